Source: an optimization exercise on an open RTL-to-GDS flow (aim: small area and a short achievable clock period). Production flows keep margins and buffers that such runs may drop.
At most, simulation tests tie the RTL to the original design; equivalence was not proved.
Runs are listed by start time; runs that overlapped did not see each other's results, and the first one shown may already differ from the original design.
Some runs may be left out. An edit can pass the tests and still lose a function that they never use.
Function not checked in runs 2 to 4, 11 and 18: the RTL went through the layout flow alone.
Power figures rest on the tool's default switching activity, not on a simulated workload.

===== design/flow/config.mk =====
export PLATFORM = sky130hd
export DESIGN_NAME = csd_mult_bank
export DESIGN_NICKNAME = csd_mult_bank
export VERILOG_FILES = /design/flow/design.v
export SDC_FILE = /design/flow/constraint.sdc
export NUM_CORES = 4
export LEC_CHECK = 0
export CAP_MARGIN = 20
export CORE_MARGIN = 2
export CORE_UTILIZATION = 40
export SLEW_MARGIN = 20

===== design/flow/design.v =====
`timescale 1ns/1ps
`default_nettype none
module csd_input_stage #(
    parameter int SAMPLE_W = 16,
    parameter int TERM_W   = 32
) (
    input  wire logic                clk,
    input  wire logic                rst_n,
    input  wire logic [SAMPLE_W-1:0] x,
    input  wire logic                x_valid,
    output logic      [TERM_W-1:0]   x_ext,
    output logic                     x_ext_valid
);
    logic [TERM_W-1:0] x_sext;
    assign x_sext = {{(TERM_W-SAMPLE_W){x[SAMPLE_W-1]}}, x};
    always_ff @(posedge clk) begin
        if (x_valid) begin
            x_ext <= x_sext;  
        end
    end
    always_ff @(posedge clk) begin
        if (!rst_n) begin
            x_ext_valid <= 1'b0;
        end else begin
            x_ext_valid <= x_valid;
        end
    end
endmodule
`default_nettype wire
`timescale 1ns/1ps
`default_nettype none
module csd_tap #(
    parameter int TERM_W     = 32,
    parameter int MAX_DIGITS = 5,
    parameter logic [MAX_DIGITS*5-1:0] SHIFT = '0,
    parameter logic [MAX_DIGITS-1:0]   NEG   = '0,
    parameter logic [MAX_DIGITS-1:0]   USED  = '0
) (
    input  wire logic              clk,
    input  wire logic              rst_n,
    input  wire logic [TERM_W-1:0] x_ext,
    input  wire logic              x_ext_valid,
    output logic      [TERM_W-1:0] cs_sum,
    output logic      [TERM_W-1:0] cs_carry,
    output logic                   tree_valid
);
    function automatic [TERM_W-1:0] csa_sum(
        input [TERM_W-1:0] a,
        input [TERM_W-1:0] b,
        input [TERM_W-1:0] c
    );
        csa_sum = a ^ b ^ c;
    endfunction
    function automatic [TERM_W-1:0] csa_carry(
        input [TERM_W-1:0] a,
        input [TERM_W-1:0] b,
        input [TERM_W-1:0] c
    );
        csa_carry = (a & b) | (b & c) | (a & c);
    endfunction
    logic [MAX_DIGITS-1:0][TERM_W-1:0] term;
    for (genvar i = 0; i < MAX_DIGITS; i++) begin : g_term
        logic [TERM_W-1:0] shifted;
        assign shifted = x_ext << SHIFT[i*5 +: 5];
        assign term[i] = !USED[i] ? '0 :
                         NEG[i]   ? -shifted : shifted;
    end
    logic [TERM_W-1:0] s1;
    logic [TERM_W-1:0] c1;
    logic [TERM_W-1:0] s2;
    logic [TERM_W-1:0] c2;
    logic [TERM_W-1:0] s3;
    logic [TERM_W-1:0] c3;
    logic [TERM_W-1:0] s4;
    logic [TERM_W-1:0] c4;
    assign s1 = csa_sum(term[0], term[1], term[2]);
    assign c1 = csa_carry(term[0], term[1], term[2]);
    assign s2 = csa_sum(term[3], term[4], '0);
    assign c2 = csa_carry(term[3], term[4], '0);
    assign s3 = csa_sum(s1, s2, c1 << 1);
    assign c3 = csa_carry(s1, s2, c1 << 1);
    assign s4 = csa_sum(s3, c2 << 1, c3 << 1);
    assign c4 = csa_carry(s3, c2 << 1, c3 << 1);
    always_ff @(posedge clk) begin
        if (x_ext_valid) begin
            cs_sum   <= s4;
            cs_carry <= c4;  
        end
    end
    always_ff @(posedge clk) begin
        if (!rst_n) begin
            tree_valid <= 1'b0;
        end else begin
            tree_valid <= x_ext_valid;
        end
    end
endmodule
`default_nettype wire
`timescale 1ns/1ps
`default_nettype none
module csd_output_stage #(
    parameter int NUM_TAPS = 4,
    parameter int TERM_W   = 32
) (
    input  wire logic                             clk,
    input  wire logic                             rst_n,
    input  wire logic [NUM_TAPS-1:0][TERM_W-1:0]  cs_sum,
    input  wire logic [NUM_TAPS-1:0][TERM_W-1:0]  cs_carry,
    input  wire logic                             tree_valid,
    output logic      [NUM_TAPS-1:0][TERM_W-1:0]  y,
    output logic                                  y_valid
);
    logic [NUM_TAPS-1:0][TERM_W-1:0] product;
    always_comb begin
        for (int t = 0; t < NUM_TAPS; t++) begin
            product[t] = cs_sum[t] + (cs_carry[t] << 1);
        end
    end
    always_ff @(posedge clk) begin
        if (!rst_n) begin
            for (int t = 0; t < NUM_TAPS; t++) begin
                y[t] <= '0;
            end
        end else if (tree_valid) begin
            for (int t = 0; t < NUM_TAPS; t++) begin
                y[t] <= product[t];
            end
        end
    end
    always_ff @(posedge clk) begin
        if (!rst_n) begin
            y_valid <= 1'b0;
        end else begin
            y_valid <= tree_valid;
        end
    end
endmodule
`default_nettype wire
`timescale 1ns/1ps
`default_nettype none
module csd_mult_bank (
    input  wire logic        clk,
    input  wire logic        rst_n,
    input  wire logic [15:0] x,
    input  wire logic        x_valid,
    output logic      [31:0] y0,
    output logic      [31:0] y1,
    output logic      [31:0] y2,
    output logic      [31:0] y3,
    output logic             y_valid
);
    localparam int SAMPLE_W = 16;
    localparam int TERM_W = 32;
    localparam int NUM_TAPS   = 4;
    localparam int MAX_DIGITS = 5;  
    localparam logic [NUM_TAPS*MAX_DIGITS*5-1:0] CSD_SHIFT = {
        {5'd0, 5'd0, 5'd4, 5'd7, 5'd9},
        {5'd0, 5'd2, 5'd6, 5'd8, 5'd10},
        {5'd0, 5'd0, 5'd1, 5'd4, 5'd7},
        {5'd0, 5'd2, 5'd6, 5'd8, 5'd10}
    };
    localparam logic [NUM_TAPS*MAX_DIGITS-1:0] CSD_NEG = {
        5'b01110,
        5'b00100,
        5'b00111,
        5'b01101
    };
    localparam logic [NUM_TAPS*MAX_DIGITS-1:0] CSD_USED = {
        5'b01111,
        5'b11111,
        5'b00111,
        5'b11111
    };
    logic [TERM_W-1:0] x_ext;
    logic              x_ext_valid;
    logic [NUM_TAPS-1:0][TERM_W-1:0] cs_sum;
    logic [NUM_TAPS-1:0][TERM_W-1:0] cs_carry;
    logic [NUM_TAPS-1:0]             tap_valid;  
    logic [NUM_TAPS-1:0][TERM_W-1:0] y;
    csd_input_stage #(
        .SAMPLE_W (SAMPLE_W),
        .TERM_W   (TERM_W)
    ) csd_input_stage_i (
        .clk         (clk),
        .rst_n       (rst_n),
        .x           (x),
        .x_valid     (x_valid),
        .x_ext       (x_ext),
        .x_ext_valid (x_ext_valid)
    );
    for (genvar t = 0; t < NUM_TAPS; t++) begin : g_tap
        csd_tap #(
            .TERM_W     (TERM_W),
            .MAX_DIGITS (MAX_DIGITS),
            .SHIFT      (CSD_SHIFT[t*MAX_DIGITS*5 +: MAX_DIGITS*5]),
            .NEG        (CSD_NEG[t*MAX_DIGITS +: MAX_DIGITS]),
            .USED       (CSD_USED[t*MAX_DIGITS +: MAX_DIGITS])
        ) csd_tap_i (
            .clk         (clk),
            .rst_n       (rst_n),
            .x_ext       (x_ext),
            .x_ext_valid (x_ext_valid),
            .cs_sum      (cs_sum[t]),
            .cs_carry    (cs_carry[t]),
            .tree_valid  (tap_valid[t])
        );
    end
    csd_output_stage #(
        .NUM_TAPS (NUM_TAPS),
        .TERM_W   (TERM_W)
    ) csd_output_stage_i (
        .clk        (clk),
        .rst_n      (rst_n),
        .cs_sum     (cs_sum),
        .cs_carry   (cs_carry),
        .tree_valid (tap_valid[0]),
        .y          (y),
        .y_valid    (y_valid)
    );
    assign y0 = y[0];
    assign y1 = y[1];
    assign y2 = y[2];
    assign y3 = y[3];
endmodule
`default_nettype wire

===== design/flow/constraint.sdc =====
create_clock -name core_clock -period 5.0 [get_ports {clk}]
set_input_delay 1.0000 -clock core_clock [delete_from_list [all_inputs] [get_ports {clk}]]
set_output_delay 1.0000 -clock core_clock [all_outputs]
set_load 0.01 [all_outputs]

===== design/flow/run.sh =====
#!/bin/bash
# synth_recipe.tcl (not shown) runs the flow's synth.tcl, then flattens the netlist and writes it again
# the make line also repeats each setting of config.mk as NAME=value (left out here)
make -C /OpenROAD-flow-scripts/flow DESIGN_CONFIG=/design/flow/config.mk WORK_HOME=/design/flow/orfs CLKGATE_MAP_FILE= SYNTH_SCRIPT=/design/flow/synth_recipe.tcl finish

==> impl_metrics.py, run 1 <==
metrics = {
    "outcome": {
        "status": "timing/DRC/antenna clean",
    },
    "synth": {
        "ys_types": 87,
        "synth_fp_nets": 2539,
        "synth_area_leaders": "edfxtp_1 (30%), ha_1 (15%), dfxtp_1 (10%)",
        "ys.flop_type": "edfxtp_1",
        "synthTopCellsByCount": "ha_1 (293), edfxtp_1 (243), inv_1 (192)",
        "yosysSeqAreaShare_pct": 40.63,
        "syn_area_per_cell_sq_um": 11.40,
        "synth_area_leader_cell": "edfxtp_1",
        "syn_inst": 2108,
        "netlist.area_leader.share_pct": 30.38,
        "yosysMostFrequentCell": "ha_1",
        "yosys_warnings": 6,
        "synth-seq-cells": 366,
        "syn_area_sq_um": 24020,
        "async_flop_share_pct": 0,
        "synth_edf_count": 243,
    },
    "clocking": {
        "htree_levels": 2,
        "cts_resized": 0,
        "cts_tree": "done",
        "cts.path.max_buffers": 3,
        "clock_sinks": 366,
        "clock_latency_ns": 0.59,
        "post-cts-setup-buffers": 0,
        "clockRootBuffer": "clkbuf_16",
        "clkTransAtPathRegs_ns": 0.06,
        "numCtsBuffers": 45,
        "postCtsHoldBufs": 0,
    },
    "worst_setup_path": {
        "crit_path_start_kind": "flip-flop",
        "critPathMaxFanout": 8,
        "crit_required_ns": 5.30,
        "arrival_ns": 4.73,
        "crit_type": "reg2reg",
        "end_kind": "flip-flop",
    },
    "placed_design": {
        "place_area_sq_um": 26520,
        "hpwlAfterDp_microns": 49480,
        "pre_cts_ws_ns": 0.5777,
        "gp_congestion": 0.8667,
        "dp.cells": 3004,
        "io_buffer_count": 146,
    },
    "timing": {
        "setup_ws_ns": 0.5621,
        "fmax_ghz": 0.2253,
        "drv_slew": 0,
        "rsz0062_at_grt": "false",
        "worstMarginPinSlew_ns": 0.9853,
        "whs_ns": 0.4499,
        "finClkSkew_ns": 0.02886,
        "tns_ns": 0,
        "finalCritPeriodShare_pct": 88.76,
        "min_period_ns": 4.438,
        "hold_viol_final": 0,
        "relSlewSlack_pct": 34.31,
        "setup_viol": 0,
    },
    "final_layout": {
        "layoutNonFillerInstCount": 3087,
        "final_cell_area_sq_um": 28110,
        "area_delta_synth_final_pct": 17.02,
        "drive_gt1_share_pct": 7.131,
        "antennaDiodeCount": 0,
        "nets": 2709,
        "fin_util_pct": 47.45,
    },
    "floorplanning": {
        "die_h_microns": 249.1,
        "boundaryPins": 148,
        "die_x_microns": 249.1,
        "fp-row-count": 89,
        "initial_core_util_pct": 40.55,
        "fp.coreArea_sq_um": 59240,
        "die-area_sq_um": 62030,
    },
    "grt": {
        "grt_pass1_wl_microns": 100300,
        "grt.overflow.total": 0,
        "grt_pass1_vias": 16931,
        "grt_use_total_pct": 20.95,
        "grt_max_degree": 112,
        "antenna_found_initial": 2,
    },
    "power": {
        "p_leak_nw": 11.49,
        "vdd_drop_max_mv": 0.2479,
        "finalPower_mw": 12.51,
        "power_density_nw_per_um2": 445.1,
    },
    "routing": {
        "drc": 0,
        "via_count": 16223,
        "drt_iter0_markers": 851,
        "ant_nets": 0,
        "wl_per_cell_microns": 20.92,
        "dr.pass1.iters": 7,
        "drt-total-wl_microns": 64590,
        "via_per_inst": 5.255,
    },
    "flow_run": {
        "cap_violations": 0,
    },
    "hold_path": {
        "hp-class": "reg2reg",
    },
}
## per-layer routing
layer	up-vias	part of all wire (%)	track usage [%]
met5	-	0	0
met4	0	2.8	6.472
met3	94	4.3	2.685
met2	374	46	34.46
met1	7987	46	28.83
li1	7768	-	-
## worst paths after layout
path | start | end | slack (ns) | cells past startpoint
setup / recovery | csd_input_stage_i.x_ext[7] | g_tap[0].csd_tap_i.cs_sum[26] | 0.56 | 11
hold / removal | csd_output_stage_i.y[89] | csd_output_stage_i.y[89] | 0.45 | 2
setup reg to reg | csd_input_stage_i.x_ext[7] | g_tap[0].csd_tap_i.cs_sum[26] | 0.56 | 11
hold reg to reg | csd_output_stage_i.y[89] | csd_output_stage_i.y[89] | 0.45 | 2
## registers in the layout (all words and copies together) (netlist names)
register and cells:
csd_input_stage_i.x_ext 16, csd_input_stage_i.x_ext_valid 1, csd_output_stage_i.y 120, csd_output_stage_i.y_valid 1
g_tap.csd_tap_i.cs_carry 107, g_tap.csd_tap_i.cs_sum 120, g_tap.csd_tap_i.tree_valid 1
## final cells by class
type                       count  area (sq um)
fill                        5437         31130
clock buffer                  59          1250
timing repair buffer         191          1809
inverter                     198         743.2
tap                          773         967.2
multi-input combinational   1476         13240
clock inverter                24         340.3
sequential                   366          9767
## where the power goes
part	internal [mW]	total [mW]	switching [mW]
sequential	3.90	4.10	0.198
combinational	2.06	4.92	2.86
clock	2.13	3.49	1.36
total	8.10	12.5	4.42
## logic make-up (layout without fill, tap and decap cells)
kind of cell,after synthesis,in the layout,share of synthesized area (%)
mux,62,62,2.594
compound gates,396,396,10.96
buf+inv,266,472,4.313
xor+xnor,209,209,7.823
fa+ha+maj,421,421,25.56
other cells,1,1,0.01561
flops,366,366,40.63
simple gates,387,387,8.104
## placed cells by master (no fill, tap or decap), types with 9 or more instances in the layout
cell               n
a211o_1           15
a211oi_1          18
a21o_1            51
a21oi_1           88
a31oi_1           12
and2_1             9
and3_1            13
buf_4             45
clkbuf_16         46
clkdlybuf4s50_1  145
dfxtp_1          121
edfxtp_1         243
fa_1             119
ha_1             293
inv_1            192
mux2i_1           60
nand2_1          134
nand3_1           29
nand4_1           17
nor2_1            69
nor2b_1           66
nor3_1             9
o211ai_1          13
o21a_1            12
o21ai_0          100
o21ai_1           10
o21bai_1          17
xnor2_1          135
xor2_1            69
## critical path, cell delays in order (launching register included)
cell,delay [ns]
edfxtp_1,0.62
nor3_2,0.43
and3_1,0.33
and4_1,0.34
nand2_1,0.17
inv_1,0.18
nand2_1,0.10
ha_1,0.51
xor2_1,0.16
xnor2_1,0.34
fa_1,0.48
fa_1,0.48
==> run 2, diff against run 1 <==
==> design/flow/design.v (replaced) <==
`timescale 1ns/1ps
`default_nettype none
module csd_mult_bank (
    input  wire logic        clk,
    input  wire logic        rst_n,
    input  wire logic [15:0] x,
    input  wire logic        x_valid,
    output logic      [31:0] y0,
    output logic      [31:0] y1,
    output logic      [31:0] y2,
    output logic      [31:0] y3,
    output logic             y_valid
);
    logic signed [15:0] x_r;
    always_ff @(posedge clk) begin
        x_r <= x;
    end
    always_ff @(posedge clk) begin
        if (!rst_n) y_valid <= 1'b0;
        else        y_valid <= x_valid;
    end
    assign y0 = 32'(x_r * -835);
    assign y1 = 32'(x_r * -146);
    assign y2 = 32'(x_r * 1221);
    assign y3 = 32'(x_r * 367);
endmodule
`default_nettype wire
==> impl_metrics.py, run 2 <==
metrics = {
    "final_layout": {
        "area_delta_synth_final_pct": 65.88,
        "top_register": "x_r",
        "antennaDiodeCount": 0,
        "final_cell_area_sq_um": 22940,
        "drive_gt1_share_pct": 49.60,
        "nets": 2766,
        "fill_cells": 2667,
        "final_cell_mix": "buf_4 (453), inv_1 (373), fa_1 (197)",
        "mostFrequentLayoutCell": "buf_4",
        "largest_reg_flops": 16,
        "reg_top3": "x_r x16, y_valid x1",
        "layoutNonFillerInstCount": 2703,
    },
    "grt": {
        "grt_pass1_wl_microns": 74140,
        "grt_use_total_pct": 26.38,
        "grt_max_degree": 17,
        "grt_pass1_vias": 14349,
        "antenna_found_initial": 1,
        "grt.overflow.total": 0,
    },
    "routing": {
        "wl_per_cell_microns": 18.03,
        "drt_iter0_markers": 475,
        "met1_length_microns": 20170,
        "drt-total-wl_microns": 48720,
        "ant_nets": 0,
        "dr_wl_met3_microns": 1675,
        "via_per_inst": 4.883,
        "dr.pass1.iters": 5,
        "met2WireLength_microns": 25000,
        "top_layer": "met4",
        "drc": 0,
        "via_count": 13200,
    },
    "outcome": {
        "status": "finished with violations",
        "so_faults": "setup timing",
    },
    "timing": {
        "hold_viol_final": 0,
        "finalCritPeriodShare_pct": 122.6,
        "setup_ws_ns": -1.129,
        "min_period_ns": 6.129,
        "rsz0062_at_grt": "true",
        "worstMarginPinSlew_ns": 0.4939,
        "drv_slew": 0,
        "relSlewSlack_pct": 66.82,
        "setup_viol": 88,
        "whs_ns": 1.167,
        "fmax_ghz": 0.1632,
        "tns_ns": -66.52,
    },
    "placed_design": {
        "gp_congestion": 0.9318,
        "io_buffer_count": 146,
        "hpwlAfterDp_microns": 39100,
        "dp.cells": 2570,
        "place_area_sq_um": 19630,
    },
    "worst_setup_path": {
        "end_kind": "output pin",
        "crit_required_ns": 4.00,
        "crit_type": "reg2out",
        "critPathMaxFanout": 3,
        "crit_path_start_kind": "flip-flop",
        "arrival_ns": 5.13,
    },
    "synth": {
        "synth_fa_ha_area_share_pct": 57.11,
        "ys.flop_type": "dfxtp_1",
        "synth_compound_area_share_pct": 12.01,
        "async_flop_share_pct": 0,
        "syn_area_per_cell_sq_um": 8.758,
        "synthTopCellsByCount": "inv_1 (455), ha_1 (276), fa_1 (222)",
        "muxShareOfSynthArea_pct": 0.1448,
        "synth_fp_nets": 2096,
        "synth_xor_area_share_pct": 6.206,
        "synth-seq-cells": 17,
        "synthSimpleGateAreaFrac_pct": 7.482,
        "synth_edf_count": 0,
        "synth_area_leader_cell": "fa_1",
        "syn_inst": 1579,
        "synth_area_leaders": "fa_1 (32%), ha_1 (25%), inv_1 (12%)",
        "netlist.area_leader.share_pct": 32.14,
        "yosys_warnings": 1,
        "yosysSeqAreaShare_pct": 2.461,
        "syn_area_sq_um": 13830,
        "yosysMostFrequentCell": "inv_1",
        "synth_comb_area_leader": "adder cells",
        "ys_types": 74,
    },
    "flow_run": {
        "cap_violations": 0,
    },
    "clocking": {
        "clock_sinks": 17,
        "clkTransAtPathRegs_ns": 0.07,
        "numCtsBuffers": 3,
        "clockRootBuffer": "clkbuf_16",
        "htree_levels": 1,
        "cts_tree": "done",
        "cts.path.max_buffers": 2,
    },
    "floorplanning": {
        "die_h_microns": 189.9,
        "die_x_microns": 189.9,
        "initial_core_util_pct": 40.33,
        "die-area_sq_um": 36080,
        "boundaryPins": 148,
        "fp-row-count": 68,
        "fp.coreArea_sq_um": 34290,
    },
    "hold_path": {
        "hp-class": "in2reg",
    },
}
==> run 2: cell count changes in the layout (fill, tap and decap cells not counted), moves of 78 or more <==
cell / previous run / this run
buf_4: 45 / 453
buf_6: 0 / 122
clkdlybuf4s50_1: 145 / 45
dfxtp_1: 121 / 1
edfxtp_1: 243 / 0
fa_1: 119 / 197
ha_1: 293 / 172
ha_4: 0 / 97
inv_1: 192 / 373
nand2_1: 134 / 45
o21ai_0: 100 / 8
xnor2_1: 135 / 38
==> run 2: layout make-up <==
| cell class | instances | area [sq um] | share of cell area [%] |
|---|---|---|---|
| timing repair buffer | 715 | 5874 | 25.61 |
| tap | 455 | 569.3 | 2.482 |
| clock inverter | 1 | 5.005 | 0.02182 |
| sequential | 17 | 397.9 | 1.734 |
| multi-input combinational | 1057 | 14270 | 62.20 |
| inverter | 455 | 1749 | 7.625 |
| clock buffer | 3 | 75.07 | 0.3272 |
==> run 2: metrics by stage <==
| stage | setup WS (ns) | utilization, % |
|---|---|---|
| floorplan | -1.355 | - |
| global route | -1.292 | 66.91 |
| CTS | -1.149 | 63.34 |
| detailed placement | -1.379 | 57.24 |
| global placement | -1.326 | 57.24 |
| finish | -1.129 | 66.91 |
==> run 2: worst max-delay path: stages (launching register included) <==
cell and delay [ns]:
dfxtp_4 0.40, clkinvlp_4 0.11, fa_2 0.55, inv_2 0.04
fa_1 0.47, fa_2 0.49, fa_1 0.52, inv_1 0.06
fa_1 0.49, inv_2 0.05, ha_4 0.22, a21oi_4 0.16
o211ai_1 0.15, a21bo_2 0.25, a31o_2 0.20, a41oi_2 0.20
xnor2_2 0.16, buf_4 0.15, buf_6 0.10, buf_6 0.09
==> run 2: logic make-up after synthesis <==
group | count (synthesis)
AND/OR/NAND/NOR | 212
XOR/XNOR | 98
buffers and inverters | 505
other | 1
AO/OA/AOI/OAI | 246
adder cells (fa/ha/maj) | 498
flip-flops | 17
multiplexers | 2
==> run 2: path summary, 6_finish.rpt <==
path / from / endpoint / slack [ns] / cells past startpoint
setup / recovery: x_r[15] / y3[25] / -1.13 / 19
hold / removal: x[15] / x_r[15] / 1.17 / 1
==> run 2: metal layers <==
metal	vias to the layer above	GRT usage, %
met5	-	0
met4	0	8.259
met3	92	2.804
met2	278	48.67
met1	6499	32.11
li1	6331	-
==> run 2: timing repair <==
item,4_1_cts,5_1_grt
endpoints found under the setup margin,100,98
hold buffers,0,0
setup buffers,97,54
resized for setup,702,237
pin swaps,199,163
Power of run 2 is left out: the tool's default activity adds up to more than one toggle a clock period on the data nets, which glitch-free logic cannot reach.
==> run 3, diff against run 2 <==
--- a/design/flow/design.v
+++ b/design/flow/design.v
@@ -11,7 +11,7 @@
     output logic      [31:0] y3,
     output logic             y_valid
 );
-    logic signed [15:0] x_r;
+    logic [15:0] x_r;
     always_ff @(posedge clk) begin
         x_r <= x;
     end
@@ -19,9 +19,11 @@
         if (!rst_n) y_valid <= 1'b0;
         else        y_valid <= x_valid;
     end
-    assign y0 = 32'(x_r * -835);
-    assign y1 = 32'(x_r * -146);
-    assign y2 = 32'(x_r * 1221);
-    assign y3 = 32'(x_r * 367);
+    logic signed [31:0] xs;
+    assign xs = {{16{x_r[15]}}, x_r};
+    assign y0 = -(xs <<< 10) + (xs <<< 8) - (xs <<< 6) - (xs <<< 2) + xs;
+    assign y1 = -(xs <<< 7) - (xs <<< 4) - (xs <<< 1);
+    assign y2 = (xs <<< 10) + (xs <<< 8) - (xs <<< 6) + (xs <<< 2) + xs;
+    assign y3 = (xs <<< 9) - (xs <<< 7) - (xs <<< 4) - xs;
 endmodule
 `default_nettype wire
==> impl_metrics.py, run 3 <==
metrics = {
    "outcome": {
        "status": "finished with violations",
        "so_faults": "setup timing",
    },
    "clocking": {
        "cts_tree": "done",
        "htree_levels": 1,
        "clkTransAtPathRegs_ns": 0.06,
        "numCtsBuffers": 3,
        "cts.path.max_buffers": 2,
        "clock_sinks": 17,
        "clockRootBuffer": "clkbuf_16",
        "postCtsHoldBufs": 0,
    },
    "routing": {
        "drc": 0,
        "via_per_inst": 5.173,
        "ant_nets": 0,
        "wl_per_cell_microns": 16.54,
        "drt-total-wl_microns": 29080,
        "via_count": 9095,
        "drt_iter0_markers": 335,
        "dr.pass1.iters": 5,
    },
    "floorplanning": {
        "die_x_microns": 155.6,
        "fp.coreArea_sq_um": 22570,
        "die_h_microns": 155.6,
        "die-area_sq_um": 24220,
        "fp-row-count": 55,
        "boundaryPins": 148,
        "initial_core_util_pct": 40.74,
    },
    "worst_setup_path": {
        "crit_required_ns": 4.00,
        "critPathMaxFanout": 5,
        "arrival_ns": 4.27,
        "crit_type": "reg2out",
        "end_kind": "output pin",
        "crit_path_start_kind": "flip-flop",
    },
    "synth": {
        "synth_area_leaders": "fa_1 (26%), ha_1 (24%), inv_1 (6.2%)",
        "syn_area_per_cell_sq_um": 8.843,
        "synthTopCellsByCount": "ha_1 (179), inv_1 (152), fa_1 (119)",
        "ys.flop_type": "dfxtp_1",
        "synth_fp_nets": 1357,
        "ys_types": 69,
        "synth_edf_count": 0,
        "netlist.area_leader.share_pct": 25.90,
        "yosysMostFrequentCell": "ha_1",
        "synth_area_leader_cell": "fa_1",
        "yosys_warnings": 1,
        "synth-seq-cells": 17,
        "yosysSeqAreaShare_pct": 3.701,
        "async_flop_share_pct": 0,
        "syn_area_sq_um": 9196,
        "syn_inst": 1040,
    },
    "hold_path": {
        "min_to": "x_r[15]",
        "hold_start": "x[15]",
        "min_path_cells": 1,
        "hp-class": "in2reg",
    },
    "final_layout": {
        "top_register": "x_r",
        "mostFrequentLayoutCell": "buf_4",
        "largest_reg_flops": 16,
        "fill_cells": 1864,
        "drive_gt1_share_pct": 39.99,
        "multi_input_area_sq_um": 9338,
        "area_delta_synth_final_pct": 58.68,
        "antennaDiodeCount": 0,
        "nets": 1791,
        "final_cell_mix": "buf_4 (270), ha_1 (140), inv_1 (127)",
        "ff_latch_area_sq_um": 391.6,
        "final_cell_area_sq_um": 14590,
        "reg_top3": "x_r x16, y_valid x1",
    },
    "grt": {
        "grt_pass1_wl_microns": 45470,
        "grt_pass1_vias": 9020,
        "grt_use_total_pct": 23.12,
        "antenna_found_initial": 0,
        "grt.overflow.total": 0,
        "grt_max_degree": 17,
    },
    "timing": {
        "fmax_ghz": 0.1898,
        "drv_slew": 0,
        "tns_ns": -6.561,
        "finalCritPeriodShare_pct": 105.4,
        "worstMarginPinSlew_ns": 0.5181,
        "relSlewSlack_pct": 65.19,
        "hold_viol_final": 0,
        "rsz0062_at_grt": "true",
        "min_period_ns": 5.270,
        "setup_ws_ns": -0.2701,
        "setup_viol": 44,
    },
    "power": {
        "vdd_drop_max_mv": 0.2913,
        "p_leak_nw": 6.959,
        "power_density_nw_per_um2": 481.7,
    },
    "placed_design": {
        "gp_congestion": 0.8990,
        "place_area_sq_um": 12840,
        "hpwlAfterDp_microns": 22750,
        "io_buffer_count": 146,
    },
    "flow_run": {
        "cap_violations": 0,
    },
}
[run 3: changes by cell type in the layout (fill, tap and decap cells not counted), moves of 22 or more]
cell,delta
inv_1,-246
buf_4,-183
fa_1,-84
buf_6,-83
ha_4,-63
inv_2,-56
ha_1,-32
buf_2,-29
clkdlybuf4s50_1,+22
[run 3: per-layer routing]
metal  share of wire (%)  GRT usage [%]  vias up  wire length [microns]
li1                    -              -     4419                      -
met1                  45          31.99     4477                  13080
met2                  50          40.83      185                  14670
met3                 4.1          2.361       14                   1185
met4                0.48          1.616        0                    140
met5                   0              0        -                      0
[run 3: timing repair]
| item | CTS | global route |
|---|---|---|
| setup buffers | 39 | 42 |
| setup endpoints to repair | 75 | 78 |
| resized for setup | 324 | 180 |
| pin swaps | 97 | 88 |
[run 3: logic make-up after synthesis]
logic type / Yosys count / synth area share (%)
adders and majority gates: 298 / 50.26
other: 1 / 0.04078
AOI/OAI and AO/OA: 258 / 19.12
xor gates and xnor gates: 85 / 8.095
and+or+nand+nor: 195 / 10.44
DFF: 17 / 3.701
buffers and inverters: 185 / 8.245
muxes: 1 / 0.1088
[run 3: worst max-delay path by stage]
stage	from	endpoint	slack [ns]
after floorplan	x_r[7]	y2[30]	-0.17
after global placement	x_r[6]	y2[29]	-0.47
after detailed placement	x_r[6]	y2[29]	-0.51
after CTS	x_r[8]	y2[29]	-0.25
after global routing	x_r[6]	y0[27]	-0.43
final	x_r[6]	y2[29]	-0.27
[run 3: worst max-delay path, cell delays in order (launching register included)]
cell,delay [ns]
dfxtp_4,0.36
clkinvlp_4,0.15
fa_1,0.57
fa_1,0.44
fa_1,0.58
ha_4,0.23
buf_4,0.14
nand2_1,0.07
o21ai_2,0.07
a31oi_4,0.21
a31oi_4,0.13
o41a_1,0.39
a21o_1,0.23
a211oi_4,0.25
buf_2,0.17
[run 3: where the power goes]
part	internal [mW]	total [mW]	switching [mW]
Clock	0.108	0.170	0.0613
Combinational	3.47	6.71	3.24
Sequential	0.140	0.149	0.00842
[run 3: stage by stage]
| stage | hold WS, ns | worst slack (ns) | util [%] | total power, mW | instances |
|---|---|---|---|---|---|
| 2_1_floorplan | 1.028 | -0.1670 | - | 3.170 | 1040 |
| 3_3_place_gp | 1.443 | -0.4707 | 56.89 | 5.990 | 1681 |
| 3_5_place_dp | 1.441 | -0.5143 | 56.89 | 6.010 | 1681 |
| 4_1_cts | 1.167 | -0.2523 | 60.94 | 6.466 | 1722 |
| 5_1_grt | 1.170 | -0.4252 | 64.65 | 7.623 | 1758 |
| 6_report | 1.171 | -0.2701 | 64.65 | 7.029 | 1758 |
[run 3: cell type report]
cell class / count / share of cell area (%)
multi-input cells: 838 / 63.99
repair buffers: 461 / 26.00
inverters: 153 / 4.321
flip-flops and latches: 17 / 2.684
well taps: 285 / 2.444
clock buffers: 3 / 0.5144
clock inverters: 1 / 0.05144
==> run 4, diff against run 3 <==
==> design/flow/design.v (replaced) <==
`timescale 1ns/1ps
`default_nettype none
module csd_mult_bank (
    input  wire logic        clk,
    input  wire logic        rst_n,
    input  wire logic [15:0] x,
    input  wire logic        x_valid,
    output logic      [31:0] y0,
    output logic      [31:0] y1,
    output logic      [31:0] y2,
    output logic      [31:0] y3,
    output logic             y_valid
);
    logic [2:0] v;
    always_ff @(posedge clk) begin
        if (!rst_n) v <= '0;
        else        v <= {v[1:0], x_valid};
    end
    assign y_valid = v[2];
    logic [15:0] xr;
    logic [16:0] n1;
    logic [18:0] p5;
    logic [21:0] p63;
    logic [25:0] p0;
    logic [23:0] p1;
    logic [26:0] p2;
    logic [24:0] p3;
    wire [15:0] xr_d = {x[15], x[14], x[13], x[12], x[11], x[10], x[9], x[8], x[7], x[6], x[5], x[4], x[3], x[2], x[1], x[0]};
    wire n1_c1 = ~xr[1] & ~xr[0];
    wire n1_p2 = ~xr[3] & ~xr[2];
    wire n1_p3 = ~xr[5] & ~xr[4];
    wire n1_p4 = ~xr[7] & ~xr[6];
    wire n1_p5 = ~xr[9] & ~xr[8];
    wire n1_p6 = ~xr[11] & ~xr[10];
    wire n1_p7 = ~xr[13] & ~xr[12];
    wire n1_p8 = ~xr[15] & ~xr[14];
    wire n1_c9 = ~xr[2] & n1_c1;
    wire n1_p10 = ~xr[2] & ~xr[1];
    wire n1_c11 = n1_p2 & n1_c1;
    wire n1_p12 = n1_p2 & ~xr[1];
    wire n1_p13 = ~xr[6] & n1_p3;
    wire n1_p14 = n1_p4 & n1_p3;
    wire n1_p15 = ~xr[10] & n1_p5;
    wire n1_p16 = n1_p6 & n1_p5;
    wire n1_p17 = ~xr[14] & n1_p7;
    wire n1_p18 = n1_p8 & n1_p7;
    wire n1_c19 = ~xr[4] & n1_c11;
    wire n1_p20 = ~xr[4] & n1_p12;
    wire n1_c21 = n1_p3 & n1_c11;
    wire n1_p22 = n1_p3 & n1_p12;
    wire n1_c23 = n1_p13 & n1_c11;
    wire n1_p24 = n1_p13 & n1_p12;
    wire n1_c25 = n1_p14 & n1_c11;
    wire n1_p26 = n1_p14 & n1_p12;
    wire n1_p27 = ~xr[12] & n1_p16;
    wire n1_p28 = n1_p7 & n1_p16;
    wire n1_p29 = n1_p17 & n1_p16;
    wire n1_p30 = n1_p18 & n1_p16;
    wire n1_c31 = ~xr[8] & n1_c25;
    wire n1_p32 = ~xr[8] & n1_p26;
    wire n1_c33 = n1_p5 & n1_c25;
    wire n1_p34 = n1_p5 & n1_p26;
    wire n1_c35 = n1_p15 & n1_c25;
    wire n1_p36 = n1_p15 & n1_p26;
    wire n1_c37 = n1_p16 & n1_c25;
    wire n1_p38 = n1_p16 & n1_p26;
    wire n1_c39 = n1_p27 & n1_c25;
    wire n1_p40 = n1_p27 & n1_p26;
    wire n1_c41 = n1_p28 & n1_c25;
    wire n1_p42 = n1_p28 & n1_p26;
    wire n1_c43 = n1_p29 & n1_c25;
    wire n1_p44 = n1_p29 & n1_p26;
    wire n1_c45 = n1_p30 & n1_c25;
    wire n1_p46 = n1_p30 & n1_p26;
    wire n1_c47 = ~xr[15] & n1_c45;
    wire n1_p48 = ~xr[15] & n1_p46;
    wire n1_s49 = ~xr[1] ^ ~xr[0];
    wire n1_s50 = ~xr[2] ^ n1_c1;
    wire n1_s51 = ~xr[3] ^ n1_c9;
    wire n1_s52 = ~xr[4] ^ n1_c11;
    wire n1_s53 = ~xr[5] ^ n1_c19;
    wire n1_s54 = ~xr[6] ^ n1_c21;
    wire n1_s55 = ~xr[7] ^ n1_c23;
    wire n1_s56 = ~xr[8] ^ n1_c25;
    wire n1_s57 = ~xr[9] ^ n1_c31;
    wire n1_s58 = ~xr[10] ^ n1_c33;
    wire n1_s59 = ~xr[11] ^ n1_c35;
    wire n1_s60 = ~xr[12] ^ n1_c37;
    wire n1_s61 = ~xr[13] ^ n1_c39;
    wire n1_s62 = ~xr[14] ^ n1_c41;
    wire n1_s63 = ~xr[15] ^ n1_c43;
    wire n1_s64 = ~xr[15] ^ n1_c45;
    wire [16:0] n1_d = {n1_s64, n1_s63, n1_s62, n1_s61, n1_s60, n1_s59, n1_s58, n1_s57, n1_s56, n1_s55, n1_s54, n1_s53, n1_s52, n1_s51, n1_s50, n1_s49, xr[0]};
    wire p5_x65 = xr[0] ^ xr[2];
    wire p5_g66 = xr[0] & xr[2];
    wire p5_x67 = xr[1] ^ xr[3];
    wire p5_g68 = xr[1] & xr[3];
    wire p5_x69 = xr[2] ^ xr[4];
    wire p5_g70 = xr[2] & xr[4];
    wire p5_x71 = xr[3] ^ xr[5];
    wire p5_g72 = xr[3] & xr[5];
    wire p5_x73 = xr[4] ^ xr[6];
    wire p5_g74 = xr[4] & xr[6];
    wire p5_x75 = xr[5] ^ xr[7];
    wire p5_g76 = xr[5] & xr[7];
    wire p5_x77 = xr[6] ^ xr[8];
    wire p5_g78 = xr[6] & xr[8];
    wire p5_x79 = xr[7] ^ xr[9];
    wire p5_g80 = xr[7] & xr[9];
    wire p5_x81 = xr[8] ^ xr[10];
    wire p5_g82 = xr[8] & xr[10];
    wire p5_x83 = xr[9] ^ xr[11];
    wire p5_g84 = xr[9] & xr[11];
    wire p5_x85 = xr[10] ^ xr[12];
    wire p5_g86 = xr[10] & xr[12];
    wire p5_x87 = xr[11] ^ xr[13];
    wire p5_g88 = xr[11] & xr[13];
    wire p5_x89 = xr[12] ^ xr[14];
    wire p5_g90 = xr[12] & xr[14];
    wire p5_x91 = xr[13] ^ xr[15];
    wire p5_g92 = xr[13] & xr[15];
    wire p5_x93 = xr[14] ^ xr[15];
    wire p5_g94 = xr[14] & xr[15];
    wire p5_x95 = xr[15] ^ xr[15];
    wire p5_g96 = xr[15] & xr[15];
    wire p5_x97 = xr[15] ^ xr[15];
    wire p5_g98 = xr[15] & xr[15];
    wire p5_c99 = p5_g68 | (p5_x67 & p5_g66);
    wire p5_p100 = p5_x67 & p5_x65;
    wire p5_c101 = p5_g72 | (p5_x71 & p5_g70);
    wire p5_p102 = p5_x71 & p5_x69;
    wire p5_c103 = p5_g76 | (p5_x75 & p5_g74);
    wire p5_p104 = p5_x75 & p5_x73;
    wire p5_c105 = p5_g80 | (p5_x79 & p5_g78);
    wire p5_p106 = p5_x79 & p5_x77;
    wire p5_c107 = p5_g84 | (p5_x83 & p5_g82);
    wire p5_p108 = p5_x83 & p5_x81;
    wire p5_c109 = p5_g88 | (p5_x87 & p5_g86);
    wire p5_p110 = p5_x87 & p5_x85;
    wire p5_c111 = p5_g92 | (p5_x91 & p5_g90);
    wire p5_p112 = p5_x91 & p5_x89;
    wire p5_c113 = p5_g96 | (p5_x95 & p5_g94);
    wire p5_p114 = p5_x95 & p5_x93;
    wire p5_c115 = p5_g70 | (p5_x69 & p5_c99);
    wire p5_p116 = p5_x69 & p5_p100;
    wire p5_c117 = p5_c101 | (p5_p102 & p5_c99);
    wire p5_p118 = p5_p102 & p5_p100;
    wire p5_c119 = p5_g78 | (p5_x77 & p5_c103);
    wire p5_p120 = p5_x77 & p5_p104;
    wire p5_c121 = p5_c105 | (p5_p106 & p5_c103);
    wire p5_p122 = p5_p106 & p5_p104;
    wire p5_c123 = p5_g86 | (p5_x85 & p5_c107);
    wire p5_p124 = p5_x85 & p5_p108;
    wire p5_c125 = p5_c109 | (p5_p110 & p5_c107);
    wire p5_p126 = p5_p110 & p5_p108;
    wire p5_c127 = p5_g94 | (p5_x93 & p5_c111);
    wire p5_p128 = p5_x93 & p5_p112;
    wire p5_c129 = p5_c113 | (p5_p114 & p5_c111);
    wire p5_p130 = p5_p114 & p5_p112;
    wire p5_c131 = p5_g74 | (p5_x73 & p5_c117);
    wire p5_p132 = p5_x73 & p5_p118;
    wire p5_c133 = p5_c103 | (p5_p104 & p5_c117);
    wire p5_p134 = p5_p104 & p5_p118;
    wire p5_c135 = p5_c119 | (p5_p120 & p5_c117);
    wire p5_p136 = p5_p120 & p5_p118;
    wire p5_c137 = p5_c121 | (p5_p122 & p5_c117);
    wire p5_p138 = p5_p122 & p5_p118;
    wire p5_c139 = p5_g90 | (p5_x89 & p5_c125);
    wire p5_p140 = p5_x89 & p5_p126;
    wire p5_c141 = p5_c111 | (p5_p112 & p5_c125);
    wire p5_p142 = p5_p112 & p5_p126;
    wire p5_c143 = p5_c127 | (p5_p128 & p5_c125);
    wire p5_p144 = p5_p128 & p5_p126;
    wire p5_c145 = p5_c129 | (p5_p130 & p5_c125);
    wire p5_p146 = p5_p130 & p5_p126;
    wire p5_c147 = p5_g82 | (p5_x81 & p5_c137);
    wire p5_p148 = p5_x81 & p5_p138;
    wire p5_c149 = p5_c107 | (p5_p108 & p5_c137);
    wire p5_p150 = p5_p108 & p5_p138;
    wire p5_c151 = p5_c123 | (p5_p124 & p5_c137);
    wire p5_p152 = p5_p124 & p5_p138;
    wire p5_c153 = p5_c125 | (p5_p126 & p5_c137);
    wire p5_p154 = p5_p126 & p5_p138;
    wire p5_c155 = p5_c139 | (p5_p140 & p5_c137);
    wire p5_p156 = p5_p140 & p5_p138;
    wire p5_c157 = p5_c141 | (p5_p142 & p5_c137);
    wire p5_p158 = p5_p142 & p5_p138;
    wire p5_c159 = p5_c143 | (p5_p144 & p5_c137);
    wire p5_p160 = p5_p144 & p5_p138;
    wire p5_c161 = p5_c145 | (p5_p146 & p5_c137);
    wire p5_p162 = p5_p146 & p5_p138;
    wire p5_c163 = p5_g98 | (p5_x97 & p5_c161);
    wire p5_p164 = p5_x97 & p5_p162;
    wire p5_s165 = p5_x67 ^ p5_g66;
    wire p5_s166 = p5_x69 ^ p5_c99;
    wire p5_s167 = p5_x71 ^ p5_c115;
    wire p5_s168 = p5_x73 ^ p5_c117;
    wire p5_s169 = p5_x75 ^ p5_c131;
    wire p5_s170 = p5_x77 ^ p5_c133;
    wire p5_s171 = p5_x79 ^ p5_c135;
    wire p5_s172 = p5_x81 ^ p5_c137;
    wire p5_s173 = p5_x83 ^ p5_c147;
    wire p5_s174 = p5_x85 ^ p5_c149;
    wire p5_s175 = p5_x87 ^ p5_c151;
    wire p5_s176 = p5_x89 ^ p5_c153;
    wire p5_s177 = p5_x91 ^ p5_c155;
    wire p5_s178 = p5_x93 ^ p5_c157;
    wire p5_s179 = p5_x95 ^ p5_c159;
    wire p5_s180 = p5_x97 ^ p5_c161;
    wire [18:0] p5_d = {p5_s180, p5_s179, p5_s178, p5_s177, p5_s176, p5_s175, p5_s174, p5_s173, p5_s172, p5_s171, p5_s170, p5_s169, p5_s168, p5_s167, p5_s166, p5_s165, p5_x65, xr[1], xr[0]};
    wire p63_x181 = xr[0] ^ ~xr[6];
    wire p63_g182 = xr[0] & ~xr[6];
    wire p63_x183 = xr[1] ^ ~xr[7];
    wire p63_g184 = xr[1] & ~xr[7];
    wire p63_x185 = xr[2] ^ ~xr[8];
    wire p63_g186 = xr[2] & ~xr[8];
    wire p63_x187 = xr[3] ^ ~xr[9];
    wire p63_g188 = xr[3] & ~xr[9];
    wire p63_x189 = xr[4] ^ ~xr[10];
    wire p63_g190 = xr[4] & ~xr[10];
    wire p63_x191 = xr[5] ^ ~xr[11];
    wire p63_g192 = xr[5] & ~xr[11];
    wire p63_x193 = xr[6] ^ ~xr[12];
    wire p63_g194 = xr[6] & ~xr[12];
    wire p63_x195 = xr[7] ^ ~xr[13];
    wire p63_g196 = xr[7] & ~xr[13];
    wire p63_x197 = xr[8] ^ ~xr[14];
    wire p63_g198 = xr[8] & ~xr[14];
    wire p63_x199 = xr[9] ^ ~xr[15];
    wire p63_g200 = xr[9] & ~xr[15];
    wire p63_x201 = xr[10] ^ ~xr[15];
    wire p63_g202 = xr[10] & ~xr[15];
    wire p63_x203 = xr[11] ^ ~xr[15];
    wire p63_g204 = xr[11] & ~xr[15];
    wire p63_x205 = xr[12] ^ ~xr[15];
    wire p63_g206 = xr[12] & ~xr[15];
    wire p63_x207 = xr[13] ^ ~xr[15];
    wire p63_g208 = xr[13] & ~xr[15];
    wire p63_x209 = xr[14] ^ ~xr[15];
    wire p63_g210 = xr[14] & ~xr[15];
    wire p63_x211 = xr[15] ^ ~xr[15];
    wire p63_g212 = xr[15] & ~xr[15];
    wire p63_c213 = ~xr[1] & ~xr[0];
    wire p63_p214 = ~xr[3] & ~xr[2];
    wire p63_p215 = ~xr[5] & ~xr[4];
    wire p63_c216 = p63_g184 | (p63_x183 & p63_g182);
    wire p63_p217 = p63_x183 & p63_x181;
    wire p63_c218 = p63_g188 | (p63_x187 & p63_g186);
    wire p63_p219 = p63_x187 & p63_x185;
    wire p63_c220 = p63_g192 | (p63_x191 & p63_g190);
    wire p63_p221 = p63_x191 & p63_x189;
    wire p63_c222 = p63_g196 | (p63_x195 & p63_g194);
    wire p63_p223 = p63_x195 & p63_x193;
    wire p63_c224 = p63_g200 | (p63_x199 & p63_g198);
    wire p63_p225 = p63_x199 & p63_x197;
    wire p63_c226 = p63_g204 | (p63_x203 & p63_g202);
    wire p63_p227 = p63_x203 & p63_x201;
    wire p63_c228 = p63_g208 | (p63_x207 & p63_g206);
    wire p63_p229 = p63_x207 & p63_x205;
    wire p63_c230 = p63_g212 | (p63_x211 & p63_g210);
    wire p63_p231 = p63_x211 & p63_x209;
    wire p63_c232 = ~xr[2] & p63_c213;
    wire p63_p233 = ~xr[2] & ~xr[1];
    wire p63_c234 = p63_p214 & p63_c213;
    wire p63_p235 = p63_p214 & ~xr[1];
    wire p63_p236 = p63_x181 & p63_p215;
    wire p63_p237 = p63_p217 & p63_p215;
    wire p63_c238 = p63_g190 | (p63_x189 & p63_c218);
    wire p63_p239 = p63_x189 & p63_p219;
    wire p63_c240 = p63_c220 | (p63_p221 & p63_c218);
    wire p63_p241 = p63_p221 & p63_p219;
    wire p63_c242 = p63_g198 | (p63_x197 & p63_c222);
    wire p63_p243 = p63_x197 & p63_p223;
    wire p63_c244 = p63_c224 | (p63_p225 & p63_c222);
    wire p63_p245 = p63_p225 & p63_p223;
    wire p63_c246 = p63_g206 | (p63_x205 & p63_c226);
    wire p63_p247 = p63_x205 & p63_p227;
    wire p63_c248 = p63_c228 | (p63_p229 & p63_c226);
    wire p63_p249 = p63_p229 & p63_p227;
    wire p63_c250 = ~xr[4] & p63_c234;
    wire p63_p251 = ~xr[4] & p63_p235;
    wire p63_c252 = p63_p215 & p63_c234;
    wire p63_p253 = p63_p215 & p63_p235;
    wire p63_c254 = p63_g182 | (p63_p236 & p63_c234);
    wire p63_p255 = p63_p236 & p63_p235;
    wire p63_c256 = p63_c216 | (p63_p237 & p63_c234);
    wire p63_p257 = p63_p237 & p63_p235;
    wire p63_c258 = p63_g194 | (p63_x193 & p63_c240);
    wire p63_p259 = p63_x193 & p63_p241;
    wire p63_c260 = p63_c222 | (p63_p223 & p63_c240);
    wire p63_p261 = p63_p223 & p63_p241;
    wire p63_c262 = p63_c242 | (p63_p243 & p63_c240);
    wire p63_p263 = p63_p243 & p63_p241;
    wire p63_c264 = p63_c244 | (p63_p245 & p63_c240);
    wire p63_p265 = p63_p245 & p63_p241;
    wire p63_c266 = p63_g210 | (p63_x209 & p63_c248);
    wire p63_p267 = p63_x209 & p63_p249;
    wire p63_c268 = p63_c230 | (p63_p231 & p63_c248);
    wire p63_p269 = p63_p231 & p63_p249;
    wire p63_c270 = p63_g186 | (p63_x185 & p63_c256);
    wire p63_p271 = p63_x185 & p63_p257;
    wire p63_c272 = p63_c218 | (p63_p219 & p63_c256);
    wire p63_p273 = p63_p219 & p63_p257;
    wire p63_c274 = p63_c238 | (p63_p239 & p63_c256);
    wire p63_p275 = p63_p239 & p63_p257;
    wire p63_c276 = p63_c240 | (p63_p241 & p63_c256);
    wire p63_p277 = p63_p241 & p63_p257;
    wire p63_c278 = p63_c258 | (p63_p259 & p63_c256);
    wire p63_p279 = p63_p259 & p63_p257;
    wire p63_c280 = p63_c260 | (p63_p261 & p63_c256);
    wire p63_p281 = p63_p261 & p63_p257;
    wire p63_c282 = p63_c262 | (p63_p263 & p63_c256);
    wire p63_p283 = p63_p263 & p63_p257;
    wire p63_c284 = p63_c264 | (p63_p265 & p63_c256);
    wire p63_p285 = p63_p265 & p63_p257;
    wire p63_c286 = p63_g202 | (p63_x201 & p63_c284);
    wire p63_p287 = p63_x201 & p63_p285;
    wire p63_c288 = p63_c226 | (p63_p227 & p63_c284);
    wire p63_p289 = p63_p227 & p63_p285;
    wire p63_c290 = p63_c246 | (p63_p247 & p63_c284);
    wire p63_p291 = p63_p247 & p63_p285;
    wire p63_c292 = p63_c248 | (p63_p249 & p63_c284);
    wire p63_p293 = p63_p249 & p63_p285;
    wire p63_c294 = p63_c266 | (p63_p267 & p63_c284);
    wire p63_p295 = p63_p267 & p63_p285;
    wire p63_c296 = p63_c268 | (p63_p269 & p63_c284);
    wire p63_p297 = p63_p269 & p63_p285;
    wire p63_s298 = ~xr[1] ^ ~xr[0];
    wire p63_s299 = ~xr[2] ^ p63_c213;
    wire p63_s300 = ~xr[3] ^ p63_c232;
    wire p63_s301 = ~xr[4] ^ p63_c234;
    wire p63_s302 = ~xr[5] ^ p63_c250;
    wire p63_s303 = p63_x181 ^ p63_c252;
    wire p63_s304 = p63_x183 ^ p63_c254;
    wire p63_s305 = p63_x185 ^ p63_c256;
    wire p63_s306 = p63_x187 ^ p63_c270;
    wire p63_s307 = p63_x189 ^ p63_c272;
    wire p63_s308 = p63_x191 ^ p63_c274;
    wire p63_s309 = p63_x193 ^ p63_c276;
    wire p63_s310 = p63_x195 ^ p63_c278;
    wire p63_s311 = p63_x197 ^ p63_c280;
    wire p63_s312 = p63_x199 ^ p63_c282;
    wire p63_s313 = p63_x201 ^ p63_c284;
    wire p63_s314 = p63_x203 ^ p63_c286;
    wire p63_s315 = p63_x205 ^ p63_c288;
    wire p63_s316 = p63_x207 ^ p63_c290;
    wire p63_s317 = p63_x209 ^ p63_c292;
    wire p63_s318 = p63_x211 ^ p63_c294;
    wire [21:0] p63_d = {p63_s318, p63_s317, p63_s316, p63_s315, p63_s314, p63_s313, p63_s312, p63_s311, p63_s310, p63_s309, p63_s308, p63_s307, p63_s306, p63_s305, p63_s304, p63_s303, p63_s302, p63_s301, p63_s300, p63_s299, p63_s298, xr[0]};
    wire p0_319 = n1[0] ^ p63[10];
    wire p0_320 = n1[0] & p63[10];
    wire p0_321 = n1[1] ^ p63[11] ^ p63[10];
    wire p0_322 = (n1[1] & p63[11]) | (n1[1] & p63[10]) | (p63[11] & p63[10]);
    wire p0_323 = n1[2] ^ p63[12] ^ p63[11];
    wire p0_324 = (n1[2] & p63[12]) | (n1[2] & p63[11]) | (p63[12] & p63[11]);
    wire p0_325 = n1[3] ^ p63[13] ^ p63[12];
    wire p0_326 = (n1[3] & p63[13]) | (n1[3] & p63[12]) | (p63[13] & p63[12]);
    wire p0_327 = n1[4] ^ p63[14] ^ p63[13];
    wire p0_328 = (n1[4] & p63[14]) | (n1[4] & p63[13]) | (p63[14] & p63[13]);
    wire p0_329 = n1[5] ^ p63[15] ^ p63[14];
    wire p0_330 = (n1[5] & p63[15]) | (n1[5] & p63[14]) | (p63[15] & p63[14]);
    wire p0_331 = n1[6] ^ p63[16] ^ p63[15];
    wire p0_332 = (n1[6] & p63[16]) | (n1[6] & p63[15]) | (p63[16] & p63[15]);
    wire p0_333 = n1[7] ^ p63[17] ^ p63[16];
    wire p0_334 = (n1[7] & p63[17]) | (n1[7] & p63[16]) | (p63[17] & p63[16]);
    wire p0_335 = n1[8] ^ p63[18] ^ p63[17];
    wire p0_336 = (n1[8] & p63[18]) | (n1[8] & p63[17]) | (p63[18] & p63[17]);
    wire p0_337 = n1[9] ^ p63[19] ^ p63[18];
    wire p0_338 = (n1[9] & p63[19]) | (n1[9] & p63[18]) | (p63[19] & p63[18]);
    wire p0_339 = n1[10] ^ p63[20] ^ p63[19];
    wire p0_340 = (n1[10] & p63[20]) | (n1[10] & p63[19]) | (p63[20] & p63[19]);
    wire p0_341 = n1[11] ^ p63[21] ^ p63[20];
    wire p0_342 = (n1[11] & p63[21]) | (n1[11] & p63[20]) | (p63[21] & p63[20]);
    wire p0_343 = n1[12] ^ p63[21] ^ p63[21];
    wire p0_344 = (n1[12] & p63[21]) | (n1[12] & p63[21]) | (p63[21] & p63[21]);
    wire p0_345 = n1[13] ^ p63[21] ^ p63[21];
    wire p0_346 = (n1[13] & p63[21]) | (n1[13] & p63[21]) | (p63[21] & p63[21]);
    wire p0_347 = n1[14] ^ p63[21] ^ p63[21];
    wire p0_348 = (n1[14] & p63[21]) | (n1[14] & p63[21]) | (p63[21] & p63[21]);
    wire p0_349 = n1[15] ^ p63[21] ^ p63[21];
    wire p0_350 = (n1[15] & p63[21]) | (n1[15] & p63[21]) | (p63[21] & p63[21]);
    wire p0_x351 = p63[1] ^ p63[0];
    wire p0_g352 = p63[1] & p63[0];
    wire p0_x353 = p63[2] ^ p63[1];
    wire p0_g354 = p63[2] & p63[1];
    wire p0_x355 = p63[3] ^ p63[2];
    wire p0_g356 = p63[3] & p63[2];
    wire p0_x357 = p63[4] ^ p63[3];
    wire p0_g358 = p63[4] & p63[3];
    wire p0_x359 = p63[5] ^ p63[4];
    wire p0_g360 = p63[5] & p63[4];
    wire p0_x361 = p63[6] ^ p63[5];
    wire p0_g362 = p63[6] & p63[5];
    wire p0_x363 = p63[7] ^ p63[6];
    wire p0_g364 = p63[7] & p63[6];
    wire p0_x365 = p63[8] ^ p63[7];
    wire p0_g366 = p63[8] & p63[7];
    wire p0_x367 = p63[9] ^ p63[8];
    wire p0_g368 = p63[9] & p63[8];
    wire p0_x369 = p63[9] ^ p0_319;
    wire p0_g370 = p63[9] & p0_319;
    wire p0_x371 = p0_320 ^ p0_321;
    wire p0_g372 = p0_320 & p0_321;
    wire p0_x373 = p0_322 ^ p0_323;
    wire p0_g374 = p0_322 & p0_323;
    wire p0_x375 = p0_324 ^ p0_325;
    wire p0_g376 = p0_324 & p0_325;
    wire p0_x377 = p0_326 ^ p0_327;
    wire p0_g378 = p0_326 & p0_327;
    wire p0_x379 = p0_328 ^ p0_329;
    wire p0_g380 = p0_328 & p0_329;
    wire p0_x381 = p0_330 ^ p0_331;
    wire p0_g382 = p0_330 & p0_331;
    wire p0_x383 = p0_332 ^ p0_333;
    wire p0_g384 = p0_332 & p0_333;
    wire p0_x385 = p0_334 ^ p0_335;
    wire p0_g386 = p0_334 & p0_335;
    wire p0_x387 = p0_336 ^ p0_337;
    wire p0_g388 = p0_336 & p0_337;
    wire p0_x389 = p0_338 ^ p0_339;
    wire p0_g390 = p0_338 & p0_339;
    wire p0_x391 = p0_340 ^ p0_341;
    wire p0_g392 = p0_340 & p0_341;
    wire p0_x393 = p0_342 ^ p0_343;
    wire p0_g394 = p0_342 & p0_343;
    wire p0_x395 = p0_344 ^ p0_345;
    wire p0_g396 = p0_344 & p0_345;
    wire p0_x397 = p0_346 ^ p0_347;
    wire p0_g398 = p0_346 & p0_347;
    wire p0_x399 = p0_348 ^ p0_349;
    wire p0_g400 = p0_348 & p0_349;
    wire p0_c401 = p0_g354 | (p0_x353 & p0_g352);
    wire p0_p402 = p0_x353 & p0_x351;
    wire p0_c403 = p0_g358 | (p0_x357 & p0_g356);
    wire p0_p404 = p0_x357 & p0_x355;
    wire p0_c405 = p0_g362 | (p0_x361 & p0_g360);
    wire p0_p406 = p0_x361 & p0_x359;
    wire p0_c407 = p0_g366 | (p0_x365 & p0_g364);
    wire p0_p408 = p0_x365 & p0_x363;
    wire p0_c409 = p0_g370 | (p0_x369 & p0_g368);
    wire p0_p410 = p0_x369 & p0_x367;
    wire p0_c411 = p0_g374 | (p0_x373 & p0_g372);
    wire p0_p412 = p0_x373 & p0_x371;
    wire p0_c413 = p0_g378 | (p0_x377 & p0_g376);
    wire p0_p414 = p0_x377 & p0_x375;
    wire p0_c415 = p0_g382 | (p0_x381 & p0_g380);
    wire p0_p416 = p0_x381 & p0_x379;
    wire p0_c417 = p0_g386 | (p0_x385 & p0_g384);
    wire p0_p418 = p0_x385 & p0_x383;
    wire p0_c419 = p0_g390 | (p0_x389 & p0_g388);
    wire p0_p420 = p0_x389 & p0_x387;
    wire p0_c421 = p0_g394 | (p0_x393 & p0_g392);
    wire p0_p422 = p0_x393 & p0_x391;
    wire p0_c423 = p0_g398 | (p0_x397 & p0_g396);
    wire p0_p424 = p0_x397 & p0_x395;
    wire p0_c425 = p0_g356 | (p0_x355 & p0_c401);
    wire p0_p426 = p0_x355 & p0_p402;
    wire p0_c427 = p0_c403 | (p0_p404 & p0_c401);
    wire p0_p428 = p0_p404 & p0_p402;
    wire p0_c429 = p0_g364 | (p0_x363 & p0_c405);
    wire p0_p430 = p0_x363 & p0_p406;
    wire p0_c431 = p0_c407 | (p0_p408 & p0_c405);
    wire p0_p432 = p0_p408 & p0_p406;
    wire p0_c433 = p0_g372 | (p0_x371 & p0_c409);
    wire p0_p434 = p0_x371 & p0_p410;
    wire p0_c435 = p0_c411 | (p0_p412 & p0_c409);
    wire p0_p436 = p0_p412 & p0_p410;
    wire p0_c437 = p0_g380 | (p0_x379 & p0_c413);
    wire p0_p438 = p0_x379 & p0_p414;
    wire p0_c439 = p0_c415 | (p0_p416 & p0_c413);
    wire p0_p440 = p0_p416 & p0_p414;
    wire p0_c441 = p0_g388 | (p0_x387 & p0_c417);
    wire p0_p442 = p0_x387 & p0_p418;
    wire p0_c443 = p0_c419 | (p0_p420 & p0_c417);
    wire p0_p444 = p0_p420 & p0_p418;
    wire p0_c445 = p0_g396 | (p0_x395 & p0_c421);
    wire p0_p446 = p0_x395 & p0_p422;
    wire p0_c447 = p0_c423 | (p0_p424 & p0_c421);
    wire p0_p448 = p0_p424 & p0_p422;
    wire p0_c449 = p0_g360 | (p0_x359 & p0_c427);
    wire p0_p450 = p0_x359 & p0_p428;
    wire p0_c451 = p0_c405 | (p0_p406 & p0_c427);
    wire p0_p452 = p0_p406 & p0_p428;
    wire p0_c453 = p0_c429 | (p0_p430 & p0_c427);
    wire p0_p454 = p0_p430 & p0_p428;
    wire p0_c455 = p0_c431 | (p0_p432 & p0_c427);
    wire p0_p456 = p0_p432 & p0_p428;
    wire p0_c457 = p0_g376 | (p0_x375 & p0_c435);
    wire p0_p458 = p0_x375 & p0_p436;
    wire p0_c459 = p0_c413 | (p0_p414 & p0_c435);
    wire p0_p460 = p0_p414 & p0_p436;
    wire p0_c461 = p0_c437 | (p0_p438 & p0_c435);
    wire p0_p462 = p0_p438 & p0_p436;
    wire p0_c463 = p0_c439 | (p0_p440 & p0_c435);
    wire p0_p464 = p0_p440 & p0_p436;
    wire p0_c465 = p0_g392 | (p0_x391 & p0_c443);
    wire p0_p466 = p0_x391 & p0_p444;
    wire p0_c467 = p0_c421 | (p0_p422 & p0_c443);
    wire p0_p468 = p0_p422 & p0_p444;
    wire p0_c469 = p0_c445 | (p0_p446 & p0_c443);
    wire p0_p470 = p0_p446 & p0_p444;
    wire p0_c471 = p0_c447 | (p0_p448 & p0_c443);
    wire p0_p472 = p0_p448 & p0_p444;
    wire p0_c473 = p0_g368 | (p0_x367 & p0_c455);
    wire p0_p474 = p0_x367 & p0_p456;
    wire p0_c475 = p0_c409 | (p0_p410 & p0_c455);
    wire p0_p476 = p0_p410 & p0_p456;
    wire p0_c477 = p0_c433 | (p0_p434 & p0_c455);
    wire p0_p478 = p0_p434 & p0_p456;
    wire p0_c479 = p0_c435 | (p0_p436 & p0_c455);
    wire p0_p480 = p0_p436 & p0_p456;
    wire p0_c481 = p0_c457 | (p0_p458 & p0_c455);
    wire p0_p482 = p0_p458 & p0_p456;
    wire p0_c483 = p0_c459 | (p0_p460 & p0_c455);
    wire p0_p484 = p0_p460 & p0_p456;
    wire p0_c485 = p0_c461 | (p0_p462 & p0_c455);
    wire p0_p486 = p0_p462 & p0_p456;
    wire p0_c487 = p0_c463 | (p0_p464 & p0_c455);
    wire p0_p488 = p0_p464 & p0_p456;
    wire p0_c489 = p0_g400 | (p0_x399 & p0_c471);
    wire p0_p490 = p0_x399 & p0_p472;
    wire p0_c491 = p0_g384 | (p0_x383 & p0_c487);
    wire p0_p492 = p0_x383 & p0_p488;
    wire p0_c493 = p0_c417 | (p0_p418 & p0_c487);
    wire p0_p494 = p0_p418 & p0_p488;
    wire p0_c495 = p0_c441 | (p0_p442 & p0_c487);
    wire p0_p496 = p0_p442 & p0_p488;
    wire p0_c497 = p0_c443 | (p0_p444 & p0_c487);
    wire p0_p498 = p0_p444 & p0_p488;
    wire p0_c499 = p0_c465 | (p0_p466 & p0_c487);
    wire p0_p500 = p0_p466 & p0_p488;
    wire p0_c501 = p0_c467 | (p0_p468 & p0_c487);
    wire p0_p502 = p0_p468 & p0_p488;
    wire p0_c503 = p0_c469 | (p0_p470 & p0_c487);
    wire p0_p504 = p0_p470 & p0_p488;
    wire p0_c505 = p0_c471 | (p0_p472 & p0_c487);
    wire p0_p506 = p0_p472 & p0_p488;
    wire p0_c507 = p0_c489 | (p0_p490 & p0_c487);
    wire p0_p508 = p0_p490 & p0_p488;
    wire p0_s509 = p0_x353 ^ p0_g352;
    wire p0_s510 = p0_x355 ^ p0_c401;
    wire p0_s511 = p0_x357 ^ p0_c425;
    wire p0_s512 = p0_x359 ^ p0_c427;
    wire p0_s513 = p0_x361 ^ p0_c449;
    wire p0_s514 = p0_x363 ^ p0_c451;
    wire p0_s515 = p0_x365 ^ p0_c453;
    wire p0_s516 = p0_x367 ^ p0_c455;
    wire p0_s517 = p0_x369 ^ p0_c473;
    wire p0_s518 = p0_x371 ^ p0_c475;
    wire p0_s519 = p0_x373 ^ p0_c477;
    wire p0_s520 = p0_x375 ^ p0_c479;
    wire p0_s521 = p0_x377 ^ p0_c481;
    wire p0_s522 = p0_x379 ^ p0_c483;
    wire p0_s523 = p0_x381 ^ p0_c485;
    wire p0_s524 = p0_x383 ^ p0_c487;
    wire p0_s525 = p0_x385 ^ p0_c491;
    wire p0_s526 = p0_x387 ^ p0_c493;
    wire p0_s527 = p0_x389 ^ p0_c495;
    wire p0_s528 = p0_x391 ^ p0_c497;
    wire p0_s529 = p0_x393 ^ p0_c499;
    wire p0_s530 = p0_x395 ^ p0_c501;
    wire p0_s531 = p0_x397 ^ p0_c503;
    wire p0_s532 = p0_x399 ^ p0_c505;
    wire [25:0] p0_d = {p0_s532, p0_s531, p0_s530, p0_s529, p0_s528, p0_s527, p0_s526, p0_s525, p0_s524, p0_s523, p0_s522, p0_s521, p0_s520, p0_s519, p0_s518, p0_s517, p0_s516, p0_s515, p0_s514, p0_s513, p0_s512, p0_s511, p0_s510, p0_s509, p0_x351, p63[0]};
    wire p1_533 = n1[6] ^ n1[3];
    wire p1_534 = n1[6] & n1[3];
    wire p1_535 = n1[7] ^ n1[4] ^ n1[1];
    wire p1_536 = (n1[7] & n1[4]) | (n1[7] & n1[1]) | (n1[4] & n1[1]);
    wire p1_537 = n1[8] ^ n1[5] ^ n1[2];
    wire p1_538 = (n1[8] & n1[5]) | (n1[8] & n1[2]) | (n1[5] & n1[2]);
    wire p1_539 = n1[9] ^ n1[6] ^ n1[3];
    wire p1_540 = (n1[9] & n1[6]) | (n1[9] & n1[3]) | (n1[6] & n1[3]);
    wire p1_541 = n1[10] ^ n1[7] ^ n1[4];
    wire p1_542 = (n1[10] & n1[7]) | (n1[10] & n1[4]) | (n1[7] & n1[4]);
    wire p1_543 = n1[11] ^ n1[8] ^ n1[5];
    wire p1_544 = (n1[11] & n1[8]) | (n1[11] & n1[5]) | (n1[8] & n1[5]);
    wire p1_545 = n1[12] ^ n1[9] ^ n1[6];
    wire p1_546 = (n1[12] & n1[9]) | (n1[12] & n1[6]) | (n1[9] & n1[6]);
    wire p1_547 = n1[13] ^ n1[10] ^ n1[7];
    wire p1_548 = (n1[13] & n1[10]) | (n1[13] & n1[7]) | (n1[10] & n1[7]);
    wire p1_549 = n1[14] ^ n1[11] ^ n1[8];
    wire p1_550 = (n1[14] & n1[11]) | (n1[14] & n1[8]) | (n1[11] & n1[8]);
    wire p1_551 = n1[15] ^ n1[12] ^ n1[9];
    wire p1_552 = (n1[15] & n1[12]) | (n1[15] & n1[9]) | (n1[12] & n1[9]);
    wire p1_553 = n1[16] ^ n1[13] ^ n1[10];
    wire p1_554 = (n1[16] & n1[13]) | (n1[16] & n1[10]) | (n1[13] & n1[10]);
    wire p1_555 = n1[16] ^ n1[14] ^ n1[11];
    wire p1_556 = (n1[16] & n1[14]) | (n1[16] & n1[11]) | (n1[14] & n1[11]);
    wire p1_557 = n1[16] ^ n1[15] ^ n1[12];
    wire p1_558 = (n1[16] & n1[15]) | (n1[16] & n1[12]) | (n1[15] & n1[12]);
    wire p1_559 = n1[16] ^ n1[16] ^ n1[13];
    wire p1_560 = (n1[16] & n1[16]) | (n1[16] & n1[13]) | (n1[16] & n1[13]);
    wire p1_561 = n1[16] ^ n1[16] ^ n1[14];
    wire p1_562 = (n1[16] & n1[16]) | (n1[16] & n1[14]) | (n1[16] & n1[14]);
    wire p1_563 = n1[16] ^ n1[16] ^ n1[15];
    wire p1_564 = (n1[16] & n1[16]) | (n1[16] & n1[15]) | (n1[16] & n1[15]);
    wire p1_565 = n1[16] ^ n1[16] ^ n1[16];
    wire p1_566 = (n1[16] & n1[16]) | (n1[16] & n1[16]) | (n1[16] & n1[16]);
    wire p1_x567 = n1[3] ^ n1[0];
    wire p1_g568 = n1[3] & n1[0];
    wire p1_x569 = n1[4] ^ n1[1];
    wire p1_g570 = n1[4] & n1[1];
    wire p1_x571 = n1[5] ^ n1[2];
    wire p1_g572 = n1[5] & n1[2];
    wire p1_x573 = n1[0] ^ p1_533;
    wire p1_g574 = n1[0] & p1_533;
    wire p1_x575 = p1_534 ^ p1_535;
    wire p1_g576 = p1_534 & p1_535;
    wire p1_x577 = p1_536 ^ p1_537;
    wire p1_g578 = p1_536 & p1_537;
    wire p1_x579 = p1_538 ^ p1_539;
    wire p1_g580 = p1_538 & p1_539;
    wire p1_x581 = p1_540 ^ p1_541;
    wire p1_g582 = p1_540 & p1_541;
    wire p1_x583 = p1_542 ^ p1_543;
    wire p1_g584 = p1_542 & p1_543;
    wire p1_x585 = p1_544 ^ p1_545;
    wire p1_g586 = p1_544 & p1_545;
    wire p1_x587 = p1_546 ^ p1_547;
    wire p1_g588 = p1_546 & p1_547;
    wire p1_x589 = p1_548 ^ p1_549;
    wire p1_g590 = p1_548 & p1_549;
    wire p1_x591 = p1_550 ^ p1_551;
    wire p1_g592 = p1_550 & p1_551;
    wire p1_x593 = p1_552 ^ p1_553;
    wire p1_g594 = p1_552 & p1_553;
    wire p1_x595 = p1_554 ^ p1_555;
    wire p1_g596 = p1_554 & p1_555;
    wire p1_x597 = p1_556 ^ p1_557;
    wire p1_g598 = p1_556 & p1_557;
    wire p1_x599 = p1_558 ^ p1_559;
    wire p1_g600 = p1_558 & p1_559;
    wire p1_x601 = p1_560 ^ p1_561;
    wire p1_g602 = p1_560 & p1_561;
    wire p1_x603 = p1_562 ^ p1_563;
    wire p1_g604 = p1_562 & p1_563;
    wire p1_x605 = p1_564 ^ p1_565;
    wire p1_g606 = p1_564 & p1_565;
    wire p1_c607 = p1_g570 | (p1_x569 & p1_g568);
    wire p1_p608 = p1_x569 & p1_x567;
    wire p1_c609 = p1_g574 | (p1_x573 & p1_g572);
    wire p1_p610 = p1_x573 & p1_x571;
    wire p1_c611 = p1_g578 | (p1_x577 & p1_g576);
    wire p1_p612 = p1_x577 & p1_x575;
    wire p1_c613 = p1_g582 | (p1_x581 & p1_g580);
    wire p1_p614 = p1_x581 & p1_x579;
    wire p1_c615 = p1_g586 | (p1_x585 & p1_g584);
    wire p1_p616 = p1_x585 & p1_x583;
    wire p1_c617 = p1_g590 | (p1_x589 & p1_g588);
    wire p1_p618 = p1_x589 & p1_x587;
    wire p1_c619 = p1_g594 | (p1_x593 & p1_g592);
    wire p1_p620 = p1_x593 & p1_x591;
    wire p1_c621 = p1_g598 | (p1_x597 & p1_g596);
    wire p1_p622 = p1_x597 & p1_x595;
    wire p1_c623 = p1_g602 | (p1_x601 & p1_g600);
    wire p1_p624 = p1_x601 & p1_x599;
    wire p1_c625 = p1_g606 | (p1_x605 & p1_g604);
    wire p1_p626 = p1_x605 & p1_x603;
    wire p1_c627 = p1_g572 | (p1_x571 & p1_c607);
    wire p1_p628 = p1_x571 & p1_p608;
    wire p1_c629 = p1_c609 | (p1_p610 & p1_c607);
    wire p1_p630 = p1_p610 & p1_p608;
    wire p1_c631 = p1_g580 | (p1_x579 & p1_c611);
    wire p1_p632 = p1_x579 & p1_p612;
    wire p1_c633 = p1_c613 | (p1_p614 & p1_c611);
    wire p1_p634 = p1_p614 & p1_p612;
    wire p1_c635 = p1_g588 | (p1_x587 & p1_c615);
    wire p1_p636 = p1_x587 & p1_p616;
    wire p1_c637 = p1_c617 | (p1_p618 & p1_c615);
    wire p1_p638 = p1_p618 & p1_p616;
    wire p1_c639 = p1_g596 | (p1_x595 & p1_c619);
    wire p1_p640 = p1_x595 & p1_p620;
    wire p1_c641 = p1_c621 | (p1_p622 & p1_c619);
    wire p1_p642 = p1_p622 & p1_p620;
    wire p1_c643 = p1_g604 | (p1_x603 & p1_c623);
    wire p1_p644 = p1_x603 & p1_p624;
    wire p1_c645 = p1_c625 | (p1_p626 & p1_c623);
    wire p1_p646 = p1_p626 & p1_p624;
    wire p1_c647 = p1_g576 | (p1_x575 & p1_c629);
    wire p1_p648 = p1_x575 & p1_p630;
    wire p1_c649 = p1_c611 | (p1_p612 & p1_c629);
    wire p1_p650 = p1_p612 & p1_p630;
    wire p1_c651 = p1_c631 | (p1_p632 & p1_c629);
    wire p1_p652 = p1_p632 & p1_p630;
    wire p1_c653 = p1_c633 | (p1_p634 & p1_c629);
    wire p1_p654 = p1_p634 & p1_p630;
    wire p1_c655 = p1_g592 | (p1_x591 & p1_c637);
    wire p1_p656 = p1_x591 & p1_p638;
    wire p1_c657 = p1_c619 | (p1_p620 & p1_c637);
    wire p1_p658 = p1_p620 & p1_p638;
    wire p1_c659 = p1_c639 | (p1_p640 & p1_c637);
    wire p1_p660 = p1_p640 & p1_p638;
    wire p1_c661 = p1_c641 | (p1_p642 & p1_c637);
    wire p1_p662 = p1_p642 & p1_p638;
    wire p1_c663 = p1_g584 | (p1_x583 & p1_c653);
    wire p1_p664 = p1_x583 & p1_p654;
    wire p1_c665 = p1_c615 | (p1_p616 & p1_c653);
    wire p1_p666 = p1_p616 & p1_p654;
    wire p1_c667 = p1_c635 | (p1_p636 & p1_c653);
    wire p1_p668 = p1_p636 & p1_p654;
    wire p1_c669 = p1_c637 | (p1_p638 & p1_c653);
    wire p1_p670 = p1_p638 & p1_p654;
    wire p1_c671 = p1_c655 | (p1_p656 & p1_c653);
    wire p1_p672 = p1_p656 & p1_p654;
    wire p1_c673 = p1_c657 | (p1_p658 & p1_c653);
    wire p1_p674 = p1_p658 & p1_p654;
    wire p1_c675 = p1_c659 | (p1_p660 & p1_c653);
    wire p1_p676 = p1_p660 & p1_p654;
    wire p1_c677 = p1_c661 | (p1_p662 & p1_c653);
    wire p1_p678 = p1_p662 & p1_p654;
    wire p1_c679 = p1_g600 | (p1_x599 & p1_c677);
    wire p1_p680 = p1_x599 & p1_p678;
    wire p1_c681 = p1_c623 | (p1_p624 & p1_c677);
    wire p1_p682 = p1_p624 & p1_p678;
    wire p1_c683 = p1_c643 | (p1_p644 & p1_c677);
    wire p1_p684 = p1_p644 & p1_p678;
    wire p1_c685 = p1_c645 | (p1_p646 & p1_c677);
    wire p1_p686 = p1_p646 & p1_p678;
    wire p1_s687 = p1_x569 ^ p1_g568;
    wire p1_s688 = p1_x571 ^ p1_c607;
    wire p1_s689 = p1_x573 ^ p1_c627;
    wire p1_s690 = p1_x575 ^ p1_c629;
    wire p1_s691 = p1_x577 ^ p1_c647;
    wire p1_s692 = p1_x579 ^ p1_c649;
    wire p1_s693 = p1_x581 ^ p1_c651;
    wire p1_s694 = p1_x583 ^ p1_c653;
    wire p1_s695 = p1_x585 ^ p1_c663;
    wire p1_s696 = p1_x587 ^ p1_c665;
    wire p1_s697 = p1_x589 ^ p1_c667;
    wire p1_s698 = p1_x591 ^ p1_c669;
    wire p1_s699 = p1_x593 ^ p1_c671;
    wire p1_s700 = p1_x595 ^ p1_c673;
    wire p1_s701 = p1_x597 ^ p1_c675;
    wire p1_s702 = p1_x599 ^ p1_c677;
    wire p1_s703 = p1_x601 ^ p1_c679;
    wire p1_s704 = p1_x603 ^ p1_c681;
    wire p1_s705 = p1_x605 ^ p1_c683;
    wire [23:0] p1_d = {p1_s705, p1_s704, p1_s703, p1_s702, p1_s701, p1_s700, p1_s699, p1_s698, p1_s697, p1_s696, p1_s695, p1_s694, p1_s693, p1_s692, p1_s691, p1_s690, p1_s689, p1_s688, p1_s687, p1_x567, n1[2], n1[1], n1[0], 1'b0};
    wire p2_706 = n1[2] ^ p5[8];
    wire p2_707 = n1[2] & p5[8];
    wire p2_708 = n1[3] ^ p5[9] ^ p5[1];
    wire p2_709 = (n1[3] & p5[9]) | (n1[3] & p5[1]) | (p5[9] & p5[1]);
    wire p2_710 = n1[4] ^ p5[10] ^ p5[2];
    wire p2_711 = (n1[4] & p5[10]) | (n1[4] & p5[2]) | (p5[10] & p5[2]);
    wire p2_712 = n1[5] ^ p5[11] ^ p5[3];
    wire p2_713 = (n1[5] & p5[11]) | (n1[5] & p5[3]) | (p5[11] & p5[3]);
    wire p2_714 = n1[6] ^ p5[12] ^ p5[4];
    wire p2_715 = (n1[6] & p5[12]) | (n1[6] & p5[4]) | (p5[12] & p5[4]);
    wire p2_716 = n1[7] ^ p5[13] ^ p5[5];
    wire p2_717 = (n1[7] & p5[13]) | (n1[7] & p5[5]) | (p5[13] & p5[5]);
    wire p2_718 = n1[8] ^ p5[14] ^ p5[6];
    wire p2_719 = (n1[8] & p5[14]) | (n1[8] & p5[6]) | (p5[14] & p5[6]);
    wire p2_720 = n1[9] ^ p5[15] ^ p5[7];
    wire p2_721 = (n1[9] & p5[15]) | (n1[9] & p5[7]) | (p5[15] & p5[7]);
    wire p2_722 = n1[10] ^ p5[16] ^ p5[8];
    wire p2_723 = (n1[10] & p5[16]) | (n1[10] & p5[8]) | (p5[16] & p5[8]);
    wire p2_724 = n1[11] ^ p5[17] ^ p5[9];
    wire p2_725 = (n1[11] & p5[17]) | (n1[11] & p5[9]) | (p5[17] & p5[9]);
    wire p2_726 = n1[12] ^ p5[18] ^ p5[10];
    wire p2_727 = (n1[12] & p5[18]) | (n1[12] & p5[10]) | (p5[18] & p5[10]);
    wire p2_728 = n1[13] ^ p5[18] ^ p5[11];
    wire p2_729 = (n1[13] & p5[18]) | (n1[13] & p5[11]) | (p5[18] & p5[11]);
    wire p2_730 = n1[14] ^ p5[18] ^ p5[12];
    wire p2_731 = (n1[14] & p5[18]) | (n1[14] & p5[12]) | (p5[18] & p5[12]);
    wire p2_732 = n1[15] ^ p5[18] ^ p5[13];
    wire p2_733 = (n1[15] & p5[18]) | (n1[15] & p5[13]) | (p5[18] & p5[13]);
    wire p2_734 = n1[16] ^ p5[18] ^ p5[14];
    wire p2_735 = (n1[16] & p5[18]) | (n1[16] & p5[14]) | (p5[18] & p5[14]);
    wire p2_736 = n1[16] ^ p5[18] ^ p5[15];
    wire p2_737 = (n1[16] & p5[18]) | (n1[16] & p5[15]) | (p5[18] & p5[15]);
    wire p2_738 = n1[16] ^ p5[18] ^ p5[16];
    wire p2_739 = (n1[16] & p5[18]) | (n1[16] & p5[16]) | (p5[18] & p5[16]);
    wire p2_740 = n1[16] ^ p5[18] ^ p5[17];
    wire p2_741 = (n1[16] & p5[18]) | (n1[16] & p5[17]) | (p5[18] & p5[17]);
    wire p2_742 = n1[16] ^ p5[18] ^ p5[18];
    wire p2_743 = (n1[16] & p5[18]) | (n1[16] & p5[18]) | (p5[18] & p5[18]);
    wire p2_x744 = n1[0] ^ p5[6];
    wire p2_g745 = n1[0] & p5[6];
    wire p2_x746 = n1[1] ^ p5[7];
    wire p2_g747 = n1[1] & p5[7];
    wire p2_x748 = p5[0] ^ p2_706;
    wire p2_g749 = p5[0] & p2_706;
    wire p2_x750 = p2_707 ^ p2_708;
    wire p2_g751 = p2_707 & p2_708;
    wire p2_x752 = p2_709 ^ p2_710;
    wire p2_g753 = p2_709 & p2_710;
    wire p2_x754 = p2_711 ^ p2_712;
    wire p2_g755 = p2_711 & p2_712;
    wire p2_x756 = p2_713 ^ p2_714;
    wire p2_g757 = p2_713 & p2_714;
    wire p2_x758 = p2_715 ^ p2_716;
    wire p2_g759 = p2_715 & p2_716;
    wire p2_x760 = p2_717 ^ p2_718;
    wire p2_g761 = p2_717 & p2_718;
    wire p2_x762 = p2_719 ^ p2_720;
    wire p2_g763 = p2_719 & p2_720;
    wire p2_x764 = p2_721 ^ p2_722;
    wire p2_g765 = p2_721 & p2_722;
    wire p2_x766 = p2_723 ^ p2_724;
    wire p2_g767 = p2_723 & p2_724;
    wire p2_x768 = p2_725 ^ p2_726;
    wire p2_g769 = p2_725 & p2_726;
    wire p2_x770 = p2_727 ^ p2_728;
    wire p2_g771 = p2_727 & p2_728;
    wire p2_x772 = p2_729 ^ p2_730;
    wire p2_g773 = p2_729 & p2_730;
    wire p2_x774 = p2_731 ^ p2_732;
    wire p2_g775 = p2_731 & p2_732;
    wire p2_x776 = p2_733 ^ p2_734;
    wire p2_g777 = p2_733 & p2_734;
    wire p2_x778 = p2_735 ^ p2_736;
    wire p2_g779 = p2_735 & p2_736;
    wire p2_x780 = p2_737 ^ p2_738;
    wire p2_g781 = p2_737 & p2_738;
    wire p2_x782 = p2_739 ^ p2_740;
    wire p2_g783 = p2_739 & p2_740;
    wire p2_x784 = p2_741 ^ p2_742;
    wire p2_g785 = p2_741 & p2_742;
    wire p2_c786 = p2_g747 | (p2_x746 & p2_g745);
    wire p2_p787 = p2_x746 & p2_x744;
    wire p2_c788 = p2_g751 | (p2_x750 & p2_g749);
    wire p2_p789 = p2_x750 & p2_x748;
    wire p2_c790 = p2_g755 | (p2_x754 & p2_g753);
    wire p2_p791 = p2_x754 & p2_x752;
    wire p2_c792 = p2_g759 | (p2_x758 & p2_g757);
    wire p2_p793 = p2_x758 & p2_x756;
    wire p2_c794 = p2_g763 | (p2_x762 & p2_g761);
    wire p2_p795 = p2_x762 & p2_x760;
    wire p2_c796 = p2_g767 | (p2_x766 & p2_g765);
    wire p2_p797 = p2_x766 & p2_x764;
    wire p2_c798 = p2_g771 | (p2_x770 & p2_g769);
    wire p2_p799 = p2_x770 & p2_x768;
    wire p2_c800 = p2_g775 | (p2_x774 & p2_g773);
    wire p2_p801 = p2_x774 & p2_x772;
    wire p2_c802 = p2_g779 | (p2_x778 & p2_g777);
    wire p2_p803 = p2_x778 & p2_x776;
    wire p2_c804 = p2_g783 | (p2_x782 & p2_g781);
    wire p2_p805 = p2_x782 & p2_x780;
    wire p2_c806 = p2_g749 | (p2_x748 & p2_c786);
    wire p2_p807 = p2_x748 & p2_p787;
    wire p2_c808 = p2_c788 | (p2_p789 & p2_c786);
    wire p2_p809 = p2_p789 & p2_p787;
    wire p2_c810 = p2_g757 | (p2_x756 & p2_c790);
    wire p2_p811 = p2_x756 & p2_p791;
    wire p2_c812 = p2_c792 | (p2_p793 & p2_c790);
    wire p2_p813 = p2_p793 & p2_p791;
    wire p2_c814 = p2_g765 | (p2_x764 & p2_c794);
    wire p2_p815 = p2_x764 & p2_p795;
    wire p2_c816 = p2_c796 | (p2_p797 & p2_c794);
    wire p2_p817 = p2_p797 & p2_p795;
    wire p2_c818 = p2_g773 | (p2_x772 & p2_c798);
    wire p2_p819 = p2_x772 & p2_p799;
    wire p2_c820 = p2_c800 | (p2_p801 & p2_c798);
    wire p2_p821 = p2_p801 & p2_p799;
    wire p2_c822 = p2_g781 | (p2_x780 & p2_c802);
    wire p2_p823 = p2_x780 & p2_p803;
    wire p2_c824 = p2_c804 | (p2_p805 & p2_c802);
    wire p2_p825 = p2_p805 & p2_p803;
    wire p2_c826 = p2_g753 | (p2_x752 & p2_c808);
    wire p2_p827 = p2_x752 & p2_p809;
    wire p2_c828 = p2_c790 | (p2_p791 & p2_c808);
    wire p2_p829 = p2_p791 & p2_p809;
    wire p2_c830 = p2_c810 | (p2_p811 & p2_c808);
    wire p2_p831 = p2_p811 & p2_p809;
    wire p2_c832 = p2_c812 | (p2_p813 & p2_c808);
    wire p2_p833 = p2_p813 & p2_p809;
    wire p2_c834 = p2_g769 | (p2_x768 & p2_c816);
    wire p2_p835 = p2_x768 & p2_p817;
    wire p2_c836 = p2_c798 | (p2_p799 & p2_c816);
    wire p2_p837 = p2_p799 & p2_p817;
    wire p2_c838 = p2_c818 | (p2_p819 & p2_c816);
    wire p2_p839 = p2_p819 & p2_p817;
    wire p2_c840 = p2_c820 | (p2_p821 & p2_c816);
    wire p2_p841 = p2_p821 & p2_p817;
    wire p2_c842 = p2_g785 | (p2_x784 & p2_c824);
    wire p2_p843 = p2_x784 & p2_p825;
    wire p2_c844 = p2_g761 | (p2_x760 & p2_c832);
    wire p2_p845 = p2_x760 & p2_p833;
    wire p2_c846 = p2_c794 | (p2_p795 & p2_c832);
    wire p2_p847 = p2_p795 & p2_p833;
    wire p2_c848 = p2_c814 | (p2_p815 & p2_c832);
    wire p2_p849 = p2_p815 & p2_p833;
    wire p2_c850 = p2_c816 | (p2_p817 & p2_c832);
    wire p2_p851 = p2_p817 & p2_p833;
    wire p2_c852 = p2_c834 | (p2_p835 & p2_c832);
    wire p2_p853 = p2_p835 & p2_p833;
    wire p2_c854 = p2_c836 | (p2_p837 & p2_c832);
    wire p2_p855 = p2_p837 & p2_p833;
    wire p2_c856 = p2_c838 | (p2_p839 & p2_c832);
    wire p2_p857 = p2_p839 & p2_p833;
    wire p2_c858 = p2_c840 | (p2_p841 & p2_c832);
    wire p2_p859 = p2_p841 & p2_p833;
    wire p2_c860 = p2_g777 | (p2_x776 & p2_c858);
    wire p2_p861 = p2_x776 & p2_p859;
    wire p2_c862 = p2_c802 | (p2_p803 & p2_c858);
    wire p2_p863 = p2_p803 & p2_p859;
    wire p2_c864 = p2_c822 | (p2_p823 & p2_c858);
    wire p2_p865 = p2_p823 & p2_p859;
    wire p2_c866 = p2_c824 | (p2_p825 & p2_c858);
    wire p2_p867 = p2_p825 & p2_p859;
    wire p2_c868 = p2_c842 | (p2_p843 & p2_c858);
    wire p2_p869 = p2_p843 & p2_p859;
    wire p2_s870 = p2_x746 ^ p2_g745;
    wire p2_s871 = p2_x748 ^ p2_c786;
    wire p2_s872 = p2_x750 ^ p2_c806;
    wire p2_s873 = p2_x752 ^ p2_c808;
    wire p2_s874 = p2_x754 ^ p2_c826;
    wire p2_s875 = p2_x756 ^ p2_c828;
    wire p2_s876 = p2_x758 ^ p2_c830;
    wire p2_s877 = p2_x760 ^ p2_c832;
    wire p2_s878 = p2_x762 ^ p2_c844;
    wire p2_s879 = p2_x764 ^ p2_c846;
    wire p2_s880 = p2_x766 ^ p2_c848;
    wire p2_s881 = p2_x768 ^ p2_c850;
    wire p2_s882 = p2_x770 ^ p2_c852;
    wire p2_s883 = p2_x772 ^ p2_c854;
    wire p2_s884 = p2_x774 ^ p2_c856;
    wire p2_s885 = p2_x776 ^ p2_c858;
    wire p2_s886 = p2_x778 ^ p2_c860;
    wire p2_s887 = p2_x780 ^ p2_c862;
    wire p2_s888 = p2_x782 ^ p2_c864;
    wire p2_s889 = p2_x784 ^ p2_c866;
    wire [26:0] p2_d = {p2_s889, p2_s888, p2_s887, p2_s886, p2_s885, p2_s884, p2_s883, p2_s882, p2_s881, p2_s880, p2_s879, p2_s878, p2_s877, p2_s876, p2_s875, p2_s874, p2_s873, p2_s872, p2_s871, p2_s870, p2_x744, p5[5], p5[4], p5[3], p5[2], p5[1], p5[0]};
    wire p3_890 = n1[2] ^ p5[0];
    wire p3_891 = n1[2] & p5[0];
    wire p3_892 = n1[3] ^ p5[1] ^ p63[7];
    wire p3_893 = (n1[3] & p5[1]) | (n1[3] & p63[7]) | (p5[1] & p63[7]);
    wire p3_894 = n1[4] ^ p5[2] ^ p63[8];
    wire p3_895 = (n1[4] & p5[2]) | (n1[4] & p63[8]) | (p5[2] & p63[8]);
    wire p3_896 = n1[5] ^ p5[3] ^ p63[9];
    wire p3_897 = (n1[5] & p5[3]) | (n1[5] & p63[9]) | (p5[3] & p63[9]);
    wire p3_898 = n1[6] ^ p5[4] ^ p63[10];
    wire p3_899 = (n1[6] & p5[4]) | (n1[6] & p63[10]) | (p5[4] & p63[10]);
    wire p3_900 = n1[7] ^ p5[5] ^ p63[11];
    wire p3_901 = (n1[7] & p5[5]) | (n1[7] & p63[11]) | (p5[5] & p63[11]);
    wire p3_902 = n1[8] ^ p5[6] ^ p63[12];
    wire p3_903 = (n1[8] & p5[6]) | (n1[8] & p63[12]) | (p5[6] & p63[12]);
    wire p3_904 = n1[9] ^ p5[7] ^ p63[13];
    wire p3_905 = (n1[9] & p5[7]) | (n1[9] & p63[13]) | (p5[7] & p63[13]);
    wire p3_906 = n1[10] ^ p5[8] ^ p63[14];
    wire p3_907 = (n1[10] & p5[8]) | (n1[10] & p63[14]) | (p5[8] & p63[14]);
    wire p3_908 = n1[11] ^ p5[9] ^ p63[15];
    wire p3_909 = (n1[11] & p5[9]) | (n1[11] & p63[15]) | (p5[9] & p63[15]);
    wire p3_910 = n1[12] ^ p5[10] ^ p63[16];
    wire p3_911 = (n1[12] & p5[10]) | (n1[12] & p63[16]) | (p5[10] & p63[16]);
    wire p3_912 = n1[13] ^ p5[11] ^ p63[17];
    wire p3_913 = (n1[13] & p5[11]) | (n1[13] & p63[17]) | (p5[11] & p63[17]);
    wire p3_914 = n1[14] ^ p5[12] ^ p63[18];
    wire p3_915 = (n1[14] & p5[12]) | (n1[14] & p63[18]) | (p5[12] & p63[18]);
    wire p3_916 = n1[15] ^ p5[13] ^ p63[19];
    wire p3_917 = (n1[15] & p5[13]) | (n1[15] & p63[19]) | (p5[13] & p63[19]);
    wire p3_918 = n1[16] ^ p5[14] ^ p63[20];
    wire p3_919 = (n1[16] & p5[14]) | (n1[16] & p63[20]) | (p5[14] & p63[20]);
    wire p3_920 = n1[16] ^ p5[15] ^ p63[21];
    wire p3_921 = (n1[16] & p5[15]) | (n1[16] & p63[21]) | (p5[15] & p63[21]);
    wire p3_922 = n1[16] ^ p5[16] ^ p63[21];
    wire p3_923 = (n1[16] & p5[16]) | (n1[16] & p63[21]) | (p5[16] & p63[21]);
    wire p3_924 = n1[16] ^ p5[17] ^ p63[21];
    wire p3_925 = (n1[16] & p5[17]) | (n1[16] & p63[21]) | (p5[17] & p63[21]);
    wire p3_926 = n1[16] ^ p5[18] ^ p63[21];
    wire p3_927 = (n1[16] & p5[18]) | (n1[16] & p63[21]) | (p5[18] & p63[21]);
    wire p3_x928 = n1[0] ^ p63[4];
    wire p3_g929 = n1[0] & p63[4];
    wire p3_x930 = n1[1] ^ p63[5];
    wire p3_g931 = n1[1] & p63[5];
    wire p3_x932 = p63[6] ^ p3_890;
    wire p3_g933 = p63[6] & p3_890;
    wire p3_x934 = p3_891 ^ p3_892;
    wire p3_g935 = p3_891 & p3_892;
    wire p3_x936 = p3_893 ^ p3_894;
    wire p3_g937 = p3_893 & p3_894;
    wire p3_x938 = p3_895 ^ p3_896;
    wire p3_g939 = p3_895 & p3_896;
    wire p3_x940 = p3_897 ^ p3_898;
    wire p3_g941 = p3_897 & p3_898;
    wire p3_x942 = p3_899 ^ p3_900;
    wire p3_g943 = p3_899 & p3_900;
    wire p3_x944 = p3_901 ^ p3_902;
    wire p3_g945 = p3_901 & p3_902;
    wire p3_x946 = p3_903 ^ p3_904;
    wire p3_g947 = p3_903 & p3_904;
    wire p3_x948 = p3_905 ^ p3_906;
    wire p3_g949 = p3_905 & p3_906;
    wire p3_x950 = p3_907 ^ p3_908;
    wire p3_g951 = p3_907 & p3_908;
    wire p3_x952 = p3_909 ^ p3_910;
    wire p3_g953 = p3_909 & p3_910;
    wire p3_x954 = p3_911 ^ p3_912;
    wire p3_g955 = p3_911 & p3_912;
    wire p3_x956 = p3_913 ^ p3_914;
    wire p3_g957 = p3_913 & p3_914;
    wire p3_x958 = p3_915 ^ p3_916;
    wire p3_g959 = p3_915 & p3_916;
    wire p3_x960 = p3_917 ^ p3_918;
    wire p3_g961 = p3_917 & p3_918;
    wire p3_x962 = p3_919 ^ p3_920;
    wire p3_g963 = p3_919 & p3_920;
    wire p3_x964 = p3_921 ^ p3_922;
    wire p3_g965 = p3_921 & p3_922;
    wire p3_x966 = p3_923 ^ p3_924;
    wire p3_g967 = p3_923 & p3_924;
    wire p3_x968 = p3_925 ^ p3_926;
    wire p3_g969 = p3_925 & p3_926;
    wire p3_c970 = p3_g931 | (p3_x930 & p3_g929);
    wire p3_p971 = p3_x930 & p3_x928;
    wire p3_c972 = p3_g935 | (p3_x934 & p3_g933);
    wire p3_p973 = p3_x934 & p3_x932;
    wire p3_c974 = p3_g939 | (p3_x938 & p3_g937);
    wire p3_p975 = p3_x938 & p3_x936;
    wire p3_c976 = p3_g943 | (p3_x942 & p3_g941);
    wire p3_p977 = p3_x942 & p3_x940;
    wire p3_c978 = p3_g947 | (p3_x946 & p3_g945);
    wire p3_p979 = p3_x946 & p3_x944;
    wire p3_c980 = p3_g951 | (p3_x950 & p3_g949);
    wire p3_p981 = p3_x950 & p3_x948;
    wire p3_c982 = p3_g955 | (p3_x954 & p3_g953);
    wire p3_p983 = p3_x954 & p3_x952;
    wire p3_c984 = p3_g959 | (p3_x958 & p3_g957);
    wire p3_p985 = p3_x958 & p3_x956;
    wire p3_c986 = p3_g963 | (p3_x962 & p3_g961);
    wire p3_p987 = p3_x962 & p3_x960;
    wire p3_c988 = p3_g967 | (p3_x966 & p3_g965);
    wire p3_p989 = p3_x966 & p3_x964;
    wire p3_c990 = p3_g933 | (p3_x932 & p3_c970);
    wire p3_p991 = p3_x932 & p3_p971;
    wire p3_c992 = p3_c972 | (p3_p973 & p3_c970);
    wire p3_p993 = p3_p973 & p3_p971;
    wire p3_c994 = p3_g941 | (p3_x940 & p3_c974);
    wire p3_p995 = p3_x940 & p3_p975;
    wire p3_c996 = p3_c976 | (p3_p977 & p3_c974);
    wire p3_p997 = p3_p977 & p3_p975;
    wire p3_c998 = p3_g949 | (p3_x948 & p3_c978);
    wire p3_p999 = p3_x948 & p3_p979;
    wire p3_c1000 = p3_c980 | (p3_p981 & p3_c978);
    wire p3_p1001 = p3_p981 & p3_p979;
    wire p3_c1002 = p3_g957 | (p3_x956 & p3_c982);
    wire p3_p1003 = p3_x956 & p3_p983;
    wire p3_c1004 = p3_c984 | (p3_p985 & p3_c982);
    wire p3_p1005 = p3_p985 & p3_p983;
    wire p3_c1006 = p3_g965 | (p3_x964 & p3_c986);
    wire p3_p1007 = p3_x964 & p3_p987;
    wire p3_c1008 = p3_c988 | (p3_p989 & p3_c986);
    wire p3_p1009 = p3_p989 & p3_p987;
    wire p3_c1010 = p3_g937 | (p3_x936 & p3_c992);
    wire p3_p1011 = p3_x936 & p3_p993;
    wire p3_c1012 = p3_c974 | (p3_p975 & p3_c992);
    wire p3_p1013 = p3_p975 & p3_p993;
    wire p3_c1014 = p3_c994 | (p3_p995 & p3_c992);
    wire p3_p1015 = p3_p995 & p3_p993;
    wire p3_c1016 = p3_c996 | (p3_p997 & p3_c992);
    wire p3_p1017 = p3_p997 & p3_p993;
    wire p3_c1018 = p3_g953 | (p3_x952 & p3_c1000);
    wire p3_p1019 = p3_x952 & p3_p1001;
    wire p3_c1020 = p3_c982 | (p3_p983 & p3_c1000);
    wire p3_p1021 = p3_p983 & p3_p1001;
    wire p3_c1022 = p3_c1002 | (p3_p1003 & p3_c1000);
    wire p3_p1023 = p3_p1003 & p3_p1001;
    wire p3_c1024 = p3_c1004 | (p3_p1005 & p3_c1000);
    wire p3_p1025 = p3_p1005 & p3_p1001;
    wire p3_c1026 = p3_g969 | (p3_x968 & p3_c1008);
    wire p3_p1027 = p3_x968 & p3_p1009;
    wire p3_c1028 = p3_g945 | (p3_x944 & p3_c1016);
    wire p3_p1029 = p3_x944 & p3_p1017;
    wire p3_c1030 = p3_c978 | (p3_p979 & p3_c1016);
    wire p3_p1031 = p3_p979 & p3_p1017;
    wire p3_c1032 = p3_c998 | (p3_p999 & p3_c1016);
    wire p3_p1033 = p3_p999 & p3_p1017;
    wire p3_c1034 = p3_c1000 | (p3_p1001 & p3_c1016);
    wire p3_p1035 = p3_p1001 & p3_p1017;
    wire p3_c1036 = p3_c1018 | (p3_p1019 & p3_c1016);
    wire p3_p1037 = p3_p1019 & p3_p1017;
    wire p3_c1038 = p3_c1020 | (p3_p1021 & p3_c1016);
    wire p3_p1039 = p3_p1021 & p3_p1017;
    wire p3_c1040 = p3_c1022 | (p3_p1023 & p3_c1016);
    wire p3_p1041 = p3_p1023 & p3_p1017;
    wire p3_c1042 = p3_c1024 | (p3_p1025 & p3_c1016);
    wire p3_p1043 = p3_p1025 & p3_p1017;
    wire p3_c1044 = p3_g961 | (p3_x960 & p3_c1042);
    wire p3_p1045 = p3_x960 & p3_p1043;
    wire p3_c1046 = p3_c986 | (p3_p987 & p3_c1042);
    wire p3_p1047 = p3_p987 & p3_p1043;
    wire p3_c1048 = p3_c1006 | (p3_p1007 & p3_c1042);
    wire p3_p1049 = p3_p1007 & p3_p1043;
    wire p3_c1050 = p3_c1008 | (p3_p1009 & p3_c1042);
    wire p3_p1051 = p3_p1009 & p3_p1043;
    wire p3_c1052 = p3_c1026 | (p3_p1027 & p3_c1042);
    wire p3_p1053 = p3_p1027 & p3_p1043;
    wire p3_s1054 = p3_x930 ^ p3_g929;
    wire p3_s1055 = p3_x932 ^ p3_c970;
    wire p3_s1056 = p3_x934 ^ p3_c990;
    wire p3_s1057 = p3_x936 ^ p3_c992;
    wire p3_s1058 = p3_x938 ^ p3_c1010;
    wire p3_s1059 = p3_x940 ^ p3_c1012;
    wire p3_s1060 = p3_x942 ^ p3_c1014;
    wire p3_s1061 = p3_x944 ^ p3_c1016;
    wire p3_s1062 = p3_x946 ^ p3_c1028;
    wire p3_s1063 = p3_x948 ^ p3_c1030;
    wire p3_s1064 = p3_x950 ^ p3_c1032;
    wire p3_s1065 = p3_x952 ^ p3_c1034;
    wire p3_s1066 = p3_x954 ^ p3_c1036;
    wire p3_s1067 = p3_x956 ^ p3_c1038;
    wire p3_s1068 = p3_x958 ^ p3_c1040;
    wire p3_s1069 = p3_x960 ^ p3_c1042;
    wire p3_s1070 = p3_x962 ^ p3_c1044;
    wire p3_s1071 = p3_x964 ^ p3_c1046;
    wire p3_s1072 = p3_x966 ^ p3_c1048;
    wire p3_s1073 = p3_x968 ^ p3_c1050;
    wire [24:0] p3_d = {p3_s1073, p3_s1072, p3_s1071, p3_s1070, p3_s1069, p3_s1068, p3_s1067, p3_s1066, p3_s1065, p3_s1064, p3_s1063, p3_s1062, p3_s1061, p3_s1060, p3_s1059, p3_s1058, p3_s1057, p3_s1056, p3_s1055, p3_s1054, p3_x928, p63[3], p63[2], p63[1], p63[0]};
    always_ff @(posedge clk) begin
        xr <= xr_d;
        n1 <= n1_d;
        p5 <= p5_d;
        p63 <= p63_d;
        p0 <= p0_d;
        p1 <= p1_d;
        p2 <= p2_d;
        p3 <= p3_d;
    end
    assign y0 = {{6{p0[25]}}, p0};
    assign y1 = {{8{p1[23]}}, p1};
    assign y2 = {{5{p2[26]}}, p2};
    assign y3 = {{7{p3[24]}}, p3};
endmodule
`default_nettype wire
==> design/flow/flow/run.sh (new file) <==
#!/bin/bash
# The standard layout, with a small buffer (buf_2) on each port instead of the default
# port buffer cell. Each tool's output goes to its own log in this folder; ORFS keeps its
# per-step logs under orfs/logs.
set -euo pipefail
bash standard.sh 'BUFFER_PORTS_ARGS=-buffer_cell sky130_fd_sc_hd__buf_2' finish > make_finish.log 2>&1
==> design/flow/standard.sh (new file) <==
#!/bin/bash
# synth_recipe.tcl (not shown) runs the flow's synth.tcl, then flattens the netlist and writes it again
# the make line also repeats each setting of config.mk as NAME=value (left out here)
make -C /OpenROAD-flow-scripts/flow DESIGN_CONFIG=/design/flow/config.mk WORK_HOME=/design/flow/orfs CLKGATE_MAP_FILE= SYNTH_SCRIPT=/design/flow/synth_recipe.tcl "${@:-finish}"
--- a/design/flow/config.mk
+++ b/design/flow/config.mk
@@ -8,4 +8,5 @@
 export CAP_MARGIN = 20
 export CORE_MARGIN = 2
 export CORE_UTILIZATION = 40
+export SETUP_SLACK_MARGIN = 2.5
 export SLEW_MARGIN = 20
removed: design/flow/run.sh
==> impl_metrics.py, run 4 <==
metrics = {
    "outcome": {
        "status": "timing/DRC/antenna clean",
    },
    "placed_design": {
        "hpwlAfterDp_microns": 17540,
        "dp.cells": 1374,
        "io_buffer_count": 146,
        "pre_cts_ws_ns": 1.990,
        "gp_congestion": 0.8532,
    },
    "grt": {
        "antenna_found_initial": 0,
        "grt_pass1_vias": 7424,
        "grt_pass1_wl_microns": 37850,
        "grt.overflow.total": 0,
        "grt_use_total_pct": 18.82,
        "grt_max_degree": 19,
    },
    "final_layout": {
        "antennaDiodeCount": 0,
        "largest_reg_flops": 26,
        "top_register": "p2",
        "final_cell_mix": "buf_2 (146), dfxtp_1 (114), buf_4 (97)",
        "nets": 1418,
        "area_delta_synth_final_pct": 40.13,
        "drive_gt1_share_pct": 45.73,
        "fill_cells": 2012,
        "mostFrequentLayoutCell": "buf_2",
        "reg_top3": "p2 x26, p0 x25, p3 x25",
        "layoutNonFillerInstCount": 1529,
    },
    "synth": {
        "yosys_warnings": 1,
        "syn_inst": 938,
        "synth_area_leaders": "dfxtp_1 (34%), fa_1 (17%), ha_1 (16%)",
        "synth-seq-cells": 166,
        "synth_fp_nets": 1164,
        "ys_types": 60,
        "synth_area_leader_cell": "dfxtp_1",
        "syn_area_per_cell_sq_um": 10.55,
        "syn_area_sq_um": 9898,
        "synth_edf_count": 0,
        "netlist.area_leader.share_pct": 33.57,
        "async_flop_share_pct": 0,
        "yosysMostFrequentCell": "dfxtp_1",
        "synthTopCellsByCount": "dfxtp_1 (166), ha_1 (124), inv_1 (111)",
        "yosysSeqAreaShare_pct": 33.57,
        "ys.flop_type": "dfxtp_1",
    },
    "clocking": {
        "htree_levels": 4,
        "clockRootBuffer": "clkbuf_16",
        "numCtsBuffers": 17,
        "clkTransAtPathRegs_ns": 0.07,
        "clock_sinks": 166,
        "cts_tree": "done",
        "clock_latency_ns": 0.43,
        "postCtsHoldBufs": 0,
        "cts.path.max_buffers": 2,
    },
    "timing": {
        "tns_ns": 0,
        "worstMarginPinSlew_ns": 0.6575,
        "rsz0062_at_grt": "true",
        "finalCritPeriodShare_pct": 56.78,
        "min_period_ns": 2.839,
        "fmax_ghz": 0.3522,
        "finClkSkew_ns": 0.01137,
        "hold_viol_final": 0,
        "drv_slew": 0,
        "relSlewSlack_pct": 56.10,
        "setup_ws_ns": 2.161,
        "setup_viol": 0,
    },
    "power": {
        "p_sw_share_pct": 40.37,
        "p_comb_share_pct": 57.6,
        "vdd_drop_max_mv": 0.2230,
        "p_clk_share_pct": 16.5,
        "power_frac_seq_pct": 25.9,
        "power_density_nw_per_um2": 565.6,
        "switching_power_mw": 3.167,
        "internal_power_mw": 4.678,
        "p_leak_nw": 6.306,
    },
    "hold_path": {
        "hp-class": "reg2reg",
        "hold_start": "p5[4]",
        "min_to": "p2[4]",
        "min_path_cells": 0,
    },
    "worst_setup_path": {
        "path_cells": "fa_1 -> ha_4 -> a21oi_2 -> o21a_1 -> nor3b_4 -> a2111oi_4 -> buf_4 -> or4_4 -> a31oi_4 -> xnor2_1",
        "critical_path_buf_inv_count": 1,
        "end_kind": "flip-flop",
        "max_stage_delay_ns": 0.59,
        "crit_type": "reg2reg",
        "cp-startpoint": "n1[9]",
        "reg2reg_slack_ns": 2.16,
        "arrival_ns": 3.16,
        "crit_family": "adder cells",
        "crit_path_start_kind": "flip-flop",
        "crit_required_ns": 5.32,
        "critPathMaxFanout": 6,
        "r2r_start": "n1[9]",
        "timing.rr.end": "p3[23]",
        "slowest_stage": "fa_1",
        "r2r_cells": 10,
    },
    "routing": {
        "via_count": 7267,
        "ant_nets": 0,
        "dr.pass1.iters": 4,
        "wl_per_cell_microns": 16.19,
        "drc": 0,
        "drt-total-wl_microns": 24760,
        "via_per_inst": 4.753,
        "drt_iter0_markers": 245,
    },
    "floorplanning": {
        "fp-row-count": 57,
        "boundaryPins": 148,
        "initial_core_util_pct": 40.70,
        "die_x_microns": 161.3,
        "fp.coreArea_sq_um": 24320,
        "die-area_sq_um": 26020,
        "die_h_microns": 161.3,
    },
    "flow_run": {
        "cap_violations": 0,
    },
}
==> run 4: stage by stage <==
step	power [mW]	cell area, sq um	hold WS [ns]	utilization (%)
5_1_grt	8.404	13870	0.3825	57.04
4_1_cts	7.366	13030	0.3797	53.59
3_3_place_gp	5.423	11260	0.3486	46.28
3_5_place_dp	5.453	11260	0.3627	46.28
6_report	7.845	13870	0.3738	57.04
2_1_floorplan	4.503	10370	0.3395	-
==> run 4: worst max-delay path by stage <==
stage	to	slack, ns	cells past startpoint
global route	p3[23]	2.07	10
global placement	p2[22]	2.03	9
floorplan	p5[11]	2.37	9
CTS	p2[22]	2.18	11
detailed placement	p2[22]	1.99	10
finish	p3[23]	2.16	10
==> run 4: cell type report <==
class / count / area [sq um] / share of cell area [%]
multi-input cells: 627 / 7197 / 51.89
clock buffers: 17 / 425.4 / 3.067
clock inverters: 15 / 156.4 / 1.128
inverters: 111 / 439.2 / 3.166
flip-flops and latches: 166 / 3461 / 24.95
well taps: 324 / 405.4 / 2.923
repair buffers: 269 / 1787 / 12.88
==> run 4: per-layer routing <==
metal / track usage (%) / vias up / share of wire (%)
met2: 32.60 / 142 / 50
met1: 23.77 / 3481 / 44
met5: 0 / - / 0
met4: 6.575 / 0 / 2.4
met3: 3.133 / 39 / 3.2
li1: - / 3605 / -
==> run 4: what timing repair did <==
item                                   CTS  global route
setup endpoints to repair               49            56
resized for setup                      156            92
setup buffers                           72            51
endpoints found under the hold margin    0             0
pin swaps                               74            76
==> run 4: power by group through the flow <==
stage | Clock [mW] | Sequential [mW] | Combinational (mW)
floorplan | 0 | 2.19 | 2.32
global placement | 0 | 2.07 | 3.36
detailed placement | 0 | 2.07 | 3.38
CTS | 1.32 | 2.04 | 4.00
global route | 1.39 | 2.08 | 4.93
finish | 1.29 | 2.03 | 4.52
==> run 4: cells by family (layout without fill, tap and decap cells) <==
logic type	after synthesis	in the layout	share of synthesized area [%]
xor gates and xnor gates	89	89	7.875
adders and majority gates	207	207	32.46
other	1	1	0.03789
buffers and inverters	145	412	6.725
DFF	166	166	33.57
and+or+nand+nor	178	178	9.202
AOI/OAI and AO/OA	152	152	10.13
==> run 4: worst register-to-register path, stage by stage (launching register included) <==
cell and delay (ns):
dfxtp_4 0.38, fa_1 0.59, ha_4 0.24, a21oi_2 0.12, o21a_1 0.17, nor3b_4 0.25, a2111oi_4 0.13, buf_4 0.17
or4_4 0.43, a31oi_4 0.18, xnor2_1 0.08
==> run 5, diff against run 4 <==
--- a/design/flow/design.v
+++ b/design/flow/design.v
@@ -11,13 +11,12 @@
     output logic      [31:0] y3,
     output logic             y_valid
 );
-    logic [2:0] v;
+    logic [1:0] v;
     always_ff @(posedge clk) begin
         if (!rst_n) v <= '0;
-        else        v <= {v[1:0], x_valid};
+        else        v <= {v[0:0], x_valid};
     end
-    assign y_valid = v[2];
-    logic [15:0] xr;
+    assign y_valid = v[1];
     logic [16:0] n1;
     logic [18:0] p5;
     logic [21:0] p63;
@@ -25,39 +24,38 @@
     logic [23:0] p1;
     logic [26:0] p2;
     logic [24:0] p3;
-    wire [15:0] xr_d = {x[15], x[14], x[13], x[12], x[11], x[10], x[9], x[8], x[7], x[6], x[5], x[4], x[3], x[2], x[1], x[0]};
-    wire n1_c1 = ~xr[1] & ~xr[0];
-    wire n1_p2 = ~xr[3] & ~xr[2];
-    wire n1_p3 = ~xr[5] & ~xr[4];
-    wire n1_p4 = ~xr[7] & ~xr[6];
-    wire n1_p5 = ~xr[9] & ~xr[8];
-    wire n1_p6 = ~xr[11] & ~xr[10];
-    wire n1_p7 = ~xr[13] & ~xr[12];
-    wire n1_p8 = ~xr[15] & ~xr[14];
-    wire n1_c9 = ~xr[2] & n1_c1;
-    wire n1_p10 = ~xr[2] & ~xr[1];
+    wire n1_c1 = ~x[1] & ~x[0];
+    wire n1_p2 = ~x[3] & ~x[2];
+    wire n1_p3 = ~x[5] & ~x[4];
+    wire n1_p4 = ~x[7] & ~x[6];
+    wire n1_p5 = ~x[9] & ~x[8];
+    wire n1_p6 = ~x[11] & ~x[10];
+    wire n1_p7 = ~x[13] & ~x[12];
+    wire n1_p8 = ~x[15] & ~x[14];
+    wire n1_c9 = ~x[2] & n1_c1;
+    wire n1_p10 = ~x[2] & ~x[1];
     wire n1_c11 = n1_p2 & n1_c1;
-    wire n1_p12 = n1_p2 & ~xr[1];
-    wire n1_p13 = ~xr[6] & n1_p3;
+    wire n1_p12 = n1_p2 & ~x[1];
+    wire n1_p13 = ~x[6] & n1_p3;
     wire n1_p14 = n1_p4 & n1_p3;
-    wire n1_p15 = ~xr[10] & n1_p5;
+    wire n1_p15 = ~x[10] & n1_p5;
     wire n1_p16 = n1_p6 & n1_p5;
-    wire n1_p17 = ~xr[14] & n1_p7;
+    wire n1_p17 = ~x[14] & n1_p7;
     wire n1_p18 = n1_p8 & n1_p7;
-    wire n1_c19 = ~xr[4] & n1_c11;
-    wire n1_p20 = ~xr[4] & n1_p12;
+    wire n1_c19 = ~x[4] & n1_c11;
+    wire n1_p20 = ~x[4] & n1_p12;
     wire n1_c21 = n1_p3 & n1_c11;
     wire n1_p22 = n1_p3 & n1_p12;
     wire n1_c23 = n1_p13 & n1_c11;
     wire n1_p24 = n1_p13 & n1_p12;
     wire n1_c25 = n1_p14 & n1_c11;
     wire n1_p26 = n1_p14 & n1_p12;
-    wire n1_p27 = ~xr[12] & n1_p16;
+    wire n1_p27 = ~x[12] & n1_p16;
     wire n1_p28 = n1_p7 & n1_p16;
     wire n1_p29 = n1_p17 & n1_p16;
     wire n1_p30 = n1_p18 & n1_p16;
-    wire n1_c31 = ~xr[8] & n1_c25;
-    wire n1_p32 = ~xr[8] & n1_p26;
+    wire n1_c31 = ~x[8] & n1_c25;
+    wire n1_p32 = ~x[8] & n1_p26;
     wire n1_c33 = n1_p5 & n1_c25;
     wire n1_p34 = n1_p5 & n1_p26;
     wire n1_c35 = n1_p15 & n1_c25;
@@ -72,59 +70,59 @@
     wire n1_p44 = n1_p29 & n1_p26;
     wire n1_c45 = n1_p30 & n1_c25;
     wire n1_p46 = n1_p30 & n1_p26;
-    wire n1_c47 = ~xr[15] & n1_c45;
-    wire n1_p48 = ~xr[15] & n1_p46;
-    wire n1_s49 = ~xr[1] ^ ~xr[0];
-    wire n1_s50 = ~xr[2] ^ n1_c1;
-    wire n1_s51 = ~xr[3] ^ n1_c9;
-    wire n1_s52 = ~xr[4] ^ n1_c11;
-    wire n1_s53 = ~xr[5] ^ n1_c19;
-    wire n1_s54 = ~xr[6] ^ n1_c21;
-    wire n1_s55 = ~xr[7] ^ n1_c23;
-    wire n1_s56 = ~xr[8] ^ n1_c25;
-    wire n1_s57 = ~xr[9] ^ n1_c31;
-    wire n1_s58 = ~xr[10] ^ n1_c33;
-    wire n1_s59 = ~xr[11] ^ n1_c35;
-    wire n1_s60 = ~xr[12] ^ n1_c37;
-    wire n1_s61 = ~xr[13] ^ n1_c39;
-    wire n1_s62 = ~xr[14] ^ n1_c41;
-    wire n1_s63 = ~xr[15] ^ n1_c43;
-    wire n1_s64 = ~xr[15] ^ n1_c45;
-    wire [16:0] n1_d = {n1_s64, n1_s63, n1_s62, n1_s61, n1_s60, n1_s59, n1_s58, n1_s57, n1_s56, n1_s55, n1_s54, n1_s53, n1_s52, n1_s51, n1_s50, n1_s49, xr[0]};
-    wire p5_x65 = xr[0] ^ xr[2];
-    wire p5_g66 = xr[0] & xr[2];
-    wire p5_x67 = xr[1] ^ xr[3];
-    wire p5_g68 = xr[1] & xr[3];
-    wire p5_x69 = xr[2] ^ xr[4];
-    wire p5_g70 = xr[2] & xr[4];
-    wire p5_x71 = xr[3] ^ xr[5];
-    wire p5_g72 = xr[3] & xr[5];
-    wire p5_x73 = xr[4] ^ xr[6];
-    wire p5_g74 = xr[4] & xr[6];
-    wire p5_x75 = xr[5] ^ xr[7];
-    wire p5_g76 = xr[5] & xr[7];
-    wire p5_x77 = xr[6] ^ xr[8];
-    wire p5_g78 = xr[6] & xr[8];
-    wire p5_x79 = xr[7] ^ xr[9];
-    wire p5_g80 = xr[7] & xr[9];
-    wire p5_x81 = xr[8] ^ xr[10];
-    wire p5_g82 = xr[8] & xr[10];
-    wire p5_x83 = xr[9] ^ xr[11];
-    wire p5_g84 = xr[9] & xr[11];
-    wire p5_x85 = xr[10] ^ xr[12];
-    wire p5_g86 = xr[10] & xr[12];
-    wire p5_x87 = xr[11] ^ xr[13];
-    wire p5_g88 = xr[11] & xr[13];
-    wire p5_x89 = xr[12] ^ xr[14];
-    wire p5_g90 = xr[12] & xr[14];
-    wire p5_x91 = xr[13] ^ xr[15];
-    wire p5_g92 = xr[13] & xr[15];
-    wire p5_x93 = xr[14] ^ xr[15];
-    wire p5_g94 = xr[14] & xr[15];
-    wire p5_x95 = xr[15] ^ xr[15];
-    wire p5_g96 = xr[15] & xr[15];
-    wire p5_x97 = xr[15] ^ xr[15];
-    wire p5_g98 = xr[15] & xr[15];
+    wire n1_c47 = ~x[15] & n1_c45;
+    wire n1_p48 = ~x[15] & n1_p46;
+    wire n1_s49 = ~x[1] ^ ~x[0];
+    wire n1_s50 = ~x[2] ^ n1_c1;
+    wire n1_s51 = ~x[3] ^ n1_c9;
+    wire n1_s52 = ~x[4] ^ n1_c11;
+    wire n1_s53 = ~x[5] ^ n1_c19;
+    wire n1_s54 = ~x[6] ^ n1_c21;
+    wire n1_s55 = ~x[7] ^ n1_c23;
+    wire n1_s56 = ~x[8] ^ n1_c25;
+    wire n1_s57 = ~x[9] ^ n1_c31;
+    wire n1_s58 = ~x[10] ^ n1_c33;
+    wire n1_s59 = ~x[11] ^ n1_c35;
+    wire n1_s60 = ~x[12] ^ n1_c37;
+    wire n1_s61 = ~x[13] ^ n1_c39;
+    wire n1_s62 = ~x[14] ^ n1_c41;
+    wire n1_s63 = ~x[15] ^ n1_c43;
+    wire n1_s64 = ~x[15] ^ n1_c45;
+    wire [16:0] n1_d = {n1_s64, n1_s63, n1_s62, n1_s61, n1_s60, n1_s59, n1_s58, n1_s57, n1_s56, n1_s55, n1_s54, n1_s53, n1_s52, n1_s51, n1_s50, n1_s49, x[0]};
+    wire p5_x65 = x[0] ^ x[2];
+    wire p5_g66 = x[0] & x[2];
+    wire p5_x67 = x[1] ^ x[3];
+    wire p5_g68 = x[1] & x[3];
+    wire p5_x69 = x[2] ^ x[4];
+    wire p5_g70 = x[2] & x[4];
+    wire p5_x71 = x[3] ^ x[5];
+    wire p5_g72 = x[3] & x[5];
+    wire p5_x73 = x[4] ^ x[6];
+    wire p5_g74 = x[4] & x[6];
+    wire p5_x75 = x[5] ^ x[7];
+    wire p5_g76 = x[5] & x[7];
+    wire p5_x77 = x[6] ^ x[8];
+    wire p5_g78 = x[6] & x[8];
+    wire p5_x79 = x[7] ^ x[9];
+    wire p5_g80 = x[7] & x[9];
+    wire p5_x81 = x[8] ^ x[10];
+    wire p5_g82 = x[8] & x[10];
+    wire p5_x83 = x[9] ^ x[11];
+    wire p5_g84 = x[9] & x[11];
+    wire p5_x85 = x[10] ^ x[12];
+    wire p5_g86 = x[10] & x[12];
+    wire p5_x87 = x[11] ^ x[13];
+    wire p5_g88 = x[11] & x[13];
+    wire p5_x89 = x[12] ^ x[14];
+    wire p5_g90 = x[12] & x[14];
+    wire p5_x91 = x[13] ^ x[15];
+    wire p5_g92 = x[13] & x[15];
+    wire p5_x93 = x[14] ^ x[15];
+    wire p5_g94 = x[14] & x[15];
+    wire p5_x95 = x[15] ^ x[15];
+    wire p5_g96 = x[15] & x[15];
+    wire p5_x97 = x[15] ^ x[15];
+    wire p5_g98 = x[15] & x[15];
     wire p5_c99 = p5_g68 | (p5_x67 & p5_g66);
     wire p5_p100 = p5_x67 & p5_x65;
     wire p5_c101 = p5_g72 | (p5_x71 & p5_g70);
@@ -207,42 +205,42 @@
     wire p5_s178 = p5_x93 ^ p5_c157;
     wire p5_s179 = p5_x95 ^ p5_c159;
     wire p5_s180 = p5_x97 ^ p5_c161;
-    wire [18:0] p5_d = {p5_s180, p5_s179, p5_s178, p5_s177, p5_s176, p5_s175, p5_s174, p5_s173, p5_s172, p5_s171, p5_s170, p5_s169, p5_s168, p5_s167, p5_s166, p5_s165, p5_x65, xr[1], xr[0]};
-    wire p63_x181 = xr[0] ^ ~xr[6];
-    wire p63_g182 = xr[0] & ~xr[6];
-    wire p63_x183 = xr[1] ^ ~xr[7];
-    wire p63_g184 = xr[1] & ~xr[7];
-    wire p63_x185 = xr[2] ^ ~xr[8];
-    wire p63_g186 = xr[2] & ~xr[8];
-    wire p63_x187 = xr[3] ^ ~xr[9];
-    wire p63_g188 = xr[3] & ~xr[9];
-    wire p63_x189 = xr[4] ^ ~xr[10];
-    wire p63_g190 = xr[4] & ~xr[10];
-    wire p63_x191 = xr[5] ^ ~xr[11];
-    wire p63_g192 = xr[5] & ~xr[11];
-    wire p63_x193 = xr[6] ^ ~xr[12];
-    wire p63_g194 = xr[6] & ~xr[12];
-    wire p63_x195 = xr[7] ^ ~xr[13];
-    wire p63_g196 = xr[7] & ~xr[13];
-    wire p63_x197 = xr[8] ^ ~xr[14];
-    wire p63_g198 = xr[8] & ~xr[14];
-    wire p63_x199 = xr[9] ^ ~xr[15];
-    wire p63_g200 = xr[9] & ~xr[15];
-    wire p63_x201 = xr[10] ^ ~xr[15];
-    wire p63_g202 = xr[10] & ~xr[15];
-    wire p63_x203 = xr[11] ^ ~xr[15];
-    wire p63_g204 = xr[11] & ~xr[15];
-    wire p63_x205 = xr[12] ^ ~xr[15];
-    wire p63_g206 = xr[12] & ~xr[15];
-    wire p63_x207 = xr[13] ^ ~xr[15];
-    wire p63_g208 = xr[13] & ~xr[15];
-    wire p63_x209 = xr[14] ^ ~xr[15];
-    wire p63_g210 = xr[14] & ~xr[15];
-    wire p63_x211 = xr[15] ^ ~xr[15];
-    wire p63_g212 = xr[15] & ~xr[15];
-    wire p63_c213 = ~xr[1] & ~xr[0];
-    wire p63_p214 = ~xr[3] & ~xr[2];
-    wire p63_p215 = ~xr[5] & ~xr[4];
+    wire [18:0] p5_d = {p5_s180, p5_s179, p5_s178, p5_s177, p5_s176, p5_s175, p5_s174, p5_s173, p5_s172, p5_s171, p5_s170, p5_s169, p5_s168, p5_s167, p5_s166, p5_s165, p5_x65, x[1], x[0]};
+    wire p63_x181 = x[0] ^ ~x[6];
+    wire p63_g182 = x[0] & ~x[6];
+    wire p63_x183 = x[1] ^ ~x[7];
+    wire p63_g184 = x[1] & ~x[7];
+    wire p63_x185 = x[2] ^ ~x[8];
+    wire p63_g186 = x[2] & ~x[8];
+    wire p63_x187 = x[3] ^ ~x[9];
+    wire p63_g188 = x[3] & ~x[9];
+    wire p63_x189 = x[4] ^ ~x[10];
+    wire p63_g190 = x[4] & ~x[10];
+    wire p63_x191 = x[5] ^ ~x[11];
+    wire p63_g192 = x[5] & ~x[11];
+    wire p63_x193 = x[6] ^ ~x[12];
+    wire p63_g194 = x[6] & ~x[12];
+    wire p63_x195 = x[7] ^ ~x[13];
+    wire p63_g196 = x[7] & ~x[13];
+    wire p63_x197 = x[8] ^ ~x[14];
+    wire p63_g198 = x[8] & ~x[14];
+    wire p63_x199 = x[9] ^ ~x[15];
+    wire p63_g200 = x[9] & ~x[15];
+    wire p63_x201 = x[10] ^ ~x[15];
+    wire p63_g202 = x[10] & ~x[15];
+    wire p63_x203 = x[11] ^ ~x[15];
+    wire p63_g204 = x[11] & ~x[15];
+    wire p63_x205 = x[12] ^ ~x[15];
+    wire p63_g206 = x[12] & ~x[15];
+    wire p63_x207 = x[13] ^ ~x[15];
+    wire p63_g208 = x[13] & ~x[15];
+    wire p63_x209 = x[14] ^ ~x[15];
+    wire p63_g210 = x[14] & ~x[15];
+    wire p63_x211 = x[15] ^ ~x[15];
+    wire p63_g212 = x[15] & ~x[15];
+    wire p63_c213 = ~x[1] & ~x[0];
+    wire p63_p214 = ~x[3] & ~x[2];
+    wire p63_p215 = ~x[5] & ~x[4];
     wire p63_c216 = p63_g184 | (p63_x183 & p63_g182);
     wire p63_p217 = p63_x183 & p63_x181;
     wire p63_c218 = p63_g188 | (p63_x187 & p63_g186);
@@ -259,10 +257,10 @@
     wire p63_p229 = p63_x207 & p63_x205;
     wire p63_c230 = p63_g212 | (p63_x211 & p63_g210);
     wire p63_p231 = p63_x211 & p63_x209;
-    wire p63_c232 = ~xr[2] & p63_c213;
-    wire p63_p233 = ~xr[2] & ~xr[1];
+    wire p63_c232 = ~x[2] & p63_c213;
+    wire p63_p233 = ~x[2] & ~x[1];
     wire p63_c234 = p63_p214 & p63_c213;
-    wire p63_p235 = p63_p214 & ~xr[1];
+    wire p63_p235 = p63_p214 & ~x[1];
     wire p63_p236 = p63_x181 & p63_p215;
     wire p63_p237 = p63_p217 & p63_p215;
     wire p63_c238 = p63_g190 | (p63_x189 & p63_c218);
@@ -277,8 +275,8 @@
     wire p63_p247 = p63_x205 & p63_p227;
     wire p63_c248 = p63_c228 | (p63_p229 & p63_c226);
     wire p63_p249 = p63_p229 & p63_p227;
-    wire p63_c250 = ~xr[4] & p63_c234;
-    wire p63_p251 = ~xr[4] & p63_p235;
+    wire p63_c250 = ~x[4] & p63_c234;
+    wire p63_p251 = ~x[4] & p63_p235;
     wire p63_c252 = p63_p215 & p63_c234;
     wire p63_p253 = p63_p215 & p63_p235;
     wire p63_c254 = p63_g182 | (p63_p236 & p63_c234);
@@ -325,11 +323,11 @@
     wire p63_p295 = p63_p267 & p63_p285;
     wire p63_c296 = p63_c268 | (p63_p269 & p63_c284);
     wire p63_p297 = p63_p269 & p63_p285;
-    wire p63_s298 = ~xr[1] ^ ~xr[0];
-    wire p63_s299 = ~xr[2] ^ p63_c213;
-    wire p63_s300 = ~xr[3] ^ p63_c232;
-    wire p63_s301 = ~xr[4] ^ p63_c234;
-    wire p63_s302 = ~xr[5] ^ p63_c250;
+    wire p63_s298 = ~x[1] ^ ~x[0];
+    wire p63_s299 = ~x[2] ^ p63_c213;
+    wire p63_s300 = ~x[3] ^ p63_c232;
+    wire p63_s301 = ~x[4] ^ p63_c234;
+    wire p63_s302 = ~x[5] ^ p63_c250;
     wire p63_s303 = p63_x181 ^ p63_c252;
     wire p63_s304 = p63_x183 ^ p63_c254;
     wire p63_s305 = p63_x185 ^ p63_c256;
@@ -346,7 +344,7 @@
     wire p63_s316 = p63_x207 ^ p63_c290;
     wire p63_s317 = p63_x209 ^ p63_c292;
     wire p63_s318 = p63_x211 ^ p63_c294;
-    wire [21:0] p63_d = {p63_s318, p63_s317, p63_s316, p63_s315, p63_s314, p63_s313, p63_s312, p63_s311, p63_s310, p63_s309, p63_s308, p63_s307, p63_s306, p63_s305, p63_s304, p63_s303, p63_s302, p63_s301, p63_s300, p63_s299, p63_s298, xr[0]};
+    wire [21:0] p63_d = {p63_s318, p63_s317, p63_s316, p63_s315, p63_s314, p63_s313, p63_s312, p63_s311, p63_s310, p63_s309, p63_s308, p63_s307, p63_s306, p63_s305, p63_s304, p63_s303, p63_s302, p63_s301, p63_s300, p63_s299, p63_s298, x[0]};
     wire p0_319 = n1[0] ^ p63[10];
     wire p0_320 = n1[0] & p63[10];
     wire p0_321 = n1[1] ^ p63[11] ^ p63[10];
@@ -1107,7 +1105,6 @@
     wire p3_s1073 = p3_x968 ^ p3_c1050;
     wire [24:0] p3_d = {p3_s1073, p3_s1072, p3_s1071, p3_s1070, p3_s1069, p3_s1068, p3_s1067, p3_s1066, p3_s1065, p3_s1064, p3_s1063, p3_s1062, p3_s1061, p3_s1060, p3_s1059, p3_s1058, p3_s1057, p3_s1056, p3_s1055, p3_s1054, p3_x928, p63[3], p63[2], p63[1], p63[0]};
     always_ff @(posedge clk) begin
-        xr <= xr_d;
         n1 <= n1_d;
         p5 <= p5_d;
         p63 <= p63_d;
==> impl_metrics.py, run 5 <==
metrics = {
    "synth": {
        "yosysSeqAreaShare_pct": 31.23,
        "synth-seq-cells": 149,
        "synth_edf_count": 0,
        "syn_inst": 920,
        "async_flop_share_pct": 0,
        "synth_area_leader_cell": "dfxtp_1",
        "synth_fp_nets": 1146,
        "syn_area_sq_um": 9552,
        "yosys_warnings": 1,
        "syn_area_per_cell_sq_um": 10.38,
        "synth_area_leaders": "dfxtp_1 (31%), fa_1 (17%), ha_1 (16%)",
        "yosysMostFrequentCell": "dfxtp_1",
        "ys.flop_type": "dfxtp_1",
        "netlist.area_leader.share_pct": 31.23,
        "synthTopCellsByCount": "dfxtp_1 (149), ha_1 (124), inv_1 (111)",
        "ys_types": 60,
    },
    "final_layout": {
        "multi_input_area_sq_um": 7302,
        "fill_cells": 1957,
        "nets": 1390,
        "final_cell_mix": "buf_2 (137), dfxtp_1 (109), ha_1 (86)",
        "reg_top3": "p2 x26, p0 x25, p3 x25",
        "mostFrequentLayoutCell": "buf_2",
        "largest_reg_flops": 26,
        "fin_util_pct": 58.15,
        "top_register": "p2",
        "area_delta_synth_final_pct": 42.90,
        "ff_latch_area_sq_um": 3103,
        "antennaDiodeCount": 0,
        "drive_gt1_share_pct": 46.22,
        "final_cell_area_sq_um": 13650,
        "layoutNonFillerInstCount": 1496,
    },
    "worst_setup_path": {
        "arrival_ns": 3.22,
        "r2r_cells": 9,
        "cp-startpoint": "x[2]",
        "crit_path_start_kind": "primary input",
        "reg2reg_slack_ns": 2.16,
        "crit_required_ns": 5.31,
        "r2r_start": "p63[4]",
        "crit_type": "in2reg",
        "end_kind": "flip-flop",
        "timing.rr.end": "p2[22]",
        "critPathMaxFanout": 2,
    },
    "power": {
        "finalPower_mw": 7.568,
        "power_density_nw_per_um2": 554.5,
        "p_leak_nw": 6.186,
        "vdd_drop_max_mv": 0.2245,
    },
    "routing": {
        "via_count": 7198,
        "drt-total-wl_microns": 24360,
        "drt_iter0_markers": 234,
        "wl_per_cell_microns": 16.28,
        "ant_nets": 0,
        "via_per_inst": 4.811,
        "dr.pass1.iters": 4,
        "drc": 0,
    },
    "placed_design": {
        "hpwlAfterDp_microns": 17240,
        "dp.cells": 1351,
        "gp_congestion": 0.8548,
        "place_area_sq_um": 10940,
        "io_buffer_count": 146,
        "pre_cts_ws_ns": 1.418,
    },
    "timing": {
        "tns_ns": 0,
        "relSlewSlack_pct": 57.49,
        "hold_viol_final": 0,
        "worstMarginPinSlew_ns": 0.6216,
        "min_period_ns": 2.908,
        "rsz0062_at_grt": "true",
        "whs_ns": 0.3672,
        "finClkSkew_ns": 0.009757,
        "drv_slew": 0,
        "finalCritPeriodShare_pct": 58.16,
        "setup_viol": 0,
        "fmax_ghz": 0.3439,
        "setup_ws_ns": 2.092,
    },
    "grt": {
        "antenna_found_initial": 0,
        "grt_max_degree": 17,
        "grt_use_total_pct": 19.63,
        "grt_pass1_vias": 7307,
        "grt_pass1_wl_microns": 37210,
        "grt.overflow.total": 0,
    },
    "outcome": {
        "status": "timing/DRC/antenna clean",
    },
    "clocking": {
        "postCtsHoldBufs": 0,
        "clkTransAtPathRegs_ns": 0.06,
        "clockRootBuffer": "clkbuf_16",
        "numCtsBuffers": 17,
        "htree_levels": 4,
        "clock_sinks": 149,
        "cts_tree": "done",
        "cts.path.max_buffers": 2,
        "clock_latency_ns": 0.43,
    },
    "hold_path": {
        "min_path_cells": 0,
        "min_to": "p2[4]",
        "hp-class": "reg2reg",
        "hold_start": "p5[4]",
    },
    "floorplanning": {
        "die-area_sq_um": 25130,
        "fp-row-count": 56,
        "initial_core_util_pct": 40.69,
        "die_x_microns": 158.5,
        "die_h_microns": 158.5,
        "boundaryPins": 148,
        "fp.coreArea_sq_um": 23470,
    },
    "flow_run": {
        "cap_violations": 0,
    },
}
run 5: cell count changes in the layout (fill, tap and decap cells not counted), sizes merged:
cell / before / now
and2: 4 / 3
buf: 269 / 259
inv: 120 / 115
dfxtp: 166 / 149
clkbuf: 17 / 22
run 5: how the worst max path moves through the flow:
stage / endpoint / slack [ns] / cells after the start
6_report: p5[11] / 2.09 / 10
5_1_grt: p63[16] / 2.03 / 12
4_1_cts: p5[11] / 2.03 / 10
3_5_place_dp: p63[16] / 1.42 / 11
3_3_place_gp: p63[16] / 1.44 / 11
2_1_floorplan: p5[11] / 1.75 / 9
run 5: critical path, stage by stage:
cell      delay (ns)
buf_12          0.10
ha_4            0.15
fa_2            0.33
a21o_1          0.16
a21o_1          0.17
a2111o_1        0.39
and3_4          0.17
or2_4           0.23
fa_2            0.38
xor2_1          0.14
run 5: cells by family after synthesis:
family / share of synthesized area [%]
AND/OR/NAND/NOR: 9.471
AO/OA/AOI/OAI: 10.49
flip-flops: 31.23
other: 0.03926
adder cells (fa/ha/maj): 33.64
buffers and inverters: 6.969
XOR/XNOR: 8.161
run 5: area by class of cell:
cell class | instances | area share, %
clock buffer | 22 | 3.639
clock inverter | 10 | 0.6050
inverter | 111 | 3.383
multi-input combinational | 626 | 53.50
sequential | 149 | 22.73
tap | 319 | 2.924
timing repair buffer | 259 | 13.22
run 5: what timing repair did:
item | CTS | global route
setup endpoints to repair | 61 | 69
pin swaps | 111 | 89
gates cloned | 0 | 0
gates resized for setup | 173 | 110
setup buffers | 89 | 24
run 5: routing by layer:
metal / up-vias / GRT usage (%) / share of wire, %
li1: 3542 / - / -
met1: 3458 / 24.55 / 44
met2: 161 / 33.95 / 50
met3: 37 / 3.402 / 3.6
met4: 0 / 7.293 / 2.2
met5: - / 0 / 0
run 5: report_power, final:
part,leakage [nW],internal (mW),switching (mW)
combinational,4.64,2.18,2.28
clock,0.283,0.717,0.531
sequential,1.27,1.65,0.221
==> run 6, diff against run 5 <==
--- a/design/flow/config.mk
+++ b/design/flow/config.mk
@@ -8,5 +8,5 @@
 export CAP_MARGIN = 20
 export CORE_MARGIN = 2
 export CORE_UTILIZATION = 40
-export SETUP_SLACK_MARGIN = 2.5
+export SETUP_SLACK_MARGIN = 1.5
 export SLEW_MARGIN = 20
==> impl_metrics.py, run 6 <==
metrics = {
    "outcome": {
        "status": "timing/DRC/antenna clean",
    },
    "synth": {
        "ys.flop_type": "dfxtp_1",
        "synthTopCellsByCount": "dfxtp_1 (149), ha_1 (124), inv_1 (111)",
        "syn_area_sq_um": 9552,
        "yosysMostFrequentCell": "dfxtp_1",
        "async_flop_share_pct": 0,
        "ys_types": 60,
        "syn_area_per_cell_sq_um": 10.38,
        "synth_edf_count": 0,
        "synth_area_leaders": "dfxtp_1 (31%), fa_1 (17%), ha_1 (16%)",
        "syn_inst": 920,
        "synth_area_leader_cell": "dfxtp_1",
        "yosys_warnings": 1,
        "yosysSeqAreaShare_pct": 31.23,
        "netlist.area_leader.share_pct": 31.23,
        "synth_fp_nets": 1146,
        "synth-seq-cells": 149,
    },
    "grt": {
        "grt_use_total_pct": 17.36,
        "grt.overflow.total": 0,
        "grt_pass1_wl_microns": 32780,
        "grt_pass1_vias": 6503,
        "antenna_found_initial": 0,
        "grt_max_degree": 17,
    },
    "clocking": {
        "clock_latency_ns": 0.43,
        "cts_tree": "done",
        "clockRootBuffer": "clkbuf_16",
        "htree_levels": 4,
        "numCtsBuffers": 17,
        "clock_sinks": 149,
        "cts.path.max_buffers": 2,
        "clkTransAtPathRegs_ns": 0.07,
    },
    "timing": {
        "worstMarginPinSlew_ns": 0.6495,
        "whs_ns": 0.3653,
        "setup_viol": 0,
        "tns_ns": 0,
        "min_period_ns": 3.314,
        "drv_slew": 0,
        "finClkSkew_ns": 0.009985,
        "finalCritPeriodShare_pct": 66.27,
        "relSlewSlack_pct": 56.64,
        "fmax_ghz": 0.3018,
        "rsz0062_at_grt": "false",
        "hold_viol_final": 0,
    },
    "floorplanning": {
        "initial_core_util_pct": 40.69,
        "die_h_microns": 158.5,
        "fp.coreArea_sq_um": 23470,
        "fp-row-count": 56,
        "die_x_microns": 158.5,
        "die-area_sq_um": 25130,
        "boundaryPins": 148,
    },
    "routing": {
        "wl_per_cell_microns": 15.02,
        "via_per_inst": 4.736,
        "dr.pass1.iters": 4,
        "drt_iter0_markers": 229,
        "drt-total-wl_microns": 20810,
        "via_count": 6559,
        "drc": 0,
        "ant_nets": 0,
    },
    "worst_setup_path": {
        "critPathMaxFanout": 6,
        "crit_path_start_kind": "primary input",
        "end_kind": "flip-flop",
        "arrival_ns": 3.63,
        "crit_type": "in2reg",
        "crit_required_ns": 5.31,
    },
    "final_layout": {
        "antennaDiodeCount": 0,
        "reg_top3": "p2 x26, p0 x25, p3 x25",
        "layoutNonFillerInstCount": 1385,
        "final_cell_mix": "buf_2 (146), dfxtp_1 (145), ha_1 (124)",
        "fill_cells": 2255,
        "area_delta_synth_final_pct": 16.24,
        "ff_latch_area_sq_um": 2990,
        "largest_reg_flops": 26,
        "multi_input_area_sq_um": 5931,
        "mostFrequentLayoutCell": "buf_2",
        "drive_gt1_share_pct": 19.23,
        "top_register": "p2",
        "nets": 1279,
    },
    "power": {
        "power_density_nw_per_um2": 572.3,
        "finalPower_mw": 6.354,
        "p_leak_nw": 5.384,
        "vdd_drop_max_mv": 0.2040,
    },
    "hold_path": {
        "hp-class": "reg2reg",
    },
    "placed_design": {
        "hpwlAfterDp_microns": 16900,
        "io_buffer_count": 146,
        "dp.cells": 1352,
        "gp_congestion": 0.8448,
    },
    "flow_run": {
        "cap_violations": 0,
    },
}
[run 6: metal layers]
layer  GRT usage [%]  routed length [microns]  up-vias
met5               0                        0        -
met4           6.178                      442        0
met3           2.450                      580       26
met2           28.96                     9787      106
met1           23.07                     9997     3114
li1                -                        -     3313
[run 6: final cells by class]
cell class	count	share of cell area [%]
Clock inverter	15	1.724
Multi-Input combinational cell	626	53.41
Tap cell	319	3.595
Timing Repair Buffer	148	6.716
Clock buffer	17	3.831
Inverter	111	3.786
Sequential cell	149	26.93
[run 6: power breakdown]
group          total, mW  internal, mW  switching, mW  leakage [nW]
Sequential          1.86          1.63          0.225          1.26
Clock               1.35         0.798          0.547         0.291
Combinational       3.15          1.38           1.77          3.84
[run 6: kinds of logic after synthesis]
group                    share of synthesized area (%)
XOR/XNOR                                         8.161
buffers and inverters                            6.969
AO/OA/AOI/OAI                                    10.49
AND/OR/NAND/NOR                                  9.471
adder cells (fa/ha/maj)                          33.64
other                                          0.03926
flip-flops                                       31.23
[run 6: path summary, 6_finish.rpt]
kind	slack (ns)	cells after the start	start	to
hold reg to reg	0.37	0	p5[4]	p2[4]
setup / recovery	1.69	10	x[2]	p5[11]
setup reg to reg	1.71	10	n1[10]	p3[23]
hold / removal	0.37	0	p5[4]	p2[4]
[run 6: repair_timing]
action                     CTS  global route
setup buffers                0             1
setup endpoints to repair   10            13
hold buffers                 0             0
gates cloned                 0             0
resized for setup            3             8
[run 6: metrics by stage]
step           worst slack (ns)  cell area (sq um)  utilization, %
2_1_floorplan             1.508               9552               -
3_3_place_gp              1.270              10440           44.48
3_5_place_dp              1.230              10440           44.48
4_1_cts                   1.508              11060           47.14
5_1_grt                   1.507              11100           47.30
6_report                  1.686              11100           47.30
[run 6: critical path: stages]
cell and delay, ns:
buf_2 0.14, ha_1 0.20, fa_1 0.40, a21o_1 0.17
a21o_1 0.21, a2111o_1 0.45, and3_1 0.22, or2_2 0.29
fa_1 0.37, xor2_1 0.17
==> run 7, diff against run 6 <==
==> design/flow/design.v (replaced) <==
`timescale 1ns/1ps
`default_nettype none
module csd_mult_bank (
    input  wire logic        clk,
    input  wire logic        rst_n,
    input  wire logic [15:0] x,
    input  wire logic        x_valid,
    output logic      [31:0] y0,
    output logic      [31:0] y1,
    output logic      [31:0] y2,
    output logic      [31:0] y3,
    output logic             y_valid
);
    logic [1:0] v;
    always_ff @(posedge clk) begin
        if (!rst_n) v <= '0;
        else        v <= {v[0:0], x_valid};
    end
    assign y_valid = v[1];
    logic [16:0] n1;
    logic [18:0] p5;
    logic [21:0] p63;
    logic [25:0] p0;
    logic [23:0] p1;
    logic [26:0] p2;
    logic [24:0] p3;
    wire n1_c1 = ~x[1] & ~x[0];
    wire n1_p2 = ~x[2] & ~x[1];
    wire n1_p3 = ~x[3] & ~x[2];
    wire n1_p4 = ~x[4] & ~x[3];
    wire n1_p5 = ~x[5] & ~x[4];
    wire n1_p6 = ~x[6] & ~x[5];
    wire n1_p7 = ~x[7] & ~x[6];
    wire n1_p8 = ~x[8] & ~x[7];
    wire n1_p9 = ~x[9] & ~x[8];
    wire n1_p10 = ~x[10] & ~x[9];
    wire n1_p11 = ~x[11] & ~x[10];
    wire n1_p12 = ~x[12] & ~x[11];
    wire n1_p13 = ~x[13] & ~x[12];
    wire n1_p14 = ~x[14] & ~x[13];
    wire n1_p15 = ~x[15] & ~x[14];
    wire n1_p16 = ~x[15] & ~x[15];
    wire n1_c17 = n1_p2 & ~x[0];
    wire n1_c18 = n1_p3 & n1_c1;
    wire n1_p19 = n1_p3 & ~x[1];
    wire n1_p20 = n1_p4 & n1_p2;
    wire n1_p21 = n1_p5 & n1_p3;
    wire n1_p22 = n1_p6 & n1_p4;
    wire n1_p23 = n1_p7 & n1_p5;
    wire n1_p24 = n1_p8 & n1_p6;
    wire n1_p25 = n1_p9 & n1_p7;
    wire n1_p26 = n1_p10 & n1_p8;
    wire n1_p27 = n1_p11 & n1_p9;
    wire n1_p28 = n1_p12 & n1_p10;
    wire n1_p29 = n1_p13 & n1_p11;
    wire n1_p30 = n1_p14 & n1_p12;
    wire n1_p31 = n1_p15 & n1_p13;
    wire n1_p32 = n1_p16 & n1_p14;
    wire n1_c33 = n1_p20 & ~x[0];
    wire n1_c34 = n1_p21 & n1_c1;
    wire n1_p35 = n1_p21 & ~x[1];
    wire n1_c36 = n1_p22 & n1_c17;
    wire n1_p37 = n1_p22 & n1_p2;
    wire n1_c38 = n1_p23 & n1_c18;
    wire n1_p39 = n1_p23 & n1_p19;
    wire n1_p40 = n1_p24 & n1_p20;
    wire n1_p41 = n1_p25 & n1_p21;
    wire n1_p42 = n1_p26 & n1_p22;
    wire n1_p43 = n1_p27 & n1_p23;
    wire n1_p44 = n1_p28 & n1_p24;
    wire n1_p45 = n1_p29 & n1_p25;
    wire n1_p46 = n1_p30 & n1_p26;
    wire n1_p47 = n1_p31 & n1_p27;
    wire n1_p48 = n1_p32 & n1_p28;
    wire n1_c49 = n1_p40 & ~x[0];
    wire n1_c50 = n1_p41 & n1_c1;
    wire n1_p51 = n1_p41 & ~x[1];
    wire n1_c52 = n1_p42 & n1_c17;
    wire n1_p53 = n1_p42 & n1_p2;
    wire n1_c54 = n1_p43 & n1_c18;
    wire n1_p55 = n1_p43 & n1_p19;
    wire n1_c56 = n1_p44 & n1_c33;
    wire n1_p57 = n1_p44 & n1_p20;
    wire n1_c58 = n1_p45 & n1_c34;
    wire n1_p59 = n1_p45 & n1_p35;
    wire n1_c60 = n1_p46 & n1_c36;
    wire n1_p61 = n1_p46 & n1_p37;
    wire n1_c62 = n1_p47 & n1_c38;
    wire n1_p63 = n1_p47 & n1_p39;
    wire n1_p64 = n1_p48 & n1_p40;
    wire n1_c65 = n1_p64 & ~x[0];
    wire n1_s66 = ~x[1] ^ ~x[0];
    wire n1_s67 = ~x[2] ^ n1_c1;
    wire n1_s68 = ~x[3] ^ n1_c17;
    wire n1_s69 = ~x[4] ^ n1_c18;
    wire n1_s70 = ~x[5] ^ n1_c33;
    wire n1_s71 = ~x[6] ^ n1_c34;
    wire n1_s72 = ~x[7] ^ n1_c36;
    wire n1_s73 = ~x[8] ^ n1_c38;
    wire n1_s74 = ~x[9] ^ n1_c49;
    wire n1_s75 = ~x[10] ^ n1_c50;
    wire n1_s76 = ~x[11] ^ n1_c52;
    wire n1_s77 = ~x[12] ^ n1_c54;
    wire n1_s78 = ~x[13] ^ n1_c56;
    wire n1_s79 = ~x[14] ^ n1_c58;
    wire n1_s80 = ~x[15] ^ n1_c60;
    wire n1_s81 = ~x[15] ^ n1_c62;
    wire [16:0] n1_d = {n1_s81, n1_s80, n1_s79, n1_s78, n1_s77, n1_s76, n1_s75, n1_s74, n1_s73, n1_s72, n1_s71, n1_s70, n1_s69, n1_s68, n1_s67, n1_s66, x[0]};
    wire p5_x82 = x[0] ^ x[2];
    wire p5_g83 = x[0] & x[2];
    wire p5_x84 = x[1] ^ x[3];
    wire p5_g85 = x[1] & x[3];
    wire p5_x86 = x[2] ^ x[4];
    wire p5_g87 = x[2] & x[4];
    wire p5_x88 = x[3] ^ x[5];
    wire p5_g89 = x[3] & x[5];
    wire p5_x90 = x[4] ^ x[6];
    wire p5_g91 = x[4] & x[6];
    wire p5_x92 = x[5] ^ x[7];
    wire p5_g93 = x[5] & x[7];
    wire p5_x94 = x[6] ^ x[8];
    wire p5_g95 = x[6] & x[8];
    wire p5_x96 = x[7] ^ x[9];
    wire p5_g97 = x[7] & x[9];
    wire p5_x98 = x[8] ^ x[10];
    wire p5_g99 = x[8] & x[10];
    wire p5_x100 = x[9] ^ x[11];
    wire p5_g101 = x[9] & x[11];
    wire p5_x102 = x[10] ^ x[12];
    wire p5_g103 = x[10] & x[12];
    wire p5_x104 = x[11] ^ x[13];
    wire p5_g105 = x[11] & x[13];
    wire p5_x106 = x[12] ^ x[14];
    wire p5_g107 = x[12] & x[14];
    wire p5_x108 = x[13] ^ x[15];
    wire p5_g109 = x[13] & x[15];
    wire p5_x110 = x[14] ^ x[15];
    wire p5_g111 = x[14] & x[15];
    wire p5_x112 = x[15] ^ x[15];
    wire p5_g113 = x[15] & x[15];
    wire p5_x114 = x[15] ^ x[15];
    wire p5_g115 = x[15] & x[15];
    wire p5_c116 = p5_g85 | (p5_x84 & p5_g83);
    wire p5_p117 = p5_x84 & p5_x82;
    wire p5_c118 = p5_g87 | (p5_x86 & p5_g85);
    wire p5_p119 = p5_x86 & p5_x84;
    wire p5_c120 = p5_g89 | (p5_x88 & p5_g87);
    wire p5_p121 = p5_x88 & p5_x86;
    wire p5_c122 = p5_g91 | (p5_x90 & p5_g89);
    wire p5_p123 = p5_x90 & p5_x88;
    wire p5_c124 = p5_g93 | (p5_x92 & p5_g91);
    wire p5_p125 = p5_x92 & p5_x90;
    wire p5_c126 = p5_g95 | (p5_x94 & p5_g93);
    wire p5_p127 = p5_x94 & p5_x92;
    wire p5_c128 = p5_g97 | (p5_x96 & p5_g95);
    wire p5_p129 = p5_x96 & p5_x94;
    wire p5_c130 = p5_g99 | (p5_x98 & p5_g97);
    wire p5_p131 = p5_x98 & p5_x96;
    wire p5_c132 = p5_g101 | (p5_x100 & p5_g99);
    wire p5_p133 = p5_x100 & p5_x98;
    wire p5_c134 = p5_g103 | (p5_x102 & p5_g101);
    wire p5_p135 = p5_x102 & p5_x100;
    wire p5_c136 = p5_g105 | (p5_x104 & p5_g103);
    wire p5_p137 = p5_x104 & p5_x102;
    wire p5_c138 = p5_g107 | (p5_x106 & p5_g105);
    wire p5_p139 = p5_x106 & p5_x104;
    wire p5_c140 = p5_g109 | (p5_x108 & p5_g107);
    wire p5_p141 = p5_x108 & p5_x106;
    wire p5_c142 = p5_g111 | (p5_x110 & p5_g109);
    wire p5_p143 = p5_x110 & p5_x108;
    wire p5_c144 = p5_g113 | (p5_x112 & p5_g111);
    wire p5_p145 = p5_x112 & p5_x110;
    wire p5_c146 = p5_g115 | (p5_x114 & p5_g113);
    wire p5_p147 = p5_x114 & p5_x112;
    wire p5_c148 = p5_c118 | (p5_p119 & p5_g83);
    wire p5_p149 = p5_p119 & p5_x82;
    wire p5_c150 = p5_c120 | (p5_p121 & p5_c116);
    wire p5_p151 = p5_p121 & p5_p117;
    wire p5_c152 = p5_c122 | (p5_p123 & p5_c118);
    wire p5_p153 = p5_p123 & p5_p119;
    wire p5_c154 = p5_c124 | (p5_p125 & p5_c120);
    wire p5_p155 = p5_p125 & p5_p121;
    wire p5_c156 = p5_c126 | (p5_p127 & p5_c122);
    wire p5_p157 = p5_p127 & p5_p123;
    wire p5_c158 = p5_c128 | (p5_p129 & p5_c124);
    wire p5_p159 = p5_p129 & p5_p125;
    wire p5_c160 = p5_c130 | (p5_p131 & p5_c126);
    wire p5_p161 = p5_p131 & p5_p127;
    wire p5_c162 = p5_c132 | (p5_p133 & p5_c128);
    wire p5_p163 = p5_p133 & p5_p129;
    wire p5_c164 = p5_c134 | (p5_p135 & p5_c130);
    wire p5_p165 = p5_p135 & p5_p131;
    wire p5_c166 = p5_c136 | (p5_p137 & p5_c132);
    wire p5_p167 = p5_p137 & p5_p133;
    wire p5_c168 = p5_c138 | (p5_p139 & p5_c134);
    wire p5_p169 = p5_p139 & p5_p135;
    wire p5_c170 = p5_c140 | (p5_p141 & p5_c136);
    wire p5_p171 = p5_p141 & p5_p137;
    wire p5_c172 = p5_c142 | (p5_p143 & p5_c138);
    wire p5_p173 = p5_p143 & p5_p139;
    wire p5_c174 = p5_c144 | (p5_p145 & p5_c140);
    wire p5_p175 = p5_p145 & p5_p141;
    wire p5_c176 = p5_c146 | (p5_p147 & p5_c142);
    wire p5_p177 = p5_p147 & p5_p143;
    wire p5_c178 = p5_c152 | (p5_p153 & p5_g83);
    wire p5_p179 = p5_p153 & p5_x82;
    wire p5_c180 = p5_c154 | (p5_p155 & p5_c116);
    wire p5_p181 = p5_p155 & p5_p117;
    wire p5_c182 = p5_c156 | (p5_p157 & p5_c148);
    wire p5_p183 = p5_p157 & p5_p149;
    wire p5_c184 = p5_c158 | (p5_p159 & p5_c150);
    wire p5_p185 = p5_p159 & p5_p151;
    wire p5_c186 = p5_c160 | (p5_p161 & p5_c152);
    wire p5_p187 = p5_p161 & p5_p153;
    wire p5_c188 = p5_c162 | (p5_p163 & p5_c154);
    wire p5_p189 = p5_p163 & p5_p155;
    wire p5_c190 = p5_c164 | (p5_p165 & p5_c156);
    wire p5_p191 = p5_p165 & p5_p157;
    wire p5_c192 = p5_c166 | (p5_p167 & p5_c158);
    wire p5_p193 = p5_p167 & p5_p159;
    wire p5_c194 = p5_c168 | (p5_p169 & p5_c160);
    wire p5_p195 = p5_p169 & p5_p161;
    wire p5_c196 = p5_c170 | (p5_p171 & p5_c162);
    wire p5_p197 = p5_p171 & p5_p163;
    wire p5_c198 = p5_c172 | (p5_p173 & p5_c164);
    wire p5_p199 = p5_p173 & p5_p165;
    wire p5_c200 = p5_c174 | (p5_p175 & p5_c166);
    wire p5_p201 = p5_p175 & p5_p167;
    wire p5_c202 = p5_c176 | (p5_p177 & p5_c168);
    wire p5_p203 = p5_p177 & p5_p169;
    wire p5_c204 = p5_c186 | (p5_p187 & p5_g83);
    wire p5_p205 = p5_p187 & p5_x82;
    wire p5_c206 = p5_c188 | (p5_p189 & p5_c116);
    wire p5_p207 = p5_p189 & p5_p117;
    wire p5_c208 = p5_c190 | (p5_p191 & p5_c148);
    wire p5_p209 = p5_p191 & p5_p149;
    wire p5_c210 = p5_c192 | (p5_p193 & p5_c150);
    wire p5_p211 = p5_p193 & p5_p151;
    wire p5_c212 = p5_c194 | (p5_p195 & p5_c178);
    wire p5_p213 = p5_p195 & p5_p179;
    wire p5_c214 = p5_c196 | (p5_p197 & p5_c180);
    wire p5_p215 = p5_p197 & p5_p181;
    wire p5_c216 = p5_c198 | (p5_p199 & p5_c182);
    wire p5_p217 = p5_p199 & p5_p183;
    wire p5_c218 = p5_c200 | (p5_p201 & p5_c184);
    wire p5_p219 = p5_p201 & p5_p185;
    wire p5_c220 = p5_c202 | (p5_p203 & p5_c186);
    wire p5_p221 = p5_p203 & p5_p187;
    wire p5_c222 = p5_c220 | (p5_p221 & p5_g83);
    wire p5_p223 = p5_p221 & p5_x82;
    wire p5_s224 = p5_x84 ^ p5_g83;
    wire p5_s225 = p5_x86 ^ p5_c116;
    wire p5_s226 = p5_x88 ^ p5_c148;
    wire p5_s227 = p5_x90 ^ p5_c150;
    wire p5_s228 = p5_x92 ^ p5_c178;
    wire p5_s229 = p5_x94 ^ p5_c180;
    wire p5_s230 = p5_x96 ^ p5_c182;
    wire p5_s231 = p5_x98 ^ p5_c184;
    wire p5_s232 = p5_x100 ^ p5_c204;
    wire p5_s233 = p5_x102 ^ p5_c206;
    wire p5_s234 = p5_x104 ^ p5_c208;
    wire p5_s235 = p5_x106 ^ p5_c210;
    wire p5_s236 = p5_x108 ^ p5_c212;
    wire p5_s237 = p5_x110 ^ p5_c214;
    wire p5_s238 = p5_x112 ^ p5_c216;
    wire p5_s239 = p5_x114 ^ p5_c218;
    wire [18:0] p5_d = {p5_s239, p5_s238, p5_s237, p5_s236, p5_s235, p5_s234, p5_s233, p5_s232, p5_s231, p5_s230, p5_s229, p5_s228, p5_s227, p5_s226, p5_s225, p5_s224, p5_x82, x[1], x[0]};
    wire p63_x240 = x[0] ^ ~x[6];
    wire p63_g241 = x[0] & ~x[6];
    wire p63_x242 = x[1] ^ ~x[7];
    wire p63_g243 = x[1] & ~x[7];
    wire p63_x244 = x[2] ^ ~x[8];
    wire p63_g245 = x[2] & ~x[8];
    wire p63_x246 = x[3] ^ ~x[9];
    wire p63_g247 = x[3] & ~x[9];
    wire p63_x248 = x[4] ^ ~x[10];
    wire p63_g249 = x[4] & ~x[10];
    wire p63_x250 = x[5] ^ ~x[11];
    wire p63_g251 = x[5] & ~x[11];
    wire p63_x252 = x[6] ^ ~x[12];
    wire p63_g253 = x[6] & ~x[12];
    wire p63_x254 = x[7] ^ ~x[13];
    wire p63_g255 = x[7] & ~x[13];
    wire p63_x256 = x[8] ^ ~x[14];
    wire p63_g257 = x[8] & ~x[14];
    wire p63_x258 = x[9] ^ ~x[15];
    wire p63_g259 = x[9] & ~x[15];
    wire p63_x260 = x[10] ^ ~x[15];
    wire p63_g261 = x[10] & ~x[15];
    wire p63_x262 = x[11] ^ ~x[15];
    wire p63_g263 = x[11] & ~x[15];
    wire p63_x264 = x[12] ^ ~x[15];
    wire p63_g265 = x[12] & ~x[15];
    wire p63_x266 = x[13] ^ ~x[15];
    wire p63_g267 = x[13] & ~x[15];
    wire p63_x268 = x[14] ^ ~x[15];
    wire p63_g269 = x[14] & ~x[15];
    wire p63_x270 = x[15] ^ ~x[15];
    wire p63_g271 = x[15] & ~x[15];
    wire p63_c272 = ~x[1] & ~x[0];
    wire p63_p273 = ~x[2] & ~x[1];
    wire p63_p274 = ~x[3] & ~x[2];
    wire p63_p275 = ~x[4] & ~x[3];
    wire p63_p276 = ~x[5] & ~x[4];
    wire p63_p277 = p63_x240 & ~x[5];
    wire p63_c278 = p63_g243 | (p63_x242 & p63_g241);
    wire p63_p279 = p63_x242 & p63_x240;
    wire p63_c280 = p63_g245 | (p63_x244 & p63_g243);
    wire p63_p281 = p63_x244 & p63_x242;
    wire p63_c282 = p63_g247 | (p63_x246 & p63_g245);
    wire p63_p283 = p63_x246 & p63_x244;
    wire p63_c284 = p63_g249 | (p63_x248 & p63_g247);
    wire p63_p285 = p63_x248 & p63_x246;
    wire p63_c286 = p63_g251 | (p63_x250 & p63_g249);
    wire p63_p287 = p63_x250 & p63_x248;
    wire p63_c288 = p63_g253 | (p63_x252 & p63_g251);
    wire p63_p289 = p63_x252 & p63_x250;
    wire p63_c290 = p63_g255 | (p63_x254 & p63_g253);
    wire p63_p291 = p63_x254 & p63_x252;
    wire p63_c292 = p63_g257 | (p63_x256 & p63_g255);
    wire p63_p293 = p63_x256 & p63_x254;
    wire p63_c294 = p63_g259 | (p63_x258 & p63_g257);
    wire p63_p295 = p63_x258 & p63_x256;
    wire p63_c296 = p63_g261 | (p63_x260 & p63_g259);
    wire p63_p297 = p63_x260 & p63_x258;
    wire p63_c298 = p63_g263 | (p63_x262 & p63_g261);
    wire p63_p299 = p63_x262 & p63_x260;
    wire p63_c300 = p63_g265 | (p63_x264 & p63_g263);
    wire p63_p301 = p63_x264 & p63_x262;
    wire p63_c302 = p63_g267 | (p63_x266 & p63_g265);
    wire p63_p303 = p63_x266 & p63_x264;
    wire p63_c304 = p63_g269 | (p63_x268 & p63_g267);
    wire p63_p305 = p63_x268 & p63_x266;
    wire p63_c306 = p63_g271 | (p63_x270 & p63_g269);
    wire p63_p307 = p63_x270 & p63_x268;
    wire p63_c308 = p63_p273 & ~x[0];
    wire p63_c309 = p63_p274 & p63_c272;
    wire p63_p310 = p63_p274 & ~x[1];
    wire p63_p311 = p63_p275 & p63_p273;
    wire p63_p312 = p63_p276 & p63_p274;
    wire p63_p313 = p63_p277 & p63_p275;
    wire p63_p314 = p63_p279 & p63_p276;
    wire p63_c315 = p63_c280 | (p63_p281 & p63_g241);
    wire p63_p316 = p63_p281 & p63_p277;
    wire p63_c317 = p63_c282 | (p63_p283 & p63_c278);
    wire p63_p318 = p63_p283 & p63_p279;
    wire p63_c319 = p63_c284 | (p63_p285 & p63_c280);
    wire p63_p320 = p63_p285 & p63_p281;
    wire p63_c321 = p63_c286 | (p63_p287 & p63_c282);
    wire p63_p322 = p63_p287 & p63_p283;
    wire p63_c323 = p63_c288 | (p63_p289 & p63_c284);
    wire p63_p324 = p63_p289 & p63_p285;
    wire p63_c325 = p63_c290 | (p63_p291 & p63_c286);
    wire p63_p326 = p63_p291 & p63_p287;
    wire p63_c327 = p63_c292 | (p63_p293 & p63_c288);
    wire p63_p328 = p63_p293 & p63_p289;
    wire p63_c329 = p63_c294 | (p63_p295 & p63_c290);
    wire p63_p330 = p63_p295 & p63_p291;
    wire p63_c331 = p63_c296 | (p63_p297 & p63_c292);
    wire p63_p332 = p63_p297 & p63_p293;
    wire p63_c333 = p63_c298 | (p63_p299 & p63_c294);
    wire p63_p334 = p63_p299 & p63_p295;
    wire p63_c335 = p63_c300 | (p63_p301 & p63_c296);
    wire p63_p336 = p63_p301 & p63_p297;
    wire p63_c337 = p63_c302 | (p63_p303 & p63_c298);
    wire p63_p338 = p63_p303 & p63_p299;
    wire p63_c339 = p63_c304 | (p63_p305 & p63_c300);
    wire p63_p340 = p63_p305 & p63_p301;
    wire p63_c341 = p63_c306 | (p63_p307 & p63_c302);
    wire p63_p342 = p63_p307 & p63_p303;
    wire p63_c343 = p63_p311 & ~x[0];
    wire p63_c344 = p63_p312 & p63_c272;
    wire p63_p345 = p63_p312 & ~x[1];
    wire p63_c346 = p63_g241 | (p63_p313 & p63_c308);
    wire p63_p347 = p63_p313 & p63_p273;
    wire p63_c348 = p63_c278 | (p63_p314 & p63_c309);
    wire p63_p349 = p63_p314 & p63_p310;
    wire p63_p350 = p63_p316 & p63_p311;
    wire p63_p351 = p63_p318 & p63_p312;
    wire p63_c352 = p63_c319 | (p63_p320 & p63_g241);
    wire p63_p353 = p63_p320 & p63_p313;
    wire p63_c354 = p63_c321 | (p63_p322 & p63_c278);
    wire p63_p355 = p63_p322 & p63_p314;
    wire p63_c356 = p63_c323 | (p63_p324 & p63_c315);
    wire p63_p357 = p63_p324 & p63_p316;
    wire p63_c358 = p63_c325 | (p63_p326 & p63_c317);
    wire p63_p359 = p63_p326 & p63_p318;
    wire p63_c360 = p63_c327 | (p63_p328 & p63_c319);
    wire p63_p361 = p63_p328 & p63_p320;
    wire p63_c362 = p63_c329 | (p63_p330 & p63_c321);
    wire p63_p363 = p63_p330 & p63_p322;
    wire p63_c364 = p63_c331 | (p63_p332 & p63_c323);
    wire p63_p365 = p63_p332 & p63_p324;
    wire p63_c366 = p63_c333 | (p63_p334 & p63_c325);
    wire p63_p367 = p63_p334 & p63_p326;
    wire p63_c368 = p63_c335 | (p63_p336 & p63_c327);
    wire p63_p369 = p63_p336 & p63_p328;
    wire p63_c370 = p63_c337 | (p63_p338 & p63_c329);
    wire p63_p371 = p63_p338 & p63_p330;
    wire p63_c372 = p63_c339 | (p63_p340 & p63_c331);
    wire p63_p373 = p63_p340 & p63_p332;
    wire p63_c374 = p63_c341 | (p63_p342 & p63_c333);
    wire p63_p375 = p63_p342 & p63_p334;
    wire p63_c376 = p63_c315 | (p63_p350 & ~x[0]);
    wire p63_c377 = p63_c317 | (p63_p351 & p63_c272);
    wire p63_p378 = p63_p351 & ~x[1];
    wire p63_c379 = p63_c352 | (p63_p353 & p63_c308);
    wire p63_p380 = p63_p353 & p63_p273;
    wire p63_c381 = p63_c354 | (p63_p355 & p63_c309);
    wire p63_p382 = p63_p355 & p63_p310;
    wire p63_c383 = p63_c356 | (p63_p357 & p63_c343);
    wire p63_p384 = p63_p357 & p63_p311;
    wire p63_c385 = p63_c358 | (p63_p359 & p63_c344);
    wire p63_p386 = p63_p359 & p63_p345;
    wire p63_c387 = p63_c360 | (p63_p361 & p63_c346);
    wire p63_p388 = p63_p361 & p63_p347;
    wire p63_c389 = p63_c362 | (p63_p363 & p63_c348);
    wire p63_p390 = p63_p363 & p63_p349;
    wire p63_c391 = p63_c364 | (p63_p365 & p63_c315);
    wire p63_p392 = p63_p365 & p63_p350;
    wire p63_c393 = p63_c366 | (p63_p367 & p63_c317);
    wire p63_p394 = p63_p367 & p63_p351;
    wire p63_c395 = p63_c368 | (p63_p369 & p63_c352);
    wire p63_p396 = p63_p369 & p63_p353;
    wire p63_c397 = p63_c370 | (p63_p371 & p63_c354);
    wire p63_p398 = p63_p371 & p63_p355;
    wire p63_c399 = p63_c372 | (p63_p373 & p63_c356);
    wire p63_p400 = p63_p373 & p63_p357;
    wire p63_c401 = p63_c374 | (p63_p375 & p63_c358);
    wire p63_p402 = p63_p375 & p63_p359;
    wire p63_c403 = p63_c391 | (p63_p392 & ~x[0]);
    wire p63_c404 = p63_c393 | (p63_p394 & p63_c272);
    wire p63_p405 = p63_p394 & ~x[1];
    wire p63_c406 = p63_c395 | (p63_p396 & p63_c308);
    wire p63_p407 = p63_p396 & p63_p273;
    wire p63_c408 = p63_c397 | (p63_p398 & p63_c309);
    wire p63_p409 = p63_p398 & p63_p310;
    wire p63_c410 = p63_c399 | (p63_p400 & p63_c343);
    wire p63_p411 = p63_p400 & p63_p311;
    wire p63_c412 = p63_c401 | (p63_p402 & p63_c344);
    wire p63_p413 = p63_p402 & p63_p345;
    wire p63_s414 = ~x[1] ^ ~x[0];
    wire p63_s415 = ~x[2] ^ p63_c272;
    wire p63_s416 = ~x[3] ^ p63_c308;
    wire p63_s417 = ~x[4] ^ p63_c309;
    wire p63_s418 = ~x[5] ^ p63_c343;
    wire p63_s419 = p63_x240 ^ p63_c344;
    wire p63_s420 = p63_x242 ^ p63_c346;
    wire p63_s421 = p63_x244 ^ p63_c348;
    wire p63_s422 = p63_x246 ^ p63_c376;
    wire p63_s423 = p63_x248 ^ p63_c377;
    wire p63_s424 = p63_x250 ^ p63_c379;
    wire p63_s425 = p63_x252 ^ p63_c381;
    wire p63_s426 = p63_x254 ^ p63_c383;
    wire p63_s427 = p63_x256 ^ p63_c385;
    wire p63_s428 = p63_x258 ^ p63_c387;
    wire p63_s429 = p63_x260 ^ p63_c389;
    wire p63_s430 = p63_x262 ^ p63_c403;
    wire p63_s431 = p63_x264 ^ p63_c404;
    wire p63_s432 = p63_x266 ^ p63_c406;
    wire p63_s433 = p63_x268 ^ p63_c408;
    wire p63_s434 = p63_x270 ^ p63_c410;
    wire [21:0] p63_d = {p63_s434, p63_s433, p63_s432, p63_s431, p63_s430, p63_s429, p63_s428, p63_s427, p63_s426, p63_s425, p63_s424, p63_s423, p63_s422, p63_s421, p63_s420, p63_s419, p63_s418, p63_s417, p63_s416, p63_s415, p63_s414, x[0]};
    wire p0_435 = n1[0] ^ p63[10];
    wire p0_436 = n1[0] & p63[10];
    wire p0_437 = n1[1] ^ p63[11] ^ p63[10];
    wire p0_438 = (n1[1] & p63[11]) | (n1[1] & p63[10]) | (p63[11] & p63[10]);
    wire p0_439 = n1[2] ^ p63[12] ^ p63[11];
    wire p0_440 = (n1[2] & p63[12]) | (n1[2] & p63[11]) | (p63[12] & p63[11]);
    wire p0_441 = n1[3] ^ p63[13] ^ p63[12];
    wire p0_442 = (n1[3] & p63[13]) | (n1[3] & p63[12]) | (p63[13] & p63[12]);
    wire p0_443 = n1[4] ^ p63[14] ^ p63[13];
    wire p0_444 = (n1[4] & p63[14]) | (n1[4] & p63[13]) | (p63[14] & p63[13]);
    wire p0_445 = n1[5] ^ p63[15] ^ p63[14];
    wire p0_446 = (n1[5] & p63[15]) | (n1[5] & p63[14]) | (p63[15] & p63[14]);
    wire p0_447 = n1[6] ^ p63[16] ^ p63[15];
    wire p0_448 = (n1[6] & p63[16]) | (n1[6] & p63[15]) | (p63[16] & p63[15]);
    wire p0_449 = n1[7] ^ p63[17] ^ p63[16];
    wire p0_450 = (n1[7] & p63[17]) | (n1[7] & p63[16]) | (p63[17] & p63[16]);
    wire p0_451 = n1[8] ^ p63[18] ^ p63[17];
    wire p0_452 = (n1[8] & p63[18]) | (n1[8] & p63[17]) | (p63[18] & p63[17]);
    wire p0_453 = n1[9] ^ p63[19] ^ p63[18];
    wire p0_454 = (n1[9] & p63[19]) | (n1[9] & p63[18]) | (p63[19] & p63[18]);
    wire p0_455 = n1[10] ^ p63[20] ^ p63[19];
    wire p0_456 = (n1[10] & p63[20]) | (n1[10] & p63[19]) | (p63[20] & p63[19]);
    wire p0_457 = n1[11] ^ p63[21] ^ p63[20];
    wire p0_458 = (n1[11] & p63[21]) | (n1[11] & p63[20]) | (p63[21] & p63[20]);
    wire p0_459 = n1[12] ^ p63[21] ^ p63[21];
    wire p0_460 = (n1[12] & p63[21]) | (n1[12] & p63[21]) | (p63[21] & p63[21]);
    wire p0_461 = n1[13] ^ p63[21] ^ p63[21];
    wire p0_462 = (n1[13] & p63[21]) | (n1[13] & p63[21]) | (p63[21] & p63[21]);
    wire p0_463 = n1[14] ^ p63[21] ^ p63[21];
    wire p0_464 = (n1[14] & p63[21]) | (n1[14] & p63[21]) | (p63[21] & p63[21]);
    wire p0_465 = n1[15] ^ p63[21] ^ p63[21];
    wire p0_466 = (n1[15] & p63[21]) | (n1[15] & p63[21]) | (p63[21] & p63[21]);
    wire p0_x467 = p63[1] ^ p63[0];
    wire p0_g468 = p63[1] & p63[0];
    wire p0_x469 = p63[2] ^ p63[1];
    wire p0_g470 = p63[2] & p63[1];
    wire p0_x471 = p63[3] ^ p63[2];
    wire p0_g472 = p63[3] & p63[2];
    wire p0_x473 = p63[4] ^ p63[3];
    wire p0_g474 = p63[4] & p63[3];
    wire p0_x475 = p63[5] ^ p63[4];
    wire p0_g476 = p63[5] & p63[4];
    wire p0_x477 = p63[6] ^ p63[5];
    wire p0_g478 = p63[6] & p63[5];
    wire p0_x479 = p63[7] ^ p63[6];
    wire p0_g480 = p63[7] & p63[6];
    wire p0_x481 = p63[8] ^ p63[7];
    wire p0_g482 = p63[8] & p63[7];
    wire p0_x483 = p63[9] ^ p63[8];
    wire p0_g484 = p63[9] & p63[8];
    wire p0_x485 = p63[9] ^ p0_435;
    wire p0_g486 = p63[9] & p0_435;
    wire p0_x487 = p0_436 ^ p0_437;
    wire p0_g488 = p0_436 & p0_437;
    wire p0_x489 = p0_438 ^ p0_439;
    wire p0_g490 = p0_438 & p0_439;
    wire p0_x491 = p0_440 ^ p0_441;
    wire p0_g492 = p0_440 & p0_441;
    wire p0_x493 = p0_442 ^ p0_443;
    wire p0_g494 = p0_442 & p0_443;
    wire p0_x495 = p0_444 ^ p0_445;
    wire p0_g496 = p0_444 & p0_445;
    wire p0_x497 = p0_446 ^ p0_447;
    wire p0_g498 = p0_446 & p0_447;
    wire p0_x499 = p0_448 ^ p0_449;
    wire p0_g500 = p0_448 & p0_449;
    wire p0_x501 = p0_450 ^ p0_451;
    wire p0_g502 = p0_450 & p0_451;
    wire p0_x503 = p0_452 ^ p0_453;
    wire p0_g504 = p0_452 & p0_453;
    wire p0_x505 = p0_454 ^ p0_455;
    wire p0_g506 = p0_454 & p0_455;
    wire p0_x507 = p0_456 ^ p0_457;
    wire p0_g508 = p0_456 & p0_457;
    wire p0_x509 = p0_458 ^ p0_459;
    wire p0_g510 = p0_458 & p0_459;
    wire p0_x511 = p0_460 ^ p0_461;
    wire p0_g512 = p0_460 & p0_461;
    wire p0_x513 = p0_462 ^ p0_463;
    wire p0_g514 = p0_462 & p0_463;
    wire p0_x515 = p0_464 ^ p0_465;
    wire p0_g516 = p0_464 & p0_465;
    wire p0_c517 = p0_g470 | (p0_x469 & p0_g468);
    wire p0_p518 = p0_x469 & p0_x467;
    wire p0_c519 = p0_g472 | (p0_x471 & p0_g470);
    wire p0_p520 = p0_x471 & p0_x469;
    wire p0_c521 = p0_g474 | (p0_x473 & p0_g472);
    wire p0_p522 = p0_x473 & p0_x471;
    wire p0_c523 = p0_g476 | (p0_x475 & p0_g474);
    wire p0_p524 = p0_x475 & p0_x473;
    wire p0_c525 = p0_g478 | (p0_x477 & p0_g476);
    wire p0_p526 = p0_x477 & p0_x475;
    wire p0_c527 = p0_g480 | (p0_x479 & p0_g478);
    wire p0_p528 = p0_x479 & p0_x477;
    wire p0_c529 = p0_g482 | (p0_x481 & p0_g480);
    wire p0_p530 = p0_x481 & p0_x479;
    wire p0_c531 = p0_g484 | (p0_x483 & p0_g482);
    wire p0_p532 = p0_x483 & p0_x481;
    wire p0_c533 = p0_g486 | (p0_x485 & p0_g484);
    wire p0_p534 = p0_x485 & p0_x483;
    wire p0_c535 = p0_g488 | (p0_x487 & p0_g486);
    wire p0_p536 = p0_x487 & p0_x485;
    wire p0_c537 = p0_g490 | (p0_x489 & p0_g488);
    wire p0_p538 = p0_x489 & p0_x487;
    wire p0_c539 = p0_g492 | (p0_x491 & p0_g490);
    wire p0_p540 = p0_x491 & p0_x489;
    wire p0_c541 = p0_g494 | (p0_x493 & p0_g492);
    wire p0_p542 = p0_x493 & p0_x491;
    wire p0_c543 = p0_g496 | (p0_x495 & p0_g494);
    wire p0_p544 = p0_x495 & p0_x493;
    wire p0_c545 = p0_g498 | (p0_x497 & p0_g496);
    wire p0_p546 = p0_x497 & p0_x495;
    wire p0_c547 = p0_g500 | (p0_x499 & p0_g498);
    wire p0_p548 = p0_x499 & p0_x497;
    wire p0_c549 = p0_g502 | (p0_x501 & p0_g500);
    wire p0_p550 = p0_x501 & p0_x499;
    wire p0_c551 = p0_g504 | (p0_x503 & p0_g502);
    wire p0_p552 = p0_x503 & p0_x501;
    wire p0_c553 = p0_g506 | (p0_x505 & p0_g504);
    wire p0_p554 = p0_x505 & p0_x503;
    wire p0_c555 = p0_g508 | (p0_x507 & p0_g506);
    wire p0_p556 = p0_x507 & p0_x505;
    wire p0_c557 = p0_g510 | (p0_x509 & p0_g508);
    wire p0_p558 = p0_x509 & p0_x507;
    wire p0_c559 = p0_g512 | (p0_x511 & p0_g510);
    wire p0_p560 = p0_x511 & p0_x509;
    wire p0_c561 = p0_g514 | (p0_x513 & p0_g512);
    wire p0_p562 = p0_x513 & p0_x511;
    wire p0_c563 = p0_g516 | (p0_x515 & p0_g514);
    wire p0_p564 = p0_x515 & p0_x513;
    wire p0_c565 = p0_c519 | (p0_p520 & p0_g468);
    wire p0_p566 = p0_p520 & p0_x467;
    wire p0_c567 = p0_c521 | (p0_p522 & p0_c517);
    wire p0_p568 = p0_p522 & p0_p518;
    wire p0_c569 = p0_c523 | (p0_p524 & p0_c519);
    wire p0_p570 = p0_p524 & p0_p520;
    wire p0_c571 = p0_c525 | (p0_p526 & p0_c521);
    wire p0_p572 = p0_p526 & p0_p522;
    wire p0_c573 = p0_c527 | (p0_p528 & p0_c523);
    wire p0_p574 = p0_p528 & p0_p524;
    wire p0_c575 = p0_c529 | (p0_p530 & p0_c525);
    wire p0_p576 = p0_p530 & p0_p526;
    wire p0_c577 = p0_c531 | (p0_p532 & p0_c527);
    wire p0_p578 = p0_p532 & p0_p528;
    wire p0_c579 = p0_c533 | (p0_p534 & p0_c529);
    wire p0_p580 = p0_p534 & p0_p530;
    wire p0_c581 = p0_c535 | (p0_p536 & p0_c531);
    wire p0_p582 = p0_p536 & p0_p532;
    wire p0_c583 = p0_c537 | (p0_p538 & p0_c533);
    wire p0_p584 = p0_p538 & p0_p534;
    wire p0_c585 = p0_c539 | (p0_p540 & p0_c535);
    wire p0_p586 = p0_p540 & p0_p536;
    wire p0_c587 = p0_c541 | (p0_p542 & p0_c537);
    wire p0_p588 = p0_p542 & p0_p538;
    wire p0_c589 = p0_c543 | (p0_p544 & p0_c539);
    wire p0_p590 = p0_p544 & p0_p540;
    wire p0_c591 = p0_c545 | (p0_p546 & p0_c541);
    wire p0_p592 = p0_p546 & p0_p542;
    wire p0_c593 = p0_c547 | (p0_p548 & p0_c543);
    wire p0_p594 = p0_p548 & p0_p544;
    wire p0_c595 = p0_c549 | (p0_p550 & p0_c545);
    wire p0_p596 = p0_p550 & p0_p546;
    wire p0_c597 = p0_c551 | (p0_p552 & p0_c547);
    wire p0_p598 = p0_p552 & p0_p548;
    wire p0_c599 = p0_c553 | (p0_p554 & p0_c549);
    wire p0_p600 = p0_p554 & p0_p550;
    wire p0_c601 = p0_c555 | (p0_p556 & p0_c551);
    wire p0_p602 = p0_p556 & p0_p552;
    wire p0_c603 = p0_c557 | (p0_p558 & p0_c553);
    wire p0_p604 = p0_p558 & p0_p554;
    wire p0_c605 = p0_c559 | (p0_p560 & p0_c555);
    wire p0_p606 = p0_p560 & p0_p556;
    wire p0_c607 = p0_c561 | (p0_p562 & p0_c557);
    wire p0_p608 = p0_p562 & p0_p558;
    wire p0_c609 = p0_c563 | (p0_p564 & p0_c559);
    wire p0_p610 = p0_p564 & p0_p560;
    wire p0_c611 = p0_c569 | (p0_p570 & p0_g468);
    wire p0_p612 = p0_p570 & p0_x467;
    wire p0_c613 = p0_c571 | (p0_p572 & p0_c517);
    wire p0_p614 = p0_p572 & p0_p518;
    wire p0_c615 = p0_c573 | (p0_p574 & p0_c565);
    wire p0_p616 = p0_p574 & p0_p566;
    wire p0_c617 = p0_c575 | (p0_p576 & p0_c567);
    wire p0_p618 = p0_p576 & p0_p568;
    wire p0_c619 = p0_c577 | (p0_p578 & p0_c569);
    wire p0_p620 = p0_p578 & p0_p570;
    wire p0_c621 = p0_c579 | (p0_p580 & p0_c571);
    wire p0_p622 = p0_p580 & p0_p572;
    wire p0_c623 = p0_c581 | (p0_p582 & p0_c573);
    wire p0_p624 = p0_p582 & p0_p574;
    wire p0_c625 = p0_c583 | (p0_p584 & p0_c575);
    wire p0_p626 = p0_p584 & p0_p576;
    wire p0_c627 = p0_c585 | (p0_p586 & p0_c577);
    wire p0_p628 = p0_p586 & p0_p578;
    wire p0_c629 = p0_c587 | (p0_p588 & p0_c579);
    wire p0_p630 = p0_p588 & p0_p580;
    wire p0_c631 = p0_c589 | (p0_p590 & p0_c581);
    wire p0_p632 = p0_p590 & p0_p582;
    wire p0_c633 = p0_c591 | (p0_p592 & p0_c583);
    wire p0_p634 = p0_p592 & p0_p584;
    wire p0_c635 = p0_c593 | (p0_p594 & p0_c585);
    wire p0_p636 = p0_p594 & p0_p586;
    wire p0_c637 = p0_c595 | (p0_p596 & p0_c587);
    wire p0_p638 = p0_p596 & p0_p588;
    wire p0_c639 = p0_c597 | (p0_p598 & p0_c589);
    wire p0_p640 = p0_p598 & p0_p590;
    wire p0_c641 = p0_c599 | (p0_p600 & p0_c591);
    wire p0_p642 = p0_p600 & p0_p592;
    wire p0_c643 = p0_c601 | (p0_p602 & p0_c593);
    wire p0_p644 = p0_p602 & p0_p594;
    wire p0_c645 = p0_c603 | (p0_p604 & p0_c595);
    wire p0_p646 = p0_p604 & p0_p596;
    wire p0_c647 = p0_c605 | (p0_p606 & p0_c597);
    wire p0_p648 = p0_p606 & p0_p598;
    wire p0_c649 = p0_c607 | (p0_p608 & p0_c599);
    wire p0_p650 = p0_p608 & p0_p600;
    wire p0_c651 = p0_c609 | (p0_p610 & p0_c601);
    wire p0_p652 = p0_p610 & p0_p602;
    wire p0_c653 = p0_c619 | (p0_p620 & p0_g468);
    wire p0_p654 = p0_p620 & p0_x467;
    wire p0_c655 = p0_c621 | (p0_p622 & p0_c517);
    wire p0_p656 = p0_p622 & p0_p518;
    wire p0_c657 = p0_c623 | (p0_p624 & p0_c565);
    wire p0_p658 = p0_p624 & p0_p566;
    wire p0_c659 = p0_c625 | (p0_p626 & p0_c567);
    wire p0_p660 = p0_p626 & p0_p568;
    wire p0_c661 = p0_c627 | (p0_p628 & p0_c611);
    wire p0_p662 = p0_p628 & p0_p612;
    wire p0_c663 = p0_c629 | (p0_p630 & p0_c613);
    wire p0_p664 = p0_p630 & p0_p614;
    wire p0_c665 = p0_c631 | (p0_p632 & p0_c615);
    wire p0_p666 = p0_p632 & p0_p616;
    wire p0_c667 = p0_c633 | (p0_p634 & p0_c617);
    wire p0_p668 = p0_p634 & p0_p618;
    wire p0_c669 = p0_c635 | (p0_p636 & p0_c619);
    wire p0_p670 = p0_p636 & p0_p620;
    wire p0_c671 = p0_c637 | (p0_p638 & p0_c621);
    wire p0_p672 = p0_p638 & p0_p622;
    wire p0_c673 = p0_c639 | (p0_p640 & p0_c623);
    wire p0_p674 = p0_p640 & p0_p624;
    wire p0_c675 = p0_c641 | (p0_p642 & p0_c625);
    wire p0_p676 = p0_p642 & p0_p626;
    wire p0_c677 = p0_c643 | (p0_p644 & p0_c627);
    wire p0_p678 = p0_p644 & p0_p628;
    wire p0_c679 = p0_c645 | (p0_p646 & p0_c629);
    wire p0_p680 = p0_p646 & p0_p630;
    wire p0_c681 = p0_c647 | (p0_p648 & p0_c631);
    wire p0_p682 = p0_p648 & p0_p632;
    wire p0_c683 = p0_c649 | (p0_p650 & p0_c633);
    wire p0_p684 = p0_p650 & p0_p634;
    wire p0_c685 = p0_c651 | (p0_p652 & p0_c635);
    wire p0_p686 = p0_p652 & p0_p636;
    wire p0_c687 = p0_c669 | (p0_p670 & p0_g468);
    wire p0_p688 = p0_p670 & p0_x467;
    wire p0_c689 = p0_c671 | (p0_p672 & p0_c517);
    wire p0_p690 = p0_p672 & p0_p518;
    wire p0_c691 = p0_c673 | (p0_p674 & p0_c565);
    wire p0_p692 = p0_p674 & p0_p566;
    wire p0_c693 = p0_c675 | (p0_p676 & p0_c567);
    wire p0_p694 = p0_p676 & p0_p568;
    wire p0_c695 = p0_c677 | (p0_p678 & p0_c611);
    wire p0_p696 = p0_p678 & p0_p612;
    wire p0_c697 = p0_c679 | (p0_p680 & p0_c613);
    wire p0_p698 = p0_p680 & p0_p614;
    wire p0_c699 = p0_c681 | (p0_p682 & p0_c615);
    wire p0_p700 = p0_p682 & p0_p616;
    wire p0_c701 = p0_c683 | (p0_p684 & p0_c617);
    wire p0_p702 = p0_p684 & p0_p618;
    wire p0_c703 = p0_c685 | (p0_p686 & p0_c653);
    wire p0_p704 = p0_p686 & p0_p654;
    wire p0_s705 = p0_x469 ^ p0_g468;
    wire p0_s706 = p0_x471 ^ p0_c517;
    wire p0_s707 = p0_x473 ^ p0_c565;
    wire p0_s708 = p0_x475 ^ p0_c567;
    wire p0_s709 = p0_x477 ^ p0_c611;
    wire p0_s710 = p0_x479 ^ p0_c613;
    wire p0_s711 = p0_x481 ^ p0_c615;
    wire p0_s712 = p0_x483 ^ p0_c617;
    wire p0_s713 = p0_x485 ^ p0_c653;
    wire p0_s714 = p0_x487 ^ p0_c655;
    wire p0_s715 = p0_x489 ^ p0_c657;
    wire p0_s716 = p0_x491 ^ p0_c659;
    wire p0_s717 = p0_x493 ^ p0_c661;
    wire p0_s718 = p0_x495 ^ p0_c663;
    wire p0_s719 = p0_x497 ^ p0_c665;
    wire p0_s720 = p0_x499 ^ p0_c667;
    wire p0_s721 = p0_x501 ^ p0_c687;
    wire p0_s722 = p0_x503 ^ p0_c689;
    wire p0_s723 = p0_x505 ^ p0_c691;
    wire p0_s724 = p0_x507 ^ p0_c693;
    wire p0_s725 = p0_x509 ^ p0_c695;
    wire p0_s726 = p0_x511 ^ p0_c697;
    wire p0_s727 = p0_x513 ^ p0_c699;
    wire p0_s728 = p0_x515 ^ p0_c701;
    wire [25:0] p0_d = {p0_s728, p0_s727, p0_s726, p0_s725, p0_s724, p0_s723, p0_s722, p0_s721, p0_s720, p0_s719, p0_s718, p0_s717, p0_s716, p0_s715, p0_s714, p0_s713, p0_s712, p0_s711, p0_s710, p0_s709, p0_s708, p0_s707, p0_s706, p0_s705, p0_x467, p63[0]};
    wire p1_729 = n1[6] ^ n1[3];
    wire p1_730 = n1[6] & n1[3];
    wire p1_731 = n1[7] ^ n1[4] ^ n1[1];
    wire p1_732 = (n1[7] & n1[4]) | (n1[7] & n1[1]) | (n1[4] & n1[1]);
    wire p1_733 = n1[8] ^ n1[5] ^ n1[2];
    wire p1_734 = (n1[8] & n1[5]) | (n1[8] & n1[2]) | (n1[5] & n1[2]);
    wire p1_735 = n1[9] ^ n1[6] ^ n1[3];
    wire p1_736 = (n1[9] & n1[6]) | (n1[9] & n1[3]) | (n1[6] & n1[3]);
    wire p1_737 = n1[10] ^ n1[7] ^ n1[4];
    wire p1_738 = (n1[10] & n1[7]) | (n1[10] & n1[4]) | (n1[7] & n1[4]);
    wire p1_739 = n1[11] ^ n1[8] ^ n1[5];
    wire p1_740 = (n1[11] & n1[8]) | (n1[11] & n1[5]) | (n1[8] & n1[5]);
    wire p1_741 = n1[12] ^ n1[9] ^ n1[6];
    wire p1_742 = (n1[12] & n1[9]) | (n1[12] & n1[6]) | (n1[9] & n1[6]);
    wire p1_743 = n1[13] ^ n1[10] ^ n1[7];
    wire p1_744 = (n1[13] & n1[10]) | (n1[13] & n1[7]) | (n1[10] & n1[7]);
    wire p1_745 = n1[14] ^ n1[11] ^ n1[8];
    wire p1_746 = (n1[14] & n1[11]) | (n1[14] & n1[8]) | (n1[11] & n1[8]);
    wire p1_747 = n1[15] ^ n1[12] ^ n1[9];
    wire p1_748 = (n1[15] & n1[12]) | (n1[15] & n1[9]) | (n1[12] & n1[9]);
    wire p1_749 = n1[16] ^ n1[13] ^ n1[10];
    wire p1_750 = (n1[16] & n1[13]) | (n1[16] & n1[10]) | (n1[13] & n1[10]);
    wire p1_751 = n1[16] ^ n1[14] ^ n1[11];
    wire p1_752 = (n1[16] & n1[14]) | (n1[16] & n1[11]) | (n1[14] & n1[11]);
    wire p1_753 = n1[16] ^ n1[15] ^ n1[12];
    wire p1_754 = (n1[16] & n1[15]) | (n1[16] & n1[12]) | (n1[15] & n1[12]);
    wire p1_755 = n1[16] ^ n1[16] ^ n1[13];
    wire p1_756 = (n1[16] & n1[16]) | (n1[16] & n1[13]) | (n1[16] & n1[13]);
    wire p1_757 = n1[16] ^ n1[16] ^ n1[14];
    wire p1_758 = (n1[16] & n1[16]) | (n1[16] & n1[14]) | (n1[16] & n1[14]);
    wire p1_759 = n1[16] ^ n1[16] ^ n1[15];
    wire p1_760 = (n1[16] & n1[16]) | (n1[16] & n1[15]) | (n1[16] & n1[15]);
    wire p1_761 = n1[16] ^ n1[16] ^ n1[16];
    wire p1_762 = (n1[16] & n1[16]) | (n1[16] & n1[16]) | (n1[16] & n1[16]);
    wire p1_x763 = n1[3] ^ n1[0];
    wire p1_g764 = n1[3] & n1[0];
    wire p1_x765 = n1[4] ^ n1[1];
    wire p1_g766 = n1[4] & n1[1];
    wire p1_x767 = n1[5] ^ n1[2];
    wire p1_g768 = n1[5] & n1[2];
    wire p1_x769 = n1[0] ^ p1_729;
    wire p1_g770 = n1[0] & p1_729;
    wire p1_x771 = p1_730 ^ p1_731;
    wire p1_g772 = p1_730 & p1_731;
    wire p1_x773 = p1_732 ^ p1_733;
    wire p1_g774 = p1_732 & p1_733;
    wire p1_x775 = p1_734 ^ p1_735;
    wire p1_g776 = p1_734 & p1_735;
    wire p1_x777 = p1_736 ^ p1_737;
    wire p1_g778 = p1_736 & p1_737;
    wire p1_x779 = p1_738 ^ p1_739;
    wire p1_g780 = p1_738 & p1_739;
    wire p1_x781 = p1_740 ^ p1_741;
    wire p1_g782 = p1_740 & p1_741;
    wire p1_x783 = p1_742 ^ p1_743;
    wire p1_g784 = p1_742 & p1_743;
    wire p1_x785 = p1_744 ^ p1_745;
    wire p1_g786 = p1_744 & p1_745;
    wire p1_x787 = p1_746 ^ p1_747;
    wire p1_g788 = p1_746 & p1_747;
    wire p1_x789 = p1_748 ^ p1_749;
    wire p1_g790 = p1_748 & p1_749;
    wire p1_x791 = p1_750 ^ p1_751;
    wire p1_g792 = p1_750 & p1_751;
    wire p1_x793 = p1_752 ^ p1_753;
    wire p1_g794 = p1_752 & p1_753;
    wire p1_x795 = p1_754 ^ p1_755;
    wire p1_g796 = p1_754 & p1_755;
    wire p1_x797 = p1_756 ^ p1_757;
    wire p1_g798 = p1_756 & p1_757;
    wire p1_x799 = p1_758 ^ p1_759;
    wire p1_g800 = p1_758 & p1_759;
    wire p1_x801 = p1_760 ^ p1_761;
    wire p1_g802 = p1_760 & p1_761;
    wire p1_c803 = p1_g766 | (p1_x765 & p1_g764);
    wire p1_p804 = p1_x765 & p1_x763;
    wire p1_c805 = p1_g768 | (p1_x767 & p1_g766);
    wire p1_p806 = p1_x767 & p1_x765;
    wire p1_c807 = p1_g770 | (p1_x769 & p1_g768);
    wire p1_p808 = p1_x769 & p1_x767;
    wire p1_c809 = p1_g772 | (p1_x771 & p1_g770);
    wire p1_p810 = p1_x771 & p1_x769;
    wire p1_c811 = p1_g774 | (p1_x773 & p1_g772);
    wire p1_p812 = p1_x773 & p1_x771;
    wire p1_c813 = p1_g776 | (p1_x775 & p1_g774);
    wire p1_p814 = p1_x775 & p1_x773;
    wire p1_c815 = p1_g778 | (p1_x777 & p1_g776);
    wire p1_p816 = p1_x777 & p1_x775;
    wire p1_c817 = p1_g780 | (p1_x779 & p1_g778);
    wire p1_p818 = p1_x779 & p1_x777;
    wire p1_c819 = p1_g782 | (p1_x781 & p1_g780);
    wire p1_p820 = p1_x781 & p1_x779;
    wire p1_c821 = p1_g784 | (p1_x783 & p1_g782);
    wire p1_p822 = p1_x783 & p1_x781;
    wire p1_c823 = p1_g786 | (p1_x785 & p1_g784);
    wire p1_p824 = p1_x785 & p1_x783;
    wire p1_c825 = p1_g788 | (p1_x787 & p1_g786);
    wire p1_p826 = p1_x787 & p1_x785;
    wire p1_c827 = p1_g790 | (p1_x789 & p1_g788);
    wire p1_p828 = p1_x789 & p1_x787;
    wire p1_c829 = p1_g792 | (p1_x791 & p1_g790);
    wire p1_p830 = p1_x791 & p1_x789;
    wire p1_c831 = p1_g794 | (p1_x793 & p1_g792);
    wire p1_p832 = p1_x793 & p1_x791;
    wire p1_c833 = p1_g796 | (p1_x795 & p1_g794);
    wire p1_p834 = p1_x795 & p1_x793;
    wire p1_c835 = p1_g798 | (p1_x797 & p1_g796);
    wire p1_p836 = p1_x797 & p1_x795;
    wire p1_c837 = p1_g800 | (p1_x799 & p1_g798);
    wire p1_p838 = p1_x799 & p1_x797;
    wire p1_c839 = p1_g802 | (p1_x801 & p1_g800);
    wire p1_p840 = p1_x801 & p1_x799;
    wire p1_c841 = p1_c805 | (p1_p806 & p1_g764);
    wire p1_p842 = p1_p806 & p1_x763;
    wire p1_c843 = p1_c807 | (p1_p808 & p1_c803);
    wire p1_p844 = p1_p808 & p1_p804;
    wire p1_c845 = p1_c809 | (p1_p810 & p1_c805);
    wire p1_p846 = p1_p810 & p1_p806;
    wire p1_c847 = p1_c811 | (p1_p812 & p1_c807);
    wire p1_p848 = p1_p812 & p1_p808;
    wire p1_c849 = p1_c813 | (p1_p814 & p1_c809);
    wire p1_p850 = p1_p814 & p1_p810;
    wire p1_c851 = p1_c815 | (p1_p816 & p1_c811);
    wire p1_p852 = p1_p816 & p1_p812;
    wire p1_c853 = p1_c817 | (p1_p818 & p1_c813);
    wire p1_p854 = p1_p818 & p1_p814;
    wire p1_c855 = p1_c819 | (p1_p820 & p1_c815);
    wire p1_p856 = p1_p820 & p1_p816;
    wire p1_c857 = p1_c821 | (p1_p822 & p1_c817);
    wire p1_p858 = p1_p822 & p1_p818;
    wire p1_c859 = p1_c823 | (p1_p824 & p1_c819);
    wire p1_p860 = p1_p824 & p1_p820;
    wire p1_c861 = p1_c825 | (p1_p826 & p1_c821);
    wire p1_p862 = p1_p826 & p1_p822;
    wire p1_c863 = p1_c827 | (p1_p828 & p1_c823);
    wire p1_p864 = p1_p828 & p1_p824;
    wire p1_c865 = p1_c829 | (p1_p830 & p1_c825);
    wire p1_p866 = p1_p830 & p1_p826;
    wire p1_c867 = p1_c831 | (p1_p832 & p1_c827);
    wire p1_p868 = p1_p832 & p1_p828;
    wire p1_c869 = p1_c833 | (p1_p834 & p1_c829);
    wire p1_p870 = p1_p834 & p1_p830;
    wire p1_c871 = p1_c835 | (p1_p836 & p1_c831);
    wire p1_p872 = p1_p836 & p1_p832;
    wire p1_c873 = p1_c837 | (p1_p838 & p1_c833);
    wire p1_p874 = p1_p838 & p1_p834;
    wire p1_c875 = p1_c839 | (p1_p840 & p1_c835);
    wire p1_p876 = p1_p840 & p1_p836;
    wire p1_c877 = p1_c845 | (p1_p846 & p1_g764);
    wire p1_p878 = p1_p846 & p1_x763;
    wire p1_c879 = p1_c847 | (p1_p848 & p1_c803);
    wire p1_p880 = p1_p848 & p1_p804;
    wire p1_c881 = p1_c849 | (p1_p850 & p1_c841);
    wire p1_p882 = p1_p850 & p1_p842;
    wire p1_c883 = p1_c851 | (p1_p852 & p1_c843);
    wire p1_p884 = p1_p852 & p1_p844;
    wire p1_c885 = p1_c853 | (p1_p854 & p1_c845);
    wire p1_p886 = p1_p854 & p1_p846;
    wire p1_c887 = p1_c855 | (p1_p856 & p1_c847);
    wire p1_p888 = p1_p856 & p1_p848;
    wire p1_c889 = p1_c857 | (p1_p858 & p1_c849);
    wire p1_p890 = p1_p858 & p1_p850;
    wire p1_c891 = p1_c859 | (p1_p860 & p1_c851);
    wire p1_p892 = p1_p860 & p1_p852;
    wire p1_c893 = p1_c861 | (p1_p862 & p1_c853);
    wire p1_p894 = p1_p862 & p1_p854;
    wire p1_c895 = p1_c863 | (p1_p864 & p1_c855);
    wire p1_p896 = p1_p864 & p1_p856;
    wire p1_c897 = p1_c865 | (p1_p866 & p1_c857);
    wire p1_p898 = p1_p866 & p1_p858;
    wire p1_c899 = p1_c867 | (p1_p868 & p1_c859);
    wire p1_p900 = p1_p868 & p1_p860;
    wire p1_c901 = p1_c869 | (p1_p870 & p1_c861);
    wire p1_p902 = p1_p870 & p1_p862;
    wire p1_c903 = p1_c871 | (p1_p872 & p1_c863);
    wire p1_p904 = p1_p872 & p1_p864;
    wire p1_c905 = p1_c873 | (p1_p874 & p1_c865);
    wire p1_p906 = p1_p874 & p1_p866;
    wire p1_c907 = p1_c875 | (p1_p876 & p1_c867);
    wire p1_p908 = p1_p876 & p1_p868;
    wire p1_c909 = p1_c885 | (p1_p886 & p1_g764);
    wire p1_p910 = p1_p886 & p1_x763;
    wire p1_c911 = p1_c887 | (p1_p888 & p1_c803);
    wire p1_p912 = p1_p888 & p1_p804;
    wire p1_c913 = p1_c889 | (p1_p890 & p1_c841);
    wire p1_p914 = p1_p890 & p1_p842;
    wire p1_c915 = p1_c891 | (p1_p892 & p1_c843);
    wire p1_p916 = p1_p892 & p1_p844;
    wire p1_c917 = p1_c893 | (p1_p894 & p1_c877);
    wire p1_p918 = p1_p894 & p1_p878;
    wire p1_c919 = p1_c895 | (p1_p896 & p1_c879);
    wire p1_p920 = p1_p896 & p1_p880;
    wire p1_c921 = p1_c897 | (p1_p898 & p1_c881);
    wire p1_p922 = p1_p898 & p1_p882;
    wire p1_c923 = p1_c899 | (p1_p900 & p1_c883);
    wire p1_p924 = p1_p900 & p1_p884;
    wire p1_c925 = p1_c901 | (p1_p902 & p1_c885);
    wire p1_p926 = p1_p902 & p1_p886;
    wire p1_c927 = p1_c903 | (p1_p904 & p1_c887);
    wire p1_p928 = p1_p904 & p1_p888;
    wire p1_c929 = p1_c905 | (p1_p906 & p1_c889);
    wire p1_p930 = p1_p906 & p1_p890;
    wire p1_c931 = p1_c907 | (p1_p908 & p1_c891);
    wire p1_p932 = p1_p908 & p1_p892;
    wire p1_c933 = p1_c925 | (p1_p926 & p1_g764);
    wire p1_p934 = p1_p926 & p1_x763;
    wire p1_c935 = p1_c927 | (p1_p928 & p1_c803);
    wire p1_p936 = p1_p928 & p1_p804;
    wire p1_c937 = p1_c929 | (p1_p930 & p1_c841);
    wire p1_p938 = p1_p930 & p1_p842;
    wire p1_c939 = p1_c931 | (p1_p932 & p1_c843);
    wire p1_p940 = p1_p932 & p1_p844;
    wire p1_s941 = p1_x765 ^ p1_g764;
    wire p1_s942 = p1_x767 ^ p1_c803;
    wire p1_s943 = p1_x769 ^ p1_c841;
    wire p1_s944 = p1_x771 ^ p1_c843;
    wire p1_s945 = p1_x773 ^ p1_c877;
    wire p1_s946 = p1_x775 ^ p1_c879;
    wire p1_s947 = p1_x777 ^ p1_c881;
    wire p1_s948 = p1_x779 ^ p1_c883;
    wire p1_s949 = p1_x781 ^ p1_c909;
    wire p1_s950 = p1_x783 ^ p1_c911;
    wire p1_s951 = p1_x785 ^ p1_c913;
    wire p1_s952 = p1_x787 ^ p1_c915;
    wire p1_s953 = p1_x789 ^ p1_c917;
    wire p1_s954 = p1_x791 ^ p1_c919;
    wire p1_s955 = p1_x793 ^ p1_c921;
    wire p1_s956 = p1_x795 ^ p1_c923;
    wire p1_s957 = p1_x797 ^ p1_c933;
    wire p1_s958 = p1_x799 ^ p1_c935;
    wire p1_s959 = p1_x801 ^ p1_c937;
    wire [23:0] p1_d = {p1_s959, p1_s958, p1_s957, p1_s956, p1_s955, p1_s954, p1_s953, p1_s952, p1_s951, p1_s950, p1_s949, p1_s948, p1_s947, p1_s946, p1_s945, p1_s944, p1_s943, p1_s942, p1_s941, p1_x763, n1[2], n1[1], n1[0], 1'b0};
    wire p2_960 = n1[2] ^ p5[8];
    wire p2_961 = n1[2] & p5[8];
    wire p2_962 = n1[3] ^ p5[9] ^ p5[1];
    wire p2_963 = (n1[3] & p5[9]) | (n1[3] & p5[1]) | (p5[9] & p5[1]);
    wire p2_964 = n1[4] ^ p5[10] ^ p5[2];
    wire p2_965 = (n1[4] & p5[10]) | (n1[4] & p5[2]) | (p5[10] & p5[2]);
    wire p2_966 = n1[5] ^ p5[11] ^ p5[3];
    wire p2_967 = (n1[5] & p5[11]) | (n1[5] & p5[3]) | (p5[11] & p5[3]);
    wire p2_968 = n1[6] ^ p5[12] ^ p5[4];
    wire p2_969 = (n1[6] & p5[12]) | (n1[6] & p5[4]) | (p5[12] & p5[4]);
    wire p2_970 = n1[7] ^ p5[13] ^ p5[5];
    wire p2_971 = (n1[7] & p5[13]) | (n1[7] & p5[5]) | (p5[13] & p5[5]);
    wire p2_972 = n1[8] ^ p5[14] ^ p5[6];
    wire p2_973 = (n1[8] & p5[14]) | (n1[8] & p5[6]) | (p5[14] & p5[6]);
    wire p2_974 = n1[9] ^ p5[15] ^ p5[7];
    wire p2_975 = (n1[9] & p5[15]) | (n1[9] & p5[7]) | (p5[15] & p5[7]);
    wire p2_976 = n1[10] ^ p5[16] ^ p5[8];
    wire p2_977 = (n1[10] & p5[16]) | (n1[10] & p5[8]) | (p5[16] & p5[8]);
    wire p2_978 = n1[11] ^ p5[17] ^ p5[9];
    wire p2_979 = (n1[11] & p5[17]) | (n1[11] & p5[9]) | (p5[17] & p5[9]);
    wire p2_980 = n1[12] ^ p5[18] ^ p5[10];
    wire p2_981 = (n1[12] & p5[18]) | (n1[12] & p5[10]) | (p5[18] & p5[10]);
    wire p2_982 = n1[13] ^ p5[18] ^ p5[11];
    wire p2_983 = (n1[13] & p5[18]) | (n1[13] & p5[11]) | (p5[18] & p5[11]);
    wire p2_984 = n1[14] ^ p5[18] ^ p5[12];
    wire p2_985 = (n1[14] & p5[18]) | (n1[14] & p5[12]) | (p5[18] & p5[12]);
    wire p2_986 = n1[15] ^ p5[18] ^ p5[13];
    wire p2_987 = (n1[15] & p5[18]) | (n1[15] & p5[13]) | (p5[18] & p5[13]);
    wire p2_988 = n1[16] ^ p5[18] ^ p5[14];
    wire p2_989 = (n1[16] & p5[18]) | (n1[16] & p5[14]) | (p5[18] & p5[14]);
    wire p2_990 = n1[16] ^ p5[18] ^ p5[15];
    wire p2_991 = (n1[16] & p5[18]) | (n1[16] & p5[15]) | (p5[18] & p5[15]);
    wire p2_992 = n1[16] ^ p5[18] ^ p5[16];
    wire p2_993 = (n1[16] & p5[18]) | (n1[16] & p5[16]) | (p5[18] & p5[16]);
    wire p2_994 = n1[16] ^ p5[18] ^ p5[17];
    wire p2_995 = (n1[16] & p5[18]) | (n1[16] & p5[17]) | (p5[18] & p5[17]);
    wire p2_996 = n1[16] ^ p5[18] ^ p5[18];
    wire p2_997 = (n1[16] & p5[18]) | (n1[16] & p5[18]) | (p5[18] & p5[18]);
    wire p2_x998 = n1[0] ^ p5[6];
    wire p2_g999 = n1[0] & p5[6];
    wire p2_x1000 = n1[1] ^ p5[7];
    wire p2_g1001 = n1[1] & p5[7];
    wire p2_x1002 = p5[0] ^ p2_960;
    wire p2_g1003 = p5[0] & p2_960;
    wire p2_x1004 = p2_961 ^ p2_962;
    wire p2_g1005 = p2_961 & p2_962;
    wire p2_x1006 = p2_963 ^ p2_964;
    wire p2_g1007 = p2_963 & p2_964;
    wire p2_x1008 = p2_965 ^ p2_966;
    wire p2_g1009 = p2_965 & p2_966;
    wire p2_x1010 = p2_967 ^ p2_968;
    wire p2_g1011 = p2_967 & p2_968;
    wire p2_x1012 = p2_969 ^ p2_970;
    wire p2_g1013 = p2_969 & p2_970;
    wire p2_x1014 = p2_971 ^ p2_972;
    wire p2_g1015 = p2_971 & p2_972;
    wire p2_x1016 = p2_973 ^ p2_974;
    wire p2_g1017 = p2_973 & p2_974;
    wire p2_x1018 = p2_975 ^ p2_976;
    wire p2_g1019 = p2_975 & p2_976;
    wire p2_x1020 = p2_977 ^ p2_978;
    wire p2_g1021 = p2_977 & p2_978;
    wire p2_x1022 = p2_979 ^ p2_980;
    wire p2_g1023 = p2_979 & p2_980;
    wire p2_x1024 = p2_981 ^ p2_982;
    wire p2_g1025 = p2_981 & p2_982;
    wire p2_x1026 = p2_983 ^ p2_984;
    wire p2_g1027 = p2_983 & p2_984;
    wire p2_x1028 = p2_985 ^ p2_986;
    wire p2_g1029 = p2_985 & p2_986;
    wire p2_x1030 = p2_987 ^ p2_988;
    wire p2_g1031 = p2_987 & p2_988;
    wire p2_x1032 = p2_989 ^ p2_990;
    wire p2_g1033 = p2_989 & p2_990;
    wire p2_x1034 = p2_991 ^ p2_992;
    wire p2_g1035 = p2_991 & p2_992;
    wire p2_x1036 = p2_993 ^ p2_994;
    wire p2_g1037 = p2_993 & p2_994;
    wire p2_x1038 = p2_995 ^ p2_996;
    wire p2_g1039 = p2_995 & p2_996;
    wire p2_c1040 = p2_g1001 | (p2_x1000 & p2_g999);
    wire p2_p1041 = p2_x1000 & p2_x998;
    wire p2_c1042 = p2_g1003 | (p2_x1002 & p2_g1001);
    wire p2_p1043 = p2_x1002 & p2_x1000;
    wire p2_c1044 = p2_g1005 | (p2_x1004 & p2_g1003);
    wire p2_p1045 = p2_x1004 & p2_x1002;
    wire p2_c1046 = p2_g1007 | (p2_x1006 & p2_g1005);
    wire p2_p1047 = p2_x1006 & p2_x1004;
    wire p2_c1048 = p2_g1009 | (p2_x1008 & p2_g1007);
    wire p2_p1049 = p2_x1008 & p2_x1006;
    wire p2_c1050 = p2_g1011 | (p2_x1010 & p2_g1009);
    wire p2_p1051 = p2_x1010 & p2_x1008;
    wire p2_c1052 = p2_g1013 | (p2_x1012 & p2_g1011);
    wire p2_p1053 = p2_x1012 & p2_x1010;
    wire p2_c1054 = p2_g1015 | (p2_x1014 & p2_g1013);
    wire p2_p1055 = p2_x1014 & p2_x1012;
    wire p2_c1056 = p2_g1017 | (p2_x1016 & p2_g1015);
    wire p2_p1057 = p2_x1016 & p2_x1014;
    wire p2_c1058 = p2_g1019 | (p2_x1018 & p2_g1017);
    wire p2_p1059 = p2_x1018 & p2_x1016;
    wire p2_c1060 = p2_g1021 | (p2_x1020 & p2_g1019);
    wire p2_p1061 = p2_x1020 & p2_x1018;
    wire p2_c1062 = p2_g1023 | (p2_x1022 & p2_g1021);
    wire p2_p1063 = p2_x1022 & p2_x1020;
    wire p2_c1064 = p2_g1025 | (p2_x1024 & p2_g1023);
    wire p2_p1065 = p2_x1024 & p2_x1022;
    wire p2_c1066 = p2_g1027 | (p2_x1026 & p2_g1025);
    wire p2_p1067 = p2_x1026 & p2_x1024;
    wire p2_c1068 = p2_g1029 | (p2_x1028 & p2_g1027);
    wire p2_p1069 = p2_x1028 & p2_x1026;
    wire p2_c1070 = p2_g1031 | (p2_x1030 & p2_g1029);
    wire p2_p1071 = p2_x1030 & p2_x1028;
    wire p2_c1072 = p2_g1033 | (p2_x1032 & p2_g1031);
    wire p2_p1073 = p2_x1032 & p2_x1030;
    wire p2_c1074 = p2_g1035 | (p2_x1034 & p2_g1033);
    wire p2_p1075 = p2_x1034 & p2_x1032;
    wire p2_c1076 = p2_g1037 | (p2_x1036 & p2_g1035);
    wire p2_p1077 = p2_x1036 & p2_x1034;
    wire p2_c1078 = p2_g1039 | (p2_x1038 & p2_g1037);
    wire p2_p1079 = p2_x1038 & p2_x1036;
    wire p2_c1080 = p2_c1042 | (p2_p1043 & p2_g999);
    wire p2_p1081 = p2_p1043 & p2_x998;
    wire p2_c1082 = p2_c1044 | (p2_p1045 & p2_c1040);
    wire p2_p1083 = p2_p1045 & p2_p1041;
    wire p2_c1084 = p2_c1046 | (p2_p1047 & p2_c1042);
    wire p2_p1085 = p2_p1047 & p2_p1043;
    wire p2_c1086 = p2_c1048 | (p2_p1049 & p2_c1044);
    wire p2_p1087 = p2_p1049 & p2_p1045;
    wire p2_c1088 = p2_c1050 | (p2_p1051 & p2_c1046);
    wire p2_p1089 = p2_p1051 & p2_p1047;
    wire p2_c1090 = p2_c1052 | (p2_p1053 & p2_c1048);
    wire p2_p1091 = p2_p1053 & p2_p1049;
    wire p2_c1092 = p2_c1054 | (p2_p1055 & p2_c1050);
    wire p2_p1093 = p2_p1055 & p2_p1051;
    wire p2_c1094 = p2_c1056 | (p2_p1057 & p2_c1052);
    wire p2_p1095 = p2_p1057 & p2_p1053;
    wire p2_c1096 = p2_c1058 | (p2_p1059 & p2_c1054);
    wire p2_p1097 = p2_p1059 & p2_p1055;
    wire p2_c1098 = p2_c1060 | (p2_p1061 & p2_c1056);
    wire p2_p1099 = p2_p1061 & p2_p1057;
    wire p2_c1100 = p2_c1062 | (p2_p1063 & p2_c1058);
    wire p2_p1101 = p2_p1063 & p2_p1059;
    wire p2_c1102 = p2_c1064 | (p2_p1065 & p2_c1060);
    wire p2_p1103 = p2_p1065 & p2_p1061;
    wire p2_c1104 = p2_c1066 | (p2_p1067 & p2_c1062);
    wire p2_p1105 = p2_p1067 & p2_p1063;
    wire p2_c1106 = p2_c1068 | (p2_p1069 & p2_c1064);
    wire p2_p1107 = p2_p1069 & p2_p1065;
    wire p2_c1108 = p2_c1070 | (p2_p1071 & p2_c1066);
    wire p2_p1109 = p2_p1071 & p2_p1067;
    wire p2_c1110 = p2_c1072 | (p2_p1073 & p2_c1068);
    wire p2_p1111 = p2_p1073 & p2_p1069;
    wire p2_c1112 = p2_c1074 | (p2_p1075 & p2_c1070);
    wire p2_p1113 = p2_p1075 & p2_p1071;
    wire p2_c1114 = p2_c1076 | (p2_p1077 & p2_c1072);
    wire p2_p1115 = p2_p1077 & p2_p1073;
    wire p2_c1116 = p2_c1078 | (p2_p1079 & p2_c1074);
    wire p2_p1117 = p2_p1079 & p2_p1075;
    wire p2_c1118 = p2_c1084 | (p2_p1085 & p2_g999);
    wire p2_p1119 = p2_p1085 & p2_x998;
    wire p2_c1120 = p2_c1086 | (p2_p1087 & p2_c1040);
    wire p2_p1121 = p2_p1087 & p2_p1041;
    wire p2_c1122 = p2_c1088 | (p2_p1089 & p2_c1080);
    wire p2_p1123 = p2_p1089 & p2_p1081;
    wire p2_c1124 = p2_c1090 | (p2_p1091 & p2_c1082);
    wire p2_p1125 = p2_p1091 & p2_p1083;
    wire p2_c1126 = p2_c1092 | (p2_p1093 & p2_c1084);
    wire p2_p1127 = p2_p1093 & p2_p1085;
    wire p2_c1128 = p2_c1094 | (p2_p1095 & p2_c1086);
    wire p2_p1129 = p2_p1095 & p2_p1087;
    wire p2_c1130 = p2_c1096 | (p2_p1097 & p2_c1088);
    wire p2_p1131 = p2_p1097 & p2_p1089;
    wire p2_c1132 = p2_c1098 | (p2_p1099 & p2_c1090);
    wire p2_p1133 = p2_p1099 & p2_p1091;
    wire p2_c1134 = p2_c1100 | (p2_p1101 & p2_c1092);
    wire p2_p1135 = p2_p1101 & p2_p1093;
    wire p2_c1136 = p2_c1102 | (p2_p1103 & p2_c1094);
    wire p2_p1137 = p2_p1103 & p2_p1095;
    wire p2_c1138 = p2_c1104 | (p2_p1105 & p2_c1096);
    wire p2_p1139 = p2_p1105 & p2_p1097;
    wire p2_c1140 = p2_c1106 | (p2_p1107 & p2_c1098);
    wire p2_p1141 = p2_p1107 & p2_p1099;
    wire p2_c1142 = p2_c1108 | (p2_p1109 & p2_c1100);
    wire p2_p1143 = p2_p1109 & p2_p1101;
    wire p2_c1144 = p2_c1110 | (p2_p1111 & p2_c1102);
    wire p2_p1145 = p2_p1111 & p2_p1103;
    wire p2_c1146 = p2_c1112 | (p2_p1113 & p2_c1104);
    wire p2_p1147 = p2_p1113 & p2_p1105;
    wire p2_c1148 = p2_c1114 | (p2_p1115 & p2_c1106);
    wire p2_p1149 = p2_p1115 & p2_p1107;
    wire p2_c1150 = p2_c1116 | (p2_p1117 & p2_c1108);
    wire p2_p1151 = p2_p1117 & p2_p1109;
    wire p2_c1152 = p2_c1126 | (p2_p1127 & p2_g999);
    wire p2_p1153 = p2_p1127 & p2_x998;
    wire p2_c1154 = p2_c1128 | (p2_p1129 & p2_c1040);
    wire p2_p1155 = p2_p1129 & p2_p1041;
    wire p2_c1156 = p2_c1130 | (p2_p1131 & p2_c1080);
    wire p2_p1157 = p2_p1131 & p2_p1081;
    wire p2_c1158 = p2_c1132 | (p2_p1133 & p2_c1082);
    wire p2_p1159 = p2_p1133 & p2_p1083;
    wire p2_c1160 = p2_c1134 | (p2_p1135 & p2_c1118);
    wire p2_p1161 = p2_p1135 & p2_p1119;
    wire p2_c1162 = p2_c1136 | (p2_p1137 & p2_c1120);
    wire p2_p1163 = p2_p1137 & p2_p1121;
    wire p2_c1164 = p2_c1138 | (p2_p1139 & p2_c1122);
    wire p2_p1165 = p2_p1139 & p2_p1123;
    wire p2_c1166 = p2_c1140 | (p2_p1141 & p2_c1124);
    wire p2_p1167 = p2_p1141 & p2_p1125;
    wire p2_c1168 = p2_c1142 | (p2_p1143 & p2_c1126);
    wire p2_p1169 = p2_p1143 & p2_p1127;
    wire p2_c1170 = p2_c1144 | (p2_p1145 & p2_c1128);
    wire p2_p1171 = p2_p1145 & p2_p1129;
    wire p2_c1172 = p2_c1146 | (p2_p1147 & p2_c1130);
    wire p2_p1173 = p2_p1147 & p2_p1131;
    wire p2_c1174 = p2_c1148 | (p2_p1149 & p2_c1132);
    wire p2_p1175 = p2_p1149 & p2_p1133;
    wire p2_c1176 = p2_c1150 | (p2_p1151 & p2_c1134);
    wire p2_p1177 = p2_p1151 & p2_p1135;
    wire p2_c1178 = p2_c1168 | (p2_p1169 & p2_g999);
    wire p2_p1179 = p2_p1169 & p2_x998;
    wire p2_c1180 = p2_c1170 | (p2_p1171 & p2_c1040);
    wire p2_p1181 = p2_p1171 & p2_p1041;
    wire p2_c1182 = p2_c1172 | (p2_p1173 & p2_c1080);
    wire p2_p1183 = p2_p1173 & p2_p1081;
    wire p2_c1184 = p2_c1174 | (p2_p1175 & p2_c1082);
    wire p2_p1185 = p2_p1175 & p2_p1083;
    wire p2_c1186 = p2_c1176 | (p2_p1177 & p2_c1118);
    wire p2_p1187 = p2_p1177 & p2_p1119;
    wire p2_s1188 = p2_x1000 ^ p2_g999;
    wire p2_s1189 = p2_x1002 ^ p2_c1040;
    wire p2_s1190 = p2_x1004 ^ p2_c1080;
    wire p2_s1191 = p2_x1006 ^ p2_c1082;
    wire p2_s1192 = p2_x1008 ^ p2_c1118;
    wire p2_s1193 = p2_x1010 ^ p2_c1120;
    wire p2_s1194 = p2_x1012 ^ p2_c1122;
    wire p2_s1195 = p2_x1014 ^ p2_c1124;
    wire p2_s1196 = p2_x1016 ^ p2_c1152;
    wire p2_s1197 = p2_x1018 ^ p2_c1154;
    wire p2_s1198 = p2_x1020 ^ p2_c1156;
    wire p2_s1199 = p2_x1022 ^ p2_c1158;
    wire p2_s1200 = p2_x1024 ^ p2_c1160;
    wire p2_s1201 = p2_x1026 ^ p2_c1162;
    wire p2_s1202 = p2_x1028 ^ p2_c1164;
    wire p2_s1203 = p2_x1030 ^ p2_c1166;
    wire p2_s1204 = p2_x1032 ^ p2_c1178;
    wire p2_s1205 = p2_x1034 ^ p2_c1180;
    wire p2_s1206 = p2_x1036 ^ p2_c1182;
    wire p2_s1207 = p2_x1038 ^ p2_c1184;
    wire [26:0] p2_d = {p2_s1207, p2_s1206, p2_s1205, p2_s1204, p2_s1203, p2_s1202, p2_s1201, p2_s1200, p2_s1199, p2_s1198, p2_s1197, p2_s1196, p2_s1195, p2_s1194, p2_s1193, p2_s1192, p2_s1191, p2_s1190, p2_s1189, p2_s1188, p2_x998, p5[5], p5[4], p5[3], p5[2], p5[1], p5[0]};
    wire p3_1208 = n1[2] ^ p5[0];
    wire p3_1209 = n1[2] & p5[0];
    wire p3_1210 = n1[3] ^ p5[1] ^ p63[7];
    wire p3_1211 = (n1[3] & p5[1]) | (n1[3] & p63[7]) | (p5[1] & p63[7]);
    wire p3_1212 = n1[4] ^ p5[2] ^ p63[8];
    wire p3_1213 = (n1[4] & p5[2]) | (n1[4] & p63[8]) | (p5[2] & p63[8]);
    wire p3_1214 = n1[5] ^ p5[3] ^ p63[9];
    wire p3_1215 = (n1[5] & p5[3]) | (n1[5] & p63[9]) | (p5[3] & p63[9]);
    wire p3_1216 = n1[6] ^ p5[4] ^ p63[10];
    wire p3_1217 = (n1[6] & p5[4]) | (n1[6] & p63[10]) | (p5[4] & p63[10]);
    wire p3_1218 = n1[7] ^ p5[5] ^ p63[11];
    wire p3_1219 = (n1[7] & p5[5]) | (n1[7] & p63[11]) | (p5[5] & p63[11]);
    wire p3_1220 = n1[8] ^ p5[6] ^ p63[12];
    wire p3_1221 = (n1[8] & p5[6]) | (n1[8] & p63[12]) | (p5[6] & p63[12]);
    wire p3_1222 = n1[9] ^ p5[7] ^ p63[13];
    wire p3_1223 = (n1[9] & p5[7]) | (n1[9] & p63[13]) | (p5[7] & p63[13]);
    wire p3_1224 = n1[10] ^ p5[8] ^ p63[14];
    wire p3_1225 = (n1[10] & p5[8]) | (n1[10] & p63[14]) | (p5[8] & p63[14]);
    wire p3_1226 = n1[11] ^ p5[9] ^ p63[15];
    wire p3_1227 = (n1[11] & p5[9]) | (n1[11] & p63[15]) | (p5[9] & p63[15]);
    wire p3_1228 = n1[12] ^ p5[10] ^ p63[16];
    wire p3_1229 = (n1[12] & p5[10]) | (n1[12] & p63[16]) | (p5[10] & p63[16]);
    wire p3_1230 = n1[13] ^ p5[11] ^ p63[17];
    wire p3_1231 = (n1[13] & p5[11]) | (n1[13] & p63[17]) | (p5[11] & p63[17]);
    wire p3_1232 = n1[14] ^ p5[12] ^ p63[18];
    wire p3_1233 = (n1[14] & p5[12]) | (n1[14] & p63[18]) | (p5[12] & p63[18]);
    wire p3_1234 = n1[15] ^ p5[13] ^ p63[19];
    wire p3_1235 = (n1[15] & p5[13]) | (n1[15] & p63[19]) | (p5[13] & p63[19]);
    wire p3_1236 = n1[16] ^ p5[14] ^ p63[20];
    wire p3_1237 = (n1[16] & p5[14]) | (n1[16] & p63[20]) | (p5[14] & p63[20]);
    wire p3_1238 = n1[16] ^ p5[15] ^ p63[21];
    wire p3_1239 = (n1[16] & p5[15]) | (n1[16] & p63[21]) | (p5[15] & p63[21]);
    wire p3_1240 = n1[16] ^ p5[16] ^ p63[21];
    wire p3_1241 = (n1[16] & p5[16]) | (n1[16] & p63[21]) | (p5[16] & p63[21]);
    wire p3_1242 = n1[16] ^ p5[17] ^ p63[21];
    wire p3_1243 = (n1[16] & p5[17]) | (n1[16] & p63[21]) | (p5[17] & p63[21]);
    wire p3_1244 = n1[16] ^ p5[18] ^ p63[21];
    wire p3_1245 = (n1[16] & p5[18]) | (n1[16] & p63[21]) | (p5[18] & p63[21]);
    wire p3_x1246 = n1[0] ^ p63[4];
    wire p3_g1247 = n1[0] & p63[4];
    wire p3_x1248 = n1[1] ^ p63[5];
    wire p3_g1249 = n1[1] & p63[5];
    wire p3_x1250 = p63[6] ^ p3_1208;
    wire p3_g1251 = p63[6] & p3_1208;
    wire p3_x1252 = p3_1209 ^ p3_1210;
    wire p3_g1253 = p3_1209 & p3_1210;
    wire p3_x1254 = p3_1211 ^ p3_1212;
    wire p3_g1255 = p3_1211 & p3_1212;
    wire p3_x1256 = p3_1213 ^ p3_1214;
    wire p3_g1257 = p3_1213 & p3_1214;
    wire p3_x1258 = p3_1215 ^ p3_1216;
    wire p3_g1259 = p3_1215 & p3_1216;
    wire p3_x1260 = p3_1217 ^ p3_1218;
    wire p3_g1261 = p3_1217 & p3_1218;
    wire p3_x1262 = p3_1219 ^ p3_1220;
    wire p3_g1263 = p3_1219 & p3_1220;
    wire p3_x1264 = p3_1221 ^ p3_1222;
    wire p3_g1265 = p3_1221 & p3_1222;
    wire p3_x1266 = p3_1223 ^ p3_1224;
    wire p3_g1267 = p3_1223 & p3_1224;
    wire p3_x1268 = p3_1225 ^ p3_1226;
    wire p3_g1269 = p3_1225 & p3_1226;
    wire p3_x1270 = p3_1227 ^ p3_1228;
    wire p3_g1271 = p3_1227 & p3_1228;
    wire p3_x1272 = p3_1229 ^ p3_1230;
    wire p3_g1273 = p3_1229 & p3_1230;
    wire p3_x1274 = p3_1231 ^ p3_1232;
    wire p3_g1275 = p3_1231 & p3_1232;
    wire p3_x1276 = p3_1233 ^ p3_1234;
    wire p3_g1277 = p3_1233 & p3_1234;
    wire p3_x1278 = p3_1235 ^ p3_1236;
    wire p3_g1279 = p3_1235 & p3_1236;
    wire p3_x1280 = p3_1237 ^ p3_1238;
    wire p3_g1281 = p3_1237 & p3_1238;
    wire p3_x1282 = p3_1239 ^ p3_1240;
    wire p3_g1283 = p3_1239 & p3_1240;
    wire p3_x1284 = p3_1241 ^ p3_1242;
    wire p3_g1285 = p3_1241 & p3_1242;
    wire p3_x1286 = p3_1243 ^ p3_1244;
    wire p3_g1287 = p3_1243 & p3_1244;
    wire p3_c1288 = p3_g1249 | (p3_x1248 & p3_g1247);
    wire p3_p1289 = p3_x1248 & p3_x1246;
    wire p3_c1290 = p3_g1251 | (p3_x1250 & p3_g1249);
    wire p3_p1291 = p3_x1250 & p3_x1248;
    wire p3_c1292 = p3_g1253 | (p3_x1252 & p3_g1251);
    wire p3_p1293 = p3_x1252 & p3_x1250;
    wire p3_c1294 = p3_g1255 | (p3_x1254 & p3_g1253);
    wire p3_p1295 = p3_x1254 & p3_x1252;
    wire p3_c1296 = p3_g1257 | (p3_x1256 & p3_g1255);
    wire p3_p1297 = p3_x1256 & p3_x1254;
    wire p3_c1298 = p3_g1259 | (p3_x1258 & p3_g1257);
    wire p3_p1299 = p3_x1258 & p3_x1256;
    wire p3_c1300 = p3_g1261 | (p3_x1260 & p3_g1259);
    wire p3_p1301 = p3_x1260 & p3_x1258;
    wire p3_c1302 = p3_g1263 | (p3_x1262 & p3_g1261);
    wire p3_p1303 = p3_x1262 & p3_x1260;
    wire p3_c1304 = p3_g1265 | (p3_x1264 & p3_g1263);
    wire p3_p1305 = p3_x1264 & p3_x1262;
    wire p3_c1306 = p3_g1267 | (p3_x1266 & p3_g1265);
    wire p3_p1307 = p3_x1266 & p3_x1264;
    wire p3_c1308 = p3_g1269 | (p3_x1268 & p3_g1267);
    wire p3_p1309 = p3_x1268 & p3_x1266;
    wire p3_c1310 = p3_g1271 | (p3_x1270 & p3_g1269);
    wire p3_p1311 = p3_x1270 & p3_x1268;
    wire p3_c1312 = p3_g1273 | (p3_x1272 & p3_g1271);
    wire p3_p1313 = p3_x1272 & p3_x1270;
    wire p3_c1314 = p3_g1275 | (p3_x1274 & p3_g1273);
    wire p3_p1315 = p3_x1274 & p3_x1272;
    wire p3_c1316 = p3_g1277 | (p3_x1276 & p3_g1275);
    wire p3_p1317 = p3_x1276 & p3_x1274;
    wire p3_c1318 = p3_g1279 | (p3_x1278 & p3_g1277);
    wire p3_p1319 = p3_x1278 & p3_x1276;
    wire p3_c1320 = p3_g1281 | (p3_x1280 & p3_g1279);
    wire p3_p1321 = p3_x1280 & p3_x1278;
    wire p3_c1322 = p3_g1283 | (p3_x1282 & p3_g1281);
    wire p3_p1323 = p3_x1282 & p3_x1280;
    wire p3_c1324 = p3_g1285 | (p3_x1284 & p3_g1283);
    wire p3_p1325 = p3_x1284 & p3_x1282;
    wire p3_c1326 = p3_g1287 | (p3_x1286 & p3_g1285);
    wire p3_p1327 = p3_x1286 & p3_x1284;
    wire p3_c1328 = p3_c1290 | (p3_p1291 & p3_g1247);
    wire p3_p1329 = p3_p1291 & p3_x1246;
    wire p3_c1330 = p3_c1292 | (p3_p1293 & p3_c1288);
    wire p3_p1331 = p3_p1293 & p3_p1289;
    wire p3_c1332 = p3_c1294 | (p3_p1295 & p3_c1290);
    wire p3_p1333 = p3_p1295 & p3_p1291;
    wire p3_c1334 = p3_c1296 | (p3_p1297 & p3_c1292);
    wire p3_p1335 = p3_p1297 & p3_p1293;
    wire p3_c1336 = p3_c1298 | (p3_p1299 & p3_c1294);
    wire p3_p1337 = p3_p1299 & p3_p1295;
    wire p3_c1338 = p3_c1300 | (p3_p1301 & p3_c1296);
    wire p3_p1339 = p3_p1301 & p3_p1297;
    wire p3_c1340 = p3_c1302 | (p3_p1303 & p3_c1298);
    wire p3_p1341 = p3_p1303 & p3_p1299;
    wire p3_c1342 = p3_c1304 | (p3_p1305 & p3_c1300);
    wire p3_p1343 = p3_p1305 & p3_p1301;
    wire p3_c1344 = p3_c1306 | (p3_p1307 & p3_c1302);
    wire p3_p1345 = p3_p1307 & p3_p1303;
    wire p3_c1346 = p3_c1308 | (p3_p1309 & p3_c1304);
    wire p3_p1347 = p3_p1309 & p3_p1305;
    wire p3_c1348 = p3_c1310 | (p3_p1311 & p3_c1306);
    wire p3_p1349 = p3_p1311 & p3_p1307;
    wire p3_c1350 = p3_c1312 | (p3_p1313 & p3_c1308);
    wire p3_p1351 = p3_p1313 & p3_p1309;
    wire p3_c1352 = p3_c1314 | (p3_p1315 & p3_c1310);
    wire p3_p1353 = p3_p1315 & p3_p1311;
    wire p3_c1354 = p3_c1316 | (p3_p1317 & p3_c1312);
    wire p3_p1355 = p3_p1317 & p3_p1313;
    wire p3_c1356 = p3_c1318 | (p3_p1319 & p3_c1314);
    wire p3_p1357 = p3_p1319 & p3_p1315;
    wire p3_c1358 = p3_c1320 | (p3_p1321 & p3_c1316);
    wire p3_p1359 = p3_p1321 & p3_p1317;
    wire p3_c1360 = p3_c1322 | (p3_p1323 & p3_c1318);
    wire p3_p1361 = p3_p1323 & p3_p1319;
    wire p3_c1362 = p3_c1324 | (p3_p1325 & p3_c1320);
    wire p3_p1363 = p3_p1325 & p3_p1321;
    wire p3_c1364 = p3_c1326 | (p3_p1327 & p3_c1322);
    wire p3_p1365 = p3_p1327 & p3_p1323;
    wire p3_c1366 = p3_c1332 | (p3_p1333 & p3_g1247);
    wire p3_p1367 = p3_p1333 & p3_x1246;
    wire p3_c1368 = p3_c1334 | (p3_p1335 & p3_c1288);
    wire p3_p1369 = p3_p1335 & p3_p1289;
    wire p3_c1370 = p3_c1336 | (p3_p1337 & p3_c1328);
    wire p3_p1371 = p3_p1337 & p3_p1329;
    wire p3_c1372 = p3_c1338 | (p3_p1339 & p3_c1330);
    wire p3_p1373 = p3_p1339 & p3_p1331;
    wire p3_c1374 = p3_c1340 | (p3_p1341 & p3_c1332);
    wire p3_p1375 = p3_p1341 & p3_p1333;
    wire p3_c1376 = p3_c1342 | (p3_p1343 & p3_c1334);
    wire p3_p1377 = p3_p1343 & p3_p1335;
    wire p3_c1378 = p3_c1344 | (p3_p1345 & p3_c1336);
    wire p3_p1379 = p3_p1345 & p3_p1337;
    wire p3_c1380 = p3_c1346 | (p3_p1347 & p3_c1338);
    wire p3_p1381 = p3_p1347 & p3_p1339;
    wire p3_c1382 = p3_c1348 | (p3_p1349 & p3_c1340);
    wire p3_p1383 = p3_p1349 & p3_p1341;
    wire p3_c1384 = p3_c1350 | (p3_p1351 & p3_c1342);
    wire p3_p1385 = p3_p1351 & p3_p1343;
    wire p3_c1386 = p3_c1352 | (p3_p1353 & p3_c1344);
    wire p3_p1387 = p3_p1353 & p3_p1345;
    wire p3_c1388 = p3_c1354 | (p3_p1355 & p3_c1346);
    wire p3_p1389 = p3_p1355 & p3_p1347;
    wire p3_c1390 = p3_c1356 | (p3_p1357 & p3_c1348);
    wire p3_p1391 = p3_p1357 & p3_p1349;
    wire p3_c1392 = p3_c1358 | (p3_p1359 & p3_c1350);
    wire p3_p1393 = p3_p1359 & p3_p1351;
    wire p3_c1394 = p3_c1360 | (p3_p1361 & p3_c1352);
    wire p3_p1395 = p3_p1361 & p3_p1353;
    wire p3_c1396 = p3_c1362 | (p3_p1363 & p3_c1354);
    wire p3_p1397 = p3_p1363 & p3_p1355;
    wire p3_c1398 = p3_c1364 | (p3_p1365 & p3_c1356);
    wire p3_p1399 = p3_p1365 & p3_p1357;
    wire p3_c1400 = p3_c1374 | (p3_p1375 & p3_g1247);
    wire p3_p1401 = p3_p1375 & p3_x1246;
    wire p3_c1402 = p3_c1376 | (p3_p1377 & p3_c1288);
    wire p3_p1403 = p3_p1377 & p3_p1289;
    wire p3_c1404 = p3_c1378 | (p3_p1379 & p3_c1328);
    wire p3_p1405 = p3_p1379 & p3_p1329;
    wire p3_c1406 = p3_c1380 | (p3_p1381 & p3_c1330);
    wire p3_p1407 = p3_p1381 & p3_p1331;
    wire p3_c1408 = p3_c1382 | (p3_p1383 & p3_c1366);
    wire p3_p1409 = p3_p1383 & p3_p1367;
    wire p3_c1410 = p3_c1384 | (p3_p1385 & p3_c1368);
    wire p3_p1411 = p3_p1385 & p3_p1369;
    wire p3_c1412 = p3_c1386 | (p3_p1387 & p3_c1370);
    wire p3_p1413 = p3_p1387 & p3_p1371;
    wire p3_c1414 = p3_c1388 | (p3_p1389 & p3_c1372);
    wire p3_p1415 = p3_p1389 & p3_p1373;
    wire p3_c1416 = p3_c1390 | (p3_p1391 & p3_c1374);
    wire p3_p1417 = p3_p1391 & p3_p1375;
    wire p3_c1418 = p3_c1392 | (p3_p1393 & p3_c1376);
    wire p3_p1419 = p3_p1393 & p3_p1377;
    wire p3_c1420 = p3_c1394 | (p3_p1395 & p3_c1378);
    wire p3_p1421 = p3_p1395 & p3_p1379;
    wire p3_c1422 = p3_c1396 | (p3_p1397 & p3_c1380);
    wire p3_p1423 = p3_p1397 & p3_p1381;
    wire p3_c1424 = p3_c1398 | (p3_p1399 & p3_c1382);
    wire p3_p1425 = p3_p1399 & p3_p1383;
    wire p3_c1426 = p3_c1416 | (p3_p1417 & p3_g1247);
    wire p3_p1427 = p3_p1417 & p3_x1246;
    wire p3_c1428 = p3_c1418 | (p3_p1419 & p3_c1288);
    wire p3_p1429 = p3_p1419 & p3_p1289;
    wire p3_c1430 = p3_c1420 | (p3_p1421 & p3_c1328);
    wire p3_p1431 = p3_p1421 & p3_p1329;
    wire p3_c1432 = p3_c1422 | (p3_p1423 & p3_c1330);
    wire p3_p1433 = p3_p1423 & p3_p1331;
    wire p3_c1434 = p3_c1424 | (p3_p1425 & p3_c1366);
    wire p3_p1435 = p3_p1425 & p3_p1367;
    wire p3_s1436 = p3_x1248 ^ p3_g1247;
    wire p3_s1437 = p3_x1250 ^ p3_c1288;
    wire p3_s1438 = p3_x1252 ^ p3_c1328;
    wire p3_s1439 = p3_x1254 ^ p3_c1330;
    wire p3_s1440 = p3_x1256 ^ p3_c1366;
    wire p3_s1441 = p3_x1258 ^ p3_c1368;
    wire p3_s1442 = p3_x1260 ^ p3_c1370;
    wire p3_s1443 = p3_x1262 ^ p3_c1372;
    wire p3_s1444 = p3_x1264 ^ p3_c1400;
    wire p3_s1445 = p3_x1266 ^ p3_c1402;
    wire p3_s1446 = p3_x1268 ^ p3_c1404;
    wire p3_s1447 = p3_x1270 ^ p3_c1406;
    wire p3_s1448 = p3_x1272 ^ p3_c1408;
    wire p3_s1449 = p3_x1274 ^ p3_c1410;
    wire p3_s1450 = p3_x1276 ^ p3_c1412;
    wire p3_s1451 = p3_x1278 ^ p3_c1414;
    wire p3_s1452 = p3_x1280 ^ p3_c1426;
    wire p3_s1453 = p3_x1282 ^ p3_c1428;
    wire p3_s1454 = p3_x1284 ^ p3_c1430;
    wire p3_s1455 = p3_x1286 ^ p3_c1432;
    wire [24:0] p3_d = {p3_s1455, p3_s1454, p3_s1453, p3_s1452, p3_s1451, p3_s1450, p3_s1449, p3_s1448, p3_s1447, p3_s1446, p3_s1445, p3_s1444, p3_s1443, p3_s1442, p3_s1441, p3_s1440, p3_s1439, p3_s1438, p3_s1437, p3_s1436, p3_x1246, p63[3], p63[2], p63[1], p63[0]};
    always_ff @(posedge clk) begin
        n1 <= n1_d;
        p5 <= p5_d;
        p63 <= p63_d;
        p0 <= p0_d;
        p1 <= p1_d;
        p2 <= p2_d;
        p3 <= p3_d;
    end
    assign y0 = {{6{p0[25]}}, p0};
    assign y1 = {{8{p1[23]}}, p1};
    assign y2 = {{5{p2[26]}}, p2};
    assign y3 = {{7{p3[24]}}, p3};
endmodule
`default_nettype wire
--- a/design/flow/config.mk
+++ b/design/flow/config.mk
@@ -8,5 +8,5 @@
 export CAP_MARGIN = 20
 export CORE_MARGIN = 2
 export CORE_UTILIZATION = 40
-export SETUP_SLACK_MARGIN = 1.5
+export SETUP_SLACK_MARGIN = 1.8
 export SLEW_MARGIN = 20
==> impl_metrics.py, run 7 <==
metrics = {
    "power": {
        "power_density_nw_per_um2": 585.3,
        "vdd_drop_max_mv": 0.2935,
        "p_leak_nw": 5.383,
    },
    "grt": {
        "grt_pass1_wl_microns": 40440,
        "grt_pass1_vias": 7921,
        "antenna_found_initial": 0,
        "grt.overflow.total": 0,
        "grt_use_total_pct": 18.34,
        "grt_max_degree": 18,
    },
    "synth": {
        "ys_types": 68,
        "synth_fp_nets": 1277,
        "netlist.area_leader.share_pct": 28.54,
        "syn_area_sq_um": 10450,
        "yosysSeqAreaShare_pct": 28.54,
        "synthTopCellsByCount": "dfxtp_1 (149), ha_1 (126), a21oi_1 (93)",
        "yosys_warnings": 1,
        "yosysMostFrequentCell": "dfxtp_1",
        "synth_area_leader_cell": "dfxtp_1",
        "synth_area_leaders": "dfxtp_1 (29%), ha_1 (15%), fa_1 (12%)",
        "synth-seq-cells": 149,
        "synth_edf_count": 0,
        "syn_inst": 1070,
        "ys.flop_type": "dfxtp_1",
        "async_flop_share_pct": 0,
        "syn_area_per_cell_sq_um": 9.768,
    },
    "timing": {
        "relSlewSlack_pct": 41.56,
        "finClkSkew_ns": 0.008313,
        "fmax_ghz": 0.3293,
        "rsz0062_at_grt": "false",
        "tns_ns": 0,
        "hold_viol_final": 0,
        "worstMarginPinSlew_ns": 0.8754,
        "finalCritPeriodShare_pct": 60.74,
        "min_period_ns": 3.037,
        "setup_viol": 0,
        "setup_ws_ns": 1.963,
        "drv_slew": 0,
    },
    "final_layout": {
        "fill_cells": 2522,
        "nets": 1400,
        "layoutNonFillerInstCount": 1541,
        "mostFrequentLayoutCell": "buf_2",
        "largest_reg_flops": 26,
        "drive_gt1_share_pct": 18.24,
        "reg_top3": "p2 x26, p0 x25, p3 x25",
        "final_cell_mix": "buf_2 (146), dfxtp_1 (137), ha_1 (126)",
        "top_register": "p2",
        "antennaDiodeCount": 0,
        "area_delta_synth_final_pct": 14.34,
    },
    "worst_setup_path": {
        "critPathMaxFanout": 3,
        "end_kind": "flip-flop",
        "crit_type": "reg2reg",
        "crit_required_ns": 5.32,
        "arrival_ns": 3.36,
        "crit_path_start_kind": "flip-flop",
    },
    "floorplanning": {
        "boundaryPins": 148,
        "die-area_sq_um": 27440,
        "fp-row-count": 59,
        "fp.coreArea_sq_um": 25840,
        "initial_core_util_pct": 40.45,
        "die_h_microns": 165.6,
        "die_x_microns": 165.6,
    },
    "clocking": {
        "clockRootBuffer": "clkbuf_16",
        "htree_levels": 4,
        "cts.path.max_buffers": 2,
        "numCtsBuffers": 17,
        "clkTransAtPathRegs_ns": 0.07,
        "cts_tree": "done",
        "clock_latency_ns": 0.43,
        "post-cts-setup-buffers": 0,
        "clock_sinks": 149,
    },
    "placed_design": {
        "hpwlAfterDp_microns": 20030,
        "io_buffer_count": 146,
        "dp.cells": 1509,
        "pre_cts_ws_ns": 1.678,
        "gp_congestion": 0.8669,
    },
    "routing": {
        "wl_per_cell_microns": 16.19,
        "ant_nets": 0,
        "drt-total-wl_microns": 24950,
        "dr.pass1.iters": 5,
        "drc": 0,
        "via_per_inst": 5.145,
        "drt_iter0_markers": 456,
        "via_count": 7929,
    },
    "outcome": {
        "status": "timing/DRC/antenna clean",
    },
    "hold_path": {
        "hp-class": "reg2reg",
    },
    "flow_run": {
        "cap_violations": 0,
    },
}
-- run 7: changes by cell type in the layout (fill, tap and decap cells not counted), sizes merged, moves of 10 or more --
cell,change
a211oi,+11
a21o,+10
a21oi,+44
fa,-21
inv,-52
nand2,+28
nor2,-10
nor2b,+15
o21ai,+34
o21bai,+12
xnor2,+25
-- run 7: layer usage --
layer	share of wire, %	GRT usage (%)
met3	4.2	3.178
met4	2.3	7.032
met1	45	23.21
met2	48	31.25
met5	0	0
-- run 7: logic make-up after synthesis --
group                    count (synthesis)  synth area share (%)
AND/OR/NAND/NOR                        218                 10.74
buffers and inverters                   98                 4.681
XOR/XNOR                               117                 9.805
adder cells (fa/ha/maj)                188                 26.96
flip-flops                             149                 28.54
multiplexers                             1               0.09578
AO/OA/AOI/OAI                          298                 19.14
other                                    1               0.03588
-- run 7: path summary, 6_finish.rpt --
path / cells after the start / slack [ns] / start / to
hold / removal: 1 / 0.43 / v[0] / v[1]
setup reg to reg: 8 / 1.96 / p5[10] / p2[22]
hold reg to reg: 1 / 0.43 / v[0] / v[1]
setup / recovery: 8 / 1.96 / p5[10] / p2[22]
-- run 7: through the flow --
| step | instance area [sq um] | util [%] | total power [mW] | hold WS, ns |
|---|---|---|---|---|
| 3_5_place_dp | 11320 | 43.82 | 5.702 | 0.4223 |
| 6_report | 11950 | 46.25 | 6.994 | 0.4340 |
| 4_1_cts | 11930 | 46.18 | 7.050 | 0.4382 |
| 3_3_place_gp | 11320 | 43.82 | 5.664 | 0.4247 |
| 2_1_floorplan | 10450 | - | 4.652 | 0.3761 |
| 5_1_grt | 11950 | 46.25 | 7.556 | 0.4472 |
-- run 7: timing repair --
action	4_1_cts	5_1_grt
resized for setup	3	10
setup endpoints to repair	5	19
hold buffers	0	0
-- run 7: critical path, stage by stage, from the launching register on --
cell and delay, ns:
dfxtp_1 0.56, fa_1 0.49, ha_1 0.33, o21ai_0 0.25, a21oi_1 0.14, o31ai_1 0.42, a21oi_1 0.19, or3b_1 0.38
and3_1 0.17
-- run 7: final cells by class --
| type | count | area, sq um | share of cell area [%] |
|---|---|---|---|
| inverter | 56 | 210.2 | 1.759 |
| clock buffer | 17 | 425.4 | 3.560 |
| tap | 335 | 419.2 | 3.507 |
| clock inverter | 15 | 181.4 | 1.518 |
| multi-input combinational | 823 | 6985 | 58.45 |
| sequential | 149 | 2998 | 25.09 |
| timing repair buffer | 146 | 730.7 | 6.115 |
-- run 7: power breakdown --
| group | internal (mW) | switching, mW |
|---|---|---|
| sequential | 1.64 | 0.259 |
| combinational | 1.64 | 2.15 |
| clock | 0.757 | 0.559 |
| total | 4.03 | 2.96 |
==> run 8, diff against run 7 <==
==> design/flow/design.v: back to that of run 5 <==
--- a/design/flow/config.mk
+++ b/design/flow/config.mk
@@ -7,6 +7,7 @@
 export LEC_CHECK = 0
 export CAP_MARGIN = 20
 export CORE_MARGIN = 2
-export CORE_UTILIZATION = 40
-export SETUP_SLACK_MARGIN = 1.8
+export CORE_UTILIZATION = 60
+export PLACE_DENSITY = 0.75
+export SETUP_SLACK_MARGIN = 1.5
 export SLEW_MARGIN = 20
==> impl_metrics.py, run 8 <==
metrics = {
    "final_layout": {
        "final_cell_mix": "buf_2 (146), dfxtp_1 (145), ha_1 (124)",
        "mostFrequentLayoutCell": "buf_2",
        "final_cell_area_sq_um": 10970,
        "fin_util_pct": 69.84,
        "fill_cells": 1236,
        "reg_top3": "p2 x26, p0 x25, p3 x25",
        "area_delta_synth_final_pct": 14.89,
        "top_register": "p2",
        "largest_reg_flops": 26,
        "drive_gt1_share_pct": 19.46,
        "nets": 1282,
        "layoutNonFillerInstCount": 1285,
        "antennaDiodeCount": 0,
    },
    "clocking": {
        "cts_tree": "done",
        "numCtsBuffers": 17,
        "clock_latency_ns": 0.44,
        "clock_sinks": 149,
        "cts.path.max_buffers": 2,
        "htree_levels": 4,
        "clockRootBuffer": "clkbuf_16",
        "clkTransAtPathRegs_ns": 0.06,
    },
    "worst_setup_path": {
        "path_cells": "inv_1 -> fa_1 -> inv_1 -> ha_1 -> a21oi_1 -> o21a_1 -> nor3b_2 -> a2111oi_4 -> or4_1 -> a31oi_1 -> xnor2_1",
        "crit_required_ns": 5.37,
        "critical_path_buf_inv_count": 2,
        "crit_top_cell": "inv_1",
        "slowest_stage": "fa_1",
        "end_kind": "flip-flop",
        "crit_type": "reg2reg",
        "max_stage_delay_ns": 0.56,
        "arrival_ns": 3.69,
        "crit_path_start_kind": "flip-flop",
        "critPathMaxFanout": 5,
        "crit_family": "simple AND/OR/NAND/NOR gates",
        "reg2reg_slack_ns": 1.68,
    },
    "timing": {
        "setup_viol": 0,
        "min_period_ns": 3.325,
        "finalCritPeriodShare_pct": 66.49,
        "worstMarginPinSlew_ns": 0.6267,
        "finClkSkew_ns": 0.009645,
        "hold_viol_final": 0,
        "tns_ns": 0,
        "setup_ws_ns": 1.675,
        "drv_slew": 0,
        "relSlewSlack_pct": 57.78,
        "whs_ns": 0.3536,
        "fmax_ghz": 0.3008,
        "rsz0062_at_grt": "false",
    },
    "synth": {
        "synthTopCellsByCount": "dfxtp_1 (149), ha_1 (124), inv_1 (111)",
        "netlist.area_leader.share_pct": 31.23,
        "yosysMostFrequentCell": "dfxtp_1",
        "ys_types": 60,
        "syn_area_sq_um": 9552,
        "synth-seq-cells": 149,
        "async_flop_share_pct": 0,
        "syn_area_per_cell_sq_um": 10.38,
        "yosysSeqAreaShare_pct": 31.23,
        "synth_area_leader_cell": "dfxtp_1",
        "synth_area_leaders": "dfxtp_1 (31%), fa_1 (17%), ha_1 (16%)",
        "syn_inst": 920,
        "ys.flop_type": "dfxtp_1",
        "synth_fp_nets": 1146,
        "yosys_warnings": 1,
        "synth_edf_count": 0,
    },
    "power": {
        "finalPower_mw": 6.290,
        "p_leak_nw": 5.379,
        "vdd_drop_max_mv": 0.3203,
        "power_density_nw_per_um2": 573.1,
    },
    "placed_design": {
        "hpwlAfterDp_microns": 15570,
        "pre_cts_ws_ns": 1.246,
        "gp_congestion": 0.9302,
        "dp.cells": 1249,
        "place_area_sq_um": 10310,
        "io_buffer_count": 146,
    },
    "hold_path": {
        "hp-class": "reg2reg",
    },
    "grt": {
        "antenna_found_initial": 0,
        "grt.overflow.total": 0,
        "grt_max_degree": 17,
        "grt_pass1_wl_microns": 31600,
        "grt_use_total_pct": 24.80,
        "grt_pass1_vias": 6465,
    },
    "floorplanning": {
        "boundaryPins": 148,
        "fp.coreArea_sq_um": 15710,
        "fp-row-count": 46,
        "die_h_microns": 130.2,
        "initial_core_util_pct": 60.79,
        "die_x_microns": 130.2,
        "die-area_sq_um": 16940,
    },
    "routing": {
        "via_count": 6680,
        "met2WireLength_microns": 9648,
        "ant_nets": 0,
        "drc": 0,
        "via_per_inst": 5.198,
        "dr.pass1.iters": 5,
        "top_layer": "met4",
        "drt_iter0_markers": 297,
        "drt-total-wl_microns": 20150,
        "met1_length_microns": 9106,
        "dr_wl_met3_microns": 974,
        "wl_per_cell_microns": 15.68,
    },
    "outcome": {
        "status": "timing/DRC/antenna clean",
    },
    "flow_run": {
        "cap_violations": 0,
    },
}
run 8: cell type report:
| type | instances | area [sq um] | area share, % |
|---|---|---|---|
| Tap cell | 216 | 270.3 | 2.463 |
| Timing Repair Buffer | 151 | 768.2 | 7.000 |
| Clock inverter | 13 | 147.6 | 1.345 |
| Multi-Input combinational cell | 626 | 5931 | 54.04 |
| Clock buffer | 19 | 442.9 | 4.036 |
| Sequential cell | 149 | 2990 | 27.25 |
| Inverter | 111 | 424.2 | 3.865 |
run 8: where the power goes:
part           switching [mW]  total, mW  internal, mW
clock network           0.527       1.28         0.753
logic                    1.78       3.16          1.38
registers               0.214       1.85          1.63
run 8: path summary, 6_finish.rpt:
check / end / start / depth (start not counted)
max: p3[23] / n1[6] / 11
min: p2[4] / p5[4] / 0
max reg2reg: p3[23] / n1[6] / 11
min reg2reg: p2[4] / p5[4] / 0
run 8: timing repair:
item                       4_1_cts  5_1_grt
setup endpoints to repair        9       13
gates resized for setup          2       10
setup buffers                    0        4
hold buffers                     0        0
hold endpoints to repair         0        0
run 8: layer usage:
metal	GRT usage (%)	vias up
li1	-	3318
met1	33.00	3147
met2	40.84	181
met3	5.002	34
met4	8.223	0
met5	0	-
run 8: cell families after synthesis:
family | Yosys count | synth area share (%)
adder cells (fa/ha/maj) | 207 | 33.64
AND/OR/NAND/NOR | 177 | 9.471
AO/OA/AOI/OAI | 152 | 10.49
flip-flops | 149 | 31.23
buffers and inverters | 145 | 6.969
XOR/XNOR | 89 | 8.161
other | 1 | 0.03926
==> run 9, diff against run 8 <==
==> design/flow/design.v: back to that of run 7 <==
--- a/design/flow/config.mk
+++ b/design/flow/config.mk
@@ -7,7 +7,7 @@
 export LEC_CHECK = 0
 export CAP_MARGIN = 20
 export CORE_MARGIN = 2
-export CORE_UTILIZATION = 60
-export PLACE_DENSITY = 0.75
-export SETUP_SLACK_MARGIN = 1.5
+export CORE_UTILIZATION = 40
+export CTS_BUF_LIST = sky130_fd_sc_hd__clkbuf_8
+export SETUP_SLACK_MARGIN = 1.8
 export SLEW_MARGIN = 20
==> impl_metrics.py, run 9 <==
metrics = {
    "power": {
        "p_sw_share_pct": 43.92,
        "switching_power_mw": 2.926,
        "vdd_drop_max_mv": 0.2600,
        "p_comb_share_pct": 56.8,
        "p_clk_share_pct": 14.8,
        "internal_power_mw": 3.735,
        "p_leak_nw": 5.296,
        "power_density_nw_per_um2": 566.5,
        "power_frac_seq_pct": 28.4,
    },
    "final_layout": {
        "fin_util_pct": 45.51,
        "multi_input_area_sq_um": 6985,
        "largest_reg_flops": 26,
        "reg_top3": "p2 x26, p0 x25, p3 x25",
        "mostFrequentLayoutCell": "buf_2",
        "fill_cells": 2546,
        "nets": 1400,
        "area_delta_synth_final_pct": 12.51,
        "ff_latch_area_sq_um": 2998,
        "final_cell_mix": "buf_2 (146), dfxtp_1 (137), ha_1 (126)",
        "top_register": "p2",
        "drive_gt1_share_pct": 18.24,
        "antennaDiodeCount": 0,
        "final_cell_area_sq_um": 11760,
    },
    "synth": {
        "syn_area_sq_um": 10450,
        "synth_area_leader_cell": "dfxtp_1",
        "ys_types": 68,
        "syn_inst": 1070,
        "yosysMostFrequentCell": "dfxtp_1",
        "synth-seq-cells": 149,
        "syn_area_per_cell_sq_um": 9.768,
        "synth_edf_count": 0,
        "synth_fp_nets": 1277,
        "ys.flop_type": "dfxtp_1",
        "yosysSeqAreaShare_pct": 28.54,
        "synth_area_leaders": "dfxtp_1 (29%), ha_1 (15%), fa_1 (12%)",
        "synthTopCellsByCount": "dfxtp_1 (149), ha_1 (126), a21oi_1 (93)",
        "yosys_warnings": 1,
        "netlist.area_leader.share_pct": 28.54,
        "async_flop_share_pct": 0,
    },
    "placed_design": {
        "place_area_sq_um": 11320,
        "pre_cts_ws_ns": 1.678,
        "hpwlAfterDp_microns": 20030,
        "gp_congestion": 0.8669,
        "io_buffer_count": 146,
    },
    "timing": {
        "worstMarginPinSlew_ns": 0.8849,
        "relSlewSlack_pct": 40.93,
        "rsz0062_at_grt": "false",
        "finClkSkew_ns": 0.01445,
        "setup_viol": 0,
        "fmax_ghz": 0.3281,
        "tns_ns": 0,
        "min_period_ns": 3.048,
        "setup_ws_ns": 1.952,
        "drv_slew": 0,
        "hold_viol_final": 0,
        "finalCritPeriodShare_pct": 60.95,
    },
    "worst_setup_path": {
        "critical_path_buf_inv_count": 0,
        "r2r_cells": 8,
        "crit_path_start_kind": "flip-flop",
        "endpoint": "p2[22]",
        "cp.depth": 8,
        "max_stage_delay_ns": 0.56,
        "crit_family": "compound AO/OA/AOI/OAI gates",
        "reg2reg_slack_ns": 1.95,
        "critPathMaxFanout": 3,
        "cp-startpoint": "p5[10]",
        "end_kind": "flip-flop",
        "r2r_start": "p5[10]",
        "slowest_stage": "dfxtp_1",
        "crit_top_cell": "a21oi_1",
        "arrival_ns": 3.41,
        "crit_type": "reg2reg",
        "timing.rr.end": "p2[22]",
        "path_cells": "fa_1 -> ha_1 -> o21ai_0 -> a21oi_1 -> o31ai_1 -> a21oi_1 -> or3b_1 -> and3_1",
        "crit_required_ns": 5.36,
    },
    "floorplanning": {
        "initial_core_util_pct": 40.45,
        "fp-row-count": 59,
        "fp.coreArea_sq_um": 25840,
        "boundaryPins": 148,
        "die-area_sq_um": 27440,
        "die_x_microns": 165.6,
        "die_h_microns": 165.6,
    },
    "grt": {
        "antenna_found_initial": 0,
        "grt_pass1_vias": 7928,
        "grt_max_degree": 18,
        "grt_pass1_wl_microns": 40490,
        "grt_use_total_pct": 18.32,
        "grt.overflow.total": 0,
    },
    "hold_path": {
        "hp-class": "reg2reg",
        "hold_start": "p5[3]",
    },
    "routing": {
        "via_per_inst": 5.148,
        "drt_iter0_markers": 412,
        "dr.pass1.iters": 5,
        "wl_per_cell_microns": 16.16,
        "drc": 0,
        "drt-total-wl_microns": 24900,
        "via_count": 7933,
        "ant_nets": 0,
    },
    "flow_run": {
        "cap_violations": 0,
    },
    "outcome": {
        "status": "timing/DRC/antenna clean",
    },
    "clocking": {
        "cts_tree": "done",
        "clockRootBuffer": "clkbuf_8",
        "numCtsBuffers": 17,
        "htree_levels": 4,
        "clkTransAtPathRegs_ns": 0.09,
        "cts.path.max_buffers": 2,
        "clock_sinks": 149,
        "postCtsHoldBufs": 0,
        "clock_latency_ns": 0.46,
    },
}
run 9: stage by stage:
step / std cells / power, mW / hold WS, ns
floorplan: 1070 / 4.652 / 0.3761
global placement: 1509 / 5.664 / 0.4247
detailed placement: 1509 / 5.702 / 0.4223
CTS: 1541 / 6.715 / 0.4355
global route: 1541 / 7.221 / 0.4521
finish: 1541 / 6.661 / 0.4288
run 9: area by class of cell:
| type | instances | area share (%) |
|---|---|---|
| Sequential cell | 149 | 25.49 |
| Timing Repair Buffer | 146 | 6.214 |
| Clock inverter | 15 | 1.543 |
| Multi-Input combinational cell | 823 | 59.41 |
| Tap cell | 335 | 3.565 |
| Inverter | 56 | 1.788 |
| Clock buffer | 17 | 1.990 |
run 9: worst min-delay path by stage:
stage | to | cells past startpoint
after floorplan | p2[1] | 0
after global placement | v[1] | 1
after detailed placement | v[1] | 1
after CTS | p2[1] | 0
after global routing | p2[1] | 0
final | p2[3] | 0
run 9: cells by family after synthesis:
group	share of synthesized area [%]
muxes	0.09578
xor gates and xnor gates	9.805
adders and majority gates	26.96
and+or+nand+nor	10.74
DFF	28.54
AOI/OAI and AO/OA	19.14
buffers and inverters	4.681
other	0.03588
run 9: power groups by stage:
stage	registers, mW	logic [mW]	clock network (mW)
2_1_floorplan	2.04	2.61	0
3_5_place_dp	1.93	3.77	0
5_1_grt	1.95	4.20	1.07
4_1_cts	1.90	3.79	1.02
6_report	1.89	3.79	0.983
3_3_place_gp	1.93	3.74	0
run 9: what timing repair did:
action / in CTS / in global routing
setup endpoints to repair: 5 / 19
setup buffers: 0 / 0
gates resized for setup: 3 / 10
gates cloned: 0 / 0
run 9: layer usage:
| layer | vias up | global-route usage, % | share of wire [%] | wire (microns) |
|---|---|---|---|---|
| li1 | 4003 | - | - | - |
| met1 | 3712 | 23.24 | 45 | 11320 |
| met2 | 185 | 31.52 | 48 | 12030 |
| met3 | 33 | 3.417 | 4.4 | 1103 |
| met4 | 0 | 5.898 | 1.8 | 449 |
| met5 | - | 0 | 0 | 0 |
==> run 10, diff against run 9 <==
--- a/design/flow/config.mk
+++ b/design/flow/config.mk
@@ -9,5 +9,5 @@
 export CORE_MARGIN = 2
 export CORE_UTILIZATION = 40
 export CTS_BUF_LIST = sky130_fd_sc_hd__clkbuf_8
-export SETUP_SLACK_MARGIN = 1.8
+export SETUP_SLACK_MARGIN = 2.5
 export SLEW_MARGIN = 20
==> impl_metrics.py, run 10 <==
metrics = {
    "floorplanning": {
        "fp-row-count": 59,
        "boundaryPins": 148,
        "die_h_microns": 165.6,
        "die_x_microns": 165.6,
        "fp.coreArea_sq_um": 25840,
        "die-area_sq_um": 27440,
        "initial_core_util_pct": 40.45,
    },
    "grt": {
        "grt.overflow.total": 0,
        "antenna_found_initial": 0,
        "grt_pass1_wl_microns": 43000,
        "grt_pass1_vias": 8358,
        "grt_use_total_pct": 19.52,
        "grt_max_degree": 19,
    },
    "worst_setup_path": {
        "r2r_cells": 9,
        "crit_required_ns": 5.37,
        "slowest_stage": "fa_1",
        "max_stage_delay_ns": 0.58,
        "crit_type": "reg2reg",
        "end_kind": "flip-flop",
        "critPathMaxFanout": 7,
        "r2r_start": "p5[7]",
        "reg2reg_slack_ns": 2.33,
        "path_cells": "fa_1 -> ha_4 -> a21oi_2 -> o31ai_2 -> or3_4 -> o21bai_4 -> o21ai_2 -> and3_1 -> nor4_2",
        "crit_path_start_kind": "flip-flop",
        "timing.rr.end": "p3[24]",
        "arrival_ns": 3.04,
    },
    "routing": {
        "dr.pass1.iters": 4,
        "via_per_inst": 5.166,
        "drt-total-wl_microns": 27690,
        "via_count": 8405,
        "wl_per_cell_microns": 17.02,
        "drc": 0,
        "drt_iter0_markers": 452,
        "ant_nets": 0,
    },
    "clocking": {
        "postCtsHoldBufs": 0,
        "cts_tree": "done",
        "clockRootBuffer": "clkbuf_8",
        "clock_latency_ns": 0.46,
        "clkTransAtPathRegs_ns": 0.11,
        "clock_sinks": 149,
        "cts.path.max_buffers": 2,
        "numCtsBuffers": 17,
        "htree_levels": 4,
    },
    "timing": {
        "setup_ws_ns": 2.331,
        "rsz0062_at_grt": "true",
        "setup_viol": 0,
        "tns_ns": 0,
        "min_period_ns": 2.669,
        "fmax_ghz": 0.3747,
        "drv_slew": 0,
        "finClkSkew_ns": 0.01821,
        "finalCritPeriodShare_pct": 53.37,
        "hold_viol_final": 0,
    },
    "final_layout": {
        "area_delta_synth_final_pct": 32.06,
        "reg_top3": "p2 x26, p0 x25, p3 x25",
        "mostFrequentLayoutCell": "buf_2",
        "largest_reg_flops": 26,
        "final_cell_mix": "buf_2 (137), dfxtp_1 (104), xnor2_1 (83)",
        "antennaDiodeCount": 0,
        "top_register": "p2",
        "drive_gt1_share_pct": 39.86,
        "nets": 1486,
    },
    "synth": {
        "synthTopCellsByCount": "dfxtp_1 (149), ha_1 (126), a21oi_1 (93)",
        "synth_edf_count": 0,
        "ys_types": 68,
        "yosys_warnings": 1,
        "synth_area_leader_cell": "dfxtp_1",
        "netlist.area_leader.share_pct": 28.54,
        "syn_inst": 1070,
        "async_flop_share_pct": 0,
        "syn_area_sq_um": 10450,
        "yosysMostFrequentCell": "dfxtp_1",
        "synth_area_leaders": "dfxtp_1 (29%), ha_1 (15%), fa_1 (12%)",
        "synth_fp_nets": 1277,
        "ys.flop_type": "dfxtp_1",
        "yosysSeqAreaShare_pct": 28.54,
        "syn_area_per_cell_sq_um": 9.768,
        "synth-seq-cells": 149,
    },
    "hold_path": {
        "min_to": "p2[1]",
        "hp-class": "reg2reg",
        "min_path_cells": 0,
        "hold_start": "p5[1]",
    },
    "power": {
        "p_leak_nw": 5.843,
        "vdd_drop_max_mv": 0.3467,
        "finalPower_mw": 7.891,
        "power_density_nw_per_um2": 571.7,
    },
    "placed_design": {
        "gp_congestion": 0.8546,
        "io_buffer_count": 146,
        "pre_cts_ws_ns": 1.959,
        "hpwlAfterDp_microns": 20110,
    },
    "outcome": {
        "status": "timing/DRC/antenna clean",
    },
    "flow_run": {
        "cap_violations": 0,
    },
}
-- run 10: cell counts after synthesis --
No cell type changed its count.
-- run 10: final cells by class --
type | count | area, sq um
Clock buffer | 17 | 234.0
Clock inverter | 15 | 176.4
Fill cell | 2274 | 12040
Inverter | 56 | 217.7
Multi-Input combinational cell | 823 | 8152
Sequential cell | 149 | 3112
Tap cell | 335 | 419.2
Timing Repair Buffer | 232 | 1491
-- run 10: worst max path at each step --
stage | start | end | slack (ns) | cells past startpoint
2_1_floorplan | x[2] | p5[14] | 2.38 | 8
3_3_place_gp | x[2] | p5[14] | 2.00 | 11
3_5_place_dp | x[2] | p5[14] | 1.96 | 11
4_1_cts | p63[3] | p3[14] | 2.33 | 9
5_1_grt | p63[7] | p3[23] | 2.24 | 10
6_report | p5[7] | p3[24] | 2.33 | 9
-- run 10: cell families (layout without fill, tap and decap cells) --
family          Yosys count  in the layout  share of synthesized area (%)
other cells               1              1                        0.03588
xor+xnor                117            117                          9.805
fa+ha+maj               188            188                          26.96
compound gates          298            298                          19.14
mux                       1              1                        0.09578
flops                   149            149                          28.54
simple gates            218            218                          10.74
buf+inv                  98            320                          4.681
-- run 10: critical path: cells and delay by family (launching register included) --
kind	cells	cell delay, ns
adder cells (fa/ha/maj)	2	0.81
flip-flops	1	0.39
AND/OR/NAND/NOR	3	0.81
AO/OA/AOI/OAI	4	0.56
-- run 10: routing by layer --
layer | GRT usage (%) | share of wire [%]
met5 | 0 | 0
met4 | 5.595 | 1.1
met3 | 3.297 | 4.1
met2 | 33.63 | 50
met1 | 25.20 | 45
-- run 10: what timing repair did --
item	CTS	global route
resized for setup	162	140
setup buffers	48	38
pin swaps	59	86
endpoints found under the setup margin	50	47
-- run 10: metrics by stage --
stage | hold WS, ns | util, % | area (sq um) | cells
after floorplan | 0.3761 | - | 10570 | 1070
after global placement | 0.4226 | 44.26 | 11430 | 1509
after detailed placement | 0.4193 | 44.26 | 11430 | 1509
after CTS | 0.4186 | 49.93 | 12900 | 1589
after global routing | 0.4260 | 53.42 | 13800 | 1627
final | 0.4070 | 53.42 | 13800 | 1627
-- run 10: power breakdown --
part	total (mW)	switching, mW	leakage [nW]	internal [mW]
clock network	0.936	0.552	0.208	0.384
registers	1.89	0.248	1.27	1.65
logic	5.06	2.65	4.37	2.41
==> run 11, diff against run 10 <==
--- a/design/flow/design.v
+++ b/design/flow/design.v
@@ -11,12 +11,13 @@
     output logic      [31:0] y3,
     output logic             y_valid
 );
-    logic [1:0] v;
+    logic [2:0] v;
     always_ff @(posedge clk) begin
         if (!rst_n) v <= '0;
-        else        v <= {v[0:0], x_valid};
+        else        v <= {v[1:0], x_valid};
     end
-    assign y_valid = v[1];
+    assign y_valid = v[2];
+    logic [15:0] xr;
     logic [16:0] n1;
     logic [18:0] p5;
     logic [21:0] p63;
@@ -24,25 +25,26 @@
     logic [23:0] p1;
     logic [26:0] p2;
     logic [24:0] p3;
-    wire n1_c1 = ~x[1] & ~x[0];
-    wire n1_p2 = ~x[2] & ~x[1];
-    wire n1_p3 = ~x[3] & ~x[2];
-    wire n1_p4 = ~x[4] & ~x[3];
-    wire n1_p5 = ~x[5] & ~x[4];
-    wire n1_p6 = ~x[6] & ~x[5];
-    wire n1_p7 = ~x[7] & ~x[6];
-    wire n1_p8 = ~x[8] & ~x[7];
-    wire n1_p9 = ~x[9] & ~x[8];
-    wire n1_p10 = ~x[10] & ~x[9];
-    wire n1_p11 = ~x[11] & ~x[10];
-    wire n1_p12 = ~x[12] & ~x[11];
-    wire n1_p13 = ~x[13] & ~x[12];
-    wire n1_p14 = ~x[14] & ~x[13];
-    wire n1_p15 = ~x[15] & ~x[14];
-    wire n1_p16 = ~x[15] & ~x[15];
-    wire n1_c17 = n1_p2 & ~x[0];
+    wire [15:0] xr_d = {x[15], x[14], x[13], x[12], x[11], x[10], x[9], x[8], x[7], x[6], x[5], x[4], x[3], x[2], x[1], x[0]};
+    wire n1_c1 = ~xr[1] & ~xr[0];
+    wire n1_p2 = ~xr[2] & ~xr[1];
+    wire n1_p3 = ~xr[3] & ~xr[2];
+    wire n1_p4 = ~xr[4] & ~xr[3];
+    wire n1_p5 = ~xr[5] & ~xr[4];
+    wire n1_p6 = ~xr[6] & ~xr[5];
+    wire n1_p7 = ~xr[7] & ~xr[6];
+    wire n1_p8 = ~xr[8] & ~xr[7];
+    wire n1_p9 = ~xr[9] & ~xr[8];
+    wire n1_p10 = ~xr[10] & ~xr[9];
+    wire n1_p11 = ~xr[11] & ~xr[10];
+    wire n1_p12 = ~xr[12] & ~xr[11];
+    wire n1_p13 = ~xr[13] & ~xr[12];
+    wire n1_p14 = ~xr[14] & ~xr[13];
+    wire n1_p15 = ~xr[15] & ~xr[14];
+    wire n1_p16 = ~xr[15] & ~xr[15];
+    wire n1_c17 = n1_p2 & ~xr[0];
     wire n1_c18 = n1_p3 & n1_c1;
-    wire n1_p19 = n1_p3 & ~x[1];
+    wire n1_p19 = n1_p3 & ~xr[1];
     wire n1_p20 = n1_p4 & n1_p2;
     wire n1_p21 = n1_p5 & n1_p3;
     wire n1_p22 = n1_p6 & n1_p4;
@@ -56,9 +58,9 @@
     wire n1_p30 = n1_p14 & n1_p12;
     wire n1_p31 = n1_p15 & n1_p13;
     wire n1_p32 = n1_p16 & n1_p14;
-    wire n1_c33 = n1_p20 & ~x[0];
+    wire n1_c33 = n1_p20 & ~xr[0];
     wire n1_c34 = n1_p21 & n1_c1;
-    wire n1_p35 = n1_p21 & ~x[1];
+    wire n1_p35 = n1_p21 & ~xr[1];
     wire n1_c36 = n1_p22 & n1_c17;
     wire n1_p37 = n1_p22 & n1_p2;
     wire n1_c38 = n1_p23 & n1_c18;
@@ -72,9 +74,9 @@
     wire n1_p46 = n1_p30 & n1_p26;
     wire n1_p47 = n1_p31 & n1_p27;
     wire n1_p48 = n1_p32 & n1_p28;
-    wire n1_c49 = n1_p40 & ~x[0];
+    wire n1_c49 = n1_p40 & ~xr[0];
     wire n1_c50 = n1_p41 & n1_c1;
-    wire n1_p51 = n1_p41 & ~x[1];
+    wire n1_p51 = n1_p41 & ~xr[1];
     wire n1_c52 = n1_p42 & n1_c17;
     wire n1_p53 = n1_p42 & n1_p2;
     wire n1_c54 = n1_p43 & n1_c18;
@@ -88,58 +90,58 @@
     wire n1_c62 = n1_p47 & n1_c38;
     wire n1_p63 = n1_p47 & n1_p39;
     wire n1_p64 = n1_p48 & n1_p40;
-    wire n1_c65 = n1_p64 & ~x[0];
-    wire n1_s66 = ~x[1] ^ ~x[0];
-    wire n1_s67 = ~x[2] ^ n1_c1;
-    wire n1_s68 = ~x[3] ^ n1_c17;
-    wire n1_s69 = ~x[4] ^ n1_c18;
-    wire n1_s70 = ~x[5] ^ n1_c33;
-    wire n1_s71 = ~x[6] ^ n1_c34;
-    wire n1_s72 = ~x[7] ^ n1_c36;
-    wire n1_s73 = ~x[8] ^ n1_c38;
-    wire n1_s74 = ~x[9] ^ n1_c49;
-    wire n1_s75 = ~x[10] ^ n1_c50;
-    wire n1_s76 = ~x[11] ^ n1_c52;
-    wire n1_s77 = ~x[12] ^ n1_c54;
-    wire n1_s78 = ~x[13] ^ n1_c56;
-    wire n1_s79 = ~x[14] ^ n1_c58;
-    wire n1_s80 = ~x[15] ^ n1_c60;
-    wire n1_s81 = ~x[15] ^ n1_c62;
-    wire [16:0] n1_d = {n1_s81, n1_s80, n1_s79, n1_s78, n1_s77, n1_s76, n1_s75, n1_s74, n1_s73, n1_s72, n1_s71, n1_s70, n1_s69, n1_s68, n1_s67, n1_s66, x[0]};
-    wire p5_x82 = x[0] ^ x[2];
-    wire p5_g83 = x[0] & x[2];
-    wire p5_x84 = x[1] ^ x[3];
-    wire p5_g85 = x[1] & x[3];
-    wire p5_x86 = x[2] ^ x[4];
-    wire p5_g87 = x[2] & x[4];
-    wire p5_x88 = x[3] ^ x[5];
-    wire p5_g89 = x[3] & x[5];
-    wire p5_x90 = x[4] ^ x[6];
-    wire p5_g91 = x[4] & x[6];
-    wire p5_x92 = x[5] ^ x[7];
-    wire p5_g93 = x[5] & x[7];
-    wire p5_x94 = x[6] ^ x[8];
-    wire p5_g95 = x[6] & x[8];
-    wire p5_x96 = x[7] ^ x[9];
-    wire p5_g97 = x[7] & x[9];
-    wire p5_x98 = x[8] ^ x[10];
-    wire p5_g99 = x[8] & x[10];
-    wire p5_x100 = x[9] ^ x[11];
-    wire p5_g101 = x[9] & x[11];
-    wire p5_x102 = x[10] ^ x[12];
-    wire p5_g103 = x[10] & x[12];
-    wire p5_x104 = x[11] ^ x[13];
-    wire p5_g105 = x[11] & x[13];
-    wire p5_x106 = x[12] ^ x[14];
-    wire p5_g107 = x[12] & x[14];
-    wire p5_x108 = x[13] ^ x[15];
-    wire p5_g109 = x[13] & x[15];
-    wire p5_x110 = x[14] ^ x[15];
-    wire p5_g111 = x[14] & x[15];
-    wire p5_x112 = x[15] ^ x[15];
-    wire p5_g113 = x[15] & x[15];
-    wire p5_x114 = x[15] ^ x[15];
-    wire p5_g115 = x[15] & x[15];
+    wire n1_c65 = n1_p64 & ~xr[0];
+    wire n1_s66 = ~xr[1] ^ ~xr[0];
+    wire n1_s67 = ~xr[2] ^ n1_c1;
+    wire n1_s68 = ~xr[3] ^ n1_c17;
+    wire n1_s69 = ~xr[4] ^ n1_c18;
+    wire n1_s70 = ~xr[5] ^ n1_c33;
+    wire n1_s71 = ~xr[6] ^ n1_c34;
+    wire n1_s72 = ~xr[7] ^ n1_c36;
+    wire n1_s73 = ~xr[8] ^ n1_c38;
+    wire n1_s74 = ~xr[9] ^ n1_c49;
+    wire n1_s75 = ~xr[10] ^ n1_c50;
+    wire n1_s76 = ~xr[11] ^ n1_c52;
+    wire n1_s77 = ~xr[12] ^ n1_c54;
+    wire n1_s78 = ~xr[13] ^ n1_c56;
+    wire n1_s79 = ~xr[14] ^ n1_c58;
+    wire n1_s80 = ~xr[15] ^ n1_c60;
+    wire n1_s81 = ~xr[15] ^ n1_c62;
+    wire [16:0] n1_d = {n1_s81, n1_s80, n1_s79, n1_s78, n1_s77, n1_s76, n1_s75, n1_s74, n1_s73, n1_s72, n1_s71, n1_s70, n1_s69, n1_s68, n1_s67, n1_s66, xr[0]};
+    wire p5_x82 = xr[0] ^ xr[2];
+    wire p5_g83 = xr[0] & xr[2];
+    wire p5_x84 = xr[1] ^ xr[3];
+    wire p5_g85 = xr[1] & xr[3];
+    wire p5_x86 = xr[2] ^ xr[4];
+    wire p5_g87 = xr[2] & xr[4];
+    wire p5_x88 = xr[3] ^ xr[5];
+    wire p5_g89 = xr[3] & xr[5];
+    wire p5_x90 = xr[4] ^ xr[6];
+    wire p5_g91 = xr[4] & xr[6];
+    wire p5_x92 = xr[5] ^ xr[7];
+    wire p5_g93 = xr[5] & xr[7];
+    wire p5_x94 = xr[6] ^ xr[8];
+    wire p5_g95 = xr[6] & xr[8];
+    wire p5_x96 = xr[7] ^ xr[9];
+    wire p5_g97 = xr[7] & xr[9];
+    wire p5_x98 = xr[8] ^ xr[10];
+    wire p5_g99 = xr[8] & xr[10];
+    wire p5_x100 = xr[9] ^ xr[11];
+    wire p5_g101 = xr[9] & xr[11];
+    wire p5_x102 = xr[10] ^ xr[12];
+    wire p5_g103 = xr[10] & xr[12];
+    wire p5_x104 = xr[11] ^ xr[13];
+    wire p5_g105 = xr[11] & xr[13];
+    wire p5_x106 = xr[12] ^ xr[14];
+    wire p5_g107 = xr[12] & xr[14];
+    wire p5_x108 = xr[13] ^ xr[15];
+    wire p5_g109 = xr[13] & xr[15];
+    wire p5_x110 = xr[14] ^ xr[15];
+    wire p5_g111 = xr[14] & xr[15];
+    wire p5_x112 = xr[15] ^ xr[15];
+    wire p5_g113 = xr[15] & xr[15];
+    wire p5_x114 = xr[15] ^ xr[15];
+    wire p5_g115 = xr[15] & xr[15];
     wire p5_c116 = p5_g85 | (p5_x84 & p5_g83);
     wire p5_p117 = p5_x84 & p5_x82;
     wire p5_c118 = p5_g87 | (p5_x86 & p5_g85);
@@ -264,45 +266,45 @@
     wire p5_s237 = p5_x110 ^ p5_c214;
     wire p5_s238 = p5_x112 ^ p5_c216;
     wire p5_s239 = p5_x114 ^ p5_c218;
-    wire [18:0] p5_d = {p5_s239, p5_s238, p5_s237, p5_s236, p5_s235, p5_s234, p5_s233, p5_s232, p5_s231, p5_s230, p5_s229, p5_s228, p5_s227, p5_s226, p5_s225, p5_s224, p5_x82, x[1], x[0]};
-    wire p63_x240 = x[0] ^ ~x[6];
-    wire p63_g241 = x[0] & ~x[6];
-    wire p63_x242 = x[1] ^ ~x[7];
-    wire p63_g243 = x[1] & ~x[7];
-    wire p63_x244 = x[2] ^ ~x[8];
-    wire p63_g245 = x[2] & ~x[8];
-    wire p63_x246 = x[3] ^ ~x[9];
-    wire p63_g247 = x[3] & ~x[9];
-    wire p63_x248 = x[4] ^ ~x[10];
-    wire p63_g249 = x[4] & ~x[10];
-    wire p63_x250 = x[5] ^ ~x[11];
-    wire p63_g251 = x[5] & ~x[11];
-    wire p63_x252 = x[6] ^ ~x[12];
-    wire p63_g253 = x[6] & ~x[12];
-    wire p63_x254 = x[7] ^ ~x[13];
-    wire p63_g255 = x[7] & ~x[13];
-    wire p63_x256 = x[8] ^ ~x[14];
-    wire p63_g257 = x[8] & ~x[14];
-    wire p63_x258 = x[9] ^ ~x[15];
-    wire p63_g259 = x[9] & ~x[15];
-    wire p63_x260 = x[10] ^ ~x[15];
-    wire p63_g261 = x[10] & ~x[15];
-    wire p63_x262 = x[11] ^ ~x[15];
-    wire p63_g263 = x[11] & ~x[15];
-    wire p63_x264 = x[12] ^ ~x[15];
-    wire p63_g265 = x[12] & ~x[15];
-    wire p63_x266 = x[13] ^ ~x[15];
-    wire p63_g267 = x[13] & ~x[15];
-    wire p63_x268 = x[14] ^ ~x[15];
-    wire p63_g269 = x[14] & ~x[15];
-    wire p63_x270 = x[15] ^ ~x[15];
-    wire p63_g271 = x[15] & ~x[15];
-    wire p63_c272 = ~x[1] & ~x[0];
-    wire p63_p273 = ~x[2] & ~x[1];
-    wire p63_p274 = ~x[3] & ~x[2];
-    wire p63_p275 = ~x[4] & ~x[3];
-    wire p63_p276 = ~x[5] & ~x[4];
-    wire p63_p277 = p63_x240 & ~x[5];
+    wire [18:0] p5_d = {p5_s239, p5_s238, p5_s237, p5_s236, p5_s235, p5_s234, p5_s233, p5_s232, p5_s231, p5_s230, p5_s229, p5_s228, p5_s227, p5_s226, p5_s225, p5_s224, p5_x82, xr[1], xr[0]};
+    wire p63_x240 = xr[0] ^ ~xr[6];
+    wire p63_g241 = xr[0] & ~xr[6];
+    wire p63_x242 = xr[1] ^ ~xr[7];
+    wire p63_g243 = xr[1] & ~xr[7];
+    wire p63_x244 = xr[2] ^ ~xr[8];
+    wire p63_g245 = xr[2] & ~xr[8];
+    wire p63_x246 = xr[3] ^ ~xr[9];
+    wire p63_g247 = xr[3] & ~xr[9];
+    wire p63_x248 = xr[4] ^ ~xr[10];
+    wire p63_g249 = xr[4] & ~xr[10];
+    wire p63_x250 = xr[5] ^ ~xr[11];
+    wire p63_g251 = xr[5] & ~xr[11];
+    wire p63_x252 = xr[6] ^ ~xr[12];
+    wire p63_g253 = xr[6] & ~xr[12];
+    wire p63_x254 = xr[7] ^ ~xr[13];
+    wire p63_g255 = xr[7] & ~xr[13];
+    wire p63_x256 = xr[8] ^ ~xr[14];
+    wire p63_g257 = xr[8] & ~xr[14];
+    wire p63_x258 = xr[9] ^ ~xr[15];
+    wire p63_g259 = xr[9] & ~xr[15];
+    wire p63_x260 = xr[10] ^ ~xr[15];
+    wire p63_g261 = xr[10] & ~xr[15];
+    wire p63_x262 = xr[11] ^ ~xr[15];
+    wire p63_g263 = xr[11] & ~xr[15];
+    wire p63_x264 = xr[12] ^ ~xr[15];
+    wire p63_g265 = xr[12] & ~xr[15];
+    wire p63_x266 = xr[13] ^ ~xr[15];
+    wire p63_g267 = xr[13] & ~xr[15];
+    wire p63_x268 = xr[14] ^ ~xr[15];
+    wire p63_g269 = xr[14] & ~xr[15];
+    wire p63_x270 = xr[15] ^ ~xr[15];
+    wire p63_g271 = xr[15] & ~xr[15];
+    wire p63_c272 = ~xr[1] & ~xr[0];
+    wire p63_p273 = ~xr[2] & ~xr[1];
+    wire p63_p274 = ~xr[3] & ~xr[2];
+    wire p63_p275 = ~xr[4] & ~xr[3];
+    wire p63_p276 = ~xr[5] & ~xr[4];
+    wire p63_p277 = p63_x240 & ~xr[5];
     wire p63_c278 = p63_g243 | (p63_x242 & p63_g241);
     wire p63_p279 = p63_x242 & p63_x240;
     wire p63_c280 = p63_g245 | (p63_x244 & p63_g243);
@@ -333,9 +335,9 @@
     wire p63_p305 = p63_x268 & p63_x266;
     wire p63_c306 = p63_g271 | (p63_x270 & p63_g269);
     wire p63_p307 = p63_x270 & p63_x268;
-    wire p63_c308 = p63_p273 & ~x[0];
+    wire p63_c308 = p63_p273 & ~xr[0];
     wire p63_c309 = p63_p274 & p63_c272;
-    wire p63_p310 = p63_p274 & ~x[1];
+    wire p63_p310 = p63_p274 & ~xr[1];
     wire p63_p311 = p63_p275 & p63_p273;
     wire p63_p312 = p63_p276 & p63_p274;
     wire p63_p313 = p63_p277 & p63_p275;
@@ -368,9 +370,9 @@
     wire p63_p340 = p63_p305 & p63_p301;
     wire p63_c341 = p63_c306 | (p63_p307 & p63_c302);
     wire p63_p342 = p63_p307 & p63_p303;
-    wire p63_c343 = p63_p311 & ~x[0];
+    wire p63_c343 = p63_p311 & ~xr[0];
     wire p63_c344 = p63_p312 & p63_c272;
-    wire p63_p345 = p63_p312 & ~x[1];
+    wire p63_p345 = p63_p312 & ~xr[1];
     wire p63_c346 = p63_g241 | (p63_p313 & p63_c308);
     wire p63_p347 = p63_p313 & p63_p273;
     wire p63_c348 = p63_c278 | (p63_p314 & p63_c309);
@@ -401,9 +403,9 @@
     wire p63_p373 = p63_p340 & p63_p332;
     wire p63_c374 = p63_c341 | (p63_p342 & p63_c333);
     wire p63_p375 = p63_p342 & p63_p334;
-    wire p63_c376 = p63_c315 | (p63_p350 & ~x[0]);
+    wire p63_c376 = p63_c315 | (p63_p350 & ~xr[0]);
     wire p63_c377 = p63_c317 | (p63_p351 & p63_c272);
-    wire p63_p378 = p63_p351 & ~x[1];
+    wire p63_p378 = p63_p351 & ~xr[1];
     wire p63_c379 = p63_c352 | (p63_p353 & p63_c308);
     wire p63_p380 = p63_p353 & p63_p273;
     wire p63_c381 = p63_c354 | (p63_p355 & p63_c309);
@@ -428,9 +430,9 @@
     wire p63_p400 = p63_p373 & p63_p357;
     wire p63_c401 = p63_c374 | (p63_p375 & p63_c358);
     wire p63_p402 = p63_p375 & p63_p359;
-    wire p63_c403 = p63_c391 | (p63_p392 & ~x[0]);
+    wire p63_c403 = p63_c391 | (p63_p392 & ~xr[0]);
     wire p63_c404 = p63_c393 | (p63_p394 & p63_c272);
-    wire p63_p405 = p63_p394 & ~x[1];
+    wire p63_p405 = p63_p394 & ~xr[1];
     wire p63_c406 = p63_c395 | (p63_p396 & p63_c308);
     wire p63_p407 = p63_p396 & p63_p273;
     wire p63_c408 = p63_c397 | (p63_p398 & p63_c309);
@@ -439,11 +441,11 @@
     wire p63_p411 = p63_p400 & p63_p311;
     wire p63_c412 = p63_c401 | (p63_p402 & p63_c344);
     wire p63_p413 = p63_p402 & p63_p345;
-    wire p63_s414 = ~x[1] ^ ~x[0];
-    wire p63_s415 = ~x[2] ^ p63_c272;
-    wire p63_s416 = ~x[3] ^ p63_c308;
-    wire p63_s417 = ~x[4] ^ p63_c309;
-    wire p63_s418 = ~x[5] ^ p63_c343;
+    wire p63_s414 = ~xr[1] ^ ~xr[0];
+    wire p63_s415 = ~xr[2] ^ p63_c272;
+    wire p63_s416 = ~xr[3] ^ p63_c308;
+    wire p63_s417 = ~xr[4] ^ p63_c309;
+    wire p63_s418 = ~xr[5] ^ p63_c343;
     wire p63_s419 = p63_x240 ^ p63_c344;
     wire p63_s420 = p63_x242 ^ p63_c346;
     wire p63_s421 = p63_x244 ^ p63_c348;
@@ -460,7 +462,7 @@
     wire p63_s432 = p63_x266 ^ p63_c406;
     wire p63_s433 = p63_x268 ^ p63_c408;
     wire p63_s434 = p63_x270 ^ p63_c410;
-    wire [21:0] p63_d = {p63_s434, p63_s433, p63_s432, p63_s431, p63_s430, p63_s429, p63_s428, p63_s427, p63_s426, p63_s425, p63_s424, p63_s423, p63_s422, p63_s421, p63_s420, p63_s419, p63_s418, p63_s417, p63_s416, p63_s415, p63_s414, x[0]};
+    wire [21:0] p63_d = {p63_s434, p63_s433, p63_s432, p63_s431, p63_s430, p63_s429, p63_s428, p63_s427, p63_s426, p63_s425, p63_s424, p63_s423, p63_s422, p63_s421, p63_s420, p63_s419, p63_s418, p63_s417, p63_s416, p63_s415, p63_s414, xr[0]};
     wire p0_435 = n1[0] ^ p63[10];
     wire p0_436 = n1[0] & p63[10];
     wire p0_437 = n1[1] ^ p63[11] ^ p63[10];
@@ -1487,6 +1489,7 @@
     wire p3_s1455 = p3_x1286 ^ p3_c1432;
     wire [24:0] p3_d = {p3_s1455, p3_s1454, p3_s1453, p3_s1452, p3_s1451, p3_s1450, p3_s1449, p3_s1448, p3_s1447, p3_s1446, p3_s1445, p3_s1444, p3_s1443, p3_s1442, p3_s1441, p3_s1440, p3_s1439, p3_s1438, p3_s1437, p3_s1436, p3_x1246, p63[3], p63[2], p63[1], p63[0]};
     always_ff @(posedge clk) begin
+        xr <= xr_d;
         n1 <= n1_d;
         p5 <= p5_d;
         p63 <= p63_d;
--- a/design/flow/config.mk
+++ b/design/flow/config.mk
@@ -9,5 +9,5 @@
 export CORE_MARGIN = 2
 export CORE_UTILIZATION = 40
 export CTS_BUF_LIST = sky130_fd_sc_hd__clkbuf_8
-export SETUP_SLACK_MARGIN = 2.5
+export SETUP_SLACK_MARGIN = 1.8
 export SLEW_MARGIN = 20
==> impl_metrics.py, run 11 <==
metrics = {
    "timing": {
        "setup_ws_ns": 1.936,
        "finClkSkew_ns": 0.01406,
        "relSlewSlack_pct": 58.96,
        "min_period_ns": 3.064,
        "tns_ns": 0,
        "worstMarginPinSlew_ns": 0.6148,
        "finalCritPeriodShare_pct": 61.27,
        "rsz0062_at_grt": "true",
        "setup_viol": 0,
        "drv_slew": 0,
        "fmax_ghz": 0.3264,
        "hold_viol_final": 0,
    },
    "floorplanning": {
        "die-area_sq_um": 28360,
        "die_x_microns": 168.4,
        "die_h_microns": 168.4,
        "fp-row-count": 60,
        "boundaryPins": 148,
        "fp.coreArea_sq_um": 26730,
        "initial_core_util_pct": 40.45,
    },
    "grt": {
        "use_met1_pct": 23.60,
        "grt_max_degree": 20,
        "grt_pass1_vias": 8071,
        "grt_pass1_wl_microns": 41200,
        "grt_use_total_pct": 18.53,
        "grt.overflow.total": 0,
        "grt.busiest_layer": "met2",
        "antenna_found_initial": 0,
        "gr-usage-met2_pct": 31.85,
        "met3_usage_pct": 3.056,
    },
    "clocking": {
        "clkTransAtPathRegs_ns": 0.11,
        "post-cts-setup-buffers": 0,
        "postCtsHoldBufs": 0,
        "clock_latency_ns": 0.48,
        "clock_sinks": 166,
        "clockRootBuffer": "clkbuf_8",
        "numCtsBuffers": 17,
        "htree_levels": 4,
        "cts.path.max_buffers": 2,
        "cts_tree": "done",
    },
    "worst_setup_path": {
        "reg2reg_slack_ns": 1.94,
        "cp-startpoint": "p63[2]",
        "crit_type": "reg2reg",
        "crit_path_start_kind": "flip-flop",
        "end_kind": "flip-flop",
        "r2r_start": "p63[2]",
        "arrival_ns": 3.44,
        "endpoint": "p1[21]",
        "r2r_cells": 9,
        "timing.rr.end": "p1[21]",
        "crit_required_ns": 5.38,
        "critPathMaxFanout": 9,
    },
    "final_layout": {
        "drive_gt1_share_pct": 16.56,
        "largest_reg_flops": 26,
        "mostFrequentLayoutCell": "dfxtp_1",
        "area_delta_synth_final_pct": 11.89,
        "layoutNonFillerInstCount": 1585,
        "final_cell_mix": "dfxtp_1 (151), buf_2 (146), ha_1 (126)",
        "nets": 1438,
        "top_register": "p2",
        "reg_top3": "p2 x26, p0 x25, p3 x25",
        "antennaDiodeCount": 0,
    },
    "power": {
        "p_leak_nw": 5.456,
        "switching_power_mw": 3.123,
        "internal_power_mw": 3.836,
        "power_frac_seq_pct": 29.6,
        "finalPower_mw": 6.959,
        "vdd_drop_max_mv": 0.1960,
        "p_clk_share_pct": 14.4,
        "power_density_nw_per_um2": 575.3,
        "p_sw_share_pct": 44.88,
        "p_comb_share_pct": 56.0,
    },
    "placed_design": {
        "hpwlAfterDp_microns": 20130,
        "io_buffer_count": 146,
        "pre_cts_ws_ns": 1.697,
        "dp.cells": 1553,
        "gp_congestion": 0.8861,
    },
    "synth": {
        "yosysMostFrequentCell": "dfxtp_1",
        "syn_area_per_cell_sq_um": 9.669,
        "netlist.area_leader.share_pct": 30.74,
        "synth_area_leaders": "dfxtp_1 (31%), ha_1 (15%), fa_1 (11%)",
        "syn_inst": 1118,
        "synthTopCellsByCount": "dfxtp_1 (166), ha_1 (126), xnor2_1 (84)",
        "synth-seq-cells": 166,
        "ys.flop_type": "dfxtp_1",
        "yosys_warnings": 1,
        "ys_types": 63,
        "syn_area_sq_um": 10810,
        "synth_edf_count": 0,
        "yosysSeqAreaShare_pct": 30.74,
        "synth_fp_nets": 1325,
        "synth_area_leader_cell": "dfxtp_1",
        "async_flop_share_pct": 0,
    },
    "routing": {
        "dr.pass1.iters": 5,
        "ant_nets": 0,
        "drt-total-wl_microns": 25870,
        "wl_per_cell_microns": 16.32,
        "via_per_inst": 5.256,
        "via_count": 8330,
        "drt_iter0_markers": 547,
        "drc": 0,
    },
    "flow_run": {
        "cap_violations": 0,
    },
    "hold_path": {
        "hp-class": "reg2reg",
    },
    "outcome": {
        "status": "timing/DRC/antenna clean",
    },
}
==> run 11: per-stage QoR <==
stage          area, sq um  utilization (%)  hold WS (ns)
2_1_floorplan        10810                -        0.3761
3_3_place_gp         11650            43.59        0.4114
3_5_place_dp         11650            43.59        0.4184
4_1_cts              12080            45.18        0.4365
5_1_grt              12100            45.26        0.4455
6_report             12100            45.26        0.4289
==> run 11: cells by family (layout without fill, tap and decap cells) <==
family | count (synthesis) | count (layout) | share of synthesized area [%]
adders and majority gates | 188 | 188 | 26.06
other | 1 | 1 | 0.03469
buffers and inverters | 108 | 234 | 4.884
xor gates and xnor gates | 117 | 117 | 9.479
DFF | 166 | 166 | 30.74
AOI/OAI and AO/OA | 279 | 279 | 16.76
and+or+nand+nor | 256 | 256 | 11.76
muxes | 3 | 3 | 0.2778
==> run 11: worst min path at each step <==
stage / start / end / slack [ns] / cells after the start
after floorplan: p5[1] / p2[1] / 0.38 / 0
after global placement: v[0] / v[1] / 0.41 / 1
after detailed placement: v[0] / v[1] / 0.42 / 1
after CTS: p5[3] / p2[3] / 0.44 / 0
after global routing: p5[3] / p2[3] / 0.45 / 0
final: xr[15] / p5[18] / 0.43 / 0
==> run 11: worst max-delay path, cell delays in order (launching register included) <==
cell	delay [ns]
dfxtp_1	0.67
fa_1	0.49
ha_1	0.39
and4_1	0.27
o2bb2a_1	0.23
o2111ai_1	0.11
o211ai_1	0.22
o21ai_0	0.31
o31ai_1	0.12
xnor2_1	0.13
==> run 11: routing by layer <==
layer	share of wire, %	wire [microns]
met3	4.7	1223
met2	48	12300
met1	46	11780
met5	0	0
met4	2.2	568
==> run 11: cell type report <==
cell class,count,area (sq um)
Tap cell,341,426.7
Timing Repair Buffer,146,730.7
Clock inverter,15,185.2
Inverter,56,210.2
Sequential cell,166,3349
Multi-Input combinational cell,844,6959
Clock buffer,17,234.0
Fill cell,2579,14630
==> run 11: what timing repair did <==
item                                    in CTS  in global routing
endpoints found under the hold margin        0                  0
resized for setup                            6                 14
endpoints found under the setup margin       5                 11
==> run 11: power groups by stage <==
| stage | Sequential [mW] | Clock [mW] | Combinational, mW |
|---|---|---|---|
| after global placement | 2.10 | 0 | 3.86 |
| final | 2.06 | 1.00 | 3.90 |
| after detailed placement | 2.10 | 0 | 3.87 |
| after floorplan | 2.20 | 0 | 2.68 |
| after CTS | 2.08 | 1.03 | 3.89 |
| after global routing | 2.12 | 1.10 | 4.33 |
==> run 12, diff against run 11 <==
==> design/flow/design.v: back to that of run 7 <==
--- a/design/flow/config.mk
+++ b/design/flow/config.mk
@@ -9,5 +9,6 @@
 export CORE_MARGIN = 2
 export CORE_UTILIZATION = 40
 export CTS_BUF_LIST = sky130_fd_sc_hd__clkbuf_8
-export SETUP_SLACK_MARGIN = 1.8
+export SETUP_SLACK_MARGIN = 2.6
 export SLEW_MARGIN = 20
+export TNS_END_PERCENT = 0
==> impl_metrics.py, run 12 <==
metrics = {
    "synth": {
        "synthTopCellsByCount": "dfxtp_1 (149), ha_1 (126), a21oi_1 (93)",
        "ys.flop_type": "dfxtp_1",
        "syn_inst": 1070,
        "syn_area_per_cell_sq_um": 9.768,
        "synth_edf_count": 0,
        "synth_area_leader_cell": "dfxtp_1",
        "syn_area_sq_um": 10450,
        "async_flop_share_pct": 0,
        "synth_area_leaders": "dfxtp_1 (29%), ha_1 (15%), fa_1 (12%)",
        "synth-seq-cells": 149,
        "yosysSeqAreaShare_pct": 28.54,
        "synth_fp_nets": 1277,
        "netlist.area_leader.share_pct": 28.54,
        "ys_types": 68,
        "yosysMostFrequentCell": "dfxtp_1",
        "yosys_warnings": 1,
    },
    "timing": {
        "whs_ns": 0.4180,
        "finClkSkew_ns": 0.01177,
        "tns_ns": 0,
        "finalCritPeriodShare_pct": 53.61,
        "hold_viol_final": 0,
        "drv_slew": 0,
        "setup_viol": 0,
        "min_period_ns": 2.681,
        "rsz0062_at_grt": "true",
        "fmax_ghz": 0.3731,
    },
    "power": {
        "p_clk_share_pct": 13.4,
        "internal_power_mw": 4.065,
        "p_sw_share_pct": 43.32,
        "vdd_drop_max_mv": 0.3167,
        "power_frac_seq_pct": 26.4,
        "power_density_nw_per_um2": 567.3,
        "p_leak_nw": 5.503,
        "finalPower_mw": 7.172,
        "p_comb_share_pct": 60.1,
        "switching_power_mw": 3.107,
    },
    "floorplanning": {
        "fp.coreArea_sq_um": 25840,
        "die_h_microns": 165.6,
        "die-area_sq_um": 27440,
        "fp-row-count": 59,
        "die_x_microns": 165.6,
        "initial_core_util_pct": 40.45,
        "boundaryPins": 148,
    },
    "clocking": {
        "numCtsBuffers": 17,
        "postCtsHoldBufs": 0,
        "clock_sinks": 149,
        "cts_tree": "done",
        "clock_latency_ns": 0.46,
        "clockRootBuffer": "clkbuf_8",
        "htree_levels": 4,
        "cts.path.max_buffers": 2,
        "clkTransAtPathRegs_ns": 0.08,
    },
    "routing": {
        "via_count": 8193,
        "drt_iter0_markers": 522,
        "dr.pass1.iters": 5,
        "wl_per_cell_microns": 16.61,
        "drc": 0,
        "via_per_inst": 5.212,
        "ant_nets": 0,
        "drt-total-wl_microns": 26110,
    },
    "hold_path": {
        "hold_start": "p5[2]",
        "hp-class": "reg2reg",
    },
    "final_layout": {
        "top_register": "p2",
        "drive_gt1_share_pct": 29.18,
        "nets": 1432,
        "fill_cells": 2441,
        "mostFrequentLayoutCell": "buf_2",
        "largest_reg_flops": 26,
        "antennaDiodeCount": 0,
        "final_cell_mix": "buf_2 (146), dfxtp_1 (108), ha_1 (99)",
        "reg_top3": "p2 x26, p0 x25, p3 x25",
        "area_delta_synth_final_pct": 20.96,
        "final_cell_area_sq_um": 12640,
    },
    "grt": {
        "grt_max_degree": 18,
        "antenna_found_initial": 0,
        "grt.overflow.total": 0,
        "grt_pass1_vias": 8222,
        "grt_use_total_pct": 19.04,
        "grt_pass1_wl_microns": 41880,
    },
    "placed_design": {
        "gp_congestion": 0.8800,
        "hpwlAfterDp_microns": 20140,
        "io_buffer_count": 146,
        "place_area_sq_um": 11380,
    },
    "worst_setup_path": {
        "reg2reg_slack_ns": 2.32,
        "crit_path_start_kind": "flip-flop",
        "critPathMaxFanout": 9,
        "crit_required_ns": 5.33,
        "cp-startpoint": "p63[0]",
        "r2r_start": "p63[0]",
        "crit_type": "reg2reg",
        "end_kind": "flip-flop",
        "arrival_ns": 3.01,
    },
    "flow_run": {
        "cap_violations": 0,
    },
    "outcome": {
        "status": "timing/DRC/antenna clean",
    },
}
[run 12: cell count changes after synthesis, moves of 8 or more]
cell,change
nand4_1,-8
clkbuf_1,-8
nor3_1,-8
nand3_1,-10
dfxtp_1,-17
nor2_1,-15
a21oi_1,+11
[run 12: per-layer routing]
layer	vias to the layer above	share of wire [%]	global-route usage, %	wire length (microns)
li1	4071	-	-	-
met1	3891	46	24.83	12110
met2	185	48	31.88	12430
met3	46	3.7	3.059	974
met4	0	2.3	7.032	605
met5	-	0	0	0
[run 12: final timing paths]
| kind | to | depth (start not counted) |
|---|---|---|
| max | p3[8] | 14 |
| max reg2reg | p3[8] | 14 |
| min | p2[2] | 0 |
| min reg2reg | p2[2] | 0 |
[run 12: timing repair]
action	CTS	global route
setup buffers	27	5
pin swaps	20	22
endpoints found under the setup margin	63	61
resized for setup	106	46
[run 12: cell type report]
cell class                 instances  area [sq um]  area share [%]
multi-input combinational        823          7535           59.60
clock buffer                      19         261.5           2.068
tap                              335         419.2           3.316
sequential                       149          3082           24.38
clock inverter                    12         147.6           1.168
inverter                          56         210.2           1.663
timing repair buffer             178         987.2           7.809
[run 12: logic make-up (layout without fill, tap and decap cells)]
group	count (synthesis)	after routing	share of synthesized area, %
buffers and inverters	98	265	4.681
AO/OA/AOI/OAI	298	298	19.14
multiplexers	1	1	0.09578
adder cells (fa/ha/maj)	188	188	26.96
flip-flops	149	149	28.54
other	1	1	0.03588
XOR/XNOR	117	117	9.805
AND/OR/NAND/NOR	218	218	10.74
[run 12: critical path, stage by stage (launching register included)]
cell     delay (ns)
dfxtp_4        0.40
ha_1           0.34
ha_4           0.24
nor2b_2        0.16
buf_4          0.12
buf_4          0.12
buf_4          0.12
buf_4          0.12
buf_4          0.12
buf_4          0.12
buf_4          0.12
buf_4          0.12
buf_4          0.12
o21ai_0        0.20
a21oi_1        0.14
[run 12: power groups by stage]
stage	combinational [mW]	clock, mW	sequential (mW)
finish	4.31	0.963	1.89
floorplan	2.62	0	2.04
detailed placement	3.79	0	1.93
global placement	3.77	0	1.92
CTS	4.12	0.983	1.90
global route	4.74	1.04	1.95
[run 12: per-stage QoR]
step           utilization (%)  setup slack, ns  std cells
2_1_floorplan                -            2.375       1070
3_3_place_gp             44.04            1.906       1509
3_5_place_dp             44.04            1.827       1509
4_1_cts                  48.00            2.353       1567
5_1_grt                  48.93            2.277       1572
6_report                 48.93            2.319       1572
==> run 13, diff against run 12 <==
--- a/design/flow/config.mk
+++ b/design/flow/config.mk
@@ -9,6 +9,6 @@
 export CORE_MARGIN = 2
 export CORE_UTILIZATION = 40
 export CTS_BUF_LIST = sky130_fd_sc_hd__clkbuf_8
-export SETUP_SLACK_MARGIN = 2.6
+export SETUP_SLACK_MARGIN = 2.2
 export SLEW_MARGIN = 20
 export TNS_END_PERCENT = 0
==> impl_metrics.py, run 13 <==
metrics = {
    "routing": {
        "dr_wl_met3_microns": 1099,
        "dr.pass1.iters": 7,
        "met2WireLength_microns": 12190,
        "drc": 0,
        "wl_per_cell_microns": 16.26,
        "drt_iter0_markers": 378,
        "via_per_inst": 5.167,
        "top_layer": "met4",
        "met1_length_microns": 11490,
        "ant_nets": 0,
        "drt-total-wl_microns": 25280,
        "via_count": 8035,
    },
    "timing": {
        "setup_viol": 0,
        "drv_slew": 0,
        "tns_ns": 0,
        "worstMarginPinSlew_ns": 0.4873,
        "finClkSkew_ns": 0.01585,
        "rsz0062_at_grt": "true",
        "hold_viol_final": 0,
        "fmax_ghz": 0.3610,
        "relSlewSlack_pct": 67.22,
        "min_period_ns": 2.770,
        "finalCritPeriodShare_pct": 55.40,
    },
    "power": {
        "p_comb_share_pct": 57.9,
        "internal_power_mw": 3.847,
        "switching_power_mw": 3.004,
        "vdd_drop_max_mv": 0.2589,
        "power_frac_seq_pct": 27.7,
        "p_sw_share_pct": 43.85,
        "finalPower_mw": 6.851,
        "p_leak_nw": 5.372,
        "power_density_nw_per_um2": 567.8,
        "p_clk_share_pct": 14.4,
    },
    "synth": {
        "synthTopCellsByCount": "dfxtp_1 (149), ha_1 (126), a21oi_1 (93)",
        "syn_area_sq_um": 10450,
        "ys.flop_type": "dfxtp_1",
        "synth-seq-cells": 149,
        "yosysSeqAreaShare_pct": 28.54,
        "async_flop_share_pct": 0,
        "ys_types": 68,
        "synth_area_leaders": "dfxtp_1 (29%), ha_1 (15%), fa_1 (12%)",
        "syn_inst": 1070,
        "synth_edf_count": 0,
        "yosysMostFrequentCell": "dfxtp_1",
        "yosys_warnings": 1,
        "syn_area_per_cell_sq_um": 9.768,
        "synth_fp_nets": 1277,
        "netlist.area_leader.share_pct": 28.54,
        "synth_area_leader_cell": "dfxtp_1",
    },
    "final_layout": {
        "drive_gt1_share_pct": 23.36,
        "reg_top3": "p2 x26, p0 x25, p3 x25",
        "nets": 1414,
        "layoutNonFillerInstCount": 1555,
        "largest_reg_flops": 26,
        "final_cell_mix": "buf_2 (146), ha_1 (119), dfxtp_1 (113)",
        "top_register": "p2",
        "area_delta_synth_final_pct": 15.46,
        "antennaDiodeCount": 0,
        "mostFrequentLayoutCell": "buf_2",
        "fill_cells": 2502,
    },
    "clocking": {
        "clock_sinks": 149,
        "cts.path.max_buffers": 2,
        "clock_latency_ns": 0.46,
        "htree_levels": 4,
        "clkTransAtPathRegs_ns": 0.10,
        "cts_tree": "done",
        "clockRootBuffer": "clkbuf_8",
        "numCtsBuffers": 17,
        "postCtsHoldBufs": 0,
    },
    "placed_design": {
        "dp.cells": 1509,
        "gp_congestion": 0.8669,
        "hpwlAfterDp_microns": 20030,
        "io_buffer_count": 146,
    },
    "worst_setup_path": {
        "path_cells": "fa_1 -> ha_1 -> a21oi_1 -> nand2_1 -> o31ai_2 -> a21oi_2 -> or3b_1 -> and3_1",
        "crit_required_ns": 5.36,
        "crit_type": "reg2reg",
        "crit_family": "adder cells",
        "cp-startpoint": "n1[7]",
        "arrival_ns": 3.14,
        "critical_path_buf_inv_count": 0,
        "max_stage_delay_ns": 0.50,
        "critPathMaxFanout": 6,
        "slowest_stage": "fa_1",
        "r2r_start": "n1[7]",
        "end_kind": "flip-flop",
        "crit_path_start_kind": "flip-flop",
    },
    "grt": {
        "grt_use_total_pct": 18.32,
        "grt_pass1_wl_microns": 40520,
        "grt_max_degree": 18,
        "grt.overflow.total": 0,
        "antenna_found_initial": 0,
        "grt_pass1_vias": 7917,
    },
    "flow_run": {
        "cap_violations": 0,
    },
    "hold_path": {
        "hp-class": "reg2reg",
        "hold_start": "p5[3]",
    },
    "floorplanning": {
        "initial_core_util_pct": 40.45,
        "fp-row-count": 59,
        "die-area_sq_um": 27440,
        "fp.coreArea_sq_um": 25840,
        "die_x_microns": 165.6,
        "die_h_microns": 165.6,
        "boundaryPins": 148,
    },
    "outcome": {
        "status": "timing/DRC/antenna clean",
    },
}
[run 13: kinds of logic after synthesis]
family	Yosys count	synth area share, %
xor+xnor	117	9.805
fa+ha+maj	188	26.96
compound gates	298	19.14
mux	1	0.09578
simple gates	218	10.74
buf+inv	98	4.681
other cells	1	0.03588
flops	149	28.54
[run 13: power by group through the flow]
stage / registers (mW) / clock network (mW) / logic [mW]
CTS: 1.91 / 1.02 / 3.81
finish: 1.89 / 0.986 / 3.97
detailed placement: 1.93 / 0 / 3.77
floorplan: 2.04 / 0 / 2.61
global placement: 1.93 / 0 / 3.74
global route: 1.95 / 1.07 / 4.38
[run 13: stage by stage]
step           hold slack, ns  cell area, sq um  utilization (%)  setup WS, ns
6_report               0.4269             12070            46.70         2.230
3_5_place_dp           0.4223             11320            43.82         1.678
4_1_cts                0.4356             11810            45.70         2.186
5_1_grt                0.4526             12070            46.70         2.132
2_1_floorplan          0.3761             10450                -         2.207
3_3_place_gp           0.4247             11320            43.82         1.781
[run 13: timing repair]
| action | 4_1_cts | 5_1_grt |
|---|---|---|
| cloned | 0 | 0 |
| setup endpoints to repair | 40 | 30 |
| pin swaps | 1 | 13 |
| setup buffers | 0 | 14 |
| resized for setup | 36 | 49 |
[run 13: layout make-up]
type / instances / area, sq um / area share (%)
repair buffers: 160 / 835.8 / 6.927
inverters: 56 / 210.2 / 1.742
well taps: 335 / 419.2 / 3.474
multi-input cells: 823 / 7126 / 59.05
clock inverters: 15 / 181.4 / 1.504
clock buffers: 17 / 234.0 / 1.939
flip-flops and latches: 149 / 3060 / 25.36
[run 13: final timing paths]
| check | endpoint | slack, ns | cells after the start |
|---|---|---|---|
| setup / recovery | p2[22] | 2.23 | 8 |
| setup reg to reg | p2[22] | 2.23 | 8 |
| hold / removal | p2[3] | 0.43 | 0 |
| hold reg to reg | p2[3] | 0.43 | 0 |
[run 13: per-layer routing]
| metal | global-route usage [%] | up-vias |
|---|---|---|
| met2 | 31.63 | 191 |
| li1 | - | 4038 |
| met3 | 3.321 | 34 |
| met4 | 5.822 | 0 |
| met1 | 23.24 | 3772 |
| met5 | 0 | - |
==> run 14, diff against run 13 <==
==> design/flow/design.v: back to that of run 5 <==
==> impl_metrics.py, run 14 <==
metrics = {
    "outcome": {
        "status": "timing/DRC/antenna clean",
    },
    "power": {
        "p_leak_nw": 5.541,
        "p_comb_share_pct": 56.0,
        "switching_power_mw": 2.733,
        "internal_power_mw": 3.644,
        "p_sw_share_pct": 42.85,
        "vdd_drop_max_mv": 0.1826,
        "p_clk_share_pct": 15.0,
        "power_frac_seq_pct": 29.1,
        "power_density_nw_per_um2": 545.4,
    },
    "clocking": {
        "clockRootBuffer": "clkbuf_8",
        "cts_tree": "done",
        "postCtsHoldBufs": 0,
        "cts.path.max_buffers": 2,
        "clock_latency_ns": 0.48,
        "clkTransAtPathRegs_ns": 0.10,
        "clock_sinks": 149,
        "htree_levels": 4,
        "numCtsBuffers": 17,
    },
    "final_layout": {
        "layoutNonFillerInstCount": 1426,
        "largest_reg_flops": 26,
        "reg_top3": "p2 x26, p0 x25, p3 x25",
        "final_cell_mix": "buf_2 (144), dfxtp_1 (114), ha_1 (112)",
        "top_register": "p2",
        "nets": 1320,
        "drive_gt1_share_pct": 29.54,
        "mostFrequentLayoutCell": "buf_2",
        "area_delta_synth_final_pct": 22.41,
        "antennaDiodeCount": 0,
    },
    "worst_setup_path": {
        "cp-startpoint": "x[0]",
        "slowest_stage": "a2111o_1",
        "critical_path_buf_inv_count": 1,
        "crit_type": "in2reg",
        "crit_required_ns": 5.37,
        "crit_path_start_kind": "primary input",
        "crit_family": "adder cells",
        "r2r_start": "p63[10]",
        "max_stage_delay_ns": 0.44,
        "path_cells": "buf_8 -> ha_4 -> fa_2 -> a21o_1 -> a21o_1 -> a2111o_1 -> and3_4 -> or2_4 -> fa_2 -> xor2_1",
        "end_kind": "flip-flop",
        "arrival_ns": 3.32,
        "critPathMaxFanout": 4,
    },
    "timing": {
        "relSlewSlack_pct": 56.51,
        "fmax_ghz": 0.3396,
        "setup_viol": 0,
        "worstMarginPinSlew_ns": 0.6515,
        "finalCritPeriodShare_pct": 58.89,
        "hold_viol_final": 0,
        "min_period_ns": 2.945,
        "rsz0062_at_grt": "true",
        "drv_slew": 0,
        "tns_ns": 0,
        "finClkSkew_ns": 0.02444,
    },
    "hold_path": {
        "hp-class": "reg2reg",
        "hold_start": "p5[4]",
    },
    "grt": {
        "grt_pass1_wl_microns": 34640,
        "grt.overflow.total": 0,
        "antenna_found_initial": 0,
        "grt_max_degree": 19,
        "grt_pass1_vias": 6880,
        "grt_use_total_pct": 18.39,
    },
    "floorplanning": {
        "die_h_microns": 158.5,
        "fp.coreArea_sq_um": 23470,
        "boundaryPins": 148,
        "initial_core_util_pct": 40.69,
        "fp-row-count": 56,
        "die_x_microns": 158.5,
        "die-area_sq_um": 25130,
    },
    "synth": {
        "ys_types": 60,
        "synth_area_leader_cell": "dfxtp_1",
        "syn_area_sq_um": 9552,
        "synthTopCellsByCount": "dfxtp_1 (149), ha_1 (124), inv_1 (111)",
        "syn_inst": 920,
        "async_flop_share_pct": 0,
        "synth_area_leaders": "dfxtp_1 (31%), fa_1 (17%), ha_1 (16%)",
        "yosysMostFrequentCell": "dfxtp_1",
        "synth_fp_nets": 1146,
        "synth-seq-cells": 149,
        "netlist.area_leader.share_pct": 31.23,
        "yosys_warnings": 1,
        "syn_area_per_cell_sq_um": 10.38,
        "synth_edf_count": 0,
        "yosysSeqAreaShare_pct": 31.23,
        "ys.flop_type": "dfxtp_1",
    },
    "flow_run": {
        "cap_violations": 0,
    },
    "routing": {
        "wl_per_cell_microns": 15.57,
        "via_count": 6803,
        "drt_iter0_markers": 270,
        "drt-total-wl_microns": 22200,
        "ant_nets": 0,
        "drc": 0,
        "via_per_inst": 4.771,
        "dr.pass1.iters": 5,
    },
    "placed_design": {
        "hpwlAfterDp_microns": 17190,
        "dp.cells": 1352,
        "gp_congestion": 0.8697,
        "io_buffer_count": 146,
    },
}
run 14: cell types whose count changed after synthesis, sizes merged, moves of 12 or more:
cell	change
nor2b	-15
o21ai	-34
xnor2	-25
nand2	-28
a21oi	-44
fa	+21
inv	+55
o21bai	-12
run 14: metal layers:
metal | vias up | global-route usage, % | part of all wire (%)
met5 | - | 0 | 0
met4 | 0 | 6.006 | 2.1
met3 | 33 | 3.321 | 4.1
met2 | 151 | 31.30 | 48
met1 | 3224 | 23.67 | 45
li1 | 3395 | - | -
run 14: timing repair:
| action | in CTS | in global routing |
|---|---|---|
| setup buffers | 27 | 15 |
| endpoints found under the setup margin | 50 | 51 |
| pin swaps | 25 | 22 |
| gates resized for setup | 90 | 39 |
| cloned | 0 | 0 |
run 14: cell type report:
cell class | count | area (sq um)
Fill cell | 2152 | 11780
Clock buffer | 17 | 234.0
Tap cell | 319 | 399.1
Sequential cell | 149 | 3069
Multi-Input combinational cell | 626 | 6266
Timing Repair Buffer | 189 | 1120
Clock inverter | 15 | 176.4
Inverter | 111 | 427.9
run 14: kinds of logic (layout without fill, tap and decap cells):
kind of cell	after synthesis	count (layout)	share of synthesized area (%)
simple gates	177	177	9.471
other cells	1	1	0.03926
buf+inv	145	332	6.969
fa+ha+maj	207	207	33.64
xor+xnor	89	89	8.161
compound gates	152	152	10.49
flops	149	149	31.23
run 14: worst paths after layout:
kind,to,slack [ns],cells after the start
setup / recovery,p5[11],2.06,10
hold / removal,p2[4],0.37,0
setup reg to reg,p3[20],2.10,11
hold reg to reg,p2[4],0.37,0
run 14: power by group through the flow:
stage               Clock, mW  Combinational (mW)  Sequential (mW)
floorplan                   0                2.05             2.03
global placement            0                3.12             1.89
detailed placement          0                3.16             1.89
CTS                     0.983                3.43             1.86
global route             1.03                3.98             1.91
finish                  0.954                3.57             1.85
run 14: stage by stage:
stage	area [sq um]	util [%]	hold slack, ns	total power [mW]	setup slack, ns
global route	11690	49.81	0.3829	6.923	1.956
floorplan	9582	-	0.3308	4.082	1.748
global placement	10470	44.61	0.3476	5.014	1.428
finish	11690	49.81	0.3688	6.377	2.055
CTS	11420	48.67	0.3586	6.279	2.073
detailed placement	10470	44.61	0.3396	5.050	1.375
==> run 15, diff against run 14 <==
==> design/flow/design.v: back to that of run 7 <==
--- a/design/flow/config.mk
+++ b/design/flow/config.mk
@@ -9,6 +9,6 @@
 export CORE_MARGIN = 2
 export CORE_UTILIZATION = 40
 export CTS_BUF_LIST = sky130_fd_sc_hd__clkbuf_8
-export SETUP_SLACK_MARGIN = 2.2
+export SETUP_SLACK_MARGIN = 2.0
 export SLEW_MARGIN = 20
 export TNS_END_PERCENT = 0
==> impl_metrics.py, run 15 <==
metrics = {
    "routing": {
        "dr_wl_met3_microns": 1019,
        "drc": 0,
        "ant_nets": 0,
        "drt_iter0_markers": 426,
        "top_layer": "met4",
        "met2WireLength_microns": 12050,
        "wl_per_cell_microns": 16.20,
        "via_per_inst": 5.171,
        "met1_length_microns": 11390,
        "drt-total-wl_microns": 24970,
        "dr.pass1.iters": 4,
        "via_count": 7968,
    },
    "worst_setup_path": {
        "slowest_stage": "dfxtp_2",
        "crit_required_ns": 5.36,
        "max_stage_delay_ns": 0.54,
        "crit_type": "reg2reg",
        "arrival_ns": 3.27,
        "path_cells": "fa_1 -> ha_1 -> a21oi_1 -> o31ai_1 -> or3_1 -> o21bai_4 -> o21ai_2 -> and3_1 -> nor4_1",
        "critPathMaxFanout": 6,
        "crit_path_start_kind": "flip-flop",
        "end_kind": "flip-flop",
    },
    "final_layout": {
        "drive_gt1_share_pct": 18.82,
        "multi_input_area_sq_um": 6999,
        "reg_top3": "p2 x26, p0 x25, p3 x25",
        "final_cell_mix": "buf_2 (146), dfxtp_1 (133), ha_1 (126)",
        "layoutNonFillerInstCount": 1541,
        "area_delta_synth_final_pct": 12.74,
        "fill_cells": 2541,
        "fin_util_pct": 45.60,
        "final_cell_area_sq_um": 11780,
        "mostFrequentLayoutCell": "buf_2",
        "top_register": "p2",
        "nets": 1400,
        "ff_latch_area_sq_um": 3008,
        "antennaDiodeCount": 0,
        "largest_reg_flops": 26,
    },
    "floorplanning": {
        "boundaryPins": 148,
        "initial_core_util_pct": 40.45,
        "fp-row-count": 59,
        "die_h_microns": 165.6,
        "fp.coreArea_sq_um": 25840,
        "die_x_microns": 165.6,
        "die-area_sq_um": 27440,
    },
    "synth": {
        "synth_edf_count": 0,
        "syn_area_sq_um": 10450,
        "ys_types": 68,
        "synthTopCellsByCount": "dfxtp_1 (149), ha_1 (126), a21oi_1 (93)",
        "syn_area_per_cell_sq_um": 9.768,
        "async_flop_share_pct": 0,
        "synth_area_leader_cell": "dfxtp_1",
        "yosysSeqAreaShare_pct": 28.54,
        "netlist.area_leader.share_pct": 28.54,
        "synth_area_leaders": "dfxtp_1 (29%), ha_1 (15%), fa_1 (12%)",
        "syn_inst": 1070,
        "yosys_warnings": 1,
        "synth-seq-cells": 149,
        "synth_fp_nets": 1277,
        "yosysMostFrequentCell": "dfxtp_1",
        "ys.flop_type": "dfxtp_1",
    },
    "placed_design": {
        "io_buffer_count": 146,
        "gp_congestion": 0.8669,
        "dp.cells": 1509,
        "hpwlAfterDp_microns": 20030,
        "place_area_sq_um": 11320,
        "pre_cts_ws_ns": 1.678,
    },
    "clocking": {
        "htree_levels": 4,
        "clkTransAtPathRegs_ns": 0.10,
        "numCtsBuffers": 17,
        "clockRootBuffer": "clkbuf_8",
        "cts_tree": "done",
        "cts.path.max_buffers": 2,
        "postCtsHoldBufs": 0,
        "clock_sinks": 149,
        "clock_latency_ns": 0.46,
        "post-cts-setup-buffers": 0,
    },
    "timing": {
        "tns_ns": 0,
        "setup_viol": 0,
        "whs_ns": 0.4238,
        "fmax_ghz": 0.3442,
        "setup_ws_ns": 2.095,
        "worstMarginPinSlew_ns": 0.6278,
        "hold_viol_final": 0,
        "drv_slew": 0,
        "min_period_ns": 2.905,
        "relSlewSlack_pct": 58.09,
        "finalCritPeriodShare_pct": 58.10,
        "rsz0062_at_grt": "true",
        "finClkSkew_ns": 0.01510,
    },
    "outcome": {
        "status": "timing/DRC/antenna clean",
    },
    "grt": {
        "grt_use_total_pct": 18.31,
        "antenna_found_initial": 0,
        "grt_max_degree": 18,
        "grt_pass1_wl_microns": 40500,
        "grt.overflow.total": 0,
        "grt_pass1_vias": 7917,
    },
    "hold_path": {
        "hp-class": "reg2reg",
    },
    "power": {
        "power_density_nw_per_um2": 566.5,
        "vdd_drop_max_mv": 0.2599,
        "p_leak_nw": 5.297,
        "finalPower_mw": 6.674,
    },
    "flow_run": {
        "cap_violations": 0,
    },
}
[run 15: cell count changes after synthesis, sizes merged, moves of 21 or more]
cell	change
o21ai	+34
a21oi	+44
nand2	+28
xnor2	+25
inv	-55
fa	-21
[run 15: path summary, 6_finish.rpt]
kind,startpoint,end,slack [ns],cells after the start
worst max register to register,n1[11],p3[24],2.10,9
worst min-delay path,p5[1],p2[1],0.42,0
worst max-delay path,n1[11],p3[24],2.10,9
worst min register to register,p5[1],p2[1],0.42,0
[run 15: report_power, final]
| part | internal [mW] | switching (mW) | total (mW) |
|---|---|---|---|
| Clock | 0.465 | 0.521 | 0.986 |
| Sequential | 1.64 | 0.258 | 1.89 |
| Combinational | 1.64 | 2.15 | 3.79 |
| Total | 3.74 | 2.93 | 6.67 |
[run 15: cell type report]
class	count	share of cell area [%]
clock buffers	17	1.986
well taps	335	3.557
inverters	56	1.784
flip-flops and latches	149	25.53
multi-input cells	823	59.40
repair buffers	146	6.202
clock inverters	15	1.540
[run 15: logic make-up (layout without fill, tap and decap cells)]
group,after synthesis,count (layout),synth area share (%)
compound gates,298,298,19.14
simple gates,218,218,10.74
fa+ha+maj,188,188,26.96
flops,149,149,28.54
xor+xnor,117,117,9.805
buf+inv,98,234,4.681
other cells,1,1,0.03588
mux,1,1,0.09578
[run 15: what timing repair did]
| item | 4_1_cts | 5_1_grt |
|---|---|---|
| cloned | 0 | 0 |
| pin swaps | 0 | 0 |
| setup endpoints to repair | 21 | 18 |
| resized for setup | 13 | 9 |
[run 15: metal layers]
metal	global-route usage (%)	up-vias
met4	5.822	0
met2	31.61	173
met3	3.321	34
li1	-	4007
met1	23.22	3754
met5	0	-
[run 15: worst max-delay path: cells and delay by family, from the launching register on]
family | cells | cell delay, ns
AOI/OAI and AO/OA | 4 | 0.62
adders and majority gates | 2 | 0.86
DFF | 1 | 0.54
and+or+nand+nor | 3 | 0.79
==> run 16, diff against run 15 <==
==> design/flow/flow/run.sh (replaced) <==
#!/bin/bash
# The standard layout, with a small buffer (buf_1) on each port instead of the default
# port buffer cell. Each tool's output goes to its own log in this folder; ORFS keeps its
# per-step logs under orfs/logs.
set -euo pipefail
bash standard.sh 'BUFFER_PORTS_ARGS=-buffer_cell sky130_fd_sc_hd__buf_1' finish > make_finish.log 2>&1
--- a/design/flow/config.mk
+++ b/design/flow/config.mk
@@ -9,6 +9,6 @@
 export CORE_MARGIN = 2
 export CORE_UTILIZATION = 40
 export CTS_BUF_LIST = sky130_fd_sc_hd__clkbuf_8
-export SETUP_SLACK_MARGIN = 2.0
+export SETUP_SLACK_MARGIN = 2.2
 export SLEW_MARGIN = 20
 export TNS_END_PERCENT = 0
==> impl_metrics.py, run 16 <==
metrics = {
    "power": {
        "internal_power_mw": 3.573,
        "finalPower_mw": 6.517,
        "p_clk_share_pct": 13.5,
        "vdd_drop_max_mv": 0.2764,
        "switching_power_mw": 2.945,
        "p_sw_share_pct": 45.18,
        "p_leak_nw": 4.901,
        "power_density_nw_per_um2": 559.5,
        "p_comb_share_pct": 57.3,
        "power_frac_seq_pct": 29.2,
    },
    "worst_setup_path": {
        "crit_family": "compound AO/OA/AOI/OAI gates",
        "crit_path_start_kind": "flip-flop",
        "path_cells": "fa_1 -> ha_1 -> a21oi_1 -> nand2_1 -> o211ai_1 -> a21boi_1 -> a221oi_2 -> o21ai_0 -> xnor2_1",
        "max_stage_delay_ns": 0.48,
        "crit_required_ns": 5.35,
        "arrival_ns": 3.19,
        "slowest_stage": "dfxtp_4",
        "critPathMaxFanout": 10,
        "crit_type": "reg2reg",
        "critical_path_buf_inv_count": 0,
        "reg2reg_slack_ns": 2.15,
        "end_kind": "flip-flop",
    },
    "grt": {
        "grt_max_degree": 18,
        "grt_pass1_vias": 7935,
        "grt_pass1_wl_microns": 40400,
        "grt.overflow.total": 0,
        "antenna_found_initial": 0,
        "grt_use_total_pct": 18.38,
    },
    "flow_run": {
        "cap_violations": 0,
    },
    "timing": {
        "relSlewSlack_pct": 63.63,
        "tns_ns": 0,
        "hold_viol_final": 0,
        "rsz0062_at_grt": "true",
        "worstMarginPinSlew_ns": 0.5406,
        "fmax_ghz": 0.3514,
        "finClkSkew_ns": 0.01080,
        "finalCritPeriodShare_pct": 56.92,
        "setup_ws_ns": 2.154,
        "drv_slew": 0,
        "setup_viol": 0,
        "min_period_ns": 2.846,
    },
    "clocking": {
        "clock_latency_ns": 0.46,
        "htree_levels": 4,
        "cts_tree": "done",
        "clockRootBuffer": "clkbuf_8",
        "clock_sinks": 149,
        "clkTransAtPathRegs_ns": 0.08,
        "cts.path.max_buffers": 2,
        "postCtsHoldBufs": 0,
        "numCtsBuffers": 17,
    },
    "synth": {
        "yosysSeqAreaShare_pct": 28.54,
        "synth_area_leader_cell": "dfxtp_1",
        "ys.flop_type": "dfxtp_1",
        "netlist.area_leader.share_pct": 28.54,
        "synthTopCellsByCount": "dfxtp_1 (149), ha_1 (126), a21oi_1 (93)",
        "yosysMostFrequentCell": "dfxtp_1",
        "ys_types": 68,
        "synth_edf_count": 0,
        "synth_area_leaders": "dfxtp_1 (29%), ha_1 (15%), fa_1 (12%)",
        "synth_fp_nets": 1277,
        "syn_area_sq_um": 10450,
        "syn_area_per_cell_sq_um": 9.768,
        "yosys_warnings": 1,
        "synth-seq-cells": 149,
        "async_flop_share_pct": 0,
        "syn_inst": 1070,
    },
    "floorplanning": {
        "die-area_sq_um": 27440,
        "die_x_microns": 165.6,
        "die_h_microns": 165.6,
        "fp.coreArea_sq_um": 25840,
        "boundaryPins": 148,
        "initial_core_util_pct": 40.45,
        "fp-row-count": 59,
    },
    "final_layout": {
        "fin_util_pct": 45.08,
        "antennaDiodeCount": 0,
        "final_cell_area_sq_um": 11650,
        "top_register": "p2",
        "reg_top3": "p2 x26, p0 x25, p3 x25",
        "largest_reg_flops": 26,
        "mostFrequentLayoutCell": "buf_1",
        "nets": 1401,
        "final_cell_mix": "buf_1 (142), ha_1 (124), dfxtp_1 (122)",
        "drive_gt1_share_pct": 8.699,
        "area_delta_synth_final_pct": 11.46,
    },
    "placed_design": {
        "gp_congestion": 0.8559,
        "place_area_sq_um": 11140,
        "hpwlAfterDp_microns": 19700,
        "io_buffer_count": 146,
        "pre_cts_ws_ns": 1.501,
    },
    "hold_path": {
        "hp-class": "reg2reg",
    },
    "routing": {
        "dr.pass1.iters": 4,
        "via_per_inst": 5.158,
        "via_count": 7953,
        "drt_iter0_markers": 354,
        "wl_per_cell_microns": 16.06,
        "ant_nets": 0,
        "drc": 0,
        "drt-total-wl_microns": 24770,
    },
    "outcome": {
        "status": "timing/DRC/antenna clean",
    },
}
==> run 16: cell counts after synthesis <==
No cell type changed its count.
==> run 16: cells by family after synthesis <==
| group | after synthesis | synth area share [%] |
|---|---|---|
| AO/OA/AOI/OAI | 298 | 19.14 |
| XOR/XNOR | 117 | 9.805 |
| adder cells (fa/ha/maj) | 188 | 26.96 |
| buffers and inverters | 98 | 4.681 |
| flip-flops | 149 | 28.54 |
| multiplexers | 1 | 0.09578 |
| other | 1 | 0.03588 |
| AND/OR/NAND/NOR | 218 | 10.74 |
==> run 16: layout make-up <==
cell class                 count  area [sq um]
fill                        2470         14190
multi-input combinational    823          7042
sequential                   149          3044
timing repair buffer         147         560.5
tap                          335         419.2
clock buffer                  19         261.5
inverter                      56         210.2
clock inverter                13         111.4
==> run 16: metal layers <==
metal	track usage [%]	share of wire [%]	vias to the layer above	wire length (microns)
met5	0	0	-	0
met1	23.31	47	3746	11540
met2	31.17	47	171	11720
li1	-	-	4007	-
met3	3.680	4.1	29	1020
met4	6.389	2.0	0	493
==> run 16: worst paths after layout <==
kind                               end  cells after the start    from
worst max register to register  p1[20]                      9  p63[5]
worst max-delay path            p1[20]                      9  p63[5]
worst min-delay path             p2[2]                      0   p5[2]
worst min register to register   p2[2]                      0   p5[2]
==> run 16: repair_timing <==
action	CTS	global route
pin swaps	1	1
setup buffers	0	1
cloned	0	0
hold endpoints to repair	0	0
gates resized for setup	37	19
setup endpoints to repair	47	38
==> run 16: power groups by stage <==
stage	clock [mW]	combinational, mW	sequential [mW]
final	0.879	3.73	1.91
after global routing	0.968	4.16	1.96
after CTS	0.916	3.69	1.92
after detailed placement	0	3.66	1.94
after global placement	0	3.62	1.94
after floorplan	0	2.61	2.04
==> run 16: metrics by stage <==
step	instances	hold slack (ns)
floorplan	1070	0.3761
global placement	1509	0.4183
detailed placement	1509	0.4236
CTS	1541	0.4433
global route	1542	0.4558
finish	1542	0.4402
==> run 17, diff against run 16 <==
==> design/flow/flow/run.sh (replaced) <==
#!/bin/bash
# The standard layout, with a small buffer (buf_2) on each port instead of the default
# port buffer cell. Each tool's output goes to its own log in this folder; ORFS keeps its
# per-step logs under orfs/logs.
set -euo pipefail
bash standard.sh 'BUFFER_PORTS_ARGS=-buffer_cell sky130_fd_sc_hd__buf_2' finish > make_finish.log 2>&1
--- a/design/flow/config.mk
+++ b/design/flow/config.mk
@@ -7,8 +7,8 @@
 export LEC_CHECK = 0
 export CAP_MARGIN = 20
 export CORE_MARGIN = 2
-export CORE_UTILIZATION = 40
+export CORE_UTILIZATION = 55
 export CTS_BUF_LIST = sky130_fd_sc_hd__clkbuf_8
-export SETUP_SLACK_MARGIN = 2.2
+export SETUP_SLACK_MARGIN = 2.4
 export SLEW_MARGIN = 20
 export TNS_END_PERCENT = 0
==> impl_metrics.py, run 17 <==
metrics = {
    "clocking": {
        "clkTransAtPathRegs_ns": 0.10,
        "htree_levels": 4,
        "cts_tree": "done",
        "clockRootBuffer": "clkbuf_8",
        "postCtsHoldBufs": 0,
        "numCtsBuffers": 17,
        "cts.path.max_buffers": 2,
        "clock_latency_ns": 0.46,
        "clock_sinks": 149,
    },
    "synth": {
        "synth_fp_nets": 1277,
        "syn_area_sq_um": 10450,
        "yosysSeqAreaShare_pct": 28.54,
        "synth_edf_count": 0,
        "synth_area_leaders": "dfxtp_1 (29%), ha_1 (15%), fa_1 (12%)",
        "async_flop_share_pct": 0,
        "ys_types": 68,
        "yosys_warnings": 1,
        "synthTopCellsByCount": "dfxtp_1 (149), ha_1 (126), a21oi_1 (93)",
        "netlist.area_leader.share_pct": 28.54,
        "syn_area_per_cell_sq_um": 9.768,
        "yosysMostFrequentCell": "dfxtp_1",
        "synth-seq-cells": 149,
        "syn_inst": 1070,
        "ys.flop_type": "dfxtp_1",
        "synth_area_leader_cell": "dfxtp_1",
    },
    "routing": {
        "via_count": 8150,
        "ant_nets": 0,
        "via_per_inst": 5.544,
        "wl_per_cell_microns": 16.84,
        "drt-total-wl_microns": 24750,
        "drc": 0,
        "drt_iter0_markers": 266,
        "dr.pass1.iters": 5,
    },
    "grt": {
        "grt.busiest_layer": "met2",
        "grt_max_degree": 18,
        "use_met1_pct": 33.14,
        "grt.overflow.total": 0,
        "met3_usage_pct": 4.320,
        "antenna_found_initial": 0,
        "gr-usage-met2_pct": 41.62,
        "grt_pass1_wl_microns": 38780,
        "grt_pass1_vias": 7618,
        "grt_use_total_pct": 24.68,
    },
    "worst_setup_path": {
        "max_stage_delay_ns": 0.59,
        "slowest_stage": "fa_1",
        "critPathMaxFanout": 6,
        "end_kind": "flip-flop",
        "crit_type": "reg2reg",
        "arrival_ns": 3.02,
        "path_cells": "fa_1 -> ha_4 -> o21a_1 -> o211ai_1 -> a21boi_2 -> o31ai_4 -> a21oi_2 -> or3b_1 -> and3_1",
        "crit_required_ns": 5.35,
        "crit_path_start_kind": "flip-flop",
    },
    "timing": {
        "tns_ns": 0,
        "hold_viol_final": 0,
        "rsz0062_at_grt": "true",
        "setup_viol": 0,
        "min_period_ns": 2.669,
        "fmax_ghz": 0.3747,
        "finalCritPeriodShare_pct": 53.37,
        "drv_slew": 0,
        "finClkSkew_ns": 0.01200,
    },
    "floorplanning": {
        "die-area_sq_um": 20120,
        "boundaryPins": 148,
        "fp-row-count": 50,
        "fp.coreArea_sq_um": 18710,
        "die_x_microns": 141.9,
        "initial_core_util_pct": 55.87,
        "die_h_microns": 141.9,
    },
    "power": {
        "vdd_drop_max_mv": 0.2792,
        "power_density_nw_per_um2": 568.9,
        "p_leak_nw": 5.463,
        "finalPower_mw": 7.063,
    },
    "placed_design": {
        "io_buffer_count": 146,
        "gp_congestion": 0.8868,
        "hpwlAfterDp_microns": 18990,
    },
    "final_layout": {
        "top_register": "p2",
        "mostFrequentLayoutCell": "buf_2",
        "area_delta_synth_final_pct": 18.81,
        "final_cell_mix": "buf_2 (147), dfxtp_1 (105), ha_1 (101)",
        "largest_reg_flops": 26,
        "nets": 1430,
        "reg_top3": "p2 x26, p0 x25, p3 x25",
        "antennaDiodeCount": 0,
        "drive_gt1_share_pct": 28.80,
    },
    "outcome": {
        "status": "timing/DRC/antenna clean",
    },
    "hold_path": {
        "hp-class": "reg2reg",
    },
    "flow_run": {
        "cap_violations": 0,
    },
}
[run 17: cell types whose count changed in the layout (fill, tap and decap cells not counted), moves of 9 or more]
cell / change
a21oi_2: +10
dfxtp_4: +9
buf_1: -142
ha_1: -23
ha_4: +15
a21oi_1: -13
buf_4: +27
dfxtp_1: -17
buf_2: +146
[run 17: path summary, 6_finish.rpt]
path	to	startpoint	slack, ns	cells after the start
worst max-delay path	p2[22]	n1[6]	2.33	9
worst min-delay path	p2[1]	p5[1]	0.42	0
worst max register to register	p2[22]	n1[6]	2.33	9
worst min register to register	p2[1]	p5[1]	0.42	0
[run 17: layout make-up]
cell class | instances | area [sq um]
clock inverter | 15 | 158.9
inverter | 56 | 217.7
clock buffer | 17 | 234.0
multi-input combinational | 823 | 7468
timing repair buffer | 176 | 957.2
sequential | 149 | 3088
fill | 1573 | 6289
tap | 234 | 292.8
[run 17: where the power goes]
part / leakage (nW) / internal, mW / switching, mW / total [mW]
Combinational: 4.00 / 1.94 / 2.31 / 4.24
Clock: 0.195 / 0.414 / 0.520 / 0.934
Sequential: 1.26 / 1.64 / 0.243 / 1.89
Total: 5.46 / 3.99 / 3.07 / 7.06
[run 17: cell families after synthesis]
group | after synthesis | synth area share (%)
multiplexers | 1 | 0.09578
buffers and inverters | 98 | 4.681
other | 1 | 0.03588
XOR/XNOR | 117 | 9.805
AND/OR/NAND/NOR | 218 | 10.74
AO/OA/AOI/OAI | 298 | 19.14
flip-flops | 149 | 28.54
adder cells (fa/ha/maj) | 188 | 26.96
[run 17: timing repair]
action / 4_1_cts / 5_1_grt
pin swaps: 6 / 26
hold endpoints to repair: 0 / 0
resized for setup: 78 / 77
setup endpoints to repair: 50 / 40
setup buffers: 9 / 21
[run 17: metrics by stage]
stage	hold slack [ns]	utilization [%]	cell area, sq um	cells	worst slack [ns]
floorplan	0.3761	-	10490	1070	2.317
global placement	0.4151	60.05	11230	1408	1.860
detailed placement	0.4223	60.05	11230	1408	1.829
CTS	0.4197	63.76	11930	1449	2.321
global route	0.4285	66.38	12420	1470	2.235
finish	0.4211	66.38	12420	1470	2.331
[run 17: layer usage]
| metal | wire [microns] | share of wire [%] |
|---|---|---|
| met1 | 11430 | 46 |
| met2 | 12040 | 49 |
| met3 | 960 | 3.9 |
| met4 | 318 | 1.3 |
| met5 | 0 | 0 |
[run 17: critical path, delay by kind of cell, from the launching register on]
kind | cells | cell delay [ns]
AOI/OAI and AO/OA | 5 | 0.82
DFF | 1 | 0.41
adders and majority gates | 2 | 0.81
and+or+nand+nor | 2 | 0.51
==> run 18, diff against run 17 <==
==> design/flow/design.v: back to that of run 11 <==
--- a/design/flow/config.mk
+++ b/design/flow/config.mk
@@ -7,8 +7,8 @@
 export LEC_CHECK = 0
 export CAP_MARGIN = 20
 export CORE_MARGIN = 2
-export CORE_UTILIZATION = 55
+export CORE_UTILIZATION = 40
 export CTS_BUF_LIST = sky130_fd_sc_hd__clkbuf_8
-export SETUP_SLACK_MARGIN = 2.4
+export SETUP_SLACK_MARGIN = 2.6
 export SLEW_MARGIN = 20
 export TNS_END_PERCENT = 0
==> impl_metrics.py, run 18 <==
metrics = {
    "worst_setup_path": {
        "r2r_cells": 8,
        "critPathMaxFanout": 9,
        "r2r_start": "n1[7]",
        "cp-startpoint": "n1[7]",
        "timing.rr.end": "p0[22]",
        "reg2reg_slack_ns": 2.22,
        "end_kind": "flip-flop",
        "crit_required_ns": 5.42,
        "crit_path_start_kind": "flip-flop",
        "arrival_ns": 3.20,
        "crit_type": "reg2reg",
    },
    "synth": {
        "synth_compound_area_share_pct": 16.76,
        "syn_area_per_cell_sq_um": 9.669,
        "ys.flop_type": "dfxtp_1",
        "netlist.area_leader.share_pct": 30.74,
        "synth_xor_area_share_pct": 9.479,
        "muxShareOfSynthArea_pct": 0.2778,
        "synth_comb_area_leader": "adder cells",
        "synth_area_leader_cell": "dfxtp_1",
        "yosysMostFrequentCell": "dfxtp_1",
        "synth-seq-cells": 166,
        "synth_fa_ha_area_share_pct": 26.06,
        "syn_inst": 1118,
        "synth_area_leaders": "dfxtp_1 (31%), ha_1 (15%), fa_1 (11%)",
        "synth_edf_count": 0,
        "async_flop_share_pct": 0,
        "synthSimpleGateAreaFrac_pct": 11.76,
        "synthTopCellsByCount": "dfxtp_1 (166), ha_1 (126), xnor2_1 (84)",
        "yosys_warnings": 1,
        "yosysSeqAreaShare_pct": 30.74,
        "synth_fp_nets": 1325,
        "ys_types": 63,
        "syn_area_sq_um": 10810,
    },
    "floorplanning": {
        "fp-row-count": 60,
        "die-area_sq_um": 28360,
        "boundaryPins": 148,
        "die_x_microns": 168.4,
        "initial_core_util_pct": 40.45,
        "fp.coreArea_sq_um": 26730,
        "die_h_microns": 168.4,
    },
    "flow_run": {
        "cap_violations": 0,
    },
    "final_layout": {
        "ff_latch_area_sq_um": 3407,
        "multi_input_area_sq_um": 7217,
        "area_delta_synth_final_pct": 17.07,
        "final_cell_mix": "buf_2 (146), dfxtp_1 (131), ha_1 (113)",
        "top_register": "p2",
        "largest_reg_flops": 26,
        "mostFrequentLayoutCell": "buf_2",
        "fill_cells": 2535,
        "nets": 1471,
        "antennaDiodeCount": 0,
        "drive_gt1_share_pct": 23.41,
        "reg_top3": "p2 x26, p0 x25, p3 x25",
    },
    "routing": {
        "drc": 0,
        "dr.pass1.iters": 5,
        "drt_iter0_markers": 497,
        "wl_per_cell_microns": 16.72,
        "drt-total-wl_microns": 27050,
        "via_per_inst": 5.185,
        "via_count": 8389,
        "ant_nets": 0,
    },
    "grt": {
        "grt_use_total_pct": 19.13,
        "antenna_found_initial": 0,
        "grt_max_degree": 19,
        "grt_pass1_vias": 8091,
        "grt_pass1_wl_microns": 42490,
        "grt.overflow.total": 0,
    },
    "hold_path": {
        "min_path_cells": 0,
        "hold_start": "p5[3]",
        "min_to": "p2[3]",
        "hp-class": "reg2reg",
    },
    "power": {
        "vdd_drop_max_mv": 0.2082,
        "finalPower_mw": 7.287,
        "power_density_nw_per_um2": 575.8,
        "p_leak_nw": 5.631,
    },
    "timing": {
        "hold_viol_final": 0,
        "min_period_ns": 2.778,
        "whs_ns": 0.4174,
        "rsz0062_at_grt": "true",
        "fmax_ghz": 0.3600,
        "setup_viol": 0,
        "finClkSkew_ns": 0.02071,
        "tns_ns": 0,
        "relSlewSlack_pct": 62.29,
        "finalCritPeriodShare_pct": 55.55,
        "worstMarginPinSlew_ns": 0.5605,
        "drv_slew": 0,
        "setup_ws_ns": 2.222,
    },
    "placed_design": {
        "io_buffer_count": 146,
        "gp_congestion": 0.8723,
        "hpwlAfterDp_microns": 20570,
        "pre_cts_ws_ns": 1.907,
    },
    "clocking": {
        "cts.path.max_buffers": 2,
        "clock_sinks": 166,
        "clock_latency_ns": 0.48,
        "numCtsBuffers": 17,
        "htree_levels": 4,
        "postCtsHoldBufs": 0,
        "cts_tree": "done",
        "clockRootBuffer": "clkbuf_8",
        "clkTransAtPathRegs_ns": 0.10,
    },
    "outcome": {
        "status": "timing/DRC/antenna clean",
    },
}
==> run 18: changes by cell type after synthesis, moves of 5 or more <==
cell and change:
a21oi_1 -11, and3_1 -5, clkbuf_1 +8, dfxtp_1 +17, nand2b_1 +7, nand3_1 +10
nand4_1 +8, nor2_1 +15, nor3_1 +8, o211ai_1 -5, o21a_1 -7, o21ai_0 +7
==> run 18: per-layer routing <==
layer / wire length [microns] / up-vias / track usage (%)
met2: 13210 / 194 / 32.98
met3: 948 / 20 / 3.150
met4: 331 / 0 / 4.648
met1: 12560 / 3966 / 25.04
li1: - / 4209 / -
met5: 0 / - / 0
==> run 18: power by group <==
part | switching, mW | internal [mW]
Sequential | 0.268 | 1.78
Combinational | 2.37 | 1.88
Clock | 0.599 | 0.390
==> run 18: through the flow <==
step                      std cells  utilization, %  cell area, sq um
after floorplan                1118               -             10860
after global routing           1618           47.35             12660
after global placement         1553           43.73             11690
after detailed placement       1553           43.73             11690
final                          1618           47.35             12660
after CTS                      1601           46.32             12380
==> run 18: worst max-delay path by stage <==
stage | end | cells past startpoint
after floorplan | p0[22] | 10
after global placement | p3[20] | 10
after detailed placement | p3[20] | 10
after CTS | p0[22] | 10
after global routing | p2[26] | 10
final | p0[22] | 8
==> run 18: layout make-up <==
class                      count  share of cell area (%)
clock buffer                  18                   1.957
clock inverter                14                   1.236
inverter                      56                   1.661
multi-input combinational    844                   57.02
sequential                   166                   26.92
tap                          341                   3.371
timing repair buffer         179                   7.830
==> run 18: timing repair <==
action / in CTS / in global routing
pin swaps: 10 / 20
gates resized for setup: 46 / 42
setup endpoints to repair: 60 / 71
setup buffers: 16 / 17
==> run 18: cells by family after synthesis <==
group | count (synthesis)
AO/OA/AOI/OAI | 279
other | 1
adder cells (fa/ha/maj) | 188
XOR/XNOR | 117
AND/OR/NAND/NOR | 256
buffers and inverters | 108
multiplexers | 3
flip-flops | 166
==> run 18: worst max-delay path, cell delays in order, from the launching register on <==
cell and delay (ns):
dfxtp_4 0.42, fa_1 0.55, ha_2 0.33, a21o_1 0.21, a211oi_1 0.28, inv_1 0.11, o211a_4 0.27, or4b_4 0.48
nand3_2 0.09
==> run 19, diff against run 18 <==
==> design/flow/design.v: back to that of run 7 <==
==> design/flow/flow/run.sh (replaced) <==
#!/bin/bash
# The standard layout, with a small buffer (buf_2) on each port instead of the default
# port buffer cell, and power recovery (downsizing of cells off the critical paths) after
# global routing. Each tool's output goes to its own log in this folder; ORFS keeps its
# per-step logs under orfs/logs.
set -euo pipefail
bash standard.sh 'BUFFER_PORTS_ARGS=-buffer_cell sky130_fd_sc_hd__buf_2' 'RECOVER_POWER=100' finish > make_finish.log 2>&1
--- a/design/flow/config.mk
+++ b/design/flow/config.mk
@@ -9,6 +9,6 @@
 export CORE_MARGIN = 2
 export CORE_UTILIZATION = 40
 export CTS_BUF_LIST = sky130_fd_sc_hd__clkbuf_8
-export SETUP_SLACK_MARGIN = 2.6
+export SETUP_SLACK_MARGIN = 2.4
 export SLEW_MARGIN = 20
 export TNS_END_PERCENT = 0
==> impl_metrics.py, run 19 <==
metrics = {
    "timing": {
        "setup_ws_ns": 1.753,
        "worstMarginPinSlew_ns": 0.7906,
        "relSlewSlack_pct": 46.63,
        "finalCritPeriodShare_pct": 64.94,
        "setup_viol": 0,
        "hold_viol_final": 0,
        "min_period_ns": 3.247,
        "tns_ns": 0,
        "finClkSkew_ns": 0.01444,
        "rsz0062_at_grt": "true",
        "drv_slew": 0,
        "fmax_ghz": 0.3080,
    },
    "worst_setup_path": {
        "crit_family": "compound AO/OA/AOI/OAI gates",
        "path_cells": "clkbuf_1 -> ha_1 -> inv_1 -> fa_1 -> nand2b_1 -> a211oi_1 -> o211ai_1 -> a21boi_0 -> a221oi_1 -> o21ai_0 -> xnor2_1",
        "crit_type": "reg2reg",
        "crit_path_start_kind": "flip-flop",
        "max_stage_delay_ns": 0.61,
        "crit_required_ns": 5.40,
        "end_kind": "flip-flop",
        "slowest_stage": "dfxtp_1",
        "critPathMaxFanout": 6,
        "arrival_ns": 3.65,
        "critical_path_buf_inv_count": 2,
        "timing.rr.end": "p1[22]",
        "r2r_start": "p63[3]",
        "r2r_cells": 11,
        "reg2reg_slack_ns": 1.75,
    },
    "final_layout": {
        "largest_reg_flops": 26,
        "antennaDiodeCount": 0,
        "top_register": "p2",
        "area_delta_synth_final_pct": 13.73,
        "drive_gt1_share_pct": 11.27,
        "layoutNonFillerInstCount": 1559,
        "reg_top3": "p2 x26, p0 x25, p3 x25",
        "nets": 1418,
        "mostFrequentLayoutCell": "clkbuf_1",
        "final_cell_mix": "clkbuf_1 (136), dfxtp_1 (113), ha_1 (111)",
        "fin_util_pct": 46.00,
    },
    "power": {
        "power_frac_seq_pct": 28.3,
        "p_sw_share_pct": 44.79,
        "p_comb_share_pct": 57.6,
        "power_density_nw_per_um2": 566.8,
        "internal_power_mw": 3.720,
        "finalPower_mw": 6.737,
        "switching_power_mw": 3.018,
        "vdd_drop_max_mv": 0.2596,
        "p_leak_nw": 4.996,
        "p_clk_share_pct": 14.1,
    },
    "outcome": {
        "status": "timing/DRC/antenna clean",
    },
    "floorplanning": {
        "boundaryPins": 148,
        "initial_core_util_pct": 40.45,
        "die_x_microns": 165.6,
        "die-area_sq_um": 27440,
        "fp.coreArea_sq_um": 25840,
        "fp-row-count": 59,
        "die_h_microns": 165.6,
    },
    "hold_path": {
        "hold_start": "v[0]",
        "min_path_cells": 1,
        "min_to": "v[1]",
        "hp-class": "reg2reg",
    },
    "routing": {
        "via_count": 8098,
        "top_layer": "met4",
        "drt-total-wl_microns": 25690,
        "drt_iter0_markers": 559,
        "via_per_inst": 5.194,
        "met1_length_microns": 11910,
        "dr.pass1.iters": 5,
        "met2WireLength_microns": 12160,
        "dr_wl_met3_microns": 1207,
        "wl_per_cell_microns": 16.48,
        "drc": 0,
        "ant_nets": 0,
    },
    "grt": {
        "grt_pass1_wl_microns": 41140,
        "antenna_found_initial": 0,
        "grt_max_degree": 18,
        "grt_pass1_vias": 7935,
        "grt_use_total_pct": 18.71,
        "grt.overflow.total": 0,
    },
    "clocking": {
        "cts.path.max_buffers": 2,
        "clkTransAtPathRegs_ns": 0.10,
        "clock_latency_ns": 0.47,
        "cts_tree": "done",
        "clockRootBuffer": "clkbuf_8",
        "clock_sinks": 149,
        "htree_levels": 4,
        "numCtsBuffers": 17,
    },
    "synth": {
        "syn_area_sq_um": 10450,
        "synthTopCellsByCount": "dfxtp_1 (149), ha_1 (126), a21oi_1 (93)",
        "syn_area_per_cell_sq_um": 9.768,
        "ys_types": 68,
        "syn_inst": 1070,
        "yosysMostFrequentCell": "dfxtp_1",
        "synth_edf_count": 0,
        "yosys_warnings": 1,
        "ys.flop_type": "dfxtp_1",
        "synth_area_leader_cell": "dfxtp_1",
        "netlist.area_leader.share_pct": 28.54,
        "yosysSeqAreaShare_pct": 28.54,
        "synth-seq-cells": 149,
        "synth_area_leaders": "dfxtp_1 (29%), ha_1 (15%), fa_1 (12%)",
        "synth_fp_nets": 1277,
        "async_flop_share_pct": 0,
    },
    "flow_run": {
        "cap_violations": 0,
    },
    "placed_design": {
        "pre_cts_ws_ns": 1.816,
        "dp.cells": 1509,
        "gp_congestion": 0.8908,
        "hpwlAfterDp_microns": 19930,
        "io_buffer_count": 146,
    },
}
## run 19: power by group through the flow
| stage | Sequential, mW | Clock (mW) | Combinational, mW |
|---|---|---|---|
| detailed placement | 1.93 | 0 | 3.78 |
| floorplan | 2.04 | 0 | 2.62 |
| finish | 1.91 | 0.949 | 3.88 |
| global placement | 1.93 | 0 | 3.76 |
| CTS | 1.91 | 0.981 | 4.06 |
| global route | 1.97 | 1.03 | 4.30 |
## run 19: kinds of logic after synthesis
family	count (synthesis)	share of synthesized area, %
flip-flops	149	28.54
AO/OA/AOI/OAI	298	19.14
AND/OR/NAND/NOR	218	10.74
other	1	0.03588
multiplexers	1	0.09578
adder cells (fa/ha/maj)	188	26.96
buffers and inverters	98	4.681
XOR/XNOR	117	9.805
## run 19: timing repair
| action | in CTS | in global routing |
|---|---|---|
| hold endpoints to repair | 0 | 0 |
| pin swaps | 15 | 16 |
| hold buffers | 0 | 0 |
| endpoints found under the setup margin | 52 | 39 |
| setup buffers | 14 | 4 |
| resized for setup | 100 | 30 |
## run 19: how the worst max path moves through the flow
stage | from | to | slack [ns] | cells after the start
3_3_place_gp | n1[8] | p1[20] | 1.90 | 9
5_1_grt | p63[2] | p1[22] | 1.54 | 9
2_1_floorplan | n1[8] | p1[20] | 2.32 | 9
4_1_cts | n1[6] | p2[22] | 2.36 | 9
3_5_place_dp | p63[3] | p1[22] | 1.82 | 9
6_report | p63[3] | p1[22] | 1.75 | 11
## run 19: cell type report
cell class	count	area [sq um]
tap	335	419.2
fill	2574	13950
clock buffer	17	234.0
sequential	149	3073
timing repair buffer	164	703.2
multi-input combinational	823	7084
clock inverter	15	162.7
inverter	56	210.2
## run 19: routing by layer
| metal | global-route usage, % | vias to the layer above |
|---|---|---|
| met1 | 24.80 | 3850 |
| li1 | - | 4037 |
| met5 | 0 | - |
| met2 | 31.41 | 183 |
| met4 | 5.595 | 0 |
| met3 | 3.082 | 28 |
## run 19: worst register-to-register path, delay by kind of cell (launching register included)
kind                       cells  cell delay (ns)
buffers and inverters          2             0.33
and+or+nand+nor                1             0.17
AOI/OAI and AO/OA              5             1.35
xor gates and xnor gates       1             0.14
adders and majority gates      2             0.60
DFF                            1             0.61
## run 19: through the flow
step,hold slack [ns],area (sq um)
final,0.4412,11890
after global routing,0.4623,11890
after CTS,0.4158,12220
after detailed placement,0.4236,11360
after global placement,0.4161,11360
after floorplan,0.3761,10490
==> run 20, diff against run 19 <==
==> design/flow/flow/run.sh (replaced) <==
#!/bin/bash
# The standard layout, with a small buffer (buf_2) on each port instead of the default
# port buffer cell. Each tool's output goes to its own log in this folder; ORFS keeps its
# per-step logs under orfs/logs.
set -euo pipefail
bash standard.sh 'BUFFER_PORTS_ARGS=-buffer_cell sky130_fd_sc_hd__buf_2' finish > make_finish.log 2>&1
--- a/design/flow/config.mk
+++ b/design/flow/config.mk
@@ -9,6 +9,7 @@
 export CORE_MARGIN = 2
 export CORE_UTILIZATION = 40
 export CTS_BUF_LIST = sky130_fd_sc_hd__clkbuf_8
+export CTS_CLUSTER_SIZE = 40
 export SETUP_SLACK_MARGIN = 2.4
 export SLEW_MARGIN = 20
 export TNS_END_PERCENT = 0
==> impl_metrics.py, run 20 <==
metrics = {
    "synth": {
        "ys_types": 68,
        "synthSimpleGateAreaFrac_pct": 10.74,
        "synth_fp_nets": 1277,
        "synth_area_leaders": "dfxtp_1 (29%), ha_1 (15%), fa_1 (12%)",
        "synth_compound_area_share_pct": 19.14,
        "synth-seq-cells": 149,
        "synth_area_leader_cell": "dfxtp_1",
        "synth_fa_ha_area_share_pct": 26.96,
        "yosys_warnings": 1,
        "ys.flop_type": "dfxtp_1",
        "async_flop_share_pct": 0,
        "synth_edf_count": 0,
        "synth_xor_area_share_pct": 9.805,
        "yosysSeqAreaShare_pct": 28.54,
        "syn_area_per_cell_sq_um": 9.768,
        "muxShareOfSynthArea_pct": 0.09577,
        "syn_area_sq_um": 10450,
        "synth_comb_area_leader": "adder cells",
        "synthTopCellsByCount": "dfxtp_1 (149), ha_1 (126), a21oi_1 (93)",
        "netlist.area_leader.share_pct": 28.54,
        "syn_inst": 1070,
        "yosysMostFrequentCell": "dfxtp_1",
    },
    "final_layout": {
        "reg_top3": "p2 x26, p0 x25, p3 x25",
        "area_delta_synth_final_pct": 18.48,
        "final_cell_mix": "buf_2 (146), ha_1 (107), dfxtp_1 (105)",
        "largest_reg_flops": 26,
        "layoutNonFillerInstCount": 1559,
        "nets": 1418,
        "fill_cells": 2461,
        "antennaDiodeCount": 0,
        "top_register": "p2",
        "multi_input_area_sq_um": 7373,
        "mostFrequentLayoutCell": "buf_2",
        "ff_latch_area_sq_um": 3093,
        "drive_gt1_share_pct": 26.39,
    },
    "clocking": {
        "clock_sinks": 149,
        "clock_latency_ns": 0.48,
        "clkTransAtPathRegs_ns": 0.09,
        "htree_levels": 4,
        "cts_tree": "done",
        "clockRootBuffer": "clkbuf_8",
        "postCtsHoldBufs": 0,
        "cts.path.max_buffers": 2,
        "numCtsBuffers": 17,
    },
    "routing": {
        "drt_iter0_markers": 565,
        "drt-total-wl_microns": 25620,
        "drc": 0,
        "ant_nets": 0,
        "dr.pass1.iters": 5,
        "wl_per_cell_microns": 16.43,
        "via_count": 8099,
        "via_per_inst": 5.195,
    },
    "floorplanning": {
        "die_h_microns": 165.6,
        "die-area_sq_um": 27440,
        "boundaryPins": 148,
        "initial_core_util_pct": 40.45,
        "fp.coreArea_sq_um": 25840,
        "fp-row-count": 59,
        "die_x_microns": 165.6,
    },
    "grt": {
        "grt_pass1_wl_microns": 41140,
        "grt_pass1_vias": 7935,
        "grt_use_total_pct": 18.71,
        "grt_max_degree": 18,
        "grt.overflow.total": 0,
        "antenna_found_initial": 0,
    },
    "power": {
        "p_leak_nw": 5.420,
        "internal_power_mw": 3.921,
        "p_sw_share_pct": 44.12,
        "power_frac_seq_pct": 27.0,
        "power_density_nw_per_um2": 566.6,
        "switching_power_mw": 3.095,
        "vdd_drop_max_mv": 0.2747,
        "p_clk_share_pct": 13.6,
        "p_comb_share_pct": 59.4,
    },
    "worst_setup_path": {
        "crit_path_start_kind": "flip-flop",
        "r2r_cells": 11,
        "timing.rr.end": "p3[22]",
        "critPathMaxFanout": 6,
        "reg2reg_slack_ns": 2.34,
        "crit_type": "reg2reg",
        "end_kind": "flip-flop",
        "crit_required_ns": 5.37,
        "arrival_ns": 3.04,
        "r2r_start": "p63[4]",
        "endpoint": "p3[22]",
        "cp-startpoint": "p63[4]",
    },
    "timing": {
        "drv_slew": 0,
        "finClkSkew_ns": 0.01546,
        "rsz0062_at_grt": "true",
        "fmax_ghz": 0.3755,
        "finalCritPeriodShare_pct": 53.27,
        "min_period_ns": 2.663,
        "setup_viol": 0,
        "hold_viol_final": 0,
        "tns_ns": 0,
    },
    "outcome": {
        "status": "timing/DRC/antenna clean",
    },
    "placed_design": {
        "gp_congestion": 0.8908,
        "dp.cells": 1509,
        "hpwlAfterDp_microns": 19930,
        "io_buffer_count": 146,
    },
    "hold_path": {
        "hp-class": "reg2reg",
    },
    "flow_run": {
        "cap_violations": 0,
    },
}
==> run 20: cell counts after synthesis <==
No cell type changed its count.
==> run 20: cell families (layout without fill, tap and decap cells) <==
group / Yosys count / after routing
xor gates and xnor gates: 117 / 117
and+or+nand+nor: 218 / 218
buffers and inverters: 98 / 252
muxes: 1 / 1
DFF: 149 / 149
other: 1 / 1
AOI/OAI and AO/OA: 298 / 298
adders and majority gates: 188 / 188
==> run 20: metrics by stage <==
stage          setup WS (ns)  hold slack [ns]  area, sq um  utilization (%)  power [mW]
2_1_floorplan          2.317           0.3761        10490                -       4.656
3_3_place_gp           1.903           0.4161        11360            43.97       5.685
3_5_place_dp           1.816           0.4236        11360            43.97       5.708
4_1_cts                2.358           0.4158        12220            47.29       6.942
5_1_grt                2.225           0.4231        12380            47.93       7.569
6_report               2.337           0.4159        12380            47.93       7.017
==> run 20: worst min path at each step <==
| stage | to | startpoint | slack, ns | cells after the start |
|---|---|---|---|---|
| after floorplan | p2[1] | p5[1] | 0.38 | 0 |
| after global placement | v[1] | v[0] | 0.42 | 1 |
| after detailed placement | v[1] | v[0] | 0.42 | 1 |
| after CTS | p2[1] | p5[1] | 0.42 | 0 |
| after global routing | p2[2] | p5[2] | 0.42 | 0 |
| final | p2[2] | p5[2] | 0.42 | 0 |
==> run 20: layout make-up <==
cell class	instances	area share (%)
Clock buffer	17	1.889
Clock inverter	15	1.314
Inverter	56	1.697
Multi-Input combinational cell	823	59.54
Sequential cell	149	24.98
Tap cell	335	3.385
Timing Repair Buffer	164	7.194
==> run 20: power groups by stage <==
stage               clock network, mW  logic (mW)  registers [mW]
finish                          0.951        4.17            1.90
global route                     1.03        4.59            1.95
floorplan                           0        2.62            2.04
global placement                    0        3.76            1.93
detailed placement                  0        3.78            1.93
CTS                             0.981        4.06            1.91
==> run 20: timing repair <==
action                     4_1_cts  5_1_grt
gates cloned                     0        0
resized for setup              100       30
setup buffers                   14        4
setup endpoints to repair       52       39
pin swaps                       15       16
==> run 20: layer usage <==
layer	wire, microns	GRT usage (%)
met2	12170	31.41
met3	1087	3.082
met1	11940	24.80
met4	418	5.595
met5	0	0
==> run 20: critical path, stage by stage (launching register included) <==
cell and delay, ns:
dfxtp_4 0.44, buf_4 0.18, ha_1 0.20, inv_1 0.06, fa_1 0.41, nor2b_1 0.21, o31a_1 0.20, o31a_1 0.23
o21bai_4 0.13, o21ai_2 0.22, a41oi_2 0.15, xnor2_1 0.14
==> run 21, diff against run 20 <==
--- a/design/flow/config.mk
+++ b/design/flow/config.mk
@@ -9,7 +9,8 @@
 export CORE_MARGIN = 2
 export CORE_UTILIZATION = 40
 export CTS_BUF_LIST = sky130_fd_sc_hd__clkbuf_8
-export CTS_CLUSTER_SIZE = 40
+export CTS_CLUSTER_DIAMETER = 100
+export CTS_CLUSTER_SIZE = 30
 export SETUP_SLACK_MARGIN = 2.4
 export SLEW_MARGIN = 20
 export TNS_END_PERCENT = 0
==> impl_metrics.py, run 21 <==
metrics = {
    "outcome": {
        "status": "timing/DRC/antenna clean",
    },
    "final_layout": {
        "nets": 1418,
        "antennaDiodeCount": 0,
        "reg_top3": "p2 x26, p0 x25, p3 x25",
        "mostFrequentLayoutCell": "buf_2",
        "largest_reg_flops": 26,
        "layoutNonFillerInstCount": 1559,
        "final_cell_mix": "buf_2 (146), ha_1 (107), dfxtp_1 (105)",
        "top_register": "p2",
        "drive_gt1_share_pct": 26.39,
        "area_delta_synth_final_pct": 18.48,
        "fill_cells": 2461,
    },
    "routing": {
        "dr_wl_met3_microns": 1087,
        "dr.pass1.iters": 5,
        "drc": 0,
        "drt_iter0_markers": 565,
        "wl_per_cell_microns": 16.43,
        "ant_nets": 0,
        "via_per_inst": 5.195,
        "met2WireLength_microns": 12170,
        "met1_length_microns": 11940,
        "top_layer": "met4",
        "drt-total-wl_microns": 25620,
        "via_count": 8099,
    },
    "worst_setup_path": {
        "crit_path_start_kind": "flip-flop",
        "slowest_stage": "dfxtp_4",
        "crit_required_ns": 5.37,
        "end_kind": "flip-flop",
        "path_cells": "buf_4 -> ha_1 -> inv_1 -> fa_1 -> nor2b_1 -> o31a_1 -> o31a_1 -> o21bai_4 -> o21ai_2 -> a41oi_2 -> xnor2_1",
        "critPathMaxFanout": 6,
        "reg2reg_slack_ns": 2.34,
        "crit_type": "reg2reg",
        "crit_top_cell": "o31a_1",
        "arrival_ns": 3.04,
        "max_stage_delay_ns": 0.44,
    },
    "placed_design": {
        "io_buffer_count": 146,
        "dp.cells": 1509,
        "gp_congestion": 0.8908,
        "hpwlAfterDp_microns": 19930,
    },
    "floorplanning": {
        "fp.coreArea_sq_um": 25840,
        "die-area_sq_um": 27440,
        "die_h_microns": 165.6,
        "fp-row-count": 59,
        "die_x_microns": 165.6,
        "initial_core_util_pct": 40.45,
        "boundaryPins": 148,
    },
    "synth": {
        "async_flop_share_pct": 0,
        "syn_area_per_cell_sq_um": 9.768,
        "yosysSeqAreaShare_pct": 28.54,
        "syn_inst": 1070,
        "syn_area_sq_um": 10450,
        "synth_area_leaders": "dfxtp_1 (29%), ha_1 (15%), fa_1 (12%)",
        "synth_fp_nets": 1277,
        "synth_area_leader_cell": "dfxtp_1",
        "synth_edf_count": 0,
        "ys_types": 68,
        "synth-seq-cells": 149,
        "yosys_warnings": 1,
        "netlist.area_leader.share_pct": 28.54,
        "yosysMostFrequentCell": "dfxtp_1",
        "synthTopCellsByCount": "dfxtp_1 (149), ha_1 (126), a21oi_1 (93)",
        "ys.flop_type": "dfxtp_1",
    },
    "grt": {
        "grt.overflow.total": 0,
        "grt_pass1_vias": 7935,
        "grt_use_total_pct": 18.71,
        "antenna_found_initial": 0,
        "grt_max_degree": 18,
        "grt_pass1_wl_microns": 41140,
    },
    "power": {
        "p_leak_nw": 5.420,
        "power_density_nw_per_um2": 566.6,
        "vdd_drop_max_mv": 0.2747,
    },
    "clocking": {
        "clkTransAtPathRegs_ns": 0.09,
        "clock_latency_ns": 0.48,
        "htree_levels": 4,
        "numCtsBuffers": 17,
        "postCtsHoldBufs": 0,
        "cts.path.max_buffers": 2,
        "cts_tree": "done",
        "clockRootBuffer": "clkbuf_8",
        "clock_sinks": 149,
    },
    "timing": {
        "hold_viol_final": 0,
        "min_period_ns": 2.663,
        "tns_ns": 0,
        "finClkSkew_ns": 0.01546,
        "fmax_ghz": 0.3755,
        "finalCritPeriodShare_pct": 53.27,
        "drv_slew": 0,
        "setup_viol": 0,
        "rsz0062_at_grt": "true",
    },
    "hold_path": {
        "hp-class": "reg2reg",
    },
    "flow_run": {
        "cap_violations": 0,
    },
}
-- run 21: cell counts after synthesis --
No cell type changed its count.
-- run 21: power by group --
group	internal, mW	switching (mW)	leakage, nW	total [mW]
clock network	0.417	0.534	0.206	0.951
registers	1.64	0.251	1.26	1.90
logic	1.86	2.31	3.95	4.17
total	3.92	3.10	5.42	7.02
-- run 21: path summary, 6_finish.rpt --
check / start / to / cells past startpoint
worst max register to register: p63[4] / p3[22] / 11
worst min-delay path: p5[2] / p2[2] / 0
worst min register to register: p5[2] / p2[2] / 0
worst max-delay path: p63[4] / p3[22] / 11
-- run 21: worst max-delay path: cells and delay by family, from the launching register on --
kind                       cells  cell delay, ns
DFF                            1            0.44
and+or+nand+nor                1            0.21
buffers and inverters          2            0.24
AOI/OAI and AO/OA              5            0.93
xor gates and xnor gates       1            0.14
adders and majority gates      2            0.61
-- run 21: layer usage --
layer  track usage, %  up-vias
met5                0        -
met4            5.595        0
met3            3.082       29
met2            31.41      173
met1            24.80     3855
li1                 -     4042
-- run 21: layout make-up --
type,count,area [sq um],share of cell area (%)
tap,335,419.2,3.385
multi-input combinational,823,7373,59.54
inverter,56,210.2,1.697
timing repair buffer,164,890.9,7.194
clock inverter,15,162.7,1.314
sequential,149,3093,24.98
clock buffer,17,234.0,1.889
-- run 21: kinds of logic after synthesis --
logic type / Yosys count / synth area share, %
AOI/OAI and AO/OA: 298 / 19.14
buffers and inverters: 98 / 4.681
muxes: 1 / 0.09578
other: 1 / 0.03588
xor gates and xnor gates: 117 / 9.805
DFF: 149 / 28.54
adders and majority gates: 188 / 26.96
and+or+nand+nor: 218 / 10.74
-- run 21: timing repair --
item	CTS	global route
resized for setup	100	30
pin swaps	15	16
endpoints found under the hold margin	0	0
endpoints found under the setup margin	52	39
setup buffers	14	4
-- run 21: per-stage QoR --
step / area [sq um] / total power [mW] / hold WS [ns] / util, % / setup WS, ns
floorplan: 10490 / 4.656 / 0.3761 / - / 2.317
global placement: 11360 / 5.685 / 0.4161 / 43.97 / 1.903
detailed placement: 11360 / 5.708 / 0.4236 / 43.97 / 1.816
CTS: 12220 / 6.942 / 0.4158 / 47.29 / 2.358
global route: 12380 / 7.569 / 0.4231 / 47.93 / 2.225
finish: 12380 / 7.017 / 0.4159 / 47.93 / 2.337
==> run 22, diff against run 21 <==
--- a/design/flow/config.mk
+++ b/design/flow/config.mk
@@ -9,8 +9,7 @@
 export CORE_MARGIN = 2
 export CORE_UTILIZATION = 40
 export CTS_BUF_LIST = sky130_fd_sc_hd__clkbuf_8
-export CTS_CLUSTER_DIAMETER = 100
-export CTS_CLUSTER_SIZE = 30
+export PLACE_DENSITY = 0.8
 export SETUP_SLACK_MARGIN = 2.4
 export SLEW_MARGIN = 20
 export TNS_END_PERCENT = 0
==> impl_metrics.py, run 22 <==
metrics = {
    "worst_setup_path": {
        "crit_type": "reg2reg",
        "slowest_stage": "fa_1",
        "critPathMaxFanout": 5,
        "end_kind": "flip-flop",
        "max_stage_delay_ns": 0.51,
        "crit_required_ns": 5.36,
        "crit_path_start_kind": "flip-flop",
        "path_cells": "fa_1 -> ha_1 -> a21oi_2 -> nand2_1 -> o31ai_4 -> a21oi_2 -> or3b_1 -> and3_1",
        "crit_top_cell": "a21oi_2",
        "arrival_ns": 3.05,
    },
    "routing": {
        "drt_iter0_markers": 772,
        "via_per_inst": 5.441,
        "drt-total-wl_microns": 26980,
        "ant_nets": 0,
        "dr.pass1.iters": 6,
        "wl_per_cell_microns": 17.31,
        "via_count": 8483,
        "drc": 0,
    },
    "synth": {
        "synth-seq-cells": 149,
        "ys_types": 68,
        "async_flop_share_pct": 0,
        "synth_edf_count": 0,
        "yosys_warnings": 1,
        "synth_area_leaders": "dfxtp_1 (29%), ha_1 (15%), fa_1 (12%)",
        "synth_area_leader_cell": "dfxtp_1",
        "synth_xor_area_share_pct": 9.805,
        "synthSimpleGateAreaFrac_pct": 10.74,
        "synth_fa_ha_area_share_pct": 26.96,
        "netlist.area_leader.share_pct": 28.54,
        "ys.flop_type": "dfxtp_1",
        "synth_comb_area_leader": "adder cells",
        "synthTopCellsByCount": "dfxtp_1 (149), ha_1 (126), a21oi_1 (93)",
        "yosysMostFrequentCell": "dfxtp_1",
        "syn_area_per_cell_sq_um": 9.768,
        "syn_inst": 1070,
        "synth_compound_area_share_pct": 19.14,
        "muxShareOfSynthArea_pct": 0.09577,
        "yosysSeqAreaShare_pct": 28.54,
        "synth_fp_nets": 1277,
        "syn_area_sq_um": 10450,
    },
    "grt": {
        "grt_max_degree": 18,
        "grt_pass1_vias": 8436,
        "antenna_found_initial": 1,
        "grt.overflow.total": 0,
        "grt_use_total_pct": 19.17,
        "grt_pass1_wl_microns": 42580,
    },
    "final_layout": {
        "area_delta_synth_final_pct": 17.84,
        "mostFrequentLayoutCell": "buf_2",
        "final_cell_mix": "buf_2 (147), ha_1 (110), dfxtp_1 (107)",
        "antennaDiodeCount": 0,
        "nets": 1419,
        "largest_reg_flops": 26,
        "top_register": "p2",
        "fill_cells": 2353,
        "drive_gt1_share_pct": 26.06,
        "reg_top3": "p2 x26, p0 x25, p3 x25",
    },
    "floorplanning": {
        "die_x_microns": 165.6,
        "initial_core_util_pct": 40.45,
        "die_h_microns": 165.6,
        "fp.coreArea_sq_um": 25840,
        "die-area_sq_um": 27440,
        "fp-row-count": 59,
        "boundaryPins": 148,
    },
    "timing": {
        "rsz0062_at_grt": "true",
        "drv_slew": 0,
        "tns_ns": 0,
        "hold_viol_final": 0,
        "whs_ns": 0.4169,
        "setup_viol": 0,
        "min_period_ns": 2.696,
        "finalCritPeriodShare_pct": 53.91,
        "fmax_ghz": 0.3710,
        "finClkSkew_ns": 0.01475,
    },
    "power": {
        "p_sw_share_pct": 44.57,
        "power_density_nw_per_um2": 572.5,
        "internal_power_mw": 3.908,
        "p_clk_share_pct": 12.7,
        "p_leak_nw": 5.407,
        "vdd_drop_max_mv": 0.3323,
        "power_frac_seq_pct": 26.9,
        "p_comb_share_pct": 60.4,
        "switching_power_mw": 3.143,
    },
    "outcome": {
        "status": "timing/DRC/antenna clean",
    },
    "clocking": {
        "htree_levels": 4,
        "clock_sinks": 149,
        "clkTransAtPathRegs_ns": 0.09,
        "cts.path.max_buffers": 2,
        "clock_latency_ns": 0.46,
        "numCtsBuffers": 17,
        "cts_tree": "done",
        "postCtsHoldBufs": 0,
        "clockRootBuffer": "clkbuf_8",
    },
    "hold_path": {
        "hp-class": "reg2reg",
    },
    "placed_design": {
        "gp_congestion": 0.9096,
        "hpwlAfterDp_microns": 20490,
        "io_buffer_count": 146,
    },
    "flow_run": {
        "cap_violations": 0,
    },
}
## run 22: cell counts after synthesis
Identical to the previous run, type by type.
## run 22: worst paths after layout
path | slack (ns) | to | cells after the start | from
hold / removal | 0.42 | p2[4] | 0 | p5[4]
setup / recovery | 2.30 | p2[22] | 8 | n1[9]
hold reg to reg | 0.42 | p2[4] | 0 | p5[4]
setup reg to reg | 2.30 | p2[22] | 8 | n1[9]
## run 22: cell type report
cell class	instances	area (sq um)	area share, %
well taps	335	419.2	3.403
repair buffers	165	908.4	7.376
clock inverters	13	123.9	1.006
multi-input cells	823	7326	59.48
flip-flops and latches	149	3080	25.01
inverters	56	210.2	1.707
clock buffers	18	247.7	2.012
## run 22: timing repair
action | CTS | global route
resized for setup | 77 | 46
setup endpoints to repair | 50 | 41
setup buffers | 9 | 10
pin swaps | 12 | 16
## run 22: power by group through the flow
stage                     Sequential, mW  Clock [mW]  Combinational [mW]
after global placement              1.93           0                3.72
final                               1.90       0.892                4.26
after global routing                1.96       0.961                4.63
after CTS                           1.91       0.911                3.99
after detailed placement            1.93           0                3.81
after floorplan                     2.04           0                2.62
## run 22: worst max-delay path: cells and delay by family, from the launching register on
| family | cells | cell delay (ns) |
|---|---|---|
| flops | 1 | 0.39 |
| fa+ha+maj | 2 | 0.89 |
| compound gates | 3 | 0.67 |
| simple gates | 3 | 0.65 |
## run 22: metrics by stage
step	worst slack, ns	total power [mW]	util, %	instance area [sq um]	std cells
floorplan	2.317	4.656	-	10490	1070
global placement	1.931	5.651	43.97	11360	1509
detailed placement	1.850	5.739	43.97	11360	1509
CTS	2.310	6.812	46.58	12030	1549
global route	2.212	7.548	47.67	12320	1559
finish	2.304	7.051	47.67	12320	1559
## run 22: cell families (layout without fill, tap and decap cells)
logic type / after synthesis / count (layout)
DFF: 149 / 149
and+or+nand+nor: 218 / 218
muxes: 1 / 1
other: 1 / 1
buffers and inverters: 98 / 252
AOI/OAI and AO/OA: 298 / 298
xor gates and xnor gates: 117 / 117
adders and majority gates: 188 / 188
## run 22: routing by layer
| layer | GRT usage, % | part of all wire, % |
|---|---|---|
| met5 | 0 | 0 |
| met4 | 7.259 | 3.0 |
| met3 | 4.134 | 7.2 |
| met2 | 32.71 | 49 |
| met1 | 23.74 | 41 |
==> run 23, diff against run 22 <==
==> design/flow/flow/run.sh (replaced) <==
#!/bin/bash
# The standard layout, with a small buffer (buf_1) on each port instead of the default
# port buffer cell. Each tool's output goes to its own log in this folder; ORFS keeps its
# per-step logs under orfs/logs.
set -euo pipefail
bash standard.sh 'BUFFER_PORTS_ARGS=-buffer_cell sky130_fd_sc_hd__buf_1' finish > make_finish.log 2>&1
--- a/design/flow/config.mk
+++ b/design/flow/config.mk
@@ -9,7 +9,6 @@
 export CORE_MARGIN = 2
 export CORE_UTILIZATION = 40
 export CTS_BUF_LIST = sky130_fd_sc_hd__clkbuf_8
-export PLACE_DENSITY = 0.8
 export SETUP_SLACK_MARGIN = 2.4
 export SLEW_MARGIN = 20
 export TNS_END_PERCENT = 0
==> impl_metrics.py, run 23 <==
metrics = {
    "outcome": {
        "status": "timing/DRC/antenna clean",
    },
    "timing": {
        "hold_viol_final": 0,
        "min_period_ns": 2.683,
        "setup_viol": 0,
        "finalCritPeriodShare_pct": 53.67,
        "rsz0062_at_grt": "true",
        "setup_ws_ns": 2.317,
        "drv_slew": 0,
        "fmax_ghz": 0.3727,
        "tns_ns": 0,
        "finClkSkew_ns": 0.01391,
    },
    "synth": {
        "netlist.area_leader.share_pct": 28.54,
        "synth_fp_nets": 1277,
        "yosys_warnings": 1,
        "synth-seq-cells": 149,
        "syn_area_per_cell_sq_um": 9.768,
        "yosysMostFrequentCell": "dfxtp_1",
        "syn_area_sq_um": 10450,
        "syn_inst": 1070,
        "ys_types": 68,
        "synth_area_leader_cell": "dfxtp_1",
        "synth_area_leaders": "dfxtp_1 (29%), ha_1 (15%), fa_1 (12%)",
        "synthTopCellsByCount": "dfxtp_1 (149), ha_1 (126), a21oi_1 (93)",
        "synth_edf_count": 0,
        "async_flop_share_pct": 0,
        "yosysSeqAreaShare_pct": 28.54,
        "ys.flop_type": "dfxtp_1",
    },
    "clocking": {
        "numCtsBuffers": 17,
        "cts_tree": "done",
        "clock_sinks": 149,
        "clockRootBuffer": "clkbuf_8",
        "clkTransAtPathRegs_ns": 0.10,
        "cts.path.max_buffers": 2,
        "clock_latency_ns": 0.47,
        "htree_levels": 4,
        "postCtsHoldBufs": 0,
    },
    "placed_design": {
        "pre_cts_ws_ns": 1.737,
        "io_buffer_count": 146,
        "gp_congestion": 0.9144,
        "hpwlAfterDp_microns": 19720,
    },
    "power": {
        "power_frac_seq_pct": 27.3,
        "p_sw_share_pct": 44.85,
        "p_clk_share_pct": 12.5,
        "vdd_drop_max_mv": 0.2921,
        "p_leak_nw": 5.092,
        "switching_power_mw": 3.124,
        "p_comb_share_pct": 60.2,
        "internal_power_mw": 3.842,
        "power_density_nw_per_um2": 565.5,
    },
    "grt": {
        "grt_max_degree": 18,
        "antenna_found_initial": 0,
        "grt.overflow.total": 0,
        "grt_pass1_vias": 7962,
        "grt_pass1_wl_microns": 40650,
        "grt_use_total_pct": 18.49,
    },
    "final_layout": {
        "mostFrequentLayoutCell": "buf_1",
        "fill_cells": 2483,
        "final_cell_mix": "buf_1 (135), ha_1 (107), dfxtp_1 (107)",
        "area_delta_synth_final_pct": 17.85,
        "drive_gt1_share_pct": 17.05,
        "multi_input_area_sq_um": 7468,
        "largest_reg_flops": 26,
        "ff_latch_area_sq_um": 3080,
        "nets": 1426,
        "antennaDiodeCount": 0,
        "top_register": "p2",
        "reg_top3": "p2 x26, p0 x25, p3 x25",
    },
    "floorplanning": {
        "fp-row-count": 59,
        "die_h_microns": 165.6,
        "fp.coreArea_sq_um": 25840,
        "boundaryPins": 148,
        "die_x_microns": 165.6,
        "die-area_sq_um": 27440,
        "initial_core_util_pct": 40.45,
    },
    "worst_setup_path": {
        "crit_top_cell": "a21oi_2",
        "end_kind": "flip-flop",
        "path_cells": "buf_4 -> fa_1 -> ha_1 -> o21ai_1 -> a21oi_2 -> o31ai_4 -> a21oi_2 -> or3b_1 -> and3_1",
        "crit_type": "reg2reg",
        "crit_required_ns": 5.36,
        "crit_path_start_kind": "flip-flop",
        "arrival_ns": 3.04,
        "critPathMaxFanout": 3,
        "reg2reg_slack_ns": 2.32,
        "r2r_start": "p5[9]",
        "timing.rr.end": "p2[22]",
        "r2r_cells": 9,
        "max_stage_delay_ns": 0.45,
        "slowest_stage": "fa_1",
    },
    "routing": {
        "drt-total-wl_microns": 25540,
        "drt_iter0_markers": 482,
        "via_per_inst": 5.191,
        "ant_nets": 0,
        "dr.pass1.iters": 7,
        "via_count": 8135,
        "drc": 0,
        "wl_per_cell_microns": 16.30,
    },
    "hold_path": {
        "min_path_cells": 0,
        "min_to": "p2[4]",
        "hp-class": "reg2reg",
        "hold_start": "p5[4]",
    },
    "flow_run": {
        "cap_violations": 0,
    },
}
## run 23: changes by cell type in the layout (fill, tap and decap cells not counted), sizes merged
cell,previous run,this run
bufinv,1,0
clkbuf,18,22
inv,61,62
buf,165,168
clkinv,5,6
## run 23: worst max-delay path: cells and delay by family (launching register included)
family / cells / cell delay, ns
fa+ha+maj: 2 / 0.77
buf+inv: 1 / 0.14
flops: 1 / 0.38
compound gates: 4 / 0.76
simple gates: 2 / 0.52
## run 23: metal layers
layer  vias to the layer above  global-route usage, %  wire length, microns
met5                         -                      0                     0
met4                         0                  5.595                   373
met3                        28                  3.274                  1106
met2                       189                  31.43                 12310
met1                      3866                  24.02                 11750
li1                       4052                      -                     -
## run 23: how the worst max path moves through the flow
stage	startpoint	endpoint	slack (ns)
4_1_cts	p63[4]	p1[21]	2.36
5_1_grt	n1[9]	p1[21]	2.25
3_5_place_dp	x[2]	p5[14]	1.74
6_report	p5[9]	p2[22]	2.32
2_1_floorplan	n1[8]	p1[20]	2.32
3_3_place_gp	x[2]	p5[14]	1.79
## run 23: per-stage QoR
stage / instances / power, mW / instance area (sq um) / hold slack [ns] / utilization, %
after global routing: 1567 / 7.527 / 12320 / 0.4301 / 47.67
after CTS: 1558 / 6.847 / 12090 / 0.4221 / 46.78
after floorplan: 1070 / 4.656 / 10490 / 0.3761 / -
after detailed placement: 1509 / 5.602 / 11180 / 0.4223 / 43.26
final: 1567 / 6.965 / 12320 / 0.4209 / 47.67
after global placement: 1509 / 5.571 / 11180 / 0.4149 / 43.26
## run 23: repair_timing
action,CTS,global route
setup buffers,17,9
setup endpoints to repair,59,41
resized for setup,121,36
pin swaps,23,21
## run 23: cell type report
type                            count  area share, %
Clock buffer                       18          2.011
Multi-Input combinational cell    823          60.64
Timing Repair Buffer              172          6.268
Inverter                           56          1.707
Tap cell                          335          3.403
Clock inverter                     14         0.9651
Sequential cell                   149          25.01
## run 23: cell families after synthesis
kind of cell / after synthesis / share of synthesized area, %
AOI/OAI and AO/OA: 298 / 19.14
adders and majority gates: 188 / 26.96
buffers and inverters: 98 / 4.681
xor gates and xnor gates: 117 / 9.805
DFF: 149 / 28.54
other: 1 / 0.03588
and+or+nand+nor: 218 / 10.74
muxes: 1 / 0.09578
## run 23: power by group through the flow
stage / Combinational (mW) / Clock [mW] / Sequential, mW
5_1_grt: 4.61 / 0.958 / 1.96
3_3_place_gp: 3.64 / 0 / 1.94
3_5_place_dp: 3.66 / 0 / 1.94
2_1_floorplan: 2.62 / 0 / 2.04
4_1_cts: 4.03 / 0.903 / 1.92
6_report: 4.19 / 0.871 / 1.90
==> run 24, diff against run 23 <==
==> design/flow/flow/run.sh (replaced) <==
#!/bin/bash
# The standard layout, with a small buffer (buf_2) on each port instead of the default
# port buffer cell. Each tool's output goes to its own log in this folder; ORFS keeps its
# per-step logs under orfs/logs.
set -euo pipefail
bash standard.sh 'BUFFER_PORTS_ARGS=-buffer_cell sky130_fd_sc_hd__buf_2' finish > make_finish.log 2>&1
==> impl_metrics.py, run 24 <==
metrics = {
    "final_layout": {
        "layoutNonFillerInstCount": 1559,
        "drive_gt1_share_pct": 26.39,
        "antennaDiodeCount": 0,
        "final_cell_mix": "buf_2 (146), ha_1 (107), dfxtp_1 (105)",
        "largest_reg_flops": 26,
        "nets": 1418,
        "area_delta_synth_final_pct": 18.48,
        "top_register": "p2",
        "reg_top3": "p2 x26, p0 x25, p3 x25",
        "mostFrequentLayoutCell": "buf_2",
    },
    "synth": {
        "synth_edf_count": 0,
        "synth_area_leader_cell": "dfxtp_1",
        "ys_types": 68,
        "muxShareOfSynthArea_pct": 0.09577,
        "ys.flop_type": "dfxtp_1",
        "async_flop_share_pct": 0,
        "synth_fa_ha_area_share_pct": 26.96,
        "syn_area_per_cell_sq_um": 9.768,
        "synth_fp_nets": 1277,
        "synth_area_leaders": "dfxtp_1 (29%), ha_1 (15%), fa_1 (12%)",
        "synth-seq-cells": 149,
        "syn_area_sq_um": 10450,
        "yosysSeqAreaShare_pct": 28.54,
        "syn_inst": 1070,
        "synthTopCellsByCount": "dfxtp_1 (149), ha_1 (126), a21oi_1 (93)",
        "synthSimpleGateAreaFrac_pct": 10.74,
        "synth_comb_area_leader": "adder cells",
        "yosys_warnings": 1,
        "netlist.area_leader.share_pct": 28.54,
        "synth_xor_area_share_pct": 9.805,
        "synth_compound_area_share_pct": 19.14,
        "yosysMostFrequentCell": "dfxtp_1",
    },
    "routing": {
        "wl_per_cell_microns": 16.43,
        "via_count": 8099,
        "via_per_inst": 5.195,
        "drc": 0,
        "drt-total-wl_microns": 25620,
        "dr.pass1.iters": 5,
        "ant_nets": 0,
        "drt_iter0_markers": 565,
    },
    "timing": {
        "rsz0062_at_grt": "true",
        "fmax_ghz": 0.3755,
        "setup_viol": 0,
        "drv_slew": 0,
        "min_period_ns": 2.663,
        "finClkSkew_ns": 0.01546,
        "hold_viol_final": 0,
        "finalCritPeriodShare_pct": 53.27,
        "tns_ns": 0,
    },
    "floorplanning": {
        "initial_core_util_pct": 40.45,
        "boundaryPins": 148,
        "fp-row-count": 59,
        "die-area_sq_um": 27440,
        "fp.coreArea_sq_um": 25840,
        "die_x_microns": 165.6,
        "die_h_microns": 165.6,
    },
    "clocking": {
        "numCtsBuffers": 17,
        "clock_sinks": 149,
        "htree_levels": 4,
        "cts_tree": "done",
        "clockRootBuffer": "clkbuf_8",
        "clkTransAtPathRegs_ns": 0.09,
        "clock_latency_ns": 0.48,
        "cts.path.max_buffers": 2,
    },
    "grt": {
        "grt_use_total_pct": 18.71,
        "grt_max_degree": 18,
        "grt_pass1_wl_microns": 41140,
        "grt_pass1_vias": 7935,
        "antenna_found_initial": 0,
        "grt.overflow.total": 0,
    },
    "worst_setup_path": {
        "arrival_ns": 3.04,
        "crit_type": "reg2reg",
        "end_kind": "flip-flop",
        "crit_path_start_kind": "flip-flop",
        "endpoint": "p3[22]",
        "reg2reg_slack_ns": 2.34,
        "critPathMaxFanout": 6,
        "cp-startpoint": "p63[4]",
        "crit_required_ns": 5.37,
        "timing.rr.end": "p3[22]",
        "r2r_start": "p63[4]",
        "r2r_cells": 11,
    },
    "power": {
        "power_density_nw_per_um2": 566.6,
        "p_leak_nw": 5.420,
        "vdd_drop_max_mv": 0.2747,
    },
    "placed_design": {
        "hpwlAfterDp_microns": 19930,
        "dp.cells": 1509,
        "gp_congestion": 0.8908,
        "io_buffer_count": 146,
    },
    "hold_path": {
        "hp-class": "reg2reg",
    },
    "flow_run": {
        "cap_violations": 0,
    },
    "outcome": {
        "status": "timing/DRC/antenna clean",
    },
}
run 24: cell counts after synthesis:
Identical to the previous run, type by type.
run 24: layer usage:
| layer | GRT usage, % | part of all wire [%] |
|---|---|---|
| met1 | 24.80 | 47 |
| met2 | 31.41 | 48 |
| met3 | 3.082 | 4.2 |
| met4 | 5.595 | 1.6 |
| met5 | 0 | 0 |
run 24: stage by stage:
step / total power [mW] / worst slack, ns / area (sq um) / hold WS (ns) / util [%]
after CTS: 6.942 / 2.358 / 12220 / 0.4158 / 47.29
after global routing: 7.569 / 2.225 / 12380 / 0.4231 / 47.93
final: 7.017 / 2.337 / 12380 / 0.4159 / 47.93
after global placement: 5.685 / 1.903 / 11360 / 0.4161 / 43.97
after floorplan: 4.656 / 2.317 / 10490 / 0.3761 / -
after detailed placement: 5.708 / 1.816 / 11360 / 0.4236 / 43.97
run 24: how the worst min path moves through the flow:
stage,startpoint,to,slack [ns],depth (start not counted)
detailed placement,v[0],v[1],0.42,1
finish,p5[2],p2[2],0.42,0
global route,p5[2],p2[2],0.42,0
CTS,p5[1],p2[1],0.42,0
floorplan,p5[1],p2[1],0.38,0
global placement,v[0],v[1],0.42,1
run 24: report_power, final:
group          internal, mW  switching [mW]  total, mW
registers              1.64           0.251       1.90
clock network         0.417           0.534      0.951
logic                  1.86            2.31       4.17
run 24: area by class of cell:
cell class,instances,area (sq um)
Timing Repair Buffer,164,890.9
Sequential cell,149,3093
Tap cell,335,419.2
Inverter,56,210.2
Clock buffer,17,234.0
Multi-Input combinational cell,823,7373
Fill cell,2461,13450
Clock inverter,15,162.7
run 24: cells by family (layout without fill, tap and decap cells):
logic type / count (synthesis) / count (layout)
AO/OA/AOI/OAI: 298 / 298
XOR/XNOR: 117 / 117
adder cells (fa/ha/maj): 188 / 188
buffers and inverters: 98 / 252
flip-flops: 149 / 149
multiplexers: 1 / 1
other: 1 / 1
AND/OR/NAND/NOR: 218 / 218
run 24: what timing repair did:
action | in CTS | in global routing
hold buffers | 0 | 0
hold endpoints to repair | 0 | 0
gates resized for setup | 100 | 30
endpoints found under the setup margin | 52 | 39
pin swaps | 15 | 16
gates cloned | 0 | 0
setup buffers | 14 | 4
run 24: worst max-delay path, stage by stage (launching register included):
cell and delay, ns:
dfxtp_4 0.44, buf_4 0.18, ha_1 0.20, inv_1 0.06
fa_1 0.41, nor2b_1 0.21, o31a_1 0.20, o31a_1 0.23
o21bai_4 0.13, o21ai_2 0.22, a41oi_2 0.15, xnor2_1 0.14
==> run 25, diff against run 24 <==
--- a/design/flow/config.mk
+++ b/design/flow/config.mk
@@ -9,6 +9,6 @@
 export CORE_MARGIN = 2
 export CORE_UTILIZATION = 40
 export CTS_BUF_LIST = sky130_fd_sc_hd__clkbuf_8
-export SETUP_SLACK_MARGIN = 2.4
+export SETUP_SLACK_MARGIN = 2.5
 export SLEW_MARGIN = 20
 export TNS_END_PERCENT = 0
==> impl_metrics.py, run 25 <==
metrics = {
    "outcome": {
        "status": "timing/DRC/antenna clean",
    },
    "placed_design": {
        "io_buffer_count": 146,
        "hpwlAfterDp_microns": 20140,
        "place_area_sq_um": 11380,
        "gp_congestion": 0.8800,
    },
    "clocking": {
        "cts.path.max_buffers": 2,
        "clock_latency_ns": 0.46,
        "clockRootBuffer": "clkbuf_8",
        "numCtsBuffers": 17,
        "cts_tree": "done",
        "htree_levels": 4,
        "postCtsHoldBufs": 0,
        "clock_sinks": 149,
        "clkTransAtPathRegs_ns": 0.08,
    },
    "timing": {
        "rsz0062_at_grt": "true",
        "finalCritPeriodShare_pct": 53.61,
        "setup_viol": 0,
        "drv_slew": 0,
        "finClkSkew_ns": 0.01177,
        "min_period_ns": 2.681,
        "tns_ns": 0,
        "fmax_ghz": 0.3731,
        "hold_viol_final": 0,
    },
    "final_layout": {
        "final_cell_area_sq_um": 12640,
        "nets": 1432,
        "drive_gt1_share_pct": 29.18,
        "final_cell_mix": "buf_2 (146), dfxtp_1 (108), ha_1 (99)",
        "largest_reg_flops": 26,
        "area_delta_synth_final_pct": 20.96,
        "top_register": "p2",
        "fill_cells": 2441,
        "multi_input_area_sq_um": 7535,
        "reg_top3": "p2 x26, p0 x25, p3 x25",
        "mostFrequentLayoutCell": "buf_2",
        "ff_latch_area_sq_um": 3082,
        "antennaDiodeCount": 0,
    },
    "synth": {
        "async_flop_share_pct": 0,
        "synth_edf_count": 0,
        "synth_area_leader_cell": "dfxtp_1",
        "synth_xor_area_share_pct": 9.805,
        "netlist.area_leader.share_pct": 28.54,
        "yosysSeqAreaShare_pct": 28.54,
        "synthTopCellsByCount": "dfxtp_1 (149), ha_1 (126), a21oi_1 (93)",
        "synth_fa_ha_area_share_pct": 26.96,
        "ys_types": 68,
        "synthSimpleGateAreaFrac_pct": 10.74,
        "synth_fp_nets": 1277,
        "ys.flop_type": "dfxtp_1",
        "yosys_warnings": 1,
        "synth_compound_area_share_pct": 19.14,
        "syn_inst": 1070,
        "syn_area_sq_um": 10450,
        "synth_area_leaders": "dfxtp_1 (29%), ha_1 (15%), fa_1 (12%)",
        "yosysMostFrequentCell": "dfxtp_1",
        "synth_comb_area_leader": "adder cells",
        "muxShareOfSynthArea_pct": 0.09577,
        "syn_area_per_cell_sq_um": 9.768,
        "synth-seq-cells": 149,
    },
    "floorplanning": {
        "fp-row-count": 59,
        "die_x_microns": 165.6,
        "boundaryPins": 148,
        "die_h_microns": 165.6,
        "initial_core_util_pct": 40.45,
        "fp.coreArea_sq_um": 25840,
        "die-area_sq_um": 27440,
    },
    "routing": {
        "via_count": 8193,
        "drt-total-wl_microns": 26110,
        "drc": 0,
        "dr.pass1.iters": 5,
        "via_per_inst": 5.212,
        "drt_iter0_markers": 522,
        "ant_nets": 0,
        "wl_per_cell_microns": 16.61,
    },
    "grt": {
        "antenna_found_initial": 0,
        "grt_max_degree": 18,
        "grt_pass1_wl_microns": 41880,
        "grt_use_total_pct": 19.04,
        "grt.overflow.total": 0,
        "grt_pass1_vias": 8222,
    },
    "worst_setup_path": {
        "arrival_ns": 3.01,
        "critPathMaxFanout": 9,
        "crit_required_ns": 5.33,
        "end_kind": "flip-flop",
        "crit_path_start_kind": "flip-flop",
        "crit_type": "reg2reg",
    },
    "hold_path": {
        "hp-class": "reg2reg",
    },
    "flow_run": {
        "cap_violations": 0,
    },
    "power": {
        "vdd_drop_max_mv": 0.3167,
        "power_density_nw_per_um2": 567.3,
        "p_leak_nw": 5.503,
    },
}
[run 25: cell counts after synthesis]
No cell type changed its count.
[run 25: worst max-delay path, cell delays in order, from the launching register on]
cell     delay, ns
dfxtp_4       0.40
ha_1          0.34
ha_4          0.24
nor2b_2       0.16
buf_4         0.12
buf_4         0.12
buf_4         0.12
buf_4         0.12
buf_4         0.12
buf_4         0.12
buf_4         0.12
buf_4         0.12
buf_4         0.12
o21ai_0       0.20
a21oi_1       0.14
[run 25: layout make-up]
| type | count | share of cell area, % |
|---|---|---|
| clock inverters | 12 | 1.168 |
| clock buffers | 19 | 2.068 |
| repair buffers | 178 | 7.809 |
| well taps | 335 | 3.316 |
| flip-flops and latches | 149 | 24.38 |
| multi-input cells | 823 | 59.60 |
| inverters | 56 | 1.663 |
[run 25: through the flow]
stage / cells / hold WS [ns] / power (mW) / utilization (%) / worst slack, ns
floorplan: 1070 / 0.3761 / 4.658 / - / 2.375
global placement: 1509 / 0.4154 / 5.693 / 44.04 / 1.906
detailed placement: 1509 / 0.4247 / 5.723 / 44.04 / 1.827
CTS: 1567 / 0.4315 / 7.006 / 48.00 / 2.353
global route: 1572 / 0.4289 / 7.726 / 48.93 / 2.277
finish: 1572 / 0.4180 / 7.172 / 48.93 / 2.319
[run 25: where the power goes]
part | leakage, nW | internal [mW] | switching [mW] | total (mW)
Combinational | 4.03 | 1.95 | 2.37 | 4.31
Clock | 0.207 | 0.476 | 0.487 | 0.963
Sequential | 1.26 | 1.64 | 0.252 | 1.89
Total | 5.50 | 4.06 | 3.11 | 7.17
[run 25: routing by layer]
metal	part of all wire (%)	track usage, %	vias to the layer above	wire [microns]
met5	0	0	-	0
met4	2.3	7.032	0	605
met3	3.7	3.059	46	974
met2	48	31.88	185	12430
met1	46	24.83	3891	12110
li1	-	-	4071	-
[run 25: repair_timing]
item,4_1_cts,5_1_grt
setup endpoints to repair,57,47
pin swaps,20,22
resized for setup,106,46
setup buffers,27,5
[run 25: cell families (layout without fill, tap and decap cells)]
kind of cell / Yosys count / after routing
simple gates: 218 / 218
xor+xnor: 117 / 117
mux: 1 / 1
compound gates: 298 / 298
flops: 149 / 149
other cells: 1 / 1
buf+inv: 98 / 265
fa+ha+maj: 188 / 188
[run 25: final timing paths]
check | from | end | slack (ns) | cells past startpoint
min reg2reg | p5[2] | p2[2] | 0.42 | 0
max | p63[0] | p3[8] | 2.32 | 14
min | p5[2] | p2[2] | 0.42 | 0
max reg2reg | p63[0] | p3[8] | 2.32 | 14
==> run 26, diff against run 25 <==
==> design/flow/flow/run.sh (replaced) <==
#!/bin/bash
# The standard layout, with a small buffer (buf_2) on each port instead of the default
# port buffer cell. Each tool's output goes to its own log in this folder; ORFS keeps its
# per-step logs under orfs/logs.
set -euo pipefail
bash standard.sh 'BUFFER_PORTS_ARGS=-buffer_cell sky130_fd_sc_hd__buf_2' 'SETUP_MOVE_SEQUENCE=unbuffer,sizeup,swap,buffer' finish > make_finish.log 2>&1
--- a/design/flow/config.mk
+++ b/design/flow/config.mk
@@ -9,6 +9,6 @@
 export CORE_MARGIN = 2
 export CORE_UTILIZATION = 40
 export CTS_BUF_LIST = sky130_fd_sc_hd__clkbuf_8
-export SETUP_SLACK_MARGIN = 2.5
+export SETUP_SLACK_MARGIN = 2.4
 export SLEW_MARGIN = 20
 export TNS_END_PERCENT = 0
==> impl_metrics.py, run 26 <==
metrics = {
    "outcome": {
        "status": "timing/DRC/antenna clean",
    },
    "worst_setup_path": {
        "max_stage_delay_ns": 0.44,
        "crit_path_start_kind": "flip-flop",
        "crit_top_cell": "a21oi_2",
        "critPathMaxFanout": 5,
        "arrival_ns": 3.02,
        "reg2reg_slack_ns": 2.35,
        "slowest_stage": "dfxtp_2",
        "crit_required_ns": 5.37,
        "crit_type": "reg2reg",
        "path_cells": "fa_1 -> ha_1 -> a21oi_2 -> nand2_1 -> o31ai_4 -> a21oi_2 -> or3b_1 -> and3_1",
        "end_kind": "flip-flop",
    },
    "floorplanning": {
        "fp-row-count": 59,
        "initial_core_util_pct": 40.45,
        "die_x_microns": 165.6,
        "fp.coreArea_sq_um": 25840,
        "die_h_microns": 165.6,
        "boundaryPins": 148,
        "die-area_sq_um": 27440,
    },
    "placed_design": {
        "gp_congestion": 0.8908,
        "hpwlAfterDp_microns": 19930,
        "io_buffer_count": 146,
    },
    "synth": {
        "synthTopCellsByCount": "dfxtp_1 (149), ha_1 (126), a21oi_1 (93)",
        "async_flop_share_pct": 0,
        "synth_comb_area_leader": "adder cells",
        "muxShareOfSynthArea_pct": 0.09577,
        "synth_area_leaders": "dfxtp_1 (29%), ha_1 (15%), fa_1 (12%)",
        "synth_xor_area_share_pct": 9.805,
        "synthSimpleGateAreaFrac_pct": 10.74,
        "ys.flop_type": "dfxtp_1",
        "syn_area_sq_um": 10450,
        "synth-seq-cells": 149,
        "synth_fa_ha_area_share_pct": 26.96,
        "netlist.area_leader.share_pct": 28.54,
        "synth_fp_nets": 1277,
        "yosysSeqAreaShare_pct": 28.54,
        "syn_area_per_cell_sq_um": 9.768,
        "synth_edf_count": 0,
        "synth_area_leader_cell": "dfxtp_1",
        "syn_inst": 1070,
        "yosys_warnings": 1,
        "synth_compound_area_share_pct": 19.14,
        "yosysMostFrequentCell": "dfxtp_1",
        "ys_types": 68,
    },
    "routing": {
        "via_per_inst": 5.185,
        "drt-total-wl_microns": 25580,
        "ant_nets": 0,
        "via_count": 8109,
        "drt_iter0_markers": 512,
        "drc": 0,
        "wl_per_cell_microns": 16.36,
        "dr.pass1.iters": 5,
    },
    "timing": {
        "min_period_ns": 2.649,
        "whs_ns": 0.4151,
        "finClkSkew_ns": 0.01419,
        "fmax_ghz": 0.3776,
        "hold_viol_final": 0,
        "rsz0062_at_grt": "true",
        "setup_viol": 0,
        "tns_ns": 0,
        "finalCritPeriodShare_pct": 52.97,
        "drv_slew": 0,
    },
    "hold_path": {
        "hp-class": "reg2reg",
    },
    "power": {
        "power_density_nw_per_um2": 565.9,
        "vdd_drop_max_mv": 0.2758,
        "finalPower_mw": 7.058,
        "p_leak_nw": 5.454,
    },
    "clocking": {
        "htree_levels": 4,
        "clock_sinks": 149,
        "numCtsBuffers": 17,
        "clock_latency_ns": 0.47,
        "clockRootBuffer": "clkbuf_8",
        "cts_tree": "done",
        "postCtsHoldBufs": 0,
        "cts.path.max_buffers": 2,
        "clkTransAtPathRegs_ns": 0.09,
    },
    "grt": {
        "antenna_found_initial": 0,
        "grt_pass1_vias": 7939,
        "grt_pass1_wl_microns": 41090,
        "grt_use_total_pct": 18.67,
        "grt.overflow.total": 0,
        "grt_max_degree": 18,
    },
    "final_layout": {
        "largest_reg_flops": 26,
        "drive_gt1_share_pct": 27.42,
        "mostFrequentLayoutCell": "buf_2",
        "nets": 1423,
        "multi_input_area_sq_um": 7416,
        "reg_top3": "p2 x26, p0 x25, p3 x25",
        "final_cell_mix": "buf_2 (145), ha_1 (105), dfxtp_1 (105)",
        "area_delta_synth_final_pct": 19.33,
        "ff_latch_area_sq_um": 3095,
        "fill_cells": 2460,
        "top_register": "p2",
        "antennaDiodeCount": 0,
    },
    "flow_run": {
        "cap_violations": 0,
    },
}
[run 26: power breakdown]
| part | switching [mW] | leakage [nW] | internal [mW] | total, mW |
|---|---|---|---|---|
| Combinational | 2.32 | 3.98 | 1.89 | 4.21 |
| Clock | 0.533 | 0.206 | 0.418 | 0.951 |
| Sequential | 0.252 | 1.26 | 1.64 | 1.90 |
[run 26: critical path: cells and delay by family, from the launching register on]
family / cells / cell delay (ns)
AO/OA/AOI/OAI: 3 / 0.65
adder cells (fa/ha/maj): 2 / 0.81
flip-flops: 1 / 0.44
AND/OR/NAND/NOR: 3 / 0.65
[run 26: through the flow]
step | instances | utilization (%) | worst slack, ns | cell area [sq um]
finish | 1564 | 48.27 | 2.351 | 12470
global route | 1564 | 48.27 | 2.224 | 12470
CTS | 1554 | 47.29 | 2.358 | 12220
detailed placement | 1509 | 43.97 | 1.816 | 11360
global placement | 1509 | 43.97 | 1.903 | 11360
floorplan | 1070 | - | 2.317 | 10490
[run 26: cell families after synthesis]
logic type,Yosys count
multiplexers,1
AND/OR/NAND/NOR,218
adder cells (fa/ha/maj),188
XOR/XNOR,117
other,1
flip-flops,149
buffers and inverters,98
AO/OA/AOI/OAI,298
[run 26: routing by layer]
layer | global-route usage (%) | wire length, microns | up-vias | share of wire, %
li1 | - | - | 4056 | -
met1 | 24.67 | 11880 | 3860 | 46
met2 | 31.43 | 12240 | 165 | 48
met3 | 3.082 | 1012 | 28 | 4.0
met4 | 5.595 | 445 | 0 | 1.7
met5 | 0 | 0 | - | 0
[run 26: final timing paths]
check	startpoint	endpoint	depth (start not counted)
worst min register to register	p5[2]	p2[2]	0
worst min-delay path	p5[2]	p2[2]	0
worst max-delay path	p5[7]	p2[22]	8
worst max register to register	p5[7]	p2[22]	8
[run 26: final cells by class]
cell class / count / share of cell area (%)
Clock buffer: 17 / 1.876
Clock inverter: 15 / 1.304
Inverter: 56 / 1.715
Multi-Input combinational cell: 823 / 59.46
Sequential cell: 149 / 24.82
Tap cell: 335 / 3.361
Timing Repair Buffer: 169 / 7.464
[run 26: timing repair]
item                                    CTS  global route
resized for setup                       101            40
setup buffers                            13            10
pin swaps                                15            23
endpoints found under the setup margin   52            38
==> run 27, diff against run 26 <==
==> design/flow/flow/run.sh (replaced) <==
#!/bin/bash
# The standard layout, with a small buffer (buf_2) on each port instead of the default
# port buffer cell. Each tool's output goes to its own log in this folder; ORFS keeps its
# per-step logs under orfs/logs.
set -euo pipefail
bash standard.sh 'BUFFER_PORTS_ARGS=-buffer_cell sky130_fd_sc_hd__buf_2' 'SKIP_GATE_CLONING=1' finish > make_finish.log 2>&1
==> impl_metrics.py, run 27 <==
metrics = {
    "clocking": {
        "htree_levels": 4,
        "clockRootBuffer": "clkbuf_8",
        "clkTransAtPathRegs_ns": 0.09,
        "clock_sinks": 149,
        "cts_tree": "done",
        "cts.path.max_buffers": 2,
        "numCtsBuffers": 17,
        "clock_latency_ns": 0.48,
    },
    "synth": {
        "yosysSeqAreaShare_pct": 28.54,
        "ys_types": 68,
        "synth-seq-cells": 149,
        "async_flop_share_pct": 0,
        "syn_inst": 1070,
        "yosysMostFrequentCell": "dfxtp_1",
        "synth_fp_nets": 1277,
        "netlist.area_leader.share_pct": 28.54,
        "synth_edf_count": 0,
        "synthTopCellsByCount": "dfxtp_1 (149), ha_1 (126), a21oi_1 (93)",
        "syn_area_sq_um": 10450,
        "synth_area_leaders": "dfxtp_1 (29%), ha_1 (15%), fa_1 (12%)",
        "syn_area_per_cell_sq_um": 9.768,
        "ys.flop_type": "dfxtp_1",
        "synth_area_leader_cell": "dfxtp_1",
        "yosys_warnings": 1,
    },
    "floorplanning": {
        "initial_core_util_pct": 40.45,
        "fp-row-count": 59,
        "fp.coreArea_sq_um": 25840,
        "die_h_microns": 165.6,
        "boundaryPins": 148,
        "die-area_sq_um": 27440,
        "die_x_microns": 165.6,
    },
    "grt": {
        "grt_max_degree": 18,
        "grt_pass1_wl_microns": 41140,
        "antenna_found_initial": 0,
        "grt_pass1_vias": 7935,
        "grt.overflow.total": 0,
        "grt_use_total_pct": 18.71,
    },
    "worst_setup_path": {
        "end_kind": "flip-flop",
        "crit_path_start_kind": "flip-flop",
        "crit_required_ns": 5.37,
        "crit_type": "reg2reg",
        "r2r_cells": 11,
        "arrival_ns": 3.04,
        "critPathMaxFanout": 6,
    },
    "routing": {
        "wl_per_cell_microns": 16.43,
        "via_count": 8099,
        "dr.pass1.iters": 5,
        "ant_nets": 0,
        "drt-total-wl_microns": 25620,
        "drt_iter0_markers": 565,
        "via_per_inst": 5.195,
        "drc": 0,
    },
    "power": {
        "power_density_nw_per_um2": 566.6,
        "finalPower_mw": 7.017,
        "power_frac_seq_pct": 27.0,
        "p_sw_share_pct": 44.12,
        "p_leak_nw": 5.420,
        "p_comb_share_pct": 59.4,
        "p_clk_share_pct": 13.6,
        "vdd_drop_max_mv": 0.2747,
        "internal_power_mw": 3.921,
        "switching_power_mw": 3.095,
    },
    "final_layout": {
        "antennaDiodeCount": 0,
        "top_register": "p2",
        "reg_top3": "p2 x26, p0 x25, p3 x25",
        "nets": 1418,
        "final_cell_area_sq_um": 12380,
        "area_delta_synth_final_pct": 18.48,
        "final_cell_mix": "buf_2 (146), ha_1 (107), dfxtp_1 (105)",
        "mostFrequentLayoutCell": "buf_2",
        "fill_cells": 2461,
        "largest_reg_flops": 26,
        "drive_gt1_share_pct": 26.39,
    },
    "placed_design": {
        "place_area_sq_um": 11360,
        "gp_congestion": 0.8908,
        "io_buffer_count": 146,
        "hpwlAfterDp_microns": 19930,
    },
    "timing": {
        "min_period_ns": 2.663,
        "tns_ns": 0,
        "finalCritPeriodShare_pct": 53.27,
        "finClkSkew_ns": 0.01546,
        "drv_slew": 0,
        "hold_viol_final": 0,
        "setup_viol": 0,
        "rsz0062_at_grt": "true",
        "whs_ns": 0.4159,
        "fmax_ghz": 0.3755,
    },
    "outcome": {
        "status": "timing/DRC/antenna clean",
    },
    "hold_path": {
        "hp-class": "reg2reg",
        "min_path_cells": 0,
    },
    "flow_run": {
        "cap_violations": 0,
    },
}
-- run 27: cell counts after synthesis --
Identical to the previous run, type by type.
-- run 27: per-stage QoR --
stage / instances / utilization, % / setup slack, ns
floorplan: 1070 / - / 2.317
global placement: 1509 / 43.97 / 1.903
detailed placement: 1509 / 43.97 / 1.816
CTS: 1555 / 47.29 / 2.358
global route: 1559 / 47.93 / 2.225
finish: 1559 / 47.93 / 2.337
-- run 27: final timing paths --
path          start  endpoint  slack, ns
max          p63[4]    p3[22]       2.34
min reg2reg   p5[2]     p2[2]       0.42
min           p5[2]     p2[2]       0.42
max reg2reg  p63[4]    p3[22]       2.34
-- run 27: final cells by class --
cell class | count | area, sq um | area share (%)
well taps | 335 | 419.2 | 3.385
multi-input cells | 823 | 7373 | 59.54
inverters | 56 | 210.2 | 1.697
clock buffers | 17 | 234.0 | 1.889
flip-flops and latches | 149 | 3093 | 24.98
repair buffers | 164 | 890.9 | 7.194
clock inverters | 15 | 162.7 | 1.314
-- run 27: per-layer routing --
| metal | global-route usage, % | part of all wire, % |
|---|---|---|
| met2 | 31.41 | 48 |
| met5 | 0 | 0 |
| met3 | 3.082 | 4.2 |
| met1 | 24.80 | 47 |
| met4 | 5.595 | 1.6 |
-- run 27: timing repair --
| item | CTS | global route |
|---|---|---|
| hold buffers | 0 | 0 |
| setup buffers | 14 | 4 |
| setup endpoints to repair | 52 | 39 |
| pin swaps | 15 | 16 |
| hold endpoints to repair | 0 | 0 |
| resized for setup | 100 | 30 |
-- run 27: critical path, stage by stage (launching register included) --
cell	delay (ns)
dfxtp_4	0.44
buf_4	0.18
ha_1	0.20
inv_1	0.06
fa_1	0.41
nor2b_1	0.21
o31a_1	0.20
o31a_1	0.23
o21bai_4	0.13
o21ai_2	0.22
a41oi_2	0.15
xnor2_1	0.14
-- run 27: kinds of logic after synthesis --
| group | Yosys count | synth area share, % |
|---|---|---|
| AOI/OAI and AO/OA | 298 | 19.14 |
| and+or+nand+nor | 218 | 10.74 |
| adders and majority gates | 188 | 26.96 |
| DFF | 149 | 28.54 |
| xor gates and xnor gates | 117 | 9.805 |
| buffers and inverters | 98 | 4.681 |
| other | 1 | 0.03588 |
| muxes | 1 | 0.09578 |
-- run 27: power by group through the flow --
stage | Combinational [mW] | Sequential [mW] | Clock (mW)
floorplan | 2.62 | 2.04 | 0
global placement | 3.76 | 1.93 | 0
detailed placement | 3.78 | 1.93 | 0
CTS | 4.06 | 1.91 | 0.981
global route | 4.59 | 1.95 | 1.03
finish | 4.17 | 1.90 | 0.951

[what the ideal ports hide]
How much do the figures lean on ideal ports? The routed layouts below were timed once more, with nothing changed but the port constraints.
Step 1, drivers: a clkbuf_16 drives clk and a buf_2 each remaining input, both assumed.
Step 2 also shifts input and output timing later by t, the mid clock arrival at the registers, as if the neighbouring blocks saw the same clock.
Slacks: ideal ports / drivers / drivers and shift; pairs: ideal ports / drivers.
run	t, ns	setup WS [ns]	clock arrival spread, ns
run 1	0.627	0.562 / 0.562 / 0.562	0.028 / 0.029
run 2	0.303	-1.129 / -1.170 / -0.867	0.001 / 0.002
run 3	0.288	-0.270 / -0.303 / -0.015	0.003 / 0.003
run 4	0.475	2.161 / 2.161 / 2.161	0.013 / 0.013
run 5	0.465	2.092 / 2.086 / 1.621	0.010 / 0.010
run 6	0.470	1.686 / 1.709 / 1.239	0.010 / 0.010
run 7	0.469	1.963 / 1.963 / 1.718	0.008 / 0.008
run 8	0.478	1.675 / 1.675 / 1.239	0.010 / 0.010
run 9	0.497	1.952 / 1.952 / 1.715	0.015 / 0.015
run 10	0.497	2.331 / 2.331 / 2.090	0.019 / 0.019
run 11	0.521	1.936 / 1.936 / 1.936	0.014 / 0.014
run 12	0.502	2.319 / 2.319 / 1.953	0.011 / 0.011
run 13	0.496	2.230 / 2.230 / 1.818	0.016 / 0.016
run 14	0.512	2.055 / 2.057 / 1.545	0.025 / 0.025
run 15	0.500	2.095 / 2.095 / 1.721	0.015 / 0.015
run 16	0.492	2.154 / 2.154 / 1.744	0.012 / 0.012
run 17	0.492	2.331 / 2.331 / 1.958	0.015 / 0.014
run 18	0.509	2.222 / 2.222 / 2.222	0.021 / 0.022
run 19	0.500	1.753 / 1.753 / 1.477	0.014 / 0.014
run 20	0.512	2.337 / 2.337 / 1.919	0.015 / 0.015
run 21	0.512	2.337 / 2.337 / 1.919	0.015 / 0.015
run 22	0.499	2.304 / 2.304 / 1.929	0.020 / 0.020
run 23	0.504	2.317 / 2.317 / 1.902	0.014 / 0.015
run 24	0.512	2.337 / 2.337 / 1.919	0.015 / 0.015
run 25	0.502	2.319 / 2.319 / 1.953	0.011 / 0.011
run 26	0.504	2.351 / 2.351 / 1.911	0.014 / 0.014
run 27	0.512	2.337 / 2.337 / 1.919	0.015 / 0.015
The setup slack of run 14, which loses most, moves by +0.002 ns with the drivers and by -0.510 ns with both steps.
